From an optimization exercise on the open Yosys and OpenROAD flow, aimed at small area, a short achievable clock period and few clock cycles per item; shortcuts taken in it are not production practice.
At most, simulation tests tie the RTL to the original design; equivalence was not proved.
Runs are listed by start time; runs that overlapped did not see each other's results, and the first one shown may already differ from the original design.
The series may have gaps, and a smaller design here may also do less where the tests do not look.
Function not checked in runs 5, 6 and 22: the RTL went through the layout flow alone.

## design.v

```verilog
module hijri_date_from_day_number (
  input  logic                clk,
  input  logic                rst,
  input  logic                cfg_valid,
  output logic                cfg_ready,
  input  logic [21:0]     epoch_day_number,
  input  logic                in_valid,
  output logic                in_stall,
  input  logic [21:0]     julian_day_number,
  output logic                out_valid,
  input  logic                out_stall,
  output logic [4:0]    hijri_day,
  output logic [3:0]  hijri_month,
  output logic [13:0]   hijri_year,
  output logic                leap_year_flag,
  output logic                status_code
);
  localparam int DN_W    = 22;
  localparam int YEAR_W  = 14;
  localparam int DAY_W   = 5;
  localparam int MONTH_W = 4;
  localparam int MD_W    = 19;    
  localparam logic [DN_W-1:0] EPOCH_RESET = 22'd1948440;
  localparam logic [MD_W-1:0] YEAR_MD        = 19'd354367;
  localparam logic [MD_W-1:0] COMMON_YEAR_MD = 19'd354000;
  localparam logic [9:0]      MILLI          = 10'd1000;
  localparam logic [23:0] YEAR_RECIP  = 24'd12120110;
  localparam logic [15:0] MOD30_RECIP = 16'd34953;
  localparam logic [15:0] DAY_RECIP   = 16'd33555;
  function automatic logic [MD_W-1:0] month_start(input logic [3:0] idx);
    case (idx)
      4'd0:    month_start = 19'd0;
      4'd1:    month_start = 19'd30000;
      4'd2:    month_start = 19'd59000;
      4'd3:    month_start = 19'd89000;
      4'd4:    month_start = 19'd118000;
      4'd5:    month_start = 19'd148000;
      4'd6:    month_start = 19'd177000;
      4'd7:    month_start = 19'd207000;
      4'd8:    month_start = 19'd236000;
      4'd9:    month_start = 19'd266000;
      4'd10:   month_start = 19'd295000;
      default: month_start = 19'd325000;
    endcase
  endfunction
  function automatic logic is_leap(input logic [4:0] cyc);
    case (cyc)
      5'd2, 5'd5, 5'd7, 5'd10, 5'd13, 5'd16,
      5'd18, 5'd21, 5'd24, 5'd26, 5'd29: is_leap = 1'b1;
      default: is_leap = 1'b0;
    endcase
  endfunction
  logic adv;
  assign adv       = !(out_valid && out_stall);
  assign in_stall  = !adv;
  assign cfg_ready = 1'b1;
  logic [DN_W-1:0] epoch;
  always_ff @(posedge clk) begin
    if (rst) begin
      epoch <= EPOCH_RESET;
    end else if (cfg_valid) begin
      epoch <= epoch_day_number;
    end
  end
  logic [DN_W:0]   s1_diff_next;
  logic            s1_valid, s1_err;
  logic [DN_W-1:0] s1_d;
  assign s1_diff_next = {1'b0, julian_day_number} - {1'b0, epoch};
  always_ff @(posedge clk) begin
    if (rst) begin
      s1_valid <= 1'b0;
    end else if (adv) begin
      s1_valid <= in_valid;
    end
  end
  always_ff @(posedge clk) begin
    if (adv) begin
      s1_err <= s1_diff_next[DN_W];
      s1_d   <= s1_diff_next[DN_W-1:0];
    end
  end
  logic [45:0]       s2_prod_next;
  logic [31:0]       s2_dm_next;
  logic              s2_valid, s2_err;
  logic [YEAR_W-1:0] s2_q;
  logic [31:0]       s2_dm;
  assign s2_prod_next = 46'(s1_d) * 46'(YEAR_RECIP);
  assign s2_dm_next   = 32'(s1_d) * 32'(MILLI);
  always_ff @(posedge clk) begin
    if (rst) begin
      s2_valid <= 1'b0;
    end else if (adv) begin
      s2_valid <= s1_valid;
    end
  end
  always_ff @(posedge clk) begin
    if (adv) begin
      s2_err <= s1_err;
      s2_q   <= s2_prod_next[45:32];
      s2_dm  <= s2_dm_next;
    end
  end
  logic              s3_valid, s3_err;
  logic [YEAR_W-1:0] s3_q;
  logic [31:0]       s3_dm, s3_qm;
  always_ff @(posedge clk) begin
    if (rst) begin
      s3_valid <= 1'b0;
    end else if (adv) begin
      s3_valid <= s2_valid;
    end
  end
  always_ff @(posedge clk) begin
    if (adv) begin
      s3_err <= s2_err;
      s3_q   <= s2_q;
      s3_dm  <= s2_dm;
      s3_qm  <= 32'(s2_q) * 32'(YEAR_MD);
    end
  end
  logic [31:0]       s4_diff_next;
  logic [MD_W:0]     s4_rem0_next;
  logic              s4_fix_next;
  logic              s4_valid, s4_err;
  logic [YEAR_W-1:0] s4_year;
  logic [MD_W-1:0]   s4_rem;
  assign s4_diff_next = s3_dm - s3_qm;
  assign s4_rem0_next = s4_diff_next[MD_W:0];
  assign s4_fix_next  = (s4_rem0_next >= (MD_W+1)'(YEAR_MD));
  always_ff @(posedge clk) begin
    if (rst) begin
      s4_valid <= 1'b0;
    end else if (adv) begin
      s4_valid <= s3_valid;
    end
  end
  always_ff @(posedge clk) begin
    if (adv) begin
      s4_err <= s3_err;
      if (s4_fix_next) begin
        s4_year <= s3_q + YEAR_W'(2);
        s4_rem  <= MD_W'(s4_rem0_next - (MD_W+1)'(YEAR_MD));
      end else begin
        s4_year <= s3_q + YEAR_W'(1);
        s4_rem  <= s4_rem0_next[MD_W-1:0];
      end
    end
  end
  logic              s5_valid, s5_err;
  logic [YEAR_W-1:0] s5_year;
  logic [MD_W-1:0]   s5_rem;
  logic [29:0]       s5_ymul;
  always_ff @(posedge clk) begin
    if (rst) begin
      s5_valid <= 1'b0;
    end else if (adv) begin
      s5_valid <= s4_valid;
    end
  end
  always_ff @(posedge clk) begin
    if (adv) begin
      s5_err  <= s4_err;
      s5_year <= s4_year;
      s5_rem  <= s4_rem;
      s5_ymul <= 30'(s4_year) * 30'(MOD30_RECIP);
    end
  end
  logic [8:0]        s6_q30_next;
  logic [YEAR_W-1:0] s6_r14_next;
  logic [4:0]        s6_cyc_next, s6_cyc_nx_next;
  logic [3:0]        s6_idx_next;
  logic [MD_W-1:0]   s6_offs_full_next;
  logic              s6_leap_next, s6_leap_nx_next, s6_ovf_next;
  logic              s6_valid, s6_err, s6_ovf, s6_leap, s6_leap_nx;
  logic [YEAR_W-1:0] s6_year;
  logic [MONTH_W-1:0] s6_month;
  logic [14:0]       s6_offs;
  always_comb begin
    s6_q30_next    = s5_ymul[28:20];
    s6_r14_next    = s5_year - YEAR_W'(s6_q30_next) * YEAR_W'(30);
    s6_cyc_next    = s6_r14_next[4:0];
    s6_cyc_nx_next = (s6_cyc_next == 5'd29) ? 5'd0 : s6_cyc_next + 5'd1;
    s6_leap_next    = is_leap(s6_cyc_next);
    s6_leap_nx_next = is_leap(s6_cyc_nx_next);
    s6_idx_next = 4'd0;
    for (int i = 1; i < 12; i++) begin
      s6_idx_next = s6_idx_next + 4'(s5_rem >= month_start(4'(i)));
    end
    s6_offs_full_next = s5_rem - month_start(s6_idx_next);
    s6_ovf_next = !s6_leap_next && (s5_rem >= COMMON_YEAR_MD);
  end
  always_ff @(posedge clk) begin
    if (rst) begin
      s6_valid <= 1'b0;
    end else if (adv) begin
      s6_valid <= s5_valid;
    end
  end
  always_ff @(posedge clk) begin
    if (adv) begin
      s6_err     <= s5_err;
      s6_ovf     <= s6_ovf_next;
      s6_leap    <= s6_leap_next;
      s6_leap_nx <= s6_leap_nx_next;
      s6_year    <= s5_year;
      s6_month   <= s6_idx_next + MONTH_W'(1);
      s6_offs    <= s6_offs_full_next[14:0];
    end
  end
  logic [29:0] s7_dmul_next;
  assign s7_dmul_next = 30'(s6_offs) * 30'(DAY_RECIP);
  always_ff @(posedge clk) begin
    if (rst) begin
      out_valid <= 1'b0;
    end else if (adv) begin
      out_valid <= s6_valid;
    end
  end
  always_ff @(posedge clk) begin
    if (adv) begin
      if (s6_err) begin
        hijri_day      <= '0;
        hijri_month    <= '0;
        hijri_year     <= '0;
        leap_year_flag <= 1'b0;
        status_code    <= 1'b1;
      end else if (s6_ovf) begin
        hijri_day      <= DAY_W'(1);
        hijri_month    <= MONTH_W'(1);
        hijri_year     <= s6_year + YEAR_W'(1);
        leap_year_flag <= s6_leap_nx;
        status_code    <= 1'b0;
      end else begin
        hijri_day      <= s7_dmul_next[29:25] + DAY_W'(1);
        hijri_month    <= s6_month;
        hijri_year     <= s6_year;
        leap_year_flag <= s6_leap;
        status_code    <= 1'b0;
      end
    end
  end
endmodule
```

## run.sh

```bash
#!/bin/bash
# synth_recipe.tcl (not shown) runs the flow's synth.tcl, then flattens the netlist and writes it again
# the make line also repeats each setting of config.mk as NAME=value (left out here)
make -C /OpenROAD-flow-scripts/flow DESIGN_CONFIG=/design/flow/config.mk WORK_HOME=/design/flow/orfs CLKGATE_MAP_FILE= SYNTH_SCRIPT=/design/flow/synth_recipe.tcl finish
```

## config.mk

```make
export PLATFORM = sky130hd
export DESIGN_NAME = hijri_date_from_day_number
export DESIGN_NICKNAME = hijri_date_from_day_number
export VERILOG_FILES = /design/flow/design.v
export SDC_FILE = /design/flow/constraint.sdc
export NUM_CORES = 4
export LEC_CHECK = 0
export CAP_MARGIN = 20
export CORE_MARGIN = 2
export CORE_UTILIZATION = 40
export SLEW_MARGIN = 20
```

## constraint.sdc

```tcl
create_clock -name core_clock -period 7.5 [get_ports {clk}]
set_input_delay 1.5000 -clock core_clock [delete_from_list [all_inputs] [get_ports {clk}]]
set_output_delay 1.5000 -clock core_clock [all_outputs]
set_load 0.01 [all_outputs]
```

==> results of run 1 <==
[metal layers]
layer / track usage / up-vias / wire length [µm]
li1: - / 9340 / -
met1: 0.211 / 9268 / 27000
met2: 0.318 / 220 / 32400
met3: 0.0179 / 82 / 1460
met4: 0.0434 / 0 / 1470
met5: 0 / - / 0
[worst max-delay path: stages (launching register included)]
cell and delay [ns]:
edfxtp_1 0.42, or2_2 0.32, a31oi_1 0.20, o21ai_0 0.10, a31o_2 0.25, a21o_1 0.17
a21o_1 0.19, fa_1 0.54, inv_1 0.05, fa_1 0.46, fa_1 0.52, fa_2 0.42
fa_2 0.58, buf_4 0.15, ha_1 0.20, a21oi_1 0.08, mux4_2 0.47, ha_1 0.33
o21ai_0 0.13, a21boi_1 0.13, o21ai_1 0.18, a21boi_1 0.10, o21ai_0 0.22, a21boi_1 0.11
o21ai_0 0.22, nor2b_1 0.19, xnor2_1 0.07
[cell families after synthesis]
family	count (synthesis)
compound gates	367
xor+xnor	164
fa+ha+maj	864
buf+inv	628
flops	269
mux	20
other cells	1
simple gates	423
[stage by stage]
step           utilization  setup slack (ns)  cell area, µm²  hold WS, ns
3_3_place_gp         0.430             0.191           31300        0.401
4_1_cts              0.445             0.108           32400        0.386
5_1_grt              0.446            0.0470           32500        0.394
6_report             0.446             0.426           32500        0.386
2_1_floorplan            -             0.440           29400        0.400
3_5_place_dp         0.430             0.165           31300        0.405
[final timing paths]
check,startpoint,end,depth (start not counted)
worst max-delay path,s5_rem[3],s6_offs[12],26
worst min-delay path,s2_dm[18],s3_dm[18],0
worst max register to register,s5_rem[3],s6_offs[12],26
worst min register to register,s2_dm[18],s3_dm[18],0
[synthesized netlist by cell type, drive strengths merged, types with 5 or more instances]
cell type / count
a211o: 9
a211oi: 12
a21boi: 14
a21o: 50
a21oi: 98
a31o: 5
a31oi: 15
and2: 11
and3: 24
buf: 9
clkbuf: 33
dfxtp: 29
edfxtp: 240
fa: 297
ha: 567
inv: 585
mux2i: 17
nand2: 100
nand2b: 14
nand3: 34
nand3b: 6
nand4: 11
nor2: 124
nor2b: 21
nor3: 32
nor3b: 7
nor4: 10
o2111ai: 8
o211ai: 18
o21a: 13
o21ai: 64
o21bai: 11
o31ai: 7
or2: 12
or3: 7
xnor2: 113
xor2: 51
[timing repair]
item                                    CTS  global route
setup buffers                             0             2
resized for setup                         0            13
endpoints found under the setup margin    0             3
[cell type report]
cell class	instances	area share
tap	959	0.0370
multi-input combinational	1839	0.593
timing repair buffer	93	0.0275
clock buffer	39	0.0268
clock inverter	23	0.00809
inverter	586	0.0677
sequential	269	0.240
[sequential cells by signal (all words and copies together) (netlist names), 5 cells and up]
signal and count:
epoch 22, s1_d 22, s3_qm 19, s4_rem 19, s5_rem 19, s2_dm 17
s3_dm 17, s6_offs 15, hijri_year 14, s2_q 14, s3_q 14, s4_year 14
s5_year 14, s6_year 14, hijri_day 5
==> flow_metrics.env, run 1 <==
export IMPL_synth_distinct_cells=79
export IMPL_crit_fanout=6
export IMPL_status="no timing/DRC/antenna violations"
export IMPL_netlist_instances=2736
export IMPL_die_x_um=275
export IMPL_cts_inserted_buffers=34
export IMPL_cts_tree="built"
export IMPL_die_y_um=275
export IMPL_clk_pin_slew_ns=0.07
export IMPL_wl_per_cell_um=16.4
export IMPL_synth_comb_area_leader="adder cells"
export IMPL_async_flop_share=0
export IMPL_io_buffers=75
export IMPL_arrival_ns=7.37
export IMPL_hold_path_class="reg -> reg"
export IMPL_cts_htree_levels=2
export IMPL_ys_seq_elements=269
export IMPL_rows=99
export IMPL_hpwl_um=53000
export IMPL_gp_congestion=0.902
export IMPL_setup_viol=0
export IMPL_path_class="reg -> reg"
export IMPL_synth_fp_nets=3649
export IMPL_start_kind="flop"
export IMPL_grt_max_degree=94
export IMPL_ios=77
export IMPL_core_area_mm2=0.0728
export IMPL_grt_overflow_total=0
export IMPL_drv_cap=0
export IMPL_fin_skew_ns=0.0286
export IMPL_synth_area_mm2=0.0294
export IMPL_synthMuxAreaShare=0.00732
export IMPL_synth_edf_count=240
export IMPL_ff_latch_area_mm2=0.00779
export IMPL_hold_viol=0
export IMPL_start_util=0.404
export IMPL_grt_pass1_vias=20300
export IMPL_synth_seq_area_share=0.265
export IMPL_synth_ff_type="edfxtp_1"
export IMPL_clockBufferDepth=3
export IMPL_synth_compound_area_frac=0.0836
export IMPL_drv_slew=0
export IMPL_ys_top_cells_by_area="edfxtp_1 25%, ha_1 24%, fa_1 20%"
export IMPL_syn_to_final_growth_pct=10.5
export IMPL_fin_nets=3736
export IMPL_ant_nets=0
export IMPL_multi_input_comb_area_mm2=0.0193
export IMPL_track_usage=0.172
export IMPL_cts_hold_buf=0
export IMPL_end_kind="flop"
export IMPL_n_fill_cell=6863
export IMPL_antenna_found_initial=0
export IMPL_via_per_inst=4.97
export IMPL_period_needed_ns=7.07
export IMPL_cp_data_required_time_ns=7.80
export IMPL_clock_sinks=269
export IMPL_final_cell_mix="584 x inv_1, 566 x ha_1, 295 x fa_1, 240 x edfxtp_1, 124 x nor2_1"
export IMPL_routed_wl_um=62400
export IMPL_relSlewSlack=0.411
export IMPL_ys_warn_count=1
export IMPL_place_inst=3744
export IMPL_diodes=0
export IMPL_synth_xor_area_frac=0.0489
export IMPL_layout_commonest_cell="inv_1"
export IMPL_synthDominantCellAreaShare=0.245
export IMPL_yosysTopAreaCell="edfxtp_1"
export IMPL_synth_simple_gate_area_frac=0.0700
export IMPL_grt_first_pass_wirelength_um=103000
export IMPL_remaining_drc_errors=0
export IMPL_first_pass_iters=5
export IMPL_fin_crit_sh=0.943
export IMPL_rsz0062_at_grt="false"
export IMPL_drt_iter0_drc=712
export IMPL_instances_no_fill=3808
export IMPL_ff2ff_setup_slack_ns=0.43
export IMPL_clk_latency_ns=0.56
export IMPL_syn_avg_cell_area_um2=10.7
export IMPL_vias=18900
export IMPL_max_clock_freq_ghz=0.141
export IMPL_worst_pin_slew_ns=0.861
export IMPL_drive_above_1_share=0.0376
export IMPL_tns_ns=0
export IMPL_synthAdderAreaFrac=0.444
export IMPL_root_buffer="clkbuf_16"
export IMPL_die_area_mm2=0.0757
Testbench counts, summed over its fixed seeds: cycles 16,056, items 16,000.
Power of run 1 is not shown: default switching activity piles up to over one toggle a cycle in this logic, so the estimate is an artifact.
==> inputs of run 2 (changes only) <==
==> design.v (replaced) <==
module hijri_date_from_day_number (
  input  logic                clk,
  input  logic                rst,
  input  logic                cfg_valid,
  output logic                cfg_ready,
  input  logic [21:0]     epoch_day_number,
  input  logic                in_valid,
  output logic                in_stall,
  input  logic [21:0]     julian_day_number,
  output logic                out_valid,
  input  logic                out_stall,
  output logic [4:0]    hijri_day,
  output logic [3:0]  hijri_month,
  output logic [13:0]   hijri_year,
  output logic                leap_year_flag,
  output logic                status_code
);
  localparam logic [21:0] EPOCH_RESET = 22'd1948440;
  function automatic logic is_leap(input int cyc);
    case (cyc)
      2, 5, 7, 10, 13, 16, 18, 21, 24, 26, 29: is_leap = 1'b1;
      default: is_leap = 1'b0;
    endcase
  endfunction
  logic adv;
  assign adv       = !(out_valid && out_stall);
  assign in_stall  = !adv;
  assign cfg_ready = 1'b1;
  logic [21:0] epoch;
  always_ff @(posedge clk) begin
    if (rst)            epoch <= EPOCH_RESET;
    else if (cfg_valid) epoch <= epoch_day_number;
  end
  logic [22:0] diff;
  assign diff = {1'b0, julian_day_number} - {1'b0, epoch};
  logic        s1_valid, s1_err;
  logic [21:0] s1_d;
  always_ff @(posedge clk) begin
    if (rst)      s1_valid <= 1'b0;
    else if (adv) s1_valid <= in_valid;
  end
  always_ff @(posedge clk) begin
    if (adv) begin
      s1_err <= diff[22];
      s1_d   <= diff[21:0];
    end
  end
  logic [13:0] qe;
  hijri_est u_est (.x(s1_d[21:8]), .q(qe));
  logic        s2_valid, s2_err;
  logic [9:0]  s2_d;
  logic [13:0] s2_q;
  always_ff @(posedge clk) begin
    if (rst)      s2_valid <= 1'b0;
    else if (adv) s2_valid <= s1_valid;
  end
  always_ff @(posedge clk) begin
    if (adv) begin
      s2_err <= s1_err;
      s2_d   <= s1_d[9:0];
      s2_q   <= qe;
    end
  end
  logic [9:0] zi, z2;
  logic       fix;
  logic [8:0] doy;
  hijri_z u_z (.d(s2_d), .q(s2_q), .zi(zi), .z2(z2));
  assign fix = !z2[9];
  assign doy = fix ? z2[8:0] : zi[8:0];
  logic [4:0] s3sum;
  logic [5:0] s5sum;
  logic [1:0] r3;
  logic [2:0] r5;
  logic [2:0] lp;
  always_comb begin
    s3sum = 5'(s2_q[0]) + 5'(s2_q[2]) + 5'(s2_q[4]) + 5'(s2_q[6]) + 5'(s2_q[8])
          + 5'(s2_q[10]) + 5'(s2_q[12])
          + 5'({s2_q[1], 1'b0}) + 5'({s2_q[3], 1'b0}) + 5'({s2_q[5], 1'b0})
          + 5'({s2_q[7], 1'b0}) + 5'({s2_q[9], 1'b0}) + 5'({s2_q[11], 1'b0})
          + 5'({s2_q[13], 1'b0});
    s5sum = 6'(s2_q[3:0]) + 6'(s2_q[7:4]) + 6'(s2_q[11:8]) + 6'(s2_q[13:12]);
    r3 = 2'(s3sum % 5'd3);
    r5 = 3'(s5sum % 6'd5);
    lp = '0;
    for (int k = 0; k < 30; k++)
      if ((k % 2) == int'(s2_q[0]) && (k % 3) == int'(r3) && (k % 5) == int'(r5))
        lp = {is_leap((k + 3) % 30), is_leap((k + 2) % 30), is_leap((k + 1) % 30)};
  end
  logic        s3_valid, s3_err, s3_fix;
  logic [8:0]  s3_doy;
  logic [13:0] s3_q;
  logic [2:0]  s3_lp;
  always_ff @(posedge clk) begin
    if (rst)      s3_valid <= 1'b0;
    else if (adv) s3_valid <= s2_valid;
  end
  always_ff @(posedge clk) begin
    if (adv) begin
      s3_err <= s2_err;
      s3_fix <= fix;
      s3_doy <= doy;
      s3_q   <= s2_q;
      s3_lp  <= lp;
    end
  end
  logic       leap_y, leap_n, ovf;
  logic [3:0] idx;
  logic [8:0] mstart;
  always_comb begin
    leap_y = s3_fix ? s3_lp[1] : s3_lp[0];
    leap_n = s3_fix ? s3_lp[2] : s3_lp[1];
    ovf    = !leap_y && (s3_doy >= 9'd354);
    idx    = 4'(s3_doy >= 9'd30)  + 4'(s3_doy >= 9'd59)  + 4'(s3_doy >= 9'd89)
           + 4'(s3_doy >= 9'd118) + 4'(s3_doy >= 9'd148) + 4'(s3_doy >= 9'd177)
           + 4'(s3_doy >= 9'd207) + 4'(s3_doy >= 9'd236) + 4'(s3_doy >= 9'd266)
           + 4'(s3_doy >= 9'd295) + 4'(s3_doy >= 9'd325);
    case (idx)
      4'd0:    mstart = 9'd0;
      4'd1:    mstart = 9'd30;
      4'd2:    mstart = 9'd59;
      4'd3:    mstart = 9'd89;
      4'd4:    mstart = 9'd118;
      4'd5:    mstart = 9'd148;
      4'd6:    mstart = 9'd177;
      4'd7:    mstart = 9'd207;
      4'd8:    mstart = 9'd236;
      4'd9:    mstart = 9'd266;
      4'd10:   mstart = 9'd295;
      default: mstart = 9'd325;
    endcase
  end
  always_ff @(posedge clk) begin
    if (rst)      out_valid <= 1'b0;
    else if (adv) out_valid <= s3_valid;
  end
  always_ff @(posedge clk) begin
    if (adv) begin
      if (s3_err) begin
        hijri_day      <= '0;
        hijri_month    <= '0;
        hijri_year     <= '0;
        leap_year_flag <= 1'b0;
        status_code    <= 1'b1;
      end else begin
        hijri_day      <= ovf ? 5'd1 : 5'(s3_doy - mstart) + 5'd1;
        hijri_month    <= ovf ? 4'd1 : idx + 4'd1;
        hijri_year     <= s3_q + 14'({s3_fix & ovf, s3_fix ^ ovf}) + 14'd1;
        leap_year_flag <= ovf ? leap_n : leap_y;
        status_code    <= 1'b0;
      end
    end
  end
endmodule
module hijri_est (x, q);
  input [13:0] x;
  output [13:0] q;
  wire en_1 = ~x[3];
  wire en_2 = ~x[4];
  wire en_3 = ~x[5];
  wire en_4 = ~x[6];
  wire en_5 = ~x[0];
  wire en_6 = ~x[7];
  wire en_7 = ~x[1];
  wire en_8 = ~x[8];
  wire en_9 = ~x[2];
  wire en_10 = ~x[9];
  wire en_11 = ~x[3];
  wire en_12 = ~x[10];
  wire en_13 = ~x[4];
  wire en_14 = ~x[11];
  wire en_15 = ~x[5];
  wire en_16 = ~x[12];
  wire en_17 = ~x[6];
  wire en_18 = ~x[13];
  wire en_19 = ~x[7];
  wire en_20 = ~x[8];
  wire en_21 = ~x[9];
  wire en_22 = ~x[10];
  wire en_23 = ~x[11];
  wire en_24 = ~x[12];
  wire en_25 = ~x[13];
  wire en_26 = x[0] ^ x[1];
  wire en_27 = x[0] & x[1];
  wire en_28 = x[1] ^ x[2] ^ en_15;
  wire en_29 = (x[1] & x[2]) | (x[1] & en_15) | (x[2] & en_15);
  wire en_30 = x[2] ^ x[3] ^ en_17;
  wire en_31 = (x[2] & x[3]) | (x[2] & en_17) | (x[3] & en_17);
  wire en_32 = x[3] ^ x[4] ^ en_19;
  wire en_33 = (x[3] & x[4]) | (x[3] & en_19) | (x[4] & en_19);
  wire en_34 = x[4] ^ x[5] ^ en_20;
  wire en_35 = (x[4] & x[5]) | (x[4] & en_20) | (x[5] & en_20);
  wire en_36 = x[5] ^ x[6] ^ en_21;
  wire en_37 = (x[5] & x[6]) | (x[5] & en_21) | (x[6] & en_21);
  wire en_38 = x[6] ^ x[7] ^ en_22;
  wire en_39 = (x[6] & x[7]) | (x[6] & en_22) | (x[7] & en_22);
  wire en_40 = x[7] ^ x[8];
  wire en_41 = x[7] & x[8];
  wire en_42 = x[8] ^ x[9];
  wire en_43 = x[8] & x[9];
  wire en_44 = x[9] ^ x[10];
  wire en_45 = x[9] & x[10];
  wire en_46 = en_5 ^ x[3];
  wire en_47 = en_5 & x[3];
  wire en_48 = en_7 ^ x[4];
  wire en_49 = en_7 & x[4];
  wire en_50 = en_9 ^ x[5];
  wire en_51 = en_9 & x[5];
  wire en_52 = x[0] ^ en_11 ^ x[6];
  wire en_53 = (x[0] & en_11) | (x[0] & x[6]) | (en_11 & x[6]);
  wire en_54 = en_26 ^ en_13 ^ x[7];
  wire en_55 = (en_26 & en_13) | (en_26 & x[7]) | (en_13 & x[7]);
  wire en_56 = en_27 ^ en_28 ^ x[8];
  wire en_57 = (en_27 & en_28) | (en_27 & x[8]) | (en_28 & x[8]);
  wire en_58 = en_29 ^ en_30 ^ x[9];
  wire en_59 = (en_29 & en_30) | (en_29 & x[9]) | (en_30 & x[9]);
  wire en_60 = en_31 ^ en_32 ^ x[10];
  wire en_61 = (en_31 & en_32) | (en_31 & x[10]) | (en_32 & x[10]);
  wire en_62 = en_33 ^ en_34 ^ x[11];
  wire en_63 = (en_33 & en_34) | (en_33 & x[11]) | (en_34 & x[11]);
  wire en_64 = en_35 ^ en_36 ^ x[12];
  wire en_65 = (en_35 & en_36) | (en_35 & x[12]) | (en_36 & x[12]);
  wire en_66 = en_37 ^ en_38 ^ x[13];
  wire en_67 = (en_37 & en_38) | (en_37 & x[13]) | (en_38 & x[13]);
  wire en_68 = en_39 ^ en_40 ^ en_23;
  wire en_69 = (en_39 & en_40) | (en_39 & en_23) | (en_40 & en_23);
  wire en_70 = en_41 ^ en_42 ^ en_24;
  wire en_71 = (en_41 & en_42) | (en_41 & en_24) | (en_42 & en_24);
  wire en_72 = en_43 ^ en_44 ^ en_25;
  wire en_73 = (en_43 & en_44) | (en_43 & en_25) | (en_44 & en_25);
  wire en_74 = en_45 ^ x[10];
  wire en_75 = en_45 & x[10];
  wire en_76 = x[11] ^ x[12];
  wire en_77 = x[11] & x[12];
  wire en_78 = x[12] ^ x[13];
  wire en_79 = x[12] & x[13];
  wire en_80 = en_46 ^ en_6;
  wire en_81 = en_46 & en_6;
  wire en_82 = en_47 ^ en_48 ^ en_8;
  wire en_83 = (en_47 & en_48) | (en_47 & en_8) | (en_48 & en_8);
  wire en_84 = en_49 ^ en_50 ^ en_10;
  wire en_85 = (en_49 & en_50) | (en_49 & en_10) | (en_50 & en_10);
  wire en_86 = en_51 ^ en_52 ^ en_12;
  wire en_87 = (en_51 & en_52) | (en_51 & en_12) | (en_52 & en_12);
  wire en_88 = en_53 ^ en_54 ^ en_14;
  wire en_89 = (en_53 & en_54) | (en_53 & en_14) | (en_54 & en_14);
  wire en_90 = en_55 ^ en_56 ^ en_16;
  wire en_91 = (en_55 & en_56) | (en_55 & en_16) | (en_56 & en_16);
  wire en_92 = en_57 ^ en_58 ^ en_18;
  wire en_93 = (en_57 & en_58) | (en_57 & en_18) | (en_58 & en_18);
  wire en_94 = en_59 ^ en_60;
  wire en_95 = ~en_94;
  wire en_96 = en_59 | en_60;
  wire en_97 = en_61 ^ en_62;
  wire en_98 = ~en_97;
  wire en_99 = en_61 | en_62;
  wire en_100 = en_63 ^ en_64;
  wire en_101 = ~en_100;
  wire en_102 = en_63 | en_64;
  wire en_103 = en_65 ^ en_66;
  wire en_104 = ~en_103;
  wire en_105 = en_65 | en_66;
  wire en_106 = en_67 ^ en_68;
  wire en_107 = ~en_106;
  wire en_108 = en_67 | en_68;
  wire en_109 = en_69 ^ en_70;
  wire en_110 = ~en_109;
  wire en_111 = en_69 | en_70;
  wire en_112 = en_71 ^ en_72;
  wire en_113 = ~en_112;
  wire en_114 = en_71 | en_72;
  wire en_115 = en_73 ^ en_74 ^ x[11];
  wire en_116 = (en_73 & en_74) | (en_73 & x[11]) | (en_74 & x[11]);
  wire en_117 = en_75 ^ en_76;
  wire en_118 = ~en_117;
  wire en_119 = en_75 | en_76;
  wire en_120 = en_77 ^ en_78;
  wire en_121 = ~en_120;
  wire en_122 = en_77 | en_78;
  wire en_123 = en_79 ^ x[13];
  wire en_124 = ~en_123;
  wire en_125 = en_79 | x[13];
  wire en_126 = x[0] & en_2;
  wire en_127 = x[1] & en_3;
  wire en_128 = x[2] & en_4;
  wire en_129 = en_81 & en_82;
  wire en_130 = en_83 & en_84;
  wire en_131 = en_85 & en_86;
  wire en_132 = en_87 & en_88;
  wire en_133 = en_89 & en_90;
  wire en_134 = en_91 & en_92;
  wire en_135 = en_93 & en_95;
  wire en_136 = en_96 & en_98;
  wire en_137 = en_99 & en_101;
  wire en_138 = en_102 & en_104;
  wire en_139 = en_105 & en_107;
  wire en_140 = en_108 & en_110;
  wire en_141 = en_111 & en_113;
  wire en_142 = en_114 & en_115;
  wire en_143 = en_116 & en_118;
  wire en_144 = en_119 & en_121;
  wire en_145 = en_122 & en_124;
  wire en_146 = ~en_1;
  wire en_147 = x[0] ^ en_2;
  wire en_148 = x[1] ^ en_3;
  wire en_149 = x[2] ^ en_4;
  wire en_150 = ~en_80;
  wire en_151 = en_81 ^ en_82;
  wire en_152 = en_83 ^ en_84;
  wire en_153 = en_85 ^ en_86;
  wire en_154 = en_87 ^ en_88;
  wire en_155 = en_89 ^ en_90;
  wire en_156 = en_91 ^ en_92;
  wire en_157 = en_93 ^ en_95;
  wire en_158 = en_96 ^ en_98;
  wire en_159 = en_99 ^ en_101;
  wire en_160 = en_102 ^ en_104;
  wire en_161 = en_105 ^ en_107;
  wire en_162 = en_108 ^ en_110;
  wire en_163 = en_111 ^ en_113;
  wire en_164 = en_114 ^ en_115;
  wire en_165 = en_116 ^ en_118;
  wire en_166 = en_119 ^ en_121;
  wire en_167 = en_122 ^ en_124;
  wire en_168 = ~en_125;
  wire en_169 = en_147 & en_1;
  wire en_170 = en_126 | en_169;
  wire en_171 = en_147 & en_146;
  wire en_172 = en_149 & en_127;
  wire en_173 = en_128 | en_172;
  wire en_174 = en_149 & en_148;
  wire en_175 = en_151 & en_80;
  wire en_176 = en_129 | en_175;
  wire en_177 = en_151 & en_150;
  wire en_178 = en_153 & en_130;
  wire en_179 = en_131 | en_178;
  wire en_180 = en_153 & en_152;
  wire en_181 = en_155 & en_132;
  wire en_182 = en_133 | en_181;
  wire en_183 = en_155 & en_154;
  wire en_184 = en_157 & en_134;
  wire en_185 = en_135 | en_184;
  wire en_186 = en_157 & en_156;
  wire en_187 = en_159 & en_136;
  wire en_188 = en_137 | en_187;
  wire en_189 = en_159 & en_158;
  wire en_190 = en_161 & en_138;
  wire en_191 = en_139 | en_190;
  wire en_192 = en_161 & en_160;
  wire en_193 = en_163 & en_140;
  wire en_194 = en_141 | en_193;
  wire en_195 = en_163 & en_162;
  wire en_196 = en_165 & en_142;
  wire en_197 = en_143 | en_196;
  wire en_198 = en_165 & en_164;
  wire en_199 = en_167 & en_144;
  wire en_200 = en_145 | en_199;
  wire en_201 = en_167 & en_166;
  wire en_202 = en_148 & en_170;
  wire en_203 = en_127 | en_202;
  wire en_204 = en_148 & en_171;
  wire en_205 = en_174 & en_170;
  wire en_206 = en_173 | en_205;
  wire en_207 = en_174 & en_171;
  wire en_208 = en_152 & en_176;
  wire en_209 = en_130 | en_208;
  wire en_210 = en_152 & en_177;
  wire en_211 = en_180 & en_176;
  wire en_212 = en_179 | en_211;
  wire en_213 = en_180 & en_177;
  wire en_214 = en_156 & en_182;
  wire en_215 = en_134 | en_214;
  wire en_216 = en_156 & en_183;
  wire en_217 = en_186 & en_182;
  wire en_218 = en_185 | en_217;
  wire en_219 = en_186 & en_183;
  wire en_220 = en_160 & en_188;
  wire en_221 = en_138 | en_220;
  wire en_222 = en_160 & en_189;
  wire en_223 = en_192 & en_188;
  wire en_224 = en_191 | en_223;
  wire en_225 = en_192 & en_189;
  wire en_226 = en_164 & en_194;
  wire en_227 = en_142 | en_226;
  wire en_228 = en_164 & en_195;
  wire en_229 = en_198 & en_194;
  wire en_230 = en_197 | en_229;
  wire en_231 = en_198 & en_195;
  wire en_232 = en_168 & en_200;
  wire en_233 = en_125 | en_232;
  wire en_234 = en_168 & en_201;
  wire en_235 = en_150 & en_206;
  wire en_236 = en_80 | en_235;
  wire en_237 = en_150 & en_207;
  wire en_238 = en_177 & en_206;
  wire en_239 = en_176 | en_238;
  wire en_240 = en_177 & en_207;
  wire en_241 = en_210 & en_206;
  wire en_242 = en_209 | en_241;
  wire en_243 = en_210 & en_207;
  wire en_244 = en_213 & en_206;
  wire en_245 = en_212 | en_244;
  wire en_246 = en_213 & en_207;
  wire en_247 = en_158 & en_218;
  wire en_248 = en_136 | en_247;
  wire en_249 = en_158 & en_219;
  wire en_250 = en_189 & en_218;
  wire en_251 = en_188 | en_250;
  wire en_252 = en_189 & en_219;
  wire en_253 = en_222 & en_218;
  wire en_254 = en_221 | en_253;
  wire en_255 = en_222 & en_219;
  wire en_256 = en_225 & en_218;
  wire en_257 = en_224 | en_256;
  wire en_258 = en_225 & en_219;
  wire en_259 = en_166 & en_230;
  wire en_260 = en_144 | en_259;
  wire en_261 = en_166 & en_231;
  wire en_262 = en_201 & en_230;
  wire en_263 = en_200 | en_262;
  wire en_264 = en_201 & en_231;
  wire en_265 = en_234 & en_230;
  wire en_266 = en_233 | en_265;
  wire en_267 = en_234 & en_231;
  wire en_268 = en_154 & en_245;
  wire en_269 = en_132 | en_268;
  wire en_270 = en_154 & en_246;
  wire en_271 = en_183 & en_245;
  wire en_272 = en_182 | en_271;
  wire en_273 = en_183 & en_246;
  wire en_274 = en_216 & en_245;
  wire en_275 = en_215 | en_274;
  wire en_276 = en_216 & en_246;
  wire en_277 = en_219 & en_245;
  wire en_278 = en_218 | en_277;
  wire en_279 = en_219 & en_246;
  wire en_280 = en_249 & en_245;
  wire en_281 = en_248 | en_280;
  wire en_282 = en_249 & en_246;
  wire en_283 = en_252 & en_245;
  wire en_284 = en_251 | en_283;
  wire en_285 = en_252 & en_246;
  wire en_286 = en_255 & en_245;
  wire en_287 = en_254 | en_286;
  wire en_288 = en_255 & en_246;
  wire en_289 = en_258 & en_245;
  wire en_290 = en_257 | en_289;
  wire en_291 = en_258 & en_246;
  wire en_292 = en_162 & en_290;
  wire en_293 = en_140 | en_292;
  wire en_294 = en_162 & en_291;
  wire en_295 = en_195 & en_290;
  wire en_296 = en_194 | en_295;
  wire en_297 = en_195 & en_291;
  wire en_298 = en_228 & en_290;
  wire en_299 = en_227 | en_298;
  wire en_300 = en_228 & en_291;
  wire en_301 = en_231 & en_290;
  wire en_302 = en_230 | en_301;
  wire en_303 = en_231 & en_291;
  wire en_304 = en_261 & en_290;
  wire en_305 = en_260 | en_304;
  wire en_306 = en_261 & en_291;
  wire en_307 = en_264 & en_290;
  wire en_308 = en_263 | en_307;
  wire en_309 = en_264 & en_291;
  wire en_310 = en_267 & en_290;
  wire en_311 = en_266 | en_310;
  wire en_312 = en_267 & en_291;
  wire en_313 = en_147 ^ en_1;
  wire en_314 = en_148 ^ en_170;
  wire en_315 = en_149 ^ en_203;
  wire en_316 = en_150 ^ en_206;
  wire en_317 = en_151 ^ en_236;
  wire en_318 = en_152 ^ en_239;
  wire en_319 = en_153 ^ en_242;
  wire en_320 = en_154 ^ en_245;
  wire en_321 = en_155 ^ en_269;
  wire en_322 = en_156 ^ en_272;
  wire en_323 = en_157 ^ en_275;
  wire en_324 = en_158 ^ en_278;
  wire en_325 = en_159 ^ en_281;
  wire en_326 = en_160 ^ en_284;
  wire en_327 = en_161 ^ en_287;
  wire en_328 = en_162 ^ en_290;
  wire en_329 = en_163 ^ en_293;
  wire en_330 = en_164 ^ en_296;
  wire en_331 = en_165 ^ en_299;
  wire en_332 = en_166 ^ en_302;
  wire en_333 = en_167 ^ en_305;
  wire en_334 = en_168 ^ en_308;
  assign q = {en_334, en_333, en_332, en_331, en_330, en_329, en_328, en_327, en_326, en_325, en_324, en_323, en_322, en_321};
endmodule
module hijri_z (d, q, zi, z2);
  input [9:0] d;
  input [13:0] q;
  output [9:0] zi;
  output [9:0] z2;
  wire zn_1 = ~q[1];
  wire zn_2 = ~q[2];
  wire zn_3 = ~q[3];
  wire zn_4 = ~q[4];
  wire zn_5 = ~q[5];
  wire zn_6 = ~q[6];
  wire zn_7 = ~q[7];
  wire zn_8 = ~q[8];
  wire zn_9 = ~q[9];
  wire zn_10 = ~q[10];
  wire zn_11 = ~q[11];
  wire zn_12 = ~q[12];
  wire zn_13 = ~q[13];
  wire zn_14 = ~q[0];
  wire zn_15 = ~q[1];
  wire zn_16 = ~q[0];
  wire zn_17 = ~q[2];
  wire zn_18 = ~q[1];
  wire zn_19 = ~q[3];
  wire zn_20 = ~q[2];
  wire zn_21 = ~q[4];
  wire zn_22 = ~q[3];
  wire zn_23 = ~q[5];
  wire zn_24 = ~q[0];
  wire zn_25 = ~q[4];
  wire zn_26 = ~q[6];
  wire zn_27 = ~q[0];
  wire zn_28 = ~q[1];
  wire zn_29 = ~q[5];
  wire zn_30 = ~q[7];
  wire zn_31 = ~q[1];
  wire zn_32 = ~q[2];
  wire zn_33 = ~q[6];
  wire zn_34 = ~q[8];
  wire zn_35 = ~q[0];
  wire zn_36 = ~q[2];
  wire zn_37 = ~q[3];
  wire zn_38 = ~q[7];
  wire zn_39 = ~q[9];
  wire zn_40 = ~q[1];
  wire zn_41 = ~q[3];
  wire zn_42 = ~q[4];
  wire zn_43 = ~q[8];
  wire zn_44 = ~q[10];
  wire zn_45 = d[5] ^ zn_24;
  wire zn_46 = d[5] & zn_24;
  wire zn_47 = d[6] ^ zn_27 ^ zn_28;
  wire zn_48 = (d[6] & zn_27) | (d[6] & zn_28) | (zn_27 & zn_28);
  wire zn_49 = zn_29 ^ q[13];
  wire zn_50 = zn_29 & q[13];
  wire zn_51 = d[7] ^ zn_31 ^ zn_32;
  wire zn_52 = (d[7] & zn_31) | (d[7] & zn_32) | (zn_31 & zn_32);
  wire zn_53 = d[8] ^ zn_35 ^ zn_36;
  wire zn_54 = (d[8] & zn_35) | (d[8] & zn_36) | (zn_35 & zn_36);
  wire zn_55 = zn_37 ^ zn_38;
  wire zn_56 = zn_37 & zn_38;
  wire zn_57 = d[9] ^ zn_40 ^ zn_41;
  wire zn_58 = (d[9] & zn_40) | (d[9] & zn_41) | (zn_40 & zn_41);
  wire zn_59 = zn_42 ^ zn_43;
  wire zn_60 = zn_42 & zn_43;
  wire zn_61 = q[11] ^ q[9];
  wire zn_62 = q[11] & q[9];
  wire zn_63 = q[12] ^ q[10] ^ q[7];
  wire zn_64 = (q[12] & q[10]) | (q[12] & q[7]) | (q[10] & q[7]);
  wire zn_65 = zn_3 ^ q[1];
  wire zn_66 = zn_3 & q[1];
  wire zn_67 = q[13] ^ q[11] ^ q[8];
  wire zn_68 = (q[13] & q[11]) | (q[13] & q[8]) | (q[11] & q[8]);
  wire zn_69 = zn_4 ^ q[2];
  wire zn_70 = zn_4 & q[2];
  wire zn_71 = q[12] ^ q[9] ^ zn_5;
  wire zn_72 = (q[12] & q[9]) | (q[12] & zn_5) | (q[9] & zn_5);
  wire zn_73 = q[13] ^ q[10];
  wire zn_74 = q[13] & q[10];
  wire zn_75 = q[11] ^ zn_7;
  wire zn_76 = q[11] & zn_7;
  wire zn_77 = q[12] ^ zn_8;
  wire zn_78 = q[12] & zn_8;
  wire zn_79 = q[13] ^ zn_9;
  wire zn_80 = q[13] & zn_9;
  wire zn_81 = zn_13 ^ q[11] ^ q[6];
  wire zn_82 = (zn_13 & q[11]) | (zn_13 & q[6]) | (q[11] & q[6]);
  wire zn_83 = d[0] ^ q[12] ^ q[7];
  wire zn_84 = (d[0] & q[12]) | (d[0] & q[7]) | (q[12] & q[7]);
  wire zn_85 = q[3] ^ zn_15;
  wire zn_86 = q[3] & zn_15;
  wire zn_87 = d[1] ^ zn_16 ^ q[13];
  wire zn_88 = (d[1] & zn_16) | (d[1] & q[13]) | (zn_16 & q[13]);
  wire zn_89 = q[8] ^ q[4] ^ zn_17;
  wire zn_90 = (q[8] & q[4]) | (q[8] & zn_17) | (q[4] & zn_17);
  wire zn_91 = d[2] ^ zn_18 ^ q[9];
  wire zn_92 = (d[2] & zn_18) | (d[2] & q[9]) | (zn_18 & q[9]);
  wire zn_93 = q[5] ^ zn_19;
  wire zn_94 = q[5] & zn_19;
  wire zn_95 = d[3] ^ zn_20 ^ q[10];
  wire zn_96 = (d[3] & zn_20) | (d[3] & q[10]) | (zn_20 & q[10]);
  wire zn_97 = q[6] ^ zn_21;
  wire zn_98 = q[6] & zn_21;
  wire zn_99 = d[4] ^ zn_22 ^ q[11];
  wire zn_100 = (d[4] & zn_22) | (d[4] & q[11]) | (zn_22 & q[11]);
  wire zn_101 = q[7] ^ zn_23;
  wire zn_102 = q[7] & zn_23;
  wire zn_103 = zn_45 ^ zn_25 ^ q[12];
  wire zn_104 = (zn_45 & zn_25) | (zn_45 & q[12]) | (zn_25 & q[12]);
  wire zn_105 = q[8] ^ zn_26;
  wire zn_106 = ~zn_105;
  wire zn_107 = q[8] | zn_26;
  wire zn_108 = zn_46 ^ zn_47 ^ zn_49;
  wire zn_109 = (zn_46 & zn_47) | (zn_46 & zn_49) | (zn_47 & zn_49);
  wire zn_110 = q[9] ^ zn_30;
  wire zn_111 = ~zn_110;
  wire zn_112 = q[9] | zn_30;
  wire zn_113 = zn_48 ^ zn_50 ^ zn_51;
  wire zn_114 = (zn_48 & zn_50) | (zn_48 & zn_51) | (zn_50 & zn_51);
  wire zn_115 = zn_33 ^ q[10] ^ zn_34;
  wire zn_116 = (zn_33 & q[10]) | (zn_33 & zn_34) | (q[10] & zn_34);
  wire zn_117 = zn_52 ^ zn_53 ^ zn_55;
  wire zn_118 = (zn_52 & zn_53) | (zn_52 & zn_55) | (zn_53 & zn_55);
  wire zn_119 = q[11] ^ zn_39;
  wire zn_120 = ~zn_119;
  wire zn_121 = q[11] | zn_39;
  wire zn_122 = zn_54 ^ zn_56 ^ zn_57;
  wire zn_123 = (zn_54 & zn_56) | (zn_54 & zn_57) | (zn_56 & zn_57);
  wire zn_124 = zn_59 ^ q[12] ^ zn_44;
  wire zn_125 = (zn_59 & q[12]) | (zn_59 & zn_44) | (q[12] & zn_44);
  wire zn_126 = q[10] ^ q[8];
  wire zn_127 = q[10] & q[8];
  wire zn_128 = zn_61 ^ q[6] ^ zn_2;
  wire zn_129 = (zn_61 & q[6]) | (zn_61 & zn_2) | (q[6] & zn_2);
  wire zn_130 = zn_62 ^ zn_63 ^ zn_65;
  wire zn_131 = (zn_62 & zn_63) | (zn_62 & zn_65) | (zn_63 & zn_65);
  wire zn_132 = zn_64 ^ zn_66 ^ zn_67;
  wire zn_133 = (zn_64 & zn_66) | (zn_64 & zn_67) | (zn_66 & zn_67);
  wire zn_134 = zn_68 ^ zn_70 ^ zn_71;
  wire zn_135 = (zn_68 & zn_70) | (zn_68 & zn_71) | (zn_70 & zn_71);
  wire zn_136 = zn_72 ^ zn_73 ^ zn_6;
  wire zn_137 = (zn_72 & zn_73) | (zn_72 & zn_6) | (zn_73 & zn_6);
  wire zn_138 = zn_74 ^ zn_75 ^ q[5];
  wire zn_139 = (zn_74 & zn_75) | (zn_74 & q[5]) | (zn_75 & q[5]);
  wire zn_140 = zn_76 ^ zn_77 ^ q[6];
  wire zn_141 = (zn_76 & zn_77) | (zn_76 & q[6]) | (zn_77 & q[6]);
  wire zn_142 = zn_78 ^ zn_79 ^ q[7];
  wire zn_143 = (zn_78 & zn_79) | (zn_78 & q[7]) | (zn_79 & q[7]);
  wire zn_144 = zn_80 ^ zn_10 ^ q[8];
  wire zn_145 = (zn_80 & zn_10) | (zn_80 & q[8]) | (zn_10 & q[8]);
  wire zn_146 = zn_11 ^ q[9] ^ q[4];
  wire zn_147 = (zn_11 & q[9]) | (zn_11 & q[4]) | (q[9] & q[4]);
  wire zn_148 = zn_12 ^ q[10] ^ q[5];
  wire zn_149 = (zn_12 & q[10]) | (zn_12 & q[5]) | (q[10] & q[5]);
  wire zn_150 = zn_81 ^ q[2] ^ zn_14;
  wire zn_151 = (zn_81 & q[2]) | (zn_81 & zn_14) | (q[2] & zn_14);
  wire zn_152 = zn_82 ^ zn_83 ^ zn_85;
  wire zn_153 = (zn_82 & zn_83) | (zn_82 & zn_85) | (zn_83 & zn_85);
  wire zn_154 = zn_84 ^ zn_86 ^ zn_87;
  wire zn_155 = (zn_84 & zn_86) | (zn_84 & zn_87) | (zn_86 & zn_87);
  wire zn_156 = zn_88 ^ zn_90 ^ zn_91;
  wire zn_157 = (zn_88 & zn_90) | (zn_88 & zn_91) | (zn_90 & zn_91);
  wire zn_158 = zn_92 ^ zn_94 ^ zn_95;
  wire zn_159 = (zn_92 & zn_94) | (zn_92 & zn_95) | (zn_94 & zn_95);
  wire zn_160 = zn_96 ^ zn_98 ^ zn_99;
  wire zn_161 = (zn_96 & zn_98) | (zn_96 & zn_99) | (zn_98 & zn_99);
  wire zn_162 = zn_100 ^ zn_102 ^ zn_103;
  wire zn_163 = (zn_100 & zn_102) | (zn_100 & zn_103) | (zn_102 & zn_103);
  wire zn_164 = zn_104 ^ zn_107 ^ zn_108;
  wire zn_165 = (zn_104 & zn_107) | (zn_104 & zn_108) | (zn_107 & zn_108);
  wire zn_166 = zn_109 ^ zn_112 ^ zn_113;
  wire zn_167 = (zn_109 & zn_112) | (zn_109 & zn_113) | (zn_112 & zn_113);
  wire zn_168 = zn_114 ^ zn_116 ^ zn_117;
  wire zn_169 = (zn_114 & zn_116) | (zn_114 & zn_117) | (zn_116 & zn_117);
  wire zn_170 = zn_118 ^ zn_121 ^ zn_122;
  wire zn_171 = (zn_118 & zn_121) | (zn_118 & zn_122) | (zn_121 & zn_122);
  wire zn_172 = zn_126 ^ q[5];
  wire zn_173 = zn_126 & q[5];
  wire zn_174 = zn_127 ^ zn_128 ^ q[0];
  wire zn_175 = (zn_127 & zn_128) | (zn_127 & q[0]) | (zn_128 & q[0]);
  wire zn_176 = zn_129 ^ zn_130;
  wire zn_177 = ~zn_176;
  wire zn_178 = zn_129 | zn_130;
  wire zn_179 = zn_131 ^ zn_132 ^ zn_69;
  wire zn_180 = (zn_131 & zn_132) | (zn_131 & zn_69) | (zn_132 & zn_69);
  wire zn_181 = zn_133 ^ zn_134 ^ q[3];
  wire zn_182 = (zn_133 & zn_134) | (zn_133 & q[3]) | (zn_134 & q[3]);
  wire zn_183 = zn_135 ^ zn_136 ^ q[4];
  wire zn_184 = (zn_135 & zn_136) | (zn_135 & q[4]) | (zn_136 & q[4]);
  wire zn_185 = zn_137 ^ zn_138 ^ q[0];
  wire zn_186 = (zn_137 & zn_138) | (zn_137 & q[0]) | (zn_138 & q[0]);
  wire zn_187 = zn_139 ^ zn_140 ^ q[1];
  wire zn_188 = (zn_139 & zn_140) | (zn_139 & q[1]) | (zn_140 & q[1]);
  wire zn_189 = zn_141 ^ zn_142 ^ q[2];
  wire zn_190 = (zn_141 & zn_142) | (zn_141 & q[2]) | (zn_142 & q[2]);
  wire zn_191 = zn_143 ^ zn_144 ^ q[3];
  wire zn_192 = (zn_143 & zn_144) | (zn_143 & q[3]) | (zn_144 & q[3]);
  wire zn_193 = zn_145 ^ zn_146 ^ q[0];
  wire zn_194 = (zn_145 & zn_146) | (zn_145 & q[0]) | (zn_146 & q[0]);
  wire zn_195 = zn_147 ^ zn_148 ^ q[1];
  wire zn_196 = (zn_147 & zn_148) | (zn_147 & q[1]) | (zn_148 & q[1]);
  wire zn_197 = zn_149 ^ zn_150;
  wire zn_198 = ~zn_197;
  wire zn_199 = zn_149 | zn_150;
  wire zn_200 = zn_151 ^ zn_152;
  wire zn_201 = ~zn_200;
  wire zn_202 = zn_151 | zn_152;
  wire zn_203 = zn_153 ^ zn_154 ^ zn_89;
  wire zn_204 = (zn_153 & zn_154) | (zn_153 & zn_89) | (zn_154 & zn_89);
  wire zn_205 = zn_155 ^ zn_156 ^ zn_93;
  wire zn_206 = (zn_155 & zn_156) | (zn_155 & zn_93) | (zn_156 & zn_93);
  wire zn_207 = zn_157 ^ zn_158 ^ zn_97;
  wire zn_208 = (zn_157 & zn_158) | (zn_157 & zn_97) | (zn_158 & zn_97);
  wire zn_209 = zn_159 ^ zn_160 ^ zn_101;
  wire zn_210 = (zn_159 & zn_160) | (zn_159 & zn_101) | (zn_160 & zn_101);
  wire zn_211 = zn_161 ^ zn_162 ^ zn_106;
  wire zn_212 = (zn_161 & zn_162) | (zn_161 & zn_106) | (zn_162 & zn_106);
  wire zn_213 = zn_163 ^ zn_164 ^ zn_111;
  wire zn_214 = (zn_163 & zn_164) | (zn_163 & zn_111) | (zn_164 & zn_111);
  wire zn_215 = zn_165 ^ zn_166 ^ zn_115;
  wire zn_216 = (zn_165 & zn_166) | (zn_165 & zn_115) | (zn_166 & zn_115);
  wire zn_217 = zn_167 ^ zn_168 ^ zn_120;
  wire zn_218 = (zn_167 & zn_168) | (zn_167 & zn_120) | (zn_168 & zn_120);
  wire zn_219 = zn_169 ^ zn_170 ^ zn_124;
  wire zn_220 = (zn_169 & zn_170) | (zn_169 & zn_124) | (zn_170 & zn_124);
  wire zn_221 = zn_172 & zn_1;
  wire zn_222 = zn_173 & zn_174;
  wire zn_223 = zn_175 & zn_177;
  wire zn_224 = zn_178 & zn_179;
  wire zn_225 = zn_180 & zn_181;
  wire zn_226 = zn_182 & zn_183;
  wire zn_227 = zn_184 & zn_185;
  wire zn_228 = zn_186 & zn_187;
  wire zn_229 = zn_188 & zn_189;
  wire zn_230 = zn_190 & zn_191;
  wire zn_231 = zn_192 & zn_193;
  wire zn_232 = zn_194 & zn_195;
  wire zn_233 = zn_196 & zn_198;
  wire zn_234 = zn_199 & zn_201;
  wire zn_235 = zn_202 & zn_203;
  wire zn_236 = zn_204 & zn_205;
  wire zn_237 = zn_206 & zn_207;
  wire zn_238 = zn_208 & zn_209;
  wire zn_239 = zn_210 & zn_211;
  wire zn_240 = zn_212 & zn_213;
  wire zn_241 = zn_214 & zn_215;
  wire zn_242 = zn_216 & zn_217;
  wire zn_243 = zn_218 & zn_219;
  wire zn_244 = zn_172 ^ zn_1;
  wire zn_245 = zn_173 ^ zn_174;
  wire zn_246 = zn_175 ^ zn_177;
  wire zn_247 = zn_178 ^ zn_179;
  wire zn_248 = zn_180 ^ zn_181;
  wire zn_249 = zn_182 ^ zn_183;
  wire zn_250 = zn_184 ^ zn_185;
  wire zn_251 = zn_186 ^ zn_187;
  wire zn_252 = zn_188 ^ zn_189;
  wire zn_253 = zn_190 ^ zn_191;
  wire zn_254 = zn_192 ^ zn_193;
  wire zn_255 = zn_194 ^ zn_195;
  wire zn_256 = zn_196 ^ zn_198;
  wire zn_257 = zn_199 ^ zn_201;
  wire zn_258 = zn_202 ^ zn_203;
  wire zn_259 = zn_204 ^ zn_205;
  wire zn_260 = zn_206 ^ zn_207;
  wire zn_261 = zn_208 ^ zn_209;
  wire zn_262 = zn_210 ^ zn_211;
  wire zn_263 = zn_212 ^ zn_213;
  wire zn_264 = zn_214 ^ zn_215;
  wire zn_265 = zn_216 ^ zn_217;
  wire zn_266 = zn_218 ^ zn_219;
  wire zn_267 = zn_245 & zn_221;
  wire zn_268 = zn_222 | zn_267;
  wire zn_269 = zn_245 & zn_244;
  wire zn_270 = zn_247 & zn_223;
  wire zn_271 = zn_224 | zn_270;
  wire zn_272 = zn_247 & zn_246;
  wire zn_273 = zn_249 & zn_225;
  wire zn_274 = zn_226 | zn_273;
  wire zn_275 = zn_249 & zn_248;
  wire zn_276 = zn_251 & zn_227;
  wire zn_277 = zn_228 | zn_276;
  wire zn_278 = zn_251 & zn_250;
  wire zn_279 = zn_253 & zn_229;
  wire zn_280 = zn_230 | zn_279;
  wire zn_281 = zn_253 & zn_252;
  wire zn_282 = zn_255 & zn_231;
  wire zn_283 = zn_232 | zn_282;
  wire zn_284 = zn_255 & zn_254;
  wire zn_285 = zn_257 & zn_233;
  wire zn_286 = zn_234 | zn_285;
  wire zn_287 = zn_257 & zn_256;
  wire zn_288 = zn_259 & zn_235;
  wire zn_289 = zn_236 | zn_288;
  wire zn_290 = zn_259 & zn_258;
  wire zn_291 = zn_261 & zn_237;
  wire zn_292 = zn_238 | zn_291;
  wire zn_293 = zn_261 & zn_260;
  wire zn_294 = zn_263 & zn_239;
  wire zn_295 = zn_240 | zn_294;
  wire zn_296 = zn_263 & zn_262;
  wire zn_297 = zn_265 & zn_241;
  wire zn_298 = zn_242 | zn_297;
  wire zn_299 = zn_265 & zn_264;
  wire zn_300 = zn_246 & zn_268;
  wire zn_301 = zn_223 | zn_300;
  wire zn_302 = zn_246 & zn_269;
  wire zn_303 = zn_272 & zn_268;
  wire zn_304 = zn_271 | zn_303;
  wire zn_305 = zn_272 & zn_269;
  wire zn_306 = zn_250 & zn_274;
  wire zn_307 = zn_227 | zn_306;
  wire zn_308 = zn_250 & zn_275;
  wire zn_309 = zn_278 & zn_274;
  wire zn_310 = zn_277 | zn_309;
  wire zn_311 = zn_278 & zn_275;
  wire zn_312 = zn_254 & zn_280;
  wire zn_313 = zn_231 | zn_312;
  wire zn_314 = zn_254 & zn_281;
  wire zn_315 = zn_284 & zn_280;
  wire zn_316 = zn_283 | zn_315;
  wire zn_317 = zn_284 & zn_281;
  wire zn_318 = zn_258 & zn_286;
  wire zn_319 = zn_235 | zn_318;
  wire zn_320 = zn_258 & zn_287;
  wire zn_321 = zn_290 & zn_286;
  wire zn_322 = zn_289 | zn_321;
  wire zn_323 = zn_290 & zn_287;
  wire zn_324 = zn_262 & zn_292;
  wire zn_325 = zn_239 | zn_324;
  wire zn_326 = zn_262 & zn_293;
  wire zn_327 = zn_296 & zn_292;
  wire zn_328 = zn_295 | zn_327;
  wire zn_329 = zn_296 & zn_293;
  wire zn_330 = zn_266 & zn_298;
  wire zn_331 = zn_243 | zn_330;
  wire zn_332 = zn_266 & zn_299;
  wire zn_333 = zn_248 & zn_304;
  wire zn_334 = zn_225 | zn_333;
  wire zn_335 = zn_248 & zn_305;
  wire zn_336 = zn_275 & zn_304;
  wire zn_337 = zn_274 | zn_336;
  wire zn_338 = zn_275 & zn_305;
  wire zn_339 = zn_308 & zn_304;
  wire zn_340 = zn_307 | zn_339;
  wire zn_341 = zn_308 & zn_305;
  wire zn_342 = zn_311 & zn_304;
  wire zn_343 = zn_310 | zn_342;
  wire zn_344 = zn_311 & zn_305;
  wire zn_345 = zn_256 & zn_316;
  wire zn_346 = zn_233 | zn_345;
  wire zn_347 = zn_256 & zn_317;
  wire zn_348 = zn_287 & zn_316;
  wire zn_349 = zn_286 | zn_348;
  wire zn_350 = zn_287 & zn_317;
  wire zn_351 = zn_320 & zn_316;
  wire zn_352 = zn_319 | zn_351;
  wire zn_353 = zn_320 & zn_317;
  wire zn_354 = zn_323 & zn_316;
  wire zn_355 = zn_322 | zn_354;
  wire zn_356 = zn_323 & zn_317;
  wire zn_357 = zn_264 & zn_328;
  wire zn_358 = zn_241 | zn_357;
  wire zn_359 = zn_264 & zn_329;
  wire zn_360 = zn_299 & zn_328;
  wire zn_361 = zn_298 | zn_360;
  wire zn_362 = zn_299 & zn_329;
  wire zn_363 = zn_332 & zn_328;
  wire zn_364 = zn_331 | zn_363;
  wire zn_365 = zn_332 & zn_329;
  wire zn_366 = zn_252 & zn_343;
  wire zn_367 = zn_229 | zn_366;
  wire zn_368 = zn_252 & zn_344;
  wire zn_369 = zn_281 & zn_343;
  wire zn_370 = zn_280 | zn_369;
  wire zn_371 = zn_281 & zn_344;
  wire zn_372 = zn_314 & zn_343;
  wire zn_373 = zn_313 | zn_372;
  wire zn_374 = zn_314 & zn_344;
  wire zn_375 = zn_317 & zn_343;
  wire zn_376 = zn_316 | zn_375;
  wire zn_377 = zn_317 & zn_344;
  wire zn_378 = zn_347 & zn_343;
  wire zn_379 = zn_346 | zn_378;
  wire zn_380 = zn_347 & zn_344;
  wire zn_381 = zn_350 & zn_343;
  wire zn_382 = zn_349 | zn_381;
  wire zn_383 = zn_350 & zn_344;
  wire zn_384 = zn_353 & zn_343;
  wire zn_385 = zn_352 | zn_384;
  wire zn_386 = zn_353 & zn_344;
  wire zn_387 = zn_356 & zn_343;
  wire zn_388 = zn_355 | zn_387;
  wire zn_389 = zn_356 & zn_344;
  wire zn_390 = zn_260 & zn_388;
  wire zn_391 = zn_237 | zn_390;
  wire zn_392 = zn_260 & zn_389;
  wire zn_393 = zn_293 & zn_388;
  wire zn_394 = zn_292 | zn_393;
  wire zn_395 = zn_293 & zn_389;
  wire zn_396 = zn_326 & zn_388;
  wire zn_397 = zn_325 | zn_396;
  wire zn_398 = zn_326 & zn_389;
  wire zn_399 = zn_329 & zn_388;
  wire zn_400 = zn_328 | zn_399;
  wire zn_401 = zn_329 & zn_389;
  wire zn_402 = zn_359 & zn_388;
  wire zn_403 = zn_358 | zn_402;
  wire zn_404 = zn_359 & zn_389;
  wire zn_405 = zn_362 & zn_388;
  wire zn_406 = zn_361 | zn_405;
  wire zn_407 = zn_362 & zn_389;
  wire zn_408 = zn_365 & zn_388;
  wire zn_409 = zn_364 | zn_408;
  wire zn_410 = zn_365 & zn_389;
  wire zn_411 = zn_245 ^ zn_221;
  wire zn_412 = zn_246 ^ zn_268;
  wire zn_413 = zn_247 ^ zn_301;
  wire zn_414 = zn_248 ^ zn_304;
  wire zn_415 = zn_249 ^ zn_334;
  wire zn_416 = zn_250 ^ zn_337;
  wire zn_417 = zn_251 ^ zn_340;
  wire zn_418 = zn_252 ^ zn_343;
  wire zn_419 = zn_253 ^ zn_367;
  wire zn_420 = zn_254 ^ zn_370;
  wire zn_421 = zn_255 ^ zn_373;
  wire zn_422 = zn_256 ^ zn_376;
  wire zn_423 = zn_257 ^ zn_379;
  wire zn_424 = zn_258 ^ zn_382;
  wire zn_425 = zn_259 ^ zn_385;
  wire zn_426 = zn_260 ^ zn_388;
  wire zn_427 = zn_261 ^ zn_391;
  wire zn_428 = zn_262 ^ zn_394;
  wire zn_429 = zn_263 ^ zn_397;
  wire zn_430 = zn_264 ^ zn_400;
  wire zn_431 = zn_265 ^ zn_403;
  wire zn_432 = zn_266 ^ zn_406;
  wire zn_433 = zn_172 ^ zn_1;
  wire zn_434 = zn_172 & zn_1;
  wire zn_435 = zn_173 ^ zn_174;
  wire zn_436 = ~zn_435;
  wire zn_437 = zn_173 | zn_174;
  wire zn_438 = zn_175 ^ zn_177;
  wire zn_439 = zn_175 & zn_177;
  wire zn_440 = zn_178 ^ zn_179;
  wire zn_441 = zn_178 & zn_179;
  wire zn_442 = zn_180 ^ zn_181;
  wire zn_443 = zn_180 & zn_181;
  wire zn_444 = zn_182 ^ zn_183;
  wire zn_445 = zn_182 & zn_183;
  wire zn_446 = zn_184 ^ zn_185;
  wire zn_447 = ~zn_446;
  wire zn_448 = zn_184 | zn_185;
  wire zn_449 = zn_186 ^ zn_187;
  wire zn_450 = zn_186 & zn_187;
  wire zn_451 = zn_188 ^ zn_189;
  wire zn_452 = zn_188 & zn_189;
  wire zn_453 = zn_190 ^ zn_191;
  wire zn_454 = zn_190 & zn_191;
  wire zn_455 = zn_192 ^ zn_193;
  wire zn_456 = ~zn_455;
  wire zn_457 = zn_192 | zn_193;
  wire zn_458 = zn_194 ^ zn_195;
  wire zn_459 = zn_194 & zn_195;
  wire zn_460 = zn_196 ^ zn_198;
  wire zn_461 = ~zn_460;
  wire zn_462 = zn_196 | zn_198;
  wire zn_463 = zn_199 ^ zn_201;
  wire zn_464 = ~zn_463;
  wire zn_465 = zn_199 | zn_201;
  wire zn_466 = zn_202 ^ zn_203;
  wire zn_467 = zn_202 & zn_203;
  wire zn_468 = zn_204 ^ zn_205;
  wire zn_469 = ~zn_468;
  wire zn_470 = zn_204 | zn_205;
  wire zn_471 = zn_206 ^ zn_207;
  wire zn_472 = ~zn_471;
  wire zn_473 = zn_206 | zn_207;
  wire zn_474 = zn_208 ^ zn_209;
  wire zn_475 = ~zn_474;
  wire zn_476 = zn_208 | zn_209;
  wire zn_477 = zn_210 ^ zn_211;
  wire zn_478 = zn_210 & zn_211;
  wire zn_479 = zn_212 ^ zn_213;
  wire zn_480 = zn_212 & zn_213;
  wire zn_481 = zn_214 ^ zn_215;
  wire zn_482 = ~zn_481;
  wire zn_483 = zn_214 | zn_215;
  wire zn_484 = zn_216 ^ zn_217;
  wire zn_485 = zn_216 & zn_217;
  wire zn_486 = zn_218 ^ zn_219;
  wire zn_487 = ~zn_486;
  wire zn_488 = zn_218 | zn_219;
  wire zn_489 = zn_436 & zn_434;
  wire zn_490 = zn_438 & zn_437;
  wire zn_491 = zn_440 & zn_439;
  wire zn_492 = zn_442 & zn_441;
  wire zn_493 = zn_444 & zn_443;
  wire zn_494 = zn_447 & zn_445;
  wire zn_495 = zn_449 & zn_448;
  wire zn_496 = zn_451 & zn_450;
  wire zn_497 = zn_453 & zn_452;
  wire zn_498 = zn_456 & zn_454;
  wire zn_499 = zn_458 & zn_457;
  wire zn_500 = zn_461 & zn_459;
  wire zn_501 = zn_464 & zn_462;
  wire zn_502 = zn_466 & zn_465;
  wire zn_503 = zn_469 & zn_467;
  wire zn_504 = zn_472 & zn_470;
  wire zn_505 = zn_475 & zn_473;
  wire zn_506 = zn_477 & zn_476;
  wire zn_507 = zn_479 & zn_478;
  wire zn_508 = zn_482 & zn_480;
  wire zn_509 = zn_484 & zn_483;
  wire zn_510 = zn_487 & zn_485;
  wire zn_511 = zn_436 ^ zn_434;
  wire zn_512 = zn_438 ^ zn_437;
  wire zn_513 = zn_440 ^ zn_439;
  wire zn_514 = zn_442 ^ zn_441;
  wire zn_515 = zn_444 ^ zn_443;
  wire zn_516 = zn_447 ^ zn_445;
  wire zn_517 = zn_449 ^ zn_448;
  wire zn_518 = zn_451 ^ zn_450;
  wire zn_519 = zn_453 ^ zn_452;
  wire zn_520 = zn_456 ^ zn_454;
  wire zn_521 = zn_458 ^ zn_457;
  wire zn_522 = zn_461 ^ zn_459;
  wire zn_523 = zn_464 ^ zn_462;
  wire zn_524 = zn_466 ^ zn_465;
  wire zn_525 = zn_469 ^ zn_467;
  wire zn_526 = zn_472 ^ zn_470;
  wire zn_527 = zn_475 ^ zn_473;
  wire zn_528 = zn_477 ^ zn_476;
  wire zn_529 = zn_479 ^ zn_478;
  wire zn_530 = zn_482 ^ zn_480;
  wire zn_531 = zn_484 ^ zn_483;
  wire zn_532 = zn_487 ^ zn_485;
  wire zn_533 = zn_511 & zn_433;
  wire zn_534 = zn_513 & zn_490;
  wire zn_535 = zn_491 | zn_534;
  wire zn_536 = zn_513 & zn_512;
  wire zn_537 = zn_515 & zn_492;
  wire zn_538 = zn_493 | zn_537;
  wire zn_539 = zn_515 & zn_514;
  wire zn_540 = zn_517 & zn_494;
  wire zn_541 = zn_495 | zn_540;
  wire zn_542 = zn_517 & zn_516;
  wire zn_543 = zn_519 & zn_496;
  wire zn_544 = zn_497 | zn_543;
  wire zn_545 = zn_519 & zn_518;
  wire zn_546 = zn_521 & zn_498;
  wire zn_547 = zn_499 | zn_546;
  wire zn_548 = zn_521 & zn_520;
  wire zn_549 = zn_523 & zn_500;
  wire zn_550 = zn_501 | zn_549;
  wire zn_551 = zn_523 & zn_522;
  wire zn_552 = zn_525 & zn_502;
  wire zn_553 = zn_503 | zn_552;
  wire zn_554 = zn_525 & zn_524;
  wire zn_555 = zn_527 & zn_504;
  wire zn_556 = zn_505 | zn_555;
  wire zn_557 = zn_527 & zn_526;
  wire zn_558 = zn_529 & zn_506;
  wire zn_559 = zn_507 | zn_558;
  wire zn_560 = zn_529 & zn_528;
  wire zn_561 = zn_531 & zn_508;
  wire zn_562 = zn_509 | zn_561;
  wire zn_563 = zn_531 & zn_530;
  wire zn_564 = zn_512 & zn_489;
  wire zn_565 = zn_490 | zn_564;
  wire zn_566 = zn_512 & zn_533;
  wire zn_567 = zn_536 & zn_489;
  wire zn_568 = zn_535 | zn_567;
  wire zn_569 = zn_536 & zn_533;
  wire zn_570 = zn_516 & zn_538;
  wire zn_571 = zn_494 | zn_570;
  wire zn_572 = zn_516 & zn_539;
  wire zn_573 = zn_542 & zn_538;
  wire zn_574 = zn_541 | zn_573;
  wire zn_575 = zn_542 & zn_539;
  wire zn_576 = zn_520 & zn_544;
  wire zn_577 = zn_498 | zn_576;
  wire zn_578 = zn_520 & zn_545;
  wire zn_579 = zn_548 & zn_544;
  wire zn_580 = zn_547 | zn_579;
  wire zn_581 = zn_548 & zn_545;
  wire zn_582 = zn_524 & zn_550;
  wire zn_583 = zn_502 | zn_582;
  wire zn_584 = zn_524 & zn_551;
  wire zn_585 = zn_554 & zn_550;
  wire zn_586 = zn_553 | zn_585;
  wire zn_587 = zn_554 & zn_551;
  wire zn_588 = zn_528 & zn_556;
  wire zn_589 = zn_506 | zn_588;
  wire zn_590 = zn_528 & zn_557;
  wire zn_591 = zn_560 & zn_556;
  wire zn_592 = zn_559 | zn_591;
  wire zn_593 = zn_560 & zn_557;
  wire zn_594 = zn_532 & zn_562;
  wire zn_595 = zn_510 | zn_594;
  wire zn_596 = zn_532 & zn_563;
  wire zn_597 = zn_514 & zn_568;
  wire zn_598 = zn_492 | zn_597;
  wire zn_599 = zn_514 & zn_569;
  wire zn_600 = zn_539 & zn_568;
  wire zn_601 = zn_538 | zn_600;
  wire zn_602 = zn_539 & zn_569;
  wire zn_603 = zn_572 & zn_568;
  wire zn_604 = zn_571 | zn_603;
  wire zn_605 = zn_572 & zn_569;
  wire zn_606 = zn_575 & zn_568;
  wire zn_607 = zn_574 | zn_606;
  wire zn_608 = zn_575 & zn_569;
  wire zn_609 = zn_522 & zn_580;
  wire zn_610 = zn_500 | zn_609;
  wire zn_611 = zn_522 & zn_581;
  wire zn_612 = zn_551 & zn_580;
  wire zn_613 = zn_550 | zn_612;
  wire zn_614 = zn_551 & zn_581;
  wire zn_615 = zn_584 & zn_580;
  wire zn_616 = zn_583 | zn_615;
  wire zn_617 = zn_584 & zn_581;
  wire zn_618 = zn_587 & zn_580;
  wire zn_619 = zn_586 | zn_618;
  wire zn_620 = zn_587 & zn_581;
  wire zn_621 = zn_530 & zn_592;
  wire zn_622 = zn_508 | zn_621;
  wire zn_623 = zn_530 & zn_593;
  wire zn_624 = zn_563 & zn_592;
  wire zn_625 = zn_562 | zn_624;
  wire zn_626 = zn_563 & zn_593;
  wire zn_627 = zn_596 & zn_592;
  wire zn_628 = zn_595 | zn_627;
  wire zn_629 = zn_596 & zn_593;
  wire zn_630 = zn_518 & zn_607;
  wire zn_631 = zn_496 | zn_630;
  wire zn_632 = zn_518 & zn_608;
  wire zn_633 = zn_545 & zn_607;
  wire zn_634 = zn_544 | zn_633;
  wire zn_635 = zn_545 & zn_608;
  wire zn_636 = zn_578 & zn_607;
  wire zn_637 = zn_577 | zn_636;
  wire zn_638 = zn_578 & zn_608;
  wire zn_639 = zn_581 & zn_607;
  wire zn_640 = zn_580 | zn_639;
  wire zn_641 = zn_581 & zn_608;
  wire zn_642 = zn_611 & zn_607;
  wire zn_643 = zn_610 | zn_642;
  wire zn_644 = zn_611 & zn_608;
  wire zn_645 = zn_614 & zn_607;
  wire zn_646 = zn_613 | zn_645;
  wire zn_647 = zn_614 & zn_608;
  wire zn_648 = zn_617 & zn_607;
  wire zn_649 = zn_616 | zn_648;
  wire zn_650 = zn_617 & zn_608;
  wire zn_651 = zn_620 & zn_607;
  wire zn_652 = zn_619 | zn_651;
  wire zn_653 = zn_620 & zn_608;
  wire zn_654 = zn_526 & zn_652;
  wire zn_655 = zn_504 | zn_654;
  wire zn_656 = zn_526 & zn_653;
  wire zn_657 = zn_557 & zn_652;
  wire zn_658 = zn_556 | zn_657;
  wire zn_659 = zn_557 & zn_653;
  wire zn_660 = zn_590 & zn_652;
  wire zn_661 = zn_589 | zn_660;
  wire zn_662 = zn_590 & zn_653;
  wire zn_663 = zn_593 & zn_652;
  wire zn_664 = zn_592 | zn_663;
  wire zn_665 = zn_593 & zn_653;
  wire zn_666 = zn_623 & zn_652;
  wire zn_667 = zn_622 | zn_666;
  wire zn_668 = zn_623 & zn_653;
  wire zn_669 = zn_626 & zn_652;
  wire zn_670 = zn_625 | zn_669;
  wire zn_671 = zn_626 & zn_653;
  wire zn_672 = zn_629 & zn_652;
  wire zn_673 = zn_628 | zn_672;
  wire zn_674 = zn_629 & zn_653;
  wire zn_675 = zn_512 ^ zn_489;
  wire zn_676 = zn_513 ^ zn_565;
  wire zn_677 = zn_514 ^ zn_568;
  wire zn_678 = zn_515 ^ zn_598;
  wire zn_679 = zn_516 ^ zn_601;
  wire zn_680 = zn_517 ^ zn_604;
  wire zn_681 = zn_518 ^ zn_607;
  wire zn_682 = zn_519 ^ zn_631;
  wire zn_683 = zn_520 ^ zn_634;
  wire zn_684 = zn_521 ^ zn_637;
  wire zn_685 = zn_522 ^ zn_640;
  wire zn_686 = zn_523 ^ zn_643;
  wire zn_687 = zn_524 ^ zn_646;
  wire zn_688 = zn_525 ^ zn_649;
  wire zn_689 = zn_526 ^ zn_652;
  wire zn_690 = zn_527 ^ zn_655;
  wire zn_691 = zn_528 ^ zn_658;
  wire zn_692 = zn_529 ^ zn_661;
  wire zn_693 = zn_530 ^ zn_664;
  wire zn_694 = zn_531 ^ zn_667;
  wire zn_695 = zn_532 ^ zn_670;
  assign zi = {zn_432, zn_431, zn_430, zn_429, zn_428, zn_427, zn_426, zn_425, zn_424, zn_423};
  assign z2 = {zn_695, zn_694, zn_693, zn_692, zn_691, zn_690, zn_689, zn_688, zn_687, zn_686};
endmodule
==> run 2 against run 1 <==
Against the previous run:
- still clean on timing, DRC and antenna
- non-clock buffer count decreased by 7
- final cell count decreased by 53%
- clock skew decreased by 0.015 ns
- critical endpoint is now s3_lp[0]
- largest cell class unchanged
==> flow_metrics.env, run 2 <==
export IMPL_status="no timing/DRC/antenna violations"
export IMPL_synth_seq_area_share=0.278
export IMPL_io_buffers=75
export IMPL_vias=8995
export IMPL_clk_latency_ns=0.44
export IMPL_crit_buf_inv=2
export IMPL_ant_nets=0
export IMPL_layout_commonest_cell="inv_1"
export IMPL_yosysTopAreaCell="edfxtp_1"
export IMPL_netlist_instances=1298
export IMPL_grt_overflow_total=0
export IMPL_top_regs="epoch (22), s1_d (22)"
export IMPL_path_class="reg -> reg"
export IMPL_worst_pin_slew_ns=0.838
export IMPL_crit_path_cell_trace="inv_1 -> fa_1 -> inv_1 -> fa_1 -> ha_1 -> fa_1 -> or3_1 -> mux2i_1 -> a2111oi_2 -> ha_1 -> nand2b_1 -> o221ai_1 -> nand3_1 -> a2111oi_4 -> mux2i_2 -> xnor2_2 -> o22ai_1 -> a22oi_1 -> nand3_1"
export IMPL_ys_seq_elements=127
export IMPL_syn_avg_cell_area_um2=9.83
export IMPL_async_flop_share=0
export IMPL_worst_path_most_repeated_cell="fa_1"
export IMPL_core_area_mm2=0.0315
export IMPL_hpwl_um=21000
export IMPL_synth_fp_nets=1629
export IMPL_ys_warn_count=1
export IMPL_fin_skew_ns=0.0140
export IMPL_cts_setup_buffers=0
export IMPL_cts_inserted_buffers=17
export IMPL_start_kind="flop"
export IMPL_synth_distinct_cells=73
export IMPL_diodes=0
export IMPL_dpl_cell_area_mm2=0.0140
export IMPL_synth_edf_count=101
export IMPL_cp_data_required_time_ns=7.68
export IMPL_rows=65
export IMPL_hold_path_class="reg -> reg"
export IMPL_gp_congestion=0.841
export IMPL_grt_max_degree=64
export IMPL_clockBufferDepth=2
export IMPL_setup_viol=0
export IMPL_track_usage=0.167
export IMPL_final_util=0.463
export IMPL_max_clock_freq_ghz=0.143
export IMPL_die_area_mm2=0.0334
export IMPL_via_per_inst=5.02
export IMPL_synth_most_common_cell="inv_1"
export IMPL_hold_viol=0
export IMPL_clock_sinks=127
export IMPL_cp_top_family="adder cells"
export IMPL_cts_htree_levels=4
export IMPL_period_needed_ns=6.97
export IMPL_first_pass_iters=5
export IMPL_start_util=0.406
export IMPL_fin_crit_sh=0.930
export IMPL_drv_cap=0
export IMPL_final_cell_mix="271 x inv_1, 166 x ha_1, 116 x fa_1, 101 x edfxtp_1, 78 x nor2_1"
export IMPL_arrival_ns=7.15
export IMPL_drv_slew=0
export IMPL_end_kind="flop"
export IMPL_drive_above_1_share=0.0446
export IMPL_crit_fanout=8
export IMPL_synth_common_cells="271 x inv_1, 166 x ha_1, 116 x fa_1"
export IMPL_fin_nets=1707
export IMPL_n_fill_cell=2988
export IMPL_drt_iter0_drc=361
export IMPL_antenna_found_initial=0
export IMPL_remaining_drc_errors=0
export IMPL_ios=77
export IMPL_routed_wl_um=26100
export IMPL_die_y_um=183
export IMPL_wl_per_cell_um=14.6
export IMPL_grt_first_pass_wirelength_um=44200
export IMPL_ys_top_cells_by_area="edfxtp_1 24%, fa_1 18%, ha_1 16%"
export IMPL_relSlewSlack=0.441
export IMPL_stdcell_area_mm2=0.0146
export IMPL_crit_path_max_incr_delay_ns=0.72
export IMPL_crit_slowest_cell="a2111oi_2"
export IMPL_synth_area_mm2=0.0128
export IMPL_root_buffer="clkbuf_16"
export IMPL_clk_pin_slew_ns=0.06
export IMPL_synthDominantCellAreaShare=0.238
export IMPL_grt_pass1_vias=9130
export IMPL_die_x_um=183
export IMPL_syn_to_final_growth_pct=14.3
export IMPL_cts_tree="built"
export IMPL_synth_ff_type="edfxtp_1"
-- run 2: cell types whose count changed after synthesis, sizes merged, moves of 43 or more --
| cell | change |
|---|---|
| ha | -401 |
| inv | -314 |
| fa | -181 |
| edfxtp | -139 |
| xnor2 | -65 |
| nor2 | -46 |
| nand2 | -43 |
-- run 2: worst paths after layout --
path,from,slack (ns),endpoint,cells after the start
min reg2reg,s1_err,0.42,s2_err,0
max,s2_q[1],0.53,s3_lp[0],19
max reg2reg,s2_q[1],0.53,s3_lp[0],19
min,s1_err,0.42,s2_err,0
-- run 2: what timing repair did --
item / in CTS / in global routing
endpoints found under the setup margin: 0 / 2
gates resized for setup: 0 / 2
hold buffers: 0 / 0
-- run 2: per-layer routing --
metal / global-route usage / routed length, µm / vias to the layer above
met1: 0.207 / 11800 / 4238
met5: 0 / 0 / -
met2: 0.285 / 12400 / 215
li1: - / - / 4490
met4: 0.0665 / 824 / 0
met3: 0.0311 / 1110 / 52
-- run 2: cell families (layout without fill, tap and decap cells) --
family	count (synthesis)	in the layout	share of synthesized area
flip-flops	127	127	0.278
AO/OA/AOI/OAI	226	226	0.117
buffers and inverters	300	391	0.0893
AND/OR/NAND/NOR	264	264	0.100
multiplexers	20	20	0.0162
adder cells (fa/ha/maj)	282	282	0.345
XOR/XNOR	78	78	0.0541
other	1	1	0.000294
-- run 2: metrics by stage --
step | hold slack, ns | TNS, ns | worst slack (ns) | instances
2_1_floorplan | 0.400 | 0 | 1.15 | 1298
3_3_place_gp | 0.406 | 0 | 0.670 | 1759
3_5_place_dp | 0.405 | 0 | 0.514 | 1759
4_1_cts | 0.414 | 0 | 0.490 | 1791
5_1_grt | 0.425 | -0.0464 | -0.0272 | 1791
6_report | 0.417 | 0 | 0.529 | 1791
-- run 2: worst register-to-register path, stage by stage, from the launching register on --
cell	delay, ns
edfxtp_1	0.53
inv_1	0.27
fa_1	0.60
inv_1	0.06
fa_1	0.45
ha_1	0.25
fa_1	0.56
or3_1	0.51
mux2i_1	0.17
a2111oi_2	0.72
ha_1	0.41
nand2b_1	0.15
o221ai_1	0.17
nand3_1	0.14
a2111oi_4	0.62
mux2i_2	0.51
xnor2_2	0.19
o22ai_1	0.12
a22oi_1	0.18
nand3_1	0.10
-- run 2: final cells by class --
| cell class | instances | area, µm² | area share |
|---|---|---|---|
| inverters | 273 | 1020 | 0.0703 |
| repair buffers | 86 | 833 | 0.0571 |
| clock buffers | 17 | 425 | 0.0292 |
| well taps | 402 | 503 | 0.0345 |
| multi-input cells | 871 | 8090 | 0.554 |
| clock inverters | 15 | 158 | 0.0108 |
| flip-flops and latches | 127 | 3550 | 0.244 |
Testbench counts for the RTL of run 2, summed over its fixed seeds: cycles 16,032, items 16,000.
Power of run 2 is left out for the same reason.
==> inputs of run 3 (changes only) <==
==> design.v (replaced) <==
module hijri_date_from_day_number (
  input  logic                clk,
  input  logic                rst,
  input  logic                cfg_valid,
  output logic                cfg_ready,
  input  logic [21:0]     epoch_day_number,
  input  logic                in_valid,
  output logic                in_stall,
  input  logic [21:0]     julian_day_number,
  output logic                out_valid,
  input  logic                out_stall,
  output logic [4:0]    hijri_day,
  output logic [3:0]  hijri_month,
  output logic [13:0]   hijri_year,
  output logic                leap_year_flag,
  output logic                status_code
);
  localparam logic [21:0] EPOCH_RESET = 22'd1948440;
  function automatic logic is_leap(input int cyc);
    case (cyc)
      2, 5, 7, 10, 13, 16, 18, 21, 24, 26, 29: is_leap = 1'b1;
      default: is_leap = 1'b0;
    endcase
  endfunction
  logic adv;
  assign adv       = !(out_valid && out_stall);
  assign in_stall  = !adv;
  assign cfg_ready = 1'b1;
  logic [21:0] epoch;
  always_ff @(posedge clk) begin
    if (rst)            epoch <= EPOCH_RESET;
    else if (cfg_valid) epoch <= epoch_day_number;
  end
  logic [22:0] diff;
  assign diff = {1'b0, julian_day_number} - {1'b0, epoch};
  logic        s1_valid, s1_err;
  logic [21:0] s1_d;
  always_ff @(posedge clk) begin
    if (rst)      s1_valid <= 1'b0;
    else if (adv) s1_valid <= in_valid;
  end
  always_ff @(posedge clk) begin
    if (adv) begin
      s1_err <= diff[22];
      s1_d   <= diff[21:0];
    end
  end
  logic [13:0] qe;
  hijri_est u_est (.x(s1_d[21:8]), .q(qe));
  logic        s2_valid, s2_err;
  logic [9:0]  s2_d;
  logic [13:0] s2_q;
  always_ff @(posedge clk) begin
    if (rst)      s2_valid <= 1'b0;
    else if (adv) s2_valid <= s1_valid;
  end
  always_ff @(posedge clk) begin
    if (adv) begin
      s2_err <= s1_err;
      s2_d   <= s1_d[9:0];
      s2_q   <= qe;
    end
  end
  logic [9:0] zi, z2;
  logic       fix;
  logic [8:0] doy;
  hijri_z u_z (.d(s2_d), .q(s2_q), .zi(zi), .z2(z2));
  assign fix = !z2[9];
  assign doy = fix ? z2[8:0] : zi[8:0];
  function automatic logic [3:0] eac(input logic [3:0] a, input logic [3:0] b);
    logic [4:0] s;
    s = {1'b0, a} + {1'b0, b};
    eac = s[3:0] + {3'b000, s[4]};
  endfunction
  logic [3:0] m15;
  logic [2:0] lp;
  always_comb begin
    m15 = eac(eac(s2_q[3:0], s2_q[7:4]), eac(s2_q[11:8], {2'b00, s2_q[13:12]}));
    lp = '0;
    for (int k = 0; k < 30; k++)
      if ((k % 2) == int'(s2_q[0]) && ((k % 15) == int'(m15) || (k % 15 == 0 && m15 == 4'd15)))
        lp = {is_leap((k + 3) % 30), is_leap((k + 2) % 30), is_leap((k + 1) % 30)};
  end
  logic        s3_valid, s3_err, s3_fix;
  logic [8:0]  s3_doy;
  logic [13:0] s3_q;
  logic [2:0]  s3_lp;
  always_ff @(posedge clk) begin
    if (rst)      s3_valid <= 1'b0;
    else if (adv) s3_valid <= s2_valid;
  end
  always_ff @(posedge clk) begin
    if (adv) begin
      s3_err <= s2_err;
      s3_fix <= fix;
      s3_doy <= doy;
      s3_q   <= s2_q;
      s3_lp  <= lp;
    end
  end
  logic       leap_y, leap_n, ovf, hi;
  logic [2:0] m2;
  logic [5:0] r;
  always_comb begin
    leap_y = s3_fix ? s3_lp[1] : s3_lp[0];
    leap_n = s3_fix ? s3_lp[2] : s3_lp[1];
    ovf    = !leap_y && (s3_doy >= 9'd354);
    m2     = 3'(s3_doy >= 9'd59) + 3'(s3_doy >= 9'd118) + 3'(s3_doy >= 9'd177)
           + 3'(s3_doy >= 9'd236) + 3'(s3_doy >= 9'd295);
    r      = 6'(s3_doy) - 6'(m2 * 6'd59);
    hi     = (r >= 6'd30);
  end
  always_ff @(posedge clk) begin
    if (rst)      out_valid <= 1'b0;
    else if (adv) out_valid <= s3_valid;
  end
  always_ff @(posedge clk) begin
    if (adv) begin
      if (s3_err) begin
        hijri_day      <= '0;
        hijri_month    <= '0;
        hijri_year     <= '0;
        leap_year_flag <= 1'b0;
        status_code    <= 1'b1;
      end else begin
        hijri_day      <= ovf ? 5'd1 : (hi ? 5'(r - 6'd29) : 5'(r + 6'd1));
        hijri_month    <= ovf ? 4'd1 : {m2, 1'b0} + 4'(hi) + 4'd1;
        hijri_year     <= s3_q + 14'({s3_fix & ovf, s3_fix ^ ovf}) + 14'd1;
        leap_year_flag <= ovf ? leap_n : leap_y;
        status_code    <= 1'b0;
      end
    end
  end
endmodule
module hijri_est (x, q);
  input [13:0] x;
  output [13:0] q;
  wire en_1 = x[0] ^ x[1];
  wire en_2 = x[0] & x[1];
  wire en_3 = x[1] ^ x[2] ^ x[8];
  wire en_4 = (x[1] & x[2]) | (x[1] & x[8]) | (x[2] & x[8]);
  wire en_5 = x[2] ^ x[3] ^ x[9];
  wire en_6 = (x[2] & x[3]) | (x[2] & x[9]) | (x[3] & x[9]);
  wire en_7 = x[3] ^ x[4] ^ x[10];
  wire en_8 = (x[3] & x[4]) | (x[3] & x[10]) | (x[4] & x[10]);
  wire en_9 = x[4] ^ x[5] ^ x[11];
  wire en_10 = (x[4] & x[5]) | (x[4] & x[11]) | (x[5] & x[11]);
  wire en_11 = x[5] ^ x[6] ^ x[12];
  wire en_12 = (x[5] & x[6]) | (x[5] & x[12]) | (x[6] & x[12]);
  wire en_13 = x[6] ^ x[7] ^ x[13];
  wire en_14 = (x[6] & x[7]) | (x[6] & x[13]) | (x[7] & x[13]);
  wire en_15 = x[7] ^ x[8];
  wire en_16 = x[7] & x[8];
  wire en_17 = x[8] ^ x[9];
  wire en_18 = x[8] & x[9];
  wire en_19 = x[9] ^ x[10];
  wire en_20 = x[9] & x[10];
  wire en_21 = x[0] ^ x[7];
  wire en_22 = x[0] | x[7];
  wire en_23 = x[1] ^ x[8];
  wire en_24 = x[1] | x[8];
  wire en_25 = x[2] ^ x[9];
  wire en_26 = x[2] | x[9];
  wire en_27 = ~x[3];
  wire en_28 = x[0] ^ x[6] ^ en_27;
  wire en_29 = (x[0] & x[6]) | (x[0] & en_27) | (x[6] & en_27);
  wire en_30 = ~x[4];
  wire en_31 = en_1 ^ x[7] ^ en_30;
  wire en_32 = (en_1 & x[7]) | (en_1 & en_30) | (x[7] & en_30);
  wire en_33 = ~x[5];
  wire en_34 = en_2 ^ en_3 ^ en_33;
  wire en_35 = (en_2 & en_3) | (en_2 & en_33) | (en_3 & en_33);
  wire en_36 = ~x[6];
  wire en_37 = en_4 ^ en_5 ^ en_36;
  wire en_38 = (en_4 & en_5) | (en_4 & en_36) | (en_5 & en_36);
  wire en_39 = en_6 ^ en_7;
  wire en_40 = ~en_39;
  wire en_41 = en_6 | en_7;
  wire en_42 = en_8 ^ en_9;
  wire en_43 = ~en_42;
  wire en_44 = en_8 | en_9;
  wire en_45 = en_10 ^ en_11;
  wire en_46 = ~en_45;
  wire en_47 = en_10 | en_11;
  wire en_48 = en_12 ^ en_13;
  wire en_49 = ~en_48;
  wire en_50 = en_12 | en_13;
  wire en_51 = en_14 ^ en_15;
  wire en_52 = ~en_51;
  wire en_53 = en_14 | en_15;
  wire en_54 = en_16 ^ en_17;
  wire en_55 = ~en_54;
  wire en_56 = en_16 | en_17;
  wire en_57 = en_18 ^ en_19;
  wire en_58 = ~en_57;
  wire en_59 = en_18 | en_19;
  wire en_60 = en_20 ^ x[10];
  wire en_61 = en_20 & x[10];
  wire en_62 = x[11] ^ x[12];
  wire en_63 = x[11] & x[12];
  wire en_64 = x[12] ^ x[13];
  wire en_65 = x[12] & x[13];
  wire en_66 = en_21 ^ x[3];
  wire en_67 = en_21 & x[3];
  wire en_68 = ~en_22;
  wire en_69 = en_23 ^ x[4] ^ en_68;
  wire en_70 = (en_23 & x[4]) | (en_23 & en_68) | (x[4] & en_68);
  wire en_71 = ~en_24;
  wire en_72 = en_25 ^ x[5] ^ en_71;
  wire en_73 = (en_25 & x[5]) | (en_25 & en_71) | (x[5] & en_71);
  wire en_74 = ~en_28;
  wire en_75 = en_74 ^ en_26 ^ x[10];
  wire en_76 = (en_74 & en_26) | (en_74 & x[10]) | (en_26 & x[10]);
  wire en_77 = ~x[11];
  wire en_78 = en_29 ^ en_31 ^ en_77;
  wire en_79 = (en_29 & en_31) | (en_29 & en_77) | (en_31 & en_77);
  wire en_80 = ~x[12];
  wire en_81 = en_32 ^ en_34 ^ en_80;
  wire en_82 = (en_32 & en_34) | (en_32 & en_80) | (en_34 & en_80);
  wire en_83 = ~x[13];
  wire en_84 = en_35 ^ en_37 ^ en_83;
  wire en_85 = (en_35 & en_37) | (en_35 & en_83) | (en_37 & en_83);
  wire en_86 = ~x[7];
  wire en_87 = en_38 ^ en_40 ^ en_86;
  wire en_88 = (en_38 & en_40) | (en_38 & en_86) | (en_40 & en_86);
  wire en_89 = ~x[8];
  wire en_90 = en_41 ^ en_43 ^ en_89;
  wire en_91 = (en_41 & en_43) | (en_41 & en_89) | (en_43 & en_89);
  wire en_92 = ~x[9];
  wire en_93 = en_44 ^ en_46 ^ en_92;
  wire en_94 = (en_44 & en_46) | (en_44 & en_92) | (en_46 & en_92);
  wire en_95 = ~x[10];
  wire en_96 = en_47 ^ en_49 ^ en_95;
  wire en_97 = (en_47 & en_49) | (en_47 & en_95) | (en_49 & en_95);
  wire en_98 = ~x[11];
  wire en_99 = en_50 ^ en_52 ^ en_98;
  wire en_100 = (en_50 & en_52) | (en_50 & en_98) | (en_52 & en_98);
  wire en_101 = ~x[12];
  wire en_102 = en_53 ^ en_55 ^ en_101;
  wire en_103 = (en_53 & en_55) | (en_53 & en_101) | (en_55 & en_101);
  wire en_104 = ~x[13];
  wire en_105 = en_56 ^ en_58 ^ en_104;
  wire en_106 = (en_56 & en_58) | (en_56 & en_104) | (en_58 & en_104);
  wire en_107 = en_59 ^ en_60 ^ x[11];
  wire en_108 = (en_59 & en_60) | (en_59 & x[11]) | (en_60 & x[11]);
  wire en_109 = en_61 ^ en_62;
  wire en_110 = ~en_109;
  wire en_111 = en_61 | en_62;
  wire en_112 = en_63 ^ en_64;
  wire en_113 = ~en_112;
  wire en_114 = en_63 | en_64;
  wire en_115 = en_65 ^ x[13];
  wire en_116 = ~en_115;
  wire en_117 = en_65 | x[13];
  wire en_118 = ~x[3];
  wire en_119 = ~en_118;
  wire en_120 = ~x[4];
  wire en_121 = x[0] & en_120;
  wire en_122 = x[0] ^ x[4];
  wire en_123 = ~en_122;
  wire en_124 = ~x[5];
  wire en_125 = x[1] & en_124;
  wire en_126 = x[1] ^ x[5];
  wire en_127 = ~en_126;
  wire en_128 = ~x[6];
  wire en_129 = x[2] & en_128;
  wire en_130 = x[2] ^ x[6];
  wire en_131 = ~en_130;
  wire en_132 = ~en_66;
  wire en_133 = en_67 & en_69;
  wire en_134 = en_67 ^ en_69;
  wire en_135 = en_70 & en_72;
  wire en_136 = en_70 ^ en_72;
  wire en_137 = ~en_75;
  wire en_138 = en_73 & en_137;
  wire en_139 = en_73 ^ en_75;
  wire en_140 = ~en_139;
  wire en_141 = ~en_76;
  wire en_142 = en_141 & en_78;
  wire en_143 = en_76 ^ en_78;
  wire en_144 = ~en_143;
  wire en_145 = en_79 & en_81;
  wire en_146 = en_79 ^ en_81;
  wire en_147 = en_82 & en_84;
  wire en_148 = en_82 ^ en_84;
  wire en_149 = en_85 & en_87;
  wire en_150 = en_85 ^ en_87;
  wire en_151 = en_88 & en_90;
  wire en_152 = en_88 ^ en_90;
  wire en_153 = en_91 & en_93;
  wire en_154 = en_91 ^ en_93;
  wire en_155 = en_94 & en_96;
  wire en_156 = en_94 ^ en_96;
  wire en_157 = en_97 & en_99;
  wire en_158 = en_97 ^ en_99;
  wire en_159 = en_100 & en_102;
  wire en_160 = en_100 ^ en_102;
  wire en_161 = en_103 & en_105;
  wire en_162 = en_103 ^ en_105;
  wire en_163 = en_106 & en_107;
  wire en_164 = en_106 ^ en_107;
  wire en_165 = en_108 & en_110;
  wire en_166 = en_108 ^ en_110;
  wire en_167 = en_111 & en_113;
  wire en_168 = en_111 ^ en_113;
  wire en_169 = en_114 & en_116;
  wire en_170 = en_114 ^ en_116;
  wire en_171 = ~en_117;
  wire en_172 = en_123 & en_118;
  wire en_173 = en_121 | en_172;
  wire en_174 = en_123 & en_119;
  wire en_175 = en_131 & en_125;
  wire en_176 = en_129 | en_175;
  wire en_177 = en_131 & en_127;
  wire en_178 = en_134 & en_66;
  wire en_179 = en_133 | en_178;
  wire en_180 = en_134 & en_132;
  wire en_181 = en_140 & en_135;
  wire en_182 = en_138 | en_181;
  wire en_183 = en_140 & en_136;
  wire en_184 = en_146 & en_142;
  wire en_185 = en_145 | en_184;
  wire en_186 = en_146 & en_144;
  wire en_187 = en_150 & en_147;
  wire en_188 = en_149 | en_187;
  wire en_189 = en_150 & en_148;
  wire en_190 = en_154 & en_151;
  wire en_191 = en_153 | en_190;
  wire en_192 = en_154 & en_152;
  wire en_193 = en_158 & en_155;
  wire en_194 = en_157 | en_193;
  wire en_195 = en_158 & en_156;
  wire en_196 = en_162 & en_159;
  wire en_197 = en_161 | en_196;
  wire en_198 = en_162 & en_160;
  wire en_199 = en_166 & en_163;
  wire en_200 = en_165 | en_199;
  wire en_201 = en_166 & en_164;
  wire en_202 = en_170 & en_167;
  wire en_203 = en_169 | en_202;
  wire en_204 = en_170 & en_168;
  wire en_205 = en_127 & en_173;
  wire en_206 = en_125 | en_205;
  wire en_207 = en_127 & en_174;
  wire en_208 = en_177 & en_173;
  wire en_209 = en_176 | en_208;
  wire en_210 = en_177 & en_174;
  wire en_211 = en_136 & en_179;
  wire en_212 = en_135 | en_211;
  wire en_213 = en_136 & en_180;
  wire en_214 = en_183 & en_179;
  wire en_215 = en_182 | en_214;
  wire en_216 = en_183 & en_180;
  wire en_217 = en_148 & en_185;
  wire en_218 = en_147 | en_217;
  wire en_219 = en_148 & en_186;
  wire en_220 = en_189 & en_185;
  wire en_221 = en_188 | en_220;
  wire en_222 = en_189 & en_186;
  wire en_223 = en_156 & en_191;
  wire en_224 = en_155 | en_223;
  wire en_225 = en_156 & en_192;
  wire en_226 = en_195 & en_191;
  wire en_227 = en_194 | en_226;
  wire en_228 = en_195 & en_192;
  wire en_229 = en_164 & en_197;
  wire en_230 = en_163 | en_229;
  wire en_231 = en_164 & en_198;
  wire en_232 = en_201 & en_197;
  wire en_233 = en_200 | en_232;
  wire en_234 = en_201 & en_198;
  wire en_235 = en_171 & en_203;
  wire en_236 = en_117 | en_235;
  wire en_237 = en_171 & en_204;
  wire en_238 = en_132 & en_209;
  wire en_239 = en_66 | en_238;
  wire en_240 = en_132 & en_210;
  wire en_241 = en_180 & en_209;
  wire en_242 = en_179 | en_241;
  wire en_243 = en_180 & en_210;
  wire en_244 = en_213 & en_209;
  wire en_245 = en_212 | en_244;
  wire en_246 = en_213 & en_210;
  wire en_247 = en_216 & en_209;
  wire en_248 = en_215 | en_247;
  wire en_249 = en_216 & en_210;
  wire en_250 = en_152 & en_221;
  wire en_251 = en_151 | en_250;
  wire en_252 = en_152 & en_222;
  wire en_253 = en_192 & en_221;
  wire en_254 = en_191 | en_253;
  wire en_255 = en_192 & en_222;
  wire en_256 = en_225 & en_221;
  wire en_257 = en_224 | en_256;
  wire en_258 = en_225 & en_222;
  wire en_259 = en_228 & en_221;
  wire en_260 = en_227 | en_259;
  wire en_261 = en_228 & en_222;
  wire en_262 = en_168 & en_233;
  wire en_263 = en_167 | en_262;
  wire en_264 = en_168 & en_234;
  wire en_265 = en_204 & en_233;
  wire en_266 = en_203 | en_265;
  wire en_267 = en_204 & en_234;
  wire en_268 = en_237 & en_233;
  wire en_269 = en_236 | en_268;
  wire en_270 = en_237 & en_234;
  wire en_271 = en_144 & en_248;
  wire en_272 = en_142 | en_271;
  wire en_273 = en_144 & en_249;
  wire en_274 = en_186 & en_248;
  wire en_275 = en_185 | en_274;
  wire en_276 = en_186 & en_249;
  wire en_277 = en_219 & en_248;
  wire en_278 = en_218 | en_277;
  wire en_279 = en_219 & en_249;
  wire en_280 = en_222 & en_248;
  wire en_281 = en_221 | en_280;
  wire en_282 = en_222 & en_249;
  wire en_283 = en_252 & en_248;
  wire en_284 = en_251 | en_283;
  wire en_285 = en_252 & en_249;
  wire en_286 = en_255 & en_248;
  wire en_287 = en_254 | en_286;
  wire en_288 = en_255 & en_249;
  wire en_289 = en_258 & en_248;
  wire en_290 = en_257 | en_289;
  wire en_291 = en_258 & en_249;
  wire en_292 = en_261 & en_248;
  wire en_293 = en_260 | en_292;
  wire en_294 = en_261 & en_249;
  wire en_295 = en_160 & en_293;
  wire en_296 = en_159 | en_295;
  wire en_297 = en_160 & en_294;
  wire en_298 = en_198 & en_293;
  wire en_299 = en_197 | en_298;
  wire en_300 = en_198 & en_294;
  wire en_301 = en_231 & en_293;
  wire en_302 = en_230 | en_301;
  wire en_303 = en_231 & en_294;
  wire en_304 = en_234 & en_293;
  wire en_305 = en_233 | en_304;
  wire en_306 = en_234 & en_294;
  wire en_307 = en_264 & en_293;
  wire en_308 = en_263 | en_307;
  wire en_309 = en_264 & en_294;
  wire en_310 = en_267 & en_293;
  wire en_311 = en_266 | en_310;
  wire en_312 = en_267 & en_294;
  wire en_313 = en_270 & en_293;
  wire en_314 = en_269 | en_313;
  wire en_315 = en_270 & en_294;
  wire en_316 = en_123 ^ en_118;
  wire en_317 = en_127 ^ en_173;
  wire en_318 = en_131 ^ en_206;
  wire en_319 = en_132 ^ en_209;
  wire en_320 = en_134 ^ en_239;
  wire en_321 = en_136 ^ en_242;
  wire en_322 = en_140 ^ en_245;
  wire en_323 = en_144 ^ en_248;
  wire en_324 = en_146 ^ en_272;
  wire en_325 = en_148 ^ en_275;
  wire en_326 = en_150 ^ en_278;
  wire en_327 = en_152 ^ en_281;
  wire en_328 = en_154 ^ en_284;
  wire en_329 = en_156 ^ en_287;
  wire en_330 = en_158 ^ en_290;
  wire en_331 = en_160 ^ en_293;
  wire en_332 = en_162 ^ en_296;
  wire en_333 = en_164 ^ en_299;
  wire en_334 = en_166 ^ en_302;
  wire en_335 = en_168 ^ en_305;
  wire en_336 = en_170 ^ en_308;
  wire en_337 = en_171 ^ en_311;
  assign q = {en_337, en_336, en_335, en_334, en_333, en_332, en_331, en_330, en_329, en_328, en_327, en_326, en_325, en_324};
endmodule
module hijri_z (d, q, zi, z2);
  input [9:0] d;
  input [13:0] q;
  output [9:0] zi;
  output [9:0] z2;
  wire zn_1 = d[5] ^ q[12];
  wire zn_2 = d[5] & q[12];
  wire zn_3 = q[0] ^ q[1] ^ q[5];
  wire zn_4 = (q[0] & q[1]) | (q[0] & q[5]) | (q[1] & q[5]);
  wire zn_5 = d[6] ^ q[13];
  wire zn_6 = d[6] & q[13];
  wire zn_7 = q[1] ^ q[2] ^ q[6];
  wire zn_8 = (q[1] & q[2]) | (q[1] & q[6]) | (q[2] & q[6]);
  wire zn_9 = q[0] ^ q[2] ^ q[3];
  wire zn_10 = (q[0] & q[2]) | (q[0] & q[3]) | (q[2] & q[3]);
  wire zn_11 = d[8] ^ q[11];
  wire zn_12 = d[8] & q[11];
  wire zn_13 = q[1] ^ q[3] ^ q[4];
  wire zn_14 = (q[1] & q[3]) | (q[1] & q[4]) | (q[3] & q[4]);
  wire zn_15 = d[9] ^ q[12];
  wire zn_16 = d[9] & q[12];
  wire zn_17 = q[11] ^ q[9];
  wire zn_18 = q[11] & q[9];
  wire zn_19 = q[12] ^ q[10] ^ q[7];
  wire zn_20 = (q[12] & q[10]) | (q[12] & q[7]) | (q[10] & q[7]);
  wire zn_21 = ~q[3];
  wire zn_22 = q[1] ^ zn_21;
  wire zn_23 = q[1] & zn_21;
  wire zn_24 = q[13] ^ q[11] ^ q[8];
  wire zn_25 = (q[13] & q[11]) | (q[13] & q[8]) | (q[11] & q[8]);
  wire zn_26 = ~q[4];
  wire zn_27 = q[2] ^ zn_26;
  wire zn_28 = q[2] & zn_26;
  wire zn_29 = q[12] ^ q[9] ^ q[3];
  wire zn_30 = (q[12] & q[9]) | (q[12] & q[3]) | (q[9] & q[3]);
  wire zn_31 = q[13] ^ q[10];
  wire zn_32 = q[13] & q[10];
  wire zn_33 = q[11] ^ q[5];
  wire zn_34 = q[11] & q[5];
  wire zn_35 = q[12] ^ q[6];
  wire zn_36 = q[12] & q[6];
  wire zn_37 = q[13] ^ q[7];
  wire zn_38 = q[13] & q[7];
  wire zn_39 = q[11] ^ q[6] ^ q[2];
  wire zn_40 = (q[11] & q[6]) | (q[11] & q[2]) | (q[6] & q[2]);
  wire zn_41 = d[0] ^ q[12] ^ q[7];
  wire zn_42 = (d[0] & q[12]) | (d[0] & q[7]) | (q[12] & q[7]);
  wire zn_43 = ~q[1];
  wire zn_44 = q[3] ^ zn_43;
  wire zn_45 = q[3] & zn_43;
  wire zn_46 = d[1] ^ q[13] ^ q[8];
  wire zn_47 = (d[1] & q[13]) | (d[1] & q[8]) | (q[13] & q[8]);
  wire zn_48 = ~q[4];
  wire zn_49 = zn_48 ^ q[0] ^ q[2];
  wire zn_50 = (zn_48 & q[0]) | (zn_48 & q[2]) | (q[0] & q[2]);
  wire zn_51 = d[2] ^ q[9] ^ q[5];
  wire zn_52 = (d[2] & q[9]) | (d[2] & q[5]) | (q[9] & q[5]);
  wire zn_53 = q[1] ^ q[3];
  wire zn_54 = q[1] | q[3];
  wire zn_55 = d[3] ^ q[10] ^ q[6];
  wire zn_56 = (d[3] & q[10]) | (d[3] & q[6]) | (q[10] & q[6]);
  wire zn_57 = q[2] ^ q[4];
  wire zn_58 = q[2] | q[4];
  wire zn_59 = d[4] ^ q[11] ^ q[7];
  wire zn_60 = (d[4] & q[11]) | (d[4] & q[7]) | (q[11] & q[7]);
  wire zn_61 = q[3] ^ q[5];
  wire zn_62 = q[3] | q[5];
  wire zn_63 = q[0] ^ q[4] ^ q[6];
  wire zn_64 = (q[0] & q[4]) | (q[0] & q[6]) | (q[4] & q[6]);
  wire zn_65 = zn_1 ^ q[8];
  wire zn_66 = ~zn_65;
  wire zn_67 = zn_1 | q[8];
  wire zn_68 = zn_2 ^ zn_5 ^ q[9];
  wire zn_69 = (zn_2 & zn_5) | (zn_2 & q[9]) | (zn_5 & q[9]);
  wire zn_70 = zn_3 ^ q[7];
  wire zn_71 = zn_3 & q[7];
  wire zn_72 = zn_4 ^ zn_7 ^ q[8];
  wire zn_73 = (zn_4 & zn_7) | (zn_4 & q[8]) | (zn_7 & q[8]);
  wire zn_74 = zn_6 ^ d[7] ^ q[10];
  wire zn_75 = (zn_6 & d[7]) | (zn_6 & q[10]) | (d[7] & q[10]);
  wire zn_76 = zn_8 ^ zn_9 ^ q[7];
  wire zn_77 = (zn_8 & zn_9) | (zn_8 & q[7]) | (zn_9 & q[7]);
  wire zn_78 = ~zn_11;
  wire zn_79 = zn_78 ^ q[9];
  wire zn_80 = zn_78 & q[9];
  wire zn_81 = zn_10 ^ zn_13 ^ q[8];
  wire zn_82 = (zn_10 & zn_13) | (zn_10 & q[8]) | (zn_13 & q[8]);
  wire zn_83 = ~q[10];
  wire zn_84 = zn_12 ^ zn_15 ^ zn_83;
  wire zn_85 = (zn_12 & zn_15) | (zn_12 & zn_83) | (zn_15 & zn_83);
  wire zn_86 = q[10] ^ q[8];
  wire zn_87 = q[10] & q[8];
  wire zn_88 = zn_17 ^ q[6] ^ q[0];
  wire zn_89 = (zn_17 & q[6]) | (zn_17 & q[0]) | (q[6] & q[0]);
  wire zn_90 = zn_18 ^ zn_19 ^ zn_22;
  wire zn_91 = (zn_18 & zn_19) | (zn_18 & zn_22) | (zn_19 & zn_22);
  wire zn_92 = zn_20 ^ zn_23 ^ zn_24;
  wire zn_93 = (zn_20 & zn_23) | (zn_20 & zn_24) | (zn_23 & zn_24);
  wire zn_94 = zn_25 ^ zn_28 ^ zn_29;
  wire zn_95 = (zn_25 & zn_28) | (zn_25 & zn_29) | (zn_28 & zn_29);
  wire zn_96 = zn_30 ^ zn_31 ^ q[4];
  wire zn_97 = (zn_30 & zn_31) | (zn_30 & q[4]) | (zn_31 & q[4]);
  wire zn_98 = zn_32 ^ zn_33 ^ q[0];
  wire zn_99 = (zn_32 & zn_33) | (zn_32 & q[0]) | (zn_33 & q[0]);
  wire zn_100 = zn_34 ^ zn_35 ^ q[1];
  wire zn_101 = (zn_34 & zn_35) | (zn_34 & q[1]) | (zn_35 & q[1]);
  wire zn_102 = zn_36 ^ zn_37 ^ q[2];
  wire zn_103 = (zn_36 & zn_37) | (zn_36 & q[2]) | (zn_37 & q[2]);
  wire zn_104 = zn_38 ^ q[8] ^ q[3];
  wire zn_105 = (zn_38 & q[8]) | (zn_38 & q[3]) | (q[8] & q[3]);
  wire zn_106 = q[9] ^ q[4] ^ q[0];
  wire zn_107 = (q[9] & q[4]) | (q[9] & q[0]) | (q[4] & q[0]);
  wire zn_108 = q[10] ^ q[5] ^ q[1];
  wire zn_109 = (q[10] & q[5]) | (q[10] & q[1]) | (q[5] & q[1]);
  wire zn_110 = q[13] ^ q[0];
  wire zn_111 = q[13] & q[0];
  wire zn_112 = zn_40 ^ zn_41 ^ zn_44;
  wire zn_113 = (zn_40 & zn_41) | (zn_40 & zn_44) | (zn_41 & zn_44);
  wire zn_114 = zn_42 ^ zn_45 ^ zn_46;
  wire zn_115 = (zn_42 & zn_45) | (zn_42 & zn_46) | (zn_45 & zn_46);
  wire zn_116 = zn_47 ^ zn_51 ^ zn_53;
  wire zn_117 = (zn_47 & zn_51) | (zn_47 & zn_53) | (zn_51 & zn_53);
  wire zn_118 = zn_52 ^ zn_55 ^ zn_57;
  wire zn_119 = (zn_52 & zn_55) | (zn_52 & zn_57) | (zn_55 & zn_57);
  wire zn_120 = zn_56 ^ zn_59 ^ zn_61;
  wire zn_121 = (zn_56 & zn_59) | (zn_56 & zn_61) | (zn_59 & zn_61);
  wire zn_122 = ~zn_62;
  wire zn_123 = zn_60 ^ zn_66 ^ zn_122;
  wire zn_124 = (zn_60 & zn_66) | (zn_60 & zn_122) | (zn_66 & zn_122);
  wire zn_125 = ~zn_64;
  wire zn_126 = zn_67 ^ zn_68 ^ zn_125;
  wire zn_127 = (zn_67 & zn_68) | (zn_67 & zn_125) | (zn_68 & zn_125);
  wire zn_128 = ~zn_71;
  wire zn_129 = zn_69 ^ zn_74 ^ zn_128;
  wire zn_130 = (zn_69 & zn_74) | (zn_69 & zn_128) | (zn_74 & zn_128);
  wire zn_131 = zn_73 ^ zn_76 ^ zn_79;
  wire zn_132 = (zn_73 & zn_76) | (zn_73 & zn_79) | (zn_76 & zn_79);
  wire zn_133 = zn_77 ^ zn_80 ^ zn_81;
  wire zn_134 = (zn_77 & zn_80) | (zn_77 & zn_81) | (zn_80 & zn_81);
  wire zn_135 = zn_86 ^ q[5];
  wire zn_136 = zn_86 & q[5];
  wire zn_137 = ~q[2];
  wire zn_138 = zn_87 ^ zn_88 ^ zn_137;
  wire zn_139 = (zn_87 & zn_88) | (zn_87 & zn_137) | (zn_88 & zn_137);
  wire zn_140 = zn_89 ^ zn_90;
  wire zn_141 = ~zn_140;
  wire zn_142 = zn_89 | zn_90;
  wire zn_143 = zn_91 ^ zn_92 ^ zn_27;
  wire zn_144 = (zn_91 & zn_92) | (zn_91 & zn_27) | (zn_92 & zn_27);
  wire zn_145 = ~q[5];
  wire zn_146 = zn_93 ^ zn_94 ^ zn_145;
  wire zn_147 = (zn_93 & zn_94) | (zn_93 & zn_145) | (zn_94 & zn_145);
  wire zn_148 = ~q[6];
  wire zn_149 = zn_95 ^ zn_96 ^ zn_148;
  wire zn_150 = (zn_95 & zn_96) | (zn_95 & zn_148) | (zn_96 & zn_148);
  wire zn_151 = ~q[7];
  wire zn_152 = zn_97 ^ zn_98 ^ zn_151;
  wire zn_153 = (zn_97 & zn_98) | (zn_97 & zn_151) | (zn_98 & zn_151);
  wire zn_154 = ~q[8];
  wire zn_155 = zn_99 ^ zn_100 ^ zn_154;
  wire zn_156 = (zn_99 & zn_100) | (zn_99 & zn_154) | (zn_100 & zn_154);
  wire zn_157 = ~q[9];
  wire zn_158 = zn_101 ^ zn_102 ^ zn_157;
  wire zn_159 = (zn_101 & zn_102) | (zn_101 & zn_157) | (zn_102 & zn_157);
  wire zn_160 = ~q[10];
  wire zn_161 = zn_103 ^ zn_104 ^ zn_160;
  wire zn_162 = (zn_103 & zn_104) | (zn_103 & zn_160) | (zn_104 & zn_160);
  wire zn_163 = ~q[11];
  wire zn_164 = zn_105 ^ zn_106 ^ zn_163;
  wire zn_165 = (zn_105 & zn_106) | (zn_105 & zn_163) | (zn_106 & zn_163);
  wire zn_166 = ~q[12];
  wire zn_167 = zn_107 ^ zn_108 ^ zn_166;
  wire zn_168 = (zn_107 & zn_108) | (zn_107 & zn_166) | (zn_108 & zn_166);
  wire zn_169 = ~zn_110;
  wire zn_170 = zn_109 ^ zn_39 ^ zn_169;
  wire zn_171 = (zn_109 & zn_39) | (zn_109 & zn_169) | (zn_39 & zn_169);
  wire zn_172 = ~zn_112;
  wire zn_173 = zn_172 ^ zn_111;
  wire zn_174 = zn_172 & zn_111;
  wire zn_175 = ~zn_49;
  wire zn_176 = zn_113 ^ zn_114 ^ zn_175;
  wire zn_177 = (zn_113 & zn_114) | (zn_113 & zn_175) | (zn_114 & zn_175);
  wire zn_178 = ~zn_50;
  wire zn_179 = zn_115 ^ zn_116 ^ zn_178;
  wire zn_180 = (zn_115 & zn_116) | (zn_115 & zn_178) | (zn_116 & zn_178);
  wire zn_181 = ~zn_54;
  wire zn_182 = zn_117 ^ zn_118 ^ zn_181;
  wire zn_183 = (zn_117 & zn_118) | (zn_117 & zn_181) | (zn_118 & zn_181);
  wire zn_184 = ~zn_58;
  wire zn_185 = zn_119 ^ zn_120 ^ zn_184;
  wire zn_186 = (zn_119 & zn_120) | (zn_119 & zn_184) | (zn_120 & zn_184);
  wire zn_187 = ~zn_63;
  wire zn_188 = zn_121 ^ zn_123 ^ zn_187;
  wire zn_189 = (zn_121 & zn_123) | (zn_121 & zn_187) | (zn_123 & zn_187);
  wire zn_190 = ~zn_70;
  wire zn_191 = zn_124 ^ zn_126 ^ zn_190;
  wire zn_192 = (zn_124 & zn_126) | (zn_124 & zn_190) | (zn_126 & zn_190);
  wire zn_193 = ~zn_72;
  wire zn_194 = zn_127 ^ zn_129 ^ zn_193;
  wire zn_195 = (zn_127 & zn_129) | (zn_127 & zn_193) | (zn_129 & zn_193);
  wire zn_196 = ~zn_131;
  wire zn_197 = zn_130 ^ zn_75 ^ zn_196;
  wire zn_198 = (zn_130 & zn_75) | (zn_130 & zn_196) | (zn_75 & zn_196);
  wire zn_199 = ~zn_84;
  wire zn_200 = zn_199 ^ zn_132 ^ zn_133;
  wire zn_201 = (zn_199 & zn_132) | (zn_199 & zn_133) | (zn_132 & zn_133);
  wire zn_202 = ~q[1];
  wire zn_203 = zn_135 & zn_202;
  wire zn_204 = zn_135 ^ q[1];
  wire zn_205 = ~zn_204;
  wire zn_206 = zn_136 & zn_138;
  wire zn_207 = zn_136 ^ zn_138;
  wire zn_208 = zn_139 & zn_141;
  wire zn_209 = zn_139 ^ zn_141;
  wire zn_210 = zn_142 & zn_143;
  wire zn_211 = zn_142 ^ zn_143;
  wire zn_212 = zn_144 & zn_146;
  wire zn_213 = zn_144 ^ zn_146;
  wire zn_214 = zn_147 & zn_149;
  wire zn_215 = zn_147 ^ zn_149;
  wire zn_216 = zn_150 & zn_152;
  wire zn_217 = zn_150 ^ zn_152;
  wire zn_218 = zn_153 & zn_155;
  wire zn_219 = zn_153 ^ zn_155;
  wire zn_220 = zn_156 & zn_158;
  wire zn_221 = zn_156 ^ zn_158;
  wire zn_222 = zn_159 & zn_161;
  wire zn_223 = zn_159 ^ zn_161;
  wire zn_224 = zn_162 & zn_164;
  wire zn_225 = zn_162 ^ zn_164;
  wire zn_226 = zn_165 & zn_167;
  wire zn_227 = zn_165 ^ zn_167;
  wire zn_228 = zn_168 & zn_170;
  wire zn_229 = zn_168 ^ zn_170;
  wire zn_230 = ~zn_173;
  wire zn_231 = zn_171 & zn_230;
  wire zn_232 = zn_171 ^ zn_173;
  wire zn_233 = ~zn_232;
  wire zn_234 = ~zn_174;
  wire zn_235 = zn_234 & zn_176;
  wire zn_236 = zn_174 ^ zn_176;
  wire zn_237 = ~zn_236;
  wire zn_238 = zn_177 & zn_179;
  wire zn_239 = zn_177 ^ zn_179;
  wire zn_240 = zn_180 & zn_182;
  wire zn_241 = zn_180 ^ zn_182;
  wire zn_242 = zn_183 & zn_185;
  wire zn_243 = zn_183 ^ zn_185;
  wire zn_244 = zn_186 & zn_188;
  wire zn_245 = zn_186 ^ zn_188;
  wire zn_246 = zn_189 & zn_191;
  wire zn_247 = zn_189 ^ zn_191;
  wire zn_248 = zn_192 & zn_194;
  wire zn_249 = zn_192 ^ zn_194;
  wire zn_250 = zn_195 & zn_197;
  wire zn_251 = zn_195 ^ zn_197;
  wire zn_252 = ~zn_200;
  wire zn_253 = zn_198 & zn_252;
  wire zn_254 = zn_198 ^ zn_200;
  wire zn_255 = ~zn_254;
  wire zn_256 = zn_207 & zn_203;
  wire zn_257 = zn_206 | zn_256;
  wire zn_258 = zn_207 & zn_205;
  wire zn_259 = zn_211 & zn_208;
  wire zn_260 = zn_210 | zn_259;
  wire zn_261 = zn_211 & zn_209;
  wire zn_262 = zn_215 & zn_212;
  wire zn_263 = zn_214 | zn_262;
  wire zn_264 = zn_215 & zn_213;
  wire zn_265 = zn_219 & zn_216;
  wire zn_266 = zn_218 | zn_265;
  wire zn_267 = zn_219 & zn_217;
  wire zn_268 = zn_223 & zn_220;
  wire zn_269 = zn_222 | zn_268;
  wire zn_270 = zn_223 & zn_221;
  wire zn_271 = zn_227 & zn_224;
  wire zn_272 = zn_226 | zn_271;
  wire zn_273 = zn_227 & zn_225;
  wire zn_274 = zn_233 & zn_228;
  wire zn_275 = zn_231 | zn_274;
  wire zn_276 = zn_233 & zn_229;
  wire zn_277 = zn_239 & zn_235;
  wire zn_278 = zn_238 | zn_277;
  wire zn_279 = zn_239 & zn_237;
  wire zn_280 = zn_243 & zn_240;
  wire zn_281 = zn_242 | zn_280;
  wire zn_282 = zn_243 & zn_241;
  wire zn_283 = zn_247 & zn_244;
  wire zn_284 = zn_246 | zn_283;
  wire zn_285 = zn_247 & zn_245;
  wire zn_286 = zn_251 & zn_248;
  wire zn_287 = zn_250 | zn_286;
  wire zn_288 = zn_251 & zn_249;
  wire zn_289 = zn_209 & zn_257;
  wire zn_290 = zn_208 | zn_289;
  wire zn_291 = zn_209 & zn_258;
  wire zn_292 = zn_261 & zn_257;
  wire zn_293 = zn_260 | zn_292;
  wire zn_294 = zn_261 & zn_258;
  wire zn_295 = zn_217 & zn_263;
  wire zn_296 = zn_216 | zn_295;
  wire zn_297 = zn_217 & zn_264;
  wire zn_298 = zn_267 & zn_263;
  wire zn_299 = zn_266 | zn_298;
  wire zn_300 = zn_267 & zn_264;
  wire zn_301 = zn_225 & zn_269;
  wire zn_302 = zn_224 | zn_301;
  wire zn_303 = zn_225 & zn_270;
  wire zn_304 = zn_273 & zn_269;
  wire zn_305 = zn_272 | zn_304;
  wire zn_306 = zn_273 & zn_270;
  wire zn_307 = zn_237 & zn_275;
  wire zn_308 = zn_235 | zn_307;
  wire zn_309 = zn_237 & zn_276;
  wire zn_310 = zn_279 & zn_275;
  wire zn_311 = zn_278 | zn_310;
  wire zn_312 = zn_279 & zn_276;
  wire zn_313 = zn_245 & zn_281;
  wire zn_314 = zn_244 | zn_313;
  wire zn_315 = zn_245 & zn_282;
  wire zn_316 = zn_285 & zn_281;
  wire zn_317 = zn_284 | zn_316;
  wire zn_318 = zn_285 & zn_282;
  wire zn_319 = zn_255 & zn_287;
  wire zn_320 = zn_253 | zn_319;
  wire zn_321 = zn_255 & zn_288;
  wire zn_322 = zn_213 & zn_293;
  wire zn_323 = zn_212 | zn_322;
  wire zn_324 = zn_213 & zn_294;
  wire zn_325 = zn_264 & zn_293;
  wire zn_326 = zn_263 | zn_325;
  wire zn_327 = zn_264 & zn_294;
  wire zn_328 = zn_297 & zn_293;
  wire zn_329 = zn_296 | zn_328;
  wire zn_330 = zn_297 & zn_294;
  wire zn_331 = zn_300 & zn_293;
  wire zn_332 = zn_299 | zn_331;
  wire zn_333 = zn_300 & zn_294;
  wire zn_334 = zn_229 & zn_305;
  wire zn_335 = zn_228 | zn_334;
  wire zn_336 = zn_229 & zn_306;
  wire zn_337 = zn_276 & zn_305;
  wire zn_338 = zn_275 | zn_337;
  wire zn_339 = zn_276 & zn_306;
  wire zn_340 = zn_309 & zn_305;
  wire zn_341 = zn_308 | zn_340;
  wire zn_342 = zn_309 & zn_306;
  wire zn_343 = zn_312 & zn_305;
  wire zn_344 = zn_311 | zn_343;
  wire zn_345 = zn_312 & zn_306;
  wire zn_346 = zn_249 & zn_317;
  wire zn_347 = zn_248 | zn_346;
  wire zn_348 = zn_249 & zn_318;
  wire zn_349 = zn_288 & zn_317;
  wire zn_350 = zn_287 | zn_349;
  wire zn_351 = zn_288 & zn_318;
  wire zn_352 = zn_321 & zn_317;
  wire zn_353 = zn_320 | zn_352;
  wire zn_354 = zn_321 & zn_318;
  wire zn_355 = zn_221 & zn_332;
  wire zn_356 = zn_220 | zn_355;
  wire zn_357 = zn_221 & zn_333;
  wire zn_358 = zn_270 & zn_332;
  wire zn_359 = zn_269 | zn_358;
  wire zn_360 = zn_270 & zn_333;
  wire zn_361 = zn_303 & zn_332;
  wire zn_362 = zn_302 | zn_361;
  wire zn_363 = zn_303 & zn_333;
  wire zn_364 = zn_306 & zn_332;
  wire zn_365 = zn_305 | zn_364;
  wire zn_366 = zn_306 & zn_333;
  wire zn_367 = zn_336 & zn_332;
  wire zn_368 = zn_335 | zn_367;
  wire zn_369 = zn_336 & zn_333;
  wire zn_370 = zn_339 & zn_332;
  wire zn_371 = zn_338 | zn_370;
  wire zn_372 = zn_339 & zn_333;
  wire zn_373 = zn_342 & zn_332;
  wire zn_374 = zn_341 | zn_373;
  wire zn_375 = zn_342 & zn_333;
  wire zn_376 = zn_345 & zn_332;
  wire zn_377 = zn_344 | zn_376;
  wire zn_378 = zn_345 & zn_333;
  wire zn_379 = zn_241 & zn_377;
  wire zn_380 = zn_240 | zn_379;
  wire zn_381 = zn_241 & zn_378;
  wire zn_382 = zn_282 & zn_377;
  wire zn_383 = zn_281 | zn_382;
  wire zn_384 = zn_282 & zn_378;
  wire zn_385 = zn_315 & zn_377;
  wire zn_386 = zn_314 | zn_385;
  wire zn_387 = zn_315 & zn_378;
  wire zn_388 = zn_318 & zn_377;
  wire zn_389 = zn_317 | zn_388;
  wire zn_390 = zn_318 & zn_378;
  wire zn_391 = zn_348 & zn_377;
  wire zn_392 = zn_347 | zn_391;
  wire zn_393 = zn_348 & zn_378;
  wire zn_394 = zn_351 & zn_377;
  wire zn_395 = zn_350 | zn_394;
  wire zn_396 = zn_351 & zn_378;
  wire zn_397 = zn_354 & zn_377;
  wire zn_398 = zn_353 | zn_397;
  wire zn_399 = zn_354 & zn_378;
  wire zn_400 = zn_207 ^ zn_203;
  wire zn_401 = zn_209 ^ zn_257;
  wire zn_402 = zn_211 ^ zn_290;
  wire zn_403 = zn_213 ^ zn_293;
  wire zn_404 = zn_215 ^ zn_323;
  wire zn_405 = zn_217 ^ zn_326;
  wire zn_406 = zn_219 ^ zn_329;
  wire zn_407 = zn_221 ^ zn_332;
  wire zn_408 = zn_223 ^ zn_356;
  wire zn_409 = zn_225 ^ zn_359;
  wire zn_410 = zn_227 ^ zn_362;
  wire zn_411 = zn_229 ^ zn_365;
  wire zn_412 = zn_233 ^ zn_368;
  wire zn_413 = zn_237 ^ zn_371;
  wire zn_414 = zn_239 ^ zn_374;
  wire zn_415 = zn_241 ^ zn_377;
  wire zn_416 = zn_243 ^ zn_380;
  wire zn_417 = zn_245 ^ zn_383;
  wire zn_418 = zn_247 ^ zn_386;
  wire zn_419 = zn_249 ^ zn_389;
  wire zn_420 = zn_251 ^ zn_392;
  wire zn_421 = zn_255 ^ zn_395;
  wire zn_422 = zn_136 ^ zn_138;
  wire zn_423 = zn_136 & zn_138;
  wire zn_424 = zn_139 ^ zn_141;
  wire zn_425 = zn_139 & zn_141;
  wire zn_426 = zn_142 ^ zn_143;
  wire zn_427 = zn_142 & zn_143;
  wire zn_428 = zn_144 ^ zn_146;
  wire zn_429 = zn_144 & zn_146;
  wire zn_430 = zn_147 ^ zn_149;
  wire zn_431 = zn_147 & zn_149;
  wire zn_432 = zn_150 ^ zn_152;
  wire zn_433 = ~zn_432;
  wire zn_434 = zn_150 | zn_152;
  wire zn_435 = zn_153 ^ zn_155;
  wire zn_436 = zn_153 & zn_155;
  wire zn_437 = zn_156 ^ zn_158;
  wire zn_438 = zn_156 & zn_158;
  wire zn_439 = zn_159 ^ zn_161;
  wire zn_440 = zn_159 & zn_161;
  wire zn_441 = zn_162 ^ zn_164;
  wire zn_442 = ~zn_441;
  wire zn_443 = zn_162 | zn_164;
  wire zn_444 = zn_165 ^ zn_167;
  wire zn_445 = zn_165 & zn_167;
  wire zn_446 = zn_168 ^ zn_170;
  wire zn_447 = ~zn_446;
  wire zn_448 = zn_168 | zn_170;
  wire zn_449 = ~zn_171;
  wire zn_450 = zn_449 ^ zn_173;
  wire zn_451 = zn_449 & zn_173;
  wire zn_452 = ~zn_174;
  wire zn_453 = zn_176 ^ zn_452;
  wire zn_454 = zn_176 & zn_452;
  wire zn_455 = zn_177 ^ zn_179;
  wire zn_456 = ~zn_455;
  wire zn_457 = zn_177 | zn_179;
  wire zn_458 = zn_180 ^ zn_182;
  wire zn_459 = ~zn_458;
  wire zn_460 = zn_180 | zn_182;
  wire zn_461 = zn_183 ^ zn_185;
  wire zn_462 = ~zn_461;
  wire zn_463 = zn_183 | zn_185;
  wire zn_464 = zn_186 ^ zn_188;
  wire zn_465 = zn_186 & zn_188;
  wire zn_466 = zn_189 ^ zn_191;
  wire zn_467 = zn_189 & zn_191;
  wire zn_468 = zn_192 ^ zn_194;
  wire zn_469 = ~zn_468;
  wire zn_470 = zn_192 | zn_194;
  wire zn_471 = zn_195 ^ zn_197;
  wire zn_472 = zn_195 & zn_197;
  wire zn_473 = ~zn_198;
  wire zn_474 = zn_473 ^ zn_200;
  wire zn_475 = zn_473 & zn_200;
  wire zn_476 = ~q[1];
  wire zn_477 = zn_135 & zn_476;
  wire zn_478 = zn_135 ^ q[1];
  wire zn_479 = ~zn_478;
  wire zn_480 = ~zn_422;
  wire zn_481 = zn_423 & zn_424;
  wire zn_482 = zn_423 ^ zn_424;
  wire zn_483 = zn_425 & zn_426;
  wire zn_484 = zn_425 ^ zn_426;
  wire zn_485 = zn_427 & zn_428;
  wire zn_486 = zn_427 ^ zn_428;
  wire zn_487 = zn_429 & zn_430;
  wire zn_488 = zn_429 ^ zn_430;
  wire zn_489 = zn_431 & zn_433;
  wire zn_490 = zn_431 ^ zn_433;
  wire zn_491 = zn_434 & zn_435;
  wire zn_492 = zn_434 ^ zn_435;
  wire zn_493 = zn_436 & zn_437;
  wire zn_494 = zn_436 ^ zn_437;
  wire zn_495 = zn_438 & zn_439;
  wire zn_496 = zn_438 ^ zn_439;
  wire zn_497 = zn_440 & zn_442;
  wire zn_498 = zn_440 ^ zn_442;
  wire zn_499 = zn_443 & zn_444;
  wire zn_500 = zn_443 ^ zn_444;
  wire zn_501 = zn_445 & zn_447;
  wire zn_502 = zn_445 ^ zn_447;
  wire zn_503 = ~zn_450;
  wire zn_504 = zn_448 & zn_503;
  wire zn_505 = zn_448 ^ zn_450;
  wire zn_506 = ~zn_505;
  wire zn_507 = ~zn_451;
  wire zn_508 = zn_507 & zn_453;
  wire zn_509 = zn_451 ^ zn_453;
  wire zn_510 = ~zn_509;
  wire zn_511 = zn_454 & zn_456;
  wire zn_512 = zn_454 ^ zn_456;
  wire zn_513 = zn_457 & zn_459;
  wire zn_514 = zn_457 ^ zn_459;
  wire zn_515 = zn_460 & zn_462;
  wire zn_516 = zn_460 ^ zn_462;
  wire zn_517 = zn_463 & zn_464;
  wire zn_518 = zn_463 ^ zn_464;
  wire zn_519 = zn_465 & zn_466;
  wire zn_520 = zn_465 ^ zn_466;
  wire zn_521 = zn_467 & zn_469;
  wire zn_522 = zn_467 ^ zn_469;
  wire zn_523 = zn_470 & zn_471;
  wire zn_524 = zn_470 ^ zn_471;
  wire zn_525 = ~zn_474;
  wire zn_526 = zn_472 & zn_525;
  wire zn_527 = zn_472 ^ zn_474;
  wire zn_528 = ~zn_527;
  wire zn_529 = zn_480 & zn_477;
  wire zn_530 = zn_422 | zn_529;
  wire zn_531 = zn_480 & zn_479;
  wire zn_532 = zn_484 & zn_481;
  wire zn_533 = zn_483 | zn_532;
  wire zn_534 = zn_484 & zn_482;
  wire zn_535 = zn_488 & zn_485;
  wire zn_536 = zn_487 | zn_535;
  wire zn_537 = zn_488 & zn_486;
  wire zn_538 = zn_492 & zn_489;
  wire zn_539 = zn_491 | zn_538;
  wire zn_540 = zn_492 & zn_490;
  wire zn_541 = zn_496 & zn_493;
  wire zn_542 = zn_495 | zn_541;
  wire zn_543 = zn_496 & zn_494;
  wire zn_544 = zn_500 & zn_497;
  wire zn_545 = zn_499 | zn_544;
  wire zn_546 = zn_500 & zn_498;
  wire zn_547 = zn_506 & zn_501;
  wire zn_548 = zn_504 | zn_547;
  wire zn_549 = zn_506 & zn_502;
  wire zn_550 = zn_512 & zn_508;
  wire zn_551 = zn_511 | zn_550;
  wire zn_552 = zn_512 & zn_510;
  wire zn_553 = zn_516 & zn_513;
  wire zn_554 = zn_515 | zn_553;
  wire zn_555 = zn_516 & zn_514;
  wire zn_556 = zn_520 & zn_517;
  wire zn_557 = zn_519 | zn_556;
  wire zn_558 = zn_520 & zn_518;
  wire zn_559 = zn_524 & zn_521;
  wire zn_560 = zn_523 | zn_559;
  wire zn_561 = zn_524 & zn_522;
  wire zn_562 = zn_482 & zn_530;
  wire zn_563 = zn_481 | zn_562;
  wire zn_564 = zn_482 & zn_531;
  wire zn_565 = zn_534 & zn_530;
  wire zn_566 = zn_533 | zn_565;
  wire zn_567 = zn_534 & zn_531;
  wire zn_568 = zn_490 & zn_536;
  wire zn_569 = zn_489 | zn_568;
  wire zn_570 = zn_490 & zn_537;
  wire zn_571 = zn_540 & zn_536;
  wire zn_572 = zn_539 | zn_571;
  wire zn_573 = zn_540 & zn_537;
  wire zn_574 = zn_498 & zn_542;
  wire zn_575 = zn_497 | zn_574;
  wire zn_576 = zn_498 & zn_543;
  wire zn_577 = zn_546 & zn_542;
  wire zn_578 = zn_545 | zn_577;
  wire zn_579 = zn_546 & zn_543;
  wire zn_580 = zn_510 & zn_548;
  wire zn_581 = zn_508 | zn_580;
  wire zn_582 = zn_510 & zn_549;
  wire zn_583 = zn_552 & zn_548;
  wire zn_584 = zn_551 | zn_583;
  wire zn_585 = zn_552 & zn_549;
  wire zn_586 = zn_518 & zn_554;
  wire zn_587 = zn_517 | zn_586;
  wire zn_588 = zn_518 & zn_555;
  wire zn_589 = zn_558 & zn_554;
  wire zn_590 = zn_557 | zn_589;
  wire zn_591 = zn_558 & zn_555;
  wire zn_592 = zn_528 & zn_560;
  wire zn_593 = zn_526 | zn_592;
  wire zn_594 = zn_528 & zn_561;
  wire zn_595 = zn_486 & zn_566;
  wire zn_596 = zn_485 | zn_595;
  wire zn_597 = zn_486 & zn_567;
  wire zn_598 = zn_537 & zn_566;
  wire zn_599 = zn_536 | zn_598;
  wire zn_600 = zn_537 & zn_567;
  wire zn_601 = zn_570 & zn_566;
  wire zn_602 = zn_569 | zn_601;
  wire zn_603 = zn_570 & zn_567;
  wire zn_604 = zn_573 & zn_566;
  wire zn_605 = zn_572 | zn_604;
  wire zn_606 = zn_573 & zn_567;
  wire zn_607 = zn_502 & zn_578;
  wire zn_608 = zn_501 | zn_607;
  wire zn_609 = zn_502 & zn_579;
  wire zn_610 = zn_549 & zn_578;
  wire zn_611 = zn_548 | zn_610;
  wire zn_612 = zn_549 & zn_579;
  wire zn_613 = zn_582 & zn_578;
  wire zn_614 = zn_581 | zn_613;
  wire zn_615 = zn_582 & zn_579;
  wire zn_616 = zn_585 & zn_578;
  wire zn_617 = zn_584 | zn_616;
  wire zn_618 = zn_585 & zn_579;
  wire zn_619 = zn_522 & zn_590;
  wire zn_620 = zn_521 | zn_619;
  wire zn_621 = zn_522 & zn_591;
  wire zn_622 = zn_561 & zn_590;
  wire zn_623 = zn_560 | zn_622;
  wire zn_624 = zn_561 & zn_591;
  wire zn_625 = zn_594 & zn_590;
  wire zn_626 = zn_593 | zn_625;
  wire zn_627 = zn_594 & zn_591;
  wire zn_628 = zn_494 & zn_605;
  wire zn_629 = zn_493 | zn_628;
  wire zn_630 = zn_494 & zn_606;
  wire zn_631 = zn_543 & zn_605;
  wire zn_632 = zn_542 | zn_631;
  wire zn_633 = zn_543 & zn_606;
  wire zn_634 = zn_576 & zn_605;
  wire zn_635 = zn_575 | zn_634;
  wire zn_636 = zn_576 & zn_606;
  wire zn_637 = zn_579 & zn_605;
  wire zn_638 = zn_578 | zn_637;
  wire zn_639 = zn_579 & zn_606;
  wire zn_640 = zn_609 & zn_605;
  wire zn_641 = zn_608 | zn_640;
  wire zn_642 = zn_609 & zn_606;
  wire zn_643 = zn_612 & zn_605;
  wire zn_644 = zn_611 | zn_643;
  wire zn_645 = zn_612 & zn_606;
  wire zn_646 = zn_615 & zn_605;
  wire zn_647 = zn_614 | zn_646;
  wire zn_648 = zn_615 & zn_606;
  wire zn_649 = zn_618 & zn_605;
  wire zn_650 = zn_617 | zn_649;
  wire zn_651 = zn_618 & zn_606;
  wire zn_652 = zn_514 & zn_650;
  wire zn_653 = zn_513 | zn_652;
  wire zn_654 = zn_514 & zn_651;
  wire zn_655 = zn_555 & zn_650;
  wire zn_656 = zn_554 | zn_655;
  wire zn_657 = zn_555 & zn_651;
  wire zn_658 = zn_588 & zn_650;
  wire zn_659 = zn_587 | zn_658;
  wire zn_660 = zn_588 & zn_651;
  wire zn_661 = zn_591 & zn_650;
  wire zn_662 = zn_590 | zn_661;
  wire zn_663 = zn_591 & zn_651;
  wire zn_664 = zn_621 & zn_650;
  wire zn_665 = zn_620 | zn_664;
  wire zn_666 = zn_621 & zn_651;
  wire zn_667 = zn_624 & zn_650;
  wire zn_668 = zn_623 | zn_667;
  wire zn_669 = zn_624 & zn_651;
  wire zn_670 = zn_627 & zn_650;
  wire zn_671 = zn_626 | zn_670;
  wire zn_672 = zn_627 & zn_651;
  wire zn_673 = zn_480 ^ zn_477;
  wire zn_674 = zn_482 ^ zn_530;
  wire zn_675 = zn_484 ^ zn_563;
  wire zn_676 = zn_486 ^ zn_566;
  wire zn_677 = zn_488 ^ zn_596;
  wire zn_678 = zn_490 ^ zn_599;
  wire zn_679 = zn_492 ^ zn_602;
  wire zn_680 = zn_494 ^ zn_605;
  wire zn_681 = zn_496 ^ zn_629;
  wire zn_682 = zn_498 ^ zn_632;
  wire zn_683 = zn_500 ^ zn_635;
  wire zn_684 = zn_502 ^ zn_638;
  wire zn_685 = zn_506 ^ zn_641;
  wire zn_686 = zn_510 ^ zn_644;
  wire zn_687 = zn_512 ^ zn_647;
  wire zn_688 = zn_514 ^ zn_650;
  wire zn_689 = zn_516 ^ zn_653;
  wire zn_690 = zn_518 ^ zn_656;
  wire zn_691 = zn_520 ^ zn_659;
  wire zn_692 = zn_522 ^ zn_662;
  wire zn_693 = zn_524 ^ zn_665;
  wire zn_694 = zn_528 ^ zn_668;
  assign zi = {zn_421, zn_420, zn_419, zn_418, zn_417, zn_416, zn_415, zn_414, zn_413, zn_412};
  assign z2 = {zn_694, zn_693, zn_692, zn_691, zn_690, zn_689, zn_688, zn_687, zn_686, zn_685};
endmodule
==> run 3 against run 2 <==
Against the previous run:
- still clean
- clock skew shrank 0.0015 ns
- critical path depth decreased by 1
- sequential cell count stayed put
- first-iteration DRC count fell by 22%
- setup slack gained 1.4 ns
- final cell count decreased by 10%
- worst hold slack better by 0.0017 ns
- fmax rose by 24%
- routed wire length down 18%
- die area is 7.9% lower
- global-route usage decreased by 1.7 points
- area after synthesis shrank 8.1%
==> flow_metrics.env, run 3 <==
export IMPL_cts_setup_buffers=0
export IMPL_first_pass_iters=4
export IMPL_crit_fanout=7
export IMPL_track_usage=0.149
export IMPL_cts_resized=0
export IMPL_gp_congestion=0.823
export IMPL_ant_nets=0
export IMPL_vias=7586
export IMPL_hpwl_um=17800
export IMPL_grt_max_degree=68
export IMPL_grt_pass1_vias=7738
export IMPL_reg2reg_from="s3_doy[3]"
export IMPL_netlist_instances=1124
export IMPL_routed_wl_um=21500
export IMPL_cts_hold_buf=0
export IMPL_drive_above_1_share=0.0433
export IMPL_rr_worst_depth=18
export IMPL_ys_seq_elements=127
export IMPL_die_x_um=175
export IMPL_rows=62
export IMPL_ios=77
export IMPL_fin_nets=1524
export IMPL_drv_slew=0
export IMPL_final_util=0.469
export IMPL_hold_path_endpoint="s2_d[3]"
export IMPL_layout_commonest_cell="inv_1"
export IMPL_syn_avg_cell_area_um2=10.4
export IMPL_rr_endpoint="hijri_day[3]"
export IMPL_die_y_um=175
export IMPL_top_regs="epoch (22), s1_d (22)"
export IMPL_fin_crit_sh=0.747
export IMPL_remaining_drc_errors=0
export IMPL_rsz0062_at_grt="false"
export IMPL_antenna_found_initial=0
export IMPL_hp_start="s1_d[3]"
export IMPL_setup_viol=0
export IMPL_diodes=0
export IMPL_relSlewSlack=0.433
export IMPL_synthDominantCellAreaShare=0.259
export IMPL_syn_to_final_growth_pct=15.2
export IMPL_synth_common_cells="224 x inv_1, 164 x ha_1, 101 x edfxtp_1, 101 x fa_1, 81 x nor2_1"
export IMPL_die_area_mm2=0.0307
export IMPL_clock_sinks=127
export IMPL_synth_seq_area_share=0.303
export IMPL_yosysTopAreaCell="edfxtp_1"
export IMPL_start_util=0.407
export IMPL_drt_iter0_drc=282
export IMPL_end_kind="flop"
export IMPL_synth_fp_nets=1438
export IMPL_async_flop_share=0
export IMPL_final_cell_mix="224 x inv_1, 164 x ha_1, 101 x fa_1, 101 x edfxtp_1, 81 x nor2_1"
export IMPL_core_area_mm2=0.0288
export IMPL_cts_htree_levels=4
export IMPL_fin_ws_ns=1.90
export IMPL_grt_overflow_total=0
export IMPL_synth_distinct_cells=65
export IMPL_wl_per_cell_um=13.4
export IMPL_hold_path_class="reg -> reg"
export IMPL_synth_area_mm2=0.0117
export IMPL_start_kind="flop"
export IMPL_max_clock_freq_ghz=0.179
export IMPL_arrival_ns=5.76
export IMPL_synth_edf_count=101
export IMPL_ys_warn_count=1
export IMPL_clk_latency_ns=0.42
export IMPL_path_class="reg -> reg"
export IMPL_grt_first_pass_wirelength_um=36700
export IMPL_cts_tree="built"
export IMPL_period_needed_ns=5.60
export IMPL_status="no timing/DRC/antenna violations"
export IMPL_cp_data_required_time_ns=7.66
export IMPL_tns_ns=0
export IMPL_fin_skew_ns=0.0126
export IMPL_worst_pin_slew_ns=0.850
export IMPL_drv_cap=0
export IMPL_ys_top_cells_by_area="edfxtp_1 26%, ha_1 17%, fa_1 17%"
export IMPL_clk_pin_slew_ns=0.06
export IMPL_hold_viol=0
export IMPL_root_buffer="clkbuf_16"
export IMPL_io_buffers=75
export IMPL_ff2ff_setup_slack_ns=1.90
export IMPL_cts_inserted_buffers=17
export IMPL_place_ws_ns=1.95
export IMPL_whs_path_depth=0
export IMPL_via_per_inst=4.72
export IMPL_synth_most_common_cell="inv_1"
export IMPL_clockBufferDepth=2
export IMPL_synth_ff_type="edfxtp_1"
-- run 3: per-layer routing --
layer  wire length [µm]  track usage
met5                  0            0
met4                376       0.0431
met3                608       0.0255
met2              10600        0.267
met1               9930        0.184
-- run 3: logic make-up after synthesis --
| kind of cell | count (synthesis) | share of synthesized area |
|---|---|---|
| simple gates | 225 | 0.0926 |
| fa+ha+maj | 265 | 0.347 |
| mux | 20 | 0.0171 |
| compound gates | 164 | 0.0955 |
| xor+xnor | 88 | 0.0689 |
| other cells | 1 | 0.000320 |
| flops | 127 | 0.303 |
| buf+inv | 234 | 0.0752 |
-- run 3: worst max-delay path by stage --
stage / start / to / slack [ns] / cells after the start
2_1_floorplan: out_stall / in_stall / 1.79 / 2
3_3_place_gp: s3_doy[3] / hijri_day[3] / 1.96 / 18
4_1_cts: s3_doy[3] / hijri_day[3] / 1.93 / 18
3_5_place_dp: s3_doy[3] / hijri_day[3] / 1.95 / 18
6_report: s3_doy[3] / hijri_day[3] / 1.90 / 18
5_1_grt: s3_doy[2] / hijri_day[3] / 1.57 / 18
-- run 3: worst max-delay path, cell delays in order, from the launching register on --
cell	delay, ns
edfxtp_1	0.50
a311o_1	0.37
a211o_1	0.29
nand2_1	0.09
fa_1	0.42
fa_1	0.62
inv_1	0.11
ha_1	0.29
inv_1	0.05
fa_1	0.46
ha_1	0.35
xnor2_1	0.29
nand2_1	0.09
o31ai_1	0.69
ha_1	0.36
a21oi_1	0.12
nor2_1	0.06
xnor2_1	0.14
nor2_1	0.05
-- run 3: area by class of cell --
cell class	instances	area [µm²]
repair buffers	77	766
clock buffers	19	443
fillers	2688	15300
flip-flops and latches	127	3550
clock inverters	13	128
inverters	224	841
multi-input cells	763	7300
well taps	384	480
-- run 3: stage by stage --
step / instance area [µm²] / cells / hold WS [ns]
final: 13500 / 1607 / 0.418
after global routing: 13500 / 1607 / 0.424
after CTS: 13500 / 1607 / 0.419
after detailed placement: 12900 / 1575 / 0.405
after global placement: 12900 / 1575 / 0.402
after floorplan: 11700 / 1124 / 0.400
Testbench counts for the RTL of run 3, summed over its fixed seeds: cycles 16,032, items 16,000.
Power of run 3 is left out for the same reason.
==> inputs of run 4 (changes only) <==
--- a/config.mk
+++ b/config.mk
@@ -7,2 +7,3 @@
 export LEC_CHECK = 0
+export ABC_CLOCK_PERIOD_IN_PS = 4000
 export CAP_MARGIN = 20
@@ -10,2 +11,3 @@
 export CORE_UTILIZATION = 40
+export SETUP_SLACK_MARGIN = 3.5
 export SLEW_MARGIN = 20
==> run 4 against run 3 <==
Against the previous run:
- final cell count grew 6.2%
- setup slack better by 0.68 ns
- first-iteration DRC count grew 3.9%
- utilization up 6.0 points
- area after synthesis is the same
- worst hold slack is essentially flat
- sequential share of layout area fell by 3.0 points
- fmax increased by 14%
- critical path depth down 2
- register-to-register slack better by 0.68 ns
- clock-buffer cell count is the same
- via count up 8.7%
- highest routed layer unchanged
==> flow_metrics.env, run 4 <==
export IMPL_reg2reg_from="s2_q[13]"
export IMPL_final_cell_mix="209 x inv_1, 137 x ha_1, 101 x edfxtp_1, 87 x fa_1, 83 x buf_4"
export IMPL_max_clock_freq_ghz=0.203
export IMPL_synth_edf_count=101
export IMPL_met2_length_um=13000
export IMPL_grt_overflow_total=0
export IMPL_synth_area_mm2=0.0117
export IMPL_die_y_um=175
export IMPL_multi_input_comb_area_mm2=0.00812
export IMPL_track_usage=0.170
export IMPL_syn_to_final_growth_pct=29.9
export IMPL_ios=77
export IMPL_die_x_um=175
export IMPL_whs_path_depth=0
export IMPL_clk_latency_ns=0.43
export IMPL_rr_endpoint="s3_doy[4]"
export IMPL_ff_latch_area_mm2=0.00355
export IMPL_top_layer="met4"
export IMPL_clk_pin_slew_ns=0.06
export IMPL_n_fill_cell=2480
export IMPL_synth_most_common_cell="inv_1"
export IMPL_rows=62
export IMPL_end_kind="flop"
export IMPL_start_util=0.407
export IMPL_cts_inserted_buffers=17
export IMPL_cts_tree="built"
export IMPL_period_needed_ns=4.92
export IMPL_cts_htree_levels=4
export IMPL_crit_fanout=8
export IMPL_relSlewSlack=0.515
export IMPL_fin_crit_sh=0.656
export IMPL_root_buffer="clkbuf_16"
export IMPL_routed_wl_um=25500
export IMPL_diodes=0
export IMPL_via_per_inst=4.83
export IMPL_yosysTopAreaCell="edfxtp_1"
export IMPL_hold_path_class="reg -> reg"
export IMPL_cts_hold_buf=0
export IMPL_met1Wirelength_um=11000
export IMPL_wl_met3_um=936
export IMPL_status="no timing/DRC/antenna violations"
export IMPL_synth_seq_area_share=0.303
export IMPL_die_area_mm2=0.0307
export IMPL_drt_iter0_drc=293
export IMPL_start_kind="flop"
export IMPL_cp_data_required_time_ns=7.76
export IMPL_ys_top_cells_by_area="edfxtp_1 26%, ha_1 17%, fa_1 17%"
export IMPL_drive_above_1_share=0.200
export IMPL_holdWs_ns=0.419
export IMPL_grt_max_degree=58
export IMPL_ant_nets=0
export IMPL_hp_start="s2_err"
export IMPL_antenna_found_initial=0
export IMPL_wl_per_cell_um=14.9
export IMPL_synth_common_cells="224 x inv_1, 164 x ha_1, 101 x edfxtp_1, 101 x fa_1, 81 x nor2_1"
export IMPL_rr_worst_depth=16
export IMPL_critPathLaunch="s2_q[13]"
export IMPL_ff2ff_setup_slack_ns=2.58
export IMPL_ys_warn_count=1
export IMPL_path_class="reg -> reg"
export IMPL_clockBufferDepth=2
export IMPL_syn_avg_cell_area_um2=10.4
export IMPL_async_flop_share=0
export IMPL_arrival_ns=5.18
export IMPL_tns_ns=0
export IMPL_rsz0062_at_grt="true"
export IMPL_layout_commonest_cell="inv_1"
export IMPL_first_pass_iters=4
export IMPL_grt_pass1_vias=8445
export IMPL_netlist_instances=1124
export IMPL_synth_fp_nets=1438
export IMPL_hold_viol=0
export IMPL_core_area_mm2=0.0288
export IMPL_remaining_drc_errors=0
export IMPL_hold_path_endpoint="s3_err"
export IMPL_worst_pin_slew_ns=0.727
export IMPL_ys_seq_elements=127
export IMPL_synth_ff_type="edfxtp_1"
export IMPL_drv_slew=0
export IMPL_hpwl_um=18400
export IMPL_clock_sinks=127
export IMPL_synthDominantCellAreaShare=0.259
export IMPL_grt_first_pass_wirelength_um=41100
export IMPL_synth_distinct_cells=65
export IMPL_gp_congestion=0.835
export IMPL_fin_skew_ns=0.0130
export IMPL_top_regs="epoch (22), s1_d (22)"
export IMPL_setup_viol=0
export IMPL_io_buffers=75
export IMPL_vias=8245
export IMPL_drv_cap=0
export IMPL_fin_nets=1623
==> run 4: cell counts after synthesis <==
No cell type changed its count.
==> run 4: layout make-up <==
cell class                 count  area share
clock buffer                  19      0.0284
clock inverter                13      0.0140
inverter                     224      0.0560
multi-input combinational    765       0.533
sequential                   127       0.233
tap                          384      0.0315
timing repair buffer         174       0.103
==> run 4: how the worst max path moves through the flow <==
stage	end	slack, ns	cells past startpoint
6_report	s3_doy[4]	2.58	16
3_5_place_dp	s3_doy[7]	2.20	13
2_1_floorplan	hijri_day[3]	2.70	20
4_1_cts	hijri_day[2]	2.57	19
3_3_place_gp	s3_doy[0]	2.29	14
5_1_grt	s3_doy[2]	2.42	16
==> run 4: per-layer routing <==
layer | vias to the layer above | GRT usage
met5 | - | 0
met4 | 0 | 0.0497
met3 | 39 | 0.0368
met2 | 159 | 0.307
met1 | 3927 | 0.201
li1 | 4120 | -
==> run 4: per-stage QoR <==
stage | setup WS, ns | util | cell area, µm² | cells
floorplan | 2.70 | - | 11900 | 1124
global placement | 2.29 | 0.457 | 13100 | 1576
detailed placement | 2.20 | 0.457 | 13100 | 1576
CTS | 2.57 | 0.507 | 14600 | 1672
global route | 2.42 | 0.529 | 15200 | 1706
finish | 2.58 | 0.529 | 15200 | 1706
==> run 4: worst max-delay path, stage by stage, from the launching register on <==
cell and delay, ns:
edfxtp_1 0.57, fa_2 0.52, fa_1 0.48, inv_1 0.05, fa_1 0.54, inv_2 0.05, ha_4 0.15, ha_4 0.16
or4_4 0.52, o21ai_4 0.17, a41oi_2 0.17, o41a_4 0.40, a221oi_4 0.29, nand2b_4 0.11, xnor2_4 0.21, buf_12 0.16
mux2i_1 0.20
==> run 4: kinds of logic (layout without fill, tap and decap cells) <==
group                    count (synthesis)  in the layout  share of synthesized area
XOR/XNOR                                88             88                     0.0689
adder cells (fa/ha/maj)                265            265                      0.347
AO/OA/AOI/OAI                          164            164                     0.0955
other                                    1              1                   0.000320
flip-flops                             127            127                      0.303
multiplexers                            20             20                     0.0171
buffers and inverters                  234            430                     0.0752
AND/OR/NAND/NOR                        225            227                     0.0926
==> run 4: what timing repair did <==
action	in CTS	in global routing
resized for setup	64	64
gates cloned	2	0
endpoints found under the setup margin	30	31
pin swaps	30	58
setup buffers	62	34
endpoints found under the hold margin	0	0
Power of run 4 is left out for the same reason.
==> inputs of run 5 (changes only) <==
==> design.v (replaced) <==
module hijri_date_from_day_number (
  input  logic                clk,
  input  logic                rst,
  input  logic                cfg_valid,
  output logic                cfg_ready,
  input  logic [21:0]     epoch_day_number,
  input  logic                in_valid,
  output logic                in_stall,
  input  logic [21:0]     julian_day_number,
  output logic                out_valid,
  input  logic                out_stall,
  output logic [4:0]    hijri_day,
  output logic [3:0]  hijri_month,
  output logic [13:0]   hijri_year,
  output logic                leap_year_flag,
  output logic                status_code
);
  localparam logic [21:0] EPOCH_RESET = 22'd1948440;
  function automatic logic is_leap(input int cyc);
    case (cyc)
      2, 5, 7, 10, 13, 16, 18, 21, 24, 26, 29: is_leap = 1'b1;
      default: is_leap = 1'b0;
    endcase
  endfunction
  logic adv;
  assign adv       = !(out_valid && out_stall);
  assign in_stall  = !adv;
  assign cfg_ready = 1'b1;
  logic [21:0] epoch;
  always_ff @(posedge clk) begin
    if (rst)            epoch <= EPOCH_RESET;
    else if (cfg_valid) epoch <= epoch_day_number;
  end
  logic [21:0] diff;
  logic        nb;
  hijri_sub u_sub (.j(julian_day_number), .e(epoch), .d(diff), .nb(nb));
  logic        s1_valid, s1_err;
  logic [21:0] s1_d;
  always_ff @(posedge clk) begin
    if (rst)      s1_valid <= 1'b0;
    else if (adv) s1_valid <= in_valid;
  end
  always_ff @(posedge clk) begin
    if (adv) begin
      s1_err <= !nb;
      s1_d   <= diff;
    end
  end
  logic [13:0] qe;
  hijri_est u_est (.x(s1_d[21:8]), .q(qe));
  logic        s2_valid, s2_err;
  logic [9:0]  s2_d;
  logic [13:0] s2_q;
  always_ff @(posedge clk) begin
    if (rst)      s2_valid <= 1'b0;
    else if (adv) s2_valid <= s1_valid;
  end
  always_ff @(posedge clk) begin
    if (adv) begin
      s2_err <= s1_err;
      s2_d   <= s1_d[9:0];
      s2_q   <= qe;
    end
  end
  logic [9:0] ai, bi;
  logic       c1, t, c2f;
  hijri_z3 u_z3 (.d(s2_d), .q(s2_q), .ai(ai), .bi(bi), .c1(c1), .t(t), .c2f(c2f));
  function automatic logic [3:0] eac(input logic [3:0] a, input logic [3:0] b);
    logic [4:0] s;
    s = {1'b0, a} + {1'b0, b};
    eac = s[3:0] + {3'b000, s[4]};
  endfunction
  logic [3:0] m15;
  logic [2:0] lp;
  always_comb begin
    m15 = eac(eac(s2_q[3:0], s2_q[7:4]), eac(s2_q[11:8], {2'b00, s2_q[13:12]}));
    lp = '0;
    for (int k = 0; k < 30; k++)
      if ((k % 2) == int'(s2_q[0]) && ((k % 15) == int'(m15) || (k % 15 == 0 && m15 == 4'd15)))
        lp = {is_leap((k + 3) % 30), is_leap((k + 2) % 30), is_leap((k + 1) % 30)};
  end
  logic        s3_valid, s3_err, s3_c1, s3_t, s3_c2f;
  logic [9:0]  s3_ai, s3_bi;
  logic [13:0] s3_y1;
  logic [2:0]  s3_lp;
  always_ff @(posedge clk) begin
    if (rst)      s3_valid <= 1'b0;
    else if (adv) s3_valid <= s2_valid;
  end
  always_ff @(posedge clk) begin
    if (adv) begin
      s3_err <= s2_err;
      s3_ai  <= ai;
      s3_bi  <= bi;
      s3_c1  <= c1;
      s3_t   <= t;
      s3_c2f <= c2f;
      s3_y1  <= s2_q + 14'd1;
      s3_lp  <= lp;
    end
  end
  logic [9:0]  zi, z2;
  logic        fix, leap_y, leap_n, ovf, inc1, inc2;
  logic [8:0]  doy;
  logic [13:0] t1, t2, year;
  hijri_z4 u_z4 (.ai(s3_ai), .bi(s3_bi), .c1(s3_c1), .t(s3_t), .c2f(s3_c2f), .zi(zi), .z2(z2));
  always_comb begin
    fix    = !z2[9];
    doy    = fix ? z2[8:0] : zi[8:0];
    leap_y = fix ? s3_lp[1] : s3_lp[0];
    leap_n = fix ? s3_lp[2] : s3_lp[1];
    ovf    = !leap_y && (doy == 9'd354);
    inc1   = fix ^ ovf;
    inc2   = fix & ovf;
    t1[0]  = 1'b1;
    t2[0]  = 1'b0;
    t2[1]  = 1'b1;
    for (int i = 1; i < 14; i++) t1[i] = t1[i-1] & s3_y1[i-1];
    for (int i = 2; i < 14; i++) t2[i] = t2[i-1] & s3_y1[i-1];
    year   = s3_y1 ^ ({14{inc1}} & t1) ^ ({14{inc2}} & t2);
  end
  logic        s4_valid, s4_err, s4_ovf, s4_leap;
  logic [5:0]  s4_dlo;
  logic [4:0]  s4_ge;
  logic [13:0] s4_year;
  always_ff @(posedge clk) begin
    if (rst)      s4_valid <= 1'b0;
    else if (adv) s4_valid <= s3_valid;
  end
  always_ff @(posedge clk) begin
    if (adv) begin
      s4_err  <= s3_err;
      s4_ovf  <= ovf;
      s4_leap <= ovf ? leap_n : leap_y;
      s4_dlo  <= doy[5:0];
      s4_ge   <= {doy >= 9'd295, doy >= 9'd236, doy >= 9'd177, doy >= 9'd118, doy >= 9'd59};
      s4_year <= year;
    end
  end
  logic [2:0] m2;
  logic [5:0] r;
  logic       h;
  logic [4:0] dd;
  always_comb begin
    case (s4_ge)
      5'b00000: begin m2 = 3'd0; r = s4_dlo; end
      5'b00001: begin m2 = 3'd1; r = s4_dlo + 6'd5; end
      5'b00011: begin m2 = 3'd2; r = s4_dlo + 6'd10; end
      5'b00111: begin m2 = 3'd3; r = s4_dlo + 6'd15; end
      5'b01111: begin m2 = 3'd4; r = s4_dlo + 6'd20; end
      default:  begin m2 = 3'd5; r = s4_dlo + 6'd25; end
    endcase
    h  = r >= 6'd30;
    dd = 5'(r) + {3'b000, h, 1'b1};
  end
  always_ff @(posedge clk) begin
    if (rst)      out_valid <= 1'b0;
    else if (adv) out_valid <= s4_valid;
  end
  always_ff @(posedge clk) begin
    if (adv) begin
      if (s4_err) begin
        hijri_day      <= '0;
        hijri_month    <= '0;
        hijri_year     <= '0;
        leap_year_flag <= 1'b0;
        status_code    <= 1'b1;
      end else begin
        hijri_day      <= s4_ovf ? 5'd1 : dd;
        hijri_month    <= s4_ovf ? 4'd1 : {m2, 1'b0} + {3'b000, h} + 4'd1;
        hijri_year     <= s4_year;
        leap_year_flag <= s4_leap;
        status_code    <= 1'b0;
      end
    end
  end
endmodule
module hijri_sub (j, e, d, nb);
  input [21:0] j;
  input [21:0] e;
  output [21:0] d;
  output nb;
  wire sb_1 = ~e[0];
  wire sb_2 = ~e[1];
  wire sb_3 = ~e[2];
  wire sb_4 = ~e[3];
  wire sb_5 = ~e[4];
  wire sb_6 = ~e[5];
  wire sb_7 = ~e[6];
  wire sb_8 = ~e[7];
  wire sb_9 = ~e[8];
  wire sb_10 = ~e[9];
  wire sb_11 = ~e[10];
  wire sb_12 = ~e[11];
  wire sb_13 = ~e[12];
  wire sb_14 = ~e[13];
  wire sb_15 = ~e[14];
  wire sb_16 = ~e[15];
  wire sb_17 = ~e[16];
  wire sb_18 = ~e[17];
  wire sb_19 = ~e[18];
  wire sb_20 = ~e[19];
  wire sb_21 = ~e[20];
  wire sb_22 = ~e[21];
  wire sb_23 = j[0] & sb_1;
  wire sb_24 = j[1] & sb_2;
  wire sb_25 = j[2] & sb_3;
  wire sb_26 = j[3] & sb_4;
  wire sb_27 = j[4] & sb_5;
  wire sb_28 = j[5] & sb_6;
  wire sb_29 = j[6] & sb_7;
  wire sb_30 = j[7] & sb_8;
  wire sb_31 = j[8] & sb_9;
  wire sb_32 = j[9] & sb_10;
  wire sb_33 = j[10] & sb_11;
  wire sb_34 = j[11] & sb_12;
  wire sb_35 = j[12] & sb_13;
  wire sb_36 = j[13] & sb_14;
  wire sb_37 = j[14] & sb_15;
  wire sb_38 = j[15] & sb_16;
  wire sb_39 = j[16] & sb_17;
  wire sb_40 = j[17] & sb_18;
  wire sb_41 = j[18] & sb_19;
  wire sb_42 = j[19] & sb_20;
  wire sb_43 = j[20] & sb_21;
  wire sb_44 = j[21] & sb_22;
  wire sb_45 = j[0] ^ sb_1;
  wire sb_46 = j[1] ^ sb_2;
  wire sb_47 = j[2] ^ sb_3;
  wire sb_48 = j[3] ^ sb_4;
  wire sb_49 = j[4] ^ sb_5;
  wire sb_50 = j[5] ^ sb_6;
  wire sb_51 = j[6] ^ sb_7;
  wire sb_52 = j[7] ^ sb_8;
  wire sb_53 = j[8] ^ sb_9;
  wire sb_54 = j[9] ^ sb_10;
  wire sb_55 = j[10] ^ sb_11;
  wire sb_56 = j[11] ^ sb_12;
  wire sb_57 = j[12] ^ sb_13;
  wire sb_58 = j[13] ^ sb_14;
  wire sb_59 = j[14] ^ sb_15;
  wire sb_60 = j[15] ^ sb_16;
  wire sb_61 = j[16] ^ sb_17;
  wire sb_62 = j[17] ^ sb_18;
  wire sb_63 = j[18] ^ sb_19;
  wire sb_64 = j[19] ^ sb_20;
  wire sb_65 = j[20] ^ sb_21;
  wire sb_66 = j[21] ^ sb_22;
  wire sb_67 = sb_23 | sb_45;
  wire sb_68 = sb_46 & sb_67;
  wire sb_69 = sb_24 | sb_68;
  wire sb_70 = sb_46 & sb_45;
  wire sb_71 = sb_48 & sb_25;
  wire sb_72 = sb_26 | sb_71;
  wire sb_73 = sb_48 & sb_47;
  wire sb_74 = sb_50 & sb_27;
  wire sb_75 = sb_28 | sb_74;
  wire sb_76 = sb_50 & sb_49;
  wire sb_77 = sb_52 & sb_29;
  wire sb_78 = sb_30 | sb_77;
  wire sb_79 = sb_52 & sb_51;
  wire sb_80 = sb_54 & sb_31;
  wire sb_81 = sb_32 | sb_80;
  wire sb_82 = sb_54 & sb_53;
  wire sb_83 = sb_56 & sb_33;
  wire sb_84 = sb_34 | sb_83;
  wire sb_85 = sb_56 & sb_55;
  wire sb_86 = sb_58 & sb_35;
  wire sb_87 = sb_36 | sb_86;
  wire sb_88 = sb_58 & sb_57;
  wire sb_89 = sb_60 & sb_37;
  wire sb_90 = sb_38 | sb_89;
  wire sb_91 = sb_60 & sb_59;
  wire sb_92 = sb_62 & sb_39;
  wire sb_93 = sb_40 | sb_92;
  wire sb_94 = sb_62 & sb_61;
  wire sb_95 = sb_64 & sb_41;
  wire sb_96 = sb_42 | sb_95;
  wire sb_97 = sb_64 & sb_63;
  wire sb_98 = sb_66 & sb_43;
  wire sb_99 = sb_44 | sb_98;
  wire sb_100 = sb_66 & sb_65;
  wire sb_101 = sb_47 & sb_69;
  wire sb_102 = sb_25 | sb_101;
  wire sb_103 = sb_47 & sb_70;
  wire sb_104 = sb_73 & sb_69;
  wire sb_105 = sb_72 | sb_104;
  wire sb_106 = sb_73 & sb_70;
  wire sb_107 = sb_51 & sb_75;
  wire sb_108 = sb_29 | sb_107;
  wire sb_109 = sb_51 & sb_76;
  wire sb_110 = sb_79 & sb_75;
  wire sb_111 = sb_78 | sb_110;
  wire sb_112 = sb_79 & sb_76;
  wire sb_113 = sb_55 & sb_81;
  wire sb_114 = sb_33 | sb_113;
  wire sb_115 = sb_55 & sb_82;
  wire sb_116 = sb_85 & sb_81;
  wire sb_117 = sb_84 | sb_116;
  wire sb_118 = sb_85 & sb_82;
  wire sb_119 = sb_59 & sb_87;
  wire sb_120 = sb_37 | sb_119;
  wire sb_121 = sb_59 & sb_88;
  wire sb_122 = sb_91 & sb_87;
  wire sb_123 = sb_90 | sb_122;
  wire sb_124 = sb_91 & sb_88;
  wire sb_125 = sb_63 & sb_93;
  wire sb_126 = sb_41 | sb_125;
  wire sb_127 = sb_63 & sb_94;
  wire sb_128 = sb_97 & sb_93;
  wire sb_129 = sb_96 | sb_128;
  wire sb_130 = sb_97 & sb_94;
  wire sb_131 = sb_49 & sb_105;
  wire sb_132 = sb_27 | sb_131;
  wire sb_133 = sb_49 & sb_106;
  wire sb_134 = sb_76 & sb_105;
  wire sb_135 = sb_75 | sb_134;
  wire sb_136 = sb_76 & sb_106;
  wire sb_137 = sb_109 & sb_105;
  wire sb_138 = sb_108 | sb_137;
  wire sb_139 = sb_109 & sb_106;
  wire sb_140 = sb_112 & sb_105;
  wire sb_141 = sb_111 | sb_140;
  wire sb_142 = sb_112 & sb_106;
  wire sb_143 = sb_57 & sb_117;
  wire sb_144 = sb_35 | sb_143;
  wire sb_145 = sb_57 & sb_118;
  wire sb_146 = sb_88 & sb_117;
  wire sb_147 = sb_87 | sb_146;
  wire sb_148 = sb_88 & sb_118;
  wire sb_149 = sb_121 & sb_117;
  wire sb_150 = sb_120 | sb_149;
  wire sb_151 = sb_121 & sb_118;
  wire sb_152 = sb_124 & sb_117;
  wire sb_153 = sb_123 | sb_152;
  wire sb_154 = sb_124 & sb_118;
  wire sb_155 = sb_65 & sb_129;
  wire sb_156 = sb_43 | sb_155;
  wire sb_157 = sb_65 & sb_130;
  wire sb_158 = sb_100 & sb_129;
  wire sb_159 = sb_99 | sb_158;
  wire sb_160 = sb_100 & sb_130;
  wire sb_161 = sb_53 & sb_141;
  wire sb_162 = sb_31 | sb_161;
  wire sb_163 = sb_53 & sb_142;
  wire sb_164 = sb_82 & sb_141;
  wire sb_165 = sb_81 | sb_164;
  wire sb_166 = sb_82 & sb_142;
  wire sb_167 = sb_115 & sb_141;
  wire sb_168 = sb_114 | sb_167;
  wire sb_169 = sb_115 & sb_142;
  wire sb_170 = sb_118 & sb_141;
  wire sb_171 = sb_117 | sb_170;
  wire sb_172 = sb_118 & sb_142;
  wire sb_173 = sb_145 & sb_141;
  wire sb_174 = sb_144 | sb_173;
  wire sb_175 = sb_145 & sb_142;
  wire sb_176 = sb_148 & sb_141;
  wire sb_177 = sb_147 | sb_176;
  wire sb_178 = sb_148 & sb_142;
  wire sb_179 = sb_151 & sb_141;
  wire sb_180 = sb_150 | sb_179;
  wire sb_181 = sb_151 & sb_142;
  wire sb_182 = sb_154 & sb_141;
  wire sb_183 = sb_153 | sb_182;
  wire sb_184 = sb_154 & sb_142;
  wire sb_185 = sb_61 & sb_183;
  wire sb_186 = sb_39 | sb_185;
  wire sb_187 = sb_61 & sb_184;
  wire sb_188 = sb_94 & sb_183;
  wire sb_189 = sb_93 | sb_188;
  wire sb_190 = sb_94 & sb_184;
  wire sb_191 = sb_127 & sb_183;
  wire sb_192 = sb_126 | sb_191;
  wire sb_193 = sb_127 & sb_184;
  wire sb_194 = sb_130 & sb_183;
  wire sb_195 = sb_129 | sb_194;
  wire sb_196 = sb_130 & sb_184;
  wire sb_197 = sb_157 & sb_183;
  wire sb_198 = sb_156 | sb_197;
  wire sb_199 = sb_157 & sb_184;
  wire sb_200 = sb_160 & sb_183;
  wire sb_201 = sb_159 | sb_200;
  wire sb_202 = sb_160 & sb_184;
  wire sb_203 = ~sb_45;
  wire sb_204 = sb_46 ^ sb_67;
  wire sb_205 = sb_47 ^ sb_69;
  wire sb_206 = sb_48 ^ sb_102;
  wire sb_207 = sb_49 ^ sb_105;
  wire sb_208 = sb_50 ^ sb_132;
  wire sb_209 = sb_51 ^ sb_135;
  wire sb_210 = sb_52 ^ sb_138;
  wire sb_211 = sb_53 ^ sb_141;
  wire sb_212 = sb_54 ^ sb_162;
  wire sb_213 = sb_55 ^ sb_165;
  wire sb_214 = sb_56 ^ sb_168;
  wire sb_215 = sb_57 ^ sb_171;
  wire sb_216 = sb_58 ^ sb_174;
  wire sb_217 = sb_59 ^ sb_177;
  wire sb_218 = sb_60 ^ sb_180;
  wire sb_219 = sb_61 ^ sb_183;
  wire sb_220 = sb_62 ^ sb_186;
  wire sb_221 = sb_63 ^ sb_189;
  wire sb_222 = sb_64 ^ sb_192;
  wire sb_223 = sb_65 ^ sb_195;
  wire sb_224 = sb_66 ^ sb_198;
  assign d = {sb_224, sb_223, sb_222, sb_221, sb_220, sb_219, sb_218, sb_217, sb_216, sb_215, sb_214, sb_213, sb_212, sb_211, sb_210, sb_209, sb_208, sb_207, sb_206, sb_205, sb_204, sb_203};
  assign nb = {sb_201};
endmodule
module hijri_est (x, q);
  input [13:0] x;
  output [13:0] q;
  wire en_1 = x[0] ^ x[1];
  wire en_2 = x[0] & x[1];
  wire en_3 = x[1] ^ x[2] ^ x[8];
  wire en_4 = (x[1] & x[2]) | (x[1] & x[8]) | (x[2] & x[8]);
  wire en_5 = x[2] ^ x[3] ^ x[9];
  wire en_6 = (x[2] & x[3]) | (x[2] & x[9]) | (x[3] & x[9]);
  wire en_7 = x[3] ^ x[4] ^ x[10];
  wire en_8 = (x[3] & x[4]) | (x[3] & x[10]) | (x[4] & x[10]);
  wire en_9 = x[4] ^ x[5] ^ x[11];
  wire en_10 = (x[4] & x[5]) | (x[4] & x[11]) | (x[5] & x[11]);
  wire en_11 = x[5] ^ x[6] ^ x[12];
  wire en_12 = (x[5] & x[6]) | (x[5] & x[12]) | (x[6] & x[12]);
  wire en_13 = x[6] ^ x[7] ^ x[13];
  wire en_14 = (x[6] & x[7]) | (x[6] & x[13]) | (x[7] & x[13]);
  wire en_15 = x[7] ^ x[8];
  wire en_16 = x[7] & x[8];
  wire en_17 = x[8] ^ x[9];
  wire en_18 = x[8] & x[9];
  wire en_19 = x[9] ^ x[10];
  wire en_20 = x[9] & x[10];
  wire en_21 = x[0] ^ x[7];
  wire en_22 = x[0] | x[7];
  wire en_23 = x[1] ^ x[8];
  wire en_24 = x[1] | x[8];
  wire en_25 = x[2] ^ x[9];
  wire en_26 = x[2] | x[9];
  wire en_27 = ~x[3];
  wire en_28 = x[0] ^ x[6] ^ en_27;
  wire en_29 = (x[0] & x[6]) | (x[0] & en_27) | (x[6] & en_27);
  wire en_30 = ~x[4];
  wire en_31 = en_1 ^ x[7] ^ en_30;
  wire en_32 = (en_1 & x[7]) | (en_1 & en_30) | (x[7] & en_30);
  wire en_33 = ~x[5];
  wire en_34 = en_2 ^ en_3 ^ en_33;
  wire en_35 = (en_2 & en_3) | (en_2 & en_33) | (en_3 & en_33);
  wire en_36 = ~x[6];
  wire en_37 = en_4 ^ en_5 ^ en_36;
  wire en_38 = (en_4 & en_5) | (en_4 & en_36) | (en_5 & en_36);
  wire en_39 = en_6 ^ en_7;
  wire en_40 = ~en_39;
  wire en_41 = en_6 | en_7;
  wire en_42 = en_8 ^ en_9;
  wire en_43 = ~en_42;
  wire en_44 = en_8 | en_9;
  wire en_45 = en_10 ^ en_11;
  wire en_46 = ~en_45;
  wire en_47 = en_10 | en_11;
  wire en_48 = en_12 ^ en_13;
  wire en_49 = ~en_48;
  wire en_50 = en_12 | en_13;
  wire en_51 = en_14 ^ en_15;
  wire en_52 = ~en_51;
  wire en_53 = en_14 | en_15;
  wire en_54 = en_16 ^ en_17;
  wire en_55 = ~en_54;
  wire en_56 = en_16 | en_17;
  wire en_57 = en_18 ^ en_19;
  wire en_58 = ~en_57;
  wire en_59 = en_18 | en_19;
  wire en_60 = en_20 ^ x[10];
  wire en_61 = en_20 & x[10];
  wire en_62 = x[11] ^ x[12];
  wire en_63 = x[11] & x[12];
  wire en_64 = x[12] ^ x[13];
  wire en_65 = x[12] & x[13];
  wire en_66 = en_21 ^ x[3];
  wire en_67 = en_21 & x[3];
  wire en_68 = ~en_22;
  wire en_69 = en_23 ^ x[4] ^ en_68;
  wire en_70 = (en_23 & x[4]) | (en_23 & en_68) | (x[4] & en_68);
  wire en_71 = ~en_24;
  wire en_72 = en_25 ^ x[5] ^ en_71;
  wire en_73 = (en_25 & x[5]) | (en_25 & en_71) | (x[5] & en_71);
  wire en_74 = ~en_28;
  wire en_75 = en_74 ^ en_26 ^ x[10];
  wire en_76 = (en_74 & en_26) | (en_74 & x[10]) | (en_26 & x[10]);
  wire en_77 = ~x[11];
  wire en_78 = en_29 ^ en_31 ^ en_77;
  wire en_79 = (en_29 & en_31) | (en_29 & en_77) | (en_31 & en_77);
  wire en_80 = ~x[12];
  wire en_81 = en_32 ^ en_34 ^ en_80;
  wire en_82 = (en_32 & en_34) | (en_32 & en_80) | (en_34 & en_80);
  wire en_83 = ~x[13];
  wire en_84 = en_35 ^ en_37 ^ en_83;
  wire en_85 = (en_35 & en_37) | (en_35 & en_83) | (en_37 & en_83);
  wire en_86 = ~x[7];
  wire en_87 = en_38 ^ en_40 ^ en_86;
  wire en_88 = (en_38 & en_40) | (en_38 & en_86) | (en_40 & en_86);
  wire en_89 = ~x[8];
  wire en_90 = en_41 ^ en_43 ^ en_89;
  wire en_91 = (en_41 & en_43) | (en_41 & en_89) | (en_43 & en_89);
  wire en_92 = ~x[9];
  wire en_93 = en_44 ^ en_46 ^ en_92;
  wire en_94 = (en_44 & en_46) | (en_44 & en_92) | (en_46 & en_92);
  wire en_95 = ~x[10];
  wire en_96 = en_47 ^ en_49 ^ en_95;
  wire en_97 = (en_47 & en_49) | (en_47 & en_95) | (en_49 & en_95);
  wire en_98 = ~x[11];
  wire en_99 = en_50 ^ en_52 ^ en_98;
  wire en_100 = (en_50 & en_52) | (en_50 & en_98) | (en_52 & en_98);
  wire en_101 = ~x[12];
  wire en_102 = en_53 ^ en_55 ^ en_101;
  wire en_103 = (en_53 & en_55) | (en_53 & en_101) | (en_55 & en_101);
  wire en_104 = ~x[13];
  wire en_105 = en_56 ^ en_58 ^ en_104;
  wire en_106 = (en_56 & en_58) | (en_56 & en_104) | (en_58 & en_104);
  wire en_107 = en_59 ^ en_60 ^ x[11];
  wire en_108 = (en_59 & en_60) | (en_59 & x[11]) | (en_60 & x[11]);
  wire en_109 = en_61 ^ en_62;
  wire en_110 = ~en_109;
  wire en_111 = en_61 | en_62;
  wire en_112 = en_63 ^ en_64;
  wire en_113 = ~en_112;
  wire en_114 = en_63 | en_64;
  wire en_115 = en_65 ^ x[13];
  wire en_116 = ~en_115;
  wire en_117 = en_65 | x[13];
  wire en_118 = ~x[3];
  wire en_119 = ~en_118;
  wire en_120 = ~x[4];
  wire en_121 = x[0] & en_120;
  wire en_122 = x[0] ^ x[4];
  wire en_123 = ~en_122;
  wire en_124 = ~x[5];
  wire en_125 = x[1] & en_124;
  wire en_126 = x[1] ^ x[5];
  wire en_127 = ~en_126;
  wire en_128 = ~x[6];
  wire en_129 = x[2] & en_128;
  wire en_130 = x[2] ^ x[6];
  wire en_131 = ~en_130;
  wire en_132 = ~en_66;
  wire en_133 = en_67 & en_69;
  wire en_134 = en_67 ^ en_69;
  wire en_135 = en_70 & en_72;
  wire en_136 = en_70 ^ en_72;
  wire en_137 = ~en_75;
  wire en_138 = en_73 & en_137;
  wire en_139 = en_73 ^ en_75;
  wire en_140 = ~en_139;
  wire en_141 = ~en_76;
  wire en_142 = en_141 & en_78;
  wire en_143 = en_76 ^ en_78;
  wire en_144 = ~en_143;
  wire en_145 = en_79 & en_81;
  wire en_146 = en_79 ^ en_81;
  wire en_147 = en_82 & en_84;
  wire en_148 = en_82 ^ en_84;
  wire en_149 = en_85 & en_87;
  wire en_150 = en_85 ^ en_87;
  wire en_151 = en_88 & en_90;
  wire en_152 = en_88 ^ en_90;
  wire en_153 = en_91 & en_93;
  wire en_154 = en_91 ^ en_93;
  wire en_155 = en_94 & en_96;
  wire en_156 = en_94 ^ en_96;
  wire en_157 = en_97 & en_99;
  wire en_158 = en_97 ^ en_99;
  wire en_159 = en_100 & en_102;
  wire en_160 = en_100 ^ en_102;
  wire en_161 = en_103 & en_105;
  wire en_162 = en_103 ^ en_105;
  wire en_163 = en_106 & en_107;
  wire en_164 = en_106 ^ en_107;
  wire en_165 = en_108 & en_110;
  wire en_166 = en_108 ^ en_110;
  wire en_167 = en_111 & en_113;
  wire en_168 = en_111 ^ en_113;
  wire en_169 = en_114 & en_116;
  wire en_170 = en_114 ^ en_116;
  wire en_171 = ~en_117;
  wire en_172 = en_123 & en_118;
  wire en_173 = en_121 | en_172;
  wire en_174 = en_123 & en_119;
  wire en_175 = en_131 & en_125;
  wire en_176 = en_129 | en_175;
  wire en_177 = en_131 & en_127;
  wire en_178 = en_134 & en_66;
  wire en_179 = en_133 | en_178;
  wire en_180 = en_134 & en_132;
  wire en_181 = en_140 & en_135;
  wire en_182 = en_138 | en_181;
  wire en_183 = en_140 & en_136;
  wire en_184 = en_146 & en_142;
  wire en_185 = en_145 | en_184;
  wire en_186 = en_146 & en_144;
  wire en_187 = en_150 & en_147;
  wire en_188 = en_149 | en_187;
  wire en_189 = en_150 & en_148;
  wire en_190 = en_154 & en_151;
  wire en_191 = en_153 | en_190;
  wire en_192 = en_154 & en_152;
  wire en_193 = en_158 & en_155;
  wire en_194 = en_157 | en_193;
  wire en_195 = en_158 & en_156;
  wire en_196 = en_162 & en_159;
  wire en_197 = en_161 | en_196;
  wire en_198 = en_162 & en_160;
  wire en_199 = en_166 & en_163;
  wire en_200 = en_165 | en_199;
  wire en_201 = en_166 & en_164;
  wire en_202 = en_170 & en_167;
  wire en_203 = en_169 | en_202;
  wire en_204 = en_170 & en_168;
  wire en_205 = en_127 & en_173;
  wire en_206 = en_125 | en_205;
  wire en_207 = en_127 & en_174;
  wire en_208 = en_177 & en_173;
  wire en_209 = en_176 | en_208;
  wire en_210 = en_177 & en_174;
  wire en_211 = en_136 & en_179;
  wire en_212 = en_135 | en_211;
  wire en_213 = en_136 & en_180;
  wire en_214 = en_183 & en_179;
  wire en_215 = en_182 | en_214;
  wire en_216 = en_183 & en_180;
  wire en_217 = en_148 & en_185;
  wire en_218 = en_147 | en_217;
  wire en_219 = en_148 & en_186;
  wire en_220 = en_189 & en_185;
  wire en_221 = en_188 | en_220;
  wire en_222 = en_189 & en_186;
  wire en_223 = en_156 & en_191;
  wire en_224 = en_155 | en_223;
  wire en_225 = en_156 & en_192;
  wire en_226 = en_195 & en_191;
  wire en_227 = en_194 | en_226;
  wire en_228 = en_195 & en_192;
  wire en_229 = en_164 & en_197;
  wire en_230 = en_163 | en_229;
  wire en_231 = en_164 & en_198;
  wire en_232 = en_201 & en_197;
  wire en_233 = en_200 | en_232;
  wire en_234 = en_201 & en_198;
  wire en_235 = en_171 & en_203;
  wire en_236 = en_117 | en_235;
  wire en_237 = en_171 & en_204;
  wire en_238 = en_132 & en_209;
  wire en_239 = en_66 | en_238;
  wire en_240 = en_132 & en_210;
  wire en_241 = en_180 & en_209;
  wire en_242 = en_179 | en_241;
  wire en_243 = en_180 & en_210;
  wire en_244 = en_213 & en_209;
  wire en_245 = en_212 | en_244;
  wire en_246 = en_213 & en_210;
  wire en_247 = en_216 & en_209;
  wire en_248 = en_215 | en_247;
  wire en_249 = en_216 & en_210;
  wire en_250 = en_152 & en_221;
  wire en_251 = en_151 | en_250;
  wire en_252 = en_152 & en_222;
  wire en_253 = en_192 & en_221;
  wire en_254 = en_191 | en_253;
  wire en_255 = en_192 & en_222;
  wire en_256 = en_225 & en_221;
  wire en_257 = en_224 | en_256;
  wire en_258 = en_225 & en_222;
  wire en_259 = en_228 & en_221;
  wire en_260 = en_227 | en_259;
  wire en_261 = en_228 & en_222;
  wire en_262 = en_168 & en_233;
  wire en_263 = en_167 | en_262;
  wire en_264 = en_168 & en_234;
  wire en_265 = en_204 & en_233;
  wire en_266 = en_203 | en_265;
  wire en_267 = en_204 & en_234;
  wire en_268 = en_237 & en_233;
  wire en_269 = en_236 | en_268;
  wire en_270 = en_237 & en_234;
  wire en_271 = en_144 & en_248;
  wire en_272 = en_142 | en_271;
  wire en_273 = en_144 & en_249;
  wire en_274 = en_186 & en_248;
  wire en_275 = en_185 | en_274;
  wire en_276 = en_186 & en_249;
  wire en_277 = en_219 & en_248;
  wire en_278 = en_218 | en_277;
  wire en_279 = en_219 & en_249;
  wire en_280 = en_222 & en_248;
  wire en_281 = en_221 | en_280;
  wire en_282 = en_222 & en_249;
  wire en_283 = en_252 & en_248;
  wire en_284 = en_251 | en_283;
  wire en_285 = en_252 & en_249;
  wire en_286 = en_255 & en_248;
  wire en_287 = en_254 | en_286;
  wire en_288 = en_255 & en_249;
  wire en_289 = en_258 & en_248;
  wire en_290 = en_257 | en_289;
  wire en_291 = en_258 & en_249;
  wire en_292 = en_261 & en_248;
  wire en_293 = en_260 | en_292;
  wire en_294 = en_261 & en_249;
  wire en_295 = en_160 & en_293;
  wire en_296 = en_159 | en_295;
  wire en_297 = en_160 & en_294;
  wire en_298 = en_198 & en_293;
  wire en_299 = en_197 | en_298;
  wire en_300 = en_198 & en_294;
  wire en_301 = en_231 & en_293;
  wire en_302 = en_230 | en_301;
  wire en_303 = en_231 & en_294;
  wire en_304 = en_234 & en_293;
  wire en_305 = en_233 | en_304;
  wire en_306 = en_234 & en_294;
  wire en_307 = en_264 & en_293;
  wire en_308 = en_263 | en_307;
  wire en_309 = en_264 & en_294;
  wire en_310 = en_267 & en_293;
  wire en_311 = en_266 | en_310;
  wire en_312 = en_267 & en_294;
  wire en_313 = en_270 & en_293;
  wire en_314 = en_269 | en_313;
  wire en_315 = en_270 & en_294;
  wire en_316 = en_123 ^ en_118;
  wire en_317 = en_127 ^ en_173;
  wire en_318 = en_131 ^ en_206;
  wire en_319 = en_132 ^ en_209;
  wire en_320 = en_134 ^ en_239;
  wire en_321 = en_136 ^ en_242;
  wire en_322 = en_140 ^ en_245;
  wire en_323 = en_144 ^ en_248;
  wire en_324 = en_146 ^ en_272;
  wire en_325 = en_148 ^ en_275;
  wire en_326 = en_150 ^ en_278;
  wire en_327 = en_152 ^ en_281;
  wire en_328 = en_154 ^ en_284;
  wire en_329 = en_156 ^ en_287;
  wire en_330 = en_158 ^ en_290;
  wire en_331 = en_160 ^ en_293;
  wire en_332 = en_162 ^ en_296;
  wire en_333 = en_164 ^ en_299;
  wire en_334 = en_166 ^ en_302;
  wire en_335 = en_168 ^ en_305;
  wire en_336 = en_170 ^ en_308;
  wire en_337 = en_171 ^ en_311;
  assign q = {en_337, en_336, en_335, en_334, en_333, en_332, en_331, en_330, en_329, en_328, en_327, en_326, en_325, en_324};
endmodule
module hijri_z3 (d, q, ai, bi, c1, t, c2f);
  input [9:0] d;
  input [13:0] q;
  output [9:0] ai;
  output [9:0] bi;
  output c1;
  output t;
  output c2f;
  wire zt_1 = d[5] ^ q[12];
  wire zt_2 = d[5] & q[12];
  wire zt_3 = q[0] ^ q[1] ^ q[5];
  wire zt_4 = (q[0] & q[1]) | (q[0] & q[5]) | (q[1] & q[5]);
  wire zt_5 = d[6] ^ q[13];
  wire zt_6 = d[6] & q[13];
  wire zt_7 = q[1] ^ q[2] ^ q[6];
  wire zt_8 = (q[1] & q[2]) | (q[1] & q[6]) | (q[2] & q[6]);
  wire zt_9 = q[0] ^ q[2] ^ q[3];
  wire zt_10 = (q[0] & q[2]) | (q[0] & q[3]) | (q[2] & q[3]);
  wire zt_11 = d[8] ^ q[11];
  wire zt_12 = d[8] & q[11];
  wire zt_13 = q[1] ^ q[3] ^ q[4];
  wire zt_14 = (q[1] & q[3]) | (q[1] & q[4]) | (q[3] & q[4]);
  wire zt_15 = d[9] ^ q[12];
  wire zt_16 = d[9] & q[12];
  wire zt_17 = q[11] ^ q[9];
  wire zt_18 = q[11] & q[9];
  wire zt_19 = q[12] ^ q[10] ^ q[7];
  wire zt_20 = (q[12] & q[10]) | (q[12] & q[7]) | (q[10] & q[7]);
  wire zt_21 = ~q[3];
  wire zt_22 = q[1] ^ zt_21;
  wire zt_23 = q[1] & zt_21;
  wire zt_24 = q[13] ^ q[11] ^ q[8];
  wire zt_25 = (q[13] & q[11]) | (q[13] & q[8]) | (q[11] & q[8]);
  wire zt_26 = ~q[4];
  wire zt_27 = q[2] ^ zt_26;
  wire zt_28 = q[2] & zt_26;
  wire zt_29 = q[12] ^ q[9] ^ q[3];
  wire zt_30 = (q[12] & q[9]) | (q[12] & q[3]) | (q[9] & q[3]);
  wire zt_31 = q[13] ^ q[10];
  wire zt_32 = q[13] & q[10];
  wire zt_33 = q[11] ^ q[5];
  wire zt_34 = q[11] & q[5];
  wire zt_35 = q[12] ^ q[6];
  wire zt_36 = q[12] & q[6];
  wire zt_37 = q[13] ^ q[7];
  wire zt_38 = q[13] & q[7];
  wire zt_39 = q[11] ^ q[6] ^ q[2];
  wire zt_40 = (q[11] & q[6]) | (q[11] & q[2]) | (q[6] & q[2]);
  wire zt_41 = d[0] ^ q[12] ^ q[7];
  wire zt_42 = (d[0] & q[12]) | (d[0] & q[7]) | (q[12] & q[7]);
  wire zt_43 = ~q[1];
  wire zt_44 = q[3] ^ zt_43;
  wire zt_45 = q[3] & zt_43;
  wire zt_46 = d[1] ^ q[13] ^ q[8];
  wire zt_47 = (d[1] & q[13]) | (d[1] & q[8]) | (q[13] & q[8]);
  wire zt_48 = ~q[4];
  wire zt_49 = zt_48 ^ q[0] ^ q[2];
  wire zt_50 = (zt_48 & q[0]) | (zt_48 & q[2]) | (q[0] & q[2]);
  wire zt_51 = d[2] ^ q[9] ^ q[5];
  wire zt_52 = (d[2] & q[9]) | (d[2] & q[5]) | (q[9] & q[5]);
  wire zt_53 = q[1] ^ q[3];
  wire zt_54 = q[1] | q[3];
  wire zt_55 = d[3] ^ q[10] ^ q[6];
  wire zt_56 = (d[3] & q[10]) | (d[3] & q[6]) | (q[10] & q[6]);
  wire zt_57 = q[2] ^ q[4];
  wire zt_58 = q[2] | q[4];
  wire zt_59 = d[4] ^ q[11] ^ q[7];
  wire zt_60 = (d[4] & q[11]) | (d[4] & q[7]) | (q[11] & q[7]);
  wire zt_61 = q[3] ^ q[5];
  wire zt_62 = q[3] | q[5];
  wire zt_63 = q[0] ^ q[4] ^ q[6];
  wire zt_64 = (q[0] & q[4]) | (q[0] & q[6]) | (q[4] & q[6]);
  wire zt_65 = zt_1 ^ q[8];
  wire zt_66 = ~zt_65;
  wire zt_67 = zt_1 | q[8];
  wire zt_68 = zt_2 ^ zt_5 ^ q[9];
  wire zt_69 = (zt_2 & zt_5) | (zt_2 & q[9]) | (zt_5 & q[9]);
  wire zt_70 = zt_3 ^ q[7];
  wire zt_71 = zt_3 & q[7];
  wire zt_72 = zt_4 ^ zt_7 ^ q[8];
  wire zt_73 = (zt_4 & zt_7) | (zt_4 & q[8]) | (zt_7 & q[8]);
  wire zt_74 = zt_6 ^ d[7] ^ q[10];
  wire zt_75 = (zt_6 & d[7]) | (zt_6 & q[10]) | (d[7] & q[10]);
  wire zt_76 = zt_8 ^ zt_9 ^ q[7];
  wire zt_77 = (zt_8 & zt_9) | (zt_8 & q[7]) | (zt_9 & q[7]);
  wire zt_78 = ~zt_11;
  wire zt_79 = zt_78 ^ q[9];
  wire zt_80 = zt_78 & q[9];
  wire zt_81 = zt_10 ^ zt_13 ^ q[8];
  wire zt_82 = (zt_10 & zt_13) | (zt_10 & q[8]) | (zt_13 & q[8]);
  wire zt_83 = ~q[10];
  wire zt_84 = zt_12 ^ zt_15 ^ zt_83;
  wire zt_85 = (zt_12 & zt_15) | (zt_12 & zt_83) | (zt_15 & zt_83);
  wire zt_86 = q[10] ^ q[8];
  wire zt_87 = q[10] & q[8];
  wire zt_88 = zt_17 ^ q[6] ^ q[0];
  wire zt_89 = (zt_17 & q[6]) | (zt_17 & q[0]) | (q[6] & q[0]);
  wire zt_90 = zt_18 ^ zt_19 ^ zt_22;
  wire zt_91 = (zt_18 & zt_19) | (zt_18 & zt_22) | (zt_19 & zt_22);
  wire zt_92 = zt_20 ^ zt_23 ^ zt_24;
  wire zt_93 = (zt_20 & zt_23) | (zt_20 & zt_24) | (zt_23 & zt_24);
  wire zt_94 = zt_25 ^ zt_28 ^ zt_29;
  wire zt_95 = (zt_25 & zt_28) | (zt_25 & zt_29) | (zt_28 & zt_29);
  wire zt_96 = zt_30 ^ zt_31 ^ q[4];
  wire zt_97 = (zt_30 & zt_31) | (zt_30 & q[4]) | (zt_31 & q[4]);
  wire zt_98 = zt_32 ^ zt_33 ^ q[0];
  wire zt_99 = (zt_32 & zt_33) | (zt_32 & q[0]) | (zt_33 & q[0]);
  wire zt_100 = zt_34 ^ zt_35 ^ q[1];
  wire zt_101 = (zt_34 & zt_35) | (zt_34 & q[1]) | (zt_35 & q[1]);
  wire zt_102 = zt_36 ^ zt_37 ^ q[2];
  wire zt_103 = (zt_36 & zt_37) | (zt_36 & q[2]) | (zt_37 & q[2]);
  wire zt_104 = zt_38 ^ q[8] ^ q[3];
  wire zt_105 = (zt_38 & q[8]) | (zt_38 & q[3]) | (q[8] & q[3]);
  wire zt_106 = q[9] ^ q[4] ^ q[0];
  wire zt_107 = (q[9] & q[4]) | (q[9] & q[0]) | (q[4] & q[0]);
  wire zt_108 = q[10] ^ q[5] ^ q[1];
  wire zt_109 = (q[10] & q[5]) | (q[10] & q[1]) | (q[5] & q[1]);
  wire zt_110 = q[13] ^ q[0];
  wire zt_111 = q[13] & q[0];
  wire zt_112 = zt_40 ^ zt_41 ^ zt_44;
  wire zt_113 = (zt_40 & zt_41) | (zt_40 & zt_44) | (zt_41 & zt_44);
  wire zt_114 = zt_42 ^ zt_45 ^ zt_46;
  wire zt_115 = (zt_42 & zt_45) | (zt_42 & zt_46) | (zt_45 & zt_46);
  wire zt_116 = zt_47 ^ zt_51 ^ zt_53;
  wire zt_117 = (zt_47 & zt_51) | (zt_47 & zt_53) | (zt_51 & zt_53);
  wire zt_118 = zt_52 ^ zt_55 ^ zt_57;
  wire zt_119 = (zt_52 & zt_55) | (zt_52 & zt_57) | (zt_55 & zt_57);
  wire zt_120 = zt_56 ^ zt_59 ^ zt_61;
  wire zt_121 = (zt_56 & zt_59) | (zt_56 & zt_61) | (zt_59 & zt_61);
  wire zt_122 = ~zt_62;
  wire zt_123 = zt_60 ^ zt_66 ^ zt_122;
  wire zt_124 = (zt_60 & zt_66) | (zt_60 & zt_122) | (zt_66 & zt_122);
  wire zt_125 = ~zt_64;
  wire zt_126 = zt_67 ^ zt_68 ^ zt_125;
  wire zt_127 = (zt_67 & zt_68) | (zt_67 & zt_125) | (zt_68 & zt_125);
  wire zt_128 = ~zt_71;
  wire zt_129 = zt_69 ^ zt_74 ^ zt_128;
  wire zt_130 = (zt_69 & zt_74) | (zt_69 & zt_128) | (zt_74 & zt_128);
  wire zt_131 = zt_73 ^ zt_76 ^ zt_79;
  wire zt_132 = (zt_73 & zt_76) | (zt_73 & zt_79) | (zt_76 & zt_79);
  wire zt_133 = zt_77 ^ zt_80 ^ zt_81;
  wire zt_134 = (zt_77 & zt_80) | (zt_77 & zt_81) | (zt_80 & zt_81);
  wire zt_135 = zt_86 ^ q[5];
  wire zt_136 = zt_86 & q[5];
  wire zt_137 = ~q[2];
  wire zt_138 = zt_87 ^ zt_88 ^ zt_137;
  wire zt_139 = (zt_87 & zt_88) | (zt_87 & zt_137) | (zt_88 & zt_137);
  wire zt_140 = zt_89 ^ zt_90;
  wire zt_141 = ~zt_140;
  wire zt_142 = zt_89 | zt_90;
  wire zt_143 = zt_91 ^ zt_92 ^ zt_27;
  wire zt_144 = (zt_91 & zt_92) | (zt_91 & zt_27) | (zt_92 & zt_27);
  wire zt_145 = ~q[5];
  wire zt_146 = zt_93 ^ zt_94 ^ zt_145;
  wire zt_147 = (zt_93 & zt_94) | (zt_93 & zt_145) | (zt_94 & zt_145);
  wire zt_148 = ~q[6];
  wire zt_149 = zt_95 ^ zt_96 ^ zt_148;
  wire zt_150 = (zt_95 & zt_96) | (zt_95 & zt_148) | (zt_96 & zt_148);
  wire zt_151 = ~q[7];
  wire zt_152 = zt_97 ^ zt_98 ^ zt_151;
  wire zt_153 = (zt_97 & zt_98) | (zt_97 & zt_151) | (zt_98 & zt_151);
  wire zt_154 = ~q[8];
  wire zt_155 = zt_99 ^ zt_100 ^ zt_154;
  wire zt_156 = (zt_99 & zt_100) | (zt_99 & zt_154) | (zt_100 & zt_154);
  wire zt_157 = ~q[9];
  wire zt_158 = zt_101 ^ zt_102 ^ zt_157;
  wire zt_159 = (zt_101 & zt_102) | (zt_101 & zt_157) | (zt_102 & zt_157);
  wire zt_160 = ~q[10];
  wire zt_161 = zt_103 ^ zt_104 ^ zt_160;
  wire zt_162 = (zt_103 & zt_104) | (zt_103 & zt_160) | (zt_104 & zt_160);
  wire zt_163 = ~q[11];
  wire zt_164 = zt_105 ^ zt_106 ^ zt_163;
  wire zt_165 = (zt_105 & zt_106) | (zt_105 & zt_163) | (zt_106 & zt_163);
  wire zt_166 = ~q[12];
  wire zt_167 = zt_107 ^ zt_108 ^ zt_166;
  wire zt_168 = (zt_107 & zt_108) | (zt_107 & zt_166) | (zt_108 & zt_166);
  wire zt_169 = ~zt_110;
  wire zt_170 = zt_109 ^ zt_39 ^ zt_169;
  wire zt_171 = (zt_109 & zt_39) | (zt_109 & zt_169) | (zt_39 & zt_169);
  wire zt_172 = ~zt_112;
  wire zt_173 = zt_172 ^ zt_111;
  wire zt_174 = zt_172 & zt_111;
  wire zt_175 = ~zt_49;
  wire zt_176 = zt_113 ^ zt_114 ^ zt_175;
  wire zt_177 = (zt_113 & zt_114) | (zt_113 & zt_175) | (zt_114 & zt_175);
  wire zt_178 = ~zt_50;
  wire zt_179 = zt_115 ^ zt_116 ^ zt_178;
  wire zt_180 = (zt_115 & zt_116) | (zt_115 & zt_178) | (zt_116 & zt_178);
  wire zt_181 = ~zt_54;
  wire zt_182 = zt_117 ^ zt_118 ^ zt_181;
  wire zt_183 = (zt_117 & zt_118) | (zt_117 & zt_181) | (zt_118 & zt_181);
  wire zt_184 = ~zt_58;
  wire zt_185 = zt_119 ^ zt_120 ^ zt_184;
  wire zt_186 = (zt_119 & zt_120) | (zt_119 & zt_184) | (zt_120 & zt_184);
  wire zt_187 = ~zt_63;
  wire zt_188 = zt_121 ^ zt_123 ^ zt_187;
  wire zt_189 = (zt_121 & zt_123) | (zt_121 & zt_187) | (zt_123 & zt_187);
  wire zt_190 = ~zt_70;
  wire zt_191 = zt_124 ^ zt_126 ^ zt_190;
  wire zt_192 = (zt_124 & zt_126) | (zt_124 & zt_190) | (zt_126 & zt_190);
  wire zt_193 = ~zt_72;
  wire zt_194 = zt_127 ^ zt_129 ^ zt_193;
  wire zt_195 = (zt_127 & zt_129) | (zt_127 & zt_193) | (zt_129 & zt_193);
  wire zt_196 = ~zt_131;
  wire zt_197 = zt_130 ^ zt_75 ^ zt_196;
  wire zt_198 = (zt_130 & zt_75) | (zt_130 & zt_196) | (zt_75 & zt_196);
  wire zt_199 = ~zt_84;
  wire zt_200 = zt_199 ^ zt_132 ^ zt_133;
  wire zt_201 = (zt_199 & zt_132) | (zt_199 & zt_133) | (zt_132 & zt_133);
  wire zt_202 = ~q[1];
  wire zt_203 = zt_135 & zt_202;
  wire zt_204 = zt_135 ^ zt_202;
  wire zt_205 = zt_136 & zt_138;
  wire zt_206 = zt_136 ^ zt_138;
  wire zt_207 = zt_139 & zt_141;
  wire zt_208 = zt_139 ^ zt_141;
  wire zt_209 = zt_142 & zt_143;
  wire zt_210 = zt_142 ^ zt_143;
  wire zt_211 = zt_144 & zt_146;
  wire zt_212 = zt_144 ^ zt_146;
  wire zt_213 = zt_147 & zt_149;
  wire zt_214 = zt_147 ^ zt_149;
  wire zt_215 = zt_150 & zt_152;
  wire zt_216 = zt_150 ^ zt_152;
  wire zt_217 = zt_153 & zt_155;
  wire zt_218 = zt_153 ^ zt_155;
  wire zt_219 = zt_156 & zt_158;
  wire zt_220 = zt_156 ^ zt_158;
  wire zt_221 = zt_159 & zt_161;
  wire zt_222 = zt_159 ^ zt_161;
  wire zt_223 = zt_162 & zt_164;
  wire zt_224 = zt_162 ^ zt_164;
  wire zt_225 = zt_165 & zt_167;
  wire zt_226 = zt_165 ^ zt_167;
  wire zt_227 = zt_168 & zt_170;
  wire zt_228 = zt_168 ^ zt_170;
  wire zt_229 = zt_206 & zt_203;
  wire zt_230 = zt_205 | zt_229;
  wire zt_231 = zt_206 & zt_204;
  wire zt_232 = zt_210 & zt_207;
  wire zt_233 = zt_209 | zt_232;
  wire zt_234 = zt_210 & zt_208;
  wire zt_235 = zt_214 & zt_211;
  wire zt_236 = zt_213 | zt_235;
  wire zt_237 = zt_214 & zt_212;
  wire zt_238 = zt_218 & zt_215;
  wire zt_239 = zt_217 | zt_238;
  wire zt_240 = zt_218 & zt_216;
  wire zt_241 = zt_222 & zt_219;
  wire zt_242 = zt_221 | zt_241;
  wire zt_243 = zt_222 & zt_220;
  wire zt_244 = zt_226 & zt_223;
  wire zt_245 = zt_225 | zt_244;
  wire zt_246 = zt_226 & zt_224;
  wire zt_247 = zt_208 & zt_230;
  wire zt_248 = zt_207 | zt_247;
  wire zt_249 = zt_208 & zt_231;
  wire zt_250 = zt_234 & zt_230;
  wire zt_251 = zt_233 | zt_250;
  wire zt_252 = zt_234 & zt_231;
  wire zt_253 = zt_216 & zt_236;
  wire zt_254 = zt_215 | zt_253;
  wire zt_255 = zt_216 & zt_237;
  wire zt_256 = zt_240 & zt_236;
  wire zt_257 = zt_239 | zt_256;
  wire zt_258 = zt_240 & zt_237;
  wire zt_259 = zt_224 & zt_242;
  wire zt_260 = zt_223 | zt_259;
  wire zt_261 = zt_224 & zt_243;
  wire zt_262 = zt_246 & zt_242;
  wire zt_263 = zt_245 | zt_262;
  wire zt_264 = zt_246 & zt_243;
  wire zt_265 = zt_212 & zt_251;
  wire zt_266 = zt_211 | zt_265;
  wire zt_267 = zt_212 & zt_252;
  wire zt_268 = zt_237 & zt_251;
  wire zt_269 = zt_236 | zt_268;
  wire zt_270 = zt_237 & zt_252;
  wire zt_271 = zt_255 & zt_251;
  wire zt_272 = zt_254 | zt_271;
  wire zt_273 = zt_255 & zt_252;
  wire zt_274 = zt_258 & zt_251;
  wire zt_275 = zt_257 | zt_274;
  wire zt_276 = zt_258 & zt_252;
  wire zt_277 = zt_228 & zt_263;
  wire zt_278 = zt_227 | zt_277;
  wire zt_279 = zt_228 & zt_264;
  wire zt_280 = zt_220 & zt_275;
  wire zt_281 = zt_219 | zt_280;
  wire zt_282 = zt_220 & zt_276;
  wire zt_283 = zt_243 & zt_275;
  wire zt_284 = zt_242 | zt_283;
  wire zt_285 = zt_243 & zt_276;
  wire zt_286 = zt_261 & zt_275;
  wire zt_287 = zt_260 | zt_286;
  wire zt_288 = zt_261 & zt_276;
  wire zt_289 = zt_264 & zt_275;
  wire zt_290 = zt_263 | zt_289;
  wire zt_291 = zt_264 & zt_276;
  wire zt_292 = zt_279 & zt_275;
  wire zt_293 = zt_278 | zt_292;
  wire zt_294 = zt_279 & zt_276;
  wire zt_295 = zt_206 ^ zt_203;
  wire zt_296 = zt_208 ^ zt_230;
  wire zt_297 = zt_210 ^ zt_248;
  wire zt_298 = zt_212 ^ zt_251;
  wire zt_299 = zt_214 ^ zt_266;
  wire zt_300 = zt_216 ^ zt_269;
  wire zt_301 = zt_218 ^ zt_272;
  wire zt_302 = zt_220 ^ zt_275;
  wire zt_303 = zt_222 ^ zt_281;
  wire zt_304 = zt_224 ^ zt_284;
  wire zt_305 = zt_226 ^ zt_287;
  wire zt_306 = zt_228 ^ zt_290;
  wire zt_307 = ~q[1];
  wire zt_308 = zt_135 ^ zt_307;
  wire zt_309 = zt_135 & zt_307;
  wire zt_310 = zt_136 ^ zt_138;
  wire zt_311 = ~zt_310;
  wire zt_312 = zt_136 | zt_138;
  wire zt_313 = zt_139 ^ zt_141;
  wire zt_314 = zt_139 & zt_141;
  wire zt_315 = zt_142 ^ zt_143;
  wire zt_316 = zt_142 & zt_143;
  wire zt_317 = zt_144 ^ zt_146;
  wire zt_318 = zt_144 & zt_146;
  wire zt_319 = zt_147 ^ zt_149;
  wire zt_320 = zt_147 & zt_149;
  wire zt_321 = zt_150 ^ zt_152;
  wire zt_322 = ~zt_321;
  wire zt_323 = zt_150 | zt_152;
  wire zt_324 = zt_153 ^ zt_155;
  wire zt_325 = zt_153 & zt_155;
  wire zt_326 = zt_156 ^ zt_158;
  wire zt_327 = zt_156 & zt_158;
  wire zt_328 = zt_159 ^ zt_161;
  wire zt_329 = zt_159 & zt_161;
  wire zt_330 = zt_162 ^ zt_164;
  wire zt_331 = ~zt_330;
  wire zt_332 = zt_162 | zt_164;
  wire zt_333 = zt_165 ^ zt_167;
  wire zt_334 = zt_165 & zt_167;
  wire zt_335 = zt_168 ^ zt_170;
  wire zt_336 = ~zt_335;
  wire zt_337 = zt_168 | zt_170;
  wire zt_338 = zt_311 & zt_309;
  wire zt_339 = zt_311 ^ zt_309;
  wire zt_340 = zt_313 & zt_312;
  wire zt_341 = zt_313 ^ zt_312;
  wire zt_342 = zt_315 & zt_314;
  wire zt_343 = zt_315 ^ zt_314;
  wire zt_344 = zt_317 & zt_316;
  wire zt_345 = zt_317 ^ zt_316;
  wire zt_346 = zt_319 & zt_318;
  wire zt_347 = zt_319 ^ zt_318;
  wire zt_348 = zt_322 & zt_320;
  wire zt_349 = zt_322 ^ zt_320;
  wire zt_350 = zt_324 & zt_323;
  wire zt_351 = zt_324 ^ zt_323;
  wire zt_352 = zt_326 & zt_325;
  wire zt_353 = zt_326 ^ zt_325;
  wire zt_354 = zt_328 & zt_327;
  wire zt_355 = zt_328 ^ zt_327;
  wire zt_356 = zt_331 & zt_329;
  wire zt_357 = zt_331 ^ zt_329;
  wire zt_358 = zt_333 & zt_332;
  wire zt_359 = zt_333 ^ zt_332;
  wire zt_360 = zt_336 & zt_334;
  wire zt_361 = zt_336 ^ zt_334;
  wire zt_362 = zt_339 & zt_308;
  wire zt_363 = zt_343 & zt_340;
  wire zt_364 = zt_342 | zt_363;
  wire zt_365 = zt_343 & zt_341;
  wire zt_366 = zt_347 & zt_344;
  wire zt_367 = zt_346 | zt_366;
  wire zt_368 = zt_347 & zt_345;
  wire zt_369 = zt_351 & zt_348;
  wire zt_370 = zt_350 | zt_369;
  wire zt_371 = zt_351 & zt_349;
  wire zt_372 = zt_355 & zt_352;
  wire zt_373 = zt_354 | zt_372;
  wire zt_374 = zt_355 & zt_353;
  wire zt_375 = zt_359 & zt_356;
  wire zt_376 = zt_358 | zt_375;
  wire zt_377 = zt_359 & zt_357;
  wire zt_378 = zt_341 & zt_338;
  wire zt_379 = zt_340 | zt_378;
  wire zt_380 = zt_341 & zt_362;
  wire zt_381 = zt_365 & zt_338;
  wire zt_382 = zt_364 | zt_381;
  wire zt_383 = zt_365 & zt_362;
  wire zt_384 = zt_349 & zt_367;
  wire zt_385 = zt_348 | zt_384;
  wire zt_386 = zt_349 & zt_368;
  wire zt_387 = zt_371 & zt_367;
  wire zt_388 = zt_370 | zt_387;
  wire zt_389 = zt_371 & zt_368;
  wire zt_390 = zt_357 & zt_373;
  wire zt_391 = zt_356 | zt_390;
  wire zt_392 = zt_357 & zt_374;
  wire zt_393 = zt_377 & zt_373;
  wire zt_394 = zt_376 | zt_393;
  wire zt_395 = zt_377 & zt_374;
  wire zt_396 = zt_345 & zt_382;
  wire zt_397 = zt_344 | zt_396;
  wire zt_398 = zt_345 & zt_383;
  wire zt_399 = zt_368 & zt_382;
  wire zt_400 = zt_367 | zt_399;
  wire zt_401 = zt_368 & zt_383;
  wire zt_402 = zt_386 & zt_382;
  wire zt_403 = zt_385 | zt_402;
  wire zt_404 = zt_386 & zt_383;
  wire zt_405 = zt_389 & zt_382;
  wire zt_406 = zt_388 | zt_405;
  wire zt_407 = zt_389 & zt_383;
  wire zt_408 = zt_361 & zt_394;
  wire zt_409 = zt_360 | zt_408;
  wire zt_410 = zt_361 & zt_395;
  wire zt_411 = zt_353 & zt_406;
  wire zt_412 = zt_352 | zt_411;
  wire zt_413 = zt_353 & zt_407;
  wire zt_414 = zt_374 & zt_406;
  wire zt_415 = zt_373 | zt_414;
  wire zt_416 = zt_374 & zt_407;
  wire zt_417 = zt_392 & zt_406;
  wire zt_418 = zt_391 | zt_417;
  wire zt_419 = zt_392 & zt_407;
  wire zt_420 = zt_395 & zt_406;
  wire zt_421 = zt_394 | zt_420;
  wire zt_422 = zt_395 & zt_407;
  wire zt_423 = zt_410 & zt_406;
  wire zt_424 = zt_409 | zt_423;
  wire zt_425 = zt_410 & zt_407;
  wire zt_426 = zt_341 ^ zt_338;
  wire zt_427 = zt_343 ^ zt_379;
  wire zt_428 = zt_345 ^ zt_382;
  wire zt_429 = zt_347 ^ zt_397;
  wire zt_430 = zt_349 ^ zt_400;
  wire zt_431 = zt_351 ^ zt_403;
  wire zt_432 = zt_353 ^ zt_406;
  wire zt_433 = zt_355 ^ zt_412;
  wire zt_434 = zt_357 ^ zt_415;
  wire zt_435 = zt_359 ^ zt_418;
  wire zt_436 = zt_361 ^ zt_421;
  wire zt_437 = ~zt_174;
  wire zt_438 = ~zt_173;
  wire zt_439 = ~zt_200;
  assign ai = {zt_198, zt_195, zt_192, zt_189, zt_186, zt_183, zt_180, zt_177, zt_437, zt_171};
  assign bi = {zt_439, zt_197, zt_194, zt_191, zt_188, zt_185, zt_182, zt_179, zt_176, zt_438};
  assign c1 = {zt_293};
  assign t = {zt_337};
  assign c2f = {zt_424};
endmodule
module hijri_z4 (ai, bi, c1, t, c2f, zi, z2);
  input [9:0] ai;
  input [9:0] bi;
  input c1;
  input t;
  input c2f;
  output [9:0] zi;
  output [9:0] z2;
  wire zf_1 = ai[0] & bi[0];
  wire zf_2 = ai[1] & bi[1];
  wire zf_3 = ai[2] & bi[2];
  wire zf_4 = ai[3] & bi[3];
  wire zf_5 = ai[4] & bi[4];
  wire zf_6 = ai[5] & bi[5];
  wire zf_7 = ai[6] & bi[6];
  wire zf_8 = ai[7] & bi[7];
  wire zf_9 = ai[8] & bi[8];
  wire zf_10 = ai[9] & bi[9];
  wire zf_11 = ai[0] ^ bi[0];
  wire zf_12 = ai[1] ^ bi[1];
  wire zf_13 = ai[2] ^ bi[2];
  wire zf_14 = ai[3] ^ bi[3];
  wire zf_15 = ai[4] ^ bi[4];
  wire zf_16 = ai[5] ^ bi[5];
  wire zf_17 = ai[6] ^ bi[6];
  wire zf_18 = ai[7] ^ bi[7];
  wire zf_19 = ai[8] ^ bi[8];
  wire zf_20 = ai[9] ^ bi[9];
  wire zf_21 = zf_11 & c1;
  wire zf_22 = zf_1 | zf_21;
  wire zf_23 = zf_12 & zf_22;
  wire zf_24 = zf_2 | zf_23;
  wire zf_25 = zf_12 & zf_11;
  wire zf_26 = zf_14 & zf_3;
  wire zf_27 = zf_4 | zf_26;
  wire zf_28 = zf_14 & zf_13;
  wire zf_29 = zf_16 & zf_5;
  wire zf_30 = zf_6 | zf_29;
  wire zf_31 = zf_16 & zf_15;
  wire zf_32 = zf_18 & zf_7;
  wire zf_33 = zf_8 | zf_32;
  wire zf_34 = zf_18 & zf_17;
  wire zf_35 = zf_20 & zf_9;
  wire zf_36 = zf_10 | zf_35;
  wire zf_37 = zf_20 & zf_19;
  wire zf_38 = zf_13 & zf_24;
  wire zf_39 = zf_3 | zf_38;
  wire zf_40 = zf_13 & zf_25;
  wire zf_41 = zf_28 & zf_24;
  wire zf_42 = zf_27 | zf_41;
  wire zf_43 = zf_28 & zf_25;
  wire zf_44 = zf_17 & zf_30;
  wire zf_45 = zf_7 | zf_44;
  wire zf_46 = zf_17 & zf_31;
  wire zf_47 = zf_34 & zf_30;
  wire zf_48 = zf_33 | zf_47;
  wire zf_49 = zf_34 & zf_31;
  wire zf_50 = zf_15 & zf_42;
  wire zf_51 = zf_5 | zf_50;
  wire zf_52 = zf_15 & zf_43;
  wire zf_53 = zf_31 & zf_42;
  wire zf_54 = zf_30 | zf_53;
  wire zf_55 = zf_31 & zf_43;
  wire zf_56 = zf_46 & zf_42;
  wire zf_57 = zf_45 | zf_56;
  wire zf_58 = zf_46 & zf_43;
  wire zf_59 = zf_49 & zf_42;
  wire zf_60 = zf_48 | zf_59;
  wire zf_61 = zf_49 & zf_43;
  wire zf_62 = zf_19 & zf_60;
  wire zf_63 = zf_9 | zf_62;
  wire zf_64 = zf_19 & zf_61;
  wire zf_65 = zf_37 & zf_60;
  wire zf_66 = zf_36 | zf_65;
  wire zf_67 = zf_37 & zf_61;
  wire zf_68 = zf_11 ^ c1;
  wire zf_69 = zf_12 ^ zf_22;
  wire zf_70 = zf_13 ^ zf_24;
  wire zf_71 = zf_14 ^ zf_39;
  wire zf_72 = zf_15 ^ zf_42;
  wire zf_73 = zf_16 ^ zf_51;
  wire zf_74 = zf_17 ^ zf_54;
  wire zf_75 = zf_18 ^ zf_57;
  wire zf_76 = zf_19 ^ zf_60;
  wire zf_77 = zf_20 ^ zf_63;
  wire zf_78 = ai[0] ^ bi[0];
  wire zf_79 = ~zf_78;
  wire zf_80 = ai[0] | bi[0];
  wire zf_81 = ai[1] ^ bi[1];
  wire zf_82 = ai[1] & bi[1];
  wire zf_83 = ai[2] ^ bi[2];
  wire zf_84 = ~zf_83;
  wire zf_85 = ai[2] | bi[2];
  wire zf_86 = ai[3] ^ bi[3];
  wire zf_87 = ~zf_86;
  wire zf_88 = ai[3] | bi[3];
  wire zf_89 = ai[4] ^ bi[4];
  wire zf_90 = ~zf_89;
  wire zf_91 = ai[4] | bi[4];
  wire zf_92 = ai[5] ^ bi[5];
  wire zf_93 = ai[5] & bi[5];
  wire zf_94 = ai[6] ^ bi[6];
  wire zf_95 = ai[6] & bi[6];
  wire zf_96 = ai[7] ^ bi[7];
  wire zf_97 = ~zf_96;
  wire zf_98 = ai[7] | bi[7];
  wire zf_99 = ai[8] ^ bi[8];
  wire zf_100 = ai[8] & bi[8];
  wire zf_101 = ai[9] ^ bi[9];
  wire zf_102 = ~zf_101;
  wire zf_103 = ai[9] | bi[9];
  wire zf_104 = zf_79 & t;
  wire zf_105 = zf_81 & zf_80;
  wire zf_106 = zf_84 & zf_82;
  wire zf_107 = zf_87 & zf_85;
  wire zf_108 = zf_90 & zf_88;
  wire zf_109 = zf_92 & zf_91;
  wire zf_110 = zf_94 & zf_93;
  wire zf_111 = zf_97 & zf_95;
  wire zf_112 = zf_99 & zf_98;
  wire zf_113 = zf_102 & zf_100;
  wire zf_114 = zf_79 ^ t;
  wire zf_115 = zf_81 ^ zf_80;
  wire zf_116 = zf_84 ^ zf_82;
  wire zf_117 = zf_87 ^ zf_85;
  wire zf_118 = zf_90 ^ zf_88;
  wire zf_119 = zf_92 ^ zf_91;
  wire zf_120 = zf_94 ^ zf_93;
  wire zf_121 = zf_97 ^ zf_95;
  wire zf_122 = zf_99 ^ zf_98;
  wire zf_123 = zf_102 ^ zf_100;
  wire zf_124 = zf_114 & c2f;
  wire zf_125 = zf_104 | zf_124;
  wire zf_126 = zf_115 & zf_125;
  wire zf_127 = zf_105 | zf_126;
  wire zf_128 = zf_115 & zf_114;
  wire zf_129 = zf_117 & zf_106;
  wire zf_130 = zf_107 | zf_129;
  wire zf_131 = zf_117 & zf_116;
  wire zf_132 = zf_119 & zf_108;
  wire zf_133 = zf_109 | zf_132;
  wire zf_134 = zf_119 & zf_118;
  wire zf_135 = zf_121 & zf_110;
  wire zf_136 = zf_111 | zf_135;
  wire zf_137 = zf_121 & zf_120;
  wire zf_138 = zf_123 & zf_112;
  wire zf_139 = zf_113 | zf_138;
  wire zf_140 = zf_123 & zf_122;
  wire zf_141 = zf_116 & zf_127;
  wire zf_142 = zf_106 | zf_141;
  wire zf_143 = zf_116 & zf_128;
  wire zf_144 = zf_131 & zf_127;
  wire zf_145 = zf_130 | zf_144;
  wire zf_146 = zf_131 & zf_128;
  wire zf_147 = zf_120 & zf_133;
  wire zf_148 = zf_110 | zf_147;
  wire zf_149 = zf_120 & zf_134;
  wire zf_150 = zf_137 & zf_133;
  wire zf_151 = zf_136 | zf_150;
  wire zf_152 = zf_137 & zf_134;
  wire zf_153 = zf_118 & zf_145;
  wire zf_154 = zf_108 | zf_153;
  wire zf_155 = zf_118 & zf_146;
  wire zf_156 = zf_134 & zf_145;
  wire zf_157 = zf_133 | zf_156;
  wire zf_158 = zf_134 & zf_146;
  wire zf_159 = zf_149 & zf_145;
  wire zf_160 = zf_148 | zf_159;
  wire zf_161 = zf_149 & zf_146;
  wire zf_162 = zf_152 & zf_145;
  wire zf_163 = zf_151 | zf_162;
  wire zf_164 = zf_152 & zf_146;
  wire zf_165 = zf_122 & zf_163;
  wire zf_166 = zf_112 | zf_165;
  wire zf_167 = zf_122 & zf_164;
  wire zf_168 = zf_140 & zf_163;
  wire zf_169 = zf_139 | zf_168;
  wire zf_170 = zf_140 & zf_164;
  wire zf_171 = zf_114 ^ c2f;
  wire zf_172 = zf_115 ^ zf_125;
  wire zf_173 = zf_116 ^ zf_127;
  wire zf_174 = zf_117 ^ zf_142;
  wire zf_175 = zf_118 ^ zf_145;
  wire zf_176 = zf_119 ^ zf_154;
  wire zf_177 = zf_120 ^ zf_157;
  wire zf_178 = zf_121 ^ zf_160;
  wire zf_179 = zf_122 ^ zf_163;
  wire zf_180 = zf_123 ^ zf_166;
  assign zi = {zf_77, zf_76, zf_75, zf_74, zf_73, zf_72, zf_71, zf_70, zf_69, zf_68};
  assign z2 = {zf_180, zf_179, zf_178, zf_177, zf_176, zf_175, zf_174, zf_173, zf_172, zf_171};
endmodule
--- a/config.mk
+++ b/config.mk
@@ -7,3 +7,2 @@
 export LEC_CHECK = 0
-export ABC_CLOCK_PERIOD_IN_PS = 4000
 export CAP_MARGIN = 20
==> run 5 against run 4 <==
Against the previous run:
- final cell count rose by 2.3%
- utilization fell by 2.3 points
- setup slack got worse by 0.62 ns
- area after synthesis rose by 10%
- die area rose by 9.8%
- worst hold slack got worse by 0.0056 ns
==> flow_metrics.env, run 5 <==
export IMPL_cts_inserted_buffers=17
export IMPL_status="no timing/DRC/antenna violations"
export IMPL_synth_area_mm2=0.0129
export IMPL_grt_max_degree=83
export IMPL_arrival_ns=5.73
export IMPL_setup_viol=0
export IMPL_ys_top_cells_by_area="edfxtp_1 33%, fa_1 16%, ha_1 15%"
export IMPL_synth_common_cells="223 x inv_1, 158 x ha_1, 142 x edfxtp_1"
export IMPL_synth_ff_type="edfxtp_1"
export IMPL_clk_pin_slew_ns=0.08
export IMPL_syn_to_final_growth_pct=24.2
export IMPL_io_buffers=75
export IMPL_fin_skew_ns=0.0153
export IMPL_yosysTopAreaCell="edfxtp_1"
export IMPL_rows=65
export IMPL_fin_nets=1643
export IMPL_first_pass_iters=4
export IMPL_via_per_inst=4.84
export IMPL_grt_overflow_total=0
export IMPL_remaining_drc_errors=0
export IMPL_die_y_um=184
export IMPL_cp_data_required_time_ns=7.69
export IMPL_tns_ns=0
export IMPL_worst_path_most_repeated_cell="fa_2"
export IMPL_max_clock_freq_ghz=0.181
export IMPL_multi_input_comb_area_mm2=0.00784
export IMPL_cts_tree="built"
export IMPL_grt_pass1_vias=8531
export IMPL_clockBufferDepth=2
export IMPL_synth_fp_nets=1469
export IMPL_synthDominantCellAreaShare=0.330
export IMPL_vias=8448
export IMPL_grt_first_pass_wirelength_um=41800
export IMPL_layout_commonest_cell="inv_1"
export IMPL_root_buffer="clkbuf_16"
export IMPL_path_class="reg -> reg"
export IMPL_worst_pin_slew_ns=1.03
export IMPL_track_usage=0.157
export IMPL_synth_edf_count=142
export IMPL_ant_nets=0
export IMPL_drive_above_1_share=0.172
export IMPL_crit_path_max_incr_delay_ns=0.37
export IMPL_netlist_instances=1156
export IMPL_async_flop_share=0
export IMPL_synth_seq_area_share=0.372
export IMPL_routed_wl_um=25500
export IMPL_ys_seq_elements=169
export IMPL_fin_crit_sh=0.739
export IMPL_ios=77
export IMPL_ff_latch_area_mm2=0.00480
export IMPL_diodes=0
export IMPL_rsz0062_at_grt="true"
export IMPL_start_util=0.408
export IMPL_core_area_mm2=0.0316
export IMPL_end_kind="flop"
export IMPL_syn_avg_cell_area_um2=11.2
export IMPL_hold_path_class="reg -> reg"
export IMPL_ys_warn_count=1
export IMPL_drv_cap=0
export IMPL_synth_most_common_cell="inv_1"
export IMPL_crit_fanout=7
export IMPL_start_kind="flop"
export IMPL_relSlewSlack=0.315
export IMPL_drt_iter0_drc=381
export IMPL_clk_latency_ns=0.43
export IMPL_cts_htree_levels=4
export IMPL_synth_distinct_cells=64
export IMPL_die_area_mm2=0.0337
export IMPL_top_regs="epoch (22), s1_d (22)"
export IMPL_antenna_found_initial=0
export IMPL_crit_slowest_cell="edfxtp_1"
export IMPL_wl_per_cell_um=14.6
export IMPL_drv_slew=0
export IMPL_final_cell_mix="216 x inv_1, 142 x edfxtp_1, 141 x ha_1, 96 x fa_1, 80 x buf_4"
export IMPL_die_x_um=184
export IMPL_hold_viol=0
export IMPL_gp_congestion=0.832
export IMPL_n_fill_cell=2827
export IMPL_clock_sinks=169
export IMPL_hpwl_um=17900
export IMPL_period_needed_ns=5.54
==> run 5: cell types whose count changed after synthesis, sizes merged, moves of 7 or more <==
cell	change
edfxtp	+41
xnor2	+9
nor2	-16
and3	-7
nor2b	+8
mux2i	-7
==> run 5: final cells by class <==
cell class,count,share of cell area
inverter,224,0.0533
timing repair buffer,164,0.0913
tap,402,0.0314
multi-input combinational,754,0.489
clock inverter,13,0.00656
clock buffer,19,0.0286
sequential,169,0.300
==> run 5: cells by family (layout without fill, tap and decap cells) <==
| family | count (synthesis) | after routing | synth area share |
|---|---|---|---|
| other cells | 1 | 1 | 0.000291 |
| fa+ha+maj | 264 | 264 | 0.318 |
| compound gates | 170 | 170 | 0.0869 |
| mux | 14 | 14 | 0.0110 |
| simple gates | 211 | 213 | 0.0812 |
| xor+xnor | 91 | 92 | 0.0618 |
| buf+inv | 236 | 420 | 0.0690 |
| flops | 169 | 169 | 0.372 |
==> run 5: what timing repair did <==
action                                 in CTS  in global routing
endpoints found under the hold margin       0                  0
setup endpoints to repair                  36                 39
pin swaps                                  37                 46
hold buffers                                0                  0
setup buffers                              60                 25
resized for setup                          50                 67
cloned                                      3                  0
==> run 5: final timing paths <==
path	from	slack, ns	depth (start not counted)	end
min reg2reg	s3_err	0.41	0	s4_err
min	s3_err	0.41	0	s4_err
max reg2reg	s3_ai[0]	1.96	29	s4_year[12]
max	s3_ai[0]	1.96	29	s4_year[12]
==> run 5: through the flow <==
step                      cell area (µm²)  utilization  cells  setup slack, ns  hold slack, ns
after detailed placement            14300        0.451   1625             1.49           0.406
final                               16000        0.507   1745             1.96           0.413
after CTS                           15500        0.491   1720             1.96           0.415
after global routing                16000        0.507   1745             1.69           0.423
after global placement              14300        0.451   1625             1.53           0.403
after floorplan                     13000            -   1156             1.93           0.400
==> run 5: worst max-delay path: cells and delay by family (launching register included) <==
kind,cells,cell delay [ns]
multiplexers,1,0.31
AO/OA/AOI/OAI,6,1.23
flip-flops,1,0.37
XOR/XNOR,3,0.39
AND/OR/NAND/NOR,10,1.45
buffers and inverters,4,0.30
adder cells (fa/ha/maj),5,1.25
==> run 5: layer usage <==
| layer | up-vias | track usage | wire length (µm) |
|---|---|---|---|
| li1 | 4233 | - | - |
| met1 | 4002 | 0.190 | 11000 |
| met2 | 170 | 0.284 | 13000 |
| met3 | 43 | 0.0275 | 869 |
| met4 | 0 | 0.0525 | 671 |
| met5 | - | 0 | 0 |
Power of run 5 is left out for the same reason.
==> inputs of run 6 (changes only) <==
--- a/config.mk
+++ b/config.mk
@@ -10,3 +10,2 @@
 export CORE_UTILIZATION = 40
-export SETUP_SLACK_MARGIN = 3.5
 export SLEW_MARGIN = 20
==> run 6 against run 5 <==
Against the previous run:
- synthesized cell count unchanged
- critical path type unchanged
- first-iteration DRC count decreased by 8.9%
- register-to-register slack got worse by 1.1 ns
- still clean on timing, DRC and antenna
- final cell count decreased by 5.0%
- via count decreased by 6.0%
==> flow_metrics.env, run 6 <==
export IMPL_period_needed_ns=6.60
export IMPL_drt_iter0_drc=347
export IMPL_async_flop_share=0
export IMPL_whs_path_depth=0
export IMPL_drv_slew=0
export IMPL_grt_first_pass_wirelength_um=38600
export IMPL_synth_most_common_cell="inv_1"
export IMPL_routed_wl_um=23000
export IMPL_hold_viol=0
export IMPL_via_per_inst=4.79
export IMPL_synth_seq_area_share=0.372
export IMPL_cts_setup_buffers=0
export IMPL_ant_nets=0
export IMPL_crit_slowest_cell="or3_4"
export IMPL_die_area_mm2=0.0337
export IMPL_synthDominantCellAreaShare=0.330
export IMPL_ys_seq_elements=169
export IMPL_die_x_um=184
export IMPL_max_clock_freq_ghz=0.152
export IMPL_synth_ff_type="edfxtp_1"
export IMPL_stdcell_area_mm2=0.0147
export IMPL_relSlewSlack=0.486
export IMPL_drv_cap=0
export IMPL_diodes=0
export IMPL_rr_endpoint="s4_year[13]"
export IMPL_final_cell_mix="223 x inv_1, 158 x ha_1, 142 x edfxtp_1, 106 x fa_1, 75 x clkdlybuf4s50_1"
export IMPL_arrival_ns=6.79
export IMPL_layout_commonest_cell="inv_1"
export IMPL_end_kind="flop"
export IMPL_fin_crit_sh=0.880
export IMPL_fin_nets=1556
export IMPL_ios=77
export IMPL_die_y_um=184
export IMPL_vias=7945
export IMPL_start_kind="flop"
export IMPL_hp_start="s1_d[3]"
export IMPL_ys_top_cells_by_area="edfxtp_1 33%, fa_1 16%, ha_1 15%"
export IMPL_syn_to_final_growth_pct=13.9
export IMPL_rr_worst_depth=29
export IMPL_instances_no_fill=1658
export IMPL_clockBufferDepth=2
export IMPL_remaining_drc_errors=0
export IMPL_cts_resized=0
export IMPL_grt_max_degree=57
export IMPL_fin_skew_ns=0.0150
export IMPL_drive_above_1_share=0.0414
export IMPL_synth_area_mm2=0.0129
export IMPL_rows=65
export IMPL_start_util=0.408
export IMPL_cts_hold_buf=0
export IMPL_grt_overflow_total=0
export IMPL_wl_per_cell_um=13.9
export IMPL_yosysTopAreaCell="edfxtp_1"
export IMPL_ys_warn_count=1
export IMPL_netlist_instances=1156
export IMPL_clock_sinks=169
export IMPL_io_buffers=75
export IMPL_hold_path_endpoint="s2_d[3]"
export IMPL_syn_avg_cell_area_um2=11.2
export IMPL_place_inst=1626
export IMPL_status="no timing/DRC/antenna violations"
export IMPL_clk_pin_slew_ns=0.07
export IMPL_cts_inserted_buffers=17
export IMPL_tns_ns=0
export IMPL_final_util=0.465
export IMPL_antenna_found_initial=0
export IMPL_path_class="reg -> reg"
export IMPL_cts_tree="built"
export IMPL_reg2reg_from="s3_ai[0]"
export IMPL_grt_pass1_vias=8043
export IMPL_hold_path_class="reg -> reg"
export IMPL_core_area_mm2=0.0316
export IMPL_synth_fp_nets=1469
export IMPL_first_pass_iters=4
export IMPL_track_usage=0.145
export IMPL_crit_fanout=14
export IMPL_synth_edf_count=142
export IMPL_synth_distinct_cells=64
export IMPL_cts_htree_levels=4
export IMPL_hpwl_um=18300
export IMPL_ff2ff_setup_slack_ns=0.90
export IMPL_gp_congestion=0.863
export IMPL_synth_common_cells="223 x inv_1, 158 x ha_1, 142 x edfxtp_1"
export IMPL_rsz0062_at_grt="false"
export IMPL_dpl_cell_area_mm2=0.0142
export IMPL_worst_pin_slew_ns=0.771
export IMPL_setup_viol=0
export IMPL_cp_data_required_time_ns=7.69
export IMPL_top_regs="epoch (22), s1_d (22)"
export IMPL_crit_path_max_incr_delay_ns=0.40
export IMPL_root_buffer="clkbuf_16"
export IMPL_clk_latency_ns=0.44
[run 6: cell counts after synthesis]
Identical to the previous run, type by type.
[run 6: worst max path at each step]
| stage | startpoint | end | slack [ns] | cells past startpoint |
|---|---|---|---|---|
| after floorplan | out_stall | in_stall | 0.73 | 2 |
| after global placement | s3_ai[0] | s4_year[13] | 1.02 | 29 |
| after detailed placement | s3_ai[0] | s4_year[13] | 0.89 | 29 |
| after CTS | s3_ai[0] | s4_year[13] | 0.86 | 29 |
| after global routing | s3_ai[0] | s4_year[13] | 0.44 | 29 |
| final | s3_ai[0] | s4_year[13] | 0.90 | 29 |
[run 6: final cells by class]
class	instances	area [µm²]
Timing Repair Buffer	80	788
Clock inverter	14	114
Tap cell	402	503
Inverter	224	841
Clock buffer	18	429
Multi-Input combinational cell	751	7220
Sequential cell	169	4800
Fill cell	2909	16900
[run 6: cells by family after synthesis]
logic type | share of synthesized area
xor gates and xnor gates | 0.0618
buffers and inverters | 0.0690
other | 0.000291
muxes | 0.0110
and+or+nand+nor | 0.0812
AOI/OAI and AO/OA | 0.0869
adders and majority gates | 0.318
DFF | 0.372
[run 6: metal layers]
metal | part of all wire | track usage
met1 | 0.46 | 0.178
met2 | 0.50 | 0.260
met3 | 0.028 | 0.0273
met4 | 0.014 | 0.0390
met5 | 0 | 0
[run 6: per-stage QoR]
step	setup WS (ns)	hold slack (ns)
after CTS	0.865	0.420
after detailed placement	0.889	0.405
after global placement	1.02	0.401
after floorplan	0.726	0.400
after global routing	0.444	0.425
final	0.901	0.420
[run 6: worst max-delay path: cells and delay by family (launching register included)]
kind / cells / cell delay [ns]
AOI/OAI and AO/OA: 6 / 1.44
adders and majority gates: 5 / 1.32
buffers and inverters: 4 / 0.39
muxes: 1 / 0.39
xor gates and xnor gates: 3 / 0.39
DFF: 1 / 0.37
and+or+nand+nor: 10 / 2.04
Power of run 6 is left out for the same reason.
==> inputs of run 7 (changes only) <==
--- a/design.v
+++ b/design.v
@@ -67,15 +67,107 @@
   hijri_z3 u_z3 (.d(s2_d), .q(s2_q), .ai(ai), .bi(bi), .c1(c1), .t(t), .c2f(c2f));
-  function automatic logic [3:0] eac(input logic [3:0] a, input logic [3:0] b);
-    logic [4:0] s;
-    s = {1'b0, a} + {1'b0, b};
-    eac = s[3:0] + {3'b000, s[4]};
-  endfunction
-  logic [3:0] m15;
+  logic [5:0] nsum;
   logic [2:0] lp;
   always_comb begin
-    m15 = eac(eac(s2_q[3:0], s2_q[7:4]), eac(s2_q[11:8], {2'b00, s2_q[13:12]}));
-    lp = '0;
-    for (int k = 0; k < 30; k++)
-      if ((k % 2) == int'(s2_q[0]) && ((k % 15) == int'(m15) || (k % 15 == 0 && m15 == 4'd15)))
-        lp = {is_leap((k + 3) % 30), is_leap((k + 2) % 30), is_leap((k + 1) % 30)};
+    nsum = 6'(s2_q[3:0]) + 6'(s2_q[7:4]) + 6'(s2_q[11:8]) + 6'(s2_q[13:12]);
+    case ({s2_q[0], nsum})
+      7'd0: lp = 3'b010;
+      7'd1: lp = 3'b010;
+      7'd2: lp = 3'b100;
+      7'd3: lp = 3'b100;
+      7'd4: lp = 3'b101;
+      7'd5: lp = 3'b001;
+      7'd6: lp = 3'b001;
+      7'd7: lp = 3'b010;
+      7'd8: lp = 3'b010;
+      7'd9: lp = 3'b010;
+      7'd10: lp = 3'b100;
+      7'd11: lp = 3'b100;
+      7'd12: lp = 3'b001;
+      7'd13: lp = 3'b001;
+      7'd14: lp = 3'b010;
+      7'd15: lp = 3'b010;
+      7'd16: lp = 3'b010;
+      7'd17: lp = 3'b100;
+      7'd18: lp = 3'b100;
+      7'd19: lp = 3'b101;
+      7'd20: lp = 3'b001;
+      7'd21: lp = 3'b001;
+      7'd22: lp = 3'b010;
+      7'd23: lp = 3'b010;
+      7'd24: lp = 3'b010;
+      7'd25: lp = 3'b100;
+      7'd26: lp = 3'b100;
+      7'd27: lp = 3'b001;
+      7'd28: lp = 3'b001;
+      7'd29: lp = 3'b010;
+      7'd30: lp = 3'b010;
+      7'd31: lp = 3'b010;
+      7'd32: lp = 3'b100;
+      7'd33: lp = 3'b100;
+      7'd34: lp = 3'b101;
+      7'd35: lp = 3'b001;
+      7'd36: lp = 3'b001;
+      7'd37: lp = 3'b010;
+      7'd38: lp = 3'b010;
+      7'd39: lp = 3'b010;
+      7'd40: lp = 3'b100;
+      7'd41: lp = 3'b100;
+      7'd42: lp = 3'b001;
+      7'd43: lp = 3'b001;
+      7'd44: lp = 3'b010;
+      7'd45: lp = 3'b010;
+      7'd46: lp = 3'b010;
+      7'd47: lp = 3'b100;
+      7'd48: lp = 3'b100;
+      7'd64: lp = 3'b101;
+      7'd65: lp = 3'b001;
+      7'd66: lp = 3'b001;
+      7'd67: lp = 3'b010;
+      7'd68: lp = 3'b010;
+      7'd69: lp = 3'b010;
+      7'd70: lp = 3'b100;
+      7'd71: lp = 3'b100;
+      7'd72: lp = 3'b101;
+      7'd73: lp = 3'b001;
+      7'd74: lp = 3'b001;
+      7'd75: lp = 3'b010;
+      7'd76: lp = 3'b010;
+      7'd77: lp = 3'b100;
+      7'd78: lp = 3'b100;
+      7'd79: lp = 3'b101;
+      7'd80: lp = 3'b001;
+      7'd81: lp = 3'b001;
+      7'd82: lp = 3'b010;
+      7'd83: lp = 3'b010;
+      7'd84: lp = 3'b010;
+      7'd85: lp = 3'b100;
+      7'd86: lp = 3'b100;
+      7'd87: lp = 3'b101;
+      7'd88: lp = 3'b001;
+      7'd89: lp = 3'b001;
+      7'd90: lp = 3'b010;
+      7'd91: lp = 3'b010;
+      7'd92: lp = 3'b100;
+      7'd93: lp = 3'b100;
+      7'd94: lp = 3'b101;
+      7'd95: lp = 3'b001;
+      7'd96: lp = 3'b001;
+      7'd97: lp = 3'b010;
+      7'd98: lp = 3'b010;
+      7'd99: lp = 3'b010;
+      7'd100: lp = 3'b100;
+      7'd101: lp = 3'b100;
+      7'd102: lp = 3'b101;
+      7'd103: lp = 3'b001;
+      7'd104: lp = 3'b001;
+      7'd105: lp = 3'b010;
+      7'd106: lp = 3'b010;
+      7'd107: lp = 3'b100;
+      7'd108: lp = 3'b100;
+      7'd109: lp = 3'b101;
+      7'd110: lp = 3'b001;
+      7'd111: lp = 3'b001;
+      7'd112: lp = 3'b010;
+      default: lp = 3'b000;
+    endcase
   end
@@ -102,5 +194,4 @@
   logic [9:0]  zi, z2;
-  logic        fix, leap_y, leap_n, ovf, inc1, inc2;
+  logic        fix, leap_y, leap_n, ovf;
   logic [8:0]  doy;
-  logic [13:0] t1, t2, year;
   hijri_z4 u_z4 (.ai(s3_ai), .bi(s3_bi), .c1(s3_c1), .t(s3_t), .c2f(s3_c2f), .zi(zi), .z2(z2));
@@ -112,15 +203,7 @@
     ovf    = !leap_y && (doy == 9'd354);
-    inc1   = fix ^ ovf;
-    inc2   = fix & ovf;
-    t1[0]  = 1'b1;
-    t2[0]  = 1'b0;
-    t2[1]  = 1'b1;
-    for (int i = 1; i < 14; i++) t1[i] = t1[i-1] & s3_y1[i-1];
-    for (int i = 2; i < 14; i++) t2[i] = t2[i-1] & s3_y1[i-1];
-    year   = s3_y1 ^ ({14{inc1}} & t1) ^ ({14{inc2}} & t2);
   end
-  logic        s4_valid, s4_err, s4_ovf, s4_leap;
+  logic        s4_valid, s4_err, s4_ovf, s4_leap, s4_inc1, s4_inc2;
   logic [5:0]  s4_dlo;
   logic [4:0]  s4_ge;
-  logic [13:0] s4_year;
+  logic [13:0] s4_y1;
   always_ff @(posedge clk) begin
@@ -136,3 +219,5 @@
       s4_ge   <= {doy >= 9'd295, doy >= 9'd236, doy >= 9'd177, doy >= 9'd118, doy >= 9'd59};
-      s4_year <= year;
+      s4_y1   <= s3_y1;
+      s4_inc1 <= fix ^ ovf;
+      s4_inc2 <= fix & ovf;
     end
@@ -143,2 +228,3 @@
   logic [4:0] dd;
+  logic [13:0] t1, t2, year;
   always_comb begin
@@ -154,2 +240,7 @@
     dd = 5'(r) + {3'b000, h, 1'b1};
+    for (int i = 0; i < 14; i++) begin
+      t1[i] = &(s4_y1 | ~((14'd1 << i) - 14'd1));
+      t2[i] = (i == 0) ? 1'b0 : &(s4_y1 | ~((14'd1 << i) - 14'd2));
+    end
+    year = s4_y1 ^ ({14{s4_inc1}} & t1) ^ ({14{s4_inc2}} & t2);
   end
@@ -170,3 +261,3 @@
         hijri_month    <= s4_ovf ? 4'd1 : {m2, 1'b0} + {3'b000, h} + 4'd1;
-        hijri_year     <= s4_year;
+        hijri_year     <= year;
         leap_year_flag <= s4_leap;
==> run 7 against run 6 <==
Against the previous run:
- still clean
- cell area grew 1.8%
- clock skew is 0.0049 ns lower
- die area grew 2.0%
- via count rose by 2.7%
- synthesized cell count grew 3.1%
- setup slack gained 1.3 ns
- sequential cell count up 2
- non-clock buffer count decreased by 1
- final cell count rose by 4.3%
- first-iteration DRC count is 6.3% higher
- area after synthesis increased by 2.0%
- critical path type unchanged
- critical endpoint is now s4_inc1
==> flow_metrics.env, run 7 <==
export IMPL_track_usage=0.149
export IMPL_met2_usage=0.260
export IMPL_cts_resized=0
export IMPL_synth_distinct_cells=74
export IMPL_synth_fp_nets=1505
export IMPL_met1_usage=0.186
export IMPL_setup_viol=0
export IMPL_cp_data_required_time_ns=7.68
export IMPL_cts_inserted_buffers=17
export IMPL_clockBufferDepth=2
export IMPL_synth_ff_type="edfxtp_1"
export IMPL_diodes=0
export IMPL_hpwl_um=18900
export IMPL_period_needed_ns=5.26
export IMPL_clk_latency_ns=0.43
export IMPL_fin_crit_sh=0.702
export IMPL_drv_slew=0
export IMPL_synth_area_mm2=0.0132
export IMPL_fin_ws_ns=2.24
export IMPL_gp_congestion=0.844
export IMPL_arrival_ns=5.44
export IMPL_fin_skew_ns=0.0102
export IMPL_path_class="reg -> reg"
export IMPL_synth_seq_area_share=0.369
export IMPL_synth_common_cells="224 x inv_1, 155 x ha_1, 144 x edfxtp_1"
export IMPL_relSlewSlack=0.320
export IMPL_n_fill_cell=3031
export IMPL_via_per_inst=4.72
export IMPL_ant_nets=0
export IMPL_tns_ns=0
export IMPL_layout_commonest_cell="inv_1"
export IMPL_drv_cap=0
export IMPL_ios=77
export IMPL_drt_iter0_drc=369
export IMPL_grt_pass1_vias=8361
export IMPL_clock_sinks=171
export IMPL_rr_worst_depth=21
export IMPL_core_area_mm2=0.0325
export IMPL_async_flop_share=0
export IMPL_yosysTopAreaCell="edfxtp_1"
export IMPL_final_cell_mix="224 x inv_1, 155 x ha_1, 144 x edfxtp_1, 109 x fa_1, 75 x clkdlybuf4s50_1"
export IMPL_root_buffer="clkbuf_16"
export IMPL_ff_latch_area_mm2=0.00486
export IMPL_synth_most_common_cell="inv_1"
export IMPL_end_kind="flop"
export IMPL_place_ws_ns=2.27
export IMPL_rows=66
export IMPL_cts_setup_buffers=0
export IMPL_die_y_um=185
export IMPL_hold_viol=0
export IMPL_syn_avg_cell_area_um2=11.0
export IMPL_crit_fanout=12
export IMPL_antenna_found_initial=0
export IMPL_grt_overflow_total=0
export IMPL_hold_path_class="reg -> reg"
export IMPL_netlist_instances=1192
export IMPL_start_kind="flop"
export IMPL_cts_tree="built"
export IMPL_die_area_mm2=0.0344
export IMPL_remaining_drc_errors=0
export IMPL_vias=8160
export IMPL_multi_input_comb_area_mm2=0.00739
export IMPL_whs_path_depth=0
export IMPL_clk_pin_slew_ns=0.07
export IMPL_start_util=0.406
export IMPL_drive_above_1_share=0.0420
export IMPL_top_regs="epoch (22), s1_d (22)"
export IMPL_syn_to_final_growth_pct=13.7
export IMPL_cts_htree_levels=4
export IMPL_first_pass_iters=4
export IMPL_ys_top_cells_by_area="edfxtp_1 33%, fa_1 17%, ha_1 15%"
export IMPL_grt_first_pass_wirelength_um=40400
export IMPL_ys_warn_count=1
export IMPL_io_buffers=75
export IMPL_ys_seq_elements=171
export IMPL_globalRouteMet3Util=0.0286
export IMPL_die_x_um=185
export IMPL_worst_pin_slew_ns=1.02
export IMPL_fin_nets=1587
export IMPL_top_usage_layer="met2"
export IMPL_status="no timing/DRC/antenna violations"
export IMPL_synthDominantCellAreaShare=0.328
export IMPL_wl_per_cell_um=13.7
export IMPL_rsz0062_at_grt="false"
export IMPL_max_clock_freq_ghz=0.190
export IMPL_grt_max_degree=87
export IMPL_cts_hold_buf=0
export IMPL_routed_wl_um=23600
export IMPL_synth_edf_count=144
[run 7: cell count changes after synthesis, moves of 5 or more]
cell and delta:
nor3_1 +5, nor2_1 +8, a21o_1 -6, a21oi_1 +7, xor2_1 +7, nor2b_1 -10
nand2_1 +15, o21a_1 -10, nand3_1 +10, a211oi_1 +7, xnor2_1 -17
[run 7: cell type report]
cell class	count	share of cell area
tap	442	0.0369
multi-input combinational	779	0.494
sequential	171	0.325
inverter	226	0.0570
clock inverter	15	0.00677
clock buffer	17	0.0284
timing repair buffer	79	0.0522
[run 7: per-stage QoR]
stage | cell area (µm²) | hold WS [ns] | utilization | cells
after floorplan | 13200 | 0.400 | - | 1192
after global placement | 14400 | 0.401 | 0.445 | 1697
after detailed placement | 14400 | 0.405 | 0.445 | 1697
after CTS | 15000 | 0.419 | 0.461 | 1729
after global routing | 15000 | 0.424 | 0.461 | 1729
final | 15000 | 0.417 | 0.461 | 1729
[run 7: layer usage]
layer  routed length [µm]  vias up
met2                11600      139
met3                  792       30
met5                    0        -
met1                10800     3810
met4                  382        0
li1                     -     4181
[run 7: path summary, 6_finish.rpt]
path	from	endpoint	slack [ns]
max	s3_ai[0]	s4_inc1	2.24
min	s3_y1[0]	s4_y1[0]	0.42
max reg2reg	s3_ai[0]	s4_inc1	2.24
min reg2reg	s3_y1[0]	s4_y1[0]	0.42
[run 7: logic make-up after synthesis]
logic type	count (synthesis)	synth area share
buffers and inverters	242	0.0700
other	1	0.000285
DFF	171	0.369
muxes	21	0.0196
AOI/OAI and AO/OA	175	0.0879
adders and majority gates	264	0.313
xor gates and xnor gates	82	0.0551
and+or+nand+nor	236	0.0848
[run 7: worst max-delay path, cell delays in order, from the launching register on]
cell and delay, ns:
edfxtp_1 0.42, inv_1 0.08, ha_1 0.22, inv_1 0.07, fa_1 0.15, inv_1 0.04
fa_1 0.41, nor2b_1 0.14, o21a_1 0.15, o21ai_0 0.09, a21oi_1 0.22, a21oi_1 0.12
fa_1 0.38, xor2_1 0.20, xnor2_2 0.61, inv_6 0.12, mux2_4 0.36, or3_4 0.34
nor3_2 0.18, inv_2 0.06, nor4_2 0.34, ha_1 0.32
Testbench counts for the RTL of run 7, summed over its fixed seeds: cycles 16,040, items 16,000.
Power of run 7 is left out for the same reason.
==> inputs of run 8 (changes only) <==
--- a/config.mk
+++ b/config.mk
@@ -10,2 +10,3 @@
 export CORE_UTILIZATION = 40
+export SETUP_SLACK_MARGIN = 3.0
 export SLEW_MARGIN = 20
==> run 8 against run 7 <==
Against the previous run:
- critical path type unchanged
- critical endpoint unchanged
- first-iteration DRC count down 27%
- clock skew down 0.00081 ns
- fmax up 21%
- sequential share of layout area down 0.77 points
- cell area up 2.4%
- critical path depth unchanged
- global-route usage up 0.40 points
- routed wire length up 3.6%
- worst hold slack worse by 0.0010 ns
- non-clock buffer count up 26
==> flow_metrics.env, run 8 <==
export IMPL_arrival_ns=4.52
export IMPL_period_needed_ns=4.34
export IMPL_crit_buf_inv=5
export IMPL_clockBufferDepth=2
export IMPL_ant_nets=0
export IMPL_hold_path_class="reg -> reg"
export IMPL_die_y_um=185
export IMPL_vias=8274
export IMPL_crit_path_max_incr_delay_ns=0.39
export IMPL_status="no timing/DRC/antenna violations"
export IMPL_synth_area_mm2=0.0132
export IMPL_crit_path_cell_trace="inv_1 -> ha_1 -> inv_2 -> fa_2 -> inv_2 -> fa_2 -> nor2b_2 -> o21a_1 -> o21ai_2 -> a21oi_2 -> a21oi_2 -> fa_2 -> xor2_4 -> xnor2_4 -> inv_6 -> mux2_4 -> or3_4 -> nor3_4 -> inv_2 -> nor4_4 -> ha_1"
export IMPL_die_x_um=185
export IMPL_drive_above_1_share=0.0708
export IMPL_drv_cap=0
export IMPL_synth_ff_type="edfxtp_1"
export IMPL_synth_most_common_cell="inv_1"
export IMPL_start_util=0.406
export IMPL_routed_wl_um=24500
export IMPL_layout_commonest_cell="inv_1"
export IMPL_async_flop_share=0
export IMPL_worst_pin_slew_ns=1.02
export IMPL_track_usage=0.153
export IMPL_clock_sinks=171
export IMPL_synth_common_cells="224 x inv_1, 155 x ha_1, 144 x edfxtp_1"
export IMPL_place_inst=1697
export IMPL_drt_iter0_drc=271
export IMPL_grt_first_pass_wirelength_um=41000
export IMPL_first_pass_iters=5
export IMPL_grt_max_degree=83
export IMPL_instances_no_fill=1756
export IMPL_root_buffer="clkbuf_16"
export IMPL_diodes=0
export IMPL_syn_to_final_growth_pct=16.4
export IMPL_relSlewSlack=0.322
export IMPL_rsz0062_at_grt="true"
export IMPL_io_buffers=75
export IMPL_ys_warn_count=1
export IMPL_cts_htree_levels=4
export IMPL_synthDominantCellAreaShare=0.328
export IMPL_synth_distinct_cells=74
export IMPL_via_per_inst=4.71
export IMPL_remaining_drc_errors=0
export IMPL_cts_tree="built"
export IMPL_hpwl_um=18700
export IMPL_cp_data_required_time_ns=7.68
export IMPL_max_clock_freq_ghz=0.230
export IMPL_clk_latency_ns=0.43
export IMPL_synth_fp_nets=1505
export IMPL_drv_slew=0
export IMPL_path_class="reg -> reg"
export IMPL_rows=66
export IMPL_yosysTopAreaCell="edfxtp_1"
export IMPL_start_kind="flop"
export IMPL_fin_crit_sh=0.579
export IMPL_fin_nets=1614
export IMPL_fin_skew_ns=0.00936
export IMPL_cts_inserted_buffers=17
export IMPL_holdWs_ns=0.416
export IMPL_core_area_mm2=0.0325
export IMPL_top_regs="epoch (22), s1_d (22)"
export IMPL_grt_pass1_vias=8372
export IMPL_setup_viol=0
export IMPL_cts_hold_buf=0
export IMPL_clk_pin_slew_ns=0.06
export IMPL_hold_viol=0
export IMPL_die_area_mm2=0.0344
export IMPL_wl_per_cell_um=13.9
export IMPL_syn_avg_cell_area_um2=11.0
export IMPL_ys_top_cells_by_area="edfxtp_1 33%, fa_1 17%, ha_1 15%"
export IMPL_synth_edf_count=144
export IMPL_final_cell_mix="222 x inv_1, 155 x ha_1, 144 x edfxtp_1, 106 x fa_1, 74 x clkdlybuf4s50_1"
export IMPL_grt_overflow_total=0
export IMPL_ys_seq_elements=171
export IMPL_cp_top_family="adder cells"
export IMPL_netlist_instances=1192
export IMPL_crit_fanout=5
export IMPL_tns_ns=0
export IMPL_ios=77
export IMPL_synth_seq_area_share=0.369
export IMPL_antenna_found_initial=0
export IMPL_gp_congestion=0.857
export IMPL_crit_slowest_cell="edfxtp_1"
export IMPL_end_kind="flop"
-- run 8: cell counts after synthesis --
No cell type changed its count.
-- run 8: cell families after synthesis --
kind of cell / count (synthesis) / share of synthesized area
fa+ha+maj: 264 / 0.313
buf+inv: 242 / 0.0700
simple gates: 236 / 0.0848
compound gates: 175 / 0.0879
flops: 171 / 0.369
xor+xnor: 82 / 0.0551
mux: 21 / 0.0196
other cells: 1 / 0.000285
-- run 8: stage by stage --
step / setup slack (ns) / cell area, µm² / utilization
finish: 3.16 / 15300 / 0.473
global placement: 2.47 / 14500 / 0.445
detailed placement: 2.34 / 14500 / 0.445
global route: 2.92 / 15300 / 0.473
floorplan: 3.07 / 13200 / -
CTS: 2.92 / 15200 / 0.468
-- run 8: cell type report --
class | count | area [µm²]
clock buffer | 26 | 512
fill | 3010 | 17100
clock inverter | 6 | 60.1
multi-input combinational | 780 | 7520
timing repair buffer | 105 | 971
inverter | 226 | 853
sequential | 171 | 4860
tap | 442 | 553
-- run 8: path summary, 6_finish.rpt --
path	startpoint	to	slack [ns]	cells past startpoint
hold reg to reg	s3_y1[8]	s4_y1[8]	0.42	0
hold / removal	s3_y1[8]	s4_y1[8]	0.42	0
setup reg to reg	s3_bi[0]	s4_inc1	3.16	21
setup / recovery	s3_bi[0]	s4_inc1	3.16	21
-- run 8: layer usage --
metal / routed length, µm / vias up / track usage / part of all wire
met3: 845 / 29 / 0.0258 / 0.034
met2: 11800 / 142 / 0.265 / 0.48
met5: 0 / - / 0 / 0
met4: 416 / 0 / 0.0486 / 0.017
li1: - / 4231 / - / -
met1: 11400 / 3872 / 0.194 / 0.46
-- run 8: what timing repair did --
item / CTS / global route
gates resized for setup: 18 / 7
pin swaps: 12 / 8
setup endpoints to repair: 7 / 13
setup buffers: 11 / 15
gates cloned: 1 / 0
Power of run 8 is left out for the same reason.
==> inputs of run 9 (changes only) <==
--- a/config.mk
+++ b/config.mk
@@ -10,2 +10,3 @@
 export CORE_UTILIZATION = 40
+export CTS_BUF_LIST = sky130_fd_sc_hd__clkbuf_4 sky130_fd_sc_hd__clkbuf_8
 export SETUP_SLACK_MARGIN = 3.0
==> run 9 against run 8 <==
Against the previous run:
- final cell count decreased by 0.23%
- critical path depth unchanged
- sequential share of layout area increased by 0.40 points
- clock skew increased by 0.0048 ns
- global-route usage increased by 0.075 points
- routed wire length about the same
- setup slack got worse by 0.0019 ns
- cell area decreased by 1.2%
- area after synthesis unchanged
- synthesized cell count unchanged
- sequential cell count unchanged
- clock-buffer cell count decreased by 2
- highest routed layer unchanged
==> flow_metrics.env, run 9 <==
export IMPL_status="no timing/DRC/antenna violations"
export IMPL_clockBufferDepth=2
export IMPL_clock_sinks=171
export IMPL_diodes=0
export IMPL_die_area_mm2=0.0344
export IMPL_synth_most_common_cell="inv_1"
export IMPL_clk_latency_ns=0.46
export IMPL_clk_pin_slew_ns=0.09
export IMPL_hold_viol=0
export IMPL_drv_slew=0
export IMPL_ys_top_cells_by_area="edfxtp_1 33%, fa_1 17%, ha_1 15%"
export IMPL_top_usage_layer="met2"
export IMPL_start_kind="flop"
export IMPL_grt_overflow_total=0
export IMPL_top_regs="epoch (22), s1_d (22)"
export IMPL_crit_slowest_cell="edfxtp_1"
export IMPL_fin_nets=1610
export IMPL_cts_tree="built"
export IMPL_start_util=0.406
export IMPL_remaining_drc_errors=0
export IMPL_worst_pin_slew_ns=1.01
export IMPL_crit_path_cell_trace="inv_1 -> ha_1 -> inv_2 -> fa_2 -> inv_2 -> fa_2 -> nor2b_2 -> o21a_1 -> o21ai_2 -> a21oi_2 -> a21oi_2 -> fa_2 -> xor2_4 -> xnor2_4 -> inv_6 -> mux2_4 -> or3_4 -> nor3_4 -> inv_2 -> nor4_4 -> ha_1"
export IMPL_netlist_instances=1192
export IMPL_grt_pass1_vias=8386
export IMPL_crit_path_max_incr_delay_ns=0.40
export IMPL_antenna_found_initial=0
export IMPL_synth_ff_type="edfxtp_1"
export IMPL_async_flop_share=0
export IMPL_met1_usage=0.194
export IMPL_ios=77
export IMPL_fin_skew_ns=0.0142
export IMPL_routed_wl_um=24500
export IMPL_layout_commonest_cell="inv_1"
export IMPL_arrival_ns=4.56
export IMPL_synth_edf_count=144
export IMPL_drt_iter0_drc=291
export IMPL_gp_congestion=0.857
export IMPL_track_usage=0.153
export IMPL_hold_path_class="reg -> reg"
export IMPL_synth_area_mm2=0.0132
export IMPL_via_per_inst=4.74
export IMPL_path_class="reg -> reg"
export IMPL_setup_viol=0
export IMPL_ys_seq_elements=171
export IMPL_drv_cap=0
export IMPL_ant_nets=0
export IMPL_synth_common_cells="224 x inv_1, 155 x ha_1, 144 x edfxtp_1"
export IMPL_rows=66
export IMPL_final_cell_mix="222 x inv_1, 155 x ha_1, 144 x edfxtp_1, 106 x fa_1, 74 x clkdlybuf4s50_1"
export IMPL_critPathLaunch="s3_bi[0]"
export IMPL_hp_start="s3_y1[8]"
export IMPL_tns_ns=0
export IMPL_cts_htree_levels=4
export IMPL_wl_per_cell_um=14.0
export IMPL_globalRouteMet3Util=0.0258
export IMPL_grt_first_pass_wirelength_um=41200
export IMPL_syn_to_final_growth_pct=15.0
export IMPL_die_x_um=185
export IMPL_cp_data_required_time_ns=7.72
export IMPL_root_buffer="clkbuf_8"
export IMPL_ys_warn_count=1
export IMPL_met2_usage=0.266
export IMPL_reg2reg_from="s3_bi[0]"
export IMPL_die_y_um=185
export IMPL_period_needed_ns=4.34
export IMPL_synth_distinct_cells=74
export IMPL_syn_avg_cell_area_um2=11.0
export IMPL_crit_fanout=5
export IMPL_vias=8307
export IMPL_end_kind="flop"
export IMPL_relSlewSlack=0.326
export IMPL_hpwl_um=18700
export IMPL_synth_fp_nets=1505
export IMPL_io_buffers=75
export IMPL_yosysTopAreaCell="edfxtp_1"
export IMPL_rsz0062_at_grt="true"
export IMPL_max_clock_freq_ghz=0.230
export IMPL_drive_above_1_share=0.0725
export IMPL_core_area_mm2=0.0325
export IMPL_cts_inserted_buffers=17
export IMPL_synthDominantCellAreaShare=0.328
export IMPL_first_pass_iters=4
export IMPL_synth_seq_area_share=0.369
export IMPL_grt_max_degree=83
export IMPL_fin_crit_sh=0.579
==> run 9: cell counts after synthesis <==
No cell type changed its count.
==> run 9: critical path: cells and delay by family (launching register included) <==
kind | cells | cell delay [ns]
flops | 1 | 0.40
simple gates | 4 | 0.75
buf+inv | 5 | 0.31
fa+ha+maj | 5 | 1.43
compound gates | 4 | 0.46
mux | 1 | 0.31
xor+xnor | 2 | 0.44
==> run 9: per-layer routing <==
| layer | vias to the layer above | routed length [µm] |
|---|---|---|
| met5 | - | 0 |
| met4 | 0 | 428 |
| met3 | 28 | 803 |
| met2 | 146 | 11900 |
| met1 | 3910 | 11300 |
| li1 | 4223 | - |
==> run 9: path summary, 6_finish.rpt <==
path | to | slack [ns] | depth (start not counted)
worst max-delay path | s4_inc1 | 3.16 | 21
worst min-delay path | s4_y1[8] | 0.42 | 0
worst max register to register | s4_inc1 | 3.16 | 21
worst min register to register | s4_y1[8] | 0.42 | 0
==> run 9: cells by family (layout without fill, tap and decap cells) <==
| kind of cell | after synthesis | after routing | share of synthesized area |
|---|---|---|---|
| flops | 171 | 171 | 0.369 |
| simple gates | 236 | 237 | 0.0848 |
| xor+xnor | 82 | 82 | 0.0551 |
| mux | 21 | 21 | 0.0196 |
| fa+ha+maj | 264 | 264 | 0.313 |
| buf+inv | 242 | 359 | 0.0700 |
| compound gates | 175 | 175 | 0.0879 |
| other cells | 1 | 1 | 0.000285 |
==> run 9: final cells by class <==
| cell class | instances | area (µm²) |
|---|---|---|
| repair buffers | 101 | 941 |
| well taps | 442 | 553 |
| flip-flops and latches | 171 | 4860 |
| fillers | 3034 | 17300 |
| inverters | 226 | 853 |
| clock inverters | 8 | 120 |
| clock buffers | 24 | 293 |
| multi-input cells | 780 | 7520 |
==> run 9: metrics by stage <==
stage | hold WS [ns] | worst slack [ns] | cell area [µm²] | util | cells
6_report | 0.421 | 3.16 | 15100 | 0.467 | 1752
5_1_grt | 0.430 | 2.93 | 15100 | 0.467 | 1752
4_1_cts | 0.423 | 2.92 | 15000 | 0.463 | 1741
3_5_place_dp | 0.405 | 2.34 | 14500 | 0.445 | 1697
3_3_place_gp | 0.401 | 2.47 | 14500 | 0.445 | 1697
2_1_floorplan | 0.400 | 3.07 | 13200 | - | 1192
==> run 9: what timing repair did <==
item,4_1_cts,5_1_grt
pin swaps,12,8
resized for setup,18,7
endpoints found under the hold margin,0,0
hold buffers,0,0
gates cloned,1,0
setup buffers,11,11
setup endpoints to repair,7,12
Power of run 9 is left out for the same reason.
==> inputs of run 10 (changes only) <==
==> flow/run.sh (new file) <==
#!/bin/bash
# Standard layout, with every port buffered by a buf_1 instead of the default
# buffer cell. Each tool's output goes to a log file in this folder.
set -e
cp standard.sh standard_sh.txt
export BUFFER_PORTS_ARGS="-buffer_cell sky130_fd_sc_hd__buf_1"
bash standard.sh > standard.log 2>&1
==> standard.sh (new file) <==
#!/bin/bash
# synth_recipe.tcl (not shown) runs the flow's synth.tcl, then flattens the netlist and writes it again
# the make line also repeats each setting of config.mk as NAME=value (left out here)
make -C /OpenROAD-flow-scripts/flow DESIGN_CONFIG=/design/flow/config.mk WORK_HOME=/design/flow/orfs CLKGATE_MAP_FILE= SYNTH_SCRIPT=/design/flow/synth_recipe.tcl "${@:-finish}"
--- a/config.mk
+++ b/config.mk
@@ -10,3 +10,2 @@
 export CORE_UTILIZATION = 40
-export CTS_BUF_LIST = sky130_fd_sc_hd__clkbuf_4 sky130_fd_sc_hd__clkbuf_8
 export SETUP_SLACK_MARGIN = 3.0
removed: run.sh
==> run 10 against run 9 <==
Against the previous run:
- clock-buffer cell count stayed put
- highest routed layer unchanged
- first-iteration DRC count is 15% higher
- non-clock buffer count stayed put
==> flow_metrics.env, run 10 <==
export IMPL_die_x_um=185
export IMPL_ys_warn_count=1
export IMPL_start_util=0.406
export IMPL_drv_slew=0
export IMPL_drv_cap=0
export IMPL_status="no timing/DRC/antenna violations"
export IMPL_gp_congestion=0.848
export IMPL_routed_wl_um=23900
export IMPL_ys_top_cells_by_area="edfxtp_1 33%, fa_1 17%, ha_1 15%"
export IMPL_fin_crit_sh=0.576
export IMPL_wl_per_cell_um=13.7
export IMPL_rows=66
export IMPL_netlist_instances=1192
export IMPL_synth_distinct_cells=74
export IMPL_setup_viol=0
export IMPL_layout_commonest_cell="inv_1"
export IMPL_met1Wirelength_um=10800
export IMPL_track_usage=0.149
export IMPL_synth_fp_nets=1505
export IMPL_synthDominantCellAreaShare=0.328
export IMPL_cts_tree="built"
export IMPL_via_per_inst=4.75
export IMPL_wl_met3_um=812
export IMPL_io_buffers=75
export IMPL_clockBufferDepth=2
export IMPL_hpwl_um=18600
export IMPL_max_clock_freq_ghz=0.231
export IMPL_ios=77
export IMPL_cts_inserted_buffers=17
export IMPL_synth_edf_count=144
export IMPL_synth_common_cells="224 x inv_1, 155 x ha_1, 144 x edfxtp_1"
export IMPL_grt_first_pass_wirelength_um=40200
export IMPL_fin_nets=1609
export IMPL_syn_to_final_growth_pct=12.6
export IMPL_multi_input_comb_area_mm2=0.00750
export IMPL_die_area_mm2=0.0344
export IMPL_ff_latch_area_mm2=0.00486
export IMPL_vias=8314
export IMPL_clk_latency_ns=0.43
export IMPL_grt_pass1_vias=8460
export IMPL_fin_skew_ns=0.0105
export IMPL_drive_above_1_share=0.0657
export IMPL_relSlewSlack=0.441
export IMPL_clock_sinks=171
export IMPL_antenna_found_initial=0
export IMPL_crit_fanout=6
export IMPL_hold_viol=0
export IMPL_path_class="reg -> reg"
export IMPL_start_kind="flop"
export IMPL_crit_path_cell_trace="inv_1 -> ha_1 -> inv_2 -> fa_1 -> inv_1 -> fa_2 -> nor2b_2 -> o21a_1 -> o21ai_1 -> a21oi_2 -> a21oi_2 -> fa_2 -> xor2_4 -> xnor2_4 -> inv_6 -> buf_4 -> or4_4 -> nand3_4 -> nor4_4 -> buf_4 -> a221o_1"
export IMPL_remaining_drc_errors=0
export IMPL_rsz0062_at_grt="true"
export IMPL_root_buffer="clkbuf_16"
export IMPL_period_needed_ns=4.32
export IMPL_hold_path_class="reg -> reg"
export IMPL_synth_area_mm2=0.0132
export IMPL_die_y_um=185
export IMPL_ant_nets=0
export IMPL_met2_length_um=11900
export IMPL_cp_data_required_time_ns=7.68
export IMPL_end_kind="flop"
export IMPL_async_flop_share=0
export IMPL_grt_overflow_total=0
export IMPL_arrival_ns=4.50
export IMPL_diodes=0
export IMPL_n_fill_cell=3064
export IMPL_tns_ns=0
export IMPL_core_area_mm2=0.0325
export IMPL_grt_max_degree=79
export IMPL_first_pass_iters=4
export IMPL_yosysTopAreaCell="edfxtp_1"
export IMPL_crit_path_max_incr_delay_ns=0.49
export IMPL_top_layer="met4"
export IMPL_drt_iter0_drc=335
export IMPL_synth_ff_type="edfxtp_1"
export IMPL_final_cell_mix="223 x inv_1, 155 x ha_1, 144 x edfxtp_1, 107 x fa_1, 75 x buf_1"
export IMPL_cts_htree_levels=4
export IMPL_crit_slowest_cell="or4_4"
export IMPL_synth_seq_area_share=0.369
export IMPL_synth_most_common_cell="inv_1"
export IMPL_top_regs="epoch (22), s1_d (22)"
export IMPL_syn_avg_cell_area_um2=11.0
export IMPL_clk_pin_slew_ns=0.07
export IMPL_worst_pin_slew_ns=0.839
export IMPL_ys_seq_elements=171
[run 10: logic make-up after synthesis]
group                      after synthesis  share of synthesized area
and+or+nand+nor                        236                     0.0848
adders and majority gates              264                      0.313
DFF                                    171                      0.369
xor gates and xnor gates                82                     0.0551
buffers and inverters                  242                     0.0700
other                                    1                   0.000285
muxes                                   21                     0.0196
AOI/OAI and AO/OA                      175                     0.0879
[run 10: final timing paths]
| check | startpoint | endpoint | slack [ns] | depth (start not counted) |
|---|---|---|---|---|
| min reg2reg | s3_y1[3] | s4_y1[3] | 0.42 | 0 |
| min | s3_y1[3] | s4_y1[3] | 0.42 | 0 |
| max reg2reg | s3_ai[0] | s4_leap | 3.18 | 21 |
| max | s3_ai[0] | s4_leap | 3.18 | 21 |
[run 10: critical path, delay by kind of cell (launching register included)]
family	cells	cell delay [ns]
adder cells (fa/ha/maj)	4	1.18
flip-flops	1	0.35
AO/OA/AOI/OAI	5	0.78
buffers and inverters	6	0.55
XOR/XNOR	2	0.43
AND/OR/NAND/NOR	4	0.80
[run 10: repair_timing]
item / 4_1_cts / 5_1_grt
resized for setup: 11 / 8
pin swaps: 7 / 7
setup buffers: 10 / 12
hold buffers: 0 / 0
gates cloned: 0 / 0
endpoints found under the setup margin: 6 / 11
[run 10: area by class of cell]
| class | instances | area share |
|---|---|---|
| multi-input combinational | 779 | 0.506 |
| sequential | 171 | 0.328 |
| inverter | 226 | 0.0576 |
| tap | 442 | 0.0373 |
| timing repair buffer | 101 | 0.0322 |
| clock buffer | 24 | 0.0318 |
| clock inverter | 8 | 0.00726 |
[run 10: metal layers]
metal	track usage	vias to the layer above
met5	0	-
met4	0.0476	0
met3	0.0303	33
met2	0.264	141
met1	0.181	3917
li1	-	4223
[run 10: per-stage QoR]
step	area, µm²	std cells	util	hold WS, ns	setup slack [ns]
4_1_cts	14700	1739	0.453	0.417	2.98
6_report	14800	1751	0.457	0.416	3.18
3_5_place_dp	14000	1697	0.431	0.406	2.36
5_1_grt	14800	1751	0.457	0.417	2.90
2_1_floorplan	13200	1192	-	0.400	3.07
3_3_place_gp	14000	1697	0.431	0.401	2.47
Power of run 10 is left out for the same reason.
==> inputs of run 11 (changes only) <==
--- a/config.mk
+++ b/config.mk
@@ -10,3 +10,4 @@
 export CORE_UTILIZATION = 40
-export SETUP_SLACK_MARGIN = 3.0
+export CTS_BUF_LIST = sky130_fd_sc_hd__clkbuf_4 sky130_fd_sc_hd__clkbuf_8
+export SETUP_SLACK_MARGIN = 3.5
 export SLEW_MARGIN = 20
==> run 11 against run 10 <==
Against the previous run:
- register-to-register slack improved by 0.05 ns
- routed wire length increased by 3.6%
- largest cell class unchanged
- area after synthesis unchanged
- utilization increased by 0.92 points
- fmax increased by 1.2%
- non-clock buffer count increased by 43
- die area unchanged
- final cell count increased by 2.5%
==> flow_metrics.env, run 11 <==
export IMPL_status="no timing/DRC/antenna violations"
export IMPL_hpwl_um=18500
export IMPL_yosysTopAreaCell="edfxtp_1"
export IMPL_remaining_drc_errors=0
export IMPL_synth_area_mm2=0.0132
export IMPL_netlist_instances=1192
export IMPL_max_clock_freq_ghz=0.234
export IMPL_tns_ns=0
export IMPL_rows=66
export IMPL_synth_ff_type="edfxtp_1"
export IMPL_synthDominantCellAreaShare=0.328
export IMPL_grt_pass1_vias=8510
export IMPL_ff2ff_setup_slack_ns=3.23
export IMPL_die_y_um=185
export IMPL_root_buffer="clkbuf_8"
export IMPL_hold_viol=0
export IMPL_grt_first_pass_wirelength_um=41200
export IMPL_synth_seq_area_share=0.369
export IMPL_arrival_ns=4.50
export IMPL_synth_common_cells="224 x inv_1, 155 x ha_1, 144 x edfxtp_1"
export IMPL_async_flop_share=0
export IMPL_hold_path_class="reg -> reg"
export IMPL_synth_most_common_cell="inv_1"
export IMPL_gp_congestion=0.856
export IMPL_reg2reg_from="s3_bi[0]"
export IMPL_vias=8588
export IMPL_critPathLaunch="s3_bi[0]"
export IMPL_track_usage=0.153
export IMPL_fin_skew_ns=0.0197
export IMPL_setup_viol=0
export IMPL_drive_above_1_share=0.118
export IMPL_start_kind="flop"
export IMPL_end_kind="flop"
export IMPL_clockBufferDepth=2
export IMPL_final_cell_mix="221 x inv_1, 153 x ha_1, 144 x edfxtp_1, 105 x fa_1, 74 x buf_1"
export IMPL_ant_nets=0
export IMPL_fin_crit_sh=0.570
export IMPL_drt_iter0_drc=351
export IMPL_crit_fanout=5
export IMPL_cts_htree_levels=4
export IMPL_syn_to_final_growth_pct=14.8
export IMPL_clock_sinks=171
export IMPL_relSlewSlack=0.403
export IMPL_antenna_found_initial=0
export IMPL_synth_fp_nets=1505
export IMPL_routed_wl_um=24800
export IMPL_whs_path_depth=0
export IMPL_clk_pin_slew_ns=0.09
export IMPL_cts_inserted_buffers=17
export IMPL_ios=77
export IMPL_fin_nets=1654
export IMPL_ys_top_cells_by_area="edfxtp_1 33%, fa_1 17%, ha_1 15%"
export IMPL_hp_start="s3_y1[7]"
export IMPL_ys_warn_count=1
export IMPL_top_regs="epoch (22), s1_d (22)"
export IMPL_clk_latency_ns=0.48
export IMPL_worst_pin_slew_ns=0.895
export IMPL_first_pass_iters=4
export IMPL_drv_cap=0
export IMPL_cp_data_required_time_ns=7.73
export IMPL_synth_edf_count=144
export IMPL_die_area_mm2=0.0344
export IMPL_grt_overflow_total=0
export IMPL_rr_worst_depth=21
export IMPL_die_x_um=185
export IMPL_core_area_mm2=0.0325
export IMPL_rsz0062_at_grt="true"
export IMPL_diodes=0
export IMPL_drv_slew=0
export IMPL_rr_endpoint="s4_inc1"
export IMPL_path_class="reg -> reg"
export IMPL_grt_max_degree=73
export IMPL_syn_avg_cell_area_um2=11.0
export IMPL_cts_tree="built"
export IMPL_period_needed_ns=4.27
export IMPL_hold_path_endpoint="s4_y1[7]"
export IMPL_start_util=0.406
export IMPL_layout_commonest_cell="inv_1"
export IMPL_via_per_inst=4.79
export IMPL_synth_distinct_cells=74
export IMPL_io_buffers=75
export IMPL_wl_per_cell_um=13.8
export IMPL_ys_seq_elements=171
[run 11: routing by layer]
metal | vias up | GRT usage | wire (µm)
met5 | - | 0 | 0
met4 | 0 | 0.0403 | 314
met3 | 21 | 0.0282 | 783
met2 | 143 | 0.275 | 12500
met1 | 4106 | 0.188 | 11200
li1 | 4318 | - | -
[run 11: cell type report]
| type | instances | area (µm²) |
|---|---|---|
| clock buffer | 20 | 256 |
| clock inverter | 10 | 95.1 |
| fill | 3015 | 17300 |
| inverter | 226 | 858 |
| multi-input combinational | 780 | 7680 |
| sequential | 171 | 4860 |
| tap | 442 | 553 |
| timing repair buffer | 144 | 808 |
| timing repair inverter | 1 | 6.26 |
[run 11: what timing repair did]
| item | CTS | global route |
|---|---|---|
| setup buffers | 44 | 22 |
| resized for setup | 23 | 28 |
| pin swaps | 11 | 25 |
| hold buffers | 0 | 0 |
| gates cloned | 2 | 0 |
| endpoints found under the setup margin | 23 | 23 |
[run 11: how the worst max path moves through the flow]
stage | to | slack (ns) | cells after the start
final | s4_inc1 | 3.23 | 21
after detailed placement | s4_inc1 | 2.54 | 21
after floorplan | s4_inc1 | 3.23 | 21
after global placement | s4_inc1 | 2.62 | 21
after CTS | s4_inc1 | 3.21 | 21
after global routing | s4_inc1 | 3.02 | 21
[run 11: kinds of logic (layout without fill, tap and decap cells)]
family / after synthesis / after routing / share of synthesized area
other: 1 / 1 / 0.000285
XOR/XNOR: 82 / 82 / 0.0551
multiplexers: 21 / 21 / 0.0196
AO/OA/AOI/OAI: 175 / 175 / 0.0879
adder cells (fa/ha/maj): 264 / 264 / 0.313
flip-flops: 171 / 171 / 0.369
AND/OR/NAND/NOR: 236 / 237 / 0.0848
buffers and inverters: 242 / 401 / 0.0700
[run 11: critical path: stages (launching register included)]
cell,delay [ns]
edfxtp_1,0.40
inv_1,0.07
ha_1,0.22
inv_2,0.06
fa_1,0.15
inv_1,0.05
fa_2,0.33
nor2b_1,0.11
o21a_1,0.16
o21ai_2,0.06
a21oi_2,0.17
a21oi_2,0.08
fa_2,0.38
xor2_4,0.18
xnor2_4,0.26
inv_8,0.07
mux2_4,0.31
or3_4,0.34
nor3_4,0.12
inv_2,0.07
nor4_4,0.17
ha_1,0.27
[run 11: through the flow]
| step | utilization | hold WS, ns | std cells | cell area [µm²] | worst slack (ns) |
|---|---|---|---|---|---|
| after floorplan | - | 0.400 | 1192 | 13200 | 3.23 |
| after global placement | 0.432 | 0.401 | 1696 | 14000 | 2.62 |
| after detailed placement | 0.432 | 0.405 | 1696 | 14000 | 2.54 |
| after CTS | 0.457 | 0.422 | 1772 | 14800 | 3.21 |
| after global routing | 0.466 | 0.423 | 1794 | 15100 | 3.02 |
| final | 0.466 | 0.424 | 1794 | 15100 | 3.23 |
Power of run 11 is left out for the same reason.
==> inputs of run 12 (changes only) <==
--- a/config.mk
+++ b/config.mk
@@ -11,3 +11,3 @@
 export CTS_BUF_LIST = sky130_fd_sc_hd__clkbuf_4 sky130_fd_sc_hd__clkbuf_8
-export SETUP_SLACK_MARGIN = 3.5
+export SETUP_SLACK_MARGIN = 4.0
 export SLEW_MARGIN = 20
==> run 12 against run 11 <==
Against the previous run:
- still clean on timing, DRC and antenna
- die area unchanged
- clock-buffer cell count decreased by 2
- critical path depth unchanged
- area after synthesis is the same
- non-clock buffer count is 11 higher
- cell area is 2.6% higher
- worst hold slack lost 0.0052 ns
- sequential cell count unchanged
- final cell count increased by 0.78%
- utilization is 1.2 points higher
==> flow_metrics.env, run 12 <==
export IMPL_status="no timing/DRC/antenna violations"
export IMPL_hold_viol=0
export IMPL_routed_wl_um=26700
export IMPL_clk_pin_slew_ns=0.09
export IMPL_cp_top_family="adder cells"
export IMPL_top_regs="epoch (22), s1_d (22)"
export IMPL_grt_overflow_total=0
export IMPL_fin_crit_sh=0.573
export IMPL_track_usage=0.166
export IMPL_rsz0062_at_grt="true"
export IMPL_fin_ws_ns=3.21
export IMPL_synth_area_mm2=0.0132
export IMPL_rows=66
export IMPL_netlist_instances=1192
export IMPL_place_inst=1695
export IMPL_tns_ns=0
export IMPL_cts_htree_levels=4
export IMPL_crit_path_cell_trace="inv_1 -> ha_1 -> inv_1 -> fa_1 -> inv_1 -> fa_2 -> nor2b_1 -> o21a_1 -> o21ai_2 -> a21oi_2 -> a21oi_2 -> fa_2 -> xor2_4 -> xnor2_4 -> inv_8 -> mux2_4 -> or3_4 -> nor3_4 -> inv_2 -> nor4_4 -> ha_1"
export IMPL_grt_pass1_vias=9070
export IMPL_ant_nets=0
export IMPL_synth_ff_type="edfxtp_1"
export IMPL_hold_path_class="reg -> reg"
export IMPL_layout_commonest_cell="inv_1"
export IMPL_grt_first_pass_wirelength_um=44500
export IMPL_drt_iter0_drc=316
export IMPL_synth_edf_count=144
export IMPL_fin_skew_ns=0.0194
export IMPL_drv_cap=0
export IMPL_synthDominantCellAreaShare=0.328
export IMPL_instances_no_fill=1808
export IMPL_crit_fanout=5
export IMPL_crit_slowest_cell="edfxtp_1"
export IMPL_root_buffer="clkbuf_8"
export IMPL_die_area_mm2=0.0344
export IMPL_clockBufferDepth=2
export IMPL_gp_congestion=0.829
export IMPL_cts_inserted_buffers=17
export IMPL_ys_warn_count=1
export IMPL_grt_max_degree=68
export IMPL_cp_data_required_time_ns=7.72
export IMPL_synth_seq_area_share=0.369
export IMPL_end_kind="flop"
export IMPL_synth_most_common_cell="inv_1"
export IMPL_synth_common_cells="224 x inv_1, 155 x ha_1, 144 x edfxtp_1"
export IMPL_antenna_found_initial=0
export IMPL_drive_above_1_share=0.155
export IMPL_ys_seq_elements=171
export IMPL_cts_hold_buf=0
export IMPL_clk_latency_ns=0.47
export IMPL_place_ws_ns=2.51
export IMPL_crit_path_max_incr_delay_ns=0.40
export IMPL_remaining_drc_errors=0
export IMPL_ios=77
export IMPL_setup_viol=0
export IMPL_max_clock_freq_ghz=0.233
export IMPL_relSlewSlack=0.456
export IMPL_start_util=0.406
export IMPL_n_fill_cell=3003
export IMPL_cts_tree="built"
export IMPL_wl_per_cell_um=14.8
export IMPL_synth_fp_nets=1505
export IMPL_core_area_mm2=0.0325
export IMPL_first_pass_iters=4
export IMPL_arrival_ns=4.52
export IMPL_io_buffers=75
export IMPL_period_needed_ns=4.29
export IMPL_syn_to_final_growth_pct=17.9
export IMPL_multi_input_comb_area_mm2=0.00797
export IMPL_final_cell_mix="218 x inv_1, 146 x ha_1, 144 x edfxtp_1, 103 x fa_1, 74 x buf_1"
export IMPL_async_flop_share=0
export IMPL_ys_top_cells_by_area="edfxtp_1 33%, fa_1 17%, ha_1 15%"
export IMPL_hpwl_um=19000
export IMPL_die_x_um=185
export IMPL_worst_path_most_repeated_cell="inv_1"
export IMPL_via_per_inst=4.81
export IMPL_clock_sinks=171
export IMPL_fin_nets=1666
export IMPL_start_kind="flop"
export IMPL_worst_pin_slew_ns=0.817
export IMPL_syn_avg_cell_area_um2=11.0
export IMPL_path_class="reg -> reg"
export IMPL_crit_buf_inv=5
export IMPL_drv_slew=0
export IMPL_yosysTopAreaCell="edfxtp_1"
export IMPL_ff_latch_area_mm2=0.00486
export IMPL_synth_distinct_cells=74
export IMPL_die_y_um=185
export IMPL_diodes=0
export IMPL_vias=8701
## run 12: cells by family after synthesis
kind of cell,count (synthesis),synth area share
adder cells (fa/ha/maj),264,0.313
buffers and inverters,242,0.0700
AND/OR/NAND/NOR,236,0.0848
AO/OA/AOI/OAI,175,0.0879
flip-flops,171,0.369
XOR/XNOR,82,0.0551
multiplexers,21,0.0196
other,1,0.000285
## run 12: per-layer routing
metal / global-route usage / share of wire
met1: 0.197 / 0.43
met4: 0.0644 / 0.022
met3: 0.0342 / 0.042
met2: 0.296 / 0.51
met5: 0 / 0
## run 12: cell type report
class                      count  area share
clock buffer                  18      0.0156
clock inverter                14     0.00613
inverter                     226      0.0556
multi-input combinational    782       0.514
sequential                   171       0.313
tap                          442      0.0356
timing repair buffer         155      0.0600
## run 12: worst paths after layout
kind | start | endpoint | slack [ns] | depth (start not counted)
worst max-delay path | s3_ai[0] | s4_inc1 | 3.21 | 21
worst min-delay path | s3_y1[1] | s4_y1[1] | 0.42 | 0
worst max register to register | s3_ai[0] | s4_inc1 | 3.21 | 21
worst min register to register | s3_y1[1] | s4_y1[1] | 0.42 | 0
## run 12: stage by stage
stage	instance area (µm²)	hold slack (ns)	utilization
2_1_floorplan	13400	0.400	-
5_1_grt	15500	0.429	0.478
3_5_place_dp	14100	0.405	0.435
6_report	15500	0.418	0.478
3_3_place_gp	14100	0.401	0.435
4_1_cts	15300	0.426	0.470
## run 12: repair_timing
action / 4_1_cts / 5_1_grt
setup buffers: 65 / 13
cloned: 3 / 0
resized for setup: 62 / 28
pin swaps: 25 / 32
endpoints found under the setup margin: 41 / 37
Power of run 12 is left out for the same reason.
==> inputs of run 13 (changes only) <==
--- a/design.v
+++ b/design.v
@@ -197,2 +197,4 @@
   hijri_z4 u_z4 (.ai(s3_ai), .bi(s3_bi), .c1(s3_c1), .t(s3_t), .c2f(s3_c2f), .zi(zi), .z2(z2));
+  logic        eqi, eq2;
+  logic [4:0]  gei, ge2, ge;
   always_comb begin
@@ -200,5 +202,10 @@
     doy    = fix ? z2[8:0] : zi[8:0];
+    eqi    = zi[8:0] == 9'd354;
+    eq2    = z2[8:0] == 9'd354;
+    gei    = {zi[8:0] >= 9'd295, zi[8:0] >= 9'd236, zi[8:0] >= 9'd177, zi[8:0] >= 9'd118, zi[8:0] >= 9'd59};
+    ge2    = {z2[8:0] >= 9'd295, z2[8:0] >= 9'd236, z2[8:0] >= 9'd177, z2[8:0] >= 9'd118, z2[8:0] >= 9'd59};
+    ge     = fix ? ge2 : gei;
     leap_y = fix ? s3_lp[1] : s3_lp[0];
     leap_n = fix ? s3_lp[2] : s3_lp[1];
-    ovf    = !leap_y && (doy == 9'd354);
+    ovf    = fix ? (!s3_lp[1] && eq2) : (!s3_lp[0] && eqi);
   end
@@ -218,3 +225,3 @@
       s4_dlo  <= doy[5:0];
-      s4_ge   <= {doy >= 9'd295, doy >= 9'd236, doy >= 9'd177, doy >= 9'd118, doy >= 9'd59};
+      s4_ge   <= ge;
       s4_y1   <= s3_y1;
==> flow/run.sh (replaced) <==
#!/bin/bash
# Standard layout, except: every port is buffered by a buf_1 instead of the
# default buffer cell, and Yosys's synth runs with -noabc, so that its quick
# ABC pass does not reshape the generated adder trees before the full and half
# adders are extracted (the registers are the same as the standard synthesis's).
# Each tool's output goes to a log file in this folder.
set -e
cp standard.sh standard_sh.txt
export BUFFER_PORTS_ARGS="-buffer_cell sky130_fd_sc_hd__buf_1"
export SYNTH_ARGS="-noabc"
bash standard.sh > standard.log 2>&1
--- a/config.mk
+++ b/config.mk
@@ -11,3 +11,3 @@
 export CTS_BUF_LIST = sky130_fd_sc_hd__clkbuf_4 sky130_fd_sc_hd__clkbuf_8
-export SETUP_SLACK_MARGIN = 4.0
+export SETUP_SLACK_MARGIN = 3.0
 export SLEW_MARGIN = 20
==> run 13 against run 12 <==
Against the previous run:
- clock-buffer cell count fell by 1
- area after synthesis rose by 0.43%
- utilization fell by 3.2 points
- highest routed layer unchanged
- first-iteration DRC count rose by 13%
- setup slack got worse by 0.021 ns
- synthesized cell count rose by 1.5%
==> flow_metrics.env, run 13 <==
export IMPL_ys_top_cells_by_area="edfxtp_1 33%, fa_1 17%, ha_1 14%"
export IMPL_cp_data_required_time_ns=7.73
export IMPL_die_x_um=186
export IMPL_syn_avg_cell_area_um2=10.9
export IMPL_n_fill_cell=3143
export IMPL_drv_slew=0
export IMPL_final_cell_mix="246 x inv_1, 146 x ha_1, 144 x edfxtp_1, 109 x fa_1, 75 x buf_1"
export IMPL_diodes=0
export IMPL_period_needed_ns=4.31
export IMPL_hold_viol=0
export IMPL_setup_viol=0
export IMPL_ys_warn_count=1
export IMPL_cts_tree="built"
export IMPL_syn_to_final_growth_pct=9.90
export IMPL_drv_cap=0
export IMPL_synth_area_mm2=0.0132
export IMPL_cts_htree_levels=4
export IMPL_arrival_ns=4.54
export IMPL_antenna_found_initial=0
export IMPL_io_buffers=75
export IMPL_cts_inserted_buffers=17
export IMPL_ios=77
export IMPL_top_regs="epoch (22), s1_d (22)"
export IMPL_netlist_instances=1210
export IMPL_start_util=0.407
export IMPL_async_flop_share=0
export IMPL_synth_ff_type="edfxtp_1"
export IMPL_core_area_mm2=0.0325
export IMPL_relSlewSlack=0.463
export IMPL_layout_commonest_cell="inv_1"
export IMPL_synth_distinct_cells=84
export IMPL_synthDominantCellAreaShare=0.327
export IMPL_drive_above_1_share=0.0542
export IMPL_crit_fanout=4
export IMPL_routed_wl_um=23900
export IMPL_end_kind="flop"
export IMPL_fin_skew_ns=0.0147
export IMPL_worst_pin_slew_ns=0.806
export IMPL_clk_pin_slew_ns=0.09
export IMPL_synth_seq_area_share=0.368
export IMPL_synth_most_common_cell="inv_1"
export IMPL_tns_ns=0
export IMPL_synth_edf_count=144
export IMPL_die_area_mm2=0.0345
export IMPL_die_y_um=186
export IMPL_start_kind="flop"
export IMPL_hold_path_class="reg -> reg"
export IMPL_track_usage=0.150
export IMPL_hpwl_um=18500
export IMPL_path_class="reg -> reg"
export IMPL_fin_crit_sh=0.575
export IMPL_clockBufferDepth=2
export IMPL_synth_common_cells="247 x inv_1, 147 x ha_1, 144 x edfxtp_1"
export IMPL_fin_nets=1604
export IMPL_ys_seq_elements=171
export IMPL_first_pass_iters=4
export IMPL_clk_latency_ns=0.48
export IMPL_status="no timing/DRC/antenna violations"
export IMPL_rows=66
export IMPL_via_per_inst=4.79
export IMPL_vias=8396
export IMPL_wl_per_cell_um=13.6
export IMPL_grt_pass1_vias=8636
export IMPL_grt_first_pass_wirelength_um=41200
export IMPL_grt_max_degree=86
export IMPL_ant_nets=0
export IMPL_gp_congestion=0.832
export IMPL_synth_fp_nets=1516
export IMPL_root_buffer="clkbuf_8"
export IMPL_remaining_drc_errors=0
export IMPL_max_clock_freq_ghz=0.232
export IMPL_yosysTopAreaCell="edfxtp_1"
export IMPL_grt_overflow_total=0
export IMPL_drt_iter0_drc=357
export IMPL_clock_sinks=171
export IMPL_rsz0062_at_grt="true"
-- run 13: changes by cell type after synthesis, sizes merged, moves of 5 or more --
cell / delta
inv: +24
nand2: -11
nand3: -9
ha: -8
o21a: +7
a21o: +6
o21ai: +6
mux2i: -5
nor2: -5
nor3: -5
-- run 13: metrics by stage --
step | util | hold WS (ns) | worst slack (ns) | cells | instance area [µm²]
after floorplan | - | 0.400 | 3.10 | 1210 | 13200
after global placement | 0.432 | 0.401 | 2.91 | 1715 | 14000
after detailed placement | 0.432 | 0.405 | 2.86 | 1715 | 14000
after CTS | 0.444 | 0.425 | 2.95 | 1747 | 14500
after global routing | 0.447 | 0.431 | 2.95 | 1753 | 14500
final | 0.447 | 0.425 | 3.19 | 1753 | 14500
-- run 13: cell families (layout without fill, tap and decap cells) --
family,Yosys count,in the layout,share of synthesized area
compound gates,208,208,0.107
xor+xnor,81,81,0.0536
fa+ha+maj,257,257,0.306
buf+inv,267,368,0.0766
flops,171,171,0.368
mux,12,12,0.00918
other cells,1,1,0.000284
simple gates,213,213,0.0798
-- run 13: repair_timing --
action,4_1_cts,5_1_grt
cloned,0,0
setup buffers,0,6
pin swaps,0,8
resized for setup,2,5
hold buffers,0,0
setup endpoints to repair,3,6
-- run 13: layout make-up --
class / count / area, µm² / share of cell area
multi-input combinational: 772 / 7400 / 0.509
sequential: 171 / 4860 / 0.335
inverter: 250 / 942 / 0.0648
tap: 442 / 553 / 0.0380
timing repair buffer: 86 / 368 / 0.0253
clock buffer: 17 / 234 / 0.0161
clock inverter: 15 / 176 / 0.0121
-- run 13: worst paths after layout --
kind	cells past startpoint	from	end	slack [ns]
setup / recovery	14	s1_d[10]	s2_q[8]	3.19
hold / removal	0	s3_y1[4]	s4_y1[4]	0.42
setup reg to reg	14	s1_d[10]	s2_q[8]	3.19
hold reg to reg	0	s3_y1[4]	s4_y1[4]	0.42
-- run 13: routing by layer --
metal,vias to the layer above,GRT usage,part of all wire
met5,-,0,0
met4,0,0.0359,0.010
met3,14,0.0250,0.028
met2,123,0.268,0.51
met1,4011,0.189,0.46
li1,4248,-,-
-- run 13: worst max-delay path: stages (launching register included) --
cell and delay (ns):
edfxtp_1 0.50, fa_1 0.56, inv_1 0.05, fa_1 0.45, fa_1 0.49, inv_1 0.07
ha_4 0.26, a21o_1 0.16, a21o_1 0.18, o31a_1 0.35, o2111ai_2 0.24, nand2_1 0.11
a21o_1 0.18, fa_2 0.33, xor2_1 0.14
Testbench counts for the RTL of run 13, summed over its fixed seeds: cycles 16,040, items 16,000.
Power of run 13 is left out for the same reason.
==> inputs of run 14 (changes only) <==
==> flow/run.sh (replaced) <==
#!/bin/bash
# Standard layout, with every port buffered by a buf_1 instead of the default
# buffer cell. Each tool's output goes to a log file in this folder.
set -e
cp standard.sh standard_sh.txt
export BUFFER_PORTS_ARGS="-buffer_cell sky130_fd_sc_hd__buf_1"
bash standard.sh > standard.log 2>&1
==> run 14 against run 13 <==
Against the previous run:
- register-to-register slack better by 0.03 ns
- critical path depth is 5 higher
- clock skew is 0.00059 ns higher
- worst hold slack worse by 0.014 ns
- highest routed layer unchanged
- clock-buffer cell count is 1 higher
- cell area is 0.25% higher
- largest cell class unchanged
==> flow_metrics.env, run 14 <==
export IMPL_status="no timing/DRC/antenna violations"
export IMPL_layout_commonest_cell="inv_1"
export IMPL_drv_cap=0
export IMPL_synth_edf_count=144
export IMPL_routed_wl_um=24500
export IMPL_ios=77
export IMPL_die_x_um=187
export IMPL_synth_most_common_cell="inv_1"
export IMPL_setup_viol=0
export IMPL_first_pass_iters=5
export IMPL_cts_htree_levels=4
export IMPL_start_kind="flop"
export IMPL_async_flop_share=0
export IMPL_synth_fp_nets=1530
export IMPL_core_area_mm2=0.0333
export IMPL_wl_per_cell_um=14.0
export IMPL_grt_pass1_vias=8459
export IMPL_synth_seq_area_share=0.363
export IMPL_end_kind="flop"
export IMPL_root_buffer="clkbuf_8"
export IMPL_synth_area_mm2=0.0134
export IMPL_crit_slowest_cell="or4_4"
export IMPL_ff2ff_setup_slack_ns=3.21
export IMPL_clockBufferDepth=2
export IMPL_fin_nets=1609
export IMPL_synthDominantCellAreaShare=0.323
export IMPL_fin_crit_sh=0.572
export IMPL_ys_top_cells_by_area="edfxtp_1 32%, fa_1 16%, ha_1 14%"
export IMPL_clk_pin_slew_ns=0.09
export IMPL_cts_hold_buf=0
export IMPL_cp_data_required_time_ns=7.79
export IMPL_rr_worst_depth=19
export IMPL_netlist_instances=1218
export IMPL_die_area_mm2=0.0350
export IMPL_crit_path_cell_trace="inv_1 -> ha_1 -> inv_1 -> fa_1 -> inv_1 -> fa_1 -> nor2b_1 -> o21a_1 -> o21ai_0 -> a21o_1 -> a21boi_1 -> nor2_1 -> fa_1 -> xnor2_2 -> xor2_2 -> nor2_2 -> nand4_1 -> or4_4 -> o21ai_0"
export IMPL_worst_pin_slew_ns=0.811
export IMPL_synth_common_cells="227 x inv_1, 154 x ha_1, 144 x edfxtp_1"
export IMPL_syn_to_final_growth_pct=8.82
export IMPL_track_usage=0.146
export IMPL_period_needed_ns=4.29
export IMPL_io_buffers=75
export IMPL_arrival_ns=4.58
export IMPL_crit_cells=19
export IMPL_hold_path_class="reg -> reg"
export IMPL_synth_ff_type="edfxtp_1"
export IMPL_cts_tree="built"
export IMPL_crit_path_max_incr_delay_ns=0.46
export IMPL_antenna_found_initial=0
export IMPL_fin_skew_ns=0.0153
export IMPL_via_per_inst=4.82
export IMPL_drive_above_1_share=0.0489
export IMPL_cp_top_family="adder cells"
export IMPL_final_cell_mix="227 x inv_1, 154 x ha_1, 144 x edfxtp_1, 109 x fa_1, 75 x buf_1"
export IMPL_ys_warn_count=1
export IMPL_ant_nets=0
export IMPL_crit_buf_inv=3
export IMPL_rsz0062_at_grt="false"
export IMPL_drv_slew=0
export IMPL_n_fill_cell=3190
export IMPL_start_util=0.402
export IMPL_grt_max_degree=92
export IMPL_tns_ns=0
export IMPL_diodes=0
export IMPL_ys_seq_elements=171
export IMPL_whs_path_depth=0
export IMPL_path_class="reg -> reg"
export IMPL_clk_latency_ns=0.47
export IMPL_syn_avg_cell_area_um2=11.0
export IMPL_die_y_um=187
export IMPL_synth_distinct_cells=74
export IMPL_hold_viol=0
export IMPL_remaining_drc_errors=0
export IMPL_cts_inserted_buffers=17
export IMPL_gp_congestion=0.886
export IMPL_relSlewSlack=0.460
export IMPL_rows=67
export IMPL_max_clock_freq_ghz=0.233
export IMPL_grt_overflow_total=0
export IMPL_clock_sinks=171
export IMPL_grt_first_pass_wirelength_um=41200
export IMPL_hpwl_um=19700
export IMPL_yosysTopAreaCell="edfxtp_1"
export IMPL_top_regs="epoch (22), s1_d (22)"
export IMPL_vias=8469
export IMPL_drt_iter0_drc=387
export IMPL_crit_fanout=10
[run 14: logic make-up (layout without fill, tap and decap cells)]
group,count (synthesis),count (layout),synth area share
compound gates,192,192,0.0990
fa+ha+maj,263,263,0.307
xor+xnor,89,89,0.0582
other cells,1,1,0.000280
buf+inv,246,338,0.0699
simple gates,238,238,0.0871
flops,171,171,0.363
mux,18,18,0.0153
[run 14: path summary, 6_finish.rpt]
check | startpoint | to
max reg2reg | s3_ai[0] | s4_ovf
max | s3_ai[0] | s4_ovf
min | s3_y1[0] | s4_y1[0]
min reg2reg | s3_y1[0] | s4_y1[0]
[run 14: what timing repair did]
action	CTS	global route
endpoints found under the setup margin	1	3
setup buffers	0	0
gates resized for setup	1	3
cloned	0	0
[run 14: worst reg2reg max path, delay by kind of cell, from the launching register on]
kind                       cells  cell delay, ns
buffers and inverters          3            0.19
and+or+nand+nor                5            0.99
adders and majority gates      4            1.19
AOI/OAI and AO/OA              5            0.81
xor gates and xnor gates       2            0.51
DFF                            1            0.42
[run 14: metrics by stage]
step           instance area (µm²)   util  hold slack, ns  std cells  worst slack, ns
2_1_floorplan                13400      -           0.400       1218             3.15
3_3_place_gp                 14200  0.426           0.405       1726             3.16
3_5_place_dp                 14200  0.426           0.405       1726             3.02
4_1_cts                      14600  0.437           0.413       1758             3.01
5_1_grt                      14600  0.438           0.432       1758             2.99
6_report                     14600  0.438           0.411       1758             3.21
[run 14: final cells by class]
type                            instances  area [µm²]  area share
Clock buffer                           18         241      0.0166
Clock inverter                         14         114     0.00781
Inverter                              228         856      0.0587
Multi-Input combinational cell        801        7630       0.524
Sequential cell                       171        4860       0.334
Tap cell                              448         561      0.0385
Timing Repair Buffer                   78         304      0.0209
[run 14: layer usage]
| layer | global-route usage | share of wire | vias to the layer above |
|---|---|---|---|
| met3 | 0.0265 | 0.034 | 34 |
| met2 | 0.249 | 0.48 | 176 |
| li1 | - | - | 4278 |
| met5 | 0 | 0 | - |
| met4 | 0.0501 | 0.023 | 0 |
| met1 | 0.188 | 0.46 | 3981 |
Power of run 14 is left out for the same reason.
==> inputs of run 15 (changes only) <==
--- a/config.mk
+++ b/config.mk
@@ -9,3 +9,3 @@
 export CORE_MARGIN = 2
-export CORE_UTILIZATION = 40
+export CORE_UTILIZATION = 60
 export CTS_BUF_LIST = sky130_fd_sc_hd__clkbuf_4 sky130_fd_sc_hd__clkbuf_8
==> run 15 against run 14 <==
Against the previous run:
- routed wire length shrank 4.0%
- clock skew rose by 0.0078 ns
- via count up 0.27%
- cell area decreased by 0.94%
- largest cell class unchanged
- non-clock buffer count unchanged
- critical endpoint is now s3_c2f
- final cell count down 9.6%
- first-iteration DRC count up 2.6%
- area after synthesis is the same
- synthesized cell count stayed put
- utilization up 22 points
- sequential cell count stayed put
- global-route usage rose by 6.8 points
==> flow_metrics.env, run 15 <==
export IMPL_arrival_ns=4.50
export IMPL_yosysTopAreaCell="edfxtp_1"
export IMPL_whs_path_depth=0
export IMPL_synth_seq_area_share=0.363
export IMPL_drt_iter0_drc=397
export IMPL_clk_latency_ns=0.48
export IMPL_cp_data_required_time_ns=7.74
export IMPL_end_kind="flop"
export IMPL_cts_inserted_buffers=17
export IMPL_drv_slew=0
export IMPL_worst_path_most_repeated_cell="fa_1"
export IMPL_io_buffers=75
export IMPL_ys_seq_elements=171
export IMPL_routed_wl_um=23600
export IMPL_ys_warn_count=1
export IMPL_start_util=0.612
export IMPL_core_area_mm2=0.0219
export IMPL_hp_start="s3_y1[3]"
export IMPL_ys_top_cells_by_area="edfxtp_1 32%, fa_1 16%, ha_1 14%"
export IMPL_synth_area_mm2=0.0134
export IMPL_crit_path_cell_trace="fa_1 -> fa_1 -> inv_1 -> fa_1 -> inv_1 -> ha_1 -> ha_1 -> o21bai_1 -> a21oi_1 -> o21bai_1 -> a31oi_1 -> o21ai_0 -> o41a_1"
export IMPL_netlist_instances=1218
export IMPL_cts_resized=0
export IMPL_syn_avg_cell_area_um2=11.0
export IMPL_worst_pin_slew_ns=0.892
export IMPL_crit_fanout=10
export IMPL_ant_nets=0
export IMPL_die_y_um=153
export IMPL_rows=54
export IMPL_rr_worst_depth=13
export IMPL_cts_tree="built"
export IMPL_synth_fp_nets=1530
export IMPL_hold_viol=0
export IMPL_via_per_inst=5.34
export IMPL_clock_sinks=171
export IMPL_die_x_um=153
export IMPL_fin_crit_sh=0.569
export IMPL_clk_pin_slew_ns=0.11
export IMPL_grt_first_pass_wirelength_um=40700
export IMPL_root_buffer="clkbuf_8"
export IMPL_antenna_found_initial=0
export IMPL_remaining_drc_errors=0
export IMPL_clockBufferDepth=2
export IMPL_period_needed_ns=4.27
export IMPL_die_area_mm2=0.0235
export IMPL_track_usage=0.214
export IMPL_ios=77
export IMPL_setup_viol=0
export IMPL_synth_most_common_cell="inv_1"
export IMPL_cts_hold_buf=0
export IMPL_final_cell_mix="227 x inv_1, 154 x ha_1, 144 x edfxtp_1, 109 x fa_1, 75 x buf_1"
export IMPL_grt_overflow_total=0
export IMPL_rr_endpoint="s3_c2f"
export IMPL_gp_congestion=0.845
export IMPL_wl_per_cell_um=14.8
export IMPL_cts_setup_buffers=0
export IMPL_async_flop_share=0
export IMPL_synth_edf_count=144
export IMPL_status="no timing/DRC/antenna violations"
export IMPL_layout_commonest_cell="inv_1"
export IMPL_tns_ns=0
export IMPL_grt_pass1_vias=8645
export IMPL_fin_skew_ns=0.0230
export IMPL_path_class="reg -> reg"
export IMPL_hold_path_class="reg -> reg"
export IMPL_max_clock_freq_ghz=0.234
export IMPL_relSlewSlack=0.405
export IMPL_drv_cap=0
export IMPL_ff2ff_setup_slack_ns=3.23
export IMPL_synth_ff_type="edfxtp_1"
export IMPL_hpwl_um=19200
export IMPL_fin_nets=1609
export IMPL_hold_path_endpoint="s4_y1[3]"
export IMPL_synth_common_cells="227 x inv_1, 154 x ha_1, 144 x edfxtp_1"
export IMPL_rsz0062_at_grt="false"
export IMPL_first_pass_iters=5
export IMPL_top_regs="epoch (22), s1_d (22)"
export IMPL_crit_path_max_incr_delay_ns=0.74
export IMPL_synth_distinct_cells=74
export IMPL_grt_max_degree=80
export IMPL_crit_slowest_cell="edfxtp_1"
export IMPL_reg2reg_from="s2_q[8]"
export IMPL_vias=8492
export IMPL_syn_to_final_growth_pct=7.80
export IMPL_start_kind="flop"
export IMPL_synthDominantCellAreaShare=0.323
export IMPL_drive_above_1_share=0.0496
export IMPL_cts_htree_levels=4
export IMPL_diodes=0
-- run 15: cell count changes in the layout (fill, tap and decap cells not counted), sizes merged --
cell / before / now
bufinv: 0 / 1
inv: 234 / 235
clkbuf: 18 / 17
clkinv: 7 / 6
-- run 15: logic make-up after synthesis --
group,synth area share
AO/OA/AOI/OAI,0.0990
XOR/XNOR,0.0582
adder cells (fa/ha/maj),0.307
buffers and inverters,0.0699
flip-flops,0.363
multiplexers,0.0153
other,0.000280
AND/OR/NAND/NOR,0.0871
-- run 15: layout make-up --
cell class              instances  area (µm²)
multi-input cells             801        7630
repair buffers                 78         304
clock buffers                  17         234
clock inverters                15         194
well taps                     280         350
flip-flops and latches        171        4860
fillers                      1749        7460
inverters                     228         856
-- run 15: worst max-delay path: cells and delay by family (launching register included) --
kind                       cells  cell delay, ns
AOI/OAI and AO/OA              6            1.12
adders and majority gates      5            2.04
buffers and inverters          2            0.11
DFF                            1            0.74
-- run 15: layer usage --
layer,wire length [µm],track usage,share of wire
met1,10400,0.269,0.44
met2,11900,0.379,0.51
met3,819,0.0414,0.035
met4,457,0.0581,0.019
met5,0,0,0
-- run 15: worst max path at each step --
stage | cells past startpoint | slack (ns) | endpoint | startpoint
5_1_grt | 19 | 3.02 | s4_leap | s3_ai[0]
4_1_cts | 19 | 3.00 | s4_ovf | s3_ai[0]
3_5_place_dp | 19 | 3.02 | s4_ovf | s3_ai[0]
2_1_floorplan | 2 | 3.15 | in_stall | out_stall
6_report | 13 | 3.23 | s3_c2f | s2_q[8]
3_3_place_gp | 19 | 3.16 | s4_ovf | s3_ai[0]
-- run 15: metrics by stage --
| stage | hold slack, ns | setup WS (ns) | instance area [µm²] | utilization | instances |
|---|---|---|---|---|---|
| 3_5_place_dp | 0.405 | 3.02 | 14000 | 0.639 | 1558 |
| 6_report | 0.421 | 3.23 | 14400 | 0.659 | 1590 |
| 2_1_floorplan | 0.400 | 3.15 | 13400 | - | 1218 |
| 4_1_cts | 0.424 | 3.00 | 14400 | 0.658 | 1590 |
| 3_3_place_gp | 0.401 | 3.16 | 14000 | 0.639 | 1558 |
| 5_1_grt | 0.426 | 3.02 | 14400 | 0.659 | 1590 |
Power of run 15 is left out for the same reason.
==> inputs of run 16 (changes only) <==
==> design.v (replaced) <==
module hijri_date_from_day_number (
  input  logic                clk,
  input  logic                rst,
  input  logic                cfg_valid,
  output logic                cfg_ready,
  input  logic [21:0]     epoch_day_number,
  input  logic                in_valid,
  output logic                in_stall,
  input  logic [21:0]     julian_day_number,
  output logic                out_valid,
  input  logic                out_stall,
  output logic [4:0]    hijri_day,
  output logic [3:0]  hijri_month,
  output logic [13:0]   hijri_year,
  output logic                leap_year_flag,
  output logic                status_code
);
  localparam logic [21:0] EPOCH_RESET = 22'd1948440;
  function automatic logic is_leap(input int cyc);
    case (cyc)
      2, 5, 7, 10, 13, 16, 18, 21, 24, 26, 29: is_leap = 1'b1;
      default: is_leap = 1'b0;
    endcase
  endfunction
  logic adv;
  assign adv       = !(out_valid && out_stall);
  assign in_stall  = !adv;
  assign cfg_ready = 1'b1;
  logic [21:0] epoch;
  always_ff @(posedge clk) begin
    if (rst)            epoch <= EPOCH_RESET;
    else if (cfg_valid) epoch <= epoch_day_number;
  end
  logic [21:0] diff;
  logic        nb;
  hijri_sub u_sub (.j(julian_day_number), .e(epoch), .d(diff), .nb(nb));
  logic        s1_valid, s1_err;
  logic [21:0] s1_d;
  always_ff @(posedge clk) begin
    if (rst)      s1_valid <= 1'b0;
    else if (adv) s1_valid <= in_valid;
  end
  always_ff @(posedge clk) begin
    if (adv) begin
      s1_err <= !nb;
      s1_d   <= diff;
    end
  end
  logic [13:0] qe;
  hijri_est u_est (.x(s1_d[21:7]), .q(qe));
  logic        s2_valid, s2_err;
  logic [9:0]  s2_d;
  logic [13:0] s2_q;
  always_ff @(posedge clk) begin
    if (rst)      s2_valid <= 1'b0;
    else if (adv) s2_valid <= s1_valid;
  end
  always_ff @(posedge clk) begin
    if (adv) begin
      s2_err <= s1_err;
      s2_d   <= s1_d[9:0];
      s2_q   <= qe;
    end
  end
  logic [9:0] ai, bi;
  logic       c1, t, c2f;
  hijri_z3 u_z3 (.d(s2_d), .q(s2_q), .ai(ai), .bi(bi), .c1(c1), .t(t), .c2f(c2f));
  logic [5:0] nsum;
  logic [2:0] lp;
  always_comb begin
    nsum = 6'(s2_q[3:0]) + 6'(s2_q[7:4]) + 6'(s2_q[11:8]) + 6'(s2_q[13:12]);
    case ({s2_q[0], nsum})
      7'd0: lp = 3'b100;
      7'd1: lp = 3'b101;
      7'd2: lp = 3'b001;
      7'd3: lp = 3'b001;
      7'd4: lp = 3'b010;
      7'd5: lp = 3'b010;
      7'd6: lp = 3'b010;
      7'd7: lp = 3'b100;
      7'd8: lp = 3'b100;
      7'd9: lp = 3'b101;
      7'd10: lp = 3'b001;
      7'd11: lp = 3'b001;
      7'd12: lp = 3'b010;
      7'd13: lp = 3'b010;
      7'd14: lp = 3'b100;
      7'd15: lp = 3'b100;
      7'd16: lp = 3'b101;
      7'd17: lp = 3'b001;
      7'd18: lp = 3'b001;
      7'd19: lp = 3'b010;
      7'd20: lp = 3'b010;
      7'd21: lp = 3'b010;
      7'd22: lp = 3'b100;
      7'd23: lp = 3'b100;
      7'd24: lp = 3'b101;
      7'd25: lp = 3'b001;
      7'd26: lp = 3'b001;
      7'd27: lp = 3'b010;
      7'd28: lp = 3'b010;
      7'd29: lp = 3'b100;
      7'd30: lp = 3'b100;
      7'd31: lp = 3'b101;
      7'd32: lp = 3'b001;
      7'd33: lp = 3'b001;
      7'd34: lp = 3'b010;
      7'd35: lp = 3'b010;
      7'd36: lp = 3'b010;
      7'd37: lp = 3'b100;
      7'd38: lp = 3'b100;
      7'd39: lp = 3'b101;
      7'd40: lp = 3'b001;
      7'd41: lp = 3'b001;
      7'd42: lp = 3'b010;
      7'd43: lp = 3'b010;
      7'd44: lp = 3'b100;
      7'd45: lp = 3'b100;
      7'd46: lp = 3'b101;
      7'd47: lp = 3'b001;
      7'd48: lp = 3'b001;
      7'd64: lp = 3'b010;
      7'd65: lp = 3'b010;
      7'd66: lp = 3'b010;
      7'd67: lp = 3'b100;
      7'd68: lp = 3'b100;
      7'd69: lp = 3'b101;
      7'd70: lp = 3'b001;
      7'd71: lp = 3'b001;
      7'd72: lp = 3'b010;
      7'd73: lp = 3'b010;
      7'd74: lp = 3'b010;
      7'd75: lp = 3'b100;
      7'd76: lp = 3'b100;
      7'd77: lp = 3'b001;
      7'd78: lp = 3'b001;
      7'd79: lp = 3'b010;
      7'd80: lp = 3'b010;
      7'd81: lp = 3'b010;
      7'd82: lp = 3'b100;
      7'd83: lp = 3'b100;
      7'd84: lp = 3'b101;
      7'd85: lp = 3'b001;
      7'd86: lp = 3'b001;
      7'd87: lp = 3'b010;
      7'd88: lp = 3'b010;
      7'd89: lp = 3'b010;
      7'd90: lp = 3'b100;
      7'd91: lp = 3'b100;
      7'd92: lp = 3'b001;
      7'd93: lp = 3'b001;
      7'd94: lp = 3'b010;
      7'd95: lp = 3'b010;
      7'd96: lp = 3'b010;
      7'd97: lp = 3'b100;
      7'd98: lp = 3'b100;
      7'd99: lp = 3'b101;
      7'd100: lp = 3'b001;
      7'd101: lp = 3'b001;
      7'd102: lp = 3'b010;
      7'd103: lp = 3'b010;
      7'd104: lp = 3'b010;
      7'd105: lp = 3'b100;
      7'd106: lp = 3'b100;
      7'd107: lp = 3'b001;
      7'd108: lp = 3'b001;
      7'd109: lp = 3'b010;
      7'd110: lp = 3'b010;
      7'd111: lp = 3'b010;
      7'd112: lp = 3'b100;
      default: lp = 3'b000;
    endcase
  end
  logic        s3_valid, s3_err, s3_c1, s3_t, s3_c2f;
  logic [9:0]  s3_ai, s3_bi;
  logic [13:0] s3_y1;
  logic [2:0]  s3_lp;
  always_ff @(posedge clk) begin
    if (rst)      s3_valid <= 1'b0;
    else if (adv) s3_valid <= s2_valid;
  end
  always_ff @(posedge clk) begin
    if (adv) begin
      s3_err <= s2_err;
      s3_ai  <= ai;
      s3_bi  <= bi;
      s3_c1  <= c1;
      s3_t   <= t;
      s3_c2f <= c2f;
      s3_y1  <= s2_q;
      s3_lp  <= lp;
    end
  end
  logic [9:0]  zi, z2;
  logic        fix, leap_y, leap_n, ovf;
  logic [8:0]  doy;
  hijri_z4 u_z4 (.ai(s3_ai), .bi(s3_bi), .c1(s3_c1), .t(s3_t), .c2f(s3_c2f), .zi(zi), .z2(z2));
  logic        eqi, eq2;
  logic [4:0]  gei, ge2, ge;
  always_comb begin
    fix    = !z2[9];
    doy    = fix ? z2[8:0] : zi[8:0];
    eqi    = zi[8:0] == 9'd354;
    eq2    = z2[8:0] == 9'd354;
    gei    = {zi[8:0] >= 9'd295, zi[8:0] >= 9'd236, zi[8:0] >= 9'd177, zi[8:0] >= 9'd118, zi[8:0] >= 9'd59};
    ge2    = {z2[8:0] >= 9'd295, z2[8:0] >= 9'd236, z2[8:0] >= 9'd177, z2[8:0] >= 9'd118, z2[8:0] >= 9'd59};
    ge     = fix ? ge2 : gei;
    leap_y = fix ? s3_lp[1] : s3_lp[0];
    leap_n = fix ? s3_lp[2] : s3_lp[1];
    ovf    = fix ? (!s3_lp[1] && eq2) : (!s3_lp[0] && eqi);
  end
  logic        s4_valid, s4_err, s4_ovf, s4_leap, s4_inc1, s4_inc2;
  logic [5:0]  s4_dlo;
  logic [4:0]  s4_ge;
  logic [13:0] s4_y1;
  always_ff @(posedge clk) begin
    if (rst)      s4_valid <= 1'b0;
    else if (adv) s4_valid <= s3_valid;
  end
  always_ff @(posedge clk) begin
    if (adv) begin
      s4_err  <= s3_err;
      s4_ovf  <= ovf;
      s4_leap <= ovf ? leap_n : leap_y;
      s4_dlo  <= doy[5:0];
      s4_ge   <= ge;
      s4_y1   <= s3_y1;
      s4_inc1 <= fix ^ ovf;
      s4_inc2 <= fix & ovf;
    end
  end
  logic [2:0] m2;
  logic [5:0] r;
  logic       h;
  logic [4:0] dd;
  logic [13:0] t1, t2, year;
  always_comb begin
    case (s4_ge)
      5'b00000: begin m2 = 3'd0; r = s4_dlo; end
      5'b00001: begin m2 = 3'd1; r = s4_dlo + 6'd5; end
      5'b00011: begin m2 = 3'd2; r = s4_dlo + 6'd10; end
      5'b00111: begin m2 = 3'd3; r = s4_dlo + 6'd15; end
      5'b01111: begin m2 = 3'd4; r = s4_dlo + 6'd20; end
      default:  begin m2 = 3'd5; r = s4_dlo + 6'd25; end
    endcase
    h  = r >= 6'd30;
    dd = 5'(r) + {3'b000, h, 1'b1};
    for (int i = 0; i < 14; i++) begin
      t1[i] = &(s4_y1 | ~((14'd1 << i) - 14'd1));
      t2[i] = (i == 0) ? 1'b0 : &(s4_y1 | ~((14'd1 << i) - 14'd2));
    end
    year = s4_y1 ^ ({14{s4_inc1}} & t1) ^ ({14{s4_inc2}} & t2);
  end
  always_ff @(posedge clk) begin
    if (rst)      out_valid <= 1'b0;
    else if (adv) out_valid <= s4_valid;
  end
  always_ff @(posedge clk) begin
    if (adv) begin
      if (s4_err) begin
        hijri_day      <= '0;
        hijri_month    <= '0;
        hijri_year     <= '0;
        leap_year_flag <= 1'b0;
        status_code    <= 1'b1;
      end else begin
        hijri_day      <= s4_ovf ? 5'd1 : dd;
        hijri_month    <= s4_ovf ? 4'd1 : {m2, 1'b0} + {3'b000, h} + 4'd1;
        hijri_year     <= year;
        leap_year_flag <= s4_leap;
        status_code    <= 1'b0;
      end
    end
  end
endmodule
module hijri_sub (j, e, d, nb);
  input [21:0] j;
  input [21:0] e;
  output [21:0] d;
  output nb;
  wire sb_1 = ~e[0];
  wire sb_2 = ~e[1];
  wire sb_3 = ~e[2];
  wire sb_4 = ~e[3];
  wire sb_5 = ~e[4];
  wire sb_6 = ~e[5];
  wire sb_7 = ~e[6];
  wire sb_8 = ~e[7];
  wire sb_9 = ~e[8];
  wire sb_10 = ~e[9];
  wire sb_11 = ~e[10];
  wire sb_12 = ~e[11];
  wire sb_13 = ~e[12];
  wire sb_14 = ~e[13];
  wire sb_15 = ~e[14];
  wire sb_16 = ~e[15];
  wire sb_17 = ~e[16];
  wire sb_18 = ~e[17];
  wire sb_19 = ~e[18];
  wire sb_20 = ~e[19];
  wire sb_21 = ~e[20];
  wire sb_22 = ~e[21];
  wire sb_23 = j[0] & sb_1;
  wire sb_24 = j[1] & sb_2;
  wire sb_25 = j[2] & sb_3;
  wire sb_26 = j[3] & sb_4;
  wire sb_27 = j[4] & sb_5;
  wire sb_28 = j[5] & sb_6;
  wire sb_29 = j[6] & sb_7;
  wire sb_30 = j[7] & sb_8;
  wire sb_31 = j[8] & sb_9;
  wire sb_32 = j[9] & sb_10;
  wire sb_33 = j[10] & sb_11;
  wire sb_34 = j[11] & sb_12;
  wire sb_35 = j[12] & sb_13;
  wire sb_36 = j[13] & sb_14;
  wire sb_37 = j[14] & sb_15;
  wire sb_38 = j[15] & sb_16;
  wire sb_39 = j[16] & sb_17;
  wire sb_40 = j[17] & sb_18;
  wire sb_41 = j[18] & sb_19;
  wire sb_42 = j[19] & sb_20;
  wire sb_43 = j[20] & sb_21;
  wire sb_44 = j[21] & sb_22;
  wire sb_45 = j[0] ^ sb_1;
  wire sb_46 = j[1] ^ sb_2;
  wire sb_47 = j[2] ^ sb_3;
  wire sb_48 = j[3] ^ sb_4;
  wire sb_49 = j[4] ^ sb_5;
  wire sb_50 = j[5] ^ sb_6;
  wire sb_51 = j[6] ^ sb_7;
  wire sb_52 = j[7] ^ sb_8;
  wire sb_53 = j[8] ^ sb_9;
  wire sb_54 = j[9] ^ sb_10;
  wire sb_55 = j[10] ^ sb_11;
  wire sb_56 = j[11] ^ sb_12;
  wire sb_57 = j[12] ^ sb_13;
  wire sb_58 = j[13] ^ sb_14;
  wire sb_59 = j[14] ^ sb_15;
  wire sb_60 = j[15] ^ sb_16;
  wire sb_61 = j[16] ^ sb_17;
  wire sb_62 = j[17] ^ sb_18;
  wire sb_63 = j[18] ^ sb_19;
  wire sb_64 = j[19] ^ sb_20;
  wire sb_65 = j[20] ^ sb_21;
  wire sb_66 = j[21] ^ sb_22;
  wire sb_67 = sb_23 | sb_45;
  wire sb_68 = sb_46 & sb_67;
  wire sb_69 = sb_24 | sb_68;
  wire sb_70 = sb_46 & sb_45;
  wire sb_71 = sb_48 & sb_25;
  wire sb_72 = sb_26 | sb_71;
  wire sb_73 = sb_48 & sb_47;
  wire sb_74 = sb_50 & sb_27;
  wire sb_75 = sb_28 | sb_74;
  wire sb_76 = sb_50 & sb_49;
  wire sb_77 = sb_52 & sb_29;
  wire sb_78 = sb_30 | sb_77;
  wire sb_79 = sb_52 & sb_51;
  wire sb_80 = sb_54 & sb_31;
  wire sb_81 = sb_32 | sb_80;
  wire sb_82 = sb_54 & sb_53;
  wire sb_83 = sb_56 & sb_33;
  wire sb_84 = sb_34 | sb_83;
  wire sb_85 = sb_56 & sb_55;
  wire sb_86 = sb_58 & sb_35;
  wire sb_87 = sb_36 | sb_86;
  wire sb_88 = sb_58 & sb_57;
  wire sb_89 = sb_60 & sb_37;
  wire sb_90 = sb_38 | sb_89;
  wire sb_91 = sb_60 & sb_59;
  wire sb_92 = sb_62 & sb_39;
  wire sb_93 = sb_40 | sb_92;
  wire sb_94 = sb_62 & sb_61;
  wire sb_95 = sb_64 & sb_41;
  wire sb_96 = sb_42 | sb_95;
  wire sb_97 = sb_64 & sb_63;
  wire sb_98 = sb_66 & sb_43;
  wire sb_99 = sb_44 | sb_98;
  wire sb_100 = sb_66 & sb_65;
  wire sb_101 = sb_47 & sb_69;
  wire sb_102 = sb_25 | sb_101;
  wire sb_103 = sb_47 & sb_70;
  wire sb_104 = sb_73 & sb_69;
  wire sb_105 = sb_72 | sb_104;
  wire sb_106 = sb_73 & sb_70;
  wire sb_107 = sb_51 & sb_75;
  wire sb_108 = sb_29 | sb_107;
  wire sb_109 = sb_51 & sb_76;
  wire sb_110 = sb_79 & sb_75;
  wire sb_111 = sb_78 | sb_110;
  wire sb_112 = sb_79 & sb_76;
  wire sb_113 = sb_55 & sb_81;
  wire sb_114 = sb_33 | sb_113;
  wire sb_115 = sb_55 & sb_82;
  wire sb_116 = sb_85 & sb_81;
  wire sb_117 = sb_84 | sb_116;
  wire sb_118 = sb_85 & sb_82;
  wire sb_119 = sb_59 & sb_87;
  wire sb_120 = sb_37 | sb_119;
  wire sb_121 = sb_59 & sb_88;
  wire sb_122 = sb_91 & sb_87;
  wire sb_123 = sb_90 | sb_122;
  wire sb_124 = sb_91 & sb_88;
  wire sb_125 = sb_63 & sb_93;
  wire sb_126 = sb_41 | sb_125;
  wire sb_127 = sb_63 & sb_94;
  wire sb_128 = sb_97 & sb_93;
  wire sb_129 = sb_96 | sb_128;
  wire sb_130 = sb_97 & sb_94;
  wire sb_131 = sb_49 & sb_105;
  wire sb_132 = sb_27 | sb_131;
  wire sb_133 = sb_49 & sb_106;
  wire sb_134 = sb_76 & sb_105;
  wire sb_135 = sb_75 | sb_134;
  wire sb_136 = sb_76 & sb_106;
  wire sb_137 = sb_109 & sb_105;
  wire sb_138 = sb_108 | sb_137;
  wire sb_139 = sb_109 & sb_106;
  wire sb_140 = sb_112 & sb_105;
  wire sb_141 = sb_111 | sb_140;
  wire sb_142 = sb_112 & sb_106;
  wire sb_143 = sb_57 & sb_117;
  wire sb_144 = sb_35 | sb_143;
  wire sb_145 = sb_57 & sb_118;
  wire sb_146 = sb_88 & sb_117;
  wire sb_147 = sb_87 | sb_146;
  wire sb_148 = sb_88 & sb_118;
  wire sb_149 = sb_121 & sb_117;
  wire sb_150 = sb_120 | sb_149;
  wire sb_151 = sb_121 & sb_118;
  wire sb_152 = sb_124 & sb_117;
  wire sb_153 = sb_123 | sb_152;
  wire sb_154 = sb_124 & sb_118;
  wire sb_155 = sb_65 & sb_129;
  wire sb_156 = sb_43 | sb_155;
  wire sb_157 = sb_65 & sb_130;
  wire sb_158 = sb_100 & sb_129;
  wire sb_159 = sb_99 | sb_158;
  wire sb_160 = sb_100 & sb_130;
  wire sb_161 = sb_53 & sb_141;
  wire sb_162 = sb_31 | sb_161;
  wire sb_163 = sb_53 & sb_142;
  wire sb_164 = sb_82 & sb_141;
  wire sb_165 = sb_81 | sb_164;
  wire sb_166 = sb_82 & sb_142;
  wire sb_167 = sb_115 & sb_141;
  wire sb_168 = sb_114 | sb_167;
  wire sb_169 = sb_115 & sb_142;
  wire sb_170 = sb_118 & sb_141;
  wire sb_171 = sb_117 | sb_170;
  wire sb_172 = sb_118 & sb_142;
  wire sb_173 = sb_145 & sb_141;
  wire sb_174 = sb_144 | sb_173;
  wire sb_175 = sb_145 & sb_142;
  wire sb_176 = sb_148 & sb_141;
  wire sb_177 = sb_147 | sb_176;
  wire sb_178 = sb_148 & sb_142;
  wire sb_179 = sb_151 & sb_141;
  wire sb_180 = sb_150 | sb_179;
  wire sb_181 = sb_151 & sb_142;
  wire sb_182 = sb_154 & sb_141;
  wire sb_183 = sb_153 | sb_182;
  wire sb_184 = sb_154 & sb_142;
  wire sb_185 = sb_61 & sb_183;
  wire sb_186 = sb_39 | sb_185;
  wire sb_187 = sb_61 & sb_184;
  wire sb_188 = sb_94 & sb_183;
  wire sb_189 = sb_93 | sb_188;
  wire sb_190 = sb_94 & sb_184;
  wire sb_191 = sb_127 & sb_183;
  wire sb_192 = sb_126 | sb_191;
  wire sb_193 = sb_127 & sb_184;
  wire sb_194 = sb_130 & sb_183;
  wire sb_195 = sb_129 | sb_194;
  wire sb_196 = sb_130 & sb_184;
  wire sb_197 = sb_157 & sb_183;
  wire sb_198 = sb_156 | sb_197;
  wire sb_199 = sb_157 & sb_184;
  wire sb_200 = sb_160 & sb_183;
  wire sb_201 = sb_159 | sb_200;
  wire sb_202 = sb_160 & sb_184;
  wire sb_203 = ~sb_45;
  wire sb_204 = sb_46 ^ sb_67;
  wire sb_205 = sb_47 ^ sb_69;
  wire sb_206 = sb_48 ^ sb_102;
  wire sb_207 = sb_49 ^ sb_105;
  wire sb_208 = sb_50 ^ sb_132;
  wire sb_209 = sb_51 ^ sb_135;
  wire sb_210 = sb_52 ^ sb_138;
  wire sb_211 = sb_53 ^ sb_141;
  wire sb_212 = sb_54 ^ sb_162;
  wire sb_213 = sb_55 ^ sb_165;
  wire sb_214 = sb_56 ^ sb_168;
  wire sb_215 = sb_57 ^ sb_171;
  wire sb_216 = sb_58 ^ sb_174;
  wire sb_217 = sb_59 ^ sb_177;
  wire sb_218 = sb_60 ^ sb_180;
  wire sb_219 = sb_61 ^ sb_183;
  wire sb_220 = sb_62 ^ sb_186;
  wire sb_221 = sb_63 ^ sb_189;
  wire sb_222 = sb_64 ^ sb_192;
  wire sb_223 = sb_65 ^ sb_195;
  wire sb_224 = sb_66 ^ sb_198;
  assign d = {sb_224, sb_223, sb_222, sb_221, sb_220, sb_219, sb_218, sb_217, sb_216, sb_215, sb_214, sb_213, sb_212, sb_211, sb_210, sb_209, sb_208, sb_207, sb_206, sb_205, sb_204, sb_203};
  assign nb = {sb_201};
endmodule
module hijri_est (x, q);
  input [14:0] x;
  output [13:0] q;
  wire e7_1 = x[8] ^ x[0];
  wire e7_2 = x[8] & x[0];
  wire e7_3 = x[13] ^ x[6] ^ x[3];
  wire e7_4 = (x[13] & x[6]) | (x[13] & x[3]) | (x[6] & x[3]);
  wire e7_5 = x[9] ^ x[1];
  wire e7_6 = x[9] & x[1];
  wire e7_7 = x[14] ^ x[7] ^ x[4];
  wire e7_8 = (x[14] & x[7]) | (x[14] & x[4]) | (x[7] & x[4]);
  wire e7_9 = x[10] ^ x[2];
  wire e7_10 = x[10] & x[2];
  wire e7_11 = x[8] ^ x[5];
  wire e7_12 = x[8] & x[5];
  wire e7_13 = x[11] ^ x[3];
  wire e7_14 = x[11] & x[3];
  wire e7_15 = x[9] ^ x[6];
  wire e7_16 = x[9] & x[6];
  wire e7_17 = x[12] ^ x[4];
  wire e7_18 = x[12] & x[4];
  wire e7_19 = x[10] ^ x[7];
  wire e7_20 = x[10] & x[7];
  wire e7_21 = x[13] ^ x[5];
  wire e7_22 = x[13] & x[5];
  wire e7_23 = x[11] ^ x[8];
  wire e7_24 = x[11] & x[8];
  wire e7_25 = x[14] ^ x[6];
  wire e7_26 = x[14] & x[6];
  wire e7_27 = x[12] ^ x[9];
  wire e7_28 = x[12] & x[9];
  wire e7_29 = x[13] ^ x[10];
  wire e7_30 = x[13] | x[10];
  wire e7_31 = x[14] ^ x[11];
  wire e7_32 = x[14] | x[11];
  wire e7_33 = x[10] ^ x[3];
  wire e7_34 = x[10] | x[3];
  wire e7_35 = x[11] ^ x[4] ^ x[1];
  wire e7_36 = (x[11] & x[4]) | (x[11] & x[1]) | (x[4] & x[1]);
  wire e7_37 = x[12] ^ x[5] ^ x[2];
  wire e7_38 = (x[12] & x[5]) | (x[12] & x[2]) | (x[5] & x[2]);
  wire e7_39 = e7_2 ^ e7_5;
  wire e7_40 = ~e7_39;
  wire e7_41 = e7_2 | e7_5;
  wire e7_42 = ~e7_4;
  wire e7_43 = e7_6 ^ e7_9 ^ e7_42;
  wire e7_44 = (e7_6 & e7_9) | (e7_6 & e7_42) | (e7_9 & e7_42);
  wire e7_45 = ~e7_8;
  wire e7_46 = e7_10 ^ e7_13 ^ e7_45;
  wire e7_47 = (e7_10 & e7_13) | (e7_10 & e7_45) | (e7_13 & e7_45);
  wire e7_48 = ~e7_12;
  wire e7_49 = e7_14 ^ e7_17 ^ e7_48;
  wire e7_50 = (e7_14 & e7_17) | (e7_14 & e7_48) | (e7_17 & e7_48);
  wire e7_51 = ~e7_16;
  wire e7_52 = e7_18 ^ e7_21 ^ e7_51;
  wire e7_53 = (e7_18 & e7_21) | (e7_18 & e7_51) | (e7_21 & e7_51);
  wire e7_54 = ~e7_20;
  wire e7_55 = e7_22 ^ e7_25 ^ e7_54;
  wire e7_56 = (e7_22 & e7_25) | (e7_22 & e7_54) | (e7_25 & e7_54);
  wire e7_57 = ~e7_24;
  wire e7_58 = e7_26 ^ x[7] ^ e7_57;
  wire e7_59 = (e7_26 & x[7]) | (e7_26 & e7_57) | (x[7] & e7_57);
  wire e7_60 = e7_29 ^ x[8];
  wire e7_61 = ~e7_60;
  wire e7_62 = e7_29 | x[8];
  wire e7_63 = e7_31 ^ x[9];
  wire e7_64 = ~e7_63;
  wire e7_65 = e7_31 | x[9];
  wire e7_66 = e7_32 ^ x[12];
  wire e7_67 = e7_32 | x[12];
  wire e7_68 = ~x[13];
  wire e7_69 = x[11] ^ e7_68;
  wire e7_70 = x[11] & e7_68;
  wire e7_71 = ~x[14];
  wire e7_72 = x[12] ^ e7_71;
  wire e7_73 = x[12] & e7_71;
  wire e7_74 = e7_33 ^ x[6];
  wire e7_75 = e7_33 & x[6];
  wire e7_76 = ~x[7];
  wire e7_77 = e7_76 ^ e7_34 ^ e7_35;
  wire e7_78 = (e7_76 & e7_34) | (e7_76 & e7_35) | (e7_34 & e7_35);
  wire e7_79 = ~e7_1;
  wire e7_80 = e7_79 ^ e7_36 ^ e7_37;
  wire e7_81 = (e7_79 & e7_36) | (e7_79 & e7_37) | (e7_36 & e7_37);
  wire e7_82 = ~e7_40;
  wire e7_83 = e7_82 ^ e7_38 ^ e7_3;
  wire e7_84 = (e7_82 & e7_38) | (e7_82 & e7_3) | (e7_38 & e7_3);
  wire e7_85 = ~e7_7;
  wire e7_86 = e7_41 ^ e7_43 ^ e7_85;
  wire e7_87 = (e7_41 & e7_43) | (e7_41 & e7_85) | (e7_43 & e7_85);
  wire e7_88 = ~e7_11;
  wire e7_89 = e7_44 ^ e7_46 ^ e7_88;
  wire e7_90 = (e7_44 & e7_46) | (e7_44 & e7_88) | (e7_46 & e7_88);
  wire e7_91 = ~e7_15;
  wire e7_92 = e7_47 ^ e7_49 ^ e7_91;
  wire e7_93 = (e7_47 & e7_49) | (e7_47 & e7_91) | (e7_49 & e7_91);
  wire e7_94 = ~e7_19;
  wire e7_95 = e7_50 ^ e7_52 ^ e7_94;
  wire e7_96 = (e7_50 & e7_52) | (e7_50 & e7_94) | (e7_52 & e7_94);
  wire e7_97 = ~e7_23;
  wire e7_98 = e7_53 ^ e7_55 ^ e7_97;
  wire e7_99 = (e7_53 & e7_55) | (e7_53 & e7_97) | (e7_55 & e7_97);
  wire e7_100 = ~e7_27;
  wire e7_101 = e7_56 ^ e7_58 ^ e7_100;
  wire e7_102 = (e7_56 & e7_58) | (e7_56 & e7_100) | (e7_58 & e7_100);
  wire e7_103 = ~e7_28;
  wire e7_104 = e7_59 ^ e7_61 ^ e7_103;
  wire e7_105 = (e7_59 & e7_61) | (e7_59 & e7_103) | (e7_61 & e7_103);
  wire e7_106 = ~e7_30;
  wire e7_107 = e7_62 ^ e7_64 ^ e7_106;
  wire e7_108 = (e7_62 & e7_64) | (e7_62 & e7_106) | (e7_64 & e7_106);
  wire e7_109 = e7_65 ^ e7_66 ^ x[10];
  wire e7_110 = (e7_65 & e7_66) | (e7_65 & x[10]) | (e7_66 & x[10]);
  wire e7_111 = ~e7_69;
  wire e7_112 = e7_111 ^ e7_67;
  wire e7_113 = e7_111 & e7_67;
  wire e7_114 = e7_70 ^ e7_72;
  wire e7_115 = ~e7_114;
  wire e7_116 = e7_70 | e7_72;
  wire e7_117 = e7_73 ^ x[13];
  wire e7_118 = e7_73 & x[13];
  wire e7_119 = ~x[14];
  wire e7_120 = ~x[0];
  wire e7_121 = e7_74 & e7_120;
  wire e7_122 = e7_74 ^ x[0];
  wire e7_123 = ~e7_122;
  wire e7_124 = ~e7_77;
  wire e7_125 = e7_75 & e7_124;
  wire e7_126 = e7_75 ^ e7_77;
  wire e7_127 = ~e7_126;
  wire e7_128 = e7_78 | e7_80;
  wire e7_129 = ~e7_128;
  wire e7_130 = e7_78 ^ e7_80;
  wire e7_131 = e7_81 | e7_83;
  wire e7_132 = ~e7_131;
  wire e7_133 = e7_81 ^ e7_83;
  wire e7_134 = ~e7_84;
  wire e7_135 = e7_134 & e7_86;
  wire e7_136 = e7_84 ^ e7_86;
  wire e7_137 = ~e7_136;
  wire e7_138 = e7_87 & e7_89;
  wire e7_139 = e7_87 ^ e7_89;
  wire e7_140 = e7_90 & e7_92;
  wire e7_141 = e7_90 ^ e7_92;
  wire e7_142 = e7_93 & e7_95;
  wire e7_143 = e7_93 ^ e7_95;
  wire e7_144 = e7_96 & e7_98;
  wire e7_145 = e7_96 ^ e7_98;
  wire e7_146 = e7_99 & e7_101;
  wire e7_147 = e7_99 ^ e7_101;
  wire e7_148 = e7_102 & e7_104;
  wire e7_149 = e7_102 ^ e7_104;
  wire e7_150 = e7_105 & e7_107;
  wire e7_151 = e7_105 ^ e7_107;
  wire e7_152 = e7_108 & e7_109;
  wire e7_153 = e7_108 ^ e7_109;
  wire e7_154 = ~e7_112;
  wire e7_155 = e7_110 & e7_154;
  wire e7_156 = e7_110 ^ e7_112;
  wire e7_157 = ~e7_156;
  wire e7_158 = ~e7_113;
  wire e7_159 = e7_158 & e7_115;
  wire e7_160 = e7_113 ^ e7_115;
  wire e7_161 = ~e7_160;
  wire e7_162 = e7_116 & e7_117;
  wire e7_163 = e7_116 ^ e7_117;
  wire e7_164 = e7_118 & e7_119;
  wire e7_165 = e7_118 ^ e7_119;
  wire e7_166 = e7_127 & e7_121;
  wire e7_167 = e7_125 | e7_166;
  wire e7_168 = e7_127 & e7_123;
  wire e7_169 = e7_133 & e7_129;
  wire e7_170 = e7_132 | e7_169;
  wire e7_171 = e7_133 & e7_130;
  wire e7_172 = e7_139 & e7_135;
  wire e7_173 = e7_138 | e7_172;
  wire e7_174 = e7_139 & e7_137;
  wire e7_175 = e7_143 & e7_140;
  wire e7_176 = e7_142 | e7_175;
  wire e7_177 = e7_143 & e7_141;
  wire e7_178 = e7_147 & e7_144;
  wire e7_179 = e7_146 | e7_178;
  wire e7_180 = e7_147 & e7_145;
  wire e7_181 = e7_151 & e7_148;
  wire e7_182 = e7_150 | e7_181;
  wire e7_183 = e7_151 & e7_149;
  wire e7_184 = e7_157 & e7_152;
  wire e7_185 = e7_155 | e7_184;
  wire e7_186 = e7_157 & e7_153;
  wire e7_187 = e7_163 & e7_159;
  wire e7_188 = e7_162 | e7_187;
  wire e7_189 = e7_163 & e7_161;
  wire e7_190 = e7_130 & e7_167;
  wire e7_191 = e7_129 | e7_190;
  wire e7_192 = e7_130 & e7_168;
  wire e7_193 = e7_171 & e7_167;
  wire e7_194 = e7_170 | e7_193;
  wire e7_195 = e7_171 & e7_168;
  wire e7_196 = e7_141 & e7_173;
  wire e7_197 = e7_140 | e7_196;
  wire e7_198 = e7_141 & e7_174;
  wire e7_199 = e7_177 & e7_173;
  wire e7_200 = e7_176 | e7_199;
  wire e7_201 = e7_177 & e7_174;
  wire e7_202 = e7_149 & e7_179;
  wire e7_203 = e7_148 | e7_202;
  wire e7_204 = e7_149 & e7_180;
  wire e7_205 = e7_183 & e7_179;
  wire e7_206 = e7_182 | e7_205;
  wire e7_207 = e7_183 & e7_180;
  wire e7_208 = e7_161 & e7_185;
  wire e7_209 = e7_159 | e7_208;
  wire e7_210 = e7_161 & e7_186;
  wire e7_211 = e7_189 & e7_185;
  wire e7_212 = e7_188 | e7_211;
  wire e7_213 = e7_189 & e7_186;
  wire e7_214 = e7_137 & e7_194;
  wire e7_215 = e7_135 | e7_214;
  wire e7_216 = e7_137 & e7_195;
  wire e7_217 = e7_174 & e7_194;
  wire e7_218 = e7_173 | e7_217;
  wire e7_219 = e7_174 & e7_195;
  wire e7_220 = e7_198 & e7_194;
  wire e7_221 = e7_197 | e7_220;
  wire e7_222 = e7_198 & e7_195;
  wire e7_223 = e7_201 & e7_194;
  wire e7_224 = e7_200 | e7_223;
  wire e7_225 = e7_201 & e7_195;
  wire e7_226 = e7_153 & e7_206;
  wire e7_227 = e7_152 | e7_226;
  wire e7_228 = e7_153 & e7_207;
  wire e7_229 = e7_186 & e7_206;
  wire e7_230 = e7_185 | e7_229;
  wire e7_231 = e7_186 & e7_207;
  wire e7_232 = e7_210 & e7_206;
  wire e7_233 = e7_209 | e7_232;
  wire e7_234 = e7_210 & e7_207;
  wire e7_235 = e7_213 & e7_206;
  wire e7_236 = e7_212 | e7_235;
  wire e7_237 = e7_213 & e7_207;
  wire e7_238 = e7_145 & e7_224;
  wire e7_239 = e7_144 | e7_238;
  wire e7_240 = e7_145 & e7_225;
  wire e7_241 = e7_180 & e7_224;
  wire e7_242 = e7_179 | e7_241;
  wire e7_243 = e7_180 & e7_225;
  wire e7_244 = e7_204 & e7_224;
  wire e7_245 = e7_203 | e7_244;
  wire e7_246 = e7_204 & e7_225;
  wire e7_247 = e7_207 & e7_224;
  wire e7_248 = e7_206 | e7_247;
  wire e7_249 = e7_207 & e7_225;
  wire e7_250 = e7_228 & e7_224;
  wire e7_251 = e7_227 | e7_250;
  wire e7_252 = e7_228 & e7_225;
  wire e7_253 = e7_231 & e7_224;
  wire e7_254 = e7_230 | e7_253;
  wire e7_255 = e7_231 & e7_225;
  wire e7_256 = e7_234 & e7_224;
  wire e7_257 = e7_233 | e7_256;
  wire e7_258 = e7_234 & e7_225;
  wire e7_259 = e7_237 & e7_224;
  wire e7_260 = e7_236 | e7_259;
  wire e7_261 = e7_237 & e7_225;
  wire e7_262 = e7_165 & e7_260;
  wire e7_263 = e7_164 | e7_262;
  wire e7_264 = e7_165 & e7_261;
  wire e7_265 = e7_127 ^ e7_121;
  wire e7_266 = e7_130 ^ e7_167;
  wire e7_267 = e7_133 ^ e7_191;
  wire e7_268 = e7_137 ^ e7_194;
  wire e7_269 = e7_139 ^ e7_215;
  wire e7_270 = e7_141 ^ e7_218;
  wire e7_271 = e7_143 ^ e7_221;
  wire e7_272 = e7_145 ^ e7_224;
  wire e7_273 = e7_147 ^ e7_239;
  wire e7_274 = e7_149 ^ e7_242;
  wire e7_275 = e7_151 ^ e7_245;
  wire e7_276 = e7_153 ^ e7_248;
  wire e7_277 = e7_157 ^ e7_251;
  wire e7_278 = e7_161 ^ e7_254;
  wire e7_279 = e7_163 ^ e7_257;
  wire e7_280 = e7_165 ^ e7_260;
  assign q = {e7_280, e7_279, e7_278, e7_277, e7_276, e7_275, e7_274, e7_273, e7_272, e7_271, e7_270, e7_269, e7_268, e7_267};
endmodule
module hijri_z3 (d, q, ai, bi, c1, t, c2f);
  input [9:0] d;
  input [13:0] q;
  output [9:0] ai;
  output [9:0] bi;
  output c1;
  output t;
  output c2f;
  wire zt_1 = d[1] ^ q[13];
  wire zt_2 = d[1] & q[13];
  wire zt_3 = q[0] ^ q[1] ^ q[5];
  wire zt_4 = (q[0] & q[1]) | (q[0] & q[5]) | (q[1] & q[5]);
  wire zt_5 = q[1] ^ q[2] ^ q[6];
  wire zt_6 = (q[1] & q[2]) | (q[1] & q[6]) | (q[2] & q[6]);
  wire zt_7 = q[0] ^ q[2] ^ q[3];
  wire zt_8 = (q[0] & q[2]) | (q[0] & q[3]) | (q[2] & q[3]);
  wire zt_9 = q[1] ^ q[3] ^ q[4];
  wire zt_10 = (q[1] & q[3]) | (q[1] & q[4]) | (q[3] & q[4]);
  wire zt_11 = d[9] ^ q[12];
  wire zt_12 = d[9] & q[12];
  wire zt_13 = q[10] ^ q[8];
  wire zt_14 = q[10] & q[8];
  wire zt_15 = q[11] ^ q[9] ^ q[6];
  wire zt_16 = (q[11] & q[9]) | (q[11] & q[6]) | (q[9] & q[6]);
  wire zt_17 = ~q[2];
  wire zt_18 = q[0] ^ zt_17;
  wire zt_19 = q[0] & zt_17;
  wire zt_20 = q[12] ^ q[10] ^ q[7];
  wire zt_21 = (q[12] & q[10]) | (q[12] & q[7]) | (q[10] & q[7]);
  wire zt_22 = ~q[3];
  wire zt_23 = q[1] ^ zt_22;
  wire zt_24 = q[1] & zt_22;
  wire zt_25 = q[13] ^ q[11] ^ q[8];
  wire zt_26 = (q[13] & q[11]) | (q[13] & q[8]) | (q[11] & q[8]);
  wire zt_27 = ~q[4];
  wire zt_28 = q[2] ^ zt_27;
  wire zt_29 = q[2] & zt_27;
  wire zt_30 = q[12] ^ q[9] ^ q[3];
  wire zt_31 = (q[12] & q[9]) | (q[12] & q[3]) | (q[9] & q[3]);
  wire zt_32 = q[13] ^ q[10];
  wire zt_33 = q[13] & q[10];
  wire zt_34 = q[11] ^ q[5] ^ q[0];
  wire zt_35 = (q[11] & q[5]) | (q[11] & q[0]) | (q[5] & q[0]);
  wire zt_36 = q[12] ^ q[6] ^ q[1];
  wire zt_37 = (q[12] & q[6]) | (q[12] & q[1]) | (q[6] & q[1]);
  wire zt_38 = q[13] ^ q[7] ^ q[2];
  wire zt_39 = (q[13] & q[7]) | (q[13] & q[2]) | (q[7] & q[2]);
  wire zt_40 = q[8] ^ q[3];
  wire zt_41 = q[8] & q[3];
  wire zt_42 = q[9] ^ q[4];
  wire zt_43 = q[9] & q[4];
  wire zt_44 = q[10] ^ q[5] ^ q[1];
  wire zt_45 = (q[10] & q[5]) | (q[10] & q[1]) | (q[5] & q[1]);
  wire zt_46 = q[11] ^ q[6] ^ q[2];
  wire zt_47 = (q[11] & q[6]) | (q[11] & q[2]) | (q[6] & q[2]);
  wire zt_48 = q[13] ^ q[0];
  wire zt_49 = q[13] | q[0];
  wire zt_50 = d[0] ^ q[12] ^ q[7];
  wire zt_51 = (d[0] & q[12]) | (d[0] & q[7]) | (q[12] & q[7]);
  wire zt_52 = ~q[3];
  wire zt_53 = zt_52 ^ q[1];
  wire zt_54 = zt_52 & q[1];
  wire zt_55 = zt_1 ^ q[8] ^ q[4];
  wire zt_56 = (zt_1 & q[8]) | (zt_1 & q[4]) | (q[8] & q[4]);
  wire zt_57 = q[0] ^ q[2];
  wire zt_58 = q[0] & q[2];
  wire zt_59 = zt_2 ^ d[2] ^ q[9];
  wire zt_60 = (zt_2 & d[2]) | (zt_2 & q[9]) | (d[2] & q[9]);
  wire zt_61 = ~q[5];
  wire zt_62 = zt_61 ^ q[1] ^ q[3];
  wire zt_63 = (zt_61 & q[1]) | (zt_61 & q[3]) | (q[1] & q[3]);
  wire zt_64 = d[3] ^ q[10] ^ q[6];
  wire zt_65 = (d[3] & q[10]) | (d[3] & q[6]) | (q[10] & q[6]);
  wire zt_66 = q[2] ^ q[4];
  wire zt_67 = q[2] | q[4];
  wire zt_68 = d[4] ^ q[11] ^ q[7];
  wire zt_69 = (d[4] & q[11]) | (d[4] & q[7]) | (q[11] & q[7]);
  wire zt_70 = q[3] ^ q[5];
  wire zt_71 = q[3] | q[5];
  wire zt_72 = q[0] ^ q[4] ^ q[6];
  wire zt_73 = (q[0] & q[4]) | (q[0] & q[6]) | (q[4] & q[6]);
  wire zt_74 = d[5] ^ q[12] ^ q[8];
  wire zt_75 = (d[5] & q[12]) | (d[5] & q[8]) | (q[12] & q[8]);
  wire zt_76 = d[6] ^ q[13] ^ q[9];
  wire zt_77 = (d[6] & q[13]) | (d[6] & q[9]) | (q[13] & q[9]);
  wire zt_78 = zt_3 ^ q[7];
  wire zt_79 = zt_3 & q[7];
  wire zt_80 = zt_4 ^ zt_5 ^ q[8];
  wire zt_81 = (zt_4 & zt_5) | (zt_4 & q[8]) | (zt_5 & q[8]);
  wire zt_82 = d[7] ^ q[10];
  wire zt_83 = ~zt_82;
  wire zt_84 = d[7] | q[10];
  wire zt_85 = zt_6 ^ zt_7 ^ q[7];
  wire zt_86 = (zt_6 & zt_7) | (zt_6 & q[7]) | (zt_7 & q[7]);
  wire zt_87 = ~q[9];
  wire zt_88 = d[8] ^ q[11] ^ zt_87;
  wire zt_89 = (d[8] & q[11]) | (d[8] & zt_87) | (q[11] & zt_87);
  wire zt_90 = zt_8 ^ zt_9 ^ q[8];
  wire zt_91 = (zt_8 & zt_9) | (zt_8 & q[8]) | (zt_9 & q[8]);
  wire zt_92 = ~zt_11;
  wire zt_93 = zt_92 ^ q[10];
  wire zt_94 = zt_92 & q[10];
  wire zt_95 = zt_13 ^ q[5];
  wire zt_96 = zt_13 & q[5];
  wire zt_97 = zt_14 ^ zt_15 ^ zt_18;
  wire zt_98 = (zt_14 & zt_15) | (zt_14 & zt_18) | (zt_15 & zt_18);
  wire zt_99 = zt_16 ^ zt_19 ^ zt_20;
  wire zt_100 = (zt_16 & zt_19) | (zt_16 & zt_20) | (zt_19 & zt_20);
  wire zt_101 = zt_21 ^ zt_24 ^ zt_25;
  wire zt_102 = (zt_21 & zt_24) | (zt_21 & zt_25) | (zt_24 & zt_25);
  wire zt_103 = zt_26 ^ zt_29 ^ zt_30;
  wire zt_104 = (zt_26 & zt_29) | (zt_26 & zt_30) | (zt_29 & zt_30);
  wire zt_105 = zt_31 ^ zt_32 ^ q[4];
  wire zt_106 = (zt_31 & zt_32) | (zt_31 & q[4]) | (zt_32 & q[4]);
  wire zt_107 = zt_33 ^ zt_34;
  wire zt_108 = ~zt_107;
  wire zt_109 = zt_33 | zt_34;
  wire zt_110 = zt_35 ^ zt_36;
  wire zt_111 = ~zt_110;
  wire zt_112 = zt_35 | zt_36;
  wire zt_113 = zt_37 ^ zt_38;
  wire zt_114 = ~zt_113;
  wire zt_115 = zt_37 | zt_38;
  wire zt_116 = zt_39 ^ zt_40;
  wire zt_117 = ~zt_116;
  wire zt_118 = zt_39 | zt_40;
  wire zt_119 = zt_41 ^ zt_42 ^ q[0];
  wire zt_120 = (zt_41 & zt_42) | (zt_41 & q[0]) | (zt_42 & q[0]);
  wire zt_121 = zt_43 ^ zt_44;
  wire zt_122 = ~zt_121;
  wire zt_123 = zt_43 | zt_44;
  wire zt_124 = zt_45 ^ zt_46 ^ zt_48;
  wire zt_125 = (zt_45 & zt_46) | (zt_45 & zt_48) | (zt_46 & zt_48);
  wire zt_126 = ~zt_49;
  wire zt_127 = zt_47 ^ zt_50 ^ zt_126;
  wire zt_128 = (zt_47 & zt_50) | (zt_47 & zt_126) | (zt_50 & zt_126);
  wire zt_129 = ~zt_54;
  wire zt_130 = zt_51 ^ zt_55 ^ zt_129;
  wire zt_131 = (zt_51 & zt_55) | (zt_51 & zt_129) | (zt_55 & zt_129);
  wire zt_132 = ~zt_58;
  wire zt_133 = zt_56 ^ zt_59 ^ zt_132;
  wire zt_134 = (zt_56 & zt_59) | (zt_56 & zt_132) | (zt_59 & zt_132);
  wire zt_135 = zt_60 ^ zt_64 ^ zt_66;
  wire zt_136 = (zt_60 & zt_64) | (zt_60 & zt_66) | (zt_64 & zt_66);
  wire zt_137 = zt_65 ^ zt_68 ^ zt_70;
  wire zt_138 = (zt_65 & zt_68) | (zt_65 & zt_70) | (zt_68 & zt_70);
  wire zt_139 = ~zt_71;
  wire zt_140 = zt_69 ^ zt_74 ^ zt_139;
  wire zt_141 = (zt_69 & zt_74) | (zt_69 & zt_139) | (zt_74 & zt_139);
  wire zt_142 = ~zt_73;
  wire zt_143 = zt_75 ^ zt_76 ^ zt_142;
  wire zt_144 = (zt_75 & zt_76) | (zt_75 & zt_142) | (zt_76 & zt_142);
  wire zt_145 = ~zt_79;
  wire zt_146 = zt_77 ^ zt_83 ^ zt_145;
  wire zt_147 = (zt_77 & zt_83) | (zt_77 & zt_145) | (zt_83 & zt_145);
  wire zt_148 = ~zt_81;
  wire zt_149 = zt_84 ^ zt_88 ^ zt_148;
  wire zt_150 = (zt_84 & zt_88) | (zt_84 & zt_148) | (zt_88 & zt_148);
  wire zt_151 = zt_86 ^ zt_90 ^ zt_93;
  wire zt_152 = (zt_86 & zt_90) | (zt_86 & zt_93) | (zt_90 & zt_93);
  wire zt_153 = ~q[1];
  wire zt_154 = zt_95 ^ zt_153;
  wire zt_155 = zt_95 & zt_153;
  wire zt_156 = zt_96 ^ zt_97;
  wire zt_157 = ~zt_156;
  wire zt_158 = zt_96 | zt_97;
  wire zt_159 = zt_98 ^ zt_99 ^ zt_23;
  wire zt_160 = (zt_98 & zt_99) | (zt_98 & zt_23) | (zt_99 & zt_23);
  wire zt_161 = zt_100 ^ zt_101 ^ zt_28;
  wire zt_162 = (zt_100 & zt_101) | (zt_100 & zt_28) | (zt_101 & zt_28);
  wire zt_163 = ~q[5];
  wire zt_164 = zt_102 ^ zt_103 ^ zt_163;
  wire zt_165 = (zt_102 & zt_103) | (zt_102 & zt_163) | (zt_103 & zt_163);
  wire zt_166 = ~q[6];
  wire zt_167 = zt_104 ^ zt_105 ^ zt_166;
  wire zt_168 = (zt_104 & zt_105) | (zt_104 & zt_166) | (zt_105 & zt_166);
  wire zt_169 = ~q[7];
  wire zt_170 = zt_106 ^ zt_108 ^ zt_169;
  wire zt_171 = (zt_106 & zt_108) | (zt_106 & zt_169) | (zt_108 & zt_169);
  wire zt_172 = ~q[8];
  wire zt_173 = zt_109 ^ zt_111 ^ zt_172;
  wire zt_174 = (zt_109 & zt_111) | (zt_109 & zt_172) | (zt_111 & zt_172);
  wire zt_175 = ~q[9];
  wire zt_176 = zt_112 ^ zt_114 ^ zt_175;
  wire zt_177 = (zt_112 & zt_114) | (zt_112 & zt_175) | (zt_114 & zt_175);
  wire zt_178 = ~q[10];
  wire zt_179 = zt_115 ^ zt_117 ^ zt_178;
  wire zt_180 = (zt_115 & zt_117) | (zt_115 & zt_178) | (zt_117 & zt_178);
  wire zt_181 = ~q[11];
  wire zt_182 = zt_118 ^ zt_119 ^ zt_181;
  wire zt_183 = (zt_118 & zt_119) | (zt_118 & zt_181) | (zt_119 & zt_181);
  wire zt_184 = ~q[12];
  wire zt_185 = zt_120 ^ zt_122 ^ zt_184;
  wire zt_186 = (zt_120 & zt_122) | (zt_120 & zt_184) | (zt_122 & zt_184);
  wire zt_187 = zt_123 ^ zt_124;
  wire zt_188 = ~zt_187;
  wire zt_189 = zt_123 | zt_124;
  wire zt_190 = ~zt_53;
  wire zt_191 = zt_125 ^ zt_127 ^ zt_190;
  wire zt_192 = (zt_125 & zt_127) | (zt_125 & zt_190) | (zt_127 & zt_190);
  wire zt_193 = ~zt_57;
  wire zt_194 = zt_128 ^ zt_130 ^ zt_193;
  wire zt_195 = (zt_128 & zt_130) | (zt_128 & zt_193) | (zt_130 & zt_193);
  wire zt_196 = ~zt_62;
  wire zt_197 = zt_131 ^ zt_133 ^ zt_196;
  wire zt_198 = (zt_131 & zt_133) | (zt_131 & zt_196) | (zt_133 & zt_196);
  wire zt_199 = ~zt_63;
  wire zt_200 = zt_134 ^ zt_135 ^ zt_199;
  wire zt_201 = (zt_134 & zt_135) | (zt_134 & zt_199) | (zt_135 & zt_199);
  wire zt_202 = ~zt_67;
  wire zt_203 = zt_136 ^ zt_137 ^ zt_202;
  wire zt_204 = (zt_136 & zt_137) | (zt_136 & zt_202) | (zt_137 & zt_202);
  wire zt_205 = ~zt_72;
  wire zt_206 = zt_138 ^ zt_140 ^ zt_205;
  wire zt_207 = (zt_138 & zt_140) | (zt_138 & zt_205) | (zt_140 & zt_205);
  wire zt_208 = ~zt_78;
  wire zt_209 = zt_141 ^ zt_143 ^ zt_208;
  wire zt_210 = (zt_141 & zt_143) | (zt_141 & zt_208) | (zt_143 & zt_208);
  wire zt_211 = ~zt_80;
  wire zt_212 = zt_144 ^ zt_146 ^ zt_211;
  wire zt_213 = (zt_144 & zt_146) | (zt_144 & zt_211) | (zt_146 & zt_211);
  wire zt_214 = ~zt_85;
  wire zt_215 = zt_147 ^ zt_149 ^ zt_214;
  wire zt_216 = (zt_147 & zt_149) | (zt_147 & zt_214) | (zt_149 & zt_214);
  wire zt_217 = ~zt_151;
  wire zt_218 = zt_150 ^ zt_89 ^ zt_217;
  wire zt_219 = (zt_150 & zt_89) | (zt_150 & zt_217) | (zt_89 & zt_217);
  wire zt_220 = ~zt_154;
  wire zt_221 = zt_155 & zt_157;
  wire zt_222 = zt_155 ^ zt_157;
  wire zt_223 = zt_158 & zt_159;
  wire zt_224 = zt_158 ^ zt_159;
  wire zt_225 = zt_160 & zt_161;
  wire zt_226 = zt_160 ^ zt_161;
  wire zt_227 = zt_162 & zt_164;
  wire zt_228 = zt_162 ^ zt_164;
  wire zt_229 = zt_165 & zt_167;
  wire zt_230 = zt_165 ^ zt_167;
  wire zt_231 = zt_168 & zt_170;
  wire zt_232 = zt_168 ^ zt_170;
  wire zt_233 = zt_171 & zt_173;
  wire zt_234 = zt_171 ^ zt_173;
  wire zt_235 = zt_174 & zt_176;
  wire zt_236 = zt_174 ^ zt_176;
  wire zt_237 = zt_177 & zt_179;
  wire zt_238 = zt_177 ^ zt_179;
  wire zt_239 = zt_180 & zt_182;
  wire zt_240 = zt_180 ^ zt_182;
  wire zt_241 = zt_183 & zt_185;
  wire zt_242 = zt_183 ^ zt_185;
  wire zt_243 = zt_186 & zt_188;
  wire zt_244 = zt_186 ^ zt_188;
  wire zt_245 = zt_222 & zt_154;
  wire zt_246 = zt_221 | zt_245;
  wire zt_247 = zt_222 & zt_220;
  wire zt_248 = zt_226 & zt_223;
  wire zt_249 = zt_225 | zt_248;
  wire zt_250 = zt_226 & zt_224;
  wire zt_251 = zt_230 & zt_227;
  wire zt_252 = zt_229 | zt_251;
  wire zt_253 = zt_230 & zt_228;
  wire zt_254 = zt_234 & zt_231;
  wire zt_255 = zt_233 | zt_254;
  wire zt_256 = zt_234 & zt_232;
  wire zt_257 = zt_238 & zt_235;
  wire zt_258 = zt_237 | zt_257;
  wire zt_259 = zt_238 & zt_236;
  wire zt_260 = zt_242 & zt_239;
  wire zt_261 = zt_241 | zt_260;
  wire zt_262 = zt_242 & zt_240;
  wire zt_263 = zt_224 & zt_246;
  wire zt_264 = zt_223 | zt_263;
  wire zt_265 = zt_224 & zt_247;
  wire zt_266 = zt_250 & zt_246;
  wire zt_267 = zt_249 | zt_266;
  wire zt_268 = zt_250 & zt_247;
  wire zt_269 = zt_232 & zt_252;
  wire zt_270 = zt_231 | zt_269;
  wire zt_271 = zt_232 & zt_253;
  wire zt_272 = zt_256 & zt_252;
  wire zt_273 = zt_255 | zt_272;
  wire zt_274 = zt_256 & zt_253;
  wire zt_275 = zt_240 & zt_258;
  wire zt_276 = zt_239 | zt_275;
  wire zt_277 = zt_240 & zt_259;
  wire zt_278 = zt_262 & zt_258;
  wire zt_279 = zt_261 | zt_278;
  wire zt_280 = zt_262 & zt_259;
  wire zt_281 = zt_228 & zt_267;
  wire zt_282 = zt_227 | zt_281;
  wire zt_283 = zt_228 & zt_268;
  wire zt_284 = zt_253 & zt_267;
  wire zt_285 = zt_252 | zt_284;
  wire zt_286 = zt_253 & zt_268;
  wire zt_287 = zt_271 & zt_267;
  wire zt_288 = zt_270 | zt_287;
  wire zt_289 = zt_271 & zt_268;
  wire zt_290 = zt_274 & zt_267;
  wire zt_291 = zt_273 | zt_290;
  wire zt_292 = zt_274 & zt_268;
  wire zt_293 = zt_244 & zt_279;
  wire zt_294 = zt_243 | zt_293;
  wire zt_295 = zt_244 & zt_280;
  wire zt_296 = zt_236 & zt_291;
  wire zt_297 = zt_235 | zt_296;
  wire zt_298 = zt_236 & zt_292;
  wire zt_299 = zt_259 & zt_291;
  wire zt_300 = zt_258 | zt_299;
  wire zt_301 = zt_259 & zt_292;
  wire zt_302 = zt_277 & zt_291;
  wire zt_303 = zt_276 | zt_302;
  wire zt_304 = zt_277 & zt_292;
  wire zt_305 = zt_280 & zt_291;
  wire zt_306 = zt_279 | zt_305;
  wire zt_307 = zt_280 & zt_292;
  wire zt_308 = zt_295 & zt_291;
  wire zt_309 = zt_294 | zt_308;
  wire zt_310 = zt_295 & zt_292;
  wire zt_311 = zt_222 ^ zt_154;
  wire zt_312 = zt_224 ^ zt_246;
  wire zt_313 = zt_226 ^ zt_264;
  wire zt_314 = zt_228 ^ zt_267;
  wire zt_315 = zt_230 ^ zt_282;
  wire zt_316 = zt_232 ^ zt_285;
  wire zt_317 = zt_234 ^ zt_288;
  wire zt_318 = zt_236 ^ zt_291;
  wire zt_319 = zt_238 ^ zt_297;
  wire zt_320 = zt_240 ^ zt_300;
  wire zt_321 = zt_242 ^ zt_303;
  wire zt_322 = zt_244 ^ zt_306;
  wire zt_323 = ~zt_154;
  wire zt_324 = zt_155 ^ zt_157;
  wire zt_325 = ~zt_324;
  wire zt_326 = zt_155 | zt_157;
  wire zt_327 = zt_158 ^ zt_159;
  wire zt_328 = zt_158 & zt_159;
  wire zt_329 = zt_160 ^ zt_161;
  wire zt_330 = zt_160 & zt_161;
  wire zt_331 = zt_162 ^ zt_164;
  wire zt_332 = zt_162 & zt_164;
  wire zt_333 = zt_165 ^ zt_167;
  wire zt_334 = zt_165 & zt_167;
  wire zt_335 = zt_168 ^ zt_170;
  wire zt_336 = ~zt_335;
  wire zt_337 = zt_168 | zt_170;
  wire zt_338 = zt_171 ^ zt_173;
  wire zt_339 = zt_171 & zt_173;
  wire zt_340 = zt_174 ^ zt_176;
  wire zt_341 = zt_174 & zt_176;
  wire zt_342 = zt_177 ^ zt_179;
  wire zt_343 = zt_177 & zt_179;
  wire zt_344 = zt_180 ^ zt_182;
  wire zt_345 = ~zt_344;
  wire zt_346 = zt_180 | zt_182;
  wire zt_347 = zt_183 ^ zt_185;
  wire zt_348 = zt_183 & zt_185;
  wire zt_349 = zt_186 ^ zt_188;
  wire zt_350 = ~zt_349;
  wire zt_351 = zt_186 | zt_188;
  wire zt_352 = zt_325 & zt_154;
  wire zt_353 = zt_325 ^ zt_154;
  wire zt_354 = zt_327 & zt_326;
  wire zt_355 = zt_327 ^ zt_326;
  wire zt_356 = zt_329 & zt_328;
  wire zt_357 = zt_329 ^ zt_328;
  wire zt_358 = zt_331 & zt_330;
  wire zt_359 = zt_331 ^ zt_330;
  wire zt_360 = zt_333 & zt_332;
  wire zt_361 = zt_333 ^ zt_332;
  wire zt_362 = zt_336 & zt_334;
  wire zt_363 = zt_336 ^ zt_334;
  wire zt_364 = zt_338 & zt_337;
  wire zt_365 = zt_338 ^ zt_337;
  wire zt_366 = zt_340 & zt_339;
  wire zt_367 = zt_340 ^ zt_339;
  wire zt_368 = zt_342 & zt_341;
  wire zt_369 = zt_342 ^ zt_341;
  wire zt_370 = zt_345 & zt_343;
  wire zt_371 = zt_345 ^ zt_343;
  wire zt_372 = zt_347 & zt_346;
  wire zt_373 = zt_347 ^ zt_346;
  wire zt_374 = zt_350 & zt_348;
  wire zt_375 = zt_350 ^ zt_348;
  wire zt_376 = zt_353 & zt_323;
  wire zt_377 = zt_357 & zt_354;
  wire zt_378 = zt_356 | zt_377;
  wire zt_379 = zt_357 & zt_355;
  wire zt_380 = zt_361 & zt_358;
  wire zt_381 = zt_360 | zt_380;
  wire zt_382 = zt_361 & zt_359;
  wire zt_383 = zt_365 & zt_362;
  wire zt_384 = zt_364 | zt_383;
  wire zt_385 = zt_365 & zt_363;
  wire zt_386 = zt_369 & zt_366;
  wire zt_387 = zt_368 | zt_386;
  wire zt_388 = zt_369 & zt_367;
  wire zt_389 = zt_373 & zt_370;
  wire zt_390 = zt_372 | zt_389;
  wire zt_391 = zt_373 & zt_371;
  wire zt_392 = zt_355 & zt_352;
  wire zt_393 = zt_354 | zt_392;
  wire zt_394 = zt_355 & zt_376;
  wire zt_395 = zt_379 & zt_352;
  wire zt_396 = zt_378 | zt_395;
  wire zt_397 = zt_379 & zt_376;
  wire zt_398 = zt_363 & zt_381;
  wire zt_399 = zt_362 | zt_398;
  wire zt_400 = zt_363 & zt_382;
  wire zt_401 = zt_385 & zt_381;
  wire zt_402 = zt_384 | zt_401;
  wire zt_403 = zt_385 & zt_382;
  wire zt_404 = zt_371 & zt_387;
  wire zt_405 = zt_370 | zt_404;
  wire zt_406 = zt_371 & zt_388;
  wire zt_407 = zt_391 & zt_387;
  wire zt_408 = zt_390 | zt_407;
  wire zt_409 = zt_391 & zt_388;
  wire zt_410 = zt_359 & zt_396;
  wire zt_411 = zt_358 | zt_410;
  wire zt_412 = zt_359 & zt_397;
  wire zt_413 = zt_382 & zt_396;
  wire zt_414 = zt_381 | zt_413;
  wire zt_415 = zt_382 & zt_397;
  wire zt_416 = zt_400 & zt_396;
  wire zt_417 = zt_399 | zt_416;
  wire zt_418 = zt_400 & zt_397;
  wire zt_419 = zt_403 & zt_396;
  wire zt_420 = zt_402 | zt_419;
  wire zt_421 = zt_403 & zt_397;
  wire zt_422 = zt_375 & zt_408;
  wire zt_423 = zt_374 | zt_422;
  wire zt_424 = zt_375 & zt_409;
  wire zt_425 = zt_367 & zt_420;
  wire zt_426 = zt_366 | zt_425;
  wire zt_427 = zt_367 & zt_421;
  wire zt_428 = zt_388 & zt_420;
  wire zt_429 = zt_387 | zt_428;
  wire zt_430 = zt_388 & zt_421;
  wire zt_431 = zt_406 & zt_420;
  wire zt_432 = zt_405 | zt_431;
  wire zt_433 = zt_406 & zt_421;
  wire zt_434 = zt_409 & zt_420;
  wire zt_435 = zt_408 | zt_434;
  wire zt_436 = zt_409 & zt_421;
  wire zt_437 = zt_424 & zt_420;
  wire zt_438 = zt_423 | zt_437;
  wire zt_439 = zt_424 & zt_421;
  wire zt_440 = zt_355 ^ zt_352;
  wire zt_441 = zt_357 ^ zt_393;
  wire zt_442 = zt_359 ^ zt_396;
  wire zt_443 = zt_361 ^ zt_411;
  wire zt_444 = zt_363 ^ zt_414;
  wire zt_445 = zt_365 ^ zt_417;
  wire zt_446 = zt_367 ^ zt_420;
  wire zt_447 = zt_369 ^ zt_426;
  wire zt_448 = zt_371 ^ zt_429;
  wire zt_449 = zt_373 ^ zt_432;
  wire zt_450 = zt_375 ^ zt_435;
  assign ai = {zt_216, zt_213, zt_210, zt_207, zt_204, zt_201, zt_198, zt_195, zt_192, zt_189};
  assign bi = {zt_218, zt_215, zt_212, zt_209, zt_206, zt_203, zt_200, zt_197, zt_194, zt_191};
  assign c1 = {zt_309};
  assign t = {zt_351};
  assign c2f = {zt_438};
endmodule
module hijri_z4 (ai, bi, c1, t, c2f, zi, z2);
  input [9:0] ai;
  input [9:0] bi;
  input c1;
  input t;
  input c2f;
  output [9:0] zi;
  output [9:0] z2;
  wire zf_1 = ai[0] & bi[0];
  wire zf_2 = ai[1] & bi[1];
  wire zf_3 = ai[2] & bi[2];
  wire zf_4 = ai[3] & bi[3];
  wire zf_5 = ai[4] & bi[4];
  wire zf_6 = ai[5] & bi[5];
  wire zf_7 = ai[6] & bi[6];
  wire zf_8 = ai[7] & bi[7];
  wire zf_9 = ai[8] & bi[8];
  wire zf_10 = ai[9] & bi[9];
  wire zf_11 = ai[0] ^ bi[0];
  wire zf_12 = ai[1] ^ bi[1];
  wire zf_13 = ai[2] ^ bi[2];
  wire zf_14 = ai[3] ^ bi[3];
  wire zf_15 = ai[4] ^ bi[4];
  wire zf_16 = ai[5] ^ bi[5];
  wire zf_17 = ai[6] ^ bi[6];
  wire zf_18 = ai[7] ^ bi[7];
  wire zf_19 = ai[8] ^ bi[8];
  wire zf_20 = ai[9] ^ bi[9];
  wire zf_21 = zf_11 & c1;
  wire zf_22 = zf_1 | zf_21;
  wire zf_23 = zf_12 & zf_22;
  wire zf_24 = zf_2 | zf_23;
  wire zf_25 = zf_12 & zf_11;
  wire zf_26 = zf_14 & zf_3;
  wire zf_27 = zf_4 | zf_26;
  wire zf_28 = zf_14 & zf_13;
  wire zf_29 = zf_16 & zf_5;
  wire zf_30 = zf_6 | zf_29;
  wire zf_31 = zf_16 & zf_15;
  wire zf_32 = zf_18 & zf_7;
  wire zf_33 = zf_8 | zf_32;
  wire zf_34 = zf_18 & zf_17;
  wire zf_35 = zf_20 & zf_9;
  wire zf_36 = zf_10 | zf_35;
  wire zf_37 = zf_20 & zf_19;
  wire zf_38 = zf_13 & zf_24;
  wire zf_39 = zf_3 | zf_38;
  wire zf_40 = zf_13 & zf_25;
  wire zf_41 = zf_28 & zf_24;
  wire zf_42 = zf_27 | zf_41;
  wire zf_43 = zf_28 & zf_25;
  wire zf_44 = zf_17 & zf_30;
  wire zf_45 = zf_7 | zf_44;
  wire zf_46 = zf_17 & zf_31;
  wire zf_47 = zf_34 & zf_30;
  wire zf_48 = zf_33 | zf_47;
  wire zf_49 = zf_34 & zf_31;
  wire zf_50 = zf_15 & zf_42;
  wire zf_51 = zf_5 | zf_50;
  wire zf_52 = zf_15 & zf_43;
  wire zf_53 = zf_31 & zf_42;
  wire zf_54 = zf_30 | zf_53;
  wire zf_55 = zf_31 & zf_43;
  wire zf_56 = zf_46 & zf_42;
  wire zf_57 = zf_45 | zf_56;
  wire zf_58 = zf_46 & zf_43;
  wire zf_59 = zf_49 & zf_42;
  wire zf_60 = zf_48 | zf_59;
  wire zf_61 = zf_49 & zf_43;
  wire zf_62 = zf_19 & zf_60;
  wire zf_63 = zf_9 | zf_62;
  wire zf_64 = zf_19 & zf_61;
  wire zf_65 = zf_37 & zf_60;
  wire zf_66 = zf_36 | zf_65;
  wire zf_67 = zf_37 & zf_61;
  wire zf_68 = zf_11 ^ c1;
  wire zf_69 = zf_12 ^ zf_22;
  wire zf_70 = zf_13 ^ zf_24;
  wire zf_71 = zf_14 ^ zf_39;
  wire zf_72 = zf_15 ^ zf_42;
  wire zf_73 = zf_16 ^ zf_51;
  wire zf_74 = zf_17 ^ zf_54;
  wire zf_75 = zf_18 ^ zf_57;
  wire zf_76 = zf_19 ^ zf_60;
  wire zf_77 = zf_20 ^ zf_63;
  wire zf_78 = ai[0] ^ bi[0];
  wire zf_79 = ~zf_78;
  wire zf_80 = ai[0] | bi[0];
  wire zf_81 = ai[1] ^ bi[1];
  wire zf_82 = ai[1] & bi[1];
  wire zf_83 = ai[2] ^ bi[2];
  wire zf_84 = ~zf_83;
  wire zf_85 = ai[2] | bi[2];
  wire zf_86 = ai[3] ^ bi[3];
  wire zf_87 = ~zf_86;
  wire zf_88 = ai[3] | bi[3];
  wire zf_89 = ai[4] ^ bi[4];
  wire zf_90 = ~zf_89;
  wire zf_91 = ai[4] | bi[4];
  wire zf_92 = ai[5] ^ bi[5];
  wire zf_93 = ai[5] & bi[5];
  wire zf_94 = ai[6] ^ bi[6];
  wire zf_95 = ai[6] & bi[6];
  wire zf_96 = ai[7] ^ bi[7];
  wire zf_97 = ~zf_96;
  wire zf_98 = ai[7] | bi[7];
  wire zf_99 = ai[8] ^ bi[8];
  wire zf_100 = ai[8] & bi[8];
  wire zf_101 = ai[9] ^ bi[9];
  wire zf_102 = ~zf_101;
  wire zf_103 = ai[9] | bi[9];
  wire zf_104 = zf_79 & t;
  wire zf_105 = zf_81 & zf_80;
  wire zf_106 = zf_84 & zf_82;
  wire zf_107 = zf_87 & zf_85;
  wire zf_108 = zf_90 & zf_88;
  wire zf_109 = zf_92 & zf_91;
  wire zf_110 = zf_94 & zf_93;
  wire zf_111 = zf_97 & zf_95;
  wire zf_112 = zf_99 & zf_98;
  wire zf_113 = zf_102 & zf_100;
  wire zf_114 = zf_79 ^ t;
  wire zf_115 = zf_81 ^ zf_80;
  wire zf_116 = zf_84 ^ zf_82;
  wire zf_117 = zf_87 ^ zf_85;
  wire zf_118 = zf_90 ^ zf_88;
  wire zf_119 = zf_92 ^ zf_91;
  wire zf_120 = zf_94 ^ zf_93;
  wire zf_121 = zf_97 ^ zf_95;
  wire zf_122 = zf_99 ^ zf_98;
  wire zf_123 = zf_102 ^ zf_100;
  wire zf_124 = zf_114 & c2f;
  wire zf_125 = zf_104 | zf_124;
  wire zf_126 = zf_115 & zf_125;
  wire zf_127 = zf_105 | zf_126;
  wire zf_128 = zf_115 & zf_114;
  wire zf_129 = zf_117 & zf_106;
  wire zf_130 = zf_107 | zf_129;
  wire zf_131 = zf_117 & zf_116;
  wire zf_132 = zf_119 & zf_108;
  wire zf_133 = zf_109 | zf_132;
  wire zf_134 = zf_119 & zf_118;
  wire zf_135 = zf_121 & zf_110;
  wire zf_136 = zf_111 | zf_135;
  wire zf_137 = zf_121 & zf_120;
  wire zf_138 = zf_123 & zf_112;
  wire zf_139 = zf_113 | zf_138;
  wire zf_140 = zf_123 & zf_122;
  wire zf_141 = zf_116 & zf_127;
  wire zf_142 = zf_106 | zf_141;
  wire zf_143 = zf_116 & zf_128;
  wire zf_144 = zf_131 & zf_127;
  wire zf_145 = zf_130 | zf_144;
  wire zf_146 = zf_131 & zf_128;
  wire zf_147 = zf_120 & zf_133;
  wire zf_148 = zf_110 | zf_147;
  wire zf_149 = zf_120 & zf_134;
  wire zf_150 = zf_137 & zf_133;
  wire zf_151 = zf_136 | zf_150;
  wire zf_152 = zf_137 & zf_134;
  wire zf_153 = zf_118 & zf_145;
  wire zf_154 = zf_108 | zf_153;
  wire zf_155 = zf_118 & zf_146;
  wire zf_156 = zf_134 & zf_145;
  wire zf_157 = zf_133 | zf_156;
  wire zf_158 = zf_134 & zf_146;
  wire zf_159 = zf_149 & zf_145;
  wire zf_160 = zf_148 | zf_159;
  wire zf_161 = zf_149 & zf_146;
  wire zf_162 = zf_152 & zf_145;
  wire zf_163 = zf_151 | zf_162;
  wire zf_164 = zf_152 & zf_146;
  wire zf_165 = zf_122 & zf_163;
  wire zf_166 = zf_112 | zf_165;
  wire zf_167 = zf_122 & zf_164;
  wire zf_168 = zf_140 & zf_163;
  wire zf_169 = zf_139 | zf_168;
  wire zf_170 = zf_140 & zf_164;
  wire zf_171 = zf_114 ^ c2f;
  wire zf_172 = zf_115 ^ zf_125;
  wire zf_173 = zf_116 ^ zf_127;
  wire zf_174 = zf_117 ^ zf_142;
  wire zf_175 = zf_118 ^ zf_145;
  wire zf_176 = zf_119 ^ zf_154;
  wire zf_177 = zf_120 ^ zf_157;
  wire zf_178 = zf_121 ^ zf_160;
  wire zf_179 = zf_122 ^ zf_163;
  wire zf_180 = zf_123 ^ zf_166;
  assign zi = {zf_77, zf_76, zf_75, zf_74, zf_73, zf_72, zf_71, zf_70, zf_69, zf_68};
  assign z2 = {zf_180, zf_179, zf_178, zf_177, zf_176, zf_175, zf_174, zf_173, zf_172, zf_171};
endmodule
--- a/config.mk
+++ b/config.mk
@@ -9,3 +9,3 @@
 export CORE_MARGIN = 2
-export CORE_UTILIZATION = 60
+export CORE_UTILIZATION = 40
 export CTS_BUF_LIST = sky130_fd_sc_hd__clkbuf_4 sky130_fd_sc_hd__clkbuf_8
==> run 16 against run 15 <==
Against the previous run:
- still clean on timing, DRC and antenna
- first-iteration DRC count fell by 28%
- worst hold slack got worse by 0.0052 ns
- sequential share of layout area rose by 0.62 points
- via count fell by 4.6%
- sequential cell count did not move
- cell area fell by 1.8%
- area after synthesis fell by 3.3%
- synthesized cell count fell by 3.5%
- clock skew fell by 0.0094 ns
- fmax rose by 0.30%
- utilization fell by 21 points
- critical endpoint is now s3_lp[2]
==> flow_metrics.env, run 16 <==
export IMPL_relSlewSlack=0.424
export IMPL_grt_pass1_vias=8325
export IMPL_crit_path_max_incr_delay_ns=0.73
export IMPL_worst_pin_slew_ns=0.864
export IMPL_drv_cap=0
export IMPL_path_class="reg -> reg"
export IMPL_synth_most_common_cell="inv_1"
export IMPL_core_area_mm2=0.0317
export IMPL_dpl_cell_area_mm2=0.0137
export IMPL_clock_sinks=171
export IMPL_die_area_mm2=0.0338
export IMPL_wl_per_cell_um=13.6
export IMPL_synth_seq_area_share=0.376
export IMPL_max_clock_freq_ghz=0.235
export IMPL_async_flop_share=0
export IMPL_ys_seq_elements=171
export IMPL_cts_htree_levels=4
export IMPL_rsz0062_at_grt="true"
export IMPL_ios=77
export IMPL_die_y_um=184
export IMPL_antenna_found_initial=0
export IMPL_grt_overflow_total=0
export IMPL_via_per_inst=4.83
export IMPL_root_buffer="clkbuf_8"
export IMPL_hold_viol=0
export IMPL_synth_distinct_cells=70
export IMPL_synth_edf_count=144
export IMPL_crit_path_cell_trace="fa_1 -> fa_1 -> ha_1 -> fa_1 -> inv_1 -> ha_1 -> nand2_1 -> o31ai_1 -> a21oi_1 -> nor2_1 -> a311oi_1 -> a31oi_1"
export IMPL_stdcell_area_mm2=0.0142
export IMPL_remaining_drc_errors=0
export IMPL_grt_max_degree=78
export IMPL_grt_first_pass_wirelength_um=39100
export IMPL_rows=65
export IMPL_hpwl_um=18200
export IMPL_setup_viol=0
export IMPL_final_cell_mix="238 x inv_1, 152 x ha_1, 144 x edfxtp_1, 109 x fa_1, 75 x buf_1"
export IMPL_synth_area_mm2=0.0129
export IMPL_synth_fp_nets=1485
export IMPL_diodes=0
export IMPL_arrival_ns=4.44
export IMPL_period_needed_ns=4.25
export IMPL_ant_nets=0
export IMPL_start_util=0.408
export IMPL_start_kind="flop"
export IMPL_clk_latency_ns=0.48
export IMPL_track_usage=0.145
export IMPL_first_pass_iters=7
export IMPL_worst_path_most_repeated_cell="fa_1"
export IMPL_cp_data_required_time_ns=7.69
export IMPL_clockBufferDepth=2
export IMPL_cts_tree="built"
export IMPL_crit_fanout=11
export IMPL_netlist_instances=1175
export IMPL_syn_to_final_growth_pct=9.46
export IMPL_tns_ns=0
export IMPL_io_buffers=75
export IMPL_synthDominantCellAreaShare=0.334
export IMPL_drv_slew=0
export IMPL_crit_slowest_cell="fa_1"
export IMPL_die_x_um=184
export IMPL_synth_common_cells="238 x inv_1, 152 x ha_1, 144 x edfxtp_1"
export IMPL_cts_inserted_buffers=17
export IMPL_fin_crit_sh=0.567
export IMPL_status="no timing/DRC/antenna violations"
export IMPL_layout_commonest_cell="inv_1"
export IMPL_top_regs="epoch (22), s1_d (22)"
export IMPL_gp_congestion=0.862
export IMPL_end_kind="flop"
export IMPL_drive_above_1_share=0.0510
export IMPL_cts_hold_buf=0
export IMPL_vias=8101
export IMPL_routed_wl_um=22800
export IMPL_ys_warn_count=1
export IMPL_hold_path_class="reg -> reg"
export IMPL_synth_ff_type="edfxtp_1"
export IMPL_syn_avg_cell_area_um2=11.0
export IMPL_ys_top_cells_by_area="edfxtp_1 33%, fa_1 17%, ha_1 15%"
export IMPL_drt_iter0_drc=284
export IMPL_yosysTopAreaCell="edfxtp_1"
export IMPL_clk_pin_slew_ns=0.10
export IMPL_fin_nets=1571
export IMPL_fin_skew_ns=0.0136
==> run 16: cell count changes after synthesis, moves of 6 or more <==
cell	before	now
o211ai_1	20	14
nor3_1	17	11
inv_1	227	238
o21a_1	10	4
xnor2_1	52	39
==> run 16: critical path, delay by kind of cell (launching register included) <==
kind	cells	cell delay (ns)
AND/OR/NAND/NOR	2	0.11
adder cells (fa/ha/maj)	5	2.28
AO/OA/AOI/OAI	4	0.65
buffers and inverters	1	0.20
flip-flops	1	0.70
==> run 16: routing by layer <==
metal	GRT usage	vias up	routed length, µm
li1	-	4098	-
met1	0.173	3826	10000
met2	0.263	146	11500
met3	0.0281	31	804
met4	0.0474	0	419
met5	0	-	0
==> run 16: layout make-up <==
class,instances,area (µm²)
Fill cell,2990,17500
Inverter,238,893
Sequential cell,171,4860
Multi-Input combinational cell,750,7180
Clock buffer,17,234
Clock inverter,15,155
Timing Repair Buffer,83,342
Tap cell,402,503
==> run 16: kinds of logic (layout without fill, tap and decap cells) <==
| group | Yosys count | after routing | share of synthesized area |
|---|---|---|---|
| AO/OA/AOI/OAI | 178 | 178 | 0.0889 |
| XOR/XNOR | 75 | 75 | 0.0513 |
| buffers and inverters | 254 | 353 | 0.0740 |
| flip-flops | 171 | 171 | 0.376 |
| other | 1 | 1 | 0.000290 |
| AND/OR/NAND/NOR | 219 | 219 | 0.0812 |
| adder cells (fa/ha/maj) | 261 | 261 | 0.315 |
| multiplexers | 16 | 16 | 0.0133 |
==> run 16: final timing paths <==
path	endpoint	slack (ns)	cells after the start	startpoint
max	s3_lp[2]	3.25	12	s2_q[9]
min	s4_y1[9]	0.42	0	s3_y1[9]
max reg2reg	s3_lp[2]	3.25	12	s2_q[9]
min reg2reg	s4_y1[9]	0.42	0	s3_y1[9]
==> run 16: through the flow <==
step                      setup slack (ns)   util  instances  hold WS, ns
after floorplan                       3.15      -       1175        0.400
after global placement                2.87  0.433       1641        0.402
after detailed placement              2.77  0.433       1641        0.405
after CTS                             3.07  0.446       1673        0.419
after global routing                  2.95  0.447       1676        0.432
final                                 3.25  0.447       1676        0.416
==> run 16: timing repair <==
action                     4_1_cts  5_1_grt
pin swaps                        1        0
setup endpoints to repair        6       10
setup buffers                    0        3
resized for setup                2        4
Testbench counts for the RTL of run 16, summed over its fixed seeds: cycles 16,040, items 16,000.
Power of run 16 is left out for the same reason.
==> inputs of run 17 (changes only) <==
--- a/config.mk
+++ b/config.mk
@@ -11,3 +11,3 @@
 export CTS_BUF_LIST = sky130_fd_sc_hd__clkbuf_4 sky130_fd_sc_hd__clkbuf_8
-export SETUP_SLACK_MARGIN = 3.0
+export SETUP_SLACK_MARGIN = 2.5
 export SLEW_MARGIN = 20
==> run 17 against run 16 <==
Against the previous run:
- still clean on timing, DRC and antenna
- setup slack lost 0.24 ns
- utilization shrank 0.17 points
- routed wire length fell by 0.26%
- critical path depth grew 8
- via count fell by 0.14%
- final cell count decreased by 0.18%
- worst hold slack got worse by 0.00052 ns
- sequential share of layout area up 0.13 points
- die area stayed put
- critical path type unchanged
==> flow_metrics.env, run 17 <==
export IMPL_synth_distinct_cells=70
export IMPL_place_inst=1641
export IMPL_arrival_ns=4.73
export IMPL_ff2ff_setup_slack_ns=3.00
export IMPL_rows=65
export IMPL_clk_latency_ns=0.48
export IMPL_fin_crit_sh=0.600
export IMPL_met1_usage=0.173
export IMPL_start_util=0.408
export IMPL_cts_resized=0
export IMPL_core_area_mm2=0.0317
export IMPL_synth_fp_nets=1485
export IMPL_ff_latch_area_mm2=0.00486
export IMPL_die_x_um=184
export IMPL_rr_endpoint="s4_leap"
export IMPL_rr_worst_depth=20
export IMPL_die_y_um=184
export IMPL_ys_seq_elements=171
export IMPL_instances_no_fill=1673
export IMPL_wl_per_cell_um=13.6
export IMPL_globalRouteMet3Util=0.0281
export IMPL_synth_edf_count=144
export IMPL_setup_viol=0
export IMPL_worst_path_most_repeated_cell="inv_1"
export IMPL_hold_path_class="reg -> reg"
export IMPL_cts_inserted_buffers=17
export IMPL_rsz0062_at_grt="false"
export IMPL_critPathLaunch="s3_ai[0]"
export IMPL_root_buffer="clkbuf_8"
export IMPL_top_usage_layer="met2"
export IMPL_drive_above_1_share=0.0456
export IMPL_via_per_inst=4.84
export IMPL_ios=77
export IMPL_synth_seq_area_share=0.376
export IMPL_ant_nets=0
export IMPL_grt_first_pass_wirelength_um=39000
export IMPL_drt_iter0_drc=309
export IMPL_synth_ff_type="edfxtp_1"
export IMPL_met2_usage=0.263
export IMPL_synth_most_common_cell="inv_1"
export IMPL_place_ws_ns=2.77
export IMPL_status="no timing/DRC/antenna violations"
export IMPL_grt_max_degree=78
export IMPL_gp_congestion=0.862
export IMPL_cts_hold_buf=0
export IMPL_relSlewSlack=0.411
export IMPL_clk_pin_slew_ns=0.10
export IMPL_crit_end="s4_leap"
export IMPL_cts_setup_buffers=0
export IMPL_cts_tree="built"
export IMPL_syn_avg_cell_area_um2=11.0
export IMPL_clockBufferDepth=2
export IMPL_cp_data_required_time_ns=7.73
export IMPL_grt_pass1_vias=8319
export IMPL_reg2reg_from="s3_ai[0]"
export IMPL_path_class="reg -> reg"
export IMPL_antenna_found_initial=0
export IMPL_end_kind="flop"
export IMPL_fin_nets=1568
export IMPL_crit_slowest_cell="xor2_2"
export IMPL_tns_ns=0
export IMPL_drv_cap=0
export IMPL_fin_ws_ns=3.00
export IMPL_ys_top_cells_by_area="edfxtp_1 33%, fa_1 17%, ha_1 15%"
export IMPL_netlist_instances=1175
export IMPL_layout_commonest_cell="inv_1"
export IMPL_grt_overflow_total=0
export IMPL_worst_pin_slew_ns=0.877
export IMPL_max_clock_freq_ghz=0.222
export IMPL_synth_common_cells="238 x inv_1, 152 x ha_1, 144 x edfxtp_1"
export IMPL_routed_wl_um=22700
export IMPL_crit_path_max_incr_delay_ns=0.52
export IMPL_ys_warn_count=1
export IMPL_syn_to_final_growth_pct=9.03
export IMPL_n_fill_cell=2992
export IMPL_die_area_mm2=0.0338
export IMPL_io_buffers=75
export IMPL_synthDominantCellAreaShare=0.334
export IMPL_top_regs="epoch (22), s1_d (22)"
export IMPL_remaining_drc_errors=0
export IMPL_crit_path_cell_trace="inv_1 -> ha_1 -> inv_1 -> fa_1 -> inv_1 -> fa_1 -> nor2b_1 -> o21ai_0 -> a21boi_0 -> o31a_1 -> nor2_1 -> inv_1 -> a21oi_1 -> fa_1 -> xor2_1 -> xor2_2 -> nor2_1 -> and4b_1 -> a32oi_1 -> o21ai_0"
export IMPL_start_kind="flop"
export IMPL_fin_skew_ns=0.0123
export IMPL_hpwl_um=18200
export IMPL_diodes=0
export IMPL_clock_sinks=171
export IMPL_vias=8090
export IMPL_crit_fanout=12
export IMPL_first_pass_iters=4
export IMPL_yosysTopAreaCell="edfxtp_1"
export IMPL_period_needed_ns=4.50
export IMPL_drv_slew=0
export IMPL_track_usage=0.145
export IMPL_cts_htree_levels=4
export IMPL_multi_input_comb_area_mm2=0.00715
export IMPL_final_cell_mix="238 x inv_1, 152 x ha_1, 144 x edfxtp_1, 109 x fa_1, 75 x buf_1"
export IMPL_async_flop_share=0
export IMPL_synth_area_mm2=0.0129
export IMPL_hold_viol=0
[run 17: cell types whose count changed in the layout (fill, tap and decap cells not counted), sizes merged]
cell,delta
buf,-3
[run 17: worst max-delay path: cells and delay by family, from the launching register on]
family                   cells  cell delay, ns
flip-flops                   1            0.38
adder cells (fa/ha/maj)      4            1.03
AO/OA/AOI/OAI                6            1.06
AND/OR/NAND/NOR              4            0.68
buffers and inverters        4            0.23
XOR/XNOR                     2            0.84
[run 17: cell families after synthesis]
family / synth area share
fa+ha+maj: 0.315
buf+inv: 0.0740
simple gates: 0.0812
compound gates: 0.0889
flops: 0.376
xor+xnor: 0.0513
mux: 0.0133
other cells: 0.000290
[run 17: final cells by class]
class / count / area share
Clock inverter: 15 / 0.0110
Sequential cell: 171 / 0.345
Multi-Input combinational cell: 750 / 0.506
Tap cell: 402 / 0.0356
Timing Repair Buffer: 80 / 0.0226
Clock buffer: 17 / 0.0166
Inverter: 238 / 0.0633
[run 17: routing by layer]
metal | vias to the layer above | share of wire
met5 | - | 0
li1 | 4093 | -
met3 | 33 | 0.039
met4 | 0 | 0.019
met2 | 160 | 0.50
met1 | 3804 | 0.44
[run 17: worst min path at each step]
stage              start        end  slack (ns)  cells past startpoint
5_1_grt         s3_y1[9]   s4_y1[9]        0.43                      0
3_3_place_gp   s3_y1[12]  s4_y1[12]        0.40                      0
2_1_floorplan    s1_d[0]    s2_d[0]        0.40                      0
4_1_cts         s3_y1[9]   s4_y1[9]        0.42                      0
6_report        s3_y1[9]   s4_y1[9]        0.42                      0
3_5_place_dp    s3_y1[5]   s4_y1[5]        0.40                      0
[run 17: through the flow]
| step | util | hold slack [ns] | cell area, µm² |
|---|---|---|---|
| after CTS | 0.445 | 0.419 | 14100 |
| after global routing | 0.445 | 0.432 | 14100 |
| after detailed placement | 0.433 | 0.405 | 13700 |
| final | 0.445 | 0.416 | 14100 |
| after floorplan | - | 0.400 | 13000 |
| after global placement | 0.433 | 0.402 | 13700 |
Power of run 17 is left out for the same reason.
==> inputs of run 18 (changes only) <==
--- a/config.mk
+++ b/config.mk
@@ -11,3 +11,3 @@
 export CTS_BUF_LIST = sky130_fd_sc_hd__clkbuf_4 sky130_fd_sc_hd__clkbuf_8
-export SETUP_SLACK_MARGIN = 2.5
+export SETUP_SLACK_MARGIN = 3.5
 export SLEW_MARGIN = 20
==> run 18 against run 17 <==
Against the previous run:
- via count up 4.1%
- utilization is 1.9 points higher
- non-clock buffer count is 48 higher
- global-route usage rose by 0.99 points
- largest cell class unchanged
- highest routed layer unchanged
==> flow_metrics.env, run 18 <==
export IMPL_status="no timing/DRC/antenna violations"
export IMPL_fin_skew_ns=0.0163
export IMPL_ys_warn_count=1
export IMPL_grt_pass1_vias=8461
export IMPL_synth_distinct_cells=70
export IMPL_cts_hold_buf=0
export IMPL_first_pass_iters=7
export IMPL_holdWs_ns=0.414
export IMPL_yosysTopAreaCell="edfxtp_1"
export IMPL_clk_latency_ns=0.49
export IMPL_via_per_inst=4.89
export IMPL_synth_edf_count=144
export IMPL_relSlewSlack=0.364
export IMPL_syn_to_final_growth_pct=13.7
export IMPL_synth_xor_area_frac=0.0513
export IMPL_netlist_instances=1175
export IMPL_ios=77
export IMPL_vias=8421
export IMPL_synth_simple_gate_area_frac=0.0812
export IMPL_die_x_um=184
export IMPL_ys_seq_elements=171
export IMPL_remaining_drc_errors=0
export IMPL_worst_path_most_repeated_cell="fa_1"
export IMPL_crit_fanout=2
export IMPL_drive_above_1_share=0.108
export IMPL_root_buffer="clkbuf_8"
export IMPL_grt_max_degree=75
export IMPL_ant_nets=0
export IMPL_layout_commonest_cell="inv_1"
export IMPL_drv_slew=0
export IMPL_synth_comb_area_leader="adder cells"
export IMPL_cts_inserted_buffers=17
export IMPL_fin_nets=1618
export IMPL_rsz0062_at_grt="true"
export IMPL_syn_avg_cell_area_um2=11.0
export IMPL_start_kind="flop"
export IMPL_arrival_ns=4.16
export IMPL_crit_slowest_cell="fa_1"
export IMPL_synth_area_mm2=0.0129
export IMPL_synth_seq_area_share=0.376
export IMPL_track_usage=0.155
export IMPL_synthAdderAreaFrac=0.315
export IMPL_diodes=0
export IMPL_antenna_found_initial=0
export IMPL_dpl_cell_area_mm2=0.0137
export IMPL_clk_pin_slew_ns=0.10
export IMPL_start_util=0.408
export IMPL_async_flop_share=0
export IMPL_io_buffers=75
export IMPL_crit_path_max_incr_delay_ns=0.56
export IMPL_worst_pin_slew_ns=0.954
export IMPL_synthDominantCellAreaShare=0.334
export IMPL_rows=65
export IMPL_gp_congestion=0.850
export IMPL_synth_ff_type="edfxtp_1"
export IMPL_crit_path_cell_trace="fa_1 -> inv_1 -> fa_1 -> inv_2 -> fa_1 -> ha_4 -> inv_2 -> fa_1 -> o21bai_1 -> a21oi_1 -> o21bai_1 -> a21o_1 -> a211oi_2 -> o21ai_2"
export IMPL_drt_iter0_drc=503
export IMPL_grt_overflow_total=0
export IMPL_drv_cap=0
export IMPL_hpwl_um=18200
export IMPL_clock_sinks=171
export IMPL_die_area_mm2=0.0338
export IMPL_die_y_um=184
export IMPL_cts_tree="built"
export IMPL_hold_path_class="reg -> reg"
export IMPL_fin_crit_sh=0.523
export IMPL_cts_htree_levels=4
export IMPL_synth_fp_nets=1485
export IMPL_tns_ns=0
export IMPL_hold_viol=0
export IMPL_core_area_mm2=0.0317
export IMPL_clockBufferDepth=2
export IMPL_synthMuxAreaShare=0.0133
export IMPL_routed_wl_um=24800
export IMPL_path_class="reg -> reg"
export IMPL_synth_most_common_cell="inv_1"
export IMPL_final_cell_mix="232 x inv_1, 149 x ha_1, 144 x edfxtp_1, 104 x fa_1, 74 x buf_1"
export IMPL_grt_first_pass_wirelength_um=41300
export IMPL_synth_compound_area_frac=0.0889
export IMPL_wl_per_cell_um=14.4
export IMPL_max_clock_freq_ghz=0.255
export IMPL_cp_data_required_time_ns=7.73
export IMPL_setup_viol=0
export IMPL_stdcell_area_mm2=0.0147
export IMPL_final_util=0.464
export IMPL_ys_top_cells_by_area="edfxtp_1 33%, fa_1 17%, ha_1 15%"
export IMPL_period_needed_ns=3.92
export IMPL_synth_common_cells="238 x inv_1, 152 x ha_1, 144 x edfxtp_1"
export IMPL_end_kind="flop"
export IMPL_top_regs="epoch (22), s1_d (22)"
==> run 18: changes by cell type in the layout (fill, tap and decap cells not counted), sizes merged <==
| cell | before | now |
|---|---|---|
| buf | 80 | 128 |
| clkinvlp | 3 | 1 |
| inv | 245 | 247 |
| nand2 | 62 | 64 |
| bufinv | 0 | 1 |
| clkinv | 5 | 4 |
==> run 18: path summary, 6_finish.rpt <==
check | from | to | slack, ns | cells after the start
worst max-delay path | s2_q[7] | s3_c2f | 3.58 | 14
worst min register to register | s3_y1[13] | s4_y1[13] | 0.41 | 0
worst max register to register | s2_q[7] | s3_c2f | 3.58 | 14
worst min-delay path | s3_y1[13] | s4_y1[13] | 0.41 | 0
==> run 18: cells by family (layout without fill, tap and decap cells) <==
| logic type | after synthesis | in the layout |
|---|---|---|
| adder cells (fa/ha/maj) | 261 | 261 |
| buffers and inverters | 254 | 398 |
| AND/OR/NAND/NOR | 219 | 221 |
| AO/OA/AOI/OAI | 178 | 178 |
| flip-flops | 171 | 171 |
| XOR/XNOR | 75 | 75 |
| multiplexers | 16 | 16 |
| other | 1 | 1 |
==> run 18: layout make-up <==
cell class	count	area [µm²]
fillers	2950	17000
multi-input cells	752	7370
flip-flops and latches	171	4860
inverters	238	893
repair buffers	128	692
well taps	402	503
clock buffers	17	234
clock inverters	15	171
==> run 18: routing by layer <==
layer  vias up  track usage  wire [µm]
li1       4201            -          -
met1      3976        0.188      10700
met2       186        0.276      12400
met3        58       0.0252        777
met4         0       0.0605        881
met5         -            0          0
==> run 18: critical path: cells and delay by family, from the launching register on <==
kind	cells	cell delay (ns)
buffers and inverters	3	0.12
flip-flops	1	0.51
adder cells (fa/ha/maj)	5	2.23
AO/OA/AOI/OAI	6	0.80
==> run 18: repair_timing <==
action | 4_1_cts | 5_1_grt
setup buffers | 22 | 27
gates resized for setup | 13 | 37
pin swaps | 5 | 21
setup endpoints to repair | 29 | 23
gates cloned | 2 | 0
==> run 18: metrics by stage <==
step	instances	setup WS, ns
after detailed placement	1640	2.74
final	1723	3.58
after floorplan	1175	3.63
after CTS	1696	3.43
after global placement	1640	2.90
after global routing	1723	3.40
Power of run 18 is left out for the same reason.
==> inputs of run 19 (changes only) <==
--- a/design.v
+++ b/design.v
@@ -193,19 +193,19 @@
   end
-  logic [9:0]  zi, z2;
-  logic        fix, leap_y, leap_n, ovf;
-  logic [8:0]  doy;
-  hijri_z4 u_z4 (.ai(s3_ai), .bi(s3_bi), .c1(s3_c1), .t(s3_t), .c2f(s3_c2f), .zi(zi), .z2(z2));
-  logic        eqi, eq2;
-  logic [4:0]  gei, ge2, ge;
+  logic [9:0]  zi;
+  logic        bb, fix, leap_y, leap_n, ovf;
+  logic [5:0]  dlo;
+  logic [4:0]  ge;
+  hijri_z4 u_z4 (.ai(s3_ai), .bi(s3_bi), .c1(s3_c1), .zi(zi));
   always_comb begin
-    fix    = !z2[9];
-    doy    = fix ? z2[8:0] : zi[8:0];
-    eqi    = zi[8:0] == 9'd354;
-    eq2    = z2[8:0] == 9'd354;
-    gei    = {zi[8:0] >= 9'd295, zi[8:0] >= 9'd236, zi[8:0] >= 9'd177, zi[8:0] >= 9'd118, zi[8:0] >= 9'd59};
-    ge2    = {z2[8:0] >= 9'd295, z2[8:0] >= 9'd236, z2[8:0] >= 9'd177, z2[8:0] >= 9'd118, z2[8:0] >= 9'd59};
-    ge     = fix ? ge2 : gei;
+    bb     = s3_t ^ s3_c2f ^ s3_c1;
+    fix    = (zi >= 10'd355) || (zi == 10'd354 && bb);
+    dlo    = fix ? zi[5:0] + 6'd29 + 6'(bb) : zi[5:0];
+    if (fix)
+      ge = {zi >= 10'd650 - 10'(bb), zi >= 10'd591 - 10'(bb), zi >= 10'd532 - 10'(bb),
+            zi >= 10'd473 - 10'(bb), zi >= 10'd414 - 10'(bb)};
+    else
+      ge = {zi >= 10'd295, zi >= 10'd236, zi >= 10'd177, zi >= 10'd118, zi >= 10'd59};
     leap_y = fix ? s3_lp[1] : s3_lp[0];
     leap_n = fix ? s3_lp[2] : s3_lp[1];
-    ovf    = fix ? (!s3_lp[1] && eq2) : (!s3_lp[0] && eqi);
+    ovf    = fix ? (!s3_lp[1] && zi == 10'd709 - 10'(bb)) : (!s3_lp[0] && zi == 10'd354);
   end
@@ -224,3 +224,3 @@
       s4_leap <= ovf ? leap_n : leap_y;
-      s4_dlo  <= doy[5:0];
+      s4_dlo  <= dlo;
       s4_ge   <= ge;
@@ -1256,3 +1256,3 @@
 endmodule
-module hijri_z4 (ai, bi, c1, t, c2f, zi, z2);
+module hijri_z4 (ai, bi, c1, zi);
   input [9:0] ai;
@@ -1260,6 +1260,3 @@
   input c1;
-  input t;
-  input c2f;
   output [9:0] zi;
-  output [9:0] z2;
   wire zf_1 = ai[0] & bi[0];
@@ -1341,107 +1338,3 @@
   wire zf_77 = zf_20 ^ zf_63;
-  wire zf_78 = ai[0] ^ bi[0];
-  wire zf_79 = ~zf_78;
-  wire zf_80 = ai[0] | bi[0];
-  wire zf_81 = ai[1] ^ bi[1];
-  wire zf_82 = ai[1] & bi[1];
-  wire zf_83 = ai[2] ^ bi[2];
-  wire zf_84 = ~zf_83;
-  wire zf_85 = ai[2] | bi[2];
-  wire zf_86 = ai[3] ^ bi[3];
-  wire zf_87 = ~zf_86;
-  wire zf_88 = ai[3] | bi[3];
-  wire zf_89 = ai[4] ^ bi[4];
-  wire zf_90 = ~zf_89;
-  wire zf_91 = ai[4] | bi[4];
-  wire zf_92 = ai[5] ^ bi[5];
-  wire zf_93 = ai[5] & bi[5];
-  wire zf_94 = ai[6] ^ bi[6];
-  wire zf_95 = ai[6] & bi[6];
-  wire zf_96 = ai[7] ^ bi[7];
-  wire zf_97 = ~zf_96;
-  wire zf_98 = ai[7] | bi[7];
-  wire zf_99 = ai[8] ^ bi[8];
-  wire zf_100 = ai[8] & bi[8];
-  wire zf_101 = ai[9] ^ bi[9];
-  wire zf_102 = ~zf_101;
-  wire zf_103 = ai[9] | bi[9];
-  wire zf_104 = zf_79 & t;
-  wire zf_105 = zf_81 & zf_80;
-  wire zf_106 = zf_84 & zf_82;
-  wire zf_107 = zf_87 & zf_85;
-  wire zf_108 = zf_90 & zf_88;
-  wire zf_109 = zf_92 & zf_91;
-  wire zf_110 = zf_94 & zf_93;
-  wire zf_111 = zf_97 & zf_95;
-  wire zf_112 = zf_99 & zf_98;
-  wire zf_113 = zf_102 & zf_100;
-  wire zf_114 = zf_79 ^ t;
-  wire zf_115 = zf_81 ^ zf_80;
-  wire zf_116 = zf_84 ^ zf_82;
-  wire zf_117 = zf_87 ^ zf_85;
-  wire zf_118 = zf_90 ^ zf_88;
-  wire zf_119 = zf_92 ^ zf_91;
-  wire zf_120 = zf_94 ^ zf_93;
-  wire zf_121 = zf_97 ^ zf_95;
-  wire zf_122 = zf_99 ^ zf_98;
-  wire zf_123 = zf_102 ^ zf_100;
-  wire zf_124 = zf_114 & c2f;
-  wire zf_125 = zf_104 | zf_124;
-  wire zf_126 = zf_115 & zf_125;
-  wire zf_127 = zf_105 | zf_126;
-  wire zf_128 = zf_115 & zf_114;
-  wire zf_129 = zf_117 & zf_106;
-  wire zf_130 = zf_107 | zf_129;
-  wire zf_131 = zf_117 & zf_116;
-  wire zf_132 = zf_119 & zf_108;
-  wire zf_133 = zf_109 | zf_132;
-  wire zf_134 = zf_119 & zf_118;
-  wire zf_135 = zf_121 & zf_110;
-  wire zf_136 = zf_111 | zf_135;
-  wire zf_137 = zf_121 & zf_120;
-  wire zf_138 = zf_123 & zf_112;
-  wire zf_139 = zf_113 | zf_138;
-  wire zf_140 = zf_123 & zf_122;
-  wire zf_141 = zf_116 & zf_127;
-  wire zf_142 = zf_106 | zf_141;
-  wire zf_143 = zf_116 & zf_128;
-  wire zf_144 = zf_131 & zf_127;
-  wire zf_145 = zf_130 | zf_144;
-  wire zf_146 = zf_131 & zf_128;
-  wire zf_147 = zf_120 & zf_133;
-  wire zf_148 = zf_110 | zf_147;
-  wire zf_149 = zf_120 & zf_134;
-  wire zf_150 = zf_137 & zf_133;
-  wire zf_151 = zf_136 | zf_150;
-  wire zf_152 = zf_137 & zf_134;
-  wire zf_153 = zf_118 & zf_145;
-  wire zf_154 = zf_108 | zf_153;
-  wire zf_155 = zf_118 & zf_146;
-  wire zf_156 = zf_134 & zf_145;
-  wire zf_157 = zf_133 | zf_156;
-  wire zf_158 = zf_134 & zf_146;
-  wire zf_159 = zf_149 & zf_145;
-  wire zf_160 = zf_148 | zf_159;
-  wire zf_161 = zf_149 & zf_146;
-  wire zf_162 = zf_152 & zf_145;
-  wire zf_163 = zf_151 | zf_162;
-  wire zf_164 = zf_152 & zf_146;
-  wire zf_165 = zf_122 & zf_163;
-  wire zf_166 = zf_112 | zf_165;
-  wire zf_167 = zf_122 & zf_164;
-  wire zf_168 = zf_140 & zf_163;
-  wire zf_169 = zf_139 | zf_168;
-  wire zf_170 = zf_140 & zf_164;
-  wire zf_171 = zf_114 ^ c2f;
-  wire zf_172 = zf_115 ^ zf_125;
-  wire zf_173 = zf_116 ^ zf_127;
-  wire zf_174 = zf_117 ^ zf_142;
-  wire zf_175 = zf_118 ^ zf_145;
-  wire zf_176 = zf_119 ^ zf_154;
-  wire zf_177 = zf_120 ^ zf_157;
-  wire zf_178 = zf_121 ^ zf_160;
-  wire zf_179 = zf_122 ^ zf_163;
-  wire zf_180 = zf_123 ^ zf_166;
   assign zi = {zf_77, zf_76, zf_75, zf_74, zf_73, zf_72, zf_71, zf_70, zf_69, zf_68};
-  assign z2 = {zf_180, zf_179, zf_178, zf_177, zf_176, zf_175, zf_174, zf_173, zf_172, zf_171};
 endmodule
--- a/config.mk
+++ b/config.mk
@@ -11,3 +11,3 @@
 export CTS_BUF_LIST = sky130_fd_sc_hd__clkbuf_4 sky130_fd_sc_hd__clkbuf_8
-export SETUP_SLACK_MARGIN = 3.5
+export SETUP_SLACK_MARGIN = 3.0
 export SLEW_MARGIN = 20
==> run 19 against run 18 <==
Against the previous run:
- first-iteration DRC count fell by 48%
- sequential share of layout area rose by 1.9 points
- global-route usage decreased by 0.89 points
- final cell count is 4.9% lower
- largest cell class unchanged
- sequential cell count did not move
- die area decreased by 1.8%
- clock skew shrank 0.0034 ns
- setup slack lost 0.30 ns
- still clean on timing, DRC and antenna
- fmax decreased by 7.0%
- routed wire length fell by 8.5%
- highest routed layer unchanged
- via count fell by 6.1%
==> flow_metrics.env, run 19 <==
export IMPL_start_util=0.405
export IMPL_grt_overflow_total=0
export IMPL_synth_ff_type="edfxtp_1"
export IMPL_cts_htree_levels=4
export IMPL_fin_skew_ns=0.0129
export IMPL_arrival_ns=4.42
export IMPL_max_clock_freq_ghz=0.237
export IMPL_end_kind="flop"
export IMPL_cts_inserted_buffers=17
export IMPL_track_usage=0.146
export IMPL_fin_crit_sh=0.563
export IMPL_final_cell_mix="220 x inv_1, 147 x ha_1, 144 x edfxtp_1, 102 x fa_1, 75 x buf_1"
export IMPL_ys_warn_count=1
export IMPL_first_pass_iters=6
export IMPL_antenna_found_initial=0
export IMPL_root_buffer="clkbuf_8"
export IMPL_fin_ws_ns=3.28
export IMPL_period_needed_ns=4.22
export IMPL_wl_per_cell_um=13.8
export IMPL_synth_compound_area_frac=0.0918
export IMPL_ios=77
export IMPL_gp_congestion=0.874
export IMPL_diodes=0
export IMPL_synth_xor_area_frac=0.0536
export IMPL_synth_simple_gate_area_frac=0.0780
export IMPL_hpwl_um=18000
export IMPL_synth_common_cells="220 x inv_1, 147 x ha_1, 144 x edfxtp_1"
export IMPL_start_kind="flop"
export IMPL_grt_first_pass_wirelength_um=39000
export IMPL_grt_max_degree=79
export IMPL_clockBufferDepth=2
export IMPL_ys_top_cells_by_area="edfxtp_1 34%, fa_1 16%, ha_1 14%"
export IMPL_cp_data_required_time_ns=7.70
export IMPL_synthDominantCellAreaShare=0.340
export IMPL_rsz0062_at_grt="false"
export IMPL_synth_area_mm2=0.0127
export IMPL_async_flop_share=0
export IMPL_netlist_instances=1138
export IMPL_vias=7904
export IMPL_synthMuxAreaShare=0.0145
export IMPL_yosysTopAreaCell="edfxtp_1"
export IMPL_drt_iter0_drc=263
export IMPL_syn_avg_cell_area_um2=11.2
export IMPL_via_per_inst=4.82
export IMPL_tns_ns=0
export IMPL_top_regs="epoch (22), s1_d (22)"
export IMPL_instances_no_fill=1639
export IMPL_die_area_mm2=0.0332
export IMPL_routed_wl_um=22700
export IMPL_clk_latency_ns=0.46
export IMPL_core_area_mm2=0.0314
export IMPL_rows=65
export IMPL_setup_viol=0
export IMPL_synth_distinct_cells=68
export IMPL_cts_tree="built"
export IMPL_ant_nets=0
export IMPL_crit_fanout=13
export IMPL_synth_most_common_cell="inv_1"
export IMPL_place_ws_ns=2.88
export IMPL_path_class="reg -> reg"
export IMPL_fin_nets=1525
export IMPL_synth_fp_nets=1438
export IMPL_worst_pin_slew_ns=0.961
export IMPL_die_x_um=182
export IMPL_status="no timing/DRC/antenna violations"
export IMPL_drv_cap=0
export IMPL_synthAdderAreaFrac=0.309
export IMPL_place_inst=1603
export IMPL_syn_to_final_growth_pct=9.68
export IMPL_synth_seq_area_share=0.383
export IMPL_ys_seq_elements=171
export IMPL_io_buffers=75
export IMPL_clk_pin_slew_ns=0.09
export IMPL_drv_slew=0
export IMPL_die_y_um=182
export IMPL_drive_above_1_share=0.0453
export IMPL_hold_viol=0
export IMPL_grt_pass1_vias=8132
export IMPL_relSlewSlack=0.359
export IMPL_remaining_drc_errors=0
export IMPL_layout_commonest_cell="inv_1"
export IMPL_hold_path_class="reg -> reg"
export IMPL_clock_sinks=171
export IMPL_synth_comb_area_leader="adder cells"
export IMPL_synth_edf_count=144
[run 19: cell count changes in the layout (fill, tap and decap cells not counted), moves of 4 or more]
cell      delta
inv_2        -6
nor2_1       -9
inv_8        -5
buf_4       -41
o211ai_1     +6
xnor2_1      +4
nor3_1       +6
inv_1       -12
[run 19: area by class of cell]
class | instances | area, µm²
repair buffers | 84 | 349
clock inverters | 14 | 170
flip-flops and latches | 171 | 4860
fillers | 2982 | 17500
inverters | 220 | 826
multi-input cells | 731 | 6990
well taps | 402 | 503
clock buffers | 17 | 234
[run 19: cells by family (layout without fill, tap and decap cells)]
family,Yosys count,count (layout)
DFF,171,171
AOI/OAI and AO/OA,180,180
and+or+nand+nor,206,206
buffers and inverters,236,335
muxes,17,17
xor gates and xnor gates,76,76
adders and majority gates,251,251
other,1,1
[run 19: path summary, 6_finish.rpt]
check                 from  endpoint  slack (ns)  depth (start not counted)
hold reg to reg   s3_y1[0]  s4_y1[0]        0.42                          0
hold / removal    s3_y1[0]  s4_y1[0]        0.42                          0
setup / recovery   s2_q[9]  s3_lp[0]        3.28                         10
setup reg to reg   s2_q[9]  s3_lp[0]        3.28                         10
[run 19: per-stage QoR]
| step | hold slack [ns] | util | area (µm²) |
|---|---|---|---|
| global placement | 0.401 | 0.429 | 13500 |
| CTS | 0.419 | 0.443 | 13900 |
| global route | 0.431 | 0.444 | 13900 |
| floorplan | 0.400 | - | 12700 |
| detailed placement | 0.405 | 0.429 | 13500 |
| finish | 0.420 | 0.444 | 13900 |
[run 19: what timing repair did]
item	in CTS	in global routing
hold buffers	0	0
setup buffers	3	2
gates resized for setup	1	5
setup endpoints to repair	7	18
pin swaps	1	1
[run 19: metal layers]
layer  vias up  track usage  wire length, µm
li1       4010            -                -
met1      3738        0.180            10200
met2       128        0.261            11300
met3        28       0.0265              705
met4         0       0.0423              447
met5         -            0                0
[run 19: critical path: stages (launching register included)]
cell and delay (ns):
edfxtp_1 0.65, fa_1 0.52, fa_1 0.47, ha_1 0.24, fa_2 0.71, inv_1 0.13
ha_1 0.29, nand2_1 0.06, o21ai_0 0.15, mux2_2 0.31, mux4_2 0.44
Testbench counts for the RTL of run 19, summed over its fixed seeds: cycles 16,040, items 16,000.
Power of run 19 is left out for the same reason.
==> inputs of run 20 (changes only) <==
--- a/config.mk
+++ b/config.mk
@@ -11,3 +11,3 @@
 export CTS_BUF_LIST = sky130_fd_sc_hd__clkbuf_4 sky130_fd_sc_hd__clkbuf_8
-export SETUP_SLACK_MARGIN = 3.0
+export SETUP_SLACK_MARGIN = 4.0
 export SLEW_MARGIN = 20
==> run 20 against run 19 <==
Against the previous run:
- still clean
- sequential cell count unchanged
- sequential share of layout area shrank 2.4 points
- register-to-register slack improved by 0.33 ns
- final cell count grew 4.5%
- setup slack improved by 0.33 ns
- routed wire length is 13% higher
- highest routed layer unchanged
- critical endpoint is now s4_dlo[5]
- via count is 5.4% higher
- largest cell class unchanged
- first-iteration DRC count grew 14%
- area after synthesis is the same
==> flow_metrics.env, run 20 <==
export IMPL_setup_viol=0
export IMPL_drv_cap=0
export IMPL_ant_nets=0
export IMPL_clk_pin_slew_ns=0.09
export IMPL_fin_ws_ns=3.61
export IMPL_dpl_cell_area_mm2=0.0136
export IMPL_syn_to_final_growth_pct=17.7
export IMPL_die_y_um=182
export IMPL_async_flop_share=0
export IMPL_synth_fp_nets=1438
export IMPL_clk_latency_ns=0.47
export IMPL_clock_sinks=171
export IMPL_cp_data_required_time_ns=7.72
export IMPL_ff2ff_setup_slack_ns=3.61
export IMPL_period_needed_ns=3.89
export IMPL_status="no timing/DRC/antenna violations"
export IMPL_end_kind="flop"
export IMPL_cts_tree="built"
export IMPL_ys_seq_elements=171
export IMPL_die_x_um=182
export IMPL_final_util=0.476
export IMPL_synth_edf_count=144
export IMPL_layout_commonest_cell="inv_1"
export IMPL_crit_fanout=7
export IMPL_synth_common_cells="220 x inv_1, 147 x ha_1, 144 x edfxtp_1"
export IMPL_tns_ns=0
export IMPL_synth_seq_area_share=0.383
export IMPL_syn_avg_cell_area_um2=11.2
export IMPL_first_pass_iters=5
export IMPL_hold_viol=0
export IMPL_synth_area_mm2=0.0127
export IMPL_hp_start="s3_err"
export IMPL_core_area_mm2=0.0314
export IMPL_n_fill_cell=2934
export IMPL_top_regs="epoch (22), s1_d (22)"
export IMPL_ios=77
export IMPL_start_util=0.405
export IMPL_synth_most_common_cell="inv_1"
export IMPL_via_per_inst=4.87
export IMPL_synth_ff_type="edfxtp_1"
export IMPL_stdcell_area_mm2=0.0150
export IMPL_track_usage=0.160
export IMPL_io_buffers=75
export IMPL_worst_pin_slew_ns=0.918
export IMPL_path_class="reg -> reg"
export IMPL_cts_hold_buf=0
export IMPL_critPathLaunch="s3_bi[0]"
export IMPL_die_area_mm2=0.0332
export IMPL_remaining_drc_errors=0
export IMPL_fin_skew_ns=0.0189
export IMPL_fin_crit_sh=0.519
export IMPL_place_ws_ns=3.19
export IMPL_max_clock_freq_ghz=0.257
export IMPL_gp_congestion=0.885
export IMPL_hold_path_class="reg -> reg"
export IMPL_start_kind="flop"
export IMPL_routed_wl_um=25600
export IMPL_root_buffer="clkbuf_8"
export IMPL_clockBufferDepth=2
export IMPL_synth_distinct_cells=68
export IMPL_vias=8334
export IMPL_drive_above_1_share=0.158
export IMPL_arrival_ns=4.11
export IMPL_reg2reg_from="s3_bi[0]"
export IMPL_cts_inserted_buffers=17
export IMPL_final_cell_mix="210 x inv_1, 144 x edfxtp_1, 137 x ha_1, 93 x fa_1, 72 x buf_1"
export IMPL_synthDominantCellAreaShare=0.340
export IMPL_relSlewSlack=0.388
export IMPL_diodes=0
export IMPL_drt_iter0_drc=300
export IMPL_rows=65
export IMPL_ys_top_cells_by_area="edfxtp_1 34%, fa_1 16%, ha_1 14%"
export IMPL_cts_htree_levels=4
export IMPL_yosysTopAreaCell="edfxtp_1"
export IMPL_grt_max_degree=74
export IMPL_grt_pass1_vias=8568
export IMPL_grt_overflow_total=0
export IMPL_netlist_instances=1138
export IMPL_grt_first_pass_wirelength_um=42100
export IMPL_antenna_found_initial=0
export IMPL_hpwl_um=18600
export IMPL_rsz0062_at_grt="true"
export IMPL_drv_slew=0
export IMPL_wl_per_cell_um=15.0
export IMPL_fin_nets=1597
export IMPL_ys_warn_count=1
[run 20: cell counts after synthesis]
No cell type changed its count.
[run 20: cell type report]
cell class	instances	area, µm²	area share
sequential	171	4860	0.325
inverter	220	838	0.0560
clock inverter	13	139	0.00929
timing repair buffer	153	932	0.0623
tap	402	503	0.0336
clock buffer	19	249	0.0166
multi-input combinational	734	7430	0.497
[run 20: kinds of logic after synthesis]
logic type / count (synthesis) / share of synthesized area
adder cells (fa/ha/maj): 251 / 0.309
buffers and inverters: 236 / 0.0706
AND/OR/NAND/NOR: 206 / 0.0780
AO/OA/AOI/OAI: 180 / 0.0919
flip-flops: 171 / 0.383
XOR/XNOR: 76 / 0.0536
multiplexers: 17 / 0.0145
other: 1 / 0.000295
[run 20: path summary, 6_finish.rpt]
check         endpoint  cells past startpoint
max          s4_dlo[5]                     16
min             s4_err                      0
max reg2reg  s4_dlo[5]                     16
min reg2reg     s4_err                      0
[run 20: timing repair]
| item | in CTS | in global routing |
|---|---|---|
| endpoints found under the setup margin | 33 | 36 |
| gates resized for setup | 53 | 32 |
| pin swaps | 42 | 35 |
| hold endpoints to repair | 0 | 0 |
| gates cloned | 4 | 0 |
| setup buffers | 56 | 18 |
[run 20: worst max-delay path, cell delays in order, from the launching register on]
cell      delay [ns]
edfxtp_1        0.41
fa_2            0.41
inv_2           0.06
fa_2            0.20
nor2b_2         0.05
o31a_1          0.28
o41a_1          0.34
a21o_1          0.20
fa_2            0.38
xnor2_4         0.18
nand4_1         0.14
nor3_2          0.24
nand3b_4        0.12
o211ai_4        0.26
buf_12          0.16
o31ai_2         0.07
xnor2_1         0.15
[run 20: metrics by stage]
step,std cells,hold slack (ns)
finish,1712,0.423
global route,1712,0.441
CTS,1694,0.426
detailed placement,1602,0.405
global placement,1602,0.403
floorplan,1138,0.400
[run 20: routing by layer]
layer / global-route usage / wire, µm
met1: 0.197 / 11200
met2: 0.279 / 12500
met3: 0.0331 / 984
met4: 0.0603 / 844
met5: 0 / 0
Power of run 20 is left out for the same reason.
==> inputs of run 21 (changes only) <==
--- a/config.mk
+++ b/config.mk
@@ -11,3 +11,3 @@
 export CTS_BUF_LIST = sky130_fd_sc_hd__clkbuf_4 sky130_fd_sc_hd__clkbuf_8
-export SETUP_SLACK_MARGIN = 4.0
+export SETUP_SLACK_MARGIN = 3.5
 export SLEW_MARGIN = 20
==> run 21 against run 20 <==
Against the previous run:
- worst hold slack lost 0.0043 ns
- die area is the same
- final cell count shrank 1.9%
- via count shrank 2.0%
- largest cell class unchanged
==> flow_metrics.env, run 21 <==
export IMPL_grt_max_degree=83
export IMPL_top_regs="epoch (22), s1_d (22)"
export IMPL_ys_top_cells_by_area="edfxtp_1 34%, fa_1 16%, ha_1 14%"
export IMPL_cts_hold_buf=0
export IMPL_diodes=0
export IMPL_layout_commonest_cell="inv_1"
export IMPL_routed_wl_um=24700
export IMPL_core_area_mm2=0.0314
export IMPL_syn_avg_cell_area_um2=11.2
export IMPL_netlist_instances=1138
export IMPL_n_fill_cell=2950
export IMPL_clk_latency_ns=0.47
export IMPL_fin_skew_ns=0.0163
export IMPL_synth_most_common_cell="inv_1"
export IMPL_final_cell_mix="219 x inv_1, 147 x ha_1, 144 x edfxtp_1, 100 x fa_1, 74 x buf_1"
export IMPL_crit_path_cell_trace="fa_1 -> inv_1 -> fa_1 -> inv_1 -> fa_1 -> ha_1 -> inv_1 -> fa_1 -> o21bai_1 -> a21oi_2 -> nor2_1 -> o211ai_1 -> a21oi_1 -> a211o_1"
export IMPL_antenna_found_initial=0
export IMPL_vias=8164
export IMPL_worst_pin_slew_ns=1.02
export IMPL_relSlewSlack=0.318
export IMPL_die_x_um=182
export IMPL_ys_seq_elements=171
export IMPL_cts_htree_levels=4
export IMPL_synth_common_cells="220 x inv_1, 147 x ha_1, 144 x edfxtp_1"
export IMPL_crit_path_max_incr_delay_ns=0.56
export IMPL_yosysTopAreaCell="edfxtp_1"
export IMPL_remaining_drc_errors=0
export IMPL_root_buffer="clkbuf_8"
export IMPL_hold_viol=0
export IMPL_worst_path_most_repeated_cell="fa_1"
export IMPL_tns_ns=0
export IMPL_synth_ff_type="edfxtp_1"
export IMPL_rows=65
export IMPL_cts_inserted_buffers=17
export IMPL_die_area_mm2=0.0332
export IMPL_synthDominantCellAreaShare=0.340
export IMPL_via_per_inst=4.86
export IMPL_hpwl_um=18500
export IMPL_synth_fp_nets=1438
export IMPL_wl_per_cell_um=14.7
export IMPL_path_class="reg -> reg"
export IMPL_drv_cap=0
export IMPL_ff_latch_area_mm2=0.00486
export IMPL_grt_pass1_vias=8356
export IMPL_clk_pin_slew_ns=0.10
export IMPL_start_util=0.405
export IMPL_period_needed_ns=3.88
export IMPL_first_pass_iters=5
export IMPL_max_clock_freq_ghz=0.258
export IMPL_crit_fanout=2
export IMPL_end_kind="flop"
export IMPL_drt_iter0_drc=326
export IMPL_cts_tree="built"
export IMPL_syn_to_final_growth_pct=12.3
export IMPL_synth_distinct_cells=68
export IMPL_async_flop_share=0
export IMPL_drive_above_1_share=0.0845
export IMPL_start_kind="flop"
export IMPL_synth_area_mm2=0.0127
export IMPL_crit_slowest_cell="fa_1"
export IMPL_cp_data_required_time_ns=7.73
export IMPL_synth_seq_area_share=0.383
export IMPL_gp_congestion=0.850
export IMPL_drv_slew=0
export IMPL_track_usage=0.159
export IMPL_clock_sinks=171
export IMPL_grt_overflow_total=0
export IMPL_ios=77
export IMPL_setup_viol=0
export IMPL_ant_nets=0
export IMPL_fin_crit_sh=0.517
export IMPL_status="no timing/DRC/antenna violations"
export IMPL_clockBufferDepth=2
export IMPL_fin_nets=1565
export IMPL_hold_path_class="reg -> reg"
export IMPL_arrival_ns=4.11
export IMPL_die_y_um=182
export IMPL_io_buffers=75
export IMPL_ys_warn_count=1
export IMPL_grt_first_pass_wirelength_um=41500
export IMPL_synth_edf_count=144
export IMPL_rsz0062_at_grt="true"
export IMPL_multi_input_comb_area_mm2=0.00707
[run 21: worst paths after layout]
check,startpoint,endpoint,slack (ns),cells after the start
setup / recovery,s2_q[7],s3_c2f,3.62,14
hold / removal,s3_y1[0],s4_y1[0],0.42,0
setup reg to reg,s2_q[7],s3_c2f,3.62,14
hold reg to reg,s3_y1[0],s4_y1[0],0.42,0
[run 21: what timing repair did]
item | in CTS | in global routing
endpoints found under the hold margin | 0 | 0
setup buffers | 35 | 9
endpoints found under the setup margin | 25 | 21
gates resized for setup | 11 | 9
cloned | 2 | 0
pin swaps | 11 | 10
[run 21: per-layer routing]
layer / up-vias / global-route usage / part of all wire
met5: - / 0 / 0
met4: 0 / 0.0565 / 0.029
met3: 36 / 0.0277 / 0.031
met2: 168 / 0.278 / 0.50
met1: 3854 / 0.197 / 0.44
li1: 4106 / - / -
[run 21: logic make-up after synthesis]
logic type | share of synthesized area
buf+inv | 0.0706
flops | 0.383
compound gates | 0.0919
simple gates | 0.0780
other cells | 0.000295
fa+ha+maj | 0.309
xor+xnor | 0.0536
mux | 0.0145
[run 21: metrics by stage]
step	cells	utilization	hold slack [ns]	cell area (µm²)	setup slack [ns]
after floorplan	1138	-	0.400	12700	3.51
after detailed placement	1602	0.429	0.405	13500	3.01
after global placement	1602	0.429	0.401	13500	3.14
final	1680	0.455	0.419	14300	3.62
after global routing	1680	0.455	0.423	14300	3.46
after CTS	1671	0.451	0.416	14200	3.52
[run 21: final cells by class]
type | count | share of cell area
multi-input combinational | 733 | 0.495
sequential | 171 | 0.341
inverter | 220 | 0.0578
timing repair buffer | 122 | 0.0450
tap | 402 | 0.0352
clock buffer | 18 | 0.0169
clock inverter | 14 | 0.00911
[run 21: critical path: cells and delay by family, from the launching register on]
| kind | cells | cell delay [ns] |
|---|---|---|
| flip-flops | 1 | 0.49 |
| AND/OR/NAND/NOR | 1 | 0.07 |
| adder cells (fa/ha/maj) | 5 | 2.17 |
| buffers and inverters | 3 | 0.16 |
| AO/OA/AOI/OAI | 5 | 0.75 |
Power of run 21 is left out for the same reason.
==> inputs of run 22 (changes only) <==
--- a/design.v
+++ b/design.v
@@ -67,2 +67,25 @@
   hijri_z3 u_z3 (.d(s2_d), .q(s2_q), .ai(ai), .bi(bi), .c1(c1), .t(t), .c2f(c2f));
+  logic        s3_valid, s3_err, s3_c1, s3_t, s3_c2f;
+  logic [9:0]  s3_ai, s3_bi;
+  logic [13:0] s3_y1;
+  always_ff @(posedge clk) begin
+    if (rst)      s3_valid <= 1'b0;
+    else if (adv) s3_valid <= s2_valid;
+  end
+  always_ff @(posedge clk) begin
+    if (adv) begin
+      s3_err <= s2_err;
+      s3_ai  <= ai;
+      s3_bi  <= bi;
+      s3_c1  <= c1;
+      s3_t   <= t;
+      s3_c2f <= c2f;
+      s3_y1  <= s2_q;
+    end
+  end
+  logic [9:0]  zi;
+  logic        bb, fix, leap_y, leap_n, ovf;
+  logic [5:0]  dlo;
+  logic [4:0]  ge;
+  hijri_z4 u_z4 (.ai(s3_ai), .bi(s3_bi), .c1(s3_c1), .zi(zi));
   logic [5:0] nsum;
@@ -70,4 +93,4 @@
   always_comb begin
-    nsum = 6'(s2_q[3:0]) + 6'(s2_q[7:4]) + 6'(s2_q[11:8]) + 6'(s2_q[13:12]);
-    case ({s2_q[0], nsum})
+    nsum = 6'(s3_y1[3:0]) + 6'(s3_y1[7:4]) + 6'(s3_y1[11:8]) + 6'(s3_y1[13:12]);
+    case ({s3_y1[0], nsum})
       7'd0: lp = 3'b100;
@@ -173,27 +196,2 @@
   end
-  logic        s3_valid, s3_err, s3_c1, s3_t, s3_c2f;
-  logic [9:0]  s3_ai, s3_bi;
-  logic [13:0] s3_y1;
-  logic [2:0]  s3_lp;
-  always_ff @(posedge clk) begin
-    if (rst)      s3_valid <= 1'b0;
-    else if (adv) s3_valid <= s2_valid;
-  end
-  always_ff @(posedge clk) begin
-    if (adv) begin
-      s3_err <= s2_err;
-      s3_ai  <= ai;
-      s3_bi  <= bi;
-      s3_c1  <= c1;
-      s3_t   <= t;
-      s3_c2f <= c2f;
-      s3_y1  <= s2_q;
-      s3_lp  <= lp;
-    end
-  end
-  logic [9:0]  zi;
-  logic        bb, fix, leap_y, leap_n, ovf;
-  logic [5:0]  dlo;
-  logic [4:0]  ge;
-  hijri_z4 u_z4 (.ai(s3_ai), .bi(s3_bi), .c1(s3_c1), .zi(zi));
   always_comb begin
@@ -207,5 +205,5 @@
       ge = {zi >= 10'd295, zi >= 10'd236, zi >= 10'd177, zi >= 10'd118, zi >= 10'd59};
-    leap_y = fix ? s3_lp[1] : s3_lp[0];
-    leap_n = fix ? s3_lp[2] : s3_lp[1];
-    ovf    = fix ? (!s3_lp[1] && zi == 10'd709 - 10'(bb)) : (!s3_lp[0] && zi == 10'd354);
+    leap_y = fix ? lp[1] : lp[0];
+    leap_n = fix ? lp[2] : lp[1];
+    ovf    = fix ? (!lp[1] && zi == 10'd709 - 10'(bb)) : (!lp[0] && zi == 10'd354);
   end
==> run 22 against run 21 <==
Against the previous run:
- utilization up 0.24 points
- clock skew fell by 0.0025 ns
- still clean
- critical path depth stayed put
- sequential share of layout area down 0.89 points
- synthesized cell count increased by 2.6%
==> flow_metrics.env, run 22 <==
export IMPL_status="no timing/DRC/antenna violations"
export IMPL_whs_path_depth=0
export IMPL_hpwl_um=18500
export IMPL_antenna_found_initial=0
export IMPL_netlist_instances=1168
export IMPL_ios=77
export IMPL_fin_skew_ns=0.0138
export IMPL_cp_top_family="adder cells"
export IMPL_clk_latency_ns=0.48
export IMPL_cts_hold_buf=0
export IMPL_syn_to_final_growth_pct=12.7
export IMPL_rows=65
export IMPL_grt_max_degree=75
export IMPL_fin_crit_sh=0.537
export IMPL_gp_congestion=0.868
export IMPL_top_regs="epoch (22), s1_d (22)"
export IMPL_grt_overflow_total=0
export IMPL_rsz0062_at_grt="true"
export IMPL_n_fill_cell=2907
export IMPL_die_y_um=183
export IMPL_drv_cap=0
export IMPL_crit_fanout=4
export IMPL_end_kind="flop"
export IMPL_wl_per_cell_um=14.5
export IMPL_ys_top_cells_by_area="edfxtp_1 33%, fa_1 16%, ha_1 14%"
export IMPL_die_area_mm2=0.0334
export IMPL_clock_sinks=168
export IMPL_period_needed_ns=4.02
export IMPL_stdcell_area_mm2=0.0144
export IMPL_synth_most_common_cell="inv_1"
export IMPL_track_usage=0.156
export IMPL_grt_pass1_vias=8370
export IMPL_grt_first_pass_wirelength_um=41100
export IMPL_cts_tree="built"
export IMPL_syn_avg_cell_area_um2=10.9
export IMPL_start_util=0.405
export IMPL_tns_ns=0
export IMPL_fin_nets=1584
export IMPL_hold_viol=0
export IMPL_worst_pin_slew_ns=0.958
export IMPL_synth_ff_type="edfxtp_1"
export IMPL_synth_area_mm2=0.0128
export IMPL_crit_buf_inv=2
export IMPL_drive_above_1_share=0.0909
export IMPL_vias=8312
export IMPL_final_cell_mix="225 x inv_1, 144 x ha_1, 141 x edfxtp_1, 100 x fa_1, 74 x buf_1"
export IMPL_root_buffer="clkbuf_8"
export IMPL_diodes=0
export IMPL_first_pass_iters=5
export IMPL_synth_seq_area_share=0.374
export IMPL_core_area_mm2=0.0315
export IMPL_ant_nets=0
export IMPL_layout_commonest_cell="inv_1"
export IMPL_synth_common_cells="228 x inv_1, 146 x ha_1, 141 x edfxtp_1"
export IMPL_synth_distinct_cells=70
export IMPL_relSlewSlack=0.361
export IMPL_setup_viol=0
export IMPL_dpl_cell_area_mm2=0.0135
export IMPL_die_x_um=183
export IMPL_synthDominantCellAreaShare=0.332
export IMPL_crit_cells=14
export IMPL_async_flop_share=0
export IMPL_clockBufferDepth=2
export IMPL_drt_iter0_drc=429
export IMPL_remaining_drc_errors=0
export IMPL_crit_slowest_cell="fa_2"
export IMPL_routed_wl_um=24700
export IMPL_cts_inserted_buffers=17
export IMPL_cp_data_required_time_ns=7.73
export IMPL_via_per_inst=4.89
export IMPL_crit_path_max_incr_delay_ns=0.62
export IMPL_start_kind="flop"
export IMPL_max_clock_freq_ghz=0.249
export IMPL_drv_slew=0
export IMPL_cts_htree_levels=4
export IMPL_synth_fp_nets=1467
export IMPL_clk_pin_slew_ns=0.09
export IMPL_synth_edf_count=141
export IMPL_rr_worst_depth=14
export IMPL_yosysTopAreaCell="edfxtp_1"
export IMPL_io_buffers=75
export IMPL_crit_path_cell_trace="fa_1 -> fa_1 -> ha_2 -> fa_2 -> buf_4 -> buf_4 -> nor2b_2 -> a21oi_1 -> o21ai_0 -> mux4_2 -> o21ai_2 -> nor4_1 -> o21bai_1 -> a22oi_1"
export IMPL_arrival_ns=4.25
export IMPL_ys_seq_elements=168
export IMPL_hold_path_class="reg -> reg"
export IMPL_ys_warn_count=1
export IMPL_path_class="reg -> reg"
## run 22: worst paths after layout
path	slack, ns	endpoint	startpoint
worst max-delay path	3.48	s4_leap	s3_y1[9]
worst min-delay path	0.42	s2_d[6]	s1_d[6]
worst max register to register	3.48	s4_leap	s3_y1[9]
worst min register to register	0.42	s2_d[6]	s1_d[6]
## run 22: area by class of cell
| class | instances | area, µm² | share of cell area |
|---|---|---|---|
| timing repair buffer | 116 | 591 | 0.0410 |
| clock inverter | 15 | 168 | 0.0117 |
| clock buffer | 17 | 234 | 0.0163 |
| tap | 402 | 503 | 0.0350 |
| sequential | 168 | 4770 | 0.332 |
| inverter | 228 | 856 | 0.0595 |
| multi-input combinational | 754 | 7260 | 0.505 |
## run 22: stage by stage
| stage | setup slack, ns | utilization | hold WS (ns) | instances |
|---|---|---|---|---|
| detailed placement | 3.03 | 0.429 | 0.408 | 1627 |
| finish | 3.48 | 0.457 | 0.424 | 1700 |
| CTS | 3.47 | 0.446 | 0.428 | 1671 |
| global route | 3.36 | 0.457 | 0.441 | 1700 |
| floorplan | 3.52 | - | 0.400 | 1168 |
| global placement | 3.07 | 0.429 | 0.405 | 1627 |
## run 22: kinds of logic (layout without fill, tap and decap cells)
family | after synthesis | in the layout | share of synthesized area
fa+ha+maj | 250 | 250 | 0.306
compound gates | 189 | 190 | 0.0966
simple gates | 223 | 224 | 0.0847
xor+xnor | 76 | 76 | 0.0527
other cells | 1 | 1 | 0.000294
buf+inv | 248 | 376 | 0.0740
mux | 13 | 13 | 0.0113
flops | 168 | 168 | 0.374
## run 22: routing by layer
metal / part of all wire / vias up / wire length [µm] / track usage
li1: - / 4181 / - / -
met1: 0.45 / 3917 / 11200 / 0.199
met2: 0.49 / 185 / 12100 / 0.269
met3: 0.037 / 29 / 915 / 0.0283
met4: 0.018 / 0 / 439 / 0.0487
met5: 0 / - / 0 / 0
## run 22: what timing repair did
action,in CTS,in global routing
resized for setup,14,21
setup endpoints to repair,22,19
cloned,1,1
setup buffers,11,28
pin swaps,11,14
Power of run 22 is left out for the same reason.
==> inputs of run 23 (changes only) <==
--- a/design.v
+++ b/design.v
@@ -67,25 +67,2 @@
   hijri_z3 u_z3 (.d(s2_d), .q(s2_q), .ai(ai), .bi(bi), .c1(c1), .t(t), .c2f(c2f));
-  logic        s3_valid, s3_err, s3_c1, s3_t, s3_c2f;
-  logic [9:0]  s3_ai, s3_bi;
-  logic [13:0] s3_y1;
-  always_ff @(posedge clk) begin
-    if (rst)      s3_valid <= 1'b0;
-    else if (adv) s3_valid <= s2_valid;
-  end
-  always_ff @(posedge clk) begin
-    if (adv) begin
-      s3_err <= s2_err;
-      s3_ai  <= ai;
-      s3_bi  <= bi;
-      s3_c1  <= c1;
-      s3_t   <= t;
-      s3_c2f <= c2f;
-      s3_y1  <= s2_q;
-    end
-  end
-  logic [9:0]  zi;
-  logic        bb, fix, leap_y, leap_n, ovf;
-  logic [5:0]  dlo;
-  logic [4:0]  ge;
-  hijri_z4 u_z4 (.ai(s3_ai), .bi(s3_bi), .c1(s3_c1), .zi(zi));
   logic [5:0] nsum;
@@ -93,4 +70,4 @@
   always_comb begin
-    nsum = 6'(s3_y1[3:0]) + 6'(s3_y1[7:4]) + 6'(s3_y1[11:8]) + 6'(s3_y1[13:12]);
-    case ({s3_y1[0], nsum})
+    nsum = 6'(s2_q[3:0]) + 6'(s2_q[7:4]) + 6'(s2_q[11:8]) + 6'(s2_q[13:12]);
+    case ({s2_q[0], nsum})
       7'd0: lp = 3'b100;
@@ -196,2 +173,27 @@
   end
+  logic        s3_valid, s3_err, s3_c1, s3_t, s3_c2f;
+  logic [9:0]  s3_ai, s3_bi;
+  logic [13:0] s3_y1;
+  logic [2:0]  s3_lp;
+  always_ff @(posedge clk) begin
+    if (rst)      s3_valid <= 1'b0;
+    else if (adv) s3_valid <= s2_valid;
+  end
+  always_ff @(posedge clk) begin
+    if (adv) begin
+      s3_err <= s2_err;
+      s3_ai  <= ai;
+      s3_bi  <= bi;
+      s3_c1  <= c1;
+      s3_t   <= t;
+      s3_c2f <= c2f;
+      s3_y1  <= s2_q;
+      s3_lp  <= lp;
+    end
+  end
+  logic [9:0]  zi;
+  logic        bb, fix, leap_y, leap_n, ovf;
+  logic [5:0]  dlo;
+  logic [4:0]  ge;
+  hijri_z4 u_z4 (.ai(s3_ai), .bi(s3_bi), .c1(s3_c1), .zi(zi));
   always_comb begin
@@ -205,5 +207,5 @@
       ge = {zi >= 10'd295, zi >= 10'd236, zi >= 10'd177, zi >= 10'd118, zi >= 10'd59};
-    leap_y = fix ? lp[1] : lp[0];
-    leap_n = fix ? lp[2] : lp[1];
-    ovf    = fix ? (!lp[1] && zi == 10'd709 - 10'(bb)) : (!lp[0] && zi == 10'd354);
+    leap_y = fix ? s3_lp[1] : s3_lp[0];
+    leap_n = fix ? s3_lp[2] : s3_lp[1];
+    ovf    = fix ? (!s3_lp[1] && zi == 10'd709 - 10'(bb)) : (!s3_lp[0] && zi == 10'd354);
   end
--- a/config.mk
+++ b/config.mk
@@ -11,3 +11,3 @@
 export CTS_BUF_LIST = sky130_fd_sc_hd__clkbuf_4 sky130_fd_sc_hd__clkbuf_8
-export SETUP_SLACK_MARGIN = 3.5
+export SETUP_SLACK_MARGIN = 3.75
 export SLEW_MARGIN = 20
==> run 23 against run 22 <==
Against the previous run:
- still clean on timing, DRC and antenna
- register-to-register slack better by 0.05 ns
- sequential cell count is 3 higher
- via count is 0.73% lower
- utilization is 1.2 points higher
- first-iteration DRC count is 28% lower
- global-route usage is 0.21 points higher
- worst hold slack worse by 0.0047 ns
- non-clock buffer count is 24 higher
- final cell count hardly changed
- critical path type unchanged
- largest cell class unchanged
- highest routed layer unchanged
==> flow_metrics.env, run 23 <==
export IMPL_status="no timing/DRC/antenna violations"
export IMPL_reg2reg_from="s3_c1"
export IMPL_fin_ws_ns=3.52
export IMPL_ant_nets=0
export IMPL_fin_skew_ns=0.0216
export IMPL_hp_start="s3_y1[13]"
export IMPL_root_buffer="clkbuf_8"
export IMPL_synthMuxAreaShare=0.0145
export IMPL_grt_first_pass_wirelength_um=41700
export IMPL_globalRouteMet3Util=0.0291
export IMPL_start_kind="flop"
export IMPL_met2_usage=0.280
export IMPL_fin_nets=1584
export IMPL_relSlewSlack=0.363
export IMPL_cts_hold_buf=0
export IMPL_clk_pin_slew_ns=0.10
export IMPL_antenna_found_initial=0
export IMPL_synth_edf_count=144
export IMPL_path_class="reg -> reg"
export IMPL_hold_path_endpoint="s4_y1[13]"
export IMPL_drt_iter0_drc=307
export IMPL_die_x_um=182
export IMPL_die_area_mm2=0.0332
export IMPL_synth_simple_gate_area_frac=0.0780
export IMPL_top_usage_layer="met2"
export IMPL_clock_sinks=171
export IMPL_cp_data_required_time_ns=7.71
export IMPL_tns_ns=0
export IMPL_synth_common_cells="220 x inv_1, 147 x ha_1, 144 x edfxtp_1"
export IMPL_synth_xor_area_frac=0.0536
export IMPL_rows=65
export IMPL_io_buffers=75
export IMPL_end_kind="flop"
export IMPL_ff2ff_setup_slack_ns=3.52
export IMPL_max_clock_freq_ghz=0.252
export IMPL_start_util=0.405
export IMPL_die_y_um=182
export IMPL_synth_fp_nets=1438
export IMPL_rr_endpoint="s4_dlo[5]"
export IMPL_ys_top_cells_by_area="edfxtp_1 34%, fa_1 16%, ha_1 14%"
export IMPL_drv_cap=0
export IMPL_top_regs="epoch (22), s1_d (22)"
export IMPL_worst_pin_slew_ns=0.956
export IMPL_cts_inserted_buffers=17
export IMPL_period_needed_ns=3.98
export IMPL_arrival_ns=4.18
export IMPL_setup_viol=0
export IMPL_cts_tree="built"
export IMPL_place_ws_ns=3.13
export IMPL_grt_pass1_vias=8400
export IMPL_layout_commonest_cell="inv_1"
export IMPL_yosysTopAreaCell="edfxtp_1"
export IMPL_synth_compound_area_frac=0.0918
export IMPL_ys_warn_count=1
export IMPL_drive_above_1_share=0.126
export IMPL_rsz0062_at_grt="true"
export IMPL_netlist_instances=1138
export IMPL_grt_max_degree=77
export IMPL_final_cell_mix="216 x inv_1, 144 x edfxtp_1, 141 x ha_1, 98 x fa_1, 74 x buf_1"
export IMPL_synth_seq_area_share=0.383
export IMPL_hold_path_class="reg -> reg"
export IMPL_ys_seq_elements=171
export IMPL_whs_path_depth=0
export IMPL_rr_worst_depth=16
export IMPL_synth_comb_area_leader="adder cells"
export IMPL_crit_fanout=7
export IMPL_synthAdderAreaFrac=0.309
export IMPL_synth_area_mm2=0.0127
export IMPL_fin_crit_sh=0.530
export IMPL_routed_wl_um=25100
export IMPL_vias=8251
export IMPL_wl_per_cell_um=14.8
export IMPL_gp_congestion=0.924
export IMPL_synth_most_common_cell="inv_1"
export IMPL_async_flop_share=0
export IMPL_first_pass_iters=5
export IMPL_met1_usage=0.197
export IMPL_hold_viol=0
export IMPL_syn_to_final_growth_pct=15.9
export IMPL_clk_latency_ns=0.47
export IMPL_synthDominantCellAreaShare=0.340
export IMPL_drv_slew=0
export IMPL_synth_distinct_cells=68
export IMPL_syn_avg_cell_area_um2=11.2
export IMPL_ios=77
export IMPL_hpwl_um=18400
export IMPL_clockBufferDepth=2
export IMPL_track_usage=0.158
export IMPL_grt_overflow_total=0
export IMPL_diodes=0
export IMPL_core_area_mm2=0.0314
export IMPL_remaining_drc_errors=0
export IMPL_via_per_inst=4.86
export IMPL_synth_ff_type="edfxtp_1"
export IMPL_cts_htree_levels=4
export IMPL_final_util=0.469
==> run 23: cell types whose count changed in the layout (fill, tap and decap cells not counted), moves of 4 or more <==
cell,change
nand4_1,+4
mux2i_1,+4
nor2_1,-9
buf_4,+13
o21ai_0,-10
buf_6,+7
a211oi_1,-5
inv_1,-9
o21ai_2,+4
a21oi_2,+9
==> run 23: timing repair <==
| item | 4_1_cts | 5_1_grt |
|---|---|---|
| pin swaps | 15 | 20 |
| resized for setup | 34 | 34 |
| gates cloned | 3 | 1 |
| setup endpoints to repair | 29 | 28 |
| setup buffers | 42 | 19 |
==> run 23: stage by stage <==
step                instances  hold WS, ns  cell area (µm²)
floorplan                1138        0.400            12800
global placement         1602        0.403            13500
detailed placement       1602        0.405            13500
CTS                      1679        0.422            14400
global route             1699        0.436            14700
finish                   1699        0.419            14700
==> run 23: cells by family after synthesis <==
kind of cell	count (synthesis)
buffers and inverters	236
AO/OA/AOI/OAI	180
flip-flops	171
adder cells (fa/ha/maj)	251
AND/OR/NAND/NOR	206
multiplexers	17
XOR/XNOR	76
other	1
==> run 23: area by class of cell <==
cell class / count / area (µm²)
repair buffers: 140 / 860
fillers: 2894 / 16700
well taps: 402 / 503
clock inverters: 15 / 146
multi-input cells: 734 / 7290
clock buffers: 17 / 234
inverters: 220 / 828
flip-flops and latches: 171 / 4860
==> run 23: worst max-delay path by stage <==
stage                     startpoint        end  cells past startpoint
after floorplan                s3_c1   s4_ge[1]                     15
after global placement       s2_q[8]   s3_lp[0]                      8
after detailed placement     s2_q[9]   s3_lp[0]                      8
after CTS                      s3_c1  s4_dlo[5]                     16
after global routing           s3_c1  s4_dlo[5]                     16
final                          s3_c1  s4_dlo[5]                     16
==> run 23: layer usage <==
metal  vias to the layer above  share of wire
li1                       4135              -
met3                        38          0.041
met2                       173           0.49
met1                      3905           0.44
met5                         -              0
met4                         0          0.023
==> run 23: critical path, cell delays in order, from the launching register on <==
cell,delay (ns)
edfxtp_1,0.44
fa_2,0.40
inv_2,0.06
fa_2,0.20
nor2b_2,0.05
o31a_1,0.28
o41a_1,0.36
a21o_1,0.21
fa_2,0.40
xnor2_4,0.18
nand4_1,0.15
nor3_2,0.22
nand3b_4,0.11
o211ai_4,0.26
buf_12,0.17
o31ai_2,0.07
xnor2_1,0.14
Testbench counts for the RTL of run 23, summed over its fixed seeds: cycles 16,040, items 16,000.
Power of run 23 is left out for the same reason.
==> inputs of run 24 (changes only) <==
--- a/config.mk
+++ b/config.mk
@@ -9,5 +9,5 @@
 export CORE_MARGIN = 2
-export CORE_UTILIZATION = 40
+export CORE_UTILIZATION = 55
 export CTS_BUF_LIST = sky130_fd_sc_hd__clkbuf_4 sky130_fd_sc_hd__clkbuf_8
-export SETUP_SLACK_MARGIN = 3.75
+export SETUP_SLACK_MARGIN = 3.5
 export SLEW_MARGIN = 20
==> run 24 against run 23 <==
Against the previous run:
- critical endpoint is now in_stall
- register-to-register slack gained 0.07 ns
- cell area shrank 3.0%
- sequential cell count is the same
==> flow_metrics.env, run 24 <==
export IMPL_fin_ws_ns=3.60
export IMPL_place_ws_ns=3.06
export IMPL_grt_first_pass_wirelength_um=40100
export IMPL_fin_crit_sh=0.521
export IMPL_first_pass_iters=5
export IMPL_rsz0062_at_grt="true"
export IMPL_diodes=0
export IMPL_reg2reg_from="s2_q[7]"
export IMPL_wl_per_cell_um=15.4
export IMPL_yosysTopAreaCell="edfxtp_1"
export IMPL_grt_overflow_total=0
export IMPL_ys_top_cells_by_area="edfxtp_1 34%, fa_1 16%, ha_1 14%"
export IMPL_hpwl_um=18200
export IMPL_layout_commonest_cell="inv_1"
export IMPL_gp_congestion=0.864
export IMPL_status="no timing/DRC/antenna violations"
export IMPL_rows=55
export IMPL_hold_viol=0
export IMPL_tns_ns=0
export IMPL_drv_slew=0
export IMPL_cts_inserted_buffers=17
export IMPL_cts_tree="built"
export IMPL_top_regs="epoch (22), s1_d (22)"
export IMPL_ant_nets=0
export IMPL_via_per_inst=5.16
export IMPL_async_flop_share=0
export IMPL_synth_seq_area_share=0.383
export IMPL_core_area_mm2=0.0226
export IMPL_synth_most_common_cell="inv_1"
export IMPL_start_util=0.561
export IMPL_synth_common_cells="220 x inv_1, 147 x ha_1, 144 x edfxtp_1"
export IMPL_ff2ff_setup_slack_ns=3.60
export IMPL_critPathLaunch="out_stall"
export IMPL_synth_fp_nets=1438
export IMPL_relSlewSlack=0.472
export IMPL_clockBufferDepth=2
export IMPL_start_kind="input port"
export IMPL_synth_edf_count=144
export IMPL_rr_endpoint="s3_c2f"
export IMPL_die_area_mm2=0.0243
export IMPL_end_kind="output pin"
export IMPL_io_buffers=75
export IMPL_netlist_instances=1138
export IMPL_syn_avg_cell_area_um2=11.2
export IMPL_grt_pass1_vias=8133
export IMPL_clk_latency_ns=0.47
export IMPL_routed_wl_um=24200
export IMPL_drive_above_1_share=0.0925
export IMPL_cts_hold_buf=0
export IMPL_syn_to_final_growth_pct=12.4
export IMPL_arrival_ns=2.40
export IMPL_final_cell_mix="217 x inv_1, 145 x ha_1, 144 x edfxtp_1, 100 x fa_1, 74 x buf_1"
export IMPL_die_y_um=156
export IMPL_grt_max_degree=61
export IMPL_max_clock_freq_ghz=0.256
export IMPL_fin_nets=1573
export IMPL_clock_sinks=171
export IMPL_vias=8102
export IMPL_drt_iter0_drc=264
export IMPL_rr_worst_depth=15
export IMPL_fin_skew_ns=0.0206
export IMPL_ys_warn_count=1
export IMPL_synth_area_mm2=0.0127
export IMPL_root_buffer="clkbuf_8"
export IMPL_setup_viol=0
export IMPL_crit_fanout=45
export IMPL_cp_data_required_time_ns=6.00
export IMPL_synth_ff_type="edfxtp_1"
export IMPL_remaining_drc_errors=0
export IMPL_cts_htree_levels=4
export IMPL_path_class="in -> out"
export IMPL_ys_seq_elements=171
export IMPL_ios=77
export IMPL_synthDominantCellAreaShare=0.340
export IMPL_track_usage=0.212
export IMPL_hold_path_class="reg -> reg"
export IMPL_synth_distinct_cells=68
export IMPL_antenna_found_initial=0
export IMPL_period_needed_ns=3.90
export IMPL_die_x_um=156
export IMPL_worst_pin_slew_ns=0.786
export IMPL_clk_pin_slew_ns=0.10
export IMPL_drv_cap=0
export IMPL_crit_end="in_stall"
-- run 24: repair_timing --
item | CTS | global route
setup buffers | 19 | 32
endpoints found under the setup margin | 25 | 21
cloned | 2 | 0
pin swaps | 8 | 13
gates resized for setup | 11 | 14
-- run 24: how the worst min path moves through the flow --
stage / slack (ns) / to / cells after the start / startpoint
after global routing: 0.44 / s4_y1[12] / 0 / s3_y1[12]
after floorplan: 0.40 / s2_d[0] / 0 / s1_d[0]
final: 0.43 / s2_d[4] / 0 / s1_d[4]
after detailed placement: 0.40 / s2_d[3] / 0 / s1_d[3]
after CTS: 0.43 / s4_y1[4] / 0 / s3_y1[4]
after global placement: 0.40 / s2_d[5] / 0 / s1_d[5]
-- run 24: metal layers --
metal  wire [µm]  share of wire  up-vias  track usage
met5           0              0        -            0
met2       12100           0.50      166        0.373
met4         731          0.030        0       0.0861
met3         783          0.032       47       0.0328
li1            -              -     4106            -
met1       10600           0.44     3783        0.262
-- run 24: stage by stage --
stage | std cells | instance area, µm² | hold WS [ns] | utilization
after floorplan | 1138 | 12700 | 0.400 | -
after global placement | 1486 | 13300 | 0.401 | 0.589
after detailed placement | 1486 | 13300 | 0.405 | 0.589
after CTS | 1539 | 14000 | 0.428 | 0.617
after global routing | 1571 | 14300 | 0.436 | 0.631
final | 1571 | 14300 | 0.425 | 0.631
-- run 24: cell type report --
class	count	area [µm²]
flip-flops and latches	171	4860
repair buffers	130	707
clock buffers	17	234
well taps	285	357
fillers	1867	8360
clock inverters	15	193
multi-input cells	733	7100
inverters	220	826
-- run 24: logic make-up after synthesis --
| logic type | share of synthesized area |
|---|---|
| AO/OA/AOI/OAI | 0.0919 |
| XOR/XNOR | 0.0536 |
| adder cells (fa/ha/maj) | 0.309 |
| buffers and inverters | 0.0706 |
| flip-flops | 0.383 |
| multiplexers | 0.0145 |
| other | 0.000295 |
| AND/OR/NAND/NOR | 0.0780 |
-- run 24: critical path: stages --
cell	delay, ns
buf_2	0.22
nand2_8	0.25
inv_1	0.25
buf_1	0.18
Power of run 24 is left out for the same reason.

==> port drivers added, routing unchanged <==
In the flow no input, the clock included, has a driving cell. The finished layouts below were timed again as built, in two steps.
Step 1, drivers: a clkbuf_16 drives clk and a buf_2 each remaining input, both assumed.
Step 2 times the ports against the registers' clock, not the clock port: input delays grow and output delays shrink by t, the midpoint of the rising clock arrivals with the driver on.
Slacks: no drivers / after step 1 / after step 2; pairs: no drivers / after step 1.
run | t (ns) | setup WS [ns] | hold slack, ns | worst setup path at the end | pins driven straight from the clock port
run 1 | 0.606 | 0.426 / 0.426 / 0.426 | 0.386 / 0.386 / 0.386 | register to register | 1
run 2 | 0.482 | 0.529 / 0.529 / 0.529 | 0.417 / 0.417 / 0.417 | register to register | 1
run 3 | 0.465 | 1.900 / 1.900 / 1.900 | 0.418 / 0.418 / 0.418 | register to register | 1
run 4 | 0.466 | 2.580 / 2.580 / 2.580 | 0.419 / 0.419 / 0.419 | register to register | 1
run 5 | 0.475 | 1.961 / 1.961 / 1.961 | 0.413 / 0.413 / 0.413 | register to register | 1
run 6 | 0.476 | 0.901 / 0.901 / 0.901 | 0.420 / 0.420 / 0.420 | register to register | 1
run 7 | 0.478 | 2.238 / 2.238 / 2.238 | 0.417 / 0.417 / 0.417 | register to register | 1
run 8 | 0.473 | 3.161 / 3.161 / 3.057 | 0.416 / 0.416 / 0.416 | input to register | 1
run 9 | 0.502 | 3.159 / 3.159 / 3.033 | 0.421 / 0.421 / 0.421 | input to register | 1
run 10 | 0.476 | 3.177 / 3.177 / 3.177 | 0.416 / 0.416 / 0.416 | register to register | 1
run 11 | 0.512 | 3.228 / 3.228 / 3.228 | 0.424 / 0.424 / 0.424 | register to register | 1
run 12 | 0.508 | 3.206 / 3.206 / 3.206 | 0.418 / 0.418 / 0.418 | register to register | 1
run 13 | 0.510 | 3.185 / 3.185 / 3.143 | 0.425 / 0.425 / 0.425 | input to register | 1
run 14 | 0.508 | 3.212 / 3.212 / 3.212 | 0.411 / 0.411 / 0.411 | register to register | 1
run 15 | 0.507 | 3.234 / 3.234 / 3.234 | 0.421 / 0.421 / 0.421 | register to register | 1
run 16 | 0.517 | 3.247 / 3.247 / 3.247 | 0.416 / 0.416 / 0.416 | register to register | 1
run 17 | 0.519 | 3.003 / 3.003 / 3.003 | 0.416 / 0.416 / 0.416 | register to register | 1
run 18 | 0.522 | 3.575 / 3.565 / 3.376 | 0.414 / 0.414 / 0.414 | input to register | 1
run 19 | 0.497 | 3.279 / 3.279 / 3.230 | 0.420 / 0.420 / 0.420 | input to register | 1
run 20 | 0.504 | 3.606 / 3.606 / 3.606 | 0.423 / 0.423 / 0.423 | register to register | 1
run 21 | 0.505 | 3.620 / 3.615 / 3.253 | 0.419 / 0.419 / 0.419 | input to register | 1
run 22 | 0.517 | 3.476 / 3.476 / 3.350 | 0.424 / 0.424 / 0.424 | input to register | 1
run 23 | 0.510 | 3.525 / 3.525 / 3.412 | 0.419 / 0.419 / 0.419 | input to register | 1
run 24 | 0.504 | 3.595 / 3.576 / 3.313 | 0.425 / 0.425 / 0.425 | input to register | 1
After both steps every run listed still meets setup and hold. The setup slack of run 21, which loses most, moves by -0.005 ns with the drivers and by -0.367 ns with both steps.
